This is an optimization exercise on Yosys and OpenROAD, whose aim is small area, a short achievable clock period and few clock cycles, not a production implementation.
At most, simulation tests tie the RTL to the original design; equivalence was not proved.
The runs stand in the order in which they began. Some may have run side by side, so a run need not build on the results above it, and the first need not be the original design.
Not every run is shown, and edits may drop behaviour that the tests do not exercise.
Function not checked in runs 3 to 10, 14 to 16, 21, 23, 24, 26 and 27: the RTL went through the layout flow alone.

==> flow/config.mk <==
export PLATFORM = sky130hd
export DESIGN_NAME = conv2d_top
export DESIGN_NICKNAME = conv2d_top
export VERILOG_FILES = /design/flow/design.v
export SDC_FILE = /design/flow/constraint.sdc
export NUM_CORES = 4
export LEC_CHECK = 0
export CAP_MARGIN = 20
export CORE_MARGIN = 2
export CORE_UTILIZATION = 40
export SLEW_MARGIN = 20
==> flow/constraint.sdc <==
create_clock -name core_clock -period 8.0 [get_ports {i_clk}]
set_input_delay 1.6000 -clock core_clock [delete_from_list [all_inputs] [get_ports {i_clk}]]
set_output_delay 1.6000 -clock core_clock [all_outputs]
set_load 0.01 [all_outputs]
==> flow/design.v <==
package conv_pkg;
    localparam int IMG_W    = 8;
    localparam int IMG_H    = 8;
    localparam int KER_W    = 3;
    localparam int KER_H    = 3;
    localparam int KER_TAPS = KER_W * KER_H;
    localparam int PAD      = KER_W / 2;        
    localparam int NUM_PIX  = IMG_W * IMG_H;
    localparam int PIX_BW  = 8;
    localparam int WGT_BW  = 8;
    localparam int ACC_BW  = PIX_BW * 2 + KER_TAPS;
    localparam int ADDR_BW = $clog2(NUM_PIX);
    localparam int ROW_BW  = $clog2(IMG_H);
    localparam int COL_BW  = $clog2(IMG_W);
    localparam int KROW_BW = $clog2(KER_H);
    localparam int KCOL_BW = $clog2(KER_W);
    localparam int TAP_BW  = $clog2(KER_TAPS);
    localparam int POS_BW  = ROW_BW + 2;        
    typedef logic        [PIX_BW-1:0]  pix_t;
    typedef logic signed [WGT_BW-1:0]  wgt_t;
    typedef logic signed [ACC_BW-1:0]  acc_t;
    typedef logic        [ADDR_BW-1:0] addr_t;
    typedef wgt_t [KER_TAPS-1:0] kernel_t;      
    typedef struct packed {
        logic valid;
        logic last;
        pix_t data;
    } pix_stream_t;
    typedef struct packed {
        logic valid;
        logic last;
        wgt_t data;
    } wgt_stream_t;
    typedef struct packed {
        logic  we;
        addr_t addr;
        pix_t  data;
    } ram_wr_t;
    typedef struct packed {
        logic valid;
        logic last;
        acc_t data;
    } out_stream_t;
endpackage
module conv_loader
(
    input  logic        i_clk,
    input  logic        i_rst,
    input  conv_pkg::pix_stream_t i_pix,
    input  conv_pkg::wgt_stream_t i_wgt,
    input  logic        i_busy,
    output conv_pkg::ram_wr_t     o_wr,
    output conv_pkg::kernel_t     o_kernel,
    output logic        o_start,
    output logic        o_pending
);
    logic              wgt_take;
    logic              pix_take;
    logic [conv_pkg::TAP_BW-1:0] wgt_cnt;
    conv_pkg::addr_t             pix_cnt;
    logic [conv_pkg::KER_TAPS*conv_pkg::WGT_BW-1:0] kernel_q;    
    logic  wr_en;
    logic  wr_last;
    conv_pkg::addr_t wr_addr;
    conv_pkg::pix_t  wr_data;
    logic  start_q;
    assign wgt_take = i_wgt.valid && !i_busy;
    assign pix_take = i_pix.valid && !i_busy;
    always_ff @(posedge i_clk)
    begin
        if (i_rst)
        begin
            wgt_cnt  <= '0;
            kernel_q <= '0;
        end
        else if (wgt_take)
        begin
            if (wgt_cnt < conv_pkg::KER_TAPS)
                kernel_q[wgt_cnt*conv_pkg::WGT_BW +: conv_pkg::WGT_BW] <= i_wgt.data;
            if (i_wgt.last)
                wgt_cnt <= '0;
            else
                wgt_cnt <= wgt_cnt + 1'b1;
        end
    end
    always_ff @(posedge i_clk)
    begin
        if (i_rst)
        begin
            pix_cnt <= '0;
            wr_en   <= 1'b0;
            wr_last <= 1'b0;
            start_q <= 1'b0;
        end
        else
        begin
            wr_en   <= pix_take;
            wr_last <= pix_take && i_pix.last;
            start_q <= wr_last;             
            if (pix_take)
            begin
                if (i_pix.last)
                    pix_cnt <= '0;
                else
                    pix_cnt <= pix_cnt + 1'b1;
            end
        end
    end
    always_ff @(posedge i_clk)
    begin
        wr_addr <= pix_cnt;
        wr_data <= i_pix.data;
    end
    assign o_wr.we   = wr_en;
    assign o_wr.addr = wr_addr;
    assign o_wr.data = wr_data;
    assign o_kernel = kernel_q;
    assign o_start  = start_q;
    assign o_pending = wr_last || start_q;
endmodule
module frame_ram
(
    input  logic    i_clk,
    input  conv_pkg::ram_wr_t i_wr,
    input  conv_pkg::addr_t   i_rd_addr,
    output conv_pkg::pix_t    o_rd_data
);
    conv_pkg::pix_t mem [conv_pkg::NUM_PIX];
    conv_pkg::pix_t rd_q;
    always_ff @(posedge i_clk)
    begin
        if (i_wr.we)
            mem[i_wr.addr] <= i_wr.data;
    end
    always_ff @(posedge i_clk)
    begin
        rd_q <= mem[i_rd_addr];
    end
    assign o_rd_data = rd_q;
endmodule
module conv_engine
(
    input  logic        i_clk,
    input  logic        i_rst,
    input  logic        i_start,
    input  conv_pkg::kernel_t     i_kernel,
    output conv_pkg::addr_t       o_rd_addr,
    input  conv_pkg::pix_t        i_rd_data,
    output conv_pkg::out_stream_t o_out,
    output logic        o_busy
);
    typedef struct packed {
        logic              valid;
        logic              pad;
        logic              first;      
        logic              ninth;      
        logic              last_win;
        logic [conv_pkg::TAP_BW-1:0] tap;
    } tap_tag_t;
    logic busy;
    logic issuing;
    logic [conv_pkg::ROW_BW-1:0]  out_row;
    logic [conv_pkg::COL_BW-1:0]  out_col;
    logic [conv_pkg::KROW_BW-1:0] tap_row;
    logic [conv_pkg::KCOL_BW-1:0] tap_col;
    logic signed [conv_pkg::POS_BW-1:0] src_row;
    logic signed [conv_pkg::POS_BW-1:0] src_col;
    logic                     src_pad;
    logic signed [15:0]       rd_addr_w;
    logic [7:0]               tap_idx;
    logic [conv_pkg::KER_TAPS*conv_pkg::WGT_BW-1:0] ker_flat;
    tap_tag_t tag0;
    tap_tag_t tag1;
    tap_tag_t tag2;
    tap_tag_t tag3;
    conv_pkg::pix_t                           pix_m;
    logic signed [conv_pkg::PIX_BW:0]         pix_op;
    conv_pkg::wgt_t                           tap_wgt;
    logic signed [conv_pkg::PIX_BW+conv_pkg::WGT_BW:0]  prod;
    conv_pkg::acc_t                           acc;
    logic out_valid;
    logic out_last;
    conv_pkg::acc_t out_data;
    always_ff @(posedge i_clk)
    begin
        if (i_rst)
        begin
            busy    <= 1'b0;
            issuing <= 1'b0;
            out_row <= '0;
            out_col <= '0;
            tap_row <= '0;
            tap_col <= '0;
        end
        else if (!busy)
        begin
            if (i_start)
            begin
                busy    <= 1'b1;
                issuing <= 1'b1;
                out_row <= '0;
                out_col <= '0;
                tap_row <= '0;
                tap_col <= '0;
            end
        end
        else
        begin
            if (out_valid && out_last)
                busy <= 1'b0;                   
            if (issuing)
            begin
                if (tap_col == conv_pkg::KER_W - 1)
                begin
                    tap_col <= '0;
                    if (tap_row == conv_pkg::KER_H - 1)
                    begin
                        tap_row <= '0;
                        if (out_col == conv_pkg::IMG_W - 1)
                        begin
                            out_col <= '0;
                            if (out_row == conv_pkg::IMG_H - 1)
                                issuing <= 1'b0;
                            else
                                out_row <= out_row + 1'b1;
                        end
                        else
                            out_col <= out_col + 1'b1;
                    end
                    else
                        tap_row <= tap_row + 1'b1;
                end
                else
                    tap_col <= tap_col + 1'b1;
            end
        end
    end
    assign src_row = $signed({2'b00, out_row}) + $signed({3'b000, tap_row}) - conv_pkg::PAD;
    assign src_col = $signed({2'b00, out_col}) + $signed({3'b000, tap_col}) - conv_pkg::PAD;
    assign src_pad = (src_row < 0) || (src_row >= conv_pkg::IMG_H) || (src_col < 0) || (src_col >= conv_pkg::IMG_W);
    assign rd_addr_w = src_row * conv_pkg::IMG_W + src_col;
    assign o_rd_addr = src_pad ? '0 : rd_addr_w[conv_pkg::ADDR_BW-1:0];
    assign tap_idx       = tap_row * conv_pkg::KER_W + tap_col;
    assign tag0.valid    = issuing;
    assign tag0.pad      = src_pad;
    assign tag0.first    = (tap_row == 0) && (tap_col == 0);
    assign tag0.ninth    = (tap_row == conv_pkg::KER_H - 1) && (tap_col == conv_pkg::KER_W - 1);
    assign tag0.last_win = (out_row == conv_pkg::IMG_H - 1) && (out_col == conv_pkg::IMG_W - 1);
    assign tag0.tap      = tap_idx[conv_pkg::TAP_BW-1:0];
    always_ff @(posedge i_clk)
    begin
        if (i_rst)
        begin
            tag1 <= '0;
            tag2 <= '0;
            tag3 <= '0;
        end
        else
        begin
            tag1 <= tag0;
            tag2 <= tag1;
            tag3 <= tag2;
        end
    end
    assign pix_m   = tag1.pad ? '0 : i_rd_data;    
    assign pix_op  = {1'b0, pix_m};
    assign ker_flat = i_kernel;
    assign tap_wgt  = ker_flat[tag1.tap*conv_pkg::WGT_BW +: conv_pkg::WGT_BW];
    always_ff @(posedge i_clk)
    begin
        prod <= pix_op * tap_wgt;
        if (tag2.valid)
        begin
            if (tag2.first)
                acc <= prod;
            else
                acc <= acc + prod;
        end
    end
    always_ff @(posedge i_clk)
    begin
        if (i_rst)
        begin
            out_valid <= 1'b0;
            out_last  <= 1'b0;
        end
        else
        begin
            out_valid <= tag3.valid && tag3.ninth;
            out_last  <= tag3.valid && tag3.ninth && tag3.last_win;
        end
    end
    always_ff @(posedge i_clk)
    begin
        out_data <= acc;
    end
    assign o_out.valid = out_valid;
    assign o_out.last  = out_last;
    assign o_out.data  = out_data;
    assign o_busy = busy;
endmodule
module conv2d_top
(
    input  logic        i_clk,
    input  logic        i_rst,
    input  logic [9:0]  i_pix,      
    input  logic [9:0]  i_wgt,      
    output logic [26:0] o_out,      
    output logic        o_busy
);
    conv_pkg::pix_stream_t pix_s;
    conv_pkg::wgt_stream_t wgt_s;
    conv_pkg::out_stream_t out_s;
    logic    eng_busy;
    logic    pending;
    assign pix_s  = i_pix;
    assign wgt_s  = i_wgt;
    assign o_out  = out_s;
    assign o_busy = eng_busy || pending;
    conv_pkg::ram_wr_t ram_wr;
    conv_pkg::kernel_t kernel;
    logic    start;
    conv_pkg::addr_t   rd_addr;
    conv_pkg::pix_t    rd_data;
    conv_loader u_loader
    (
        .i_clk    (i_clk),
        .i_rst    (i_rst),
        .i_pix    (pix_s),
        .i_wgt    (wgt_s),
        .i_busy   (o_busy),
        .o_wr     (ram_wr),
        .o_kernel (kernel),
        .o_start  (start),
        .o_pending (pending)
    );
    frame_ram u_ram
    (
        .i_clk     (i_clk),
        .i_wr      (ram_wr),
        .i_rd_addr (rd_addr),
        .o_rd_data (rd_data)
    );
    conv_engine u_engine
    (
        .i_clk     (i_clk),
        .i_rst     (i_rst),
        .i_start   (start),
        .i_kernel  (kernel),
        .o_rd_addr (rd_addr),
        .i_rd_data (rd_data),
        .o_out     (out_s),
        .o_busy    (eng_busy)
    );
endmodule
==> flow/run.sh <==
#!/bin/bash
# synth_recipe.tcl (not shown) runs the flow's synth.tcl, then flattens the netlist and writes it again
# the make line also repeats each setting of config.mk as NAME=value (left out here)
make -C /OpenROAD-flow-scripts/flow DESIGN_CONFIG=/design/flow/config.mk WORK_HOME=/design/flow/orfs CLKGATE_MAP_FILE= SYNTH_SCRIPT=/design/flow/synth_recipe.tcl finish
==> results of run 1 <==
==> routing by layer <==
layer | part of all wire | up-vias
li1 | - | 9039
met1 | 0.42 | 9771
met2 | 0.49 | 623
met3 | 0.056 | 143
met4 | 0.032 | 0
met5 | 0 | -
==> worst max path at each step <==
stage,endpoint,cells past startpoint
2_1_floorplan,u_engine.prod[16],24
3_3_place_gp,u_engine.prod[16],21
3_5_place_dp,u_engine.prod[16],21
4_1_cts,u_engine.prod[16],21
5_1_grt,u_engine.prod[16],21
6_report,u_engine.prod[16],21
==> kinds of logic (layout without fill, tap and decap cells) <==
kind of cell / Yosys count / in the layout
AOI/OAI and AO/OA: 434 / 434
xor gates and xnor gates: 37 / 37
adders and majority gates: 134 / 134
buffers and inverters: 241 / 311
DFF: 716 / 716
muxes: 117 / 117
and+or+nand+nor: 767 / 767
==> state kept, by name, indices dropped and copies added, names as in the netlist, 6 cells and up <==
signal / flops
u_ram.mem: 512
u_loader.kernel_q: 72
u_engine.acc: 25
u_engine.out_data: 25
u_engine.prod: 17
u_engine.tag1: 9
u_loader.wr_data: 8
u_ram.rd_q: 8
u_loader.pix_cnt: 6
u_loader.wr_addr: 6
==> critical path: stages (launching register included) <==
cell and delay [ns]:
sky130_fd_sc_hd__dfxtp_2 0.74, sky130_fd_sc_hd__mux4_2 0.59, sky130_fd_sc_hd__mux2i_1 0.15, sky130_fd_sc_hd__nor2_1 0.05
sky130_fd_sc_hd__a21oi_1 0.56, sky130_fd_sc_hd__nand2b_1 0.21, sky130_fd_sc_hd__fa_1 0.44, sky130_fd_sc_hd__fa_1 0.54
sky130_fd_sc_hd__inv_1 0.05, sky130_fd_sc_hd__fa_1 0.53, sky130_fd_sc_hd__inv_1 0.05, sky130_fd_sc_hd__fa_1 0.52
sky130_fd_sc_hd__inv_1 0.04, sky130_fd_sc_hd__ha_1 0.32, sky130_fd_sc_hd__o21ai_0 0.12, sky130_fd_sc_hd__a21boi_0 0.15
sky130_fd_sc_hd__o21ai_0 0.22, sky130_fd_sc_hd__a21boi_0 0.15, sky130_fd_sc_hd__o21ai_0 0.21, sky130_fd_sc_hd__a21oi_1 0.12
sky130_fd_sc_hd__o41ai_1 0.35, sky130_fd_sc_hd__xnor2_1 0.16
==> placed cells by master, fill, tap and decap left out, types with 7 or more instances in the layout <==
| master | netlist | layout |
|---|---|---|
| sky130_fd_sc_hd__a21oi_1 | 86 | 86 |
| sky130_fd_sc_hd__dfxtp_2 | 0 | 9 |
| sky130_fd_sc_hd__and2_1 | 7 | 7 |
| sky130_fd_sc_hd__edfxtp_1 | 537 | 537 |
| sky130_fd_sc_hd__nor2b_1 | 22 | 22 |
| sky130_fd_sc_hd__fa_1 | 43 | 43 |
| sky130_fd_sc_hd__o31ai_1 | 11 | 11 |
| sky130_fd_sc_hd__o21ai_0 | 45 | 45 |
| sky130_fd_sc_hd__buf_4 | 9 | 20 |
| sky130_fd_sc_hd__a31oi_1 | 41 | 41 |
| sky130_fd_sc_hd__nor2_1 | 254 | 253 |
| sky130_fd_sc_hd__clkinv_2 | 0 | 8 |
| sky130_fd_sc_hd__mux2i_1 | 86 | 86 |
| sky130_fd_sc_hd__or2_2 | 7 | 7 |
| sky130_fd_sc_hd__ha_1 | 91 | 91 |
| sky130_fd_sc_hd__nand3_1 | 86 | 86 |
| sky130_fd_sc_hd__nand3b_1 | 7 | 7 |
| sky130_fd_sc_hd__dfxtp_1 | 179 | 169 |
| sky130_fd_sc_hd__clkbuf_1 | 74 | 26 |
| sky130_fd_sc_hd__xnor2_1 | 21 | 21 |
| sky130_fd_sc_hd__inv_1 | 101 | 100 |
| sky130_fd_sc_hd__and3_1 | 16 | 16 |
| sky130_fd_sc_hd__nand2b_1 | 28 | 28 |
| sky130_fd_sc_hd__nand2_1 | 281 | 280 |
| sky130_fd_sc_hd__o21bai_1 | 13 | 13 |
| sky130_fd_sc_hd__o221ai_1 | 62 | 62 |
| sky130_fd_sc_hd__clkbuf_8 | 0 | 8 |
| sky130_fd_sc_hd__nor3_1 | 21 | 21 |
| sky130_fd_sc_hd__a311oi_1 | 38 | 38 |
| sky130_fd_sc_hd__clkdlybuf4s50_1 | 0 | 48 |
| sky130_fd_sc_hd__clkinv_1 | 0 | 9 |
| sky130_fd_sc_hd__clkbuf_16 | 0 | 80 |
| sky130_fd_sc_hd__o21a_1 | 12 | 11 |
| sky130_fd_sc_hd__o22ai_1 | 61 | 61 |
| sky130_fd_sc_hd__mux4_2 | 28 | 28 |
| sky130_fd_sc_hd__xor2_1 | 15 | 15 |
| sky130_fd_sc_hd__a21o_1 | 11 | 11 |
==> layout make-up <==
class / count / area [µm²]
fill: 6911 / 42300
clock inverter: 26 / 200
inverter: 101 / 379
clock buffer: 114 / 2210
tap: 1040 / 1300
sequential: 716 / 19700
timing repair buffer: 70 / 662
multi-input combinational: 1489 / 10300
==> metrics by stage <==
| step | setup WS [ns] | instances | cell area, µm² |
|---|---|---|---|
| after floorplan | 2.18 | 2446 | 31000 |
| after global placement | 1.35 | 3416 | 32400 |
| after detailed placement | 1.18 | 3416 | 32400 |
| after CTS | 1.15 | 3556 | 34800 |
| after global routing | 1.09 | 3556 | 34800 |
| final | 1.63 | 3556 | 34800 |
==> reports/results.md, run 1 <==
## Placed design
* final RePlAce weighted congestion: 0.840
* DPL Wire Length: 45600 µm
* number of I/O port buffers: 49

## Global route
* maximum number of pins on one net before global-route repair: 150
* most crowded layer after global routing: met2
* met3 capacity usage during global routing: 0.0284
* antenna violations before repair: 3
* wire length of the first global-routing pass: 113000 µm
* met2 GRT Util: 0.315
* total global-route track usage: 0.184
* number of global-route vias before repair: 19600
* met1 layer usage reported by global route: 0.237
* leftover overflow at the end of global routing: 0

## Critical path
* number of cells traversed by the worst register-to-register path: 21
* beginning of the worst register-to-register path: u_engine.tag1[0]
* WP data arrival: 6.91 ns
* data required time of the critical path: 8.54 ns
* Critical Path Source Type: register
* flop-to-flop setup slack: 1.63 ns
* nature of the critical path endpoint: register
* start point of the critical path: u_engine.tag1[0]
* Setup Crit Path Kind: reg2reg
* endpoint of the lowest-slack register-to-register path: u_engine.prod[16]
* highest net fanout along the worst path: 17

## Timing
* number of pins with negative max-slew slack in the final report: 0
* final total negative setup slack: 0 ns
* worst slew margin relative to its limit: 0.330
* endpoints failing hold: 0
* transition time of the tightest slew-check pin: 1.00 ns
* portion of the clock cycle consumed by the worst path in the final layout: 0.796
* Highest Clock Rate: 0.157 GHz
* number of endpoints failing setup at the final stage: 0
* setup repair after global routing missed its margin: no
* Post-Route Hold Slack: 0.368 ns
* Clock Skew: 0.0230 ns
* Min Clock Period, post-route: 6.37 ns

## Die
* I/O pin count: 50
* Core ar.: 77100 µm²
* initial cell density of the core: 0.402
* number of standard-cell rows in the floorplan: 102
* horizontal die dimension: 283 µm
* vertical die dimension: 283 µm
* die area: 79800 µm²

## Yosys
* prevailing post-synth register cell: sky130_fd_sc_hd__edfxtp_1
* dominant combinational cell family by area after synthesis: simple AND/OR/NAND/NOR gates
* leading post-synthesis cells by cell area: sky130_fd_sc_hd__edfxtp_1 (52%), sky130_fd_sc_hd__dfxtp_1 (12%), sky130_fd_sc_hd__ha_1 (3.7%)
* register bit count reported by yosys: 716
* most instantiated cells after synthesis: sky130_fd_sc_hd__edfxtp_1 (537), sky130_fd_sc_hd__nand2_1 (281), sky130_fd_sc_hd__nor2_1 (254)
* Post-Syn Instances: 2446
* number of enable-type register cells in the synthesized netlist: 537
* share of the synthesized area in the top cell type: 0.520
* share of synthesized area spent on multiplexers: 0.0492
* library cell with the largest summed area after synthesis: sky130_fd_sc_hd__edfxtp_1
* Seq/Total Area, Yosys: 0.635
* most common cell in the synthesized netlist: sky130_fd_sc_hd__edfxtp_1
* syn avg cell area: 12.7 µm²
* number of distinct library cell variants in the gate-level netlist after synthesis: 76
* synthesized-area fraction occupied by xor and xnor cells: 0.0107
* share of synthesized cell area in full adder, half adder and majority cells: 0.0644
* complex-gate fraction of the synthesized area: 0.0969
* net count after synthesis: 2602
* number of warnings printed during yosys synthesis: 3
* FFs w/ async S/R, synth: 0
* simple-gate share of the synthesized area: 0.110
* post-synthesis instance area: 31000 µm²

## Clock network
* clock input transition at the sequential cells of the worst setup and hold paths: 0.06 ns
* CTS tree: done
* total CTS buffers: 77
* number of buffers inserted to repair setup after CTS: 0
* count of cells resized by post-cts repair: 0
* level count of the clock H-tree: 3
* cell chosen for the clock root: sky130_fd_sc_hd__clkbuf_16
* insertion delay to the later sink of the worst-skew pair: 0.62 ns
* sinks on the clock net: 716
* maximum root-to-sink buffer count: 3
* hold buffer count at CTS: 0

## Cells and area
* proportion of layout cells with a drive suffix above 1: 0.0799
* Nets: 2611
* final core area utilization: 0.451
* ANT cells: 0
* growth of design area from synthesis to finish: 12.1%

## Detailed routing
* vias per cell: 5.51
* via count: 19600
* first-iteration detailed-routing DRC count: 1908
* Remaining DRCs: 0
* DR WL/cell: 20.7 µm
* overall routed net length: 73600 µm
* 1st-pass router iterations: 6
* DRT antenna net count: 0

## Hold path
* hold depth: 0
* worst-case hold path end point: u_loader.wr_addr[5]
* HP Start: u_loader.pix_cnt[5]
* path class of the lowest-slack min-delay path: reg2reg

## Run status
* result of the run: finished clean

## Job
* max-cap viol count: 0

Testbench counts, summed over its fixed seeds: cycles 41,632.
Power of run 1 is not shown: the default activity estimate is doubtful for this run.
==> run 2: changes to the inputs <==
==> flow/design.v (replaced) <==
package conv_pkg;
    localparam int IMG_W    = 8;
    localparam int IMG_H    = 8;
    localparam int KER_TAPS = 9;
    localparam int PIX_BW   = 8;
    localparam int WGT_BW   = 8;
    localparam int ACC_BW   = 25;                   
    localparam int SUM_BW   = 20;                   
    localparam int LB_LEN   = 2 * IMG_W + 2;        
endpackage
module conv_loader
(
    input  logic                         i_clk,
    input  logic                         i_shift,
    input  logic [conv_pkg::WGT_BW-1:0]  i_wgt,
    output logic [conv_pkg::KER_TAPS*conv_pkg::WGT_BW-1:0] o_kernel    
);
    logic [conv_pkg::KER_TAPS*conv_pkg::WGT_BW-1:0] ker_q;
    always_ff @(posedge i_clk)
    begin
        if (i_shift)
            ker_q <= {i_wgt, ker_q[conv_pkg::KER_TAPS*conv_pkg::WGT_BW-1:conv_pkg::WGT_BW]};
    end
    assign o_kernel = ker_q;
endmodule
module frame_ram
(
    input  logic                         i_clk,
    input  logic [conv_pkg::PIX_BW-1:0]  i_pix,      
    input  logic [conv_pkg::LB_LEN-1:0]  i_en,       
    output logic [conv_pkg::LB_LEN*conv_pkg::PIX_BW-1:0] o_slots
);
    logic [conv_pkg::PIX_BW-1:0] slot [conv_pkg::LB_LEN];
    always_ff @(posedge i_clk)
    begin
        if (i_en[0])
            slot[0] <= i_pix;
        for (int j = 1; j < conv_pkg::LB_LEN; j++)
            if (i_en[j])
                slot[j] <= slot[j-1];
    end
    always_comb
        for (int j = 0; j < conv_pkg::LB_LEN; j++)
            o_slots[j*conv_pkg::PIX_BW +: conv_pkg::PIX_BW] = slot[j];
endmodule
module conv_engine
(
    input  logic [conv_pkg::KER_TAPS*conv_pkg::PIX_BW-1:0] i_win,      
    input  logic [conv_pkg::KER_TAPS-1:0]                  i_keep,     
    input  logic [conv_pkg::KER_TAPS*conv_pkg::WGT_BW-1:0] i_kernel,
    output logic signed [conv_pkg::SUM_BW-1:0]             o_sum
);
    always_comb
    begin
        o_sum = '0;
        for (int t = 0; t < conv_pkg::KER_TAPS; t++)
            o_sum = o_sum + $signed({1'b0, i_win[t*8 +: 8] & {8{i_keep[t]}}}) * $signed(i_kernel[t*8 +: 8]);
    end
endmodule
module conv2d_top
(
    input  logic        i_clk,
    input  logic        i_rst,
    input  logic [9:0]  i_pix,      
    input  logic [9:0]  i_wgt,      
    output logic [26:0] o_out,      
    output logic        o_busy
);
    localparam int LB = conv_pkg::LB_LEN;
    logic       in_pix;             
    logic       in_wgt;             
    logic [7:0] in_d;
    logic       busy_q;
    logic       take;
    logic [5:0] pix_pos;            
    logic [5:0] out_pos;            
    logic       tail;               
    logic [3:0] tail_n;             
    logic       step_pix;           
    logic       step;               
    logic       produce;            
    logic       wgt_go;             
    logic [LB-1:0] lb_en;
    logic [LB*8-1:0] slots;
    logic [71:0] kernel;
    logic [71:0] win;
    logic [8:0]  keep;
    logic signed [conv_pkg::SUM_BW-1:0] sum;
    logic        out_valid;
    logic        out_last;
    logic signed [conv_pkg::SUM_BW-1:0] out_data;
    assign take     = !busy_q && (i_pix[9] || i_wgt[9]);
    assign step_pix = in_pix;
    assign step     = in_pix || tail;
    assign wgt_go   = in_wgt && !tail;
    logic in_wgt_n;
    logic tail_n_done;
    assign tail_n_done = tail && (tail_n == 4'd9);
    always_comb
    begin
        if (take)
            in_wgt_n = i_wgt[9];
        else
            in_wgt_n = in_wgt && !wgt_go;
    end
    always_ff @(posedge i_clk)
    begin
        if (i_rst)
        begin
            in_pix <= 1'b0;
            in_wgt <= 1'b0;
            busy_q <= 1'b0;
        end
        else
        begin
            in_pix <= take && i_pix[9];
            in_wgt <= in_wgt_n;
            busy_q <= in_wgt_n && ((tail && !tail_n_done) || (step_pix && pix_pos == 6'd63));
        end
    end
    always_ff @(posedge i_clk)
    begin
        if (!busy_q)
            in_d <= i_pix[9] ? i_pix[7:0] : i_wgt[7:0];
    end
    assign o_busy = busy_q;
    assign produce = tail || (step_pix && pix_pos >= 6'd9);
    always_ff @(posedge i_clk)
    begin
        if (i_rst)
        begin
            pix_pos <= '0;
            out_pos <= '0;
            tail    <= 1'b0;
            tail_n  <= '0;
        end
        else
        begin
            if (step_pix)
                pix_pos <= pix_pos + 1'b1;
            if (produce)
                out_pos <= out_pos + 1'b1;
            if (step_pix && pix_pos == 6'd63)
            begin
                tail   <= 1'b1;
                tail_n <= 4'd1;
            end
            else if (tail)
            begin
                tail   <= !tail_n_done;
                tail_n <= tail_n + 1'b1;
            end
        end
    end
    always_comb
        for (int j = 0; j < LB; j++)
            lb_en[j] = step_pix || (tail && (j >= tail_n));
    frame_ram u_ram
    (
        .i_clk   (i_clk),
        .i_pix   (in_d),
        .i_en    (lb_en),
        .o_slots (slots)
    );
    conv_loader u_loader
    (
        .i_clk    (i_clk),
        .i_shift  (wgt_go),
        .i_wgt    (in_d),
        .o_kernel (kernel)
    );
    logic top, bot, lft, rgt;
    assign top = out_pos[5:3] == 3'd0;
    assign bot = out_pos[5:3] == 3'd7;
    assign lft = out_pos[2:0] == 3'd0;
    assign rgt = out_pos[2:0] == 3'd7;
    logic [(LB+1)*8-1:0] wpos;      
    assign wpos = {slots, in_d};
    always_comb
    begin
        win[0*8 +: 8] = wpos[18*8 +: 8];  keep[0] = !top && !lft;
        win[1*8 +: 8] = wpos[17*8 +: 8];  keep[1] = !top;
        win[2*8 +: 8] = wpos[16*8 +: 8];  keep[2] = !top && !rgt;
        win[3*8 +: 8] = wpos[10*8 +: 8];  keep[3] = !lft;
        win[4*8 +: 8] = wpos[ 9*8 +: 8];  keep[4] = 1'b1;
        win[5*8 +: 8] = wpos[ 8*8 +: 8];  keep[5] = !rgt;
        win[6*8 +: 8] = wpos[ 2*8 +: 8];  keep[6] = !bot && !lft;
        win[7*8 +: 8] = wpos[ 1*8 +: 8];  keep[7] = !bot;
        win[8*8 +: 8] = wpos[ 0*8 +: 8];  keep[8] = !bot && !rgt;
    end
    conv_engine u_engine
    (
        .i_win    (win),
        .i_keep   (keep),
        .i_kernel (kernel),
        .o_sum    (sum)
    );
    always_ff @(posedge i_clk)
    begin
        if (i_rst)
        begin
            out_valid <= 1'b0;
            out_last  <= 1'b0;
        end
        else
        begin
            out_valid <= produce;
            out_last  <= produce && out_pos == 6'd63;
        end
    end
    always_ff @(posedge i_clk)
    begin
        if (produce)
            out_data <= sum;
    end
    assign o_out = {out_valid, out_last, {(conv_pkg::ACC_BW-conv_pkg::SUM_BW){out_data[conv_pkg::SUM_BW-1]}}, out_data};
endmodule
==> run 2 against run 1 <==
Effect of this change:
- the layout now fails its checks (setup timing)
- area after synthesis increased by 4.8%
- die area up 4.8%
- via count grew 19%
- global-route usage grew 1.5 points
- worst setup slack got worse by 2.1 ns
- critical path depth increased by 11
- flip-flop and latch count shrank 450
- clock skew about the same
- cell area grew 13%
- register-to-register slack got worse by 2.1 ns
- clock-buffer cell count fell by 78
- sequential share of layout area decreased by 37 points
==> reports/results.md, run 2 <==
## Global route
* number of global-route vias before repair: 24000
* antenna violations before repair: 2
* leftover overflow at the end of global routing: 0
* maximum number of pins on one net before global-route repair: 66
* wire length of the first global-routing pass: 130000 µm
* total global-route track usage: 0.199

## Placed design
* number of I/O port buffers: 47
* final RePlAce weighted congestion: 0.865
* number of placed instances, taps included: 4566
* DPL Wire Length: 65300 µm
* total cell area at the placement stage: 37400 µm²

## Critical path
* nature of the critical path endpoint: register
* endpoint of the lowest-slack register-to-register path: out_data[19]
* Setup Crit Path Kind: reg2reg
* flop-to-flop setup slack: -0.43 ns
* slowest cell on the critical path: sky130_fd_sc_hd__fa_1
* WP data arrival: 8.73 ns
* number of cells traversed by the worst register-to-register path: 32
* beginning of the worst register-to-register path: out_pos[0]
* Critical Path Source Type: register
* cell mode on critical path: sky130_fd_sc_hd__fa_1
* highest net fanout along the worst path: 16
* data required time of the critical path: 8.31 ns
* peak per-stage delay on the critical path: 0.63 ns

## Timing
* number of endpoints failing setup at the final stage: 8
* Min Clock Period, post-route: 8.43 ns
* transition time of the tightest slew-check pin: 1.13 ns
* endpoints failing hold: 0
* number of pins with negative max-slew slack in the final report: 0
* Clock Skew: 0.0231 ns
* Post-Route Hold Slack: 0.408 ns
* portion of the clock cycle consumed by the worst path in the final layout: 1.05
* setup repair after global routing missed its margin: yes
* worst slew margin relative to its limit: 0.242
* Highest Clock Rate: 0.119 GHz
* final setup margin: -0.428 ns

## Yosys
* leading post-synthesis cells by cell area: sky130_fd_sc_hd__fa_1 (28%), sky130_fd_sc_hd__edfxtp_1 (23%), sky130_fd_sc_hd__ha_1 (16%)
* syn avg cell area: 10.3 µm²
* most common cell in the synthesized netlist: sky130_fd_sc_hd__inv_1
* register bit count reported by yosys: 266
* share of the synthesized area in the top cell type: 0.279
* net count after synthesis: 4036
* most instantiated cells after synthesis: sky130_fd_sc_hd__inv_1 (671), sky130_fd_sc_hd__fa_1 (454), sky130_fd_sc_hd__ha_1 (416)
* number of enable-type register cells in the synthesized netlist: 244
* FFs w/ async S/R, synth: 0
* prevailing post-synth register cell: sky130_fd_sc_hd__edfxtp_1
* number of distinct library cell variants in the gate-level netlist after synthesis: 63
* post-synthesis instance area: 32500 µm²
* number of warnings printed during yosys synthesis: 5
* library cell with the largest summed area after synthesis: sky130_fd_sc_hd__fa_1
* Post-Syn Instances: 3144
* Seq/Total Area, Yosys: 0.239

## Cells and area
* number of flip-flops under the largest register name: 144
* final core area utilization: 0.487
* Largest regs: u_ram.slot (144), u_loader.ker_q (72), out_data (20)
* cell area after layout: 39300 µm²
* most common cell after layout, fill and taps aside: sky130_fd_sc_hd__inv_1
* post-layout instance count excluding filler cells: 4637
* proportion of layout cells with a drive suffix above 1: 0.171
* most frequent cells in the layout: sky130_fd_sc_hd__inv_1 (652), sky130_fd_sc_hd__fa_1 (447), sky130_fd_sc_hd__ha_1 (388)
* Nets: 4446
* growth of design area from synthesis to finish: 20.7%
* register bank with the most flops: u_ram.slot
* ANT cells: 0
* number of filler cells placed in the layout: 7410

## Hold path
* hold depth: 0
* worst-case hold path end point: u_ram.slot[14][1]
* path class of the lowest-slack min-delay path: reg2reg
* HP Start: u_ram.slot[13][1]

## Clock network
* CTS tree: done
* clock input transition at the sequential cells of the worst setup and hold paths: 0.07 ns
* hold buffer count at CTS: 0
* level count of the clock H-tree: 2
* maximum root-to-sink buffer count: 3
* total CTS buffers: 34
* cell chosen for the clock root: sky130_fd_sc_hd__clkbuf_16
* insertion delay to the later sink of the worst-skew pair: 0.56 ns
* sinks on the clock net: 266

## Die
* initial cell density of the core: 0.404
* die area: 83600 µm²
* Core ar.: 80500 µm²
* vertical die dimension: 289 µm
* I/O pin count: 50
* horizontal die dimension: 289 µm
* number of standard-cell rows in the floorplan: 104

## Detailed routing
* overall routed net length: 80300 µm
* 1st-pass router iterations: 5
* via count: 23400
* DRT antenna net count: 0
* vias per cell: 5.04
* first-iteration detailed-routing DRC count: 1355
* DR WL/cell: 17.3 µm
* Remaining DRCs: 0

## Job
* max-cap viol count: 0

## Run status
* layout check failures: setup timing
* result of the run: finished with violations

[run 2: cells by family (layout without fill, tap and decap cells)]
| logic type | count (synthesis) | count (layout) | share of synthesized area |
|---|---|---|---|
| fa+ha+maj | 870 | 870 | 0.439 |
| buf+inv | 735 | 1165 | 0.0857 |
| xor+xnor | 126 | 126 | 0.0339 |
| compound gates | 315 | 315 | 0.0630 |
| simple gates | 818 | 821 | 0.135 |
| flops | 266 | 266 | 0.239 |
| mux | 14 | 14 | 0.00462 |
[run 2: final cells by class]
class / count / area [µm²] / area share
clock buffers: 36 / 880 / 0.0224
well taps: 1060 / 1330 / 0.0338
repair buffers: 435 / 3590 / 0.0914
multi-input cells: 2146 / 22900 / 0.583
flip-flops and latches: 266 / 7780 / 0.198
clock inverters: 23 / 298 / 0.00759
inverters: 671 / 2520 / 0.0642
[run 2: worst max path at each step]
stage	slack, ns	end	cells after the start	startpoint
global route	-0.79	out_data[19]	33	out_pos[5]
floorplan	-0.06	out_data[19]	30	out_pos[5]
finish	-0.43	out_data[19]	32	out_pos[0]
global placement	-0.62	out_data[16]	33	out_pos[1]
detailed placement	-0.69	out_data[16]	33	out_pos[1]
CTS	-0.47	out_data[19]	33	out_pos[5]
[run 2: per-stage QoR]
step	setup WS, ns	TNS, ns
final	-0.428	-2.29
after global routing	-0.791	-4.83
after CTS	-0.469	-2.70
after detailed placement	-0.692	-4.80
after global placement	-0.623	-4.48
after floorplan	-0.0630	-0.0630
[run 2: worst max-delay path: cells and delay by family (launching register included)]
family / cells / cell delay [ns]
flip-flops: 1 / 0.34
AO/OA/AOI/OAI: 5 / 0.87
adder cells (fa/ha/maj): 11 / 4.87
buffers and inverters: 9 / 0.82
XOR/XNOR: 1 / 0.09
AND/OR/NAND/NOR: 6 / 1.19
[run 2: what timing repair did]
| action | in CTS | in global routing |
|---|---|---|
| pin swaps | 30 | 21 |
| cloned | 4 | 1 |
| endpoints found under the setup margin | 10 | 12 |
| setup buffers | 5 | 6 |
| gates resized for setup | 70 | 44 |
[run 2: per-layer routing]
metal | GRT usage | share of wire
met5 | 0 | 0
met2 | 0.326 | 0.47
met1 | 0.283 | 0.46
met3 | 0.0238 | 0.045
met4 | 0.0460 | 0.019
Testbench counts for the RTL of run 2, summed over its fixed seeds: cycles 4,688.
Power of run 2 is left out: the tool's default activity adds up to more than one toggle a clock period on the data nets, which glitch-free logic cannot reach.
==> run 3: too many edits to list; what changed since run 2 <==
flow/design.v: 217 -> 2813 lines; modules unchanged: 2
  conv_fa: new, 11 lines
  conv_ha: new, 10 lines
  conv_engine: edited, 14 -> 2590 lines, shown in part
  conv2d_top: edited, 158 -> 156 lines, not shown
  code outside the modules changed too, not shown
==> module conv_fa as of run 3 <==
module conv_fa
(
    input  logic i_a,
    input  logic i_b,
    input  logic i_c,
    output logic o_s,
    output logic o_c
);
    assign o_s = i_a ^ i_b ^ i_c;
    assign o_c = (i_a & i_b) | (i_a & i_c) | (i_b & i_c);
endmodule
==> module conv_ha as of run 3 <==
module conv_ha
(
    input  logic i_a,
    input  logic i_b,
    output logic o_s,
    output logic o_c
);
    assign o_s = i_a ^ i_b;
    assign o_c = i_a & i_b;
endmodule
==> module conv_engine, changes in run 3, first 35 of 2601 lines <==
@@ -1,14 +1,2590 @@
 module conv_engine
 (
-    input  logic [conv_pkg::KER_TAPS*conv_pkg::PIX_BW-1:0] i_win,      
-    input  logic [conv_pkg::KER_TAPS-1:0]                  i_keep,     
-    input  logic [conv_pkg::KER_TAPS*conv_pkg::WGT_BW-1:0] i_kernel,
-    output logic signed [conv_pkg::SUM_BW-1:0]             o_sum
+    input  logic        i_clk,
+    input  logic [71:0] i_win,       
+    input  logic [8:0]  i_keep,      
+    input  logic [71:0] i_kernel,    
+    output logic signed [19:0] o_sum
 );
-    always_comb
-    begin
-        o_sum = '0;
-        for (int t = 0; t < conv_pkg::KER_TAPS; t++)
-            o_sum = o_sum + $signed({1'b0, i_win[t*8 +: 8] & {8{i_keep[t]}}}) * $signed(i_kernel[t*8 +: 8]);
-    end
+    logic pp0;
+    logic pp1;
+    logic pp2;
+    logic pp3;
+    logic pp4;
+    logic pp5;
+    logic pp6;
+    logic pp7;
+    logic pp8;
+    logic pp9;
+    logic pp10;
+    logic pp11;
+    logic pp12;
+    logic pp13;
+    logic pp14;
+    logic pp15;
--- a/flow/config.mk
+++ b/flow/config.mk
@@ -10,2 +10,4 @@
 export CORE_UTILIZATION = 40
 export SLEW_MARGIN = 20
+export SYNTH_HIERARCHICAL = 1
+export SYNTH_MINIMUM_KEEP_SIZE = 0
==> run 3 against run 2 <==
Effect of this change:
- critical path type unchanged
- critical endpoint is now u_engine.q_s1438
- wire length shrank 1.7%
- now clean on timing, DRC and antenna
- critical path depth shrank 22
- core utilization shrank 3.8 points
- largest cell class unchanged
- worst setup slack gained 3.9 ns
- die area shrank 16%
- worst hold slack lost 0.043 ns
- clock-buffer cell count grew 22
- sequential share of layout area grew 15 points
- area after synthesis shrank 16%
- cell area shrank 23%
- global-route usage grew 2.8 points
==> reports/results.md, run 3 <==
## Run status
* result of the run: finished clean

## Timing
* Min Clock Period, post-route: 4.52 ns
* number of pins with negative max-slew slack in the final report: 0
* Post-Route Hold Slack: 0.366 ns
* endpoints failing hold: 0
* worst slew margin relative to its limit: 0.406
* setup repair after global routing missed its margin: no
* Clock Skew: 0.0404 ns
* final total negative setup slack: 0 ns
* Highest Clock Rate: 0.221 GHz
* number of endpoints failing setup at the final stage: 0
* portion of the clock cycle consumed by the worst path in the final layout: 0.565
* transition time of the tightest slew-check pin: 0.888 ns

## Yosys
* post-synthesis instance area: 27300 µm²
* library cell with the largest summed area after synthesis: sky130_fd_sc_hd__fa_1
* FFs w/ async S/R, synth: 0
* Seq/Total Area, Yosys: 0.385
* share of the synthesized area in the top cell type: 0.396
* net count after synthesis: 2526
* most common cell in the synthesized netlist: sky130_fd_sc_hd__fa_1
* most instantiated cells after synthesis: sky130_fd_sc_hd__fa_1 (541), sky130_fd_sc_hd__and3_1 (505), sky130_fd_sc_hd__edfxtp_1 (224)
* number of warnings printed during yosys synthesis: 13
* Post-Syn Instances: 1911
* register bit count reported by yosys: 413
* number of enable-type register cells in the synthesized netlist: 224
* number of distinct library cell variants in the gate-level netlist after synthesis: 48
* prevailing post-synth register cell: sky130_fd_sc_hd__edfxtp_1
* leading post-synthesis cells by cell area: sky130_fd_sc_hd__fa_1 (40%), sky130_fd_sc_hd__edfxtp_1 (25%), sky130_fd_sc_hd__dfxtp_1 (14%)
* syn avg cell area: 14.3 µm²

## Clock network
* clock input transition at the sequential cells of the worst setup and hold paths: 0.06 ns
* maximum root-to-sink buffer count: 3
* number of buffers inserted to repair setup after CTS: 0
* sinks on the clock net: 413
* total CTS buffers: 48
* level count of the clock H-tree: 2
* hold buffer count at CTS: 0
* CTS tree: done
* insertion delay to the later sink of the worst-skew pair: 0.61 ns
* cell chosen for the clock root: sky130_fd_sc_hd__clkbuf_16
* count of cells resized by post-cts repair: 0

## Cells and area
* most frequent cells in the layout: sky130_fd_sc_hd__fa_1 (541), sky130_fd_sc_hd__and3_1 (505), sky130_fd_sc_hd__edfxtp_1 (224)
* growth of design area from synthesis to finish: 10.8%
* Largest regs: u_ram.slot (144), u_loader.ker_q (72), out_data (20)
* register bank with the most flops: u_ram.slot
* final core area utilization: 0.449
* Nets: 2550
* number of flip-flops under the largest register name: 144
* proportion of layout cells with a drive suffix above 1: 0.0588
* most common cell after layout, fill and taps aside: sky130_fd_sc_hd__fa_1

## Detailed routing
* DRT antenna net count: 0
* Remaining DRCs: 0
* 1st-pass router iterations: 6
* vias per cell: 5.87
* first-iteration detailed-routing DRC count: 1841
* overall routed net length: 79000 µm
* via count: 16700
* DR WL/cell: 27.7 µm

## Die
* die area: 70400 µm²
* number of standard-cell rows in the floorplan: 95
* initial cell density of the core: 0.406
* vertical die dimension: 265 µm
* Core ar.: 67400 µm²
* horizontal die dimension: 265 µm
* I/O pin count: 50

## Hold path
* hold depth: 0
* path class of the lowest-slack min-delay path: reg2reg

## Global route
* antenna violations before repair: 4
* leftover overflow at the end of global routing: 0
* total global-route track usage: 0.228
* number of global-route vias before repair: 18200
* maximum number of pins on one net before global-route repair: 73
* wire length of the first global-routing pass: 117000 µm

## Placed design
* DPL Wire Length: 60600 µm
* final RePlAce weighted congestion: 0.907
* number of I/O port buffers: 47

## Critical path
* Critical Path Source Type: register
* Setup Crit Path Kind: reg2reg
* highest net fanout along the worst path: 64
* flop-to-flop setup slack: 3.48 ns
* number of cells traversed by the worst register-to-register path: 10
* data required time of the critical path: 8.47 ns
* CP Capture Point: u_engine.q_s1438
* start point of the critical path: out_pos[1]
* beginning of the worst register-to-register path: out_pos[1]
* WP data arrival: 4.99 ns
* endpoint of the lowest-slack register-to-register path: u_engine.q_s1438
* nature of the critical path endpoint: register

## Job
* max-cap viol count: 0

## run 3: cell count changes in the layout (fill, tap and decap cells not counted), sizes merged, moves of 41 or more
| cell | before | now |
|---|---|---|
| inv | 677 | 33 |
| buf | 388 | 14 |
| ha | 416 | 52 |
| and3 | 267 | 505 |
| dfxtp | 22 | 189 |
| nand2 | 122 | 14 |
| fa | 454 | 541 |
| and2 | 88 | 2 |
| a21oi | 110 | 26 |
| nand3 | 154 | 85 |
| xnor2 | 76 | 15 |
| nor2 | 91 | 37 |
| xor2 | 50 | 9 |
## run 3: area by class of cell
type / instances / area (µm²)
fill: 5925 / 37100
multi-input combinational: 1381 / 16400
sequential: 413 / 10500
clock buffer: 58 / 1250
tap: 873 / 1090
timing repair buffer: 61 / 579
clock inverter: 31 / 353
inverter: 30 / 113
antenna: 3 / 7.51
## run 3: modules after synthesis (local to each module, per instance)
module | cell area, µm² | copies in the design | cells inside
conv_loader | 2160 | 1 | 72
conv_ha | 12.5 | 20 | 1
conv_engine | 7690 | 1 | 931
frame_ram | 4320 | 1 | 144
conv2d_top | 2090 | 1 | 204
conv_fa | 20.0 | 540 | 1
## run 3: how the worst min path moves through the flow
stage                          from       end  slack (ns)
after global routing      l_pipe[1]  out_last        0.38
after floorplan           l_pipe[1]  out_last        0.31
after detailed placement  l_pipe[1]  out_last        0.32
after CTS                 l_pipe[1]  out_last        0.36
final                     l_pipe[1]  out_last        0.37
after global placement    l_pipe[1]  out_last        0.32
## run 3: per-stage QoR
stage          cells  area [µm²]  setup WS (ns)
6_report        2850       30300           3.48
5_1_grt         2847       30300           3.33
4_1_cts         2847       30300           3.53
3_5_place_dp    2758       28700           3.54
3_3_place_gp    2758       28700           3.62
2_1_floorplan   1911       27300           3.46
## run 3: routing by layer
layer | share of wire | GRT usage | vias to the layer above
met1 | 0.38 | 0.289 | 8934
met4 | 0.058 | 0.116 | 0
li1 | - | - | 6740
met2 | 0.49 | 0.380 | 880
met5 | 0 | 0 | -
met3 | 0.071 | 0.0341 | 186
## run 3: cells by family (layout without fill, tap and decap cells)
group | count (synthesis) | count (layout) | synth area share
AOI/OAI and AO/OA | 78 | 78 | 0.0194
xor gates and xnor gates | 24 | 24 | 0.00769
adders and majority gates | 593 | 593 | 0.420
buffers and inverters | 117 | 180 | 0.0173
DFF | 413 | 413 | 0.385
muxes | 14 | 14 | 0.00554
other | 1 | 4 | 0.000137
and+or+nand+nor | 671 | 671 | 0.145
## run 3: worst max-delay path: stages, from the launching register on
cell and delay, ns:
sky130_fd_sc_hd__dfxtp_1 0.35, sky130_fd_sc_hd__ha_1 0.23, sky130_fd_sc_hd__ha_1 0.26, sky130_fd_sc_hd__nor2_4 0.12
sky130_fd_sc_hd__buf_4 0.52, sky130_fd_sc_hd__nand3_1 0.22, sky130_fd_sc_hd__fa_1 0.47, sky130_fd_sc_hd__fa_1 0.68
sky130_fd_sc_hd__fa_1 0.50, sky130_fd_sc_hd__fa_1 0.59, sky130_fd_sc_hd__fa_1 0.42
Power of run 3 is not shown: the default activity estimate is doubtful for this run.
--- run 4: outline of the changes from run 3 ---
flow/design.v: 2813 -> 3207 lines; modules unchanged: 5
  conv_engine: edited, 2590 -> 2984 lines, shown in part
  code outside the modules changed too, not shown
==> module conv_engine, changes in run 4, first 83 of 1430 lines <==
@@ -899,4 +899,276 @@
     logic s1204, c1205;
     logic s1206, c1207;
+    logic q_pp0;
+    logic q_pp64;
+    logic q_pp128;
+    logic q_pp192;
+    logic q_pp256;
+    logic q_pp320;
+    logic q_pp384;
+    logic q_pp448;
+    logic q_pp512;
+    logic q_pp1;
+    logic q_pp8;
+    logic q_pp65;
+    logic q_pp72;
+    logic q_pp129;
+    logic q_pp136;
+    logic q_pp193;
+    logic q_pp200;
+    logic q_pp257;
+    logic q_pp264;
+    logic q_pp321;
+    logic q_pp328;
+    logic q_pp385;
+    logic q_pp392;
+    logic q_pp449;
+    logic q_pp456;
+    logic q_pp513;
+    logic q_pp520;
+    logic q_s1010;
+    logic q_s1012;
+    logic q_s1014;
+    logic q_s1016;
+    logic q_pp258;
+    logic q_pp265;
+    logic q_pp272;
+    logic q_pp322;
+    logic q_pp329;
+    logic q_pp336;
+    logic q_pp386;
+    logic q_pp393;
+    logic q_pp400;
+    logic q_pp450;
+    logic q_pp457;
+    logic q_pp464;
+    logic q_pp514;
+    logic q_pp521;
+    logic q_pp528;
+    logic q_c1011;
+    logic q_c1013;
+    logic q_c1015;
+    logic q_c1017;
+    logic q_s1018;
+    logic q_s1020;
+    logic q_s1022;
+    logic q_s1024;
+    logic q_s1026;
+    logic q_s1028;
+    logic q_s1030;
+    logic q_pp515;
+    logic q_pp522;
+    logic q_pp529;
+    logic q_pp536;
+    logic q_s778;
+    logic q_s780;
+    logic q_s782;
+    logic q_s784;
+    logic q_c1019;
+    logic q_c1021;
+    logic q_c1023;
+    logic q_c1025;
+    logic q_c1027;
+    logic q_c1029;
+    logic q_c1031;
+    logic q_s1032;
+    logic q_s1034;
+    logic q_s1036;
+    logic q_s1038;
+    logic q_s1040;
+    logic q_s1042;
+    logic q_s1044;
+    logic q_s1046;
==> run 4 against run 3 <==
Effect of this change:
- still clean on timing, DRC and antenna
- sequential share of layout area rose by 6.4 points
- wire length is 9.7% higher
- cell area grew 16%
- critical path depth is 2 lower
- worst setup slack improved by 0.95 ns
- maximum frequency rose by 27%
- die area rose by 14%
- flip-flop and latch count up 199
- register-to-register slack gained 0.95 ns
- critical path type unchanged
- highest routed layer unchanged
==> reports/results.md, run 4 <==
## Cells and area
* most common cell after layout, fill and taps aside: sky130_fd_sc_hd__fa_1
* proportion of layout cells with a drive suffix above 1: 0.0682
* number of filler cells placed in the layout: 6738
* register bank with the most flops: u_ram.slot
* Largest regs: u_ram.slot (144), u_loader.ker_q (72), out_data (20)
* Nets: 2772
* number of flip-flops under the largest register name: 144
* growth of design area from synthesis to finish: 12.5%
* most frequent cells in the layout: sky130_fd_sc_hd__fa_1 (541), sky130_fd_sc_hd__and3_1 (505), sky130_fd_sc_hd__dfxtp_1 (388)

## Global route
* total global-route track usage: 0.218
* wire length of the first global-routing pass: 128000 µm
* leftover overflow at the end of global routing: 0
* maximum number of pins on one net before global-route repair: 65
* antenna violations before repair: 3
* number of global-route vias before repair: 19400

## Timing
* endpoints failing hold: 0
* number of endpoints failing setup at the final stage: 0
* portion of the clock cycle consumed by the worst path in the final layout: 0.447
* Highest Clock Rate: 0.280 GHz
* Clock Skew: 0.0259 ns
* final total negative setup slack: 0 ns
* worst slew margin relative to its limit: 0.360
* number of pins with negative max-slew slack in the final report: 0
* transition time of the tightest slew-check pin: 0.957 ns
* Min Clock Period, post-route: 3.57 ns
* setup repair after global routing missed its margin: no

## Yosys
* FFs w/ async S/R, synth: 0
* number of distinct library cell variants in the gate-level netlist after synthesis: 48
* Post-Syn Instances: 2111
* Seq/Total Area, Yosys: 0.463
* library cell with the largest summed area after synthesis: sky130_fd_sc_hd__fa_1
* number of warnings printed during yosys synthesis: 13
* prevailing post-synth register cell: sky130_fd_sc_hd__dfxtp_1
* most instantiated cells after synthesis: sky130_fd_sc_hd__fa_1 (541), sky130_fd_sc_hd__and3_1 (505), sky130_fd_sc_hd__dfxtp_1 (388)
* register bit count reported by yosys: 612
* most common cell in the synthesized netlist: sky130_fd_sc_hd__fa_1
* share of the synthesized area in the top cell type: 0.346
* post-synthesis instance area: 31300 µm²
* leading post-synthesis cells by cell area: sky130_fd_sc_hd__fa_1 (35%), sky130_fd_sc_hd__dfxtp_1 (25%), sky130_fd_sc_hd__edfxtp_1 (21%)
* number of enable-type register cells in the synthesized netlist: 224
* syn avg cell area: 14.8 µm²
* net count after synthesis: 2726

## Clock network
* maximum root-to-sink buffer count: 3
* cell chosen for the clock root: sky130_fd_sc_hd__clkbuf_16
* count of cells resized by post-cts repair: 0
* insertion delay to the later sink of the worst-skew pair: 0.63 ns
* sinks on the clock net: 612
* CTS tree: done
* level count of the clock H-tree: 3
* clock input transition at the sequential cells of the worst setup and hold paths: 0.06 ns
* hold buffer count at CTS: 0
* total CTS buffers: 68
* number of buffers inserted to repair setup after CTS: 0

## Placed design
* number of I/O port buffers: 47
* DPL Wire Length: 66200 µm
* final RePlAce weighted congestion: 0.879

## Critical path
* flop-to-flop setup slack: 4.43 ns
* nature of the critical path endpoint: register
* data required time of the critical path: 8.51 ns
* Critical Path Source Type: register
* highest net fanout along the worst path: 64
* Setup Crit Path Kind: reg2reg
* WP data arrival: 4.08 ns

## Die
* die area: 80500 µm²
* number of standard-cell rows in the floorplan: 102
* vertical die dimension: 284 µm
* Core ar.: 77500 µm²
* initial cell density of the core: 0.404
* horizontal die dimension: 284 µm
* I/O pin count: 50

## Detailed routing
* via count: 18000
* met3 routed wirelength: 4970 µm
* 1st-pass router iterations: 5
* met2 WL post-DR: 43300 µm
* vias per cell: 5.52
* first-iteration detailed-routing DRC count: 1684
* DR WL/cell: 26.6 µm
* DRT antenna net count: 0
* overall routed net length: 86600 µm
* Remaining DRCs: 0
* detailed-route wire length on metal 1: 34200 µm
* top routing layer in use: met4

## Hold path
* path class of the lowest-slack min-delay path: reg2reg

## Job
* max-cap viol count: 0

## Run status
* result of the run: finished clean

[run 4: cell types whose count changed after synthesis, sizes merged, moves of 2 or more]
cell	before	now
clkbuf	69	71
a21o	11	6
nand3	85	82
dfxtp	189	388
nand2	14	23
buf	17	15
[run 4: area by class of cell]
type	instances	area, µm²	area share
timing repair buffer	62	583	0.0166
clock inverter	31	348	0.00988
tap	1040	1300	0.0369
antenna	3	7.51	0.000213
inverter	31	116	0.00330
multi-input combinational	1382	16400	0.465
sequential	612	14500	0.412
clock buffer	95	2010	0.0571
[run 4: critical path, cell delays in order, from the launching register on]
cell and delay, ns:
sky130_fd_sc_hd__dfxtp_1 0.33, sky130_fd_sc_hd__ha_1 0.23, sky130_fd_sc_hd__ha_1 0.26, sky130_fd_sc_hd__nor2_4 0.12, sky130_fd_sc_hd__buf_4 0.51, sky130_fd_sc_hd__nand3_1 0.24, sky130_fd_sc_hd__fa_1 0.54, sky130_fd_sc_hd__fa_1 0.73
sky130_fd_sc_hd__fa_1 0.45
[run 4: cell families after synthesis]
| family | Yosys count | synth area share |
|---|---|---|
| AO/OA/AOI/OAI | 73 | 0.0159 |
| multiplexers | 14 | 0.00484 |
| buffers and inverters | 117 | 0.0149 |
| adder cells (fa/ha/maj) | 593 | 0.367 |
| AND/OR/NAND/NOR | 677 | 0.128 |
| other | 1 | 0.000120 |
| flip-flops | 612 | 0.463 |
| XOR/XNOR | 24 | 0.00672 |
[run 4: routing by layer]
layer | vias to the layer above | track usage
met1 | 9641 | 0.282
li1 | 7401 | -
met5 | - | 0
met2 | 772 | 0.364
met3 | 161 | 0.0302
met4 | 0 | 0.0995
[run 4: worst paths after layout]
path,endpoint,depth (start not counted),start
worst min register to register,u_engine.q_q_pp512,0,u_engine.q_pp512
worst min-delay path,u_engine.q_q_pp512,0,u_engine.q_pp512
worst max-delay path,u_engine.q_s1136,8,out_pos[0]
worst max register to register,u_engine.q_s1136,8,out_pos[0]
[run 4: Yosys stat by module, one instance, submodules excluded]
module	cells inside	flops+latches	cell area [µm²]	copies in the design
conv2d_top	207	54	2110	1
frame_ram	144	144	4320	1
conv_fa	1	0	20.0	540
conv_engine	1128	342	11600	1
conv_ha	1	0	12.5	20
conv_loader	72	72	2160	1
[run 4: per-stage QoR]
stage	std cells	util	instance area (µm²)	setup WS (ns)	hold slack (ns)
finish	3256	0.455	35200	4.43	0.326
global route	3253	0.455	35200	4.30	0.329
CTS	3253	0.455	35200	4.51	0.327
detailed placement	3127	0.424	32900	4.50	0.315
global placement	3127	0.424	32900	4.56	0.320
floorplan	2111	-	31300	3.72	0.310
Power of run 4 is not shown: the default activity estimate is doubtful for this run.
==> run 5: too many edits to list; what changed since run 4 <==
flow/design.v: 3207 -> 3005 lines; modules unchanged: 4
  conv_engine: edited, 2984 -> 2768 lines, shown in part
  conv2d_top: edited, 156 -> 170 lines, not shown
==> module conv_engine, changes in run 5, first 82 of 1562 lines <==
@@ -899,276 +899,4 @@
     logic s1204, c1205;
     logic s1206, c1207;
-    logic q_pp0;
-    logic q_pp64;
-    logic q_pp128;
-    logic q_pp192;
-    logic q_pp256;
-    logic q_pp320;
-    logic q_pp384;
-    logic q_pp448;
-    logic q_pp512;
-    logic q_pp1;
-    logic q_pp8;
-    logic q_pp65;
-    logic q_pp72;
-    logic q_pp129;
-    logic q_pp136;
-    logic q_pp193;
-    logic q_pp200;
-    logic q_pp257;
-    logic q_pp264;
-    logic q_pp321;
-    logic q_pp328;
-    logic q_pp385;
-    logic q_pp392;
-    logic q_pp449;
-    logic q_pp456;
-    logic q_pp513;
-    logic q_pp520;
-    logic q_s1010;
-    logic q_s1012;
-    logic q_s1014;
-    logic q_s1016;
-    logic q_pp258;
-    logic q_pp265;
-    logic q_pp272;
-    logic q_pp322;
-    logic q_pp329;
-    logic q_pp336;
-    logic q_pp386;
-    logic q_pp393;
-    logic q_pp400;
-    logic q_pp450;
-    logic q_pp457;
-    logic q_pp464;
-    logic q_pp514;
-    logic q_pp521;
-    logic q_pp528;
-    logic q_c1011;
-    logic q_c1013;
-    logic q_c1015;
-    logic q_c1017;
-    logic q_s1018;
-    logic q_s1020;
-    logic q_s1022;
-    logic q_s1024;
-    logic q_s1026;
-    logic q_s1028;
-    logic q_s1030;
-    logic q_pp515;
-    logic q_pp522;
-    logic q_pp529;
-    logic q_pp536;
-    logic q_s778;
-    logic q_s780;
-    logic q_s782;
-    logic q_s784;
-    logic q_c1019;
-    logic q_c1021;
-    logic q_c1023;
-    logic q_c1025;
-    logic q_c1027;
-    logic q_c1029;
-    logic q_c1031;
-    logic q_s1032;
-    logic q_s1034;
-    logic q_s1036;
-    logic q_s1038;
-    logic q_s1040;
-    logic q_s1042;
-    logic q_s1044;
==> run 5 against run 4 <==
Effect of this change:
- worst setup slack better by 0.25 ns
- register-to-register slack better by 0.25 ns
- clock skew up 0.0024 ns
- cell count down 5.9%
- worst hold slack better by 0.0054 ns
- global-route usage up 0.31 points
- cell area down 6.9%
- first-iteration DRC count down 0.24%
- die area down 5.9%
- sequential share of layout area down 3.1 points
- synthesized cell count down 3.9%
- largest cell class unchanged
==> reports/results.md, run 5 <==
## Timing
* Clock Skew: 0.0283 ns
* Min Clock Period, post-route: 3.32 ns
* portion of the clock cycle consumed by the worst path in the final layout: 0.415
* Post-Route Hold Slack: 0.331 ns
* number of pins with negative max-slew slack in the final report: 0
* worst slew margin relative to its limit: 0.348
* endpoints failing hold: 0
* setup repair after global routing missed its margin: no
* Highest Clock Rate: 0.301 GHz
* final total negative setup slack: 0 ns
* transition time of the tightest slew-check pin: 0.975 ns
* number of endpoints failing setup at the final stage: 0

## Cells and area
* Largest regs: u_ram.slot (144), u_loader.ker_q (72), out_data (20)
* number of flip-flops under the largest register name: 144
* most frequent cells in the layout: sky130_fd_sc_hd__fa_1 (541), sky130_fd_sc_hd__and3_1 (507), sky130_fd_sc_hd__dfxtp_1 (288)
* final core area utilization: 0.449
* most common cell after layout, fill and taps aside: sky130_fd_sc_hd__fa_1
* proportion of layout cells with a drive suffix above 1: 0.0632
* growth of design area from synthesis to finish: 11.4%
* Nets: 2669
* register bank with the most flops: u_ram.slot

## Hold path
* worst-case hold path end point: out_last
* path class of the lowest-slack min-delay path: reg2reg
* HP Start: l_pipe[2]
* hold depth: 0

## Die
* initial cell density of the core: 0.403
* horizontal die dimension: 275 µm
* Core ar.: 73000 µm²
* vertical die dimension: 275 µm
* I/O pin count: 50
* die area: 75800 µm²
* number of standard-cell rows in the floorplan: 99

## Run status
* result of the run: finished clean

## Yosys
* most instantiated cells after synthesis: sky130_fd_sc_hd__fa_1 (541), sky130_fd_sc_hd__and3_1 (507), sky130_fd_sc_hd__dfxtp_1 (288)
* library cell with the largest summed area after synthesis: sky130_fd_sc_hd__fa_1
* Post-Syn Instances: 2028
* number of distinct library cell variants in the gate-level netlist after synthesis: 51
* number of enable-type register cells in the synthesized netlist: 224
* net count after synthesis: 2642
* FFs w/ async S/R, synth: 0
* prevailing post-synth register cell: sky130_fd_sc_hd__dfxtp_1
* post-synthesis instance area: 29400 µm²
* syn avg cell area: 14.5 µm²
* Seq/Total Area, Yosys: 0.424
* leading post-synthesis cells by cell area: sky130_fd_sc_hd__fa_1 (37%), sky130_fd_sc_hd__edfxtp_1 (23%), sky130_fd_sc_hd__dfxtp_1 (20%)
* share of the synthesized area in the top cell type: 0.368
* register bit count reported by yosys: 512
* number of warnings printed during yosys synthesis: 14
* most common cell in the synthesized netlist: sky130_fd_sc_hd__fa_1

## Critical path
* Setup Crit Path Kind: reg2reg
* Critical Path Source Type: register
* highest net fanout along the worst path: 64
* WP data arrival: 3.81 ns
* data required time of the critical path: 8.49 ns
* beginning of the worst register-to-register path: keep[7]
* endpoint of the lowest-slack register-to-register path: u_engine.q_s1318
* start point of the critical path: keep[7]
* nature of the critical path endpoint: register
* flop-to-flop setup slack: 4.68 ns
* number of cells traversed by the worst register-to-register path: 6

## Detailed routing
* overall routed net length: 81600 µm
* vias per cell: 5.66
* DRT antenna net count: 0
* DR WL/cell: 26.6 µm
* Remaining DRCs: 0
* via count: 17300
* first-iteration detailed-routing DRC count: 1680
* 1st-pass router iterations: 7

## Clock network
* total CTS buffers: 57
* count of cells resized by post-cts repair: 0
* sinks on the clock net: 512
* insertion delay to the later sink of the worst-skew pair: 0.62 ns
* cell chosen for the clock root: sky130_fd_sc_hd__clkbuf_16
* number of buffers inserted to repair setup after CTS: 0
* clock input transition at the sequential cells of the worst setup and hold paths: 0.06 ns
* maximum root-to-sink buffer count: 3
* hold buffer count at CTS: 0
* CTS tree: done
* level count of the clock H-tree: 2

## Global route
* number of global-route vias before repair: 18900
* antenna violations before repair: 3
* leftover overflow at the end of global routing: 0
* total global-route track usage: 0.221
* wire length of the first global-routing pass: 121000 µm
* maximum number of pins on one net before global-route repair: 65

## Placed design
* DPL Wire Length: 62600 µm
* final RePlAce weighted congestion: 0.874
* number of I/O port buffers: 47

## Job
* max-cap viol count: 0

## run 5: kinds of logic (layout without fill, tap and decap cells)
logic type / Yosys count / in the layout / share of synthesized area
AO/OA/AOI/OAI: 77 / 77 / 0.0181
XOR/XNOR: 28 / 28 / 0.00833
adder cells (fa/ha/maj): 592 / 592 / 0.390
buffers and inverters: 117 / 192 / 0.0160
flip-flops: 512 / 512 / 0.424
multiplexers: 16 / 16 / 0.00582
other: 1 / 3 / 0.000127
AND/OR/NAND/NOR: 685 / 685 / 0.137
## run 5: layout make-up
cell class / count / area [µm²]
well taps: 959 / 1200
clock inverters: 38 / 374
flip-flops and latches: 512 / 12500
inverters: 28 / 105
multi-input cells: 1399 / 16500
diodes: 2 / 5.00
clock buffers: 69 / 1600
fillers: 6353 / 40200
repair buffers: 57 / 546
## run 5: worst max-delay path, stage by stage, from the launching register on
cell	delay [ns]
sky130_fd_sc_hd__dfxtp_1	0.34
sky130_fd_sc_hd__buf_4	0.42
sky130_fd_sc_hd__nand3_1	0.19
sky130_fd_sc_hd__fa_1	0.49
sky130_fd_sc_hd__fa_1	0.74
sky130_fd_sc_hd__fa_1	0.50
sky130_fd_sc_hd__fa_1	0.48
## run 5: how the worst max path moves through the flow
stage                                   end  slack [ns]  cells past startpoint
after global placement              keep[6]        4.57                      3
final                      u_engine.q_s1318        4.68                      6
after floorplan           u_loader.ker_q[0]        3.73                      2
after global routing       u_engine.q_s1318        4.54                      6
after detailed placement            keep[6]        4.49                      3
after CTS                  u_engine.q_s1318        4.68                      6
## run 5: through the flow
| step | area, µm² | setup slack, ns | cells |
|---|---|---|---|
| after floorplan | 29400 | 3.73 | 2028 |
| after global placement | 30800 | 4.57 | 2955 |
| after detailed placement | 30800 | 4.49 | 2955 |
| after CTS | 32800 | 4.68 | 3062 |
| after global routing | 32800 | 4.54 | 3062 |
| final | 32800 | 4.68 | 3064 |
## run 5: layer usage
layer  global-route usage  part of all wire  up-vias
li1                     -                 -     7126
met5                    0           0.00037        -
met3               0.0299             0.067      180
met4                0.106             0.055        4
met2                0.367              0.49      806
met1                0.287              0.39     9211
## run 5: modules after synthesis, one instance, submodules excluded
module | flip-flops and latches | cell area, µm² | times used
conv_engine | 234 | 9550 | 1
conv_loader | 72 | 2160 | 1
conv_fa | 0 | 20.0 | 540
frame_ram | 144 | 4320 | 1
conv2d_top | 62 | 2330 | 1
conv_ha | 0 | 12.5 | 20
Power of run 5 is not shown: the default activity estimate is doubtful for this run.
## Run 6: large edit since run 5, in outline
flow/design.v: 3005 -> 2313 lines; modules unchanged: 5
  conv_engine: edited, 2768 -> 2076 lines, shown in part
==> module conv_engine, changes in run 6, first 97 of 3600 lines <==
@@ -7,15 +7,15 @@
     output logic signed [19:0] o_sum
 );
-    logic pp0;
-    logic pp1;
-    logic pp2;
-    logic pp3;
-    logic pp4;
-    logic pp5;
-    logic pp6;
-    logic pp7;
-    logic pp8;
-    logic pp9;
-    logic pp10;
+    logic pm0;
+    logic pm1;
+    logic pm2;
+    logic pm3;
+    logic pm4;
+    logic pm5;
+    logic pm6;
+    logic pm7;
+    logic one8;
+    logic two9;
+    logic neg10;
     logic pp11;
     logic pp12;
@@ -28,7 +28,7 @@
     logic pp19;
     logic pp20;
-    logic pp21;
-    logic pp22;
-    logic pp23;
+    logic one21;
+    logic two22;
+    logic neg23;
     logic pp24;
     logic pp25;
@@ -41,7 +41,7 @@
     logic pp32;
     logic pp33;
-    logic pp34;
-    logic pp35;
-    logic pp36;
+    logic one34;
+    logic two35;
+    logic neg36;
     logic pp37;
     logic pp38;
@@ -54,7 +54,7 @@
     logic pp45;
     logic pp46;
-    logic pp47;
-    logic pp48;
-    logic pp49;
+    logic one47;
+    logic two48;
+    logic neg49;
     logic pp50;
     logic pp51;
@@ -67,15 +67,15 @@
     logic pp58;
     logic pp59;
-    logic pp60;
-    logic pp61;
-    logic pp62;
-    logic pp63;
-    logic pp64;
-    logic pp65;
-    logic pp66;
-    logic pp67;
-    logic pp68;
-    logic pp69;
-    logic pp70;
+    logic pm60;
+    logic pm61;
+    logic pm62;
+    logic pm63;
+    logic pm64;
+    logic pm65;
+    logic pm66;
+    logic pm67;
+    logic one68;
+    logic two69;
+    logic neg70;
     logic pp71;
     logic pp72;
@@ -88,7 +88,7 @@
     logic pp79;
     logic pp80;
-    logic pp81;
-    logic pp82;
-    logic pp83;
+    logic one81;
+    logic two82;
+    logic neg83;
     logic pp84;
==> run 6 against run 5 <==
Effect of this change:
- non-clock buffer count shrank 1
- first-iteration DRC count grew 7.6%
- clock skew shrank 0.014 ns
- area after synthesis shrank 5.9%
- register-to-register slack lost 0.95 ns
- global-route usage shrank 0.34 points
- wire length shrank 7.3%
- clock-buffer cell count shrank 6
- synthesized cell count grew 15%
- die area shrank 5.8%
- critical path type unchanged
- critical endpoint is now u_engine.q4_s1094
==> reports/results.md, run 6 <==
## Critical path
* CP Capture Point: u_engine.q4_s1094
* slowest cell on the critical path: sky130_fd_sc_hd__edfxtp_1
* peak per-stage delay on the critical path: 0.85 ns
* endpoint of the lowest-slack register-to-register path: u_engine.q4_s1094
* data required time of the critical path: 8.45 ns
* WP data arrival: 4.73 ns
* Critical Path Source Type: register
* start point of the critical path: u_loader.ker_q[1]
* crit-path leading delay family: adder cells
* Setup Crit Path Kind: reg2reg
* highest net fanout along the worst path: 22
* beginning of the worst register-to-register path: u_loader.ker_q[1]
* Critical Path, Cell by Cell: nand2_1, o21ai_1, a22o_1, nand2_1, xnor2_1, fa_1, fa_1, fa_1, fa_1
* cell mode on critical path: sky130_fd_sc_hd__fa_1
* number of cells traversed by the worst register-to-register path: 9
* nature of the critical path endpoint: register
* cell count along the critical path: 9
* WP buf/inv: 0
* flop-to-flop setup slack: 3.73 ns

## Die
* horizontal die dimension: 267 µm
* initial cell density of the core: 0.404
* vertical die dimension: 267 µm
* I/O pin count: 50
* number of standard-cell rows in the floorplan: 96
* Core ar.: 68600 µm²
* die area: 71300 µm²

## Global route
* wire length of the first global-routing pass: 113000 µm
* antenna violations before repair: 1
* number of global-route vias before repair: 17700
* maximum number of pins on one net before global-route repair: 73
* total global-route track usage: 0.217
* leftover overflow at the end of global routing: 0

## Hold path
* HP Start: l_pipe[1]
* path class of the lowest-slack min-delay path: reg2reg

## Cells and area
* Nets: 2708
* most common cell after layout, fill and taps aside: sky130_fd_sc_hd__fa_1
* proportion of layout cells with a drive suffix above 1: 0.0644
* number of flip-flops under the largest register name: 144
* most frequent cells in the layout: sky130_fd_sc_hd__fa_1 (359), sky130_fd_sc_hd__nand2_1 (261), sky130_fd_sc_hd__xnor2_1 (237)
* growth of design area from synthesis to finish: 9.20%
* ANT cells: 0
* Largest regs: u_ram.slot (144), u_loader.ker_q (72), out_data (20)
* number of filler cells placed in the layout: 6244
* register bank with the most flops: u_ram.slot

## Job
* max-cap viol count: 0

## Clock network
* count of cells resized by post-cts repair: 0
* sinks on the clock net: 405
* CTS tree: done
* level count of the clock H-tree: 2
* number of buffers inserted to repair setup after CTS: 0
* maximum root-to-sink buffer count: 3
* cell chosen for the clock root: sky130_fd_sc_hd__clkbuf_16
* hold buffer count at CTS: 0
* clock input transition at the sequential cells of the worst setup and hold paths: 0.06 ns
* insertion delay to the later sink of the worst-skew pair: 0.58 ns
* total CTS buffers: 46

## Detailed routing
* Remaining DRCs: 0
* first-iteration detailed-routing DRC count: 1807
* overall routed net length: 75700 µm
* DRT antenna net count: 0
* via count: 17700
* DR WL/cell: 23.4 µm
* 1st-pass router iterations: 5
* vias per cell: 5.47

## Timing
* Highest Clock Rate: 0.234 GHz
* final total negative setup slack: 0 ns
* Min Clock Period, post-route: 4.27 ns
* portion of the clock cycle consumed by the worst path in the final layout: 0.534
* setup repair after global routing missed its margin: no
* endpoints failing hold: 0
* number of pins with negative max-slew slack in the final report: 0
* Post-Route Hold Slack: 0.325 ns
* worst slew margin relative to its limit: 0.280
* transition time of the tightest slew-check pin: 1.08 ns
* number of endpoints failing setup at the final stage: 0
* Clock Skew: 0.0145 ns

## Run status
* result of the run: finished clean

## Placed design
* DPL Wire Length: 60300 µm
* final RePlAce weighted congestion: 0.983
* number of I/O port buffers: 47

## Yosys
* post-synthesis instance area: 27700 µm²
* net count after synthesis: 2774
* syn avg cell area: 11.9 µm²
* number of warnings printed during yosys synthesis: 14
* Post-Syn Instances: 2326

run 6: worst min path at each step:
stage	endpoint	slack (ns)	cells after the start
after CTS	l_pipe[2]	0.33	0
after detailed placement	l_pipe[2]	0.31	0
after floorplan	l_pipe[2]	0.31	0
after global routing	l_pipe[2]	0.33	0
final	l_pipe[2]	0.32	0
after global placement	u_engine.q8_q4_c1149	0.31	0
run 6: final cells by class:
type,instances,area (µm²),share of cell area
clock buffers,63,1290,0.0427
repair buffers,56,538,0.0178
clock inverters,23,230,0.00761
multi-input cells,1692,16400,0.544
flip-flops and latches,405,10400,0.342
well taps,931,1160,0.0385
inverters,59,221,0.00732
run 6: through the flow:
stage	cells	cell area, µm²	setup WS (ns)	util
after floorplan	2326	27700	3.74	-
after global placement	3143	28700	3.82	0.419
after detailed placement	3143	28700	3.76	0.419
after CTS	3229	30200	3.76	0.441
after global routing	3229	30200	3.46	0.441
final	3229	30200	3.73	0.441
run 6: per-layer routing:
layer | global-route usage | vias up | routed length, µm
met5 | 0 | - | 0
met2 | 0.357 | 646 | 36100
met1 | 0.296 | 9039 | 31900
li1 | - | 7862 | -
met4 | 0.0679 | 0 | 2490
met3 | 0.0354 | 129 | 5150
run 6: worst reg2reg max path: cells and delay by family, from the launching register on:
kind	cells	cell delay, ns
and+or+nand+nor	2	0.17
xor gates and xnor gates	1	0.20
AOI/OAI and AO/OA	2	0.77
adders and majority gates	4	2.17
DFF	1	0.85
Power of run 6 is not shown: the default activity estimate is doubtful for this run.
## Run 7: large edit since run 6, in outline
flow/design.v: 2313 -> 2769 lines; modules unchanged: 5
  conv_engine: edited, 2076 -> 2532 lines, shown in part
==> module conv_engine, changes in run 7, first 97 of 3364 lines <==
@@ -7,15 +7,15 @@
     output logic signed [19:0] o_sum
 );
-    logic pm0;
-    logic pm1;
-    logic pm2;
-    logic pm3;
-    logic pm4;
-    logic pm5;
-    logic pm6;
-    logic pm7;
-    logic one8;
-    logic two9;
-    logic neg10;
+    logic pp0;
+    logic pp1;
+    logic pp2;
+    logic pp3;
+    logic pp4;
+    logic pp5;
+    logic pp6;
+    logic pp7;
+    logic pp8;
+    logic pp9;
+    logic pp10;
     logic pp11;
     logic pp12;
@@ -28,7 +28,7 @@
     logic pp19;
     logic pp20;
-    logic one21;
-    logic two22;
-    logic neg23;
+    logic pp21;
+    logic pp22;
+    logic pp23;
     logic pp24;
     logic pp25;
@@ -41,7 +41,7 @@
     logic pp32;
     logic pp33;
-    logic one34;
-    logic two35;
-    logic neg36;
+    logic pp34;
+    logic pp35;
+    logic pp36;
     logic pp37;
     logic pp38;
@@ -54,7 +54,7 @@
     logic pp45;
     logic pp46;
-    logic one47;
-    logic two48;
-    logic neg49;
+    logic pp47;
+    logic pp48;
+    logic pp49;
     logic pp50;
     logic pp51;
@@ -67,15 +67,15 @@
     logic pp58;
     logic pp59;
-    logic pm60;
-    logic pm61;
-    logic pm62;
-    logic pm63;
-    logic pm64;
-    logic pm65;
-    logic pm66;
-    logic pm67;
-    logic one68;
-    logic two69;
-    logic neg70;
+    logic pp60;
+    logic pp61;
+    logic pp62;
+    logic pp63;
+    logic pp64;
+    logic pp65;
+    logic pp66;
+    logic pp67;
+    logic pp68;
+    logic pp69;
+    logic pp70;
     logic pp71;
     logic pp72;
@@ -88,7 +88,7 @@
     logic pp79;
     logic pp80;
-    logic one81;
-    logic two82;
-    logic neg83;
+    logic pp81;
+    logic pp82;
+    logic pp83;
     logic pp84;
==> run 7 against run 6 <==
Effect of this change:
- clock-buffer cell count down 6
- still clean on timing, DRC and antenna
- sequential share of layout area up 0.42 points
- die area down 2.4%
- clock skew increased by 0.012 ns
- area after synthesis shrank 2.5%
- critical endpoint is now u_engine.q5_s1522
- flip-flop and latch count fell by 1
- via count decreased by 9.4%
- highest routed layer unchanged
==> reports/results.md, run 7 <==
## Detailed routing
* DR WL/cell: 26.9 µm
* 1st-pass router iterations: 6
* vias per cell: 5.70
* via count: 16000
* DRT antenna net count: 0
* first-iteration detailed-routing DRC count: 1598
* Remaining DRCs: 0
* overall routed net length: 75600 µm

## Clock network
* total CTS buffers: 45
* hold buffer count at CTS: 0
* clock input transition at the sequential cells of the worst setup and hold paths: 0.06 ns
* number of buffers inserted to repair setup after CTS: 0
* count of cells resized by post-cts repair: 0
* sinks on the clock net: 404
* level count of the clock H-tree: 2
* maximum root-to-sink buffer count: 3
* CTS tree: done
* cell chosen for the clock root: sky130_fd_sc_hd__clkbuf_16
* insertion delay to the later sink of the worst-skew pair: 0.59 ns

## Placed design
* final RePlAce weighted congestion: 0.901
* number of I/O port buffers: 47
* DPL Wire Length: 59500 µm

## Critical path
* number of cells traversed by the worst register-to-register path: 7
* cell count along the critical path: 7
* Critical Path, Cell by Cell: buf_4, and3_1, fa_1, fa_1, fa_1, fa_1, fa_1
* Setup Crit Path Kind: reg2reg
* highest net fanout along the worst path: 64
* crit-path leading delay family: adder cells
* nature of the critical path endpoint: register
* Critical Path Source Type: register
* slowest cell on the critical path: sky130_fd_sc_hd__fa_1
* cell mode on critical path: sky130_fd_sc_hd__fa_1
* WP buf/inv: 1
* WP data arrival: 4.16 ns
* data required time of the critical path: 8.43 ns
* peak per-stage delay on the critical path: 0.56 ns

## Cells and area
* proportion of layout cells with a drive suffix above 1: 0.0568
* most common cell after layout, fill and taps aside: sky130_fd_sc_hd__fa_1
* register bank with the most flops: u_ram.slot
* growth of design area from synthesis to finish: 10.4%
* area occupied by multi-input gates: 16200 µm²
* Nets: 2505
* sequential cell area: 10300 µm²
* Largest regs: u_ram.slot (144), u_loader.ker_q (72), out_data (20)
* number of filler cells placed in the layout: 5964
* most frequent cells in the layout: sky130_fd_sc_hd__fa_1 (541), sky130_fd_sc_hd__and3_1 (510), sky130_fd_sc_hd__edfxtp_1 (224)
* number of flip-flops under the largest register name: 144

## Yosys
* number of enable-type register cells in the synthesized netlist: 224
* syn avg cell area: 14.3 µm²
* share of the synthesized area in the top cell type: 0.401
* most instantiated cells after synthesis: sky130_fd_sc_hd__fa_1 (541), sky130_fd_sc_hd__and3_1 (510), sky130_fd_sc_hd__edfxtp_1 (224)
* Seq/Total Area, Yosys: 0.383
* most common cell in the synthesized netlist: sky130_fd_sc_hd__fa_1
* number of distinct library cell variants in the gate-level netlist after synthesis: 50
* leading post-synthesis cells by cell area: sky130_fd_sc_hd__fa_1 (40%), sky130_fd_sc_hd__edfxtp_1 (25%), sky130_fd_sc_hd__dfxtp_1 (13%)
* library cell with the largest summed area after synthesis: sky130_fd_sc_hd__fa_1
* prevailing post-synth register cell: sky130_fd_sc_hd__edfxtp_1
* post-synthesis instance area: 27000 µm²
* net count after synthesis: 2491
* FFs w/ async S/R, synth: 0
* Post-Syn Instances: 1888
* number of warnings printed during yosys synthesis: 14
* register bit count reported by yosys: 404

## Job
* max-cap viol count: 0

## Die
* vertical die dimension: 264 µm
* die area: 69600 µm²
* Core ar.: 67000 µm²
* initial cell density of the core: 0.403
* I/O pin count: 50
* number of standard-cell rows in the floorplan: 95
* horizontal die dimension: 264 µm

## Timing
* Min Clock Period, post-route: 3.73 ns
* Highest Clock Rate: 0.268 GHz
* number of endpoints failing setup at the final stage: 0
* Clock Skew: 0.0260 ns
* portion of the clock cycle consumed by the worst path in the final layout: 0.466
* endpoints failing hold: 0
* final total negative setup slack: 0 ns
* setup repair after global routing missed its margin: no
* number of pins with negative max-slew slack in the final report: 0
* worst slew margin relative to its limit: 0.311
* transition time of the tightest slew-check pin: 1.03 ns

## Global route
* leftover overflow at the end of global routing: 0
* total global-route track usage: 0.220
* wire length of the first global-routing pass: 112000 µm
* maximum number of pins on one net before global-route repair: 65
* antenna violations before repair: 2
* number of global-route vias before repair: 17600

## Hold path
* path class of the lowest-slack min-delay path: reg2reg
* hold depth: 0

## Run status
* result of the run: finished clean

-- run 7: layer usage --
metal	track usage	up-vias	part of all wire
li1	-	6631	-
met1	0.286	8520	0.39
met2	0.359	726	0.48
met3	0.0263	145	0.061
met4	0.128	0	0.065
met5	0	-	0
-- run 7: Yosys stat by module (local to each module, per instance) --
module	flip-flops and latches	area [µm²]
frame_ram	144	4320
conv2d_top	62	2350
conv_ha	0	12.5
conv_loader	72	2160
conv_engine	126	7220
conv_fa	0	20.0
-- run 7: path summary, 6_finish.rpt --
kind / startpoint / end / slack (ns)
min reg2reg: u_engine.q10_q5_s960 / out_data[0] / 0.33
min: u_engine.q10_q5_s960 / out_data[0] / 0.33
max reg2reg: keep[7] / u_engine.q5_s1522 / 4.27
max: keep[7] / u_engine.q5_s1522 / 4.27
-- run 7: kinds of logic after synthesis --
| kind of cell | share of synthesized area |
|---|---|
| AO/OA/AOI/OAI | 0.0182 |
| XOR/XNOR | 0.00811 |
| adder cells (fa/ha/maj) | 0.420 |
| buffers and inverters | 0.0175 |
| flip-flops | 0.383 |
| multiplexers | 0.00570 |
| other | 0.000139 |
| AND/OR/NAND/NOR | 0.148 |
-- run 7: per-stage QoR --
stage | area (µm²) | worst slack (ns) | hold slack [ns] | cells | util
global placement | 28300 | 4.27 | 0.312 | 2728 | 0.422
detailed placement | 28300 | 4.23 | 0.312 | 2728 | 0.422
CTS | 29800 | 4.28 | 0.326 | 2810 | 0.445
global route | 29800 | 4.12 | 0.331 | 2811 | 0.444
floorplan | 27000 | 3.74 | 0.310 | 1888 | -
finish | 29800 | 4.27 | 0.325 | 2812 | 0.445
-- run 7: cell type report --
class                   count  area share
inverters                  27     0.00340
repair buffers             56      0.0179
multi-input cells        1368       0.544
clock inverters            25     0.00710
well taps                 873      0.0367
flip-flops and latches    404       0.347
clock buffers              57      0.0442
diodes                      2    0.000168
Power of run 7 is not shown: the default activity estimate is doubtful for this run.
==> run 8: changes to the inputs <==
--- a/flow/config.mk
+++ b/flow/config.mk
@@ -9,4 +9,5 @@
 export CORE_MARGIN = 2
 export CORE_UTILIZATION = 40
+export SETUP_SLACK_MARGIN = 5
 export SLEW_MARGIN = 20
 export SYNTH_HIERARCHICAL = 1
==> run 8 against run 7 <==
Effect of this change:
- sequential share of layout area down 3.7 points
- critical path depth unchanged
- maximum frequency up 5.0%
- cell area up 12%
- die area unchanged
- global-route usage up 1.8 points
- core utilization up 5.5 points
- worst setup slack better by 0.18 ns
- worst hold slack worse by 0.0059 ns
- cell count up 9.0%
- critical path type unchanged
- wire length up 12%
- first-iteration DRC count up 39%
==> reports/results.md, run 8 <==
## Cells and area
* register bank with the most flops: u_ram.slot
* post-layout instance count excluding filler cells: 3065
* final core area utilization: 0.500
* most common cell after layout, fill and taps aside: sky130_fd_sc_hd__and3_1
* number of flip-flops under the largest register name: 144
* growth of design area from synthesis to finish: 24.1%
* Nets: 2758
* cell area after layout: 33500 µm²
* number of filler cells placed in the layout: 5565
* proportion of layout cells with a drive suffix above 1: 0.337
* most frequent cells in the layout: sky130_fd_sc_hd__and3_1 (424), sky130_fd_sc_hd__fa_2 (275), sky130_fd_sc_hd__fa_1 (266)
* Largest regs: u_ram.slot (144), u_loader.ker_q (72), out_data (20)
* ANT cells: 0

## Detailed routing
* vias per cell: 5.83
* DR WL/cell: 27.6 µm
* DRT antenna net count: 0
* 1st-pass router iterations: 5
* via count: 17900
* first-iteration detailed-routing DRC count: 2227
* overall routed net length: 84700 µm
* Remaining DRCs: 0

## Timing
* Min Clock Period, post-route: 3.55 ns
* number of pins with negative max-slew slack in the final report: 0
* setup repair after global routing missed its margin: yes
* worst slew margin relative to its limit: 0.245
* endpoints failing hold: 0
* Highest Clock Rate: 0.281 GHz
* number of endpoints failing setup at the final stage: 0
* portion of the clock cycle consumed by the worst path in the final layout: 0.444
* final total negative setup slack: 0 ns
* transition time of the tightest slew-check pin: 1.13 ns
* Clock Skew: 0.00956 ns

## Clock network
* hold buffer count at CTS: 0
* clock input transition at the sequential cells of the worst setup and hold paths: 0.06 ns
* maximum root-to-sink buffer count: 3
* sinks on the clock net: 404
* total CTS buffers: 45
* insertion delay to the later sink of the worst-skew pair: 0.58 ns
* CTS tree: done
* cell chosen for the clock root: sky130_fd_sc_hd__clkbuf_16
* level count of the clock H-tree: 2

## Yosys
* net count after synthesis: 2491
* library cell with the largest summed area after synthesis: sky130_fd_sc_hd__fa_1
* number of distinct library cell variants in the gate-level netlist after synthesis: 50
* most common cell in the synthesized netlist: sky130_fd_sc_hd__fa_1
* prevailing post-synth register cell: sky130_fd_sc_hd__edfxtp_1
* syn avg cell area: 14.3 µm²
* Post-Syn Instances: 1888
* post-synthesis instance area: 27000 µm²
* number of enable-type register cells in the synthesized netlist: 224
* leading post-synthesis cells by cell area: sky130_fd_sc_hd__fa_1 (40%), sky130_fd_sc_hd__edfxtp_1 (25%), sky130_fd_sc_hd__dfxtp_1 (13%)
* Seq/Total Area, Yosys: 0.383
* number of warnings printed during yosys synthesis: 14
* FFs w/ async S/R, synth: 0
* share of the synthesized area in the top cell type: 0.401
* register bit count reported by yosys: 404
* most instantiated cells after synthesis: sky130_fd_sc_hd__fa_1 (541), sky130_fd_sc_hd__and3_1 (510), sky130_fd_sc_hd__edfxtp_1 (224)

## Die
* initial cell density of the core: 0.403
* Core ar.: 67000 µm²
* number of standard-cell rows in the floorplan: 95
* die area: 69600 µm²
* vertical die dimension: 264 µm
* horizontal die dimension: 264 µm
* I/O pin count: 50

## Job
* max-cap viol count: 0

## Critical path
* beginning of the worst register-to-register path: keep[1]
* Critical Path Source Type: register
* Setup Crit Path Kind: reg2reg
* WP data arrival: 4.00 ns
* nature of the critical path endpoint: register
* highest net fanout along the worst path: 8
* start point of the critical path: keep[1]
* data required time of the critical path: 8.45 ns

## Run status
* result of the run: finished clean

## Placed design
* DPL Wire Length: 60000 µm
* number of placed instances, taps included: 2729
* total cell area at the placement stage: 28700 µm²
* number of I/O port buffers: 47
* final RePlAce weighted congestion: 0.885

## Global route
* met3 capacity usage during global routing: 0.0460
* number of global-route vias before repair: 18900
* antenna violations before repair: 2
* wire length of the first global-routing pass: 122000 µm
* leftover overflow at the end of global routing: 0
* maximum number of pins on one net before global-route repair: 67
* met1 layer usage reported by global route: 0.304
* most crowded layer after global routing: met2
* met2 GRT Util: 0.396
* total global-route track usage: 0.239

## Hold path
* HP Start: u_engine.q5_s1484
* path class of the lowest-slack min-delay path: reg2reg

[run 8: cell types whose count changed in the layout (fill, tap and decap cells not counted), sizes merged]
cell and change:
clkinvlp +1, dlygate4sd2 +28, clkbuf +15, diode -2
clkdlybuf4s50 -27, bufinv +1, buf +242, inv +1
clkinv -6
[run 8: path summary, 6_finish.rpt]
check / to / slack, ns / cells past startpoint
hold reg to reg: u_engine.q10_q5_s1484 / 0.32 / 0
setup / recovery: u_engine.q5_s1530 / 4.45 / 7
setup reg to reg: u_engine.q5_s1530 / 4.45 / 7
hold / removal: u_engine.q10_q5_s1484 / 0.32 / 0
[run 8: cells by family after synthesis]
group           Yosys count  share of synthesized area
compound gates           71                     0.0182
xor+xnor                 25                    0.00811
fa+ha+maj               581                      0.420
buf+inv                 116                     0.0175
flops                   404                      0.383
mux                      14                    0.00570
other cells               1                   0.000139
simple gates            676                      0.148
[run 8: per-stage QoR]
stage / worst slack (ns) / hold WS, ns
floorplan: 4.70 / 0.310
global placement: 4.26 / 0.313
detailed placement: 4.24 / 0.312
CTS: 4.50 / 0.323
global route: 4.43 / 0.332
finish: 4.45 / 0.320
[run 8: per-module statistics from Yosys, one instance, submodules excluded]
module,cells,times used
frame_ram,144,1
conv_fa,1,541
conv_loader,72,1
conv2d_top,225,1
conv_engine,897,1
conv_ha,1,9
[run 8: final cells by class]
type	instances	area (µm²)	area share
Tap cell	873	1090	0.0326
Multi-Input combinational cell	1368	17400	0.519
Inverter	27	101	0.00303
Sequential cell	404	10400	0.309
Clock buffer	62	1340	0.0398
Clock inverter	22	225	0.00672
Timing Repair Buffer	309	3010	0.0900
[run 8: critical path, stage by stage, from the launching register on]
cell	delay [ns]
sky130_fd_sc_hd__dfxtp_4	0.47
sky130_fd_sc_hd__buf_12	0.17
sky130_fd_sc_hd__and3_4	0.19
sky130_fd_sc_hd__fa_2	0.45
sky130_fd_sc_hd__fa_2	0.63
sky130_fd_sc_hd__fa_2	0.46
sky130_fd_sc_hd__fa_2	0.56
sky130_fd_sc_hd__fa_2	0.47
[run 8: layer usage]
layer / vias up / share of wire / wire length [µm]
met5: - / 0.00013 / 11
met1: 9452 / 0.37 / 31600
met4: 2 / 0.057 / 4800
met2: 1052 / 0.48 / 40400
li1: 7156 / - / -
met3: 207 / 0.093 / 7880
[run 8: repair_timing]
| action | 4_1_cts | 5_1_grt |
|---|---|---|
| setup buffers | 182 | 55 |
| pin swaps | 72 | 76 |
| cloned | 7 | 8 |
| resized for setup | 192 | 140 |
| endpoints found under the setup margin | 112 | 86 |
Power of run 8 is not shown: the default activity estimate is doubtful for this run.
==> run 9: changes to the inputs <==
--- a/flow/config.mk
+++ b/flow/config.mk
@@ -9,5 +9,5 @@
 export CORE_MARGIN = 2
 export CORE_UTILIZATION = 40
-export SETUP_SLACK_MARGIN = 5
+export SETUP_SLACK_MARGIN = 4.6
 export SLEW_MARGIN = 20
 export SYNTH_HIERARCHICAL = 1
==> run 9 against run 8 <==
Effect of this change:
- first-iteration DRC count about the same
- cell count is 0.88% lower
- clock skew grew 0.016 ns
- clock-buffer cell count decreased by 6
- register-to-register slack hardly changed
- non-clock buffer count decreased by 30
- synthesized cell count unchanged
- cell area down 2.6%
- sequential share of layout area is 0.83 points higher
- critical endpoint is now u_engine.q5_s1552
- largest cell class unchanged
==> reports/results.md, run 9 <==
## Die
* horizontal die dimension: 264 µm
* vertical die dimension: 264 µm
* Core ar.: 67000 µm²
* I/O pin count: 50
* die area: 69600 µm²
* initial cell density of the core: 0.403
* number of standard-cell rows in the floorplan: 95

## Critical path
* Critical Path, Cell by Cell: and3_1, fa_1, fa_2, fa_1, fa_2, fa_2
* highest net fanout along the worst path: 8
* peak per-stage delay on the critical path: 0.71 ns
* cell mode on critical path: sky130_fd_sc_hd__fa_2
* slowest cell on the critical path: sky130_fd_sc_hd__fa_2
* flop-to-flop setup slack: 4.44 ns
* beginning of the worst register-to-register path: u_loader.ker_q[38]
* number of cells traversed by the worst register-to-register path: 6
* Setup Crit Path Kind: reg2reg
* nature of the critical path endpoint: register
* WP data arrival: 4.10 ns
* data required time of the critical path: 8.54 ns
* endpoint of the lowest-slack register-to-register path: u_engine.q5_s1552
* Critical Path Source Type: register

## Yosys
* net count after synthesis: 2491
* Post-Syn Instances: 1888
* Seq/Total Area, Yosys: 0.383
* number of distinct library cell variants in the gate-level netlist after synthesis: 50
* dominant combinational cell family by area after synthesis: adder cells
* share of synthesized cell area in full adder, half adder and majority cells: 0.420
* library cell with the largest summed area after synthesis: sky130_fd_sc_hd__fa_1
* number of enable-type register cells in the synthesized netlist: 224
* share of synthesized area spent on multiplexers: 0.00570
* post-synthesis instance area: 27000 µm²
* register bit count reported by yosys: 404
* most instantiated cells after synthesis: sky130_fd_sc_hd__fa_1 (541), sky130_fd_sc_hd__and3_1 (510), sky130_fd_sc_hd__edfxtp_1 (224)
* most common cell in the synthesized netlist: sky130_fd_sc_hd__fa_1
* synthesized-area fraction occupied by xor and xnor cells: 0.00811
* share of the synthesized area in the top cell type: 0.401
* FFs w/ async S/R, synth: 0
* number of warnings printed during yosys synthesis: 14
* prevailing post-synth register cell: sky130_fd_sc_hd__edfxtp_1
* complex-gate fraction of the synthesized area: 0.0182
* leading post-synthesis cells by cell area: sky130_fd_sc_hd__fa_1 (40%), sky130_fd_sc_hd__edfxtp_1 (25%), sky130_fd_sc_hd__dfxtp_1 (13%)
* simple-gate share of the synthesized area: 0.148
* syn avg cell area: 14.3 µm²

## Cells and area
* proportion of layout cells with a drive suffix above 1: 0.246
* growth of design area from synthesis to finish: 20.8%
* number of flip-flops under the largest register name: 144
* register bank with the most flops: u_ram.slot
* Largest regs: u_ram.slot (144), u_loader.ker_q (72), out_data (20)
* post-layout instance count excluding filler cells: 3038
* sequential cell area: 10400 µm²
* final core area utilization: 0.487
* most frequent cells in the layout: sky130_fd_sc_hd__and3_1 (461), sky130_fd_sc_hd__fa_1 (404), sky130_fd_sc_hd__edfxtp_1 (224)
* most common cell after layout, fill and taps aside: sky130_fd_sc_hd__and3_1
* number of filler cells placed in the layout: 5743
* Nets: 2729
* area occupied by multi-input gates: 16800 µm²

## Clock network
* insertion delay to the later sink of the worst-skew pair: 0.60 ns
* maximum root-to-sink buffer count: 3
* clock input transition at the sequential cells of the worst setup and hold paths: 0.06 ns
* cell chosen for the clock root: sky130_fd_sc_hd__clkbuf_16
* hold buffer count at CTS: 0
* sinks on the clock net: 404
* level count of the clock H-tree: 2
* CTS tree: done
* total CTS buffers: 46

## Timing
* final total negative setup slack: 0 ns
* portion of the clock cycle consumed by the worst path in the final layout: 0.445
* Min Clock Period, post-route: 3.56 ns
* Clock Skew: 0.0253 ns
* transition time of the tightest slew-check pin: 1.04 ns
* number of pins with negative max-slew slack in the final report: 0
* Highest Clock Rate: 0.281 GHz
* worst slew margin relative to its limit: 0.310
* setup repair after global routing missed its margin: yes
* number of endpoints failing setup at the final stage: 0
* endpoints failing hold: 0

## Detailed routing
* DR WL/cell: 27.9 µm
* met2 WL post-DR: 40300 µm
* top routing layer in use: met4
* met3 routed wirelength: 6910 µm
* Remaining DRCs: 0
* DRT antenna net count: 0
* detailed-route wire length on metal 1: 32200 µm
* first-iteration detailed-routing DRC count: 2228
* vias per cell: 5.79
* 1st-pass router iterations: 5
* overall routed net length: 84700 µm
* via count: 17600

## Hold path
* worst-case hold path end point: u_engine.q10_q5_s960
* HP Start: u_engine.q5_s960
* hold depth: 0
* path class of the lowest-slack min-delay path: reg2reg

## Global route
* wire length of the first global-routing pass: 120000 µm
* maximum number of pins on one net before global-route repair: 65
* antenna violations before repair: 1
* number of global-route vias before repair: 18700
* leftover overflow at the end of global routing: 0
* total global-route track usage: 0.235

## Placed design
* number of I/O port buffers: 47
* final RePlAce weighted congestion: 0.885
* DPL Wire Length: 60100 µm
* number of placed instances, taps included: 2728

## Job
* max-cap viol count: 0

## Run status
* result of the run: finished clean

run 9: worst max-delay path by stage:
stage                  startpoint           endpoint
4_1_cts                   keep[6]  u_engine.q5_s1514
3_3_place_gp                i_rst            keep[6]
2_1_floorplan             keep[5]  u_engine.q5_s1506
3_5_place_dp              keep[7]  u_engine.q5_s1548
6_report       u_loader.ker_q[38]  u_engine.q5_s1552
5_1_grt        u_loader.ker_q[46]  u_engine.q5_s1552
run 9: metal layers:
layer  GRT usage  vias up
li1            -     7103
met1       0.306     9272
met4       0.114        0
met5           0        -
met2       0.391     1008
met3      0.0301      222
run 9: timing repair:
| action | 4_1_cts | 5_1_grt |
|---|---|---|
| cloned | 5 | 12 |
| pin swaps | 44 | 71 |
| endpoints found under the hold margin | 0 | 0 |
| endpoints found under the setup margin | 67 | 51 |
| setup buffers | 163 | 42 |
| resized for setup | 133 | 131 |
run 9: logic make-up after synthesis:
family                     count (synthesis)
and+or+nand+nor                          676
adders and majority gates                581
DFF                                      404
buffers and inverters                    116
AOI/OAI and AO/OA                         71
xor gates and xnor gates                  25
muxes                                     14
other                                      1
run 9: per-stage QoR:
step                      hold WS [ns]  worst slack [ns]  cell area (µm²)
after floorplan                  0.310              4.61            27000
after global placement           0.312              4.28            28300
after detailed placement         0.312              4.27            28300
after CTS                        0.320              4.51            31600
after global routing             0.321              4.43            32600
final                            0.324              4.44            32600
run 9: critical path: cells and delay by family (launching register included):
kind                       cells  cell delay (ns)
adders and majority gates      5             2.64
and+or+nand+nor                1             0.30
DFF                            1             0.57
run 9: final cells by class:
class,count,share of cell area
well taps,873,0.0335
inverters,27,0.00311
diodes,2,0.000153
clock inverters,29,0.00798
flip-flops and latches,404,0.317
clock buffers,56,0.0386
repair buffers,279,0.0841
multi-input cells,1368,0.515
run 9: Yosys stat by module (local to each module, per instance):
module | flops+latches | cells inside | times used
conv2d_top | 62 | 225 | 1
conv_engine | 126 | 897 | 1
conv_fa | 0 | 1 | 541
conv_ha | 0 | 1 | 9
conv_loader | 72 | 72 | 1
frame_ram | 144 | 144 | 1
Power of run 9 is not shown: the default activity estimate is doubtful for this run.
==> run 10: changes to the inputs <==
--- a/flow/design.v
+++ b/flow/design.v
@@ -1104,4 +1104,130 @@
     logic s1480, c1481;
     logic s1482, c1483;
+    logic q4_s960;
+    logic q4_s966;
+    logic q4_s1216;
+    logic q4_s1376;
+    logic q4_s1218;
+    logic q4_s1220;
+    logic q4_c1377;
+    logic q4_s1378;
+    logic q4_s1380;
+    logic q4_c1379;
+    logic q4_c1381;
+    logic q4_s1382;
+    logic q4_s1384;
+    logic q4_s1386;
+    logic q4_s1238;
+    logic q4_c1383;
+    logic q4_c1385;
+    logic q4_c1387;
+    logic q4_s1388;
+    logic q4_s1390;
+    logic q4_s1392;
+    logic q4_s1394;
+    logic q4_s1250;
+    logic q4_c1389;
+    logic q4_c1391;
+    logic q4_c1393;
+    logic q4_c1395;
+    logic q4_s1396;
+    logic q4_s1398;
+    logic q4_s1400;
+    logic q4_s1402;
+    logic q4_s1264;
+    logic q4_s1266;
+    logic q4_c1397;
+    logic q4_c1399;
+    logic q4_c1401;
+    logic q4_c1403;
+    logic q4_s1404;
+    logic q4_s1406;
+    logic q4_s1408;
+    logic q4_s1410;
+    logic q4_s1412;
+    logic q4_s1414;
+    logic q4_s1284;
+    logic q4_c1405;
+    logic q4_c1407;
+    logic q4_c1409;
+    logic q4_c1411;
+    logic q4_c1413;
+    logic q4_c1415;
+    logic q4_s1416;
+    logic q4_s1418;
+    logic q4_s1420;
+    logic q4_s1422;
+    logic q4_s1424;
+    logic q4_s1426;
+    logic q4_s1304;
+    logic q4_c1417;
+    logic q4_c1419;
+    logic q4_c1421;
+    logic q4_c1423;
+    logic q4_c1425;
+    logic q4_c1427;
+    logic q4_s1428;
+    logic q4_s1430;
+    logic q4_s1432;
+    logic q4_s1434;
+    logic q4_s1436;
+    logic q4_s1438;
+    logic q4_s1320;
+    logic q4_s1322;
+    logic q4_c1429;
+    logic q4_c1431;
+    logic q4_c1433;
+    logic q4_c1435;
+    logic q4_c1437;
+    logic q4_c1439;
+    logic q4_s1440;
+    logic q4_s1442;
+    logic q4_s1444;
+    logic q4_s1446;
+    logic q4_s1448;
+    logic q4_s1450;
+    logic q4_c1441;
+    logic q4_c1443;
+    logic q4_c1445;
+    logic q4_c1447;
+    logic q4_c1449;
+    logic q4_c1451;
+    logic q4_s1452;
+    logic q4_s1454;
+    logic q4_s1456;
+    logic q4_s1458;
+    logic q4_s1460;
+    logic q4_s1350;
+    logic q4_c1453;
+    logic q4_c1455;
+    logic q4_c1457;
+    logic q4_c1459;
+    logic q4_c1461;
+    logic q4_s1462;
+    logic q4_s1464;
+    logic q4_s1466;
+    logic q4_s1468;
+    logic q4_c1463;
+    logic q4_c1465;
+    logic q4_c1467;
+    logic q4_c1469;
+    logic q4_s1470;
+    logic q4_s1472;
+    logic q4_s1474;
+    logic q4_c1471;
+    logic q4_c1473;
+    logic q4_c1475;
+    logic q4_s1476;
+    logic q4_s1478;
+    logic q4_s1370;
+    logic q4_s1372;
+    logic q4_c1477;
+    logic q4_c1479;
+    logic q4_s1480;
+    logic q4_c1373;
+    logic q4_s1374;
+    logic q4_c1481;
+    logic q4_s1482;
+    logic q4_c1483;
     logic s1484, c1485;
     logic s1486, c1487;
@@ -1140,94 +1266,4 @@
     logic s1552, c1553;
     logic s1554, c1555;
-    logic q5_s960;
-    logic q5_s966;
-    logic q5_s1216;
-    logic q5_s1484;
-    logic q5_c1485;
-    logic q5_s1486;
-    logic q5_c1487;
-    logic q5_s1488;
-    logic q5_s1490;
-    logic q5_c1489;
-    logic q5_c1491;
-    logic q5_s1492;
-    logic q5_s1494;
-    logic q5_s1392;
-    logic q5_s1394;
-    logic q5_c1493;
-    logic q5_c1495;
-    logic q5_s1496;
-    logic q5_s1498;
-    logic q5_s1500;
-    logic q5_s1402;
-    logic q5_c1497;
-    logic q5_c1499;
-    logic q5_c1501;
-    logic q5_s1502;
-    logic q5_s1504;
-    logic q5_s1506;
-    logic q5_s1412;
-    logic q5_s1414;
-    logic q5_c1503;
-    logic q5_c1505;
-    logic q5_c1507;
-    logic q5_s1508;
-    logic q5_s1510;
-    logic q5_s1512;
-    logic q5_s1514;
-    logic q5_s1426;
-    logic q5_c1509;
-    logic q5_c1511;
-    logic q5_c1513;
-    logic q5_c1515;
-    logic q5_s1516;
-    logic q5_s1518;
-    logic q5_s1520;
-    logic q5_s1522;
-    logic q5_s1436;
-    logic q5_s1438;
-    logic q5_c1517;
-    logic q5_c1519;
-    logic q5_c1521;
-    logic q5_c1523;
-    logic q5_s1524;
-    logic q5_s1526;
-    logic q5_s1528;
-    logic q5_s1530;
-    logic q5_c1525;
-    logic q5_c1527;
-    logic q5_c1529;
-    logic q5_c1531;
-    logic q5_s1532;
-    logic q5_s1534;
-    logic q5_s1536;
-    logic q5_s1538;
-    logic q5_c1533;
-    logic q5_c1535;
-    logic q5_c1537;
-    logic q5_c1539;
-    logic q5_s1540;
-    logic q5_s1542;
-    logic q5_s1544;
-    logic q5_c1541;
-    logic q5_c1543;
-    logic q5_c1545;
-    logic q5_s1546;
-    logic q5_s1548;
-    logic q5_s1474;
-    logic q5_c1547;
-    logic q5_c1549;
-    logic q5_s1550;
-    logic q5_s1552;
-    logic q5_s1478;
-    logic q5_c1551;
-    logic q5_c1553;
-    logic q5_s1554;
-    logic q5_c1479;
-    logic q5_s1480;
-    logic q5_c1555;
-    logic q5_c1481;
-    logic q5_s1482;
-    logic q5_c1483;
     logic s1556, c1557;
     logic s1558, c1559;
@@ -1287,4 +1323,38 @@
     logic s1666, c1667;
     logic s1668, c1669;
+    logic q9_q4_s960;
+    logic q9_q4_s966;
+    logic q9_q4_s1216;
+    logic q9_s1484;
+    logic q9_c1485;
+    logic q9_s1486;
+    logic q9_s1556;
+    logic q9_s1602;
+    logic q9_s1636;
+    logic q9_c1637;
+    logic q9_s1638;
+    logic q9_s1658;
+    logic q9_c1659;
+    logic q9_s1660;
+    logic q9_c1661;
+    logic q9_s1662;
+    logic q9_s1644;
+    logic q9_c1663;
+    logic q9_s1664;
+    logic q9_c1665;
+    logic q9_s1666;
+    logic q9_s1648;
+    logic q9_c1667;
+    logic q9_c1649;
+    logic q9_s1650;
+    logic q9_s1668;
+    logic q9_c1669;
+    logic q9_c1653;
+    logic q9_s1654;
+    logic q9_c1655;
+    logic q9_s1656;
+    logic q9_s1634;
+    logic q9_c1657;
+    logic q9_c1635;
     logic s1670, c1671;
     logic s1672, c1673;
@@ -1294,41 +1364,4 @@
     logic s1680, c1681;
     logic s1682, c1683;
-    logic s1684, c1685;
-    logic q10_q5_s960;
-    logic q10_q5_s966;
-    logic q10_q5_s1216;
-    logic q10_q5_s1484;
-    logic q10_q5_c1485;
-    logic q10_q5_s1486;
-    logic q10_s1658;
-    logic q10_q5_s1490;
-    logic q10_c1659;
-    logic q10_s1660;
-    logic q10_c1661;
-    logic q10_s1662;
-    logic q10_c1663;
-    logic q10_s1664;
-    logic q10_c1665;
-    logic q10_s1666;
-    logic q10_c1667;
-    logic q10_s1668;
-    logic q10_c1669;
-    logic q10_s1670;
-    logic q10_c1671;
-    logic q10_s1672;
-    logic q10_c1673;
-    logic q10_s1674;
-    logic q10_c1675;
-    logic q10_s1676;
-    logic q10_c1677;
-    logic q10_s1678;
-    logic q10_c1679;
-    logic q10_s1680;
-    logic q10_c1681;
-    logic q10_s1682;
-    logic q10_c1683;
-    logic q10_s1684;
-    logic q10_c1685;
-    logic q10_c1657;
     assign pp0 = i_win[0] & i_kernel[0] & i_keep[0];
     assign pp1 = i_win[0] & i_kernel[1] & i_keep[0];
@@ -2365,235 +2398,268 @@
     assign s1482 = ~(c1215 ^ c1375);
     assign c1483 = c1215 | c1375;
-    conv_fa u_s1484 (.i_a(s1218), .i_b(s1220), .i_c(s1376), .o_s(s1484), .o_c(c1485));
-    conv_fa u_s1486 (.i_a(c1377), .i_b(s1378), .i_c(s1380), .o_s(s1486), .o_c(c1487));
-    conv_fa u_s1488 (.i_a(s1238), .i_b(c1379), .i_c(c1381), .o_s(s1488), .o_c(c1489));
-    conv_fa u_s1490 (.i_a(s1382), .i_b(s1384), .i_c(s1386), .o_s(s1490), .o_c(c1491));
-    conv_fa u_s1492 (.i_a(s1250), .i_b(c1383), .i_c(c1385), .o_s(s1492), .o_c(c1493));
-    conv_fa u_s1494 (.i_a(c1387), .i_b(s1388), .i_c(s1390), .o_s(s1494), .o_c(c1495));
-    conv_fa u_s1496 (.i_a(s1264), .i_b(s1266), .i_c(c1389), .o_s(s1496), .o_c(c1497));
-    conv_fa u_s1498 (.i_a(c1391), .i_b(c1393), .i_c(c1395), .o_s(s1498), .o_c(c1499));
-    conv_fa u_s1500 (.i_a(s1396), .i_b(s1398), .i_c(s1400), .o_s(s1500), .o_c(c1501));
-    conv_fa u_s1502 (.i_a(s1284), .i_b(c1397), .i_c(c1399), .o_s(s1502), .o_c(c1503));
-    conv_fa u_s1504 (.i_a(c1401), .i_b(c1403), .i_c(s1404), .o_s(s1504), .o_c(c1505));
-    conv_fa u_s1506 (.i_a(s1406), .i_b(s1408), .i_c(s1410), .o_s(s1506), .o_c(c1507));
-    conv_fa u_s1508 (.i_a(s1304), .i_b(c1405), .i_c(c1407), .o_s(s1508), .o_c(c1509));
-    conv_fa u_s1510 (.i_a(c1409), .i_b(c1411), .i_c(c1413), .o_s(s1510), .o_c(c1511));
-    conv_fa u_s1512 (.i_a(c1415), .i_b(s1416), .i_c(s1418), .o_s(s1512), .o_c(c1513));
-    conv_fa u_s1514 (.i_a(s1420), .i_b(s1422), .i_c(s1424), .o_s(s1514), .o_c(c1515));
-    conv_fa u_s1516 (.i_a(s1320), .i_b(s1322), .i_c(c1417), .o_s(s1516), .o_c(c1517));
-    conv_fa u_s1518 (.i_a(c1419), .i_b(c1421), .i_c(c1423), .o_s(s1518), .o_c(c1519));
-    conv_fa u_s1520 (.i_a(c1425), .i_b(c1427), .i_c(s1428), .o_s(s1520), .o_c(c1521));
-    conv_fa u_s1522 (.i_a(s1430), .i_b(s1432), .i_c(s1434), .o_s(s1522), .o_c(c1523));
-    conv_fa u_s1524 (.i_a(c1429), .i_b(c1431), .i_c(c1433), .o_s(s1524), .o_c(c1525));
-    conv_fa u_s1526 (.i_a(c1435), .i_b(c1437), .i_c(c1439), .o_s(s1526), .o_c(c1527));
-    conv_fa u_s1528 (.i_a(s1440), .i_b(s1442), .i_c(s1444), .o_s(s1528), .o_c(c1529));
-    conv_fa u_s1530 (.i_a(s1446), .i_b(s1448), .i_c(s1450), .o_s(s1530), .o_c(c1531));
-    conv_fa u_s1532 (.i_a(s1350), .i_b(c1441), .i_c(c1443), .o_s(s1532), .o_c(c1533));
-    conv_fa u_s1534 (.i_a(c1445), .i_b(c1447), .i_c(c1449), .o_s(s1534), .o_c(c1535));
-    conv_fa u_s1536 (.i_a(c1451), .i_b(s1452), .i_c(s1454), .o_s(s1536), .o_c(c1537));
-    conv_fa u_s1538 (.i_a(s1456), .i_b(s1458), .i_c(s1460), .o_s(s1538), .o_c(c1539));
-    conv_fa u_s1540 (.i_a(c1453), .i_b(c1455), .i_c(c1457), .o_s(s1540), .o_c(c1541));
-    conv_fa u_s1542 (.i_a(c1459), .i_b(c1461), .i_c(s1462), .o_s(s1542), .o_c(c1543));
-    conv_fa u_s1544 (.i_a(s1464), .i_b(s1466), .i_c(s1468), .o_s(s1544), .o_c(c1545));
-    conv_fa u_s1546 (.i_a(c1463), .i_b(c1465), .i_c(c1467), .o_s(s1546), .o_c(c1547));
-    conv_fa u_s1548 (.i_a(c1469), .i_b(s1470), .i_c(s1472), .o_s(s1548), .o_c(c1549));
-    conv_fa u_s1550 (.i_a(s1370), .i_b(s1372), .i_c(c1471), .o_s(s1550), .o_c(c1551));
-    conv_fa u_s1552 (.i_a(c1473), .i_b(c1475), .i_c(s1476), .o_s(s1552), .o_c(c1553));
-    conv_fa u_s1554 (.i_a(c1373), .i_b(s1374), .i_c(c1477), .o_s(s1554), .o_c(c1555));
-    always_ff @(posedge i_clk) q5_s960 <= s960;
-    always_ff @(posedge i_clk) q5_s966 <= s966;
-    always_ff @(posedge i_clk) q5_s1216 <= s1216;
-    always_ff @(posedge i_clk) q5_s1484 <= s1484;
-    always_ff @(posedge i_clk) q5_c1485 <= c1485;
-    always_ff @(posedge i_clk) q5_s1486 <= s1486;
-    always_ff @(posedge i_clk) q5_c1487 <= c1487;
-    always_ff @(posedge i_clk) q5_s1488 <= s1488;
-    always_ff @(posedge i_clk) q5_s1490 <= s1490;
-    always_ff @(posedge i_clk) q5_c1489 <= c1489;
-    always_ff @(posedge i_clk) q5_c1491 <= c1491;
-    always_ff @(posedge i_clk) q5_s1492 <= s1492;
-    always_ff @(posedge i_clk) q5_s1494 <= s1494;
-    always_ff @(posedge i_clk) q5_s1392 <= s1392;
-    always_ff @(posedge i_clk) q5_s1394 <= s1394;
-    always_ff @(posedge i_clk) q5_c1493 <= c1493;
-    always_ff @(posedge i_clk) q5_c1495 <= c1495;
-    always_ff @(posedge i_clk) q5_s1496 <= s1496;
-    always_ff @(posedge i_clk) q5_s1498 <= s1498;
-    always_ff @(posedge i_clk) q5_s1500 <= s1500;
-    always_ff @(posedge i_clk) q5_s1402 <= s1402;
-    always_ff @(posedge i_clk) q5_c1497 <= c1497;
-    always_ff @(posedge i_clk) q5_c1499 <= c1499;
-    always_ff @(posedge i_clk) q5_c1501 <= c1501;
-    always_ff @(posedge i_clk) q5_s1502 <= s1502;
-    always_ff @(posedge i_clk) q5_s1504 <= s1504;
-    always_ff @(posedge i_clk) q5_s1506 <= s1506;
-    always_ff @(posedge i_clk) q5_s1412 <= s1412;
-    always_ff @(posedge i_clk) q5_s1414 <= s1414;
-    always_ff @(posedge i_clk) q5_c1503 <= c1503;
-    always_ff @(posedge i_clk) q5_c1505 <= c1505;
-    always_ff @(posedge i_clk) q5_c1507 <= c1507;
-    always_ff @(posedge i_clk) q5_s1508 <= s1508;
-    always_ff @(posedge i_clk) q5_s1510 <= s1510;
-    always_ff @(posedge i_clk) q5_s1512 <= s1512;
-    always_ff @(posedge i_clk) q5_s1514 <= s1514;
-    always_ff @(posedge i_clk) q5_s1426 <= s1426;
-    always_ff @(posedge i_clk) q5_c1509 <= c1509;
-    always_ff @(posedge i_clk) q5_c1511 <= c1511;
-    always_ff @(posedge i_clk) q5_c1513 <= c1513;
-    always_ff @(posedge i_clk) q5_c1515 <= c1515;
-    always_ff @(posedge i_clk) q5_s1516 <= s1516;
-    always_ff @(posedge i_clk) q5_s1518 <= s1518;
-    always_ff @(posedge i_clk) q5_s1520 <= s1520;
-    always_ff @(posedge i_clk) q5_s1522 <= s1522;
-    always_ff @(posedge i_clk) q5_s1436 <= s1436;
-    always_ff @(posedge i_clk) q5_s1438 <= s1438;
-    always_ff @(posedge i_clk) q5_c1517 <= c1517;
-    always_ff @(posedge i_clk) q5_c1519 <= c1519;
-    always_ff @(posedge i_clk) q5_c1521 <= c1521;
-    always_ff @(posedge i_clk) q5_c1523 <= c1523;
-    always_ff @(posedge i_clk) q5_s1524 <= s1524;
-    always_ff @(posedge i_clk) q5_s1526 <= s1526;
-    always_ff @(posedge i_clk) q5_s1528 <= s1528;
-    always_ff @(posedge i_clk) q5_s1530 <= s1530;
-    always_ff @(posedge i_clk) q5_c1525 <= c1525;
-    always_ff @(posedge i_clk) q5_c1527 <= c1527;
-    always_ff @(posedge i_clk) q5_c1529 <= c1529;
-    always_ff @(posedge i_clk) q5_c1531 <= c1531;
-    always_ff @(posedge i_clk) q5_s1532 <= s1532;
-    always_ff @(posedge i_clk) q5_s1534 <= s1534;
-    always_ff @(posedge i_clk) q5_s1536 <= s1536;
-    always_ff @(posedge i_clk) q5_s1538 <= s1538;
-    always_ff @(posedge i_clk) q5_c1533 <= c1533;
-    always_ff @(posedge i_clk) q5_c1535 <= c1535;
-    always_ff @(posedge i_clk) q5_c1537 <= c1537;
-    always_ff @(posedge i_clk) q5_c1539 <= c1539;
-    always_ff @(posedge i_clk) q5_s1540 <= s1540;
-    always_ff @(posedge i_clk) q5_s1542 <= s1542;
-    always_ff @(posedge i_clk) q5_s1544 <= s1544;
-    always_ff @(posedge i_clk) q5_c1541 <= c1541;
-    always_ff @(posedge i_clk) q5_c1543 <= c1543;
-    always_ff @(posedge i_clk) q5_c1545 <= c1545;
-    always_ff @(posedge i_clk) q5_s1546 <= s1546;
-    always_ff @(posedge i_clk) q5_s1548 <= s1548;
-    always_ff @(posedge i_clk) q5_s1474 <= s1474;
-    always_ff @(posedge i_clk) q5_c1547 <= c1547;
-    always_ff @(posedge i_clk) q5_c1549 <= c1549;
-    always_ff @(posedge i_clk) q5_s1550 <= s1550;
-    always_ff @(posedge i_clk) q5_s1552 <= s1552;
-    always_ff @(posedge i_clk) q5_s1478 <= s1478;
-    always_ff @(posedge i_clk) q5_c1551 <= c1551;
-    always_ff @(posedge i_clk) q5_c1553 <= c1553;
-    always_ff @(posedge i_clk) q5_s1554 <= s1554;
-    always_ff @(posedge i_clk) q5_c1479 <= c1479;
-    always_ff @(posedge i_clk) q5_s1480 <= s1480;
-    always_ff @(posedge i_clk) q5_c1555 <= c1555;
-    always_ff @(posedge i_clk) q5_c1481 <= c1481;
-    always_ff @(posedge i_clk) q5_s1482 <= s1482;
-    always_ff @(posedge i_clk) q5_c1483 <= c1483;
-    conv_ha u_s1556 (.i_a(q5_c1509), .i_b(q5_c1511), .o_s(s1556), .o_c(c1557));
-    conv_fa u_s1558 (.i_a(q5_c1497), .i_b(q5_c1499), .i_c(q5_c1501), .o_s(s1558), .o_c(c1559));
-    conv_fa u_s1560 (.i_a(q5_c1503), .i_b(q5_c1505), .i_c(q5_c1507), .o_s(s1560), .o_c(c1561));
-    conv_ha u_s1562 (.i_a(q5_s1508), .i_b(q5_s1510), .o_s(s1562), .o_c(c1563));
-    conv_fa u_s1564 (.i_a(q5_c1513), .i_b(q5_c1515), .i_c(q5_s1516), .o_s(s1564), .o_c(c1565));
-    conv_fa u_s1566 (.i_a(q5_s1518), .i_b(q5_s1520), .i_c(q5_s1522), .o_s(s1566), .o_c(c1567));
-    conv_ha u_s1568 (.i_a(q5_s1436), .i_b(q5_s1438), .o_s(s1568), .o_c(c1569));
-    conv_fa u_s1570 (.i_a(q5_c1517), .i_b(q5_c1519), .i_c(q5_c1521), .o_s(s1570), .o_c(c1571));
-    conv_fa u_s1572 (.i_a(q5_c1523), .i_b(q5_s1524), .i_c(q5_s1526), .o_s(s1572), .o_c(c1573));
-    conv_fa u_s1574 (.i_a(q5_s1528), .i_b(q5_s1530), .i_c(c1557), .o_s(s1574), .o_c(c1575));
-    conv_fa u_s1576 (.i_a(q5_c1525), .i_b(q5_c1527), .i_c(q5_c1529), .o_s(s1576), .o_c(c1577));
-    conv_fa u_s1578 (.i_a(q5_c1531), .i_b(q5_s1532), .i_c(q5_s1534), .o_s(s1578), .o_c(c1579));
-    conv_ha u_s1580 (.i_a(q5_s1536), .i_b(q5_s1538), .o_s(s1580), .o_c(c1581));
-    conv_fa u_s1582 (.i_a(q5_c1533), .i_b(q5_c1535), .i_c(q5_c1537), .o_s(s1582), .o_c(c1583));
-    conv_fa u_s1584 (.i_a(q5_c1539), .i_b(q5_s1540), .i_c(q5_s1542), .o_s(s1584), .o_c(c1585));
-    conv_fa u_s1586 (.i_a(q5_c1541), .i_b(q5_c1543), .i_c(q5_c1545), .o_s(s1586), .o_c(c1587));
-    conv_fa u_s1588 (.i_a(q5_c1489), .i_b(q5_c1491), .i_c(q5_s1492), .o_s(s1588), .o_c(c1589));
-    conv_fa u_s1590 (.i_a(q5_c1493), .i_b(q5_c1495), .i_c(q5_s1496), .o_s(s1590), .o_c(c1591));
-    conv_ha u_s1592 (.i_a(q5_s1498), .i_b(q5_s1500), .o_s(s1592), .o_c(c1593));
-    conv_fa u_s1594 (.i_a(q5_s1502), .i_b(q5_s1504), .i_c(q5_s1506), .o_s(s1594), .o_c(c1595));
-    conv_fa u_s1596 (.i_a(q5_s1412), .i_b(q5_s1414), .i_c(s1558), .o_s(s1596), .o_c(c1597));
-    conv_fa u_s1598 (.i_a(q5_s1512), .i_b(q5_s1514), .i_c(q5_s1426), .o_s(s1598), .o_c(c1599));
-    conv_fa u_s1600 (.i_a(c1559), .i_b(s1560), .i_c(s1562), .o_s(s1600), .o_c(c1601));
-    conv_fa u_s1602 (.i_a(c1561), .i_b(c1563), .i_c(s1564), .o_s(s1602), .o_c(c1603));
-    conv_fa u_s1604 (.i_a(s1566), .i_b(s1568), .i_c(s1556), .o_s(s1604), .o_c(c1605));
-    conv_fa u_s1606 (.i_a(c1565), .i_b(c1567), .i_c(c1569), .o_s(s1606), .o_c(c1607));
-    conv_fa u_s1608 (.i_a(s1570), .i_b(s1572), .i_c(s1574), .o_s(s1608), .o_c(c1609));
-    conv_fa u_s1610 (.i_a(c1571), .i_b(c1573), .i_c(s1576), .o_s(s1610), .o_c(c1611));
-    conv_fa u_s1612 (.i_a(s1578), .i_b(s1580), .i_c(c1575), .o_s(s1612), .o_c(c1613));
-    conv_fa u_s1614 (.i_a(q5_s1544), .i_b(c1577), .i_c(c1579), .o_s(s1614), .o_c(c1615));
-    conv_fa u_s1616 (.i_a(c1581), .i_b(s1582), .i_c(s1584), .o_s(s1616), .o_c(c1617));
-    conv_fa u_s1618 (.i_a(q5_s1546), .i_b(q5_s1548), .i_c(q5_s1474), .o_s(s1618), .o_c(c1619));
-    conv_fa u_s1620 (.i_a(c1583), .i_b(c1585), .i_c(s1586), .o_s(s1620), .o_c(c1621));
-    conv_fa u_s1622 (.i_a(q5_c1547), .i_b(q5_c1549), .i_c(q5_s1550), .o_s(s1622), .o_c(c1623));
-    conv_fa u_s1624 (.i_a(q5_s1552), .i_b(q5_s1478), .i_c(c1587), .o_s(s1624), .o_c(c1625));
-    conv_fa u_s1626 (.i_a(q5_c1551), .i_b(q5_c1553), .i_c(q5_s1554), .o_s(s1626), .o_c(c1627));
-    conv_ha u_s1628 (.i_a(q5_c1479), .i_b(q5_s1480), .o_s(s1628), .o_c(c1629));
-    conv_ha u_s1630 (.i_a(q5_c1555), .i_b(q5_c1481), .o_s(s1630), .o_c(c1631));
-    conv_ha u_s1632 (.i_a(q5_s1494), .i_b(q5_s1392), .o_s(s1632), .o_c(c1633));
-    conv_fa u_s1634 (.i_a(q5_s1402), .i_b(c1589), .i_c(s1590), .o_s(s1634), .o_c(c1635));
-    conv_fa u_s1636 (.i_a(c1591), .i_b(c1593), .i_c(s1594), .o_s(s1636), .o_c(c1637));
-    conv_fa u_s1638 (.i_a(c1595), .i_b(s1598), .i_c(c1597), .o_s(s1638), .o_c(c1639));
-    conv_fa u_s1640 (.i_a(c1599), .i_b(c1601), .i_c(s1602), .o_s(s1640), .o_c(c1641));
-    conv_fa u_s1642 (.i_a(c1603), .i_b(c1605), .i_c(s1606), .o_s(s1642), .o_c(c1643));
-    conv_fa u_s1644 (.i_a(c1607), .i_b(s1610), .i_c(c1609), .o_s(s1644), .o_c(c1645));
-    conv_fa u_s1646 (.i_a(c1611), .i_b(s1614), .i_c(s1616), .o_s(s1646), .o_c(c1647));
-    conv_fa u_s1648 (.i_a(s1618), .i_b(c1615), .i_c(c1617), .o_s(s1648), .o_c(c1649));
-    conv_fa u_s1650 (.i_a(c1619), .i_b(s1622), .i_c(c1621), .o_s(s1650), .o_c(c1651));
-    conv_fa u_s1652 (.i_a(c1623), .i_b(s1626), .i_c(s1628), .o_s(s1652), .o_c(c1653));
-    conv_fa u_s1654 (.i_a(q5_s1482), .i_b(c1627), .i_c(c1629), .o_s(s1654), .o_c(c1655));
-    assign s1656 = ~q5_c1483;
-    assign c1657 = q5_c1483;
-    conv_ha u_s1658 (.i_a(q5_c1487), .i_b(q5_s1488), .o_s(s1658), .o_c(c1659));
-    conv_fa u_s1660 (.i_a(q5_s1394), .i_b(s1632), .i_c(s1588), .o_s(s1660), .o_c(c1661));
-    conv_fa u_s1662 (.i_a(c1633), .i_b(s1592), .i_c(s1634), .o_s(s1662), .o_c(c1663));
-    conv_fa u_s1664 (.i_a(c1635), .i_b(s1636), .i_c(s1596), .o_s(s1664), .o_c(c1665));
-    conv_fa u_s1666 (.i_a(c1637), .i_b(s1600), .i_c(s1638), .o_s(s1666), .o_c(c1667));
-    conv_fa u_s1668 (.i_a(s1604), .i_b(c1639), .i_c(s1640), .o_s(s1668), .o_c(c1669));
-    conv_fa u_s1670 (.i_a(c1641), .i_b(s1642), .i_c(s1608), .o_s(s1670), .o_c(c1671));
-    conv_fa u_s1672 (.i_a(c1643), .i_b(s1612), .i_c(s1644), .o_s(s1672), .o_c(c1673));
-    conv_fa u_s1674 (.i_a(s1646), .i_b(c1613), .i_c(c1645), .o_s(s1674), .o_c(c1675));
-    conv_fa u_s1676 (.i_a(s1620), .i_b(c1647), .i_c(s1648), .o_s(s1676), .o_c(c1677));
-    conv_fa u_s1678 (.i_a(s1624), .i_b(c1649), .i_c(s1650), .o_s(s1678), .o_c(c1679));
-    conv_fa u_s1680 (.i_a(s1652), .i_b(c1625), .i_c(c1651), .o_s(s1680), .o_c(c1681));
-    conv_fa u_s1682 (.i_a(s1630), .i_b(c1653), .i_c(s1654), .o_s(s1682), .o_c(c1683));
-    conv_fa u_s1684 (.i_a(s1656), .i_b(c1631), .i_c(c1655), .o_s(s1684), .o_c(c1685));
-    always_ff @(posedge i_clk) q10_q5_s960 <= q5_s960;
-    always_ff @(posedge i_clk) q10_q5_s966 <= q5_s966;
-    always_ff @(posedge i_clk) q10_q5_s1216 <= q5_s1216;
-    always_ff @(posedge i_clk) q10_q5_s1484 <= q5_s1484;
-    always_ff @(posedge i_clk) q10_q5_c1485 <= q5_c1485;
-    always_ff @(posedge i_clk) q10_q5_s1486 <= q5_s1486;
-    always_ff @(posedge i_clk) q10_s1658 <= s1658;
-    always_ff @(posedge i_clk) q10_q5_s1490 <= q5_s1490;
-    always_ff @(posedge i_clk) q10_c1659 <= c1659;
-    always_ff @(posedge i_clk) q10_s1660 <= s1660;
-    always_ff @(posedge i_clk) q10_c1661 <= c1661;
-    always_ff @(posedge i_clk) q10_s1662 <= s1662;
-    always_ff @(posedge i_clk) q10_c1663 <= c1663;
-    always_ff @(posedge i_clk) q10_s1664 <= s1664;
-    always_ff @(posedge i_clk) q10_c1665 <= c1665;
-    always_ff @(posedge i_clk) q10_s1666 <= s1666;
-    always_ff @(posedge i_clk) q10_c1667 <= c1667;
-    always_ff @(posedge i_clk) q10_s1668 <= s1668;
-    always_ff @(posedge i_clk) q10_c1669 <= c1669;
-    always_ff @(posedge i_clk) q10_s1670 <= s1670;
-    always_ff @(posedge i_clk) q10_c1671 <= c1671;
-    always_ff @(posedge i_clk) q10_s1672 <= s1672;
-    always_ff @(posedge i_clk) q10_c1673 <= c1673;
-    always_ff @(posedge i_clk) q10_s1674 <= s1674;
-    always_ff @(posedge i_clk) q10_c1675 <= c1675;
-    always_ff @(posedge i_clk) q10_s1676 <= s1676;
-    always_ff @(posedge i_clk) q10_c1677 <= c1677;
-    always_ff @(posedge i_clk) q10_s1678 <= s1678;
-    always_ff @(posedge i_clk) q10_c1679 <= c1679;
-    always_ff @(posedge i_clk) q10_s1680 <= s1680;
-    always_ff @(posedge i_clk) q10_c1681 <= c1681;
-    always_ff @(posedge i_clk) q10_s1682 <= s1682;
-    always_ff @(posedge i_clk) q10_c1683 <= c1683;
-    always_ff @(posedge i_clk) q10_s1684 <= s1684;
-    always_ff @(posedge i_clk) q10_c1685 <= c1685;
-    always_ff @(posedge i_clk) q10_c1657 <= c1657;
+    always_ff @(posedge i_clk) q4_s960 <= s960;
+    always_ff @(posedge i_clk) q4_s966 <= s966;
+    always_ff @(posedge i_clk) q4_s1216 <= s1216;
+    always_ff @(posedge i_clk) q4_s1376 <= s1376;
+    always_ff @(posedge i_clk) q4_s1218 <= s1218;
+    always_ff @(posedge i_clk) q4_s1220 <= s1220;
+    always_ff @(posedge i_clk) q4_c1377 <= c1377;
+    always_ff @(posedge i_clk) q4_s1378 <= s1378;
+    always_ff @(posedge i_clk) q4_s1380 <= s1380;
+    always_ff @(posedge i_clk) q4_c1379 <= c1379;
+    always_ff @(posedge i_clk) q4_c1381 <= c1381;
+    always_ff @(posedge i_clk) q4_s1382 <= s1382;
+    always_ff @(posedge i_clk) q4_s1384 <= s1384;
+    always_ff @(posedge i_clk) q4_s1386 <= s1386;
+    always_ff @(posedge i_clk) q4_s1238 <= s1238;
+    always_ff @(posedge i_clk) q4_c1383 <= c1383;
+    always_ff @(posedge i_clk) q4_c1385 <= c1385;
+    always_ff @(posedge i_clk) q4_c1387 <= c1387;
+    always_ff @(posedge i_clk) q4_s1388 <= s1388;
+    always_ff @(posedge i_clk) q4_s1390 <= s1390;
+    always_ff @(posedge i_clk) q4_s1392 <= s1392;
+    always_ff @(posedge i_clk) q4_s1394 <= s1394;
+    always_ff @(posedge i_clk) q4_s1250 <= s1250;
+    always_ff @(posedge i_clk) q4_c1389 <= c1389;
+    always_ff @(posedge i_clk) q4_c1391 <= c1391;
+    always_ff @(posedge i_clk) q4_c1393 <= c1393;
+    always_ff @(posedge i_clk) q4_c1395 <= c1395;
+    always_ff @(posedge i_clk) q4_s1396 <= s1396;
+    always_ff @(posedge i_clk) q4_s1398 <= s1398;
+    always_ff @(posedge i_clk) q4_s1400 <= s1400;
+    always_ff @(posedge i_clk) q4_s1402 <= s1402;
+    always_ff @(posedge i_clk) q4_s1264 <= s1264;
+    always_ff @(posedge i_clk) q4_s1266 <= s1266;
+    always_ff @(posedge i_clk) q4_c1397 <= c1397;
+    always_ff @(posedge i_clk) q4_c1399 <= c1399;
+    always_ff @(posedge i_clk) q4_c1401 <= c1401;
+    always_ff @(posedge i_clk) q4_c1403 <= c1403;
+    always_ff @(posedge i_clk) q4_s1404 <= s1404;
+    always_ff @(posedge i_clk) q4_s1406 <= s1406;
+    always_ff @(posedge i_clk) q4_s1408 <= s1408;
+    always_ff @(posedge i_clk) q4_s1410 <= s1410;
+    always_ff @(posedge i_clk) q4_s1412 <= s1412;
+    always_ff @(posedge i_clk) q4_s1414 <= s1414;
+    always_ff @(posedge i_clk) q4_s1284 <= s1284;
+    always_ff @(posedge i_clk) q4_c1405 <= c1405;
+    always_ff @(posedge i_clk) q4_c1407 <= c1407;
+    always_ff @(posedge i_clk) q4_c1409 <= c1409;
+    always_ff @(posedge i_clk) q4_c1411 <= c1411;
+    always_ff @(posedge i_clk) q4_c1413 <= c1413;
+    always_ff @(posedge i_clk) q4_c1415 <= c1415;
+    always_ff @(posedge i_clk) q4_s1416 <= s1416;
+    always_ff @(posedge i_clk) q4_s1418 <= s1418;
+    always_ff @(posedge i_clk) q4_s1420 <= s1420;
+    always_ff @(posedge i_clk) q4_s1422 <= s1422;
+    always_ff @(posedge i_clk) q4_s1424 <= s1424;
+    always_ff @(posedge i_clk) q4_s1426 <= s1426;
+    always_ff @(posedge i_clk) q4_s1304 <= s1304;
+    always_ff @(posedge i_clk) q4_c1417 <= c1417;
+    always_ff @(posedge i_clk) q4_c1419 <= c1419;
+    always_ff @(posedge i_clk) q4_c1421 <= c1421;
+    always_ff @(posedge i_clk) q4_c1423 <= c1423;
+    always_ff @(posedge i_clk) q4_c1425 <= c1425;
+    always_ff @(posedge i_clk) q4_c1427 <= c1427;
+    always_ff @(posedge i_clk) q4_s1428 <= s1428;
+    always_ff @(posedge i_clk) q4_s1430 <= s1430;
+    always_ff @(posedge i_clk) q4_s1432 <= s1432;
+    always_ff @(posedge i_clk) q4_s1434 <= s1434;
+    always_ff @(posedge i_clk) q4_s1436 <= s1436;
+    always_ff @(posedge i_clk) q4_s1438 <= s1438;
+    always_ff @(posedge i_clk) q4_s1320 <= s1320;
+    always_ff @(posedge i_clk) q4_s1322 <= s1322;
+    always_ff @(posedge i_clk) q4_c1429 <= c1429;
+    always_ff @(posedge i_clk) q4_c1431 <= c1431;
+    always_ff @(posedge i_clk) q4_c1433 <= c1433;
+    always_ff @(posedge i_clk) q4_c1435 <= c1435;
+    always_ff @(posedge i_clk) q4_c1437 <= c1437;
+    always_ff @(posedge i_clk) q4_c1439 <= c1439;
+    always_ff @(posedge i_clk) q4_s1440 <= s1440;
+    always_ff @(posedge i_clk) q4_s1442 <= s1442;
+    always_ff @(posedge i_clk) q4_s1444 <= s1444;
+    always_ff @(posedge i_clk) q4_s1446 <= s1446;
+    always_ff @(posedge i_clk) q4_s1448 <= s1448;
+    always_ff @(posedge i_clk) q4_s1450 <= s1450;
+    always_ff @(posedge i_clk) q4_c1441 <= c1441;
+    always_ff @(posedge i_clk) q4_c1443 <= c1443;
+    always_ff @(posedge i_clk) q4_c1445 <= c1445;
+    always_ff @(posedge i_clk) q4_c1447 <= c1447;
+    always_ff @(posedge i_clk) q4_c1449 <= c1449;
+    always_ff @(posedge i_clk) q4_c1451 <= c1451;
+    always_ff @(posedge i_clk) q4_s1452 <= s1452;
+    always_ff @(posedge i_clk) q4_s1454 <= s1454;
+    always_ff @(posedge i_clk) q4_s1456 <= s1456;
+    always_ff @(posedge i_clk) q4_s1458 <= s1458;
+    always_ff @(posedge i_clk) q4_s1460 <= s1460;
+    always_ff @(posedge i_clk) q4_s1350 <= s1350;
+    always_ff @(posedge i_clk) q4_c1453 <= c1453;
+    always_ff @(posedge i_clk) q4_c1455 <= c1455;
+    always_ff @(posedge i_clk) q4_c1457 <= c1457;
+    always_ff @(posedge i_clk) q4_c1459 <= c1459;
+    always_ff @(posedge i_clk) q4_c1461 <= c1461;
+    always_ff @(posedge i_clk) q4_s1462 <= s1462;
+    always_ff @(posedge i_clk) q4_s1464 <= s1464;
+    always_ff @(posedge i_clk) q4_s1466 <= s1466;
+    always_ff @(posedge i_clk) q4_s1468 <= s1468;
+    always_ff @(posedge i_clk) q4_c1463 <= c1463;
+    always_ff @(posedge i_clk) q4_c1465 <= c1465;
+    always_ff @(posedge i_clk) q4_c1467 <= c1467;
+    always_ff @(posedge i_clk) q4_c1469 <= c1469;
+    always_ff @(posedge i_clk) q4_s1470 <= s1470;
+    always_ff @(posedge i_clk) q4_s1472 <= s1472;
+    always_ff @(posedge i_clk) q4_s1474 <= s1474;
+    always_ff @(posedge i_clk) q4_c1471 <= c1471;
+    always_ff @(posedge i_clk) q4_c1473 <= c1473;
+    always_ff @(posedge i_clk) q4_c1475 <= c1475;
+    always_ff @(posedge i_clk) q4_s1476 <= s1476;
+    always_ff @(posedge i_clk) q4_s1478 <= s1478;
+    always_ff @(posedge i_clk) q4_s1370 <= s1370;
+    always_ff @(posedge i_clk) q4_s1372 <= s1372;
+    always_ff @(posedge i_clk) q4_c1477 <= c1477;
+    always_ff @(posedge i_clk) q4_c1479 <= c1479;
+    always_ff @(posedge i_clk) q4_s1480 <= s1480;
+    always_ff @(posedge i_clk) q4_c1373 <= c1373;
+    always_ff @(posedge i_clk) q4_s1374 <= s1374;
+    always_ff @(posedge i_clk) q4_c1481 <= c1481;
+    always_ff @(posedge i_clk) q4_s1482 <= s1482;
+    always_ff @(posedge i_clk) q4_c1483 <= c1483;
+    conv_fa u_s1484 (.i_a(q4_s1376), .i_b(q4_s1218), .i_c(q4_s1220), .o_s(s1484), .o_c(c1485));
+    conv_fa u_s1486 (.i_a(q4_c1377), .i_b(q4_s1378), .i_c(q4_s1380), .o_s(s1486), .o_c(c1487));
+    conv_fa u_s1488 (.i_a(q4_c1379), .i_b(q4_c1381), .i_c(q4_s1382), .o_s(s1488), .o_c(c1489));
+    conv_fa u_s1490 (.i_a(q4_s1384), .i_b(q4_s1386), .i_c(q4_s1238), .o_s(s1490), .o_c(c1491));
+    conv_fa u_s1492 (.i_a(q4_c1383), .i_b(q4_c1385), .i_c(q4_c1387), .o_s(s1492), .o_c(c1493));
+    conv_fa u_s1494 (.i_a(q4_s1388), .i_b(q4_s1390), .i_c(q4_s1392), .o_s(s1494), .o_c(c1495));
+    conv_fa u_s1496 (.i_a(q4_c1389), .i_b(q4_c1391), .i_c(q4_c1393), .o_s(s1496), .o_c(c1497));
+    conv_fa u_s1498 (.i_a(q4_c1395), .i_b(q4_s1396), .i_c(q4_s1398), .o_s(s1498), .o_c(c1499));
+    conv_fa u_s1500 (.i_a(q4_s1400), .i_b(q4_s1402), .i_c(q4_s1264), .o_s(s1500), .o_c(c1501));
+    conv_fa u_s1502 (.i_a(q4_c1397), .i_b(q4_c1399), .i_c(q4_c1401), .o_s(s1502), .o_c(c1503));
+    conv_fa u_s1504 (.i_a(q4_c1403), .i_b(q4_s1404), .i_c(q4_s1406), .o_s(s1504), .o_c(c1505));
+    conv_fa u_s1506 (.i_a(q4_s1408), .i_b(q4_s1410), .i_c(q4_s1412), .o_s(s1506), .o_c(c1507));
+    conv_fa u_s1508 (.i_a(q4_c1405), .i_b(q4_c1407), .i_c(q4_c1409), .o_s(s1508), .o_c(c1509));
+    conv_fa u_s1510 (.i_a(q4_c1411), .i_b(q4_c1413), .i_c(q4_c1415), .o_s(s1510), .o_c(c1511));
+    conv_fa u_s1512 (.i_a(q4_s1416), .i_b(q4_s1418), .i_c(q4_s1420), .o_s(s1512), .o_c(c1513));
+    conv_fa u_s1514 (.i_a(q4_s1422), .i_b(q4_s1424), .i_c(q4_s1426), .o_s(s1514), .o_c(c1515));
+    conv_fa u_s1516 (.i_a(q4_c1417), .i_b(q4_c1419), .i_c(q4_c1421), .o_s(s1516), .o_c(c1517));
+    conv_fa u_s1518 (.i_a(q4_c1423), .i_b(q4_c1425), .i_c(q4_c1427), .o_s(s1518), .o_c(c1519));
+    conv_fa u_s1520 (.i_a(q4_s1428), .i_b(q4_s1430), .i_c(q4_s1432), .o_s(s1520), .o_c(c1521));
+    conv_fa u_s1522 (.i_a(q4_s1434), .i_b(q4_s1436), .i_c(q4_s1438), .o_s(s1522), .o_c(c1523));
+    conv_fa u_s1524 (.i_a(q4_c1429), .i_b(q4_c1431), .i_c(q4_c1433), .o_s(s1524), .o_c(c1525));
+    conv_fa u_s1526 (.i_a(q4_c1435), .i_b(q4_c1437), .i_c(q4_c1439), .o_s(s1526), .o_c(c1527));
+    conv_fa u_s1528 (.i_a(q4_s1440), .i_b(q4_s1442), .i_c(q4_s1444), .o_s(s1528), .o_c(c1529));
+    conv_fa u_s1530 (.i_a(q4_s1446), .i_b(q4_s1448), .i_c(q4_s1450), .o_s(s1530), .o_c(c1531));
+    conv_fa u_s1532 (.i_a(q4_c1441), .i_b(q4_c1443), .i_c(q4_c1445), .o_s(s1532), .o_c(c1533));
+    conv_fa u_s1534 (.i_a(q4_c1447), .i_b(q4_c1449), .i_c(q4_c1451), .o_s(s1534), .o_c(c1535));
+    conv_fa u_s1536 (.i_a(q4_s1452), .i_b(q4_s1454), .i_c(q4_s1456), .o_s(s1536), .o_c(c1537));
+    conv_fa u_s1538 (.i_a(q4_s1458), .i_b(q4_s1460), .i_c(q4_s1350), .o_s(s1538), .o_c(c1539));
+    conv_fa u_s1540 (.i_a(q4_c1453), .i_b(q4_c1455), .i_c(q4_c1457), .o_s(s1540), .o_c(c1541));
+    conv_fa u_s1542 (.i_a(q4_c1459), .i_b(q4_c1461), .i_c(q4_s1462), .o_s(s1542), .o_c(c1543));
+    conv_fa u_s1544 (.i_a(q4_s1464), .i_b(q4_s1466), .i_c(q4_s1468), .o_s(s1544), .o_c(c1545));
+    conv_fa u_s1546 (.i_a(q4_c1463), .i_b(q4_c1465), .i_c(q4_c1467), .o_s(s1546), .o_c(c1547));
+    conv_fa u_s1548 (.i_a(q4_c1469), .i_b(q4_s1470), .i_c(q4_s1472), .o_s(s1548), .o_c(c1549));
+    conv_fa u_s1550 (.i_a(q4_c1471), .i_b(q4_c1473), .i_c(q4_c1475), .o_s(s1550), .o_c(c1551));
+    conv_fa u_s1552 (.i_a(q4_s1476), .i_b(q4_s1478), .i_c(q4_s1370), .o_s(s1552), .o_c(c1553));
+    conv_fa u_s1554 (.i_a(q4_c1477), .i_b(q4_c1479), .i_c(q4_s1480), .o_s(s1554), .o_c(c1555));
+    conv_fa u_s1556 (.i_a(c1487), .i_b(s1488), .i_c(s1490), .o_s(s1556), .o_c(c1557));
+    conv_fa u_s1558 (.i_a(q4_s1394), .i_b(q4_s1250), .i_c(c1489), .o_s(s1558), .o_c(c1559));
+    conv_fa u_s1560 (.i_a(c1491), .i_b(s1492), .i_c(s1494), .o_s(s1560), .o_c(c1561));
+    conv_fa u_s1562 (.i_a(q4_s1266), .i_b(c1493), .i_c(c1495), .o_s(s1562), .o_c(c1563));
+    conv_fa u_s1564 (.i_a(s1496), .i_b(s1498), .i_c(s1500), .o_s(s1564), .o_c(c1565));
+    conv_fa u_s1566 (.i_a(q4_s1414), .i_b(q4_s1284), .i_c(c1497), .o_s(s1566), .o_c(c1567));
+    conv_fa u_s1568 (.i_a(c1499), .i_b(c1501), .i_c(s1502), .o_s(s1568), .o_c(c1569));
+    conv_fa u_s1570 (.i_a(q4_s1304), .i_b(c1503), .i_c(c1505), .o_s(s1570), .o_c(c1571));
+    conv_fa u_s1572 (.i_a(c1507), .i_b(s1508), .i_c(s1510), .o_s(s1572), .o_c(c1573));
+    conv_fa u_s1574 (.i_a(q4_s1320), .i_b(q4_s1322), .i_c(c1509), .o_s(s1574), .o_c(c1575));
+    conv_fa u_s1576 (.i_a(c1511), .i_b(c1513), .i_c(c1515), .o_s(s1576), .o_c(c1577));
+    conv_fa u_s1578 (.i_a(s1516), .i_b(s1518), .i_c(s1520), .o_s(s1578), .o_c(c1579));
+    conv_fa u_s1580 (.i_a(c1517), .i_b(c1519), .i_c(c1521), .o_s(s1580), .o_c(c1581));
+    conv_fa u_s1582 (.i_a(c1523), .i_b(s1524), .i_c(s1526), .o_s(s1582), .o_c(c1583));
+    conv_fa u_s1584 (.i_a(c1525), .i_b(c1527), .i_c(c1529), .o_s(s1584), .o_c(c1585));
+    conv_fa u_s1586 (.i_a(c1531), .i_b(s1532), .i_c(s1534), .o_s(s1586), .o_c(c1587));
+    conv_fa u_s1588 (.i_a(c1533), .i_b(c1535), .i_c(c1537), .o_s(s1588), .o_c(c1589));
+    conv_fa u_s1590 (.i_a(c1539), .i_b(s1540), .i_c(s1542), .o_s(s1590), .o_c(c1591));
+    conv_fa u_s1592 (.i_a(q4_s1474), .i_b(c1541), .i_c(c1543), .o_s(s1592), .o_c(c1593));
+    conv_fa u_s1594 (.i_a(c1545), .i_b(s1546), .i_c(s1548), .o_s(s1594), .o_c(c1595));
+    conv_fa u_s1596 (.i_a(q4_s1372), .i_b(c1547), .i_c(c1549), .o_s(s1596), .o_c(c1597));
+    conv_fa u_s1598 (.i_a(q4_c1373), .i_b(q4_s1374), .i_c(c1551), .o_s(s1598), .o_c(c1599));
+    conv_fa u_s1600 (.i_a(q4_c1481), .i_b(q4_s1482), .i_c(c1555), .o_s(s1600), .o_c(c1601));
+    conv_fa u_s1602 (.i_a(c1557), .i_b(s1558), .i_c(s1560), .o_s(s1602), .o_c(c1603));
+    conv_fa u_s1604 (.i_a(c1559), .i_b(c1561), .i_c(s1562), .o_s(s1604), .o_c(c1605));
+    conv_fa u_s1606 (.i_a(s1504), .i_b(s1506), .i_c(c1563), .o_s(s1606), .o_c(c1607));
+    conv_fa u_s1608 (.i_a(c1565), .i_b(s1566), .i_c(s1568), .o_s(s1608), .o_c(c1609));
+    conv_fa u_s1610 (.i_a(s1512), .i_b(s1514), .i_c(c1567), .o_s(s1610), .o_c(c1611));
+    conv_fa u_s1612 (.i_a(c1569), .i_b(s1570), .i_c(s1572), .o_s(s1612), .o_c(c1613));
+    conv_fa u_s1614 (.i_a(s1522), .i_b(c1571), .i_c(c1573), .o_s(s1614), .o_c(c1615));
+    conv_fa u_s1616 (.i_a(s1574), .i_b(s1576), .i_c(s1578), .o_s(s1616), .o_c(c1617));
+    conv_fa u_s1618 (.i_a(s1528), .i_b(s1530), .i_c(c1575), .o_s(s1618), .o_c(c1619));
+    conv_fa u_s1620 (.i_a(c1577), .i_b(c1579), .i_c(s1580), .o_s(s1620), .o_c(c1621));
+    conv_fa u_s1622 (.i_a(s1536), .i_b(s1538), .i_c(c1581), .o_s(s1622), .o_c(c1623));
+    conv_fa u_s1624 (.i_a(c1583), .i_b(s1584), .i_c(s1586), .o_s(s1624), .o_c(c1625));
+    conv_fa u_s1626 (.i_a(s1544), .i_b(c1585), .i_c(c1587), .o_s(s1626), .o_c(c1627));
+    conv_fa u_s1628 (.i_a(c1589), .i_b(c1591), .i_c(s1592), .o_s(s1628), .o_c(c1629));
+    conv_fa u_s1630 (.i_a(s1550), .i_b(s1552), .i_c(c1593), .o_s(s1630), .o_c(c1631));
+    conv_fa u_s1632 (.i_a(c1553), .i_b(s1554), .i_c(c1597), .o_s(s1632), .o_c(c1633));
+    assign s1634 = ~(q4_c1483 ^ c1601);
+    assign c1635 = q4_c1483 | c1601;
+    conv_fa u_s1636 (.i_a(s1564), .i_b(c1603), .i_c(s1604), .o_s(s1636), .o_c(c1637));
+    conv_fa u_s1638 (.i_a(c1605), .i_b(s1606), .i_c(s1608), .o_s(s1638), .o_c(c1639));
+    conv_fa u_s1640 (.i_a(c1607), .i_b(c1609), .i_c(s1610), .o_s(s1640), .o_c(c1641));
+    conv_fa u_s1642 (.i_a(c1611), .i_b(c1613), .i_c(s1614), .o_s(s1642), .o_c(c1643));
+    conv_fa u_s1644 (.i_a(s1582), .i_b(c1615), .i_c(c1617), .o_s(s1644), .o_c(c1645));
+    conv_fa u_s1646 (.i_a(c1619), .i_b(c1621), .i_c(s1622), .o_s(s1646), .o_c(c1647));
+    conv_fa u_s1648 (.i_a(s1588), .i_b(s1590), .i_c(c1623), .o_s(s1648), .o_c(c1649));
+    conv_fa u_s1650 (.i_a(s1594), .i_b(c1627), .i_c(s1628), .o_s(s1650), .o_c(c1651));
+    conv_fa u_s1652 (.i_a(c1595), .i_b(s1596), .i_c(c1629), .o_s(s1652), .o_c(c1653));
+    conv_fa u_s1654 (.i_a(s1598), .i_b(c1631), .i_c(s1632), .o_s(s1654), .o_c(c1655));
+    conv_fa u_s1656 (.i_a(c1599), .i_b(s1600), .i_c(c1633), .o_s(s1656), .o_c(c1657));
+    conv_fa u_s1658 (.i_a(s1612), .i_b(c1639), .i_c(s1640), .o_s(s1658), .o_c(c1659));
+    conv_fa u_s1660 (.i_a(s1616), .i_b(c1641), .i_c(s1642), .o_s(s1660), .o_c(c1661));
+    conv_fa u_s1662 (.i_a(s1618), .i_b(s1620), .i_c(c1643), .o_s(s1662), .o_c(c1663));
+    conv_fa u_s1664 (.i_a(s1624), .i_b(c1645), .i_c(s1646), .o_s(s1664), .o_c(c1665));
+    conv_fa u_s1666 (.i_a(c1625), .i_b(s1626), .i_c(c1647), .o_s(s1666), .o_c(c1667));
+    conv_fa u_s1668 (.i_a(s1630), .i_b(c1651), .i_c(s1652), .o_s(s1668), .o_c(c1669));
+    always_ff @(posedge i_clk) q9_q4_s960 <= q4_s960;
+    always_ff @(posedge i_clk) q9_q4_s966 <= q4_s966;
+    always_ff @(posedge i_clk) q9_q4_s1216 <= q4_s1216;
+    always_ff @(posedge i_clk) q9_s1484 <= s1484;
+    always_ff @(posedge i_clk) q9_c1485 <= c1485;
+    always_ff @(posedge i_clk) q9_s1486 <= s1486;
+    always_ff @(posedge i_clk) q9_s1556 <= s1556;
+    always_ff @(posedge i_clk) q9_s1602 <= s1602;
+    always_ff @(posedge i_clk) q9_s1636 <= s1636;
+    always_ff @(posedge i_clk) q9_c1637 <= c1637;
+    always_ff @(posedge i_clk) q9_s1638 <= s1638;
+    always_ff @(posedge i_clk) q9_s1658 <= s1658;
+    always_ff @(posedge i_clk) q9_c1659 <= c1659;
+    always_ff @(posedge i_clk) q9_s1660 <= s1660;
+    always_ff @(posedge i_clk) q9_c1661 <= c1661;
+    always_ff @(posedge i_clk) q9_s1662 <= s1662;
+    always_ff @(posedge i_clk) q9_s1644 <= s1644;
+    always_ff @(posedge i_clk) q9_c1663 <= c1663;
+    always_ff @(posedge i_clk) q9_s1664 <= s1664;
+    always_ff @(posedge i_clk) q9_c1665 <= c1665;
+    always_ff @(posedge i_clk) q9_s1666 <= s1666;
+    always_ff @(posedge i_clk) q9_s1648 <= s1648;
+    always_ff @(posedge i_clk) q9_c1667 <= c1667;
+    always_ff @(posedge i_clk) q9_c1649 <= c1649;
+    always_ff @(posedge i_clk) q9_s1650 <= s1650;
+    always_ff @(posedge i_clk) q9_s1668 <= s1668;
+    always_ff @(posedge i_clk) q9_c1669 <= c1669;
+    always_ff @(posedge i_clk) q9_c1653 <= c1653;
+    always_ff @(posedge i_clk) q9_s1654 <= s1654;
+    always_ff @(posedge i_clk) q9_c1655 <= c1655;
+    always_ff @(posedge i_clk) q9_s1656 <= s1656;
+    always_ff @(posedge i_clk) q9_s1634 <= s1634;
+    always_ff @(posedge i_clk) q9_c1657 <= c1657;
+    always_ff @(posedge i_clk) q9_c1635 <= c1635;
+    conv_ha u_s1670 (.i_a(q9_c1661), .i_b(q9_s1662), .o_s(s1670), .o_c(c1671));
+    conv_ha u_s1672 (.i_a(q9_c1663), .i_b(q9_s1664), .o_s(s1672), .o_c(c1673));
+    conv_fa u_s1674 (.i_a(q9_c1665), .i_b(q9_s1666), .i_c(q9_s1648), .o_s(s1674), .o_c(c1675));
+    conv_fa u_s1676 (.i_a(q9_c1667), .i_b(q9_c1649), .i_c(q9_s1650), .o_s(s1676), .o_c(c1677));
+    conv_ha u_s1678 (.i_a(q9_c1669), .i_b(q9_c1653), .o_s(s1678), .o_c(c1679));
+    conv_ha u_s1680 (.i_a(q9_c1655), .i_b(q9_s1656), .o_s(s1680), .o_c(c1681));
+    conv_ha u_s1682 (.i_a(q9_s1634), .i_b(q9_c1657), .o_s(s1682), .o_c(c1683));
     logic [19:0] row_a, row_b;
-    assign row_a = {1'b1, q10_c1685, q10_c1683, q10_c1681, q10_c1679, q10_c1677, q10_c1675, q10_c1673, q10_c1671, q10_c1669, q10_c1667, q10_c1665, q10_c1663, q10_c1661, q10_c1659, q10_s1658, q10_q5_c1485, q10_q5_s1484, q10_q5_s966, q10_q5_s960};
-    assign row_b = {1'b0, q10_c1657, q10_s1684, q10_s1682, q10_s1680, q10_s1678, q10_s1676, q10_s1674, q10_s1672, q10_s1670, q10_s1668, q10_s1666, q10_s1664, q10_s1662, q10_s1660, q10_q5_s1490, q10_q5_s1486, 1'b0, q10_q5_s1216, 1'b0};
+    assign row_a = {1'b1, c1683, c1681, c1679, s1678, c1677, c1675, c1673, c1671, s1670, q9_c1659, q9_s1658, q9_c1637, q9_s1636, q9_s1602, q9_s1556, q9_c1485, q9_s1484, q9_q4_s966, q9_q4_s960};
+    assign row_b = {1'b0, q9_c1635, s1682, s1680, q9_s1654, q9_s1668, s1676, s1674, s1672, q9_s1644, q9_s1660, 1'b0, q9_s1638, 1'b0, 1'b0, 1'b0, q9_s1486, 1'b0, q9_q4_s1216, 1'b0};
     assign o_sum = row_a + row_b;
 endmodule
--- a/flow/config.mk
+++ b/flow/config.mk
@@ -9,5 +9,4 @@
 export CORE_MARGIN = 2
 export CORE_UTILIZATION = 40
-export SETUP_SLACK_MARGIN = 4.6
 export SLEW_MARGIN = 20
 export SYNTH_HIERARCHICAL = 1
==> run 10 against run 9 <==
Effect of this change:
- non-clock buffer count down 222
- register-to-register slack better by 0.25 ns
- global-route usage down 1.3 points
- critical path type unchanged
- worst setup slack better by 0.25 ns
- still clean on timing, DRC and antenna
- critical path depth unchanged
- die area up 2.3%
- highest routed layer unchanged
==> reports/results.md, run 10 <==
## Run status
* result of the run: finished clean

## Timing
* Min Clock Period, post-route: 3.31 ns
* worst slew margin relative to its limit: 0.336
* portion of the clock cycle consumed by the worst path in the final layout: 0.414
* Highest Clock Rate: 0.302 GHz
* number of endpoints failing setup at the final stage: 0
* setup repair after global routing missed its margin: no
* number of pins with negative max-slew slack in the final report: 0
* final total negative setup slack: 0 ns
* transition time of the tightest slew-check pin: 0.992 ns
* endpoints failing hold: 0
* Clock Skew: 0.0252 ns

## Yosys
* number of warnings printed during yosys synthesis: 14
* most instantiated cells after synthesis: sky130_fd_sc_hd__fa_1 (544), sky130_fd_sc_hd__and3_1 (507), sky130_fd_sc_hd__edfxtp_1 (224)
* leading post-synthesis cells by cell area: sky130_fd_sc_hd__fa_1 (39%), sky130_fd_sc_hd__edfxtp_1 (24%), sky130_fd_sc_hd__dfxtp_1 (16%)
* share of the synthesized area in the top cell type: 0.394
* number of enable-type register cells in the synthesized netlist: 224
* FFs w/ async S/R, synth: 0
* most common cell in the synthesized netlist: sky130_fd_sc_hd__fa_1
* net count after synthesis: 2507
* prevailing post-synth register cell: sky130_fd_sc_hd__edfxtp_1
* Post-Syn Instances: 1908
* Seq/Total Area, Yosys: 0.399
* syn avg cell area: 14.5 µm²
* post-synthesis instance area: 27600 µm²
* number of distinct library cell variants in the gate-level netlist after synthesis: 53
* library cell with the largest summed area after synthesis: sky130_fd_sc_hd__fa_1
* register bit count reported by yosys: 438

## Cells and area
* post-layout instance count excluding filler cells: 2851
* register bank with the most flops: u_ram.slot
* proportion of layout cells with a drive suffix above 1: 0.0625
* final core area utilization: 0.449
* most frequent cells in the layout: sky130_fd_sc_hd__fa_1 (544), sky130_fd_sc_hd__and3_1 (507), sky130_fd_sc_hd__edfxtp_1 (224)
* Nets: 2524
* growth of design area from synthesis to finish: 11.3%
* most common cell after layout, fill and taps aside: sky130_fd_sc_hd__fa_1
* number of flip-flops under the largest register name: 144
* Largest regs: u_ram.slot (144), u_loader.ker_q (72), out_data (20)

## Die
* Core ar.: 68500 µm²
* I/O pin count: 50
* vertical die dimension: 267 µm
* number of standard-cell rows in the floorplan: 96
* horizontal die dimension: 267 µm
* initial cell density of the core: 0.403
* die area: 71200 µm²

## Placed design
* DPL Wire Length: 60200 µm
* number of I/O port buffers: 47
* final RePlAce weighted congestion: 0.887
* number of placed instances, taps included: 2755

## Critical path
* data required time of the critical path: 8.46 ns
* WP buf/inv: 1
* Setup Crit Path Kind: reg2reg
* highest net fanout along the worst path: 64
* nature of the critical path endpoint: register
* crit-path leading delay family: adder cells
* slowest cell on the critical path: sky130_fd_sc_hd__fa_1
* Critical Path, Cell by Cell: buf_4, and3_1, fa_1, fa_1, fa_1, fa_1
* flop-to-flop setup slack: 4.69 ns
* peak per-stage delay on the critical path: 0.59 ns
* cell mode on critical path: sky130_fd_sc_hd__fa_1
* WP data arrival: 3.77 ns
* Critical Path Source Type: register

## Global route
* wire length of the first global-routing pass: 114000 µm
* maximum number of pins on one net before global-route repair: 73
* total global-route track usage: 0.222
* number of global-route vias before repair: 17800
* antenna violations before repair: 3
* leftover overflow at the end of global routing: 0

## Clock network
* CTS tree: done
* maximum root-to-sink buffer count: 3
* sinks on the clock net: 438
* hold buffer count at CTS: 0
* level count of the clock H-tree: 2
* count of cells resized by post-cts repair: 0
* insertion delay to the later sink of the worst-skew pair: 0.61 ns
* cell chosen for the clock root: sky130_fd_sc_hd__clkbuf_16
* number of buffers inserted to repair setup after CTS: 0
* total CTS buffers: 50
* clock input transition at the sequential cells of the worst setup and hold paths: 0.06 ns

## Hold path
* path class of the lowest-slack min-delay path: reg2reg

## Detailed routing
* DRT antenna net count: 0
* overall routed net length: 76700 µm
* Remaining DRCs: 0
* 1st-pass router iterations: 5
* first-iteration detailed-routing DRC count: 1704
* vias per cell: 5.73
* via count: 16300
* DR WL/cell: 26.9 µm

## Job
* max-cap viol count: 0

[run 10: cell types whose count changed after synthesis, sizes merged, moves of 2 or more]
cell / delta
a21oi: -7
inv: +3
ha: -7
fa: +3
buf: +4
a21o: -2
a311oi: +2
nand4: +6
dfxtp: +34
o21ba: +2
nand3: -2
o21a: -4
o21ai: -7
[run 10: per-module statistics from Yosys, one instance, submodules excluded]
module | copies in the design | cell area, µm² | flops+latches | cells inside
conv_ha | 5 | 12.5 | 0 | 1
conv_engine | 1 | 7830 | 160 | 917
conv2d_top | 1 | 2360 | 62 | 226
conv_loader | 1 | 2160 | 72 | 72
conv_fa | 544 | 20.0 | 0 | 1
frame_ram | 1 | 4320 | 144 | 144
[run 10: cell type report]
| type | instances | area [µm²] |
|---|---|---|
| multi-input combinational | 1348 | 16100 |
| inverter | 30 | 113 |
| antenna | 2 | 5.00 |
| clock buffer | 61 | 1390 |
| clock inverter | 33 | 459 |
| sequential | 438 | 11000 |
| tap | 882 | 1100 |
| fill | 6018 | 37700 |
| timing repair buffer | 57 | 547 |
[run 10: cells by family after synthesis]
family,count (synthesis),share of synthesized area
compound gates,53,0.0138
xor+xnor,26,0.00824
fa+ha+maj,577,0.409
buf+inv,122,0.0183
flops,438,0.399
mux,15,0.00598
other cells,1,0.000136
simple gates,676,0.146
[run 10: worst paths after layout]
kind,startpoint,end,cells past startpoint
worst max register to register,keep[1],u_engine.q4_s1426,6
worst max-delay path,keep[1],u_engine.q4_s1426,6
worst min register to register,u_engine.q4_s1216,u_engine.q9_q4_s1216,0
worst min-delay path,u_engine.q4_s1216,u_engine.q9_q4_s1216,0
[run 10: stage by stage]
| step | hold WS, ns | area, µm² | worst slack (ns) |
|---|---|---|---|
| floorplan | 0.310 | 27600 | 3.74 |
| global placement | 0.313 | 28900 | 4.36 |
| detailed placement | 0.313 | 28900 | 4.31 |
| CTS | 0.327 | 30700 | 4.71 |
| global route | 0.329 | 30700 | 4.58 |
| finish | 0.328 | 30700 | 4.69 |
[run 10: routing by layer]
layer	GRT usage	share of wire	vias up
met3	0.0292	0.066	169
met4	0.125	0.065	0
li1	-	-	6689
met2	0.356	0.48	810
met1	0.292	0.39	8660
met5	0	0	-
Power of run 10 is not shown: the default activity estimate is doubtful for this run.
==> run 11: changes to the inputs <==
--- a/flow/design.v
+++ b/flow/design.v
@@ -1317,4 +1317,44 @@
     logic s1654, c1655;
     logic s1656, c1657;
+    logic q8_q4_s960;
+    logic q8_q4_s966;
+    logic q8_q4_s1216;
+    logic q8_s1484;
+    logic q8_c1485;
+    logic q8_s1486;
+    logic q8_s1556;
+    logic q8_s1602;
+    logic q8_s1636;
+    logic q8_c1637;
+    logic q8_s1638;
+    logic q8_c1639;
+    logic q8_s1640;
+    logic q8_s1612;
+    logic q8_c1641;
+    logic q8_s1642;
+    logic q8_s1616;
+    logic q8_c1643;
+    logic q8_s1644;
+    logic q8_s1618;
+    logic q8_s1620;
+    logic q8_c1645;
+    logic q8_s1646;
+    logic q8_s1624;
+    logic q8_c1647;
+    logic q8_s1648;
+    logic q8_c1625;
+    logic q8_s1626;
+    logic q8_c1649;
+    logic q8_s1650;
+    logic q8_c1651;
+    logic q8_s1652;
+    logic q8_s1630;
+    logic q8_c1653;
+    logic q8_s1654;
+    logic q8_c1655;
+    logic q8_s1656;
+    logic q8_c1657;
+    logic q8_s1634;
+    logic q8_c1635;
     logic s1658, c1659;
     logic s1660, c1661;
@@ -1323,38 +1363,4 @@
     logic s1666, c1667;
     logic s1668, c1669;
-    logic q9_q4_s960;
-    logic q9_q4_s966;
-    logic q9_q4_s1216;
-    logic q9_s1484;
-    logic q9_c1485;
-    logic q9_s1486;
-    logic q9_s1556;
-    logic q9_s1602;
-    logic q9_s1636;
-    logic q9_c1637;
-    logic q9_s1638;
-    logic q9_s1658;
-    logic q9_c1659;
-    logic q9_s1660;
-    logic q9_c1661;
-    logic q9_s1662;
-    logic q9_s1644;
-    logic q9_c1663;
-    logic q9_s1664;
-    logic q9_c1665;
-    logic q9_s1666;
-    logic q9_s1648;
-    logic q9_c1667;
-    logic q9_c1649;
-    logic q9_s1650;
-    logic q9_s1668;
-    logic q9_c1669;
-    logic q9_c1653;
-    logic q9_s1654;
-    logic q9_c1655;
-    logic q9_s1656;
-    logic q9_s1634;
-    logic q9_c1657;
-    logic q9_c1635;
     logic s1670, c1671;
     logic s1672, c1673;
@@ -2612,54 +2618,60 @@
     conv_fa u_s1654 (.i_a(s1598), .i_b(c1631), .i_c(s1632), .o_s(s1654), .o_c(c1655));
     conv_fa u_s1656 (.i_a(c1599), .i_b(s1600), .i_c(c1633), .o_s(s1656), .o_c(c1657));
-    conv_fa u_s1658 (.i_a(s1612), .i_b(c1639), .i_c(s1640), .o_s(s1658), .o_c(c1659));
-    conv_fa u_s1660 (.i_a(s1616), .i_b(c1641), .i_c(s1642), .o_s(s1660), .o_c(c1661));
-    conv_fa u_s1662 (.i_a(s1618), .i_b(s1620), .i_c(c1643), .o_s(s1662), .o_c(c1663));
-    conv_fa u_s1664 (.i_a(s1624), .i_b(c1645), .i_c(s1646), .o_s(s1664), .o_c(c1665));
-    conv_fa u_s1666 (.i_a(c1625), .i_b(s1626), .i_c(c1647), .o_s(s1666), .o_c(c1667));
-    conv_fa u_s1668 (.i_a(s1630), .i_b(c1651), .i_c(s1652), .o_s(s1668), .o_c(c1669));
-    always_ff @(posedge i_clk) q9_q4_s960 <= q4_s960;
-    always_ff @(posedge i_clk) q9_q4_s966 <= q4_s966;
-    always_ff @(posedge i_clk) q9_q4_s1216 <= q4_s1216;
-    always_ff @(posedge i_clk) q9_s1484 <= s1484;
-    always_ff @(posedge i_clk) q9_c1485 <= c1485;
-    always_ff @(posedge i_clk) q9_s1486 <= s1486;
-    always_ff @(posedge i_clk) q9_s1556 <= s1556;
-    always_ff @(posedge i_clk) q9_s1602 <= s1602;
-    always_ff @(posedge i_clk) q9_s1636 <= s1636;
-    always_ff @(posedge i_clk) q9_c1637 <= c1637;
-    always_ff @(posedge i_clk) q9_s1638 <= s1638;
-    always_ff @(posedge i_clk) q9_s1658 <= s1658;
-    always_ff @(posedge i_clk) q9_c1659 <= c1659;
-    always_ff @(posedge i_clk) q9_s1660 <= s1660;
-    always_ff @(posedge i_clk) q9_c1661 <= c1661;
-    always_ff @(posedge i_clk) q9_s1662 <= s1662;
-    always_ff @(posedge i_clk) q9_s1644 <= s1644;
-    always_ff @(posedge i_clk) q9_c1663 <= c1663;
-    always_ff @(posedge i_clk) q9_s1664 <= s1664;
-    always_ff @(posedge i_clk) q9_c1665 <= c1665;
-    always_ff @(posedge i_clk) q9_s1666 <= s1666;
-    always_ff @(posedge i_clk) q9_s1648 <= s1648;
-    always_ff @(posedge i_clk) q9_c1667 <= c1667;
-    always_ff @(posedge i_clk) q9_c1649 <= c1649;
-    always_ff @(posedge i_clk) q9_s1650 <= s1650;
-    always_ff @(posedge i_clk) q9_s1668 <= s1668;
-    always_ff @(posedge i_clk) q9_c1669 <= c1669;
-    always_ff @(posedge i_clk) q9_c1653 <= c1653;
-    always_ff @(posedge i_clk) q9_s1654 <= s1654;
-    always_ff @(posedge i_clk) q9_c1655 <= c1655;
-    always_ff @(posedge i_clk) q9_s1656 <= s1656;
-    always_ff @(posedge i_clk) q9_s1634 <= s1634;
-    always_ff @(posedge i_clk) q9_c1657 <= c1657;
-    always_ff @(posedge i_clk) q9_c1635 <= c1635;
-    conv_ha u_s1670 (.i_a(q9_c1661), .i_b(q9_s1662), .o_s(s1670), .o_c(c1671));
-    conv_ha u_s1672 (.i_a(q9_c1663), .i_b(q9_s1664), .o_s(s1672), .o_c(c1673));
-    conv_fa u_s1674 (.i_a(q9_c1665), .i_b(q9_s1666), .i_c(q9_s1648), .o_s(s1674), .o_c(c1675));
-    conv_fa u_s1676 (.i_a(q9_c1667), .i_b(q9_c1649), .i_c(q9_s1650), .o_s(s1676), .o_c(c1677));
-    conv_ha u_s1678 (.i_a(q9_c1669), .i_b(q9_c1653), .o_s(s1678), .o_c(c1679));
-    conv_ha u_s1680 (.i_a(q9_c1655), .i_b(q9_s1656), .o_s(s1680), .o_c(c1681));
-    conv_ha u_s1682 (.i_a(q9_s1634), .i_b(q9_c1657), .o_s(s1682), .o_c(c1683));
+    always_ff @(posedge i_clk) q8_q4_s960 <= q4_s960;
+    always_ff @(posedge i_clk) q8_q4_s966 <= q4_s966;
+    always_ff @(posedge i_clk) q8_q4_s1216 <= q4_s1216;
+    always_ff @(posedge i_clk) q8_s1484 <= s1484;
+    always_ff @(posedge i_clk) q8_c1485 <= c1485;
+    always_ff @(posedge i_clk) q8_s1486 <= s1486;
+    always_ff @(posedge i_clk) q8_s1556 <= s1556;
+    always_ff @(posedge i_clk) q8_s1602 <= s1602;
+    always_ff @(posedge i_clk) q8_s1636 <= s1636;
+    always_ff @(posedge i_clk) q8_c1637 <= c1637;
+    always_ff @(posedge i_clk) q8_s1638 <= s1638;
+    always_ff @(posedge i_clk) q8_c1639 <= c1639;
+    always_ff @(posedge i_clk) q8_s1640 <= s1640;
+    always_ff @(posedge i_clk) q8_s1612 <= s1612;
+    always_ff @(posedge i_clk) q8_c1641 <= c1641;
+    always_ff @(posedge i_clk) q8_s1642 <= s1642;
+    always_ff @(posedge i_clk) q8_s1616 <= s1616;
+    always_ff @(posedge i_clk) q8_c1643 <= c1643;
+    always_ff @(posedge i_clk) q8_s1644 <= s1644;
+    always_ff @(posedge i_clk) q8_s1618 <= s1618;
+    always_ff @(posedge i_clk) q8_s1620 <= s1620;
+    always_ff @(posedge i_clk) q8_c1645 <= c1645;
+    always_ff @(posedge i_clk) q8_s1646 <= s1646;
+    always_ff @(posedge i_clk) q8_s1624 <= s1624;
+    always_ff @(posedge i_clk) q8_c1647 <= c1647;
+    always_ff @(posedge i_clk) q8_s1648 <= s1648;
+    always_ff @(posedge i_clk) q8_c1625 <= c1625;
+    always_ff @(posedge i_clk) q8_s1626 <= s1626;
+    always_ff @(posedge i_clk) q8_c1649 <= c1649;
+    always_ff @(posedge i_clk) q8_s1650 <= s1650;
+    always_ff @(posedge i_clk) q8_c1651 <= c1651;
+    always_ff @(posedge i_clk) q8_s1652 <= s1652;
+    always_ff @(posedge i_clk) q8_s1630 <= s1630;
+    always_ff @(posedge i_clk) q8_c1653 <= c1653;
+    always_ff @(posedge i_clk) q8_s1654 <= s1654;
+    always_ff @(posedge i_clk) q8_c1655 <= c1655;
+    always_ff @(posedge i_clk) q8_s1656 <= s1656;
+    always_ff @(posedge i_clk) q8_c1657 <= c1657;
+    always_ff @(posedge i_clk) q8_s1634 <= s1634;
+    always_ff @(posedge i_clk) q8_c1635 <= c1635;
+    conv_ha u_s1658 (.i_a(q8_c1643), .i_b(q8_s1644), .o_s(s1658), .o_c(c1659));
+    conv_ha u_s1660 (.i_a(q8_c1645), .i_b(q8_s1646), .o_s(s1660), .o_c(c1661));
+    conv_fa u_s1662 (.i_a(q8_c1647), .i_b(q8_s1648), .i_c(q8_c1625), .o_s(s1662), .o_c(c1663));
+    conv_ha u_s1664 (.i_a(q8_c1639), .i_b(q8_s1640), .o_s(s1664), .o_c(c1665));
+    conv_fa u_s1666 (.i_a(q8_c1641), .i_b(q8_s1642), .i_c(q8_s1616), .o_s(s1666), .o_c(c1667));
+    conv_fa u_s1668 (.i_a(q8_s1618), .i_b(q8_s1620), .i_c(s1658), .o_s(s1668), .o_c(c1669));
+    conv_fa u_s1670 (.i_a(q8_s1624), .i_b(c1659), .i_c(s1660), .o_s(s1670), .o_c(c1671));
+    conv_fa u_s1672 (.i_a(q8_s1626), .i_b(c1661), .i_c(s1662), .o_s(s1672), .o_c(c1673));
+    conv_fa u_s1674 (.i_a(q8_c1649), .i_b(q8_s1650), .i_c(c1663), .o_s(s1674), .o_c(c1675));
+    conv_fa u_s1676 (.i_a(q8_c1651), .i_b(q8_s1652), .i_c(q8_s1630), .o_s(s1676), .o_c(c1677));
+    conv_ha u_s1678 (.i_a(q8_c1653), .i_b(q8_s1654), .o_s(s1678), .o_c(c1679));
+    conv_ha u_s1680 (.i_a(q8_c1655), .i_b(q8_s1656), .o_s(s1680), .o_c(c1681));
+    conv_ha u_s1682 (.i_a(q8_c1657), .i_b(q8_s1634), .o_s(s1682), .o_c(c1683));
     logic [19:0] row_a, row_b;
-    assign row_a = {1'b1, c1683, c1681, c1679, s1678, c1677, c1675, c1673, c1671, s1670, q9_c1659, q9_s1658, q9_c1637, q9_s1636, q9_s1602, q9_s1556, q9_c1485, q9_s1484, q9_q4_s966, q9_q4_s960};
-    assign row_b = {1'b0, q9_c1635, s1682, s1680, q9_s1654, q9_s1668, s1676, s1674, s1672, q9_s1644, q9_s1660, 1'b0, q9_s1638, 1'b0, 1'b0, 1'b0, q9_s1486, 1'b0, q9_q4_s1216, 1'b0};
+    assign row_a = {1'b1, c1683, c1681, c1679, c1677, c1675, c1673, c1671, c1669, c1667, c1665, s1664, q8_c1637, q8_s1636, q8_s1602, q8_s1556, q8_c1485, q8_s1484, q8_q4_s966, q8_q4_s960};
+    assign row_b = {1'b0, q8_c1635, s1682, s1680, s1678, s1676, s1674, s1672, s1670, s1668, s1666, q8_s1612, q8_s1638, 1'b0, 1'b0, 1'b0, q8_s1486, 1'b0, q8_q4_s1216, 1'b0};
     assign o_sum = row_a + row_b;
 endmodule
==> run 11 against run 10 <==
Effect of this change:
- still clean on timing, DRC and antenna
- first-iteration DRC count increased by 6.3%
- wire length increased by 0.53%
- global-route usage hardly changed
- worst setup slack gained 0.046 ns
- non-clock buffer count fell by 1
- area after synthesis is 0.75% higher
- critical path type unchanged
- largest cell class unchanged
==> reports/results.md, run 11 <==
## Yosys
* simple-gate share of the synthesized area: 0.146
* register bit count reported by yosys: 444
* synthesized-area fraction occupied by xor and xnor cells: 0.00755
* number of warnings printed during yosys synthesis: 14
* library cell with the largest summed area after synthesis: sky130_fd_sc_hd__fa_1
* FFs w/ async S/R, synth: 0
* share of the synthesized area in the top cell type: 0.391
* most common cell in the synthesized netlist: sky130_fd_sc_hd__fa_1
* net count after synthesis: 2535
* syn avg cell area: 14.4 µm²
* number of enable-type register cells in the synthesized netlist: 224
* complex-gate fraction of the synthesized area: 0.0175
* prevailing post-synth register cell: sky130_fd_sc_hd__edfxtp_1
* share of synthesized area spent on multiplexers: 0.00432
* dominant combinational cell family by area after synthesis: adder cells
* post-synthesis instance area: 27800 µm²
* number of distinct library cell variants in the gate-level netlist after synthesis: 56
* Seq/Total Area, Yosys: 0.400
* most instantiated cells after synthesis: sky130_fd_sc_hd__fa_1 (543), sky130_fd_sc_hd__and3_1 (510), sky130_fd_sc_hd__edfxtp_1 (224)
* share of synthesized cell area in full adder, half adder and majority cells: 0.406
* leading post-synthesis cells by cell area: sky130_fd_sc_hd__fa_1 (39%), sky130_fd_sc_hd__edfxtp_1 (24%), sky130_fd_sc_hd__dfxtp_1 (16%)
* Post-Syn Instances: 1935

## Critical path
* highest net fanout along the worst path: 64
* Critical Path Source Type: register
* data required time of the critical path: 8.45 ns
* nature of the critical path endpoint: register
* WP data arrival: 3.72 ns
* Setup Crit Path Kind: reg2reg

## Timing
* Post-Route Hold Slack: 0.330 ns
* Highest Clock Rate: 0.306 GHz
* final total negative setup slack: 0 ns
* Clock Skew: 0.0324 ns
* setup repair after global routing missed its margin: no
* worst slew margin relative to its limit: 0.229
* Min Clock Period, post-route: 3.27 ns
* number of endpoints failing setup at the final stage: 0
* endpoints failing hold: 0
* portion of the clock cycle consumed by the worst path in the final layout: 0.408
* transition time of the tightest slew-check pin: 1.16 ns
* number of pins with negative max-slew slack in the final report: 0

## Global route
* leftover overflow at the end of global routing: 0
* number of global-route vias before repair: 18100
* total global-route track usage: 0.222
* maximum number of pins on one net before global-route repair: 71
* antenna violations before repair: 4
* wire length of the first global-routing pass: 116000 µm

## Cells and area
* growth of design area from synthesis to finish: 10.8%
* number of flip-flops under the largest register name: 144
* Nets: 2549
* most common cell after layout, fill and taps aside: sky130_fd_sc_hd__fa_1
* register bank with the most flops: u_ram.slot
* most frequent cells in the layout: sky130_fd_sc_hd__fa_1 (543), sky130_fd_sc_hd__and3_1 (510), sky130_fd_sc_hd__edfxtp_1 (224)
* Largest regs: u_ram.slot (144), u_loader.ker_q (72), out_data (20)
* cell area after layout: 30800 µm²
* proportion of layout cells with a drive suffix above 1: 0.0558
* ANT cells: 0

## Clock network
* sinks on the clock net: 444
* clock input transition at the sequential cells of the worst setup and hold paths: 0.06 ns
* total CTS buffers: 49
* cell chosen for the clock root: sky130_fd_sc_hd__clkbuf_16
* number of buffers inserted to repair setup after CTS: 0
* count of cells resized by post-cts repair: 0
* hold buffer count at CTS: 0
* level count of the clock H-tree: 2
* maximum root-to-sink buffer count: 3
* insertion delay to the later sink of the worst-skew pair: 0.61 ns
* CTS tree: done

## Detailed routing
* via count: 16600
* 1st-pass router iterations: 5
* DRT antenna net count: 0
* Remaining DRCs: 0
* DR WL/cell: 26.4 µm
* overall routed net length: 77100 µm
* first-iteration detailed-routing DRC count: 1812
* vias per cell: 5.69

## Die
* vertical die dimension: 268 µm
* die area: 71700 µm²
* I/O pin count: 50
* number of standard-cell rows in the floorplan: 96
* initial cell density of the core: 0.405
* horizontal die dimension: 268 µm
* Core ar.: 68700 µm²

## Placed design
* number of I/O port buffers: 47
* total cell area at the placement stage: 29200 µm²
* final RePlAce weighted congestion: 0.888
* DPL Wire Length: 60500 µm

## Run status
* result of the run: finished clean

## Job
* max-cap viol count: 0

## Hold path
* path class of the lowest-slack min-delay path: reg2reg

==> run 11: cell count changes in the layout (fill, tap and decap cells not counted), sizes merged, moves of 3 or more <==
cell,before,now
a21o,7,13
a21oi,15,20
bufinv,8,3
clkbuf,61,66
dfxtp,214,220
mux2,12,8
nand2,15,12
nand3,77,90
nand4,11,6
nor2,36,32
nor2b,11,7
==> run 11: area by class of cell <==
| cell class | instances | area (µm²) |
|---|---|---|
| clock buffer | 66 | 1410 |
| clock inverter | 26 | 267 |
| fill | 6110 | 37900 |
| inverter | 34 | 128 |
| multi-input combinational | 1364 | 16200 |
| sequential | 444 | 11100 |
| tap | 931 | 1160 |
| timing repair buffer | 56 | 538 |
==> run 11: final timing paths <==
check	start	endpoint	slack, ns	cells after the start
max	keep[6]	u_engine.q4_s1410	4.73	6
min	u_engine.q4_s960	u_engine.q8_q4_s960	0.33	0
max reg2reg	keep[6]	u_engine.q4_s1410	4.73	6
min reg2reg	u_engine.q4_s960	u_engine.q8_q4_s960	0.33	0
==> run 11: per-stage QoR <==
stage                     worst slack [ns]  instances   util
after floorplan                       3.63       1935      -
after global placement                4.46       2829  0.424
after detailed placement              4.41       2829  0.424
after CTS                             4.72       2921  0.449
after global routing                  4.57       2921  0.449
final                                 4.73       2921  0.449
==> run 11: worst max-delay path: stages, from the launching register on <==
cell and delay, ns:
sky130_fd_sc_hd__dfxtp_1 0.35, sky130_fd_sc_hd__buf_4 0.41, sky130_fd_sc_hd__and3_1 0.26, sky130_fd_sc_hd__fa_1 0.46, sky130_fd_sc_hd__fa_1 0.53, sky130_fd_sc_hd__fa_1 0.51
sky130_fd_sc_hd__fa_1 0.56
==> run 11: layer usage <==
| layer | routed length [µm] | vias to the layer above | share of wire | GRT usage |
|---|---|---|---|---|
| met2 | 36800 | 786 | 0.48 | 0.354 |
| met3 | 5210 | 178 | 0.068 | 0.0306 |
| met5 | 0 | - | 0 | 0 |
| li1 | - | 6775 | - | - |
| met4 | 4780 | 0 | 0.062 | 0.118 |
| met1 | 30300 | 8868 | 0.39 | 0.295 |
==> run 11: logic make-up (layout without fill, tap and decap cells) <==
kind of cell,Yosys count,in the layout
AO/OA/AOI/OAI,67,67
XOR/XNOR,24,24
adder cells (fa/ha/maj),578,578
buffers and inverters,127,182
flip-flops,444,444
multiplexers,11,11
other,1,1
AND/OR/NAND/NOR,683,683
==> run 11: modules after synthesis (local to each module, per instance) <==
module	cells inside	flops+latches	area, µm²
conv_ha	1	0	12.5
conv_fa	1	0	20.0
conv_loader	72	72	2160
conv_engine	940	166	8030
frame_ram	144	144	4320
conv2d_top	230	62	2370
Testbench counts for the RTL of run 11, summed over its fixed seeds: cycles 4,704.
Power of run 11 is not shown: the default activity estimate is doubtful for this run.
==> run 12: changes to the inputs <==
--- a/flow/config.mk
+++ b/flow/config.mk
@@ -9,4 +9,6 @@
 export CORE_MARGIN = 2
 export CORE_UTILIZATION = 40
+export CTS_CLUSTER_DIAMETER = 100
+export CTS_CLUSTER_SIZE = 22
 export SLEW_MARGIN = 20
 export SYNTH_HIERARCHICAL = 1
==> run 12 against run 11 <==
Effect of this change:
- area after synthesis stayed put
- clock skew up 0.0060 ns
- flip-flop and latch count is the same
- worst setup slack worse by 0.037 ns
- critical path depth did not move
==> reports/results.md, run 12 <==
## Run status
* result of the run: finished clean

## Cells and area
* growth of design area from synthesis to finish: 7.42%
* post-layout instance count excluding filler cells: 2873
* cell area after layout: 29900 µm²
* ANT cells: 0
* Largest regs: u_ram.slot (144), u_loader.ker_q (72), out_data (20)
* most frequent cells in the layout: sky130_fd_sc_hd__fa_1 (543), sky130_fd_sc_hd__and3_1 (510), sky130_fd_sc_hd__edfxtp_1 (224)
* most common cell after layout, fill and taps aside: sky130_fd_sc_hd__fa_1
* register bank with the most flops: u_ram.slot
* Nets: 2525
* number of filler cells placed in the layout: 6201
* proportion of layout cells with a drive suffix above 1: 0.0314
* number of flip-flops under the largest register name: 144

## Timing
* Min Clock Period, post-route: 3.30 ns
* Highest Clock Rate: 0.303 GHz
* number of endpoints failing setup at the final stage: 0
* portion of the clock cycle consumed by the worst path in the final layout: 0.413
* number of pins with negative max-slew slack in the final report: 0
* endpoints failing hold: 0
* transition time of the tightest slew-check pin: 1.14 ns
* final total negative setup slack: 0 ns
* worst slew margin relative to its limit: 0.243
* setup repair after global routing missed its margin: no
* Clock Skew: 0.0383 ns

## Detailed routing
* vias per cell: 5.76
* overall routed net length: 76400 µm
* first-iteration detailed-routing DRC count: 1966
* via count: 16600
* DRT antenna net count: 0
* DR WL/cell: 26.6 µm
* Remaining DRCs: 0
* 1st-pass router iterations: 6

## Critical path
* Critical Path Source Type: register
* cell mode on critical path: sky130_fd_sc_hd__fa_1
* Setup Crit Path Kind: reg2reg
* peak per-stage delay on the critical path: 0.54 ns
* slowest cell on the critical path: sky130_fd_sc_hd__fa_1
* nature of the critical path endpoint: register
* WP data arrival: 3.75 ns
* data required time of the critical path: 8.44 ns
* Critical Path, Cell by Cell: buf_4, and3_1, fa_1, fa_1, fa_1, fa_1
* highest net fanout along the worst path: 64

## Yosys
* most instantiated cells after synthesis: sky130_fd_sc_hd__fa_1 (543), sky130_fd_sc_hd__and3_1 (510), sky130_fd_sc_hd__edfxtp_1 (224)
* number of distinct library cell variants in the gate-level netlist after synthesis: 56
* leading post-synthesis cells by cell area: sky130_fd_sc_hd__fa_1 (39%), sky130_fd_sc_hd__edfxtp_1 (24%), sky130_fd_sc_hd__dfxtp_1 (16%)
* number of warnings printed during yosys synthesis: 14
* syn avg cell area: 14.4 µm²
* number of enable-type register cells in the synthesized netlist: 224
* FFs w/ async S/R, synth: 0
* Seq/Total Area, Yosys: 0.400
* library cell with the largest summed area after synthesis: sky130_fd_sc_hd__fa_1
* most common cell in the synthesized netlist: sky130_fd_sc_hd__fa_1
* register bit count reported by yosys: 444
* prevailing post-synth register cell: sky130_fd_sc_hd__edfxtp_1
* Post-Syn Instances: 1935
* net count after synthesis: 2535
* share of the synthesized area in the top cell type: 0.391
* post-synthesis instance area: 27800 µm²

## Global route
* maximum number of pins on one net before global-route repair: 71
* wire length of the first global-routing pass: 114000 µm
* number of global-route vias before repair: 17900
* total global-route track usage: 0.218
* leftover overflow at the end of global routing: 0
* antenna violations before repair: 9

## Die
* initial cell density of the core: 0.405
* Core ar.: 68700 µm²
* vertical die dimension: 268 µm
* number of standard-cell rows in the floorplan: 96
* horizontal die dimension: 268 µm
* I/O pin count: 50
* die area: 71700 µm²

## Clock network
* CTS tree: done
* sinks on the clock net: 444
* clock input transition at the sequential cells of the worst setup and hold paths: 0.09 ns
* count of cells resized by post-cts repair: 0
* number of buffers inserted to repair setup after CTS: 0
* cell chosen for the clock root: sky130_fd_sc_hd__clkbuf_16
* hold buffer count at CTS: 0
* insertion delay to the later sink of the worst-skew pair: 0.60 ns
* maximum root-to-sink buffer count: 3
* total CTS buffers: 25
* level count of the clock H-tree: 1

## Placed design
* DPL Wire Length: 60500 µm
* final RePlAce weighted congestion: 0.888
* number of placed instances, taps included: 2829
* total cell area at the placement stage: 29200 µm²
* number of I/O port buffers: 47

## Job
* max-cap viol count: 0

## Hold path
* path class of the lowest-slack min-delay path: reg2reg

[run 12: changes by cell type in the layout (fill, tap and decap cells not counted), sizes merged]
cell,before,now
clkinvlp,5,0
bufinv,3,1
clkbuf,66,37
clkinv,13,1
[run 12: modules after synthesis (local to each module, per instance)]
module | copies in the design | cell area (µm²) | flip-flops and latches
conv_loader | 1 | 2160 | 72
conv_ha | 6 | 12.5 | 0
conv2d_top | 1 | 2370 | 62
conv_engine | 1 | 8030 | 166
conv_fa | 543 | 20.0 | 0
frame_ram | 1 | 4320 | 144
[run 12: final timing paths]
kind                         start             endpoint  slack, ns  depth (start not counted)
setup / recovery           keep[7]    u_engine.q4_s1402       4.70                          6
hold / removal    u_engine.q4_s960  u_engine.q8_q4_s960       0.33                          0
setup reg to reg           keep[7]    u_engine.q4_s1402       4.70                          6
hold reg to reg   u_engine.q4_s960  u_engine.q8_q4_s960       0.33                          0
[run 12: per-layer routing]
| metal | vias to the layer above | wire [µm] | track usage |
|---|---|---|---|
| met1 | 8864 | 29800 | 0.297 |
| li1 | 6700 | - | - |
| met5 | - | 0 | 0 |
| met4 | 0 | 5130 | 0.120 |
| met3 | 160 | 5390 | 0.0224 |
| met2 | 838 | 36000 | 0.348 |
[run 12: cell type report]
cell class              instances  area [µm²]  share of cell area
multi-input cells            1364       16200               0.542
flip-flops and latches        444       11100               0.372
well taps                     931        1160              0.0390
clock buffers                  37         671              0.0224
repair buffers                 56         538              0.0180
inverters                      34         128             0.00427
clock inverters                 7        72.6             0.00243
[run 12: cell families (layout without fill, tap and decap cells)]
| group | Yosys count | after routing | synth area share |
|---|---|---|---|
| AND/OR/NAND/NOR | 683 | 683 | 0.146 |
| adder cells (fa/ha/maj) | 578 | 578 | 0.406 |
| flip-flops | 444 | 444 | 0.400 |
| buffers and inverters | 127 | 134 | 0.0186 |
| AO/OA/AOI/OAI | 67 | 67 | 0.0175 |
| XOR/XNOR | 24 | 24 | 0.00755 |
| multiplexers | 11 | 11 | 0.00432 |
| other | 1 | 1 | 0.000135 |
[run 12: through the flow]
stage	setup WS, ns	utilization	hold WS, ns
floorplan	3.63	-	0.310
global placement	4.46	0.424	0.315
detailed placement	4.41	0.424	0.315
CTS	4.73	0.435	0.335
global route	4.59	0.435	0.349
finish	4.70	0.435	0.334
[run 12: critical path: cells and delay by family (launching register included)]
kind,cells,cell delay (ns)
adder cells (fa/ha/maj),4,2.08
buffers and inverters,1,0.41
flip-flops,1,0.32
AND/OR/NAND/NOR,1,0.29
Power of run 12 is not shown: the default activity estimate is doubtful for this run.
==> run 13: changes to the inputs <==
--- a/flow/config.mk
+++ b/flow/config.mk
@@ -9,6 +9,6 @@
 export CORE_MARGIN = 2
 export CORE_UTILIZATION = 40
-export CTS_CLUSTER_DIAMETER = 100
-export CTS_CLUSTER_SIZE = 22
+export CTS_CLUSTER_DIAMETER = 90
+export CTS_CLUSTER_SIZE = 26
 export SLEW_MARGIN = 20
 export SYNTH_HIERARCHICAL = 1
==> run 13 against run 12 <==
Effect of this change:
- critical path type unchanged
- worst setup slack gained 0.029 ns
- core utilization is 0.28 points higher
- clock-buffer cell count fell by 1
- area after synthesis is the same
- cell area grew 0.64%
- still clean on timing, DRC and antenna
==> reports/results.md, run 13 <==
## Critical path
* Critical Path Source Type: register
* endpoint of the lowest-slack register-to-register path: u_engine.q4_s1474
* number of cells traversed by the worst register-to-register path: 6
* data required time of the critical path: 8.47 ns
* Critical Path, Cell by Cell: buf_4, nand3_1, fa_1, fa_1, fa_1, fa_1
* beginning of the worst register-to-register path: keep[6]
* flop-to-flop setup slack: 4.72 ns
* Setup Crit Path Kind: reg2reg
* slowest cell on the critical path: sky130_fd_sc_hd__fa_1
* peak per-stage delay on the critical path: 0.60 ns
* highest net fanout along the worst path: 64
* WP data arrival: 3.75 ns
* nature of the critical path endpoint: register
* cell mode on critical path: sky130_fd_sc_hd__fa_1

## Yosys
* leading post-synthesis cells by cell area: sky130_fd_sc_hd__fa_1 (39%), sky130_fd_sc_hd__edfxtp_1 (24%), sky130_fd_sc_hd__dfxtp_1 (16%)
* Seq/Total Area, Yosys: 0.400
* Post-Syn Instances: 1935
* register bit count reported by yosys: 444
* FFs w/ async S/R, synth: 0
* most common cell in the synthesized netlist: sky130_fd_sc_hd__fa_1
* library cell with the largest summed area after synthesis: sky130_fd_sc_hd__fa_1
* share of the synthesized area in the top cell type: 0.391
* number of enable-type register cells in the synthesized netlist: 224
* post-synthesis instance area: 27800 µm²
* prevailing post-synth register cell: sky130_fd_sc_hd__edfxtp_1
* number of distinct library cell variants in the gate-level netlist after synthesis: 56
* syn avg cell area: 14.4 µm²
* most instantiated cells after synthesis: sky130_fd_sc_hd__fa_1 (543), sky130_fd_sc_hd__and3_1 (510), sky130_fd_sc_hd__edfxtp_1 (224)
* net count after synthesis: 2535
* number of warnings printed during yosys synthesis: 14

## Detailed routing
* 1st-pass router iterations: 5
* overall routed net length: 76300 µm
* first-iteration detailed-routing DRC count: 1905
* vias per cell: 5.73
* DR WL/cell: 26.5 µm
* Remaining DRCs: 0
* via count: 16500
* DRT antenna net count: 0

## Global route
* antenna violations before repair: 9
* number of global-route vias before repair: 17800
* total global-route track usage: 0.218
* leftover overflow at the end of global routing: 0
* wire length of the first global-routing pass: 114000 µm
* maximum number of pins on one net before global-route repair: 71

## Timing
* portion of the clock cycle consumed by the worst path in the final layout: 0.409
* setup repair after global routing missed its margin: no
* transition time of the tightest slew-check pin: 1.15 ns
* Post-Route Hold Slack: 0.337 ns
* endpoints failing hold: 0
* number of endpoints failing setup at the final stage: 0
* final total negative setup slack: 0 ns
* Highest Clock Rate: 0.305 GHz
* number of pins with negative max-slew slack in the final report: 0
* worst slew margin relative to its limit: 0.230
* Min Clock Period, post-route: 3.28 ns
* Clock Skew: 0.0210 ns

## Cells and area
* register bank with the most flops: u_ram.slot
* most common cell after layout, fill and taps aside: sky130_fd_sc_hd__fa_1
* Nets: 2526
* number of flip-flops under the largest register name: 144
* growth of design area from synthesis to finish: 8.11%
* final core area utilization: 0.438
* proportion of layout cells with a drive suffix above 1: 0.0360
* Largest regs: u_ram.slot (144), u_loader.ker_q (72), out_data (20)
* most frequent cells in the layout: sky130_fd_sc_hd__fa_1 (543), sky130_fd_sc_hd__and3_1 (510), sky130_fd_sc_hd__edfxtp_1 (224)

## Hold path
* worst-case hold path end point: u_engine.q8_q4_s960
* path class of the lowest-slack min-delay path: reg2reg
* hold depth: 0
* HP Start: u_engine.q4_s960

## Clock network
* clock input transition at the sequential cells of the worst setup and hold paths: 0.10 ns
* hold buffer count at CTS: 0
* count of cells resized by post-cts repair: 0
* level count of the clock H-tree: 1
* sinks on the clock net: 444
* maximum root-to-sink buffer count: 3
* number of buffers inserted to repair setup after CTS: 0
* cell chosen for the clock root: sky130_fd_sc_hd__clkbuf_16
* insertion delay to the later sink of the worst-skew pair: 0.61 ns
* total CTS buffers: 26
* CTS tree: done

## Placed design
* DPL Wire Length: 60500 µm
* final RePlAce weighted congestion: 0.888
* number of I/O port buffers: 47

## Die
* I/O pin count: 50
* initial cell density of the core: 0.405
* vertical die dimension: 268 µm
* number of standard-cell rows in the floorplan: 96
* Core ar.: 68700 µm²
* horizontal die dimension: 268 µm
* die area: 71700 µm²

## Run status
* result of the run: finished clean

## Job
* max-cap viol count: 0

run 13: cell counts after synthesis:
Identical to the previous run, type by type.
run 13: metrics by stage:
step	instance area (µm²)	cells	setup WS [ns]
global placement	29200	2829	4.46
detailed placement	29200	2829	4.41
CTS	30100	2877	4.73
floorplan	27800	1935	3.63
global route	30100	2878	4.58
finish	30100	2878	4.72
run 13: logic make-up (layout without fill, tap and decap cells):
family | count (synthesis) | count (layout) | synth area share
muxes | 11 | 11 | 0.00432
other | 1 | 2 | 0.000135
AOI/OAI and AO/OA | 67 | 67 | 0.0175
buffers and inverters | 127 | 138 | 0.0186
and+or+nand+nor | 683 | 683 | 0.146
adders and majority gates | 578 | 578 | 0.406
xor gates and xnor gates | 24 | 24 | 0.00755
DFF | 444 | 444 | 0.400
run 13: final cells by class:
| cell class | count | area (µm²) |
|---|---|---|
| fill | 6182 | 38600 |
| timing repair buffer | 56 | 538 |
| inverter | 34 | 128 |
| clock buffer | 36 | 741 |
| antenna | 1 | 2.50 |
| multi-input combinational | 1364 | 16200 |
| sequential | 444 | 11100 |
| clock inverter | 12 | 193 |
| tap | 931 | 1160 |
run 13: worst max path at each step:
stage                  from                 to  slack [ns]  cells past startpoint
floorplan              tail  u_loader.ker_q[0]        3.63                      3
global placement      i_rst            keep[6]        4.46                      3
detailed placement    i_rst            keep[6]        4.41                      3
CTS                 keep[6]  u_engine.q4_s1474        4.73                      6
global route        keep[6]  u_engine.q4_s1474        4.58                      6
finish              keep[6]  u_engine.q4_s1474        4.72                      6
run 13: per-module statistics from Yosys, one instance, submodules excluded:
module	flip-flops and latches	cells inside	copies in the design
conv_engine	166	940	1
frame_ram	144	144	1
conv2d_top	62	230	1
conv_loader	72	72	1
conv_fa	0	1	543
conv_ha	0	1	6
run 13: per-layer routing:
metal  GRT usage  part of all wire  up-vias
met5           0                 0        -
met4       0.118             0.065        0
met3      0.0223             0.063      156
met2       0.348              0.47      820
met1       0.297              0.40     8806
li1            -                 -     6703
run 13: critical path, delay by kind of cell, from the launching register on:
| family | cells | cell delay [ns] |
|---|---|---|
| simple gates | 1 | 0.18 |
| flops | 1 | 0.35 |
| buf+inv | 1 | 0.42 |
| fa+ha+maj | 4 | 2.18 |
Power of run 13 is not shown: the default activity estimate is doubtful for this run.
--- run 14: outline of the changes from run 13 ---
flow/design.v: 2847 -> 2975 lines; modules unchanged: 5
  conv_engine: edited, 2610 -> 2738 lines, shown in part
==> module conv_engine, changes in run 14, first 78 of 3305 lines <==
@@ -7,12 +7,12 @@
     output logic signed [19:0] o_sum
 );
-    logic pp0;
-    logic pp1;
-    logic pp2;
-    logic pp3;
-    logic pp4;
-    logic pp5;
-    logic pp6;
-    logic pp7;
+    logic wk0;
+    logic wk1;
+    logic wk2;
+    logic wk3;
+    logic wk4;
+    logic wk5;
+    logic wk6;
+    logic wk7;
     logic pp8;
     logic pp9;
@@ -79,12 +79,12 @@
     logic pp70;
     logic pp71;
-    logic pp72;
-    logic pp73;
-    logic pp74;
-    logic pp75;
-    logic pp76;
-    logic pp77;
-    logic pp78;
-    logic pp79;
+    logic wk72;
+    logic wk73;
+    logic wk74;
+    logic wk75;
+    logic wk76;
+    logic wk77;
+    logic wk78;
+    logic wk79;
     logic pp80;
     logic pp81;
@@ -151,12 +151,12 @@
     logic pp142;
     logic pp143;
-    logic pp144;
-    logic pp145;
-    logic pp146;
-    logic pp147;
-    logic pp148;
-    logic pp149;
-    logic pp150;
-    logic pp151;
+    logic wk144;
+    logic wk145;
+    logic wk146;
+    logic wk147;
+    logic wk148;
+    logic wk149;
+    logic wk150;
+    logic wk151;
     logic pp152;
     logic pp153;
@@ -223,12 +223,12 @@
     logic pp214;
     logic pp215;
-    logic pp216;
-    logic pp217;
-    logic pp218;
-    logic pp219;
-    logic pp220;
-    logic pp221;
-    logic pp222;
-    logic pp223;
+    logic wk216;
+    logic wk217;
+    logic wk218;
+    logic wk219;
--- a/flow/config.mk
+++ b/flow/config.mk
@@ -8,7 +8,8 @@
 export CAP_MARGIN = 20
 export CORE_MARGIN = 2
-export CORE_UTILIZATION = 40
+export CORE_UTILIZATION = 60
 export CTS_CLUSTER_DIAMETER = 90
 export CTS_CLUSTER_SIZE = 26
+export PLACE_DENSITY = 0.7
 export SLEW_MARGIN = 20
 export SYNTH_HIERARCHICAL = 1
==> run 14 against run 13 <==
Effect of this change:
- cell count decreased by 12%
- register-to-register slack got worse by 0.36 ns
- sequential share of layout area increased by 0.83 points
==> reports/results.md, run 14 <==
## Clock network
* clock input transition at the sequential cells of the worst setup and hold paths: 0.10 ns
* sinks on the clock net: 444
* level count of the clock H-tree: 1
* count of cells resized by post-cts repair: 0
* number of buffers inserted to repair setup after CTS: 0
* maximum root-to-sink buffer count: 3
* insertion delay to the later sink of the worst-skew pair: 0.60 ns
* hold buffer count at CTS: 0
* total CTS buffers: 24
* CTS tree: done
* cell chosen for the clock root: sky130_fd_sc_hd__clkbuf_16

## Timing
* portion of the clock cycle consumed by the worst path in the final layout: 0.454
* number of endpoints failing setup at the final stage: 0
* Highest Clock Rate: 0.275 GHz
* endpoints failing hold: 0
* Clock Skew: 0.0321 ns
* final total negative setup slack: 0 ns
* Min Clock Period, post-route: 3.64 ns
* worst slew margin relative to its limit: 0.411
* transition time of the tightest slew-check pin: 0.880 ns
* number of pins with negative max-slew slack in the final report: 0
* setup repair after global routing missed its margin: no

## Die
* horizontal die dimension: 219 µm
* initial cell density of the core: 0.609
* die area: 47800 µm²
* I/O pin count: 50
* number of standard-cell rows in the floorplan: 78
* vertical die dimension: 219 µm
* Core ar.: 45400 µm²

## Critical path
* highest net fanout along the worst path: 57
* slowest cell on the critical path: sky130_fd_sc_hd__dfxtp_2
* endpoint of the lowest-slack register-to-register path: u_engine.q4_s1538
* cell mode on critical path: sky130_fd_sc_hd__fa_1
* data required time of the critical path: 8.46 ns
* flop-to-flop setup slack: 4.36 ns
* Setup Crit Path Kind: reg2reg
* WP buf/inv: 0
* peak per-stage delay on the critical path: 0.80 ns
* Critical Path, Cell by Cell: and2_1, nand2_1, fa_1, fa_1, fa_1, fa_1
* crit-path leading delay family: adder cells
* WP data arrival: 4.10 ns
* number of cells traversed by the worst register-to-register path: 6
* Critical Path Source Type: register
* beginning of the worst register-to-register path: keep[8]
* nature of the critical path endpoint: register

## Yosys
* post-synthesis instance area: 27600 µm²
* net count after synthesis: 2507
* number of warnings printed during yosys synthesis: 14
* syn avg cell area: 14.5 µm²
* Post-Syn Instances: 1907

## Global route
* number of global-route vias before repair: 17400
* total global-route track usage: 0.320
* maximum number of pins on one net before global-route repair: 60
* antenna violations before repair: 2
* leftover overflow at the end of global routing: 0
* wire length of the first global-routing pass: 109000 µm

## Detailed routing
* vias per cell: 6.39
* 1st-pass router iterations: 5
* first-iteration detailed-routing DRC count: 1822
* DRT antenna net count: 0
* via count: 16200
* DR WL/cell: 28.8 µm
* overall routed net length: 73000 µm
* Remaining DRCs: 0

## Cells and area
* Largest regs: u_ram.slot (144), u_loader.ker_q (72), out_data (20)
* ANT cells: 0
* Nets: 2515
* most frequent cells in the layout: sky130_fd_sc_hd__fa_1 (543), sky130_fd_sc_hd__and3_1 (451), sky130_fd_sc_hd__edfxtp_1 (224)
* area occupied by multi-input gates: 16100 µm²
* most common cell after layout, fill and taps aside: sky130_fd_sc_hd__fa_1
* proportion of layout cells with a drive suffix above 1: 0.0342
* register bank with the most flops: u_ram.slot
* sequential cell area: 11100 µm²
* number of flip-flops under the largest register name: 144
* growth of design area from synthesis to finish: 6.50%
* number of filler cells placed in the layout: 3316

## Hold path
* HP Start: u_engine.q4_s1024
* hold depth: 0
* worst-case hold path end point: u_engine.q8_q4_s1024
* path class of the lowest-slack min-delay path: reg2reg

## Placed design
* DPL Wire Length: 58100 µm
* number of I/O port buffers: 47
* final RePlAce weighted congestion: 0.921

## Run status
* result of the run: finished clean

## Job
* max-cap viol count: 0

-- run 14: area by class of cell --
cell class | instances | share of cell area
clock buffer | 33 | 0.0223
clock inverter | 10 | 0.00519
sequential | 444 | 0.378
timing repair buffer | 56 | 0.0183
tap | 600 | 0.0255
inverter | 28 | 0.00366
multi-input combinational | 1361 | 0.547
-- run 14: worst max-delay path by stage --
stage	start	end	slack, ns	depth (start not counted)
3_5_place_dp	keep[8]	u_engine.q4_s1538	3.98	6
4_1_cts	keep[8]	u_engine.q4_s1538	3.95	6
2_1_floorplan	tail	u_loader.ker_q[0]	3.59	3
6_report	keep[8]	u_engine.q4_s1538	4.36	6
5_1_grt	keep[8]	u_engine.q4_s1538	4.20	6
3_3_place_gp	keep[8]	u_engine.q4_s1538	4.07	6
-- run 14: worst register-to-register path, cell delays in order (launching register included) --
cell and delay (ns):
sky130_fd_sc_hd__dfxtp_2 0.80, sky130_fd_sc_hd__and2_1 0.44, sky130_fd_sc_hd__nand2_1 0.13, sky130_fd_sc_hd__fa_1 0.49, sky130_fd_sc_hd__fa_1 0.59, sky130_fd_sc_hd__fa_1 0.61, sky130_fd_sc_hd__fa_1 0.45
-- run 14: stage by stage --
stage	hold slack (ns)	cell area, µm²	instances	setup WS (ns)	utilization
after detailed placement	0.315	28600	2489	3.98	0.631
after global routing	0.350	29400	2532	4.20	0.649
after global placement	0.311	28600	2489	4.07	0.631
after floorplan	0.310	27600	1907	3.59	-
final	0.336	29400	2532	4.36	0.649
after CTS	0.338	29400	2532	3.95	0.649
-- run 14: metal layers --
layer,routed length [µm],track usage,share of wire
met3,5530,0.0349,0.076
met5,0,0,0
met2,35400,0.516,0.49
met1,26600,0.424,0.36
met4,5440,0.193,0.075
Power of run 14 is not shown: the default activity estimate is doubtful for this run.
==> run 15: changes to the inputs <==
--- a/flow/config.mk
+++ b/flow/config.mk
@@ -8,8 +8,7 @@
 export CAP_MARGIN = 20
 export CORE_MARGIN = 2
-export CORE_UTILIZATION = 60
+export CORE_UTILIZATION = 40
 export CTS_CLUSTER_DIAMETER = 90
 export CTS_CLUSTER_SIZE = 26
-export PLACE_DENSITY = 0.7
 export SLEW_MARGIN = 20
 export SYNTH_HIERARCHICAL = 1
==> run 15 against run 14 <==
Effect of this change:
- still clean
- area after synthesis stayed put
- clock skew is 0.0074 ns lower
- synthesized cell count stayed put
==> reports/results.md, run 15 <==
## Global route
* number of global-route vias before repair: 17200
* wire length of the first global-routing pass: 111000 µm
* maximum number of pins on one net before global-route repair: 73
* total global-route track usage: 0.213
* antenna violations before repair: 2
* leftover overflow at the end of global routing: 0

## Clock network
* cell chosen for the clock root: sky130_fd_sc_hd__clkbuf_16
* total CTS buffers: 26
* clock input transition at the sequential cells of the worst setup and hold paths: 0.10 ns
* insertion delay to the later sink of the worst-skew pair: 0.60 ns
* count of cells resized by post-cts repair: 0
* number of buffers inserted to repair setup after CTS: 0
* sinks on the clock net: 444
* CTS tree: done
* maximum root-to-sink buffer count: 3
* hold buffer count at CTS: 0
* level count of the clock H-tree: 1

## Cells and area
* growth of design area from synthesis to finish: 8.20%
* most frequent cells in the layout: sky130_fd_sc_hd__fa_1 (543), sky130_fd_sc_hd__and3_1 (451), sky130_fd_sc_hd__edfxtp_1 (224)
* post-layout instance count excluding filler cells: 2818
* number of flip-flops under the largest register name: 144
* Nets: 2516
* number of filler cells placed in the layout: 6114
* register bank with the most flops: u_ram.slot
* most common cell after layout, fill and taps aside: sky130_fd_sc_hd__fa_1
* Largest regs: u_ram.slot (144), u_loader.ker_q (72), out_data (20)
* proportion of layout cells with a drive suffix above 1: 0.0372
* ANT cells: 0

## Timing
* Min Clock Period, post-route: 3.70 ns
* worst slew margin relative to its limit: 0.394
* final total negative setup slack: 0 ns
* transition time of the tightest slew-check pin: 0.908 ns
* endpoints failing hold: 0
* final setup margin: 4.30 ns
* setup repair after global routing missed its margin: no
* number of endpoints failing setup at the final stage: 0
* number of pins with negative max-slew slack in the final report: 0
* Clock Skew: 0.0248 ns
* Post-Route Hold Slack: 0.334 ns
* portion of the clock cycle consumed by the worst path in the final layout: 0.463
* Highest Clock Rate: 0.270 GHz

## Placed design
* post-placement worst setup slack: 3.89 ns
* number of I/O port buffers: 47
* number of placed instances, taps included: 2770
* DPL Wire Length: 59900 µm
* final RePlAce weighted congestion: 0.925

## Detailed routing
* overall routed net length: 74500 µm
* Remaining DRCs: 0
* first-iteration detailed-routing DRC count: 1706
* vias per cell: 5.58
* 1st-pass router iterations: 5
* DRT antenna net count: 0
* DR WL/cell: 26.4 µm
* via count: 15700

## Die
* horizontal die dimension: 267 µm
* number of standard-cell rows in the floorplan: 96
* vertical die dimension: 267 µm
* Core ar.: 68500 µm²
* I/O pin count: 50
* initial cell density of the core: 0.404
* die area: 71200 µm²

## Hold path
* worst-case hold path end point: u_engine.q8_q4_s1024
* path class of the lowest-slack min-delay path: reg2reg
* hold depth: 0
* HP Start: u_engine.q4_s1024

## Critical path
* flop-to-flop setup slack: 4.30 ns
* cell mode on critical path: sky130_fd_sc_hd__fa_1
* Critical Path Source Type: register
* number of cells traversed by the worst register-to-register path: 6
* peak per-stage delay on the critical path: 0.80 ns
* Critical Path, Cell by Cell: and2_1, nand2_1, fa_1, fa_1, fa_1, fa_1
* endpoint of the lowest-slack register-to-register path: u_engine.q4_s1538
* slowest cell on the critical path: sky130_fd_sc_hd__dfxtp_2
* beginning of the worst register-to-register path: keep[8]
* highest net fanout along the worst path: 57
* data required time of the critical path: 8.45 ns
* WP data arrival: 4.15 ns
* Setup Crit Path Kind: reg2reg
* nature of the critical path endpoint: register

## Yosys
* post-synthesis instance area: 27600 µm²
* net count after synthesis: 2507
* syn avg cell area: 14.5 µm²
* Post-Syn Instances: 1907
* number of warnings printed during yosys synthesis: 14

## Job
* max-cap viol count: 0

## Run status
* result of the run: finished clean

==> run 15: routing by layer <==
layer,routed length [µm],GRT usage,vias up
met5,0,0,-
met4,4460,0.105,0
met3,4150,0.0244,121
met2,36500,0.353,646
met1,29400,0.281,8416
li1,-,-,6533
==> run 15: metrics by stage <==
step           area, µm²  utilization
2_1_floorplan      27600            -
3_3_place_gp       29000        0.423
3_5_place_dp       29000        0.423
4_1_cts            29900        0.437
5_1_grt            29900        0.437
6_report           29900        0.437
==> run 15: area by class of cell <==
| cell class | instances | area [µm²] | share of cell area |
|---|---|---|---|
| Sequential cell | 444 | 11100 | 0.372 |
| Clock buffer | 36 | 731 | 0.0244 |
| Timing Repair Buffer | 55 | 529 | 0.0177 |
| Tap cell | 882 | 1100 | 0.0369 |
| Multi-Input combinational cell | 1361 | 16100 | 0.538 |
| Clock inverter | 12 | 204 | 0.00682 |
| Inverter | 28 | 108 | 0.00360 |
==> run 15: worst max path at each step <==
| stage | start | endpoint | slack (ns) |
|---|---|---|---|
| after global routing | keep[8] | u_engine.q4_s1538 | 4.14 |
| after floorplan | tail | u_loader.ker_q[0] | 3.59 |
| after detailed placement | keep[8] | u_engine.q4_s1538 | 3.89 |
| after global placement | keep[8] | u_engine.q4_s1538 | 4.06 |
| after CTS | keep[8] | u_engine.q4_s1538 | 3.87 |
| final | keep[8] | u_engine.q4_s1538 | 4.30 |
==> run 15: worst max-delay path, delay by kind of cell, from the launching register on <==
kind	cells	cell delay (ns)
fa+ha+maj	4	2.15
simple gates	2	0.61
flops	1	0.80
Power of run 15 is not shown: the default activity estimate is doubtful for this run.
--- run 16: outline of the changes from run 15 ---
flow/design.v: 2975 -> 2871 lines; modules unchanged: 5
  conv_wmask: new, 8 lines
  conv_engine: edited, 2738 -> 2626 lines, shown in part
==> module conv_wmask as of run 16 <==
module conv_wmask
(
    input  logic [7:0] i_w,
    input  logic       i_k,
    output logic [7:0] o_w
);
    assign o_w = i_w & {8{i_k}};
endmodule
==> module conv_engine, changes in run 16, first 84 of 3356 lines <==
@@ -7,12 +7,13 @@
     output logic signed [19:0] o_sum
 );
-    logic wk0;
-    logic wk1;
-    logic wk2;
-    logic wk3;
-    logic wk4;
-    logic wk5;
-    logic wk6;
-    logic wk7;
+    logic [7:0] wk0;
+    logic pp0;
+    logic pp1;
+    logic pp2;
+    logic pp3;
+    logic pp4;
+    logic pp5;
+    logic pp6;
+    logic pp7;
     logic pp8;
     logic pp9;
@@ -71,4 +72,5 @@
     logic pp62;
     logic pp63;
+    logic [7:0] wk1;
     logic pp64;
     logic pp65;
@@ -79,12 +81,12 @@
     logic pp70;
     logic pp71;
-    logic wk72;
-    logic wk73;
-    logic wk74;
-    logic wk75;
-    logic wk76;
-    logic wk77;
-    logic wk78;
-    logic wk79;
+    logic pp72;
+    logic pp73;
+    logic pp74;
+    logic pp75;
+    logic pp76;
+    logic pp77;
+    logic pp78;
+    logic pp79;
     logic pp80;
     logic pp81;
@@ -135,4 +137,5 @@
     logic pp126;
     logic pp127;
+    logic [7:0] wk2;
     logic pp128;
     logic pp129;
@@ -151,12 +154,12 @@
     logic pp142;
     logic pp143;
-    logic wk144;
-    logic wk145;
-    logic wk146;
-    logic wk147;
-    logic wk148;
-    logic wk149;
-    logic wk150;
-    logic wk151;
+    logic pp144;
+    logic pp145;
+    logic pp146;
+    logic pp147;
+    logic pp148;
+    logic pp149;
+    logic pp150;
+    logic pp151;
     logic pp152;
     logic pp153;
@@ -199,4 +202,5 @@
     logic pp190;
     logic pp191;
+    logic [7:0] wk3;
     logic pp192;
     logic pp193;
@@ -223,12 +227,12 @@
     logic pp214;
==> run 16 against run 15 <==
Effect of this change:
- still clean
- synthesized cell count increased by 0.58%
- cell count increased by 3.6%
- register-to-register slack improved by 0.34 ns
- core utilization increased by 0.34 points
- worst setup slack improved by 0.34 ns
- critical path depth unchanged
- non-clock buffer count decreased by 7
- sequential share of layout area decreased by 0.42 points
- global-route usage decreased by 0.32 points
- wire length decreased by 3.5%
- clock-buffer cell count unchanged
- maximum frequency increased by 10%
- highest routed layer is now met5
==> reports/results.md, run 16 <==
## Hold path
* worst-case hold path end point: l_pipe[2]
* path class of the lowest-slack min-delay path: reg2reg
* hold depth: 0
* HP Start: l_pipe[1]

## Detailed routing
* 1st-pass router iterations: 5
* Remaining DRCs: 0
* vias per cell: 5.06
* overall routed net length: 71900 µm
* via count: 14800
* DRT antenna net count: 0
* DR WL/cell: 24.6 µm
* first-iteration detailed-routing DRC count: 1131

## Die
* die area: 71600 µm²
* I/O pin count: 50
* Core ar.: 68700 µm²
* number of standard-cell rows in the floorplan: 96
* initial cell density of the core: 0.405
* vertical die dimension: 268 µm
* horizontal die dimension: 268 µm

## Critical path
* highest net fanout along the worst path: 8
* WP data arrival: 3.83 ns
* peak per-stage delay on the critical path: 0.57 ns
* endpoint of the lowest-slack register-to-register path: u_engine.q4_s1450
* crit-path leading delay family: adder cells
* Setup Crit Path Kind: reg2reg
* WP buf/inv: 0
* slowest cell on the critical path: sky130_fd_sc_hd__fa_1
* beginning of the worst register-to-register path: keep[1]
* cell mode on critical path: sky130_fd_sc_hd__fa_1
* Critical Path Source Type: register
* number of cells traversed by the worst register-to-register path: 6
* Critical Path, Cell by Cell: and2_1, nand2_1, fa_1, fa_1, fa_1, fa_1
* data required time of the critical path: 8.47 ns
* flop-to-flop setup slack: 4.64 ns
* nature of the critical path endpoint: register

## Cells and area
* most frequent cells in the layout: sky130_fd_sc_hd__and2_1 (571), sky130_fd_sc_hd__fa_1 (543), sky130_fd_sc_hd__edfxtp_1 (224)
* Largest regs: u_ram.slot (144), u_loader.ker_q (72), out_data (20)
* growth of design area from synthesis to finish: 8.78%
* number of filler cells placed in the layout: 6192
* register bank with the most flops: u_ram.slot
* most common cell after layout, fill and taps aside: sky130_fd_sc_hd__and2_1
* Nets: 2567
* proportion of layout cells with a drive suffix above 1: 0.0297
* number of flip-flops under the largest register name: 144

## Global route
* number of global-route vias before repair: 16600
* wire length of the first global-routing pass: 109000 µm
* total global-route track usage: 0.210
* maximum number of pins on one net before global-route repair: 73
* leftover overflow at the end of global routing: 0
* antenna violations before repair: 3

## Clock network
* CTS tree: done
* level count of the clock H-tree: 1
* hold buffer count at CTS: 0
* sinks on the clock net: 444
* total CTS buffers: 26
* cell chosen for the clock root: sky130_fd_sc_hd__clkbuf_16
* clock input transition at the sequential cells of the worst setup and hold paths: 0.10 ns
* number of buffers inserted to repair setup after CTS: 0
* insertion delay to the later sink of the worst-skew pair: 0.61 ns
* count of cells resized by post-cts repair: 0
* maximum root-to-sink buffer count: 3

## Timing
* number of pins with negative max-slew slack in the final report: 0
* final total negative setup slack: 0 ns
* Highest Clock Rate: 0.297 GHz
* portion of the clock cycle consumed by the worst path in the final layout: 0.420
* worst slew margin relative to its limit: 0.291
* setup repair after global routing missed its margin: no
* Clock Skew: 0.0335 ns
* endpoints failing hold: 0
* number of endpoints failing setup at the final stage: 0
* transition time of the tightest slew-check pin: 1.06 ns
* Min Clock Period, post-route: 3.36 ns

## Placed design
* final RePlAce weighted congestion: 0.954
* DPL Wire Length: 60800 µm
* number of I/O port buffers: 47

## Run status
* result of the run: finished clean

## Yosys
* number of warnings printed during yosys synthesis: 14
* post-synthesis instance area: 27800 µm²
* syn avg cell area: 14.5 µm²
* Post-Syn Instances: 1918
* net count after synthesis: 2518

## Job
* max-cap viol count: 0

run 16: area by class of cell:
cell class | count | area, µm² | share of cell area
Timing Repair Buffer | 48 | 478 | 0.0158
Clock inverter | 12 | 198 | 0.00654
Tap cell | 931 | 1160 | 0.0385
Inverter | 29 | 109 | 0.00360
Clock buffer | 36 | 729 | 0.0241
Sequential cell | 444 | 11100 | 0.368
Antenna cell | 1 | 2.50 | 0.0000827
Multi-Input combinational cell | 1418 | 16400 | 0.543
run 16: worst max-delay path by stage:
stage                 start  cells after the start                 to
floorplan              tail                      3  u_loader.ker_q[0]
global placement      i_rst                      3            keep[8]
detailed placement    i_rst                      3            keep[8]
CTS                 keep[1]                      6  u_engine.q4_s1450
global route        keep[0]                      6  u_engine.q4_s1474
finish              keep[1]                      6  u_engine.q4_s1450
run 16: stage by stage:
stage / hold slack (ns) / worst slack, ns / instances / utilization / cell area (µm²)
finish: 0.335 / 4.64 / 2919 / 0.440 / 30200
CTS: 0.338 / 4.65 / 2918 / 0.440 / 30200
detailed placement: 0.315 / 4.35 / 2870 / 0.427 / 29300
global route: 0.347 / 4.54 / 2918 / 0.440 / 30200
floorplan: 0.310 / 3.63 / 1918 / - / 27800
global placement: 0.311 / 4.27 / 2870 / 0.427 / 29300
run 16: routing by layer:
metal	up-vias	global-route usage	part of all wire
li1	6249	-	-
met1	7986	0.286	0.43
met2	436	0.346	0.48
met3	93	0.0498	0.077
met4	4	0.0408	0.016
met5	-	0	0.00038
Power of run 16 is not shown: the default activity estimate is doubtful for this run.
==> run 17: changes to the inputs <==
==> flow/design.v: back to that of run 11 <==
--- a/flow/config.mk
+++ b/flow/config.mk
@@ -11,4 +11,5 @@
 export CTS_CLUSTER_DIAMETER = 90
 export CTS_CLUSTER_SIZE = 26
+export SETUP_SLACK_MARGIN = 4.85
 export SLEW_MARGIN = 20
 export SYNTH_HIERARCHICAL = 1
==> run 17 against run 16 <==
Effect of this change:
- via count up 13%
- non-clock buffer count up 90
- largest cell class unchanged
- flip-flop and latch count unchanged
- core utilization up 0.69 points
- synthesized cell count up 0.89%
- still clean on timing, DRC and antenna
- maximum frequency up 5.7%
- critical path type unchanged
- area after synthesis up 0.11%
- die area up 0.11%
- sequential share of layout area down 0.54 points
- worst hold slack worse by 0.00071 ns
- cell area up 1.6%
- first-iteration DRC count up 68%
==> reports/results.md, run 17 <==
## Critical path
* Setup Crit Path Kind: reg2reg
* WP buf/inv: 0
* highest net fanout along the worst path: 9
* Critical Path Source Type: register
* slowest cell on the critical path: sky130_fd_sc_hd__fa_1
* nature of the critical path endpoint: register
* WP data arrival: 3.65 ns
* Critical Path, Cell by Cell: and3_1, fa_1, fa_1, fa_1, fa_1
* crit-path leading delay family: adder cells
* data required time of the critical path: 8.47 ns
* peak per-stage delay on the critical path: 0.71 ns
* cell mode on critical path: sky130_fd_sc_hd__fa_1

## Cells and area
* number of filler cells placed in the layout: 6170
* growth of design area from synthesis to finish: 10.4%
* area occupied by multi-input gates: 16200 µm²
* proportion of layout cells with a drive suffix above 1: 0.0756
* final core area utilization: 0.447
* sequential cell area: 11100 µm²
* register bank with the most flops: u_ram.slot
* Nets: 2606
* most common cell after layout, fill and taps aside: sky130_fd_sc_hd__fa_1
* most frequent cells in the layout: sky130_fd_sc_hd__fa_1 (541), sky130_fd_sc_hd__and3_1 (510), sky130_fd_sc_hd__edfxtp_1 (224)
* Largest regs: u_ram.slot (144), u_loader.ker_q (72), out_data (20)
* number of flip-flops under the largest register name: 144

## Global route
* number of global-route vias before repair: 17500
* wire length of the first global-routing pass: 114000 µm
* leftover overflow at the end of global routing: 0
* antenna violations before repair: 6
* total global-route track usage: 0.219
* maximum number of pins on one net before global-route repair: 73

## Die
* die area: 71700 µm²
* initial cell density of the core: 0.405
* I/O pin count: 50
* Core ar.: 68700 µm²
* vertical die dimension: 268 µm
* number of standard-cell rows in the floorplan: 96
* horizontal die dimension: 268 µm

## Yosys
* FFs w/ async S/R, synth: 0
* Seq/Total Area, Yosys: 0.400
* number of distinct library cell variants in the gate-level netlist after synthesis: 56
* net count after synthesis: 2535
* share of the synthesized area in the top cell type: 0.391
* Post-Syn Instances: 1935
* register bit count reported by yosys: 444
* number of warnings printed during yosys synthesis: 14
* leading post-synthesis cells by cell area: sky130_fd_sc_hd__fa_1 (39%), sky130_fd_sc_hd__edfxtp_1 (24%), sky130_fd_sc_hd__dfxtp_1 (16%)
* prevailing post-synth register cell: sky130_fd_sc_hd__edfxtp_1
* most common cell in the synthesized netlist: sky130_fd_sc_hd__fa_1
* post-synthesis instance area: 27800 µm²
* library cell with the largest summed area after synthesis: sky130_fd_sc_hd__fa_1
* most instantiated cells after synthesis: sky130_fd_sc_hd__fa_1 (543), sky130_fd_sc_hd__and3_1 (510), sky130_fd_sc_hd__edfxtp_1 (224)
* number of enable-type register cells in the synthesized netlist: 224
* syn avg cell area: 14.4 µm²

## Hold path
* path class of the lowest-slack min-delay path: reg2reg

## Timing
* portion of the clock cycle consumed by the worst path in the final layout: 0.398
* endpoints failing hold: 0
* Clock Skew: 0.0349 ns
* number of endpoints failing setup at the final stage: 0
* final setup margin: 4.82 ns
* Post-Route Hold Slack: 0.334 ns
* final total negative setup slack: 0 ns
* worst slew margin relative to its limit: 0.335
* Highest Clock Rate: 0.314 GHz
* number of pins with negative max-slew slack in the final report: 0
* setup repair after global routing missed its margin: yes
* transition time of the tightest slew-check pin: 0.995 ns
* Min Clock Period, post-route: 3.18 ns

## Job
* max-cap viol count: 0

## Clock network
* cell chosen for the clock root: sky130_fd_sc_hd__clkbuf_16
* level count of the clock H-tree: 1
* CTS tree: done
* insertion delay to the later sink of the worst-skew pair: 0.61 ns
* total CTS buffers: 24
* sinks on the clock net: 444
* clock input transition at the sequential cells of the worst setup and hold paths: 0.09 ns
* maximum root-to-sink buffer count: 3

## Placed design
* final RePlAce weighted congestion: 0.901
* post-placement worst setup slack: 4.47 ns
* DPL Wire Length: 60700 µm
* number of I/O port buffers: 47

## Detailed routing
* vias per cell: 5.66
* DR WL/cell: 26.3 µm
* 1st-pass router iterations: 5
* Remaining DRCs: 0
* DRT antenna net count: 0
* via count: 16700
* first-iteration detailed-routing DRC count: 1899
* overall routed net length: 77800 µm

## Run status
* result of the run: finished clean

## run 17: changes by cell type in the layout (fill, tap and decap cells not counted), moves of 6 or more
| cell | delta |
|---|---|
| sky130_fd_sc_hd__buf_12 | +7 |
| sky130_fd_sc_hd__nand2_1 | -76 |
| sky130_fd_sc_hd__buf_4 | +76 |
| sky130_fd_sc_hd__and2_1 | -568 |
| sky130_fd_sc_hd__nand3_1 | +78 |
| sky130_fd_sc_hd__and3_1 | +503 |
| sky130_fd_sc_hd__dlygate4sd2_1 | +6 |
| sky130_fd_sc_hd__clkdlybuf4s50_1 | -6 |
## run 17: path summary, 6_finish.rpt
path                     from                  end  slack [ns]  cells past startpoint
max          u_ram.slot[7][7]    u_engine.q4_s1460        4.82                      5
min          u_engine.q4_s960  u_engine.q8_q4_s960        0.33                      0
max reg2reg  u_ram.slot[7][7]    u_engine.q4_s1460        4.82                      5
min reg2reg  u_engine.q4_s960  u_engine.q8_q4_s960        0.33                      0
## run 17: timing repair
| item | 4_1_cts | 5_1_grt |
|---|---|---|
| hold buffers | 0 | 0 |
| resized for setup | 15 | 28 |
| pin swaps | 0 | 0 |
| gates cloned | 0 | 1 |
| setup buffers | 14 | 67 |
| endpoints found under the setup margin | 35 | 31 |
## run 17: stage by stage
step | instance area [µm²] | cells
floorplan | 27800 | 1935
global placement | 29200 | 2829
detailed placement | 29200 | 2829
CTS | 30100 | 2887
global route | 30700 | 2955
finish | 30700 | 2957
## run 17: Yosys stat by module (local to each module, per instance)
module / times used / cell area [µm²]
conv_fa: 543 / 20.0
conv_engine: 1 / 8030
frame_ram: 1 / 4320
conv2d_top: 1 / 2370
conv_ha: 6 / 12.5
conv_loader: 1 / 2160
## run 17: cell families after synthesis
group | after synthesis | share of synthesized area
buffers and inverters | 127 | 0.0186
AO/OA/AOI/OAI | 67 | 0.0175
multiplexers | 11 | 0.00432
XOR/XNOR | 24 | 0.00755
adder cells (fa/ha/maj) | 578 | 0.406
flip-flops | 444 | 0.400
AND/OR/NAND/NOR | 683 | 0.146
other | 1 | 0.000135
## run 17: layout make-up
type | count | area share
clock inverter | 9 | 0.00391
tap | 931 | 0.0379
timing repair buffer | 138 | 0.0414
sequential | 444 | 0.363
inverter | 34 | 0.00415
multi-input combinational | 1364 | 0.528
clock buffer | 35 | 0.0222
antenna | 2 | 0.000163
## run 17: routing by layer
metal	GRT usage	share of wire	wire length, µm	vias to the layer above
li1	-	-	-	6872
met1	0.299	0.40	31100	8921
met2	0.355	0.48	37700	801
met3	0.0221	0.061	4750	138
met4	0.101	0.055	4270	4
met5	0	0.00033	26	-
Testbench counts for the RTL of run 17, summed over its fixed seeds: cycles 4,704.
Power of run 17 is not shown: the default activity estimate is doubtful for this run.
==> run 18: changes to the inputs <==
--- a/flow/config.mk
+++ b/flow/config.mk
@@ -11,5 +11,5 @@
 export CTS_CLUSTER_DIAMETER = 90
 export CTS_CLUSTER_SIZE = 26
-export SETUP_SLACK_MARGIN = 4.85
+export SETUP_SLACK_MARGIN = 5
 export SLEW_MARGIN = 20
 export SYNTH_HIERARCHICAL = 1
==> run 18 against run 17 <==
Effect of this change:
- cell area grew 5.6%
- worst hold slack improved by 0.0012 ns
- flip-flop and latch count did not move
- cell count grew 5.2%
- register-to-register slack better by 0.10 ns
- wire length grew 6.8%
- non-clock buffer count rose by 156
- critical path depth is the same
- area after synthesis stayed put
- core utilization grew 2.5 points
- still clean
- worst setup slack better by 0.10 ns
==> reports/results.md, run 18 <==
## Global route
* antenna violations before repair: 4
* leftover overflow at the end of global routing: 0
* wire length of the first global-routing pass: 117000 µm
* maximum number of pins on one net before global-route repair: 73
* number of global-route vias before repair: 18500
* total global-route track usage: 0.224

## Critical path
* peak per-stage delay on the critical path: 0.61 ns
* data required time of the critical path: 8.45 ns
* number of cells traversed by the worst register-to-register path: 5
* cell count along the critical path: 5
* WP buf/inv: 0
* highest net fanout along the worst path: 8
* nature of the critical path endpoint: register
* Critical Path Source Type: register
* WP data arrival: 3.53 ns
* Critical Path, Cell by Cell: and3_4, fa_1, fa_2, fa_2, fa_1
* Setup Crit Path Kind: reg2reg
* slowest cell on the critical path: sky130_fd_sc_hd__fa_2
* crit-path leading delay family: adder cells

## Clock network
* total CTS buffers: 24
* clock input transition at the sequential cells of the worst setup and hold paths: 0.11 ns
* insertion delay to the later sink of the worst-skew pair: 0.60 ns
* sinks on the clock net: 444
* cell chosen for the clock root: sky130_fd_sc_hd__clkbuf_16
* maximum root-to-sink buffer count: 3
* CTS tree: done
* level count of the clock H-tree: 1
* hold buffer count at CTS: 0

## Yosys
* syn avg cell area: 14.4 µm²
* number of distinct library cell variants in the gate-level netlist after synthesis: 56
* most common cell in the synthesized netlist: sky130_fd_sc_hd__fa_1
* prevailing post-synth register cell: sky130_fd_sc_hd__edfxtp_1
* number of enable-type register cells in the synthesized netlist: 224
* most instantiated cells after synthesis: sky130_fd_sc_hd__fa_1 (543), sky130_fd_sc_hd__and3_1 (510), sky130_fd_sc_hd__edfxtp_1 (224)
* FFs w/ async S/R, synth: 0
* leading post-synthesis cells by cell area: sky130_fd_sc_hd__fa_1 (39%), sky130_fd_sc_hd__edfxtp_1 (24%), sky130_fd_sc_hd__dfxtp_1 (16%)
* share of the synthesized area in the top cell type: 0.391
* net count after synthesis: 2535
* Seq/Total Area, Yosys: 0.400
* post-synthesis instance area: 27800 µm²
* register bit count reported by yosys: 444
* library cell with the largest summed area after synthesis: sky130_fd_sc_hd__fa_1
* Post-Syn Instances: 1935
* number of warnings printed during yosys synthesis: 14

## Timing
* portion of the clock cycle consumed by the worst path in the final layout: 0.385
* worst slew margin relative to its limit: 0.291
* Min Clock Period, post-route: 3.08 ns
* number of pins with negative max-slew slack in the final report: 0
* Clock Skew: 0.0331 ns
* final total negative setup slack: 0 ns
* number of endpoints failing setup at the final stage: 0
* Highest Clock Rate: 0.325 GHz
* transition time of the tightest slew-check pin: 1.06 ns
* Post-Route Hold Slack: 0.335 ns
* endpoints failing hold: 0
* setup repair after global routing missed its margin: yes

## Cells and area
* most frequent cells in the layout: sky130_fd_sc_hd__and3_1 (488), sky130_fd_sc_hd__fa_1 (464), sky130_fd_sc_hd__edfxtp_1 (224)
* Nets: 2762
* ANT cells: 0
* growth of design area from synthesis to finish: 16.5%
* register bank with the most flops: u_ram.slot
* Largest regs: u_ram.slot (144), u_loader.ker_q (72), out_data (20)
* most common cell after layout, fill and taps aside: sky130_fd_sc_hd__and3_1
* proportion of layout cells with a drive suffix above 1: 0.188
* number of flip-flops under the largest register name: 144

## Placed design
* DPL Wire Length: 60000 µm
* final RePlAce weighted congestion: 0.893
* number of I/O port buffers: 47

## Hold path
* path class of the lowest-slack min-delay path: reg2reg
* hold depth: 0

## Detailed routing
* DRT antenna net count: 0
* first-iteration detailed-routing DRC count: 2010
* overall routed net length: 83000 µm
* 1st-pass router iterations: 7
* via count: 17900
* DR WL/cell: 26.7 µm
* vias per cell: 5.75
* Remaining DRCs: 0

## Die
* horizontal die dimension: 268 µm
* Core ar.: 68700 µm²
* initial cell density of the core: 0.405
* I/O pin count: 50
* number of standard-cell rows in the floorplan: 96
* die area: 71700 µm²
* vertical die dimension: 268 µm

## Run status
* result of the run: finished clean

## Job
* max-cap viol count: 0

## run 18: cell counts after synthesis
No cell type changed its count.
## run 18: cell type report
| class | instances | area, µm² |
|---|---|---|
| fill | 5981 | 36300 |
| multi-input combinational | 1364 | 16500 |
| sequential | 444 | 11200 |
| timing repair buffer | 294 | 2650 |
| tap | 931 | 1160 |
| clock buffer | 34 | 669 |
| clock inverter | 10 | 153 |
| inverter | 34 | 128 |
## run 18: cell families after synthesis
group,after synthesis,synth area share
and+or+nand+nor,683,0.146
adders and majority gates,578,0.406
DFF,444,0.400
buffers and inverters,127,0.0186
AOI/OAI and AO/OA,67,0.0175
xor gates and xnor gates,24,0.00755
muxes,11,0.00432
other,1,0.000135
## run 18: metal layers
layer | up-vias | track usage | share of wire
li1 | 7185 | - | -
met1 | 9479 | 0.301 | 0.38
met2 | 1041 | 0.362 | 0.47
met3 | 194 | 0.0242 | 0.088
met4 | 2 | 0.119 | 0.065
met5 | - | 0 | 0.00054
## run 18: path summary, 6_finish.rpt
path | from | end | slack (ns)
setup / recovery | u_loader.ker_q[60] | u_engine.q4_s1414 | 4.92
hold reg to reg | u_engine.q8_q4_s960 | out_data[0] | 0.34
setup reg to reg | u_loader.ker_q[60] | u_engine.q4_s1414 | 4.92
hold / removal | u_engine.q8_q4_s960 | out_data[0] | 0.34
## run 18: metrics by stage
| step | setup slack [ns] | utilization | std cells | area, µm² |
|---|---|---|---|---|
| 2_1_floorplan | 5.00 | - | 1935 | 27800 |
| 3_3_place_gp | 4.45 | 0.424 | 2829 | 29200 |
| 3_5_place_dp | 4.38 | 0.424 | 2829 | 29200 |
| 4_1_cts | 4.88 | 0.459 | 3047 | 31500 |
| 5_1_grt | 4.91 | 0.472 | 3111 | 32400 |
| 6_report | 4.92 | 0.472 | 3111 | 32400 |
## run 18: per-module statistics from Yosys, one instance, submodules excluded
module       area (µm²)  times used
frame_ram          4320           1
conv_fa            20.0         543
conv_ha            12.5           6
conv_loader        2160           1
conv_engine        8030           1
conv2d_top         2370           1
## run 18: timing repair
item                       4_1_cts  5_1_grt
resized for setup               98       94
pin swaps                       22       51
setup buffers                  171       54
setup endpoints to repair      115       54
cloned                           3        9
## run 18: worst reg2reg max path, delay by kind of cell, from the launching register on
| family | cells | cell delay, ns |
|---|---|---|
| simple gates | 1 | 0.27 |
| fa+ha+maj | 4 | 2.07 |
| flops | 1 | 0.59 |
Power of run 18 is not shown: the default activity estimate is doubtful for this run.
==> run 19: changes to the inputs <==
--- a/flow/config.mk
+++ b/flow/config.mk
@@ -8,8 +8,9 @@
 export CAP_MARGIN = 20
 export CORE_MARGIN = 2
-export CORE_UTILIZATION = 40
+export CORE_UTILIZATION = 60
 export CTS_CLUSTER_DIAMETER = 90
 export CTS_CLUSTER_SIZE = 26
-export SETUP_SLACK_MARGIN = 5
+export PLACE_DENSITY = 0.7
+export SETUP_SLACK_MARGIN = 4.85
 export SLEW_MARGIN = 20
 export SYNTH_HIERARCHICAL = 1
==> run 19 against run 18 <==
Effect of this change:
- still clean
- worst setup slack lost 0.071 ns
- maximum frequency shrank 2.3%
- cell count shrank 17%
- wire length shrank 9.6%
- sequential share of layout area grew 2.7 points
- flip-flop and latch count is the same
- first-iteration DRC count grew 10%
- largest cell class unchanged
- highest routed layer is now met4
==> reports/results.md, run 19 <==
## Yosys
* number of enable-type register cells in the synthesized netlist: 224
* net count after synthesis: 2535
* library cell with the largest summed area after synthesis: sky130_fd_sc_hd__fa_1
* share of the synthesized area in the top cell type: 0.391
* register bit count reported by yosys: 444
* number of warnings printed during yosys synthesis: 14
* leading post-synthesis cells by cell area: sky130_fd_sc_hd__fa_1 (39%), sky130_fd_sc_hd__edfxtp_1 (24%), sky130_fd_sc_hd__dfxtp_1 (16%)
* most instantiated cells after synthesis: sky130_fd_sc_hd__fa_1 (543), sky130_fd_sc_hd__and3_1 (510), sky130_fd_sc_hd__edfxtp_1 (224)
* Seq/Total Area, Yosys: 0.400
* Post-Syn Instances: 1935
* number of distinct library cell variants in the gate-level netlist after synthesis: 56
* syn avg cell area: 14.4 µm²
* prevailing post-synth register cell: sky130_fd_sc_hd__edfxtp_1
* post-synthesis instance area: 27800 µm²
* FFs w/ async S/R, synth: 0
* most common cell in the synthesized netlist: sky130_fd_sc_hd__fa_1

## Clock network
* total CTS buffers: 22
* hold buffer count at CTS: 0
* clock input transition at the sequential cells of the worst setup and hold paths: 0.11 ns
* cell chosen for the clock root: sky130_fd_sc_hd__clkbuf_16
* level count of the clock H-tree: 1
* maximum root-to-sink buffer count: 3
* CTS tree: done
* insertion delay to the later sink of the worst-skew pair: 0.59 ns
* sinks on the clock net: 444

## Timing
* Highest Clock Rate: 0.317 GHz
* Post-Route Hold Slack: 0.335 ns
* number of pins with negative max-slew slack in the final report: 0
* Clock Skew: 0.0250 ns
* transition time of the tightest slew-check pin: 1.12 ns
* final total negative setup slack: 0 ns
* number of endpoints failing setup at the final stage: 0
* setup repair after global routing missed its margin: yes
* worst slew margin relative to its limit: 0.253
* endpoints failing hold: 0
* portion of the clock cycle consumed by the worst path in the final layout: 0.394
* Min Clock Period, post-route: 3.15 ns

## Placed design
* number of placed instances, taps included: 2498
* DPL Wire Length: 58000 µm
* total cell area at the placement stage: 28700 µm²
* final RePlAce weighted congestion: 0.940
* number of I/O port buffers: 47

## Cells and area
* cell area after layout: 30000 µm²
* most common cell after layout, fill and taps aside: sky130_fd_sc_hd__fa_1
* post-layout instance count excluding filler cells: 2596
* number of filler cells placed in the layout: 3282
* sequential cell area: 11100 µm²
* number of flip-flops under the largest register name: 144
* growth of design area from synthesis to finish: 7.75%
* proportion of layout cells with a drive suffix above 1: 0.0612
* area occupied by multi-input gates: 16200 µm²
* Nets: 2580
* most frequent cells in the layout: sky130_fd_sc_hd__fa_1 (541), sky130_fd_sc_hd__and3_1 (510), sky130_fd_sc_hd__edfxtp_1 (224)
* register bank with the most flops: u_ram.slot
* Largest regs: u_ram.slot (144), u_loader.ker_q (72), out_data (20)

## Detailed routing
* overall routed net length: 75100 µm
* 1st-pass router iterations: 6
* vias per cell: 6.47
* first-iteration detailed-routing DRC count: 2213
* DR WL/cell: 28.9 µm
* Remaining DRCs: 0
* via count: 16800
* DRT antenna net count: 0

## Die
* die area: 48100 µm²
* number of standard-cell rows in the floorplan: 78
* initial cell density of the core: 0.611
* vertical die dimension: 219 µm
* horizontal die dimension: 219 µm
* I/O pin count: 50
* Core ar.: 45600 µm²

## Critical path
* data required time of the critical path: 8.47 ns
* Critical Path Source Type: register
* WP data arrival: 3.62 ns
* Setup Crit Path Kind: reg2reg
* highest net fanout along the worst path: 9
* nature of the critical path endpoint: register

## Global route
* maximum number of pins on one net before global-route repair: 72
* number of global-route vias before repair: 17700
* antenna violations before repair: 2
* wire length of the first global-routing pass: 112000 µm
* total global-route track usage: 0.325
* leftover overflow at the end of global routing: 0

## Job
* max-cap viol count: 0

## Run status
* result of the run: finished clean

## Hold path
* path class of the lowest-slack min-delay path: reg2reg

-- run 19: layout make-up --
| type | count | area share |
|---|---|---|
| clock buffers | 32 | 0.0196 |
| clock inverters | 7 | 0.00263 |
| inverters | 34 | 0.00426 |
| multi-input cells | 1364 | 0.540 |
| diodes | 1 | 0.0000834 |
| repair buffers | 114 | 0.0370 |
| well taps | 600 | 0.0250 |
| flip-flops and latches | 444 | 0.371 |
-- run 19: worst paths after layout --
check	start	to	slack, ns	depth (start not counted)
setup / recovery	u_ram.slot[9][5]	u_engine.q4_s1468	4.85	5
hold / removal	l_pipe[1]	l_pipe[2]	0.34	0
setup reg to reg	u_ram.slot[9][5]	u_engine.q4_s1468	4.85	5
hold reg to reg	l_pipe[1]	l_pipe[2]	0.34	0
-- run 19: per-layer routing --
layer / vias up / wire length [µm] / global-route usage
li1: 6813 / - / -
met1: 8824 / 28400 / 0.449
met2: 981 / 35200 / 0.506
met3: 186 / 5950 / 0.0359
met4: 0 / 5560 / 0.191
met5: - / 0 / 0
-- run 19: cells by family (layout without fill, tap and decap cells) --
group | Yosys count | after routing | share of synthesized area
AO/OA/AOI/OAI | 67 | 67 | 0.0175
XOR/XNOR | 24 | 24 | 0.00755
adder cells (fa/ha/maj) | 578 | 578 | 0.406
buffers and inverters | 127 | 187 | 0.0186
flip-flops | 444 | 444 | 0.400
multiplexers | 11 | 11 | 0.00432
other | 1 | 2 | 0.000135
AND/OR/NAND/NOR | 683 | 683 | 0.146
-- run 19: what timing repair did --
action | in CTS | in global routing
gates resized for setup | 14 | 18
gates cloned | 0 | 2
setup endpoints to repair | 64 | 36
setup buffers | 16 | 40
-- run 19: critical path, cell delays in order, from the launching register on --
cell and delay (ns):
sky130_fd_sc_hd__edfxtp_1 0.71, sky130_fd_sc_hd__nand3_1 0.20, sky130_fd_sc_hd__fa_1 0.54, sky130_fd_sc_hd__fa_1 0.65
sky130_fd_sc_hd__fa_1 0.45, sky130_fd_sc_hd__fa_1 0.46
-- run 19: through the flow --
step,worst slack (ns),utilization
3_5_place_dp,4.53,0.631
6_report,4.85,0.658
5_1_grt,4.81,0.658
3_3_place_gp,4.55,0.631
4_1_cts,4.83,0.649
2_1_floorplan,4.98,-
-- run 19: modules after synthesis (local to each module, per instance) --
module / flip-flops and latches / times used / cells
conv_ha: 0 / 6 / 1
frame_ram: 144 / 1 / 144
conv_loader: 72 / 1 / 72
conv_engine: 166 / 1 / 940
conv_fa: 0 / 543 / 1
conv2d_top: 62 / 1 / 230
Power of run 19 is not shown: the default activity estimate is doubtful for this run.
==> run 20: changes to the inputs <==
--- a/flow/config.mk
+++ b/flow/config.mk
@@ -8,8 +8,8 @@
 export CAP_MARGIN = 20
 export CORE_MARGIN = 2
-export CORE_UTILIZATION = 60
+export CORE_UTILIZATION = 70
 export CTS_CLUSTER_DIAMETER = 90
 export CTS_CLUSTER_SIZE = 26
-export PLACE_DENSITY = 0.7
+export PLACE_DENSITY = 0.8
 export SETUP_SLACK_MARGIN = 4.85
 export SLEW_MARGIN = 20
==> run 20 against run 19 <==
Effect of this change:
- still clean
- worst hold slack about the same
- clock-buffer cell count increased by 1
- critical path depth unchanged
- clock skew increased by 0.00053 ns
- first-iteration DRC count increased by 1.5%
- register-to-register slack about the same
- global-route usage increased by 4.6 points
- critical path type unchanged
- largest cell class unchanged
- highest routed layer unchanged
==> reports/results.md, run 20 <==
## Run status
* result of the run: finished clean

## Timing
* portion of the clock cycle consumed by the worst path in the final layout: 0.395
* Min Clock Period, post-route: 3.16 ns
* number of pins with negative max-slew slack in the final report: 0
* Post-Route Hold Slack: 0.335 ns
* number of endpoints failing setup at the final stage: 0
* worst slew margin relative to its limit: 0.256
* Highest Clock Rate: 0.317 GHz
* Clock Skew: 0.0256 ns
* transition time of the tightest slew-check pin: 1.12 ns
* final total negative setup slack: 0 ns
* setup repair after global routing missed its margin: yes
* endpoints failing hold: 0

## Die
* die area: 41400 µm²
* number of standard-cell rows in the floorplan: 73
* Core ar.: 39500 µm²
* horizontal die dimension: 203 µm
* initial cell density of the core: 0.705
* vertical die dimension: 203 µm
* I/O pin count: 50

## Critical path
* Setup Crit Path Kind: reg2reg
* highest net fanout along the worst path: 9
* number of cells traversed by the worst register-to-register path: 5
* Critical Path Source Type: register
* crit-path leading delay family: adder cells
* Critical Path, Cell by Cell: and3_1, fa_1, fa_1, fa_1, fa_1
* endpoint of the lowest-slack register-to-register path: u_engine.q4_s1460
* cell mode on critical path: sky130_fd_sc_hd__fa_1
* peak per-stage delay on the critical path: 0.62 ns
* data required time of the critical path: 8.45 ns
* WP data arrival: 3.60 ns
* WP buf/inv: 0
* nature of the critical path endpoint: register
* beginning of the worst register-to-register path: u_ram.slot[8][6]
* flop-to-flop setup slack: 4.84 ns
* start point of the critical path: u_ram.slot[8][6]
* slowest cell on the critical path: sky130_fd_sc_hd__fa_1

## Yosys
* library cell with the largest summed area after synthesis: sky130_fd_sc_hd__fa_1
* Seq/Total Area, Yosys: 0.400
* syn avg cell area: 14.4 µm²
* post-synthesis instance area: 27800 µm²
* number of distinct library cell variants in the gate-level netlist after synthesis: 56
* number of warnings printed during yosys synthesis: 14
* FFs w/ async S/R, synth: 0
* number of enable-type register cells in the synthesized netlist: 224
* share of the synthesized area in the top cell type: 0.391
* most common cell in the synthesized netlist: sky130_fd_sc_hd__fa_1
* net count after synthesis: 2535
* most instantiated cells after synthesis: sky130_fd_sc_hd__fa_1 (543), sky130_fd_sc_hd__and3_1 (510), sky130_fd_sc_hd__edfxtp_1 (224)
* leading post-synthesis cells by cell area: sky130_fd_sc_hd__fa_1 (39%), sky130_fd_sc_hd__edfxtp_1 (24%), sky130_fd_sc_hd__dfxtp_1 (16%)
* prevailing post-synth register cell: sky130_fd_sc_hd__edfxtp_1
* Post-Syn Instances: 1935
* register bit count reported by yosys: 444

## Cells and area
* most frequent cells in the layout: sky130_fd_sc_hd__fa_1 (538), sky130_fd_sc_hd__and3_1 (510), sky130_fd_sc_hd__edfxtp_1 (224)
* sequential cell area: 11100 µm²
* register bank with the most flops: u_ram.slot
* Largest regs: u_ram.slot (144), u_loader.ker_q (72), out_data (20)
* Nets: 2564
* final core area utilization: 0.752
* number of filler cells placed in the layout: 2421
* proportion of layout cells with a drive suffix above 1: 0.0526
* ANT cells: 0
* number of flip-flops under the largest register name: 144
* most common cell after layout, fill and taps aside: sky130_fd_sc_hd__fa_1
* growth of design area from synthesis to finish: 6.63%
* area occupied by multi-input gates: 16200 µm²

## Global route
* total global-route track usage: 0.370
* maximum number of pins on one net before global-route repair: 73
* number of global-route vias before repair: 18200
* wire length of the first global-routing pass: 110000 µm
* leftover overflow at the end of global routing: 0
* antenna violations before repair: 1

## Placed design
* final RePlAce weighted congestion: 0.964
* DPL Wire Length: 56600 µm
* number of I/O port buffers: 47

## Hold path
* HP Start: u_engine.q4_s960
* path class of the lowest-slack min-delay path: reg2reg
* hold depth: 0
* worst-case hold path end point: u_engine.q8_q4_s960

## Clock network
* insertion delay to the later sink of the worst-skew pair: 0.58 ns
* CTS tree: done
* cell chosen for the clock root: sky130_fd_sc_hd__clkbuf_16
* total CTS buffers: 21
* level count of the clock H-tree: 1
* sinks on the clock net: 444
* hold buffer count at CTS: 0
* clock input transition at the sequential cells of the worst setup and hold paths: 0.10 ns
* maximum root-to-sink buffer count: 3

## Detailed routing
* DR WL/cell: 29.6 µm
* first-iteration detailed-routing DRC count: 2247
* via count: 17300
* vias per cell: 6.90
* overall routed net length: 74100 µm
* DRT antenna net count: 0
* Remaining DRCs: 0
* 1st-pass router iterations: 6

## Job
* max-cap viol count: 0

-- run 20: changes by cell type in the layout (fill, tap and decap cells not counted), moves of 2 or more --
cell	previous run	this run
sky130_fd_sc_hd__clkbuf_8	0	2
sky130_fd_sc_hd__buf_4	56	41
sky130_fd_sc_hd__buf_12	7	3
sky130_fd_sc_hd__fa_1	541	538
sky130_fd_sc_hd__dfxtp_1	216	218
sky130_fd_sc_hd__fa_2	2	5
sky130_fd_sc_hd__dfxtp_2	4	2
sky130_fd_sc_hd__clkbuf_1	10	12
sky130_fd_sc_hd__clkbuf_16	24	22
-- run 20: cell type report --
| type | instances | share of cell area |
|---|---|---|
| timing repair buffer | 99 | 0.0320 |
| tap | 525 | 0.0221 |
| clock buffer | 33 | 0.0192 |
| inverter | 34 | 0.00430 |
| multi-input combinational | 1364 | 0.546 |
| clock inverter | 3 | 0.000970 |
| sequential | 444 | 0.375 |
-- run 20: per-stage QoR --
stage / setup WS (ns) / cells / area [µm²]
2_1_floorplan: 4.98 / 1935 / 27800
3_3_place_gp: 4.35 / 2423 / 28600
3_5_place_dp: 4.37 / 2423 / 28600
4_1_cts: 4.83 / 2459 / 29300
5_1_grt: 4.82 / 2502 / 29700
6_report: 4.84 / 2502 / 29700
-- run 20: worst register-to-register path, delay by kind of cell, from the launching register on --
| kind | cells | cell delay [ns] |
|---|---|---|
| flops | 1 | 0.57 |
| fa+ha+maj | 4 | 2.17 |
| simple gates | 1 | 0.29 |
-- run 20: cells by family after synthesis --
logic type / count (synthesis) / share of synthesized area
multiplexers: 11 / 0.00432
flip-flops: 444 / 0.400
adder cells (fa/ha/maj): 578 / 0.406
AO/OA/AOI/OAI: 67 / 0.0175
buffers and inverters: 127 / 0.0186
XOR/XNOR: 24 / 0.00755
AND/OR/NAND/NOR: 683 / 0.146
other: 1 / 0.000135
-- run 20: layer usage --
layer	part of all wire	wire [µm]	global-route usage	vias to the layer above
met4	0.096	7120	0.283	0
met3	0.10	7610	0.0631	314
met2	0.46	34300	0.569	1328
li1	-	-	-	6766
met5	0	0	0	-
met1	0.34	25100	0.480	8858
-- run 20: worst max path at each step --
stage,to,slack [ns],cells past startpoint
floorplan,u_engine.q4_s1450,4.98,7
detailed placement,keep[8],4.37,3
finish,u_engine.q4_s1460,4.84,5
global placement,keep[8],4.35,3
CTS,u_engine.q4_s1474,4.83,6
global route,u_engine.q4_s1474,4.82,6
-- run 20: per-module statistics from Yosys, one instance, submodules excluded --
module | cell area, µm² | flip-flops and latches
conv_loader | 2160 | 72
conv2d_top | 2370 | 62
frame_ram | 4320 | 144
conv_ha | 12.5 | 0
conv_fa | 20.0 | 0
conv_engine | 8030 | 166
-- run 20: timing repair --
item	CTS	global route
endpoints found under the setup margin	42	47
gates cloned	0	1
gates resized for setup	10	21
setup buffers	0	42
pin swaps	0	0
Power of run 20 is not shown: the default activity estimate is doubtful for this run.
==> run 21: changes to the inputs <==
--- a/flow/design.v
+++ b/flow/design.v
@@ -2711,5 +2711,5 @@
     assign step_pix = in_pix;
     assign step     = in_pix || tail;
-    assign wgt_go   = in_wgt && !tail;
+    assign wgt_go   = in_wgt && (!tail || tail_n_done);
     logic in_wgt_n;
     logic tail_n_done;
@@ -2734,5 +2734,5 @@
             in_pix <= take && i_pix[9];
             in_wgt <= in_wgt_n;
-            busy_q <= in_wgt_n && ((tail && !tail_n_done) || (step_pix && pix_pos == 6'd63));
+            busy_q <= in_wgt_n && ((tail && tail_n < 4'd8) || (step_pix && pix_pos == 6'd63));
         end
     end
--- a/flow/config.mk
+++ b/flow/config.mk
@@ -8,8 +8,8 @@
 export CAP_MARGIN = 20
 export CORE_MARGIN = 2
-export CORE_UTILIZATION = 70
+export CORE_UTILIZATION = 60
 export CTS_CLUSTER_DIAMETER = 90
 export CTS_CLUSTER_SIZE = 26
-export PLACE_DENSITY = 0.8
+export PLACE_DENSITY = 0.7
 export SETUP_SLACK_MARGIN = 4.85
 export SLEW_MARGIN = 20
==> run 21 against run 20 <==
Effect of this change:
- worst hold slack hardly changed
- flip-flop and latch count stayed put
- worst setup slack hardly changed
- cell area is 1.8% higher
- critical path type unchanged
- clock skew is 0.0036 ns higher
- die area is 16% higher
- register-to-register slack hardly changed
- still clean on timing, DRC and antenna
- critical endpoint is now u_engine.q4_s1426
==> reports/results.md, run 21 <==
## Yosys
* register bit count reported by yosys: 444
* FFs w/ async S/R, synth: 0
* Post-Syn Instances: 1937
* share of the synthesized area in the top cell type: 0.390
* library cell with the largest summed area after synthesis: sky130_fd_sc_hd__fa_1
* post-synthesis instance area: 27900 µm²
* prevailing post-synth register cell: sky130_fd_sc_hd__edfxtp_1
* syn avg cell area: 14.4 µm²
* number of enable-type register cells in the synthesized netlist: 224
* most common cell in the synthesized netlist: sky130_fd_sc_hd__fa_1
* number of distinct library cell variants in the gate-level netlist after synthesis: 57
* number of warnings printed during yosys synthesis: 14
* Seq/Total Area, Yosys: 0.400
* most instantiated cells after synthesis: sky130_fd_sc_hd__fa_1 (543), sky130_fd_sc_hd__and3_1 (508), sky130_fd_sc_hd__edfxtp_1 (224)
* net count after synthesis: 2537
* leading post-synthesis cells by cell area: sky130_fd_sc_hd__fa_1 (39%), sky130_fd_sc_hd__edfxtp_1 (24%), sky130_fd_sc_hd__dfxtp_1 (16%)

## Clock network
* level count of the clock H-tree: 1
* total CTS buffers: 26
* clock input transition at the sequential cells of the worst setup and hold paths: 0.10 ns
* maximum root-to-sink buffer count: 3
* CTS tree: done
* insertion delay to the later sink of the worst-skew pair: 0.61 ns
* sinks on the clock net: 444
* hold buffer count at CTS: 0
* cell chosen for the clock root: sky130_fd_sc_hd__clkbuf_16

## Global route
* maximum number of pins on one net before global-route repair: 73
* antenna violations before repair: 2
* number of global-route vias before repair: 17800
* total global-route track usage: 0.320
* leftover overflow at the end of global routing: 0
* wire length of the first global-routing pass: 110000 µm

## Run status
* result of the run: finished clean

## Critical path
* Setup Crit Path Kind: reg2reg
* peak per-stage delay on the critical path: 0.61 ns
* Critical Path Source Type: register
* number of cells traversed by the worst register-to-register path: 5
* Critical Path, Cell by Cell: and3_1, fa_1, fa_1, fa_1, fa_1
* WP buf/inv: 0
* data required time of the critical path: 8.46 ns
* crit-path leading delay family: adder cells
* endpoint of the lowest-slack register-to-register path: u_engine.q4_s1426
* cell mode on critical path: sky130_fd_sc_hd__fa_1
* slowest cell on the critical path: sky130_fd_sc_hd__fa_1
* WP data arrival: 3.62 ns
* flop-to-flop setup slack: 4.84 ns
* highest net fanout along the worst path: 9
* beginning of the worst register-to-register path: u_ram.slot[1][5]
* nature of the critical path endpoint: register

## Hold path
* hold depth: 0
* HP Start: l_pipe[2]
* worst-case hold path end point: out_last
* path class of the lowest-slack min-delay path: reg2reg

## Cells and area
* proportion of layout cells with a drive suffix above 1: 0.0690
* most common cell after layout, fill and taps aside: sky130_fd_sc_hd__fa_1
* number of filler cells placed in the layout: 3225
* ANT cells: 0
* cell area after layout: 30200 µm²
* Largest regs: u_ram.slot (144), u_loader.ker_q (72), out_data (20)
* growth of design area from synthesis to finish: 8.41%
* final core area utilization: 0.663
* number of flip-flops under the largest register name: 144
* Nets: 2579
* register bank with the most flops: u_ram.slot
* most frequent cells in the layout: sky130_fd_sc_hd__fa_1 (540), sky130_fd_sc_hd__and3_1 (507), sky130_fd_sc_hd__edfxtp_1 (224)

## Timing
* final total negative setup slack: 0 ns
* Highest Clock Rate: 0.317 GHz
* endpoints failing hold: 0
* worst slew margin relative to its limit: 0.498
* portion of the clock cycle consumed by the worst path in the final layout: 0.395
* setup repair after global routing missed its margin: yes
* transition time of the tightest slew-check pin: 0.754 ns
* Min Clock Period, post-route: 3.16 ns
* number of pins with negative max-slew slack in the final report: 0
* Clock Skew: 0.0292 ns
* number of endpoints failing setup at the final stage: 0

## Detailed routing
* DR WL/cell: 28.7 µm
* first-iteration detailed-routing DRC count: 1864
* overall routed net length: 74600 µm
* 1st-pass router iterations: 5
* Remaining DRCs: 0
* vias per cell: 6.47
* via count: 16800
* DRT antenna net count: 0

## Die
* I/O pin count: 50
* Core ar.: 45600 µm²
* die area: 48200 µm²
* number of standard-cell rows in the floorplan: 78
* horizontal die dimension: 219 µm
* initial cell density of the core: 0.611
* vertical die dimension: 219 µm

## Placed design
* number of I/O port buffers: 47
* DPL Wire Length: 57600 µm
* total cell area at the placement stage: 28800 µm²
* final RePlAce weighted congestion: 0.922

## Job
* max-cap viol count: 0

==> run 21: area by class of cell <==
class / instances / area (µm²) / share of cell area
inverter: 29 / 109 / 0.00360
clock buffer: 31 / 669 / 0.0222
sequential: 444 / 11100 / 0.369
clock inverter: 17 / 225 / 0.00746
tap: 600 / 751 / 0.0249
multi-input combinational: 1370 / 16300 / 0.538
timing repair buffer: 108 / 1060 / 0.0352
==> run 21: Yosys stat by module, one instance, submodules excluded <==
module | flip-flops and latches | area, µm² | cells
conv2d_top | 62 | 2400 | 232
conv_loader | 72 | 2160 | 72
conv_fa | 0 | 20.0 | 1
conv_ha | 0 | 12.5 | 1
frame_ram | 144 | 4320 | 144
conv_engine | 166 | 8030 | 940
==> run 21: routing by layer <==
layer	track usage	vias up	part of all wire
li1	-	6812	-
met1	0.423	8827	0.37
met2	0.521	988	0.48
met3	0.0381	176	0.078
met4	0.186	0	0.072
met5	0	-	0
==> run 21: worst max path at each step <==
stage	start	end	cells past startpoint
final	u_ram.slot[1][5]	u_engine.q4_s1426	5
after global routing	u_ram.slot[1][5]	u_engine.q4_s1426	5
after CTS	u_ram.slot[9][2]	u_engine.q4_s1426	5
after detailed placement	keep[0]	u_engine.q4_s1426	6
after global placement	keep[0]	u_engine.q4_s1426	6
after floorplan	keep[1]	u_engine.q4_s1450	7
==> run 21: what timing repair did <==
item	CTS	global route
gates cloned	0	1
pin swaps	0	1
endpoints found under the setup margin	25	29
setup buffers	13	35
gates resized for setup	11	29
==> run 21: cells by family (layout without fill, tap and decap cells) <==
family,count (synthesis),in the layout,share of synthesized area
buf+inv,123,185,0.0181
fa+ha+maj,578,578,0.406
xor+xnor,24,24,0.00755
mux,14,14,0.00552
other cells,1,1,0.000135
compound gates,58,58,0.0153
simple gates,695,695,0.148
flops,444,444,0.400
==> run 21: stage by stage <==
step	hold slack, ns	std cells	worst slack [ns]
global placement	0.311	2501	4.80
global route	0.337	2599	4.81
floorplan	0.310	1937	4.98
detailed placement	0.316	2501	4.74
CTS	0.336	2562	4.85
finish	0.335	2599	4.84
Power of run 21 is not shown: the default activity estimate is doubtful for this run.
==> run 22: too many edits to list; what changed since run 21 <==
flow/design.v: 2847 -> 2895 lines; modules unchanged: 5
  conv_wmask: new, 8 lines
  conv_engine: edited, 2610 -> 2650 lines, shown in part
==> module conv_wmask as of run 22 <==
module conv_wmask
(
    input  logic [7:0] i_w,
    input  logic       i_k,
    output logic [7:0] o_w
);
    assign o_w = i_w & {8{i_k}};
endmodule
==> module conv_engine, changes in run 22, first 74 of 2642 lines <==
@@ -7,4 +7,5 @@
     output logic signed [19:0] o_sum
 );
+    logic [7:0] wk0;
     logic pp0;
     logic pp1;
@@ -71,4 +72,5 @@
     logic pp62;
     logic pp63;
+    logic [7:0] wk1;
     logic pp64;
     logic pp65;
@@ -135,4 +137,5 @@
     logic pp126;
     logic pp127;
+    logic [7:0] wk2;
     logic pp128;
     logic pp129;
@@ -199,4 +202,5 @@
     logic pp190;
     logic pp191;
+    logic [7:0] wk3;
     logic pp192;
     logic pp193;
@@ -327,4 +331,5 @@
     logic pp318;
     logic pp319;
+    logic [7:0] wk5;
     logic pp320;
     logic pp321;
@@ -391,4 +396,5 @@
     logic pp382;
     logic pp383;
+    logic [7:0] wk6;
     logic pp384;
     logic pp385;
@@ -455,4 +461,5 @@
     logic pp446;
     logic pp447;
+    logic [7:0] wk7;
     logic pp448;
     logic pp449;
@@ -519,4 +526,5 @@
     logic pp510;
     logic pp511;
+    logic [7:0] wk8;
     logic pp512;
     logic pp513;
@@ -1037,28 +1045,25 @@
     logic s1480, c1481;
     logic s1482, c1483;
+    logic s1484, c1485;
+    logic s1486, c1487;
+    logic s1488, c1489;
+    logic s1490, c1491;
+    logic s1492, c1493;
     logic q4_s960;
-    logic q4_s966;
-    logic q4_s1216;
-    logic q4_s1376;
-    logic q4_s1218;
-    logic q4_s1220;
-    logic q4_c1377;
-    logic q4_s1378;
-    logic q4_s1380;
-    logic q4_c1379;
-    logic q4_c1381;
     logic q4_s1382;
-    logic q4_s1384;
-    logic q4_s1386;
-    logic q4_s1238;
     logic q4_c1383;
+    logic q4_s1384;
+    logic q4_s1222;
==> run 22 against run 21 <==
Effect of this change:
- wire length up 2.2%
- first-iteration DRC count decreased by 16%
- maximum frequency increased by 0.80%
- die area shrank 2.8%
- flip-flop and latch count is 1 higher
- worst setup slack better by 0.025 ns
- critical path type unchanged
- critical endpoint is now u_engine.q4_s1446
- highest routed layer unchanged
==> reports/results.md, run 22 <==
## Yosys
* number of warnings printed during yosys synthesis: 14
* syn avg cell area: 13.7 µm²
* post-synthesis instance area: 27100 µm²
* net count after synthesis: 2585
* Post-Syn Instances: 1978

## Timing
* Highest Clock Rate: 0.319 GHz
* worst slew margin relative to its limit: 0.312
* Min Clock Period, post-route: 3.13 ns
* portion of the clock cycle consumed by the worst path in the final layout: 0.392
* number of pins with negative max-slew slack in the final report: 0
* transition time of the tightest slew-check pin: 1.03 ns
* Clock Skew: 0.0395 ns
* endpoints failing hold: 0
* setup repair after global routing missed its margin: no
* final total negative setup slack: 0 ns
* number of endpoints failing setup at the final stage: 0

## Job
* max-cap viol count: 0

## Critical path
* beginning of the worst register-to-register path: u_ram.slot[1][3]
* Setup Crit Path Kind: reg2reg
* slowest cell on the critical path: sky130_fd_sc_hd__edfxtp_1
* cell mode on critical path: sky130_fd_sc_hd__fa_1
* number of cells traversed by the worst register-to-register path: 5
* data required time of the critical path: 8.45 ns
* flop-to-flop setup slack: 4.87 ns
* crit-path leading delay family: adder cells
* endpoint of the lowest-slack register-to-register path: u_engine.q4_s1446
* Critical Path Source Type: register
* Critical Path, Cell by Cell: nand2_1, fa_1, fa_1, fa_1, fa_1
* highest net fanout along the worst path: 9
* WP data arrival: 3.59 ns
* nature of the critical path endpoint: register
* peak per-stage delay on the critical path: 0.70 ns
* start point of the critical path: u_ram.slot[1][3]
* WP buf/inv: 0

## Cells and area
* number of flip-flops under the largest register name: 144
* proportion of layout cells with a drive suffix above 1: 0.105
* ANT cells: 0
* Nets: 2661
* most frequent cells in the layout: sky130_fd_sc_hd__fa_1 (539), sky130_fd_sc_hd__nand2_1 (511), sky130_fd_sc_hd__edfxtp_1 (224)
* register bank with the most flops: u_ram.slot
* most common cell after layout, fill and taps aside: sky130_fd_sc_hd__fa_1
* growth of design area from synthesis to finish: 9.85%
* number of filler cells placed in the layout: 3193
* Largest regs: u_ram.slot (144), u_loader.ker_q (72), out_data (20)

## Global route
* antenna violations before repair: 1
* wire length of the first global-routing pass: 113000 µm
* maximum number of pins on one net before global-route repair: 73
* leftover overflow at the end of global routing: 0
* total global-route track usage: 0.343
* number of global-route vias before repair: 16900

## Run status
* result of the run: finished clean

## Clock network
* total CTS buffers: 23
* clock input transition at the sequential cells of the worst setup and hold paths: 0.10 ns
* hold buffer count at CTS: 0
* level count of the clock H-tree: 1
* sinks on the clock net: 445
* cell chosen for the clock root: sky130_fd_sc_hd__clkbuf_16
* insertion delay to the later sink of the worst-skew pair: 0.61 ns
* CTS tree: done
* maximum root-to-sink buffer count: 3

## Detailed routing
* via count: 15800
* 1st-pass router iterations: 5
* overall routed net length: 76300 µm
* DR WL/cell: 28.6 µm
* first-iteration detailed-routing DRC count: 1558
* Remaining DRCs: 0
* DRT antenna net count: 0
* vias per cell: 5.93

## Die
* die area: 46800 µm²
* I/O pin count: 50
* Core ar.: 44300 µm²
* number of standard-cell rows in the floorplan: 77
* vertical die dimension: 216 µm
* initial cell density of the core: 0.611
* horizontal die dimension: 216 µm

## Hold path
* path class of the lowest-slack min-delay path: reg2reg
* HP Start: l_pipe[1]
* worst-case hold path end point: l_pipe[2]
* hold depth: 0

## Placed design
* DPL Wire Length: 61000 µm
* final RePlAce weighted congestion: 1.01
* number of I/O port buffers: 47

## run 22: worst max path at each step
stage                                    to  slack [ns]  depth (start not counted)
final                     u_engine.q4_s1446        4.87                          5
after global routing      u_engine.q4_s1446        4.84                          5
after CTS                 u_engine.q4_s1424        4.76                          6
after detailed placement  u_engine.q4_s1424        4.48                          6
after global placement    u_engine.q4_s1424        4.50                          6
after floorplan           u_loader.ker_q[0]        4.96                          3
## run 22: final cells by class
class	instances	area [µm²]	share of cell area
clock buffers	31	606	0.0204
well taps	592	741	0.0249
multi-input cells	1409	15600	0.525
inverters	45	169	0.00568
clock inverters	11	119	0.00400
repair buffers	130	1320	0.0443
flip-flops and latches	445	11200	0.376
## run 22: per-layer routing
metal,wire (µm),up-vias,track usage
li1,-,6405,-
met1,30300,8386,0.491
met2,35400,855,0.539
met3,8050,156,0.0782
met4,2510,0,0.0977
met5,0,-,0
## run 22: repair_timing
item                                    CTS  global route
endpoints found under the hold margin     0             0
endpoints found under the setup margin  116            41
setup buffers                            28            53
pin swaps                                 0             4
gates resized for setup                 109            35
## run 22: per-stage QoR
| step | std cells | utilization | hold WS, ns | worst slack [ns] | instance area [µm²] |
|---|---|---|---|---|---|
| global placement | 2540 | 0.631 | 0.310 | 4.50 | 28000 |
| floorplan | 1978 | - | 0.310 | 4.96 | 27100 |
| global route | 2663 | 0.671 | 0.342 | 4.84 | 29700 |
| CTS | 2610 | 0.658 | 0.341 | 4.76 | 29100 |
| finish | 2663 | 0.671 | 0.338 | 4.87 | 29700 |
| detailed placement | 2540 | 0.631 | 0.314 | 4.48 | 28000 |
Testbench counts for the RTL of run 22, summed over its fixed seeds: cycles 4,680.
Power of run 22 is not shown: the default activity estimate is doubtful for this run.
--- run 23: outline of the changes from run 22 ---
flow/design.v: 2895 -> 3121 lines; modules unchanged: 6
  conv_engine: edited, 2650 -> 2876 lines, shown in part
  code outside the modules changed too, not shown
==> module conv_engine, changes in run 23, first 46 of 1246 lines <==
@@ -994,4 +994,186 @@
     logic s1378, c1379;
     logic s1380, c1381;
+    logic q3_s960;
+    logic q3_s1216;
+    logic q3_s964;
+    logic q3_s966;
+    logic q3_c1217;
+    logic q3_s1218;
+    logic q3_s1220;
+    logic q3_s1222;
+    logic q3_c1219;
+    logic q3_c1221;
+    logic q3_c1223;
+    logic q3_s1224;
+    logic q3_s1226;
+    logic q3_s1228;
+    logic q3_s1230;
+    logic q3_c1225;
+    logic q3_c1227;
+    logic q3_c1229;
+    logic q3_c1231;
+    logic q3_s1232;
+    logic q3_s1234;
+    logic q3_s1236;
+    logic q3_s1238;
+    logic q3_s1240;
+    logic q3_s1006;
+    logic q3_s1008;
+    logic q3_c1233;
+    logic q3_c1235;
+    logic q3_c1237;
+    logic q3_c1239;
+    logic q3_c1241;
+    logic q3_s1242;
+    logic q3_s1244;
+    logic q3_s1246;
+    logic q3_s1248;
+    logic q3_s1250;
+    logic q3_s1252;
+    logic q3_s1254;
+    logic q3_c1243;
+    logic q3_c1245;
+    logic q3_c1247;
+    logic q3_c1249;
+    logic q3_c1251;
removed: flow/run.sh
==> flow/flow/run.sh (new file) <==
#!/bin/bash
set -euo pipefail
export BUFFER_PORTS_ARGS="-buffer_cell sky130_fd_sc_hd__buf_2"
export SETUP_SLACK_MARGIN=5.3
bash standard.sh > standard.log 2>&1
==> flow/standard.sh (new file) <==
#!/bin/bash
# synth_recipe.tcl (not shown) runs the flow's synth.tcl, then flattens the netlist and writes it again
# the make line also repeats each setting of config.mk as NAME=value (left out here)
make -C /OpenROAD-flow-scripts/flow DESIGN_CONFIG=/design/flow/config.mk WORK_HOME=/design/flow/orfs CLKGATE_MAP_FILE= SYNTH_SCRIPT=/design/flow/synth_recipe.tcl "${@:-finish}"
--- a/flow/config.mk
+++ b/flow/config.mk
@@ -12,5 +12,4 @@
 export CTS_CLUSTER_SIZE = 26
 export PLACE_DENSITY = 0.7
-export SETUP_SLACK_MARGIN = 4.85
 export SLEW_MARGIN = 20
 export SYNTH_HIERARCHICAL = 1
==> run 23 against run 22 <==
Effect of this change:
- clock-buffer cell count up 10
- synthesized cell count up 6.1%
- cell area up 6.6%
- core utilization down 2.0 points
- critical path type is now reg2out
- critical endpoint is now o_out[20]
- largest cell class unchanged
==> reports/results.md, run 23 <==
## Global route
* wire length of the first global-routing pass: 115000 µm
* leftover overflow at the end of global routing: 0
* maximum number of pins on one net before global-route repair: 73
* total global-route track usage: 0.324
* number of global-route vias before repair: 17800
* antenna violations before repair: 7

## Clock network
* clock input transition at the sequential cells of the worst setup and hold paths: 0.10 ns
* maximum root-to-sink buffer count: 3
* insertion delay to the later sink of the worst-skew pair: 0.62 ns
* hold buffer count at CTS: 0
* total CTS buffers: 30
* CTS tree: done
* sinks on the clock net: 562
* cell chosen for the clock root: sky130_fd_sc_hd__clkbuf_16
* level count of the clock H-tree: 1

## Placed design
* DPL Wire Length: 62700 µm
* number of I/O port buffers: 47
* final RePlAce weighted congestion: 0.969
* total cell area at the placement stage: 30100 µm²

## Critical path
* WP data arrival: 1.12 ns
* CP Capture Point: o_out[20]
* Critical Path, Cell by Cell: buf_2
* highest net fanout along the worst path: 6
* number of cells traversed by the worst register-to-register path: 4
* cell count along the critical path: 1
* nature of the critical path endpoint: output port
* flop-to-flop setup slack: 5.33 ns
* endpoint of the lowest-slack register-to-register path: u_engine.q3_s1270
* crit-path leading delay family: flip-flops
* peak per-stage delay on the critical path: 0.36 ns
* start point of the critical path: out_data[19]
* data required time of the critical path: 6.40 ns
* Setup Crit Path Kind: reg2out
* WP buf/inv: 1
* slowest cell on the critical path: sky130_fd_sc_hd__dfxtp_4
* Critical Path Source Type: register
* beginning of the worst register-to-register path: u_ram.slot[7][6]

## Detailed routing
* DRT antenna net count: 0
* vias per cell: 5.82
* overall routed net length: 77500 µm
* first-iteration detailed-routing DRC count: 1263
* 1st-pass router iterations: 5
* via count: 16100
* DR WL/cell: 28.0 µm
* Remaining DRCs: 0

## Cells and area
* ANT cells: 0
* number of filler cells placed in the layout: 3604
* most frequent cells in the layout: sky130_fd_sc_hd__fa_1 (543), sky130_fd_sc_hd__nand2_1 (511), sky130_fd_sc_hd__dfxtp_1 (320)
* Nets: 2733
* cell area after layout: 31700 µm²
* Largest regs: u_ram.slot (144), u_loader.ker_q (72), out_data (20)
* growth of design area from synthesis to finish: 7.68%
* most common cell after layout, fill and taps aside: sky130_fd_sc_hd__fa_1
* register bank with the most flops: u_ram.slot
* number of flip-flops under the largest register name: 144
* proportion of layout cells with a drive suffix above 1: 0.109

## Timing
* setup repair after global routing missed its margin: yes
* transition time of the tightest slew-check pin: 1.03 ns
* Min Clock Period, post-route: 2.72 ns
* endpoints failing hold: 0
* worst slew margin relative to its limit: 0.313
* number of endpoints failing setup at the final stage: 0
* Highest Clock Rate: 0.368 GHz
* Clock Skew: 0.0238 ns
* final total negative setup slack: 0 ns
* number of pins with negative max-slew slack in the final report: 0
* portion of the clock cycle consumed by the worst path in the final layout: 0.340

## Yosys
* syn avg cell area: 14.0 µm²
* post-synthesis instance area: 29400 µm²
* net count after synthesis: 2703
* number of warnings printed during yosys synthesis: 14
* Post-Syn Instances: 2099

## Die
* initial cell density of the core: 0.605
* horizontal die dimension: 225 µm
* I/O pin count: 50
* die area: 50800 µm²
* Core ar.: 48600 µm²
* vertical die dimension: 225 µm
* number of standard-cell rows in the floorplan: 81

## Job
* max-cap viol count: 0

## Hold path
* hold depth: 0
* path class of the lowest-slack min-delay path: reg2reg

## Run status
* result of the run: finished clean

[run 23: layout make-up]
cell class | instances | area, µm² | share of cell area
clock inverters | 11 | 160 | 0.00506
inverters | 54 | 203 | 0.00640
clock buffers | 41 | 845 | 0.0267
well taps | 622 | 778 | 0.0246
multi-input cells | 1405 | 15600 | 0.492
flip-flops and latches | 562 | 13500 | 0.427
repair buffers | 76 | 584 | 0.0185
[run 23: worst min-delay path by stage]
stage                            to         startpoint
2_1_floorplan             l_pipe[2]          l_pipe[1]
3_3_place_gp              l_pipe[2]          l_pipe[1]
3_5_place_dp              l_pipe[2]          l_pipe[1]
4_1_cts                    out_last          l_pipe[3]
5_1_grt        u_engine.q9_q6_s1564  u_engine.q6_s1564
6_report        u_engine.q6_q3_s960   u_engine.q3_s960
[run 23: what timing repair did]
action / in CTS / in global routing
pin swaps: 1 / 0
resized for setup: 104 / 37
endpoints found under the setup margin: 159 / 64
setup buffers: 8 / 20
[run 23: stage by stage]
step / hold slack [ns] / setup WS (ns) / cells / utilization
floorplan: 0.310 / 5.37 / 2099 / -
global placement: 0.310 / 4.88 / 2691 / 0.619
detailed placement: 0.313 / 4.85 / 2691 / 0.619
CTS: 0.340 / 5.25 / 2751 / 0.644
global route: 0.346 / 5.24 / 2771 / 0.651
finish: 0.333 / 5.28 / 2771 / 0.651
[run 23: metal layers]
metal  GRT usage  wire, µm  up-vias
met4      0.0919      2130        0
li1            -         -     6673
met5           0         0        -
met1       0.463     32100     8565
met2       0.503     35900      753
met3      0.0797      7490      133
Power of run 23 is not shown: the default activity estimate is doubtful for this run.
--- run 24: outline of the changes from run 23 ---
flow/design.v: 3121 -> 2975 lines; modules unchanged: 6
  conv_engine: edited, 2876 -> 2730 lines, shown in part
==> module conv_engine, changes in run 24, first 79 of 1328 lines <==
@@ -994,186 +994,4 @@
     logic s1378, c1379;
     logic s1380, c1381;
-    logic q3_s960;
-    logic q3_s1216;
-    logic q3_s964;
-    logic q3_s966;
-    logic q3_c1217;
-    logic q3_s1218;
-    logic q3_s1220;
-    logic q3_s1222;
-    logic q3_c1219;
-    logic q3_c1221;
-    logic q3_c1223;
-    logic q3_s1224;
-    logic q3_s1226;
-    logic q3_s1228;
-    logic q3_s1230;
-    logic q3_c1225;
-    logic q3_c1227;
-    logic q3_c1229;
-    logic q3_c1231;
-    logic q3_s1232;
-    logic q3_s1234;
-    logic q3_s1236;
-    logic q3_s1238;
-    logic q3_s1240;
-    logic q3_s1006;
-    logic q3_s1008;
-    logic q3_c1233;
-    logic q3_c1235;
-    logic q3_c1237;
-    logic q3_c1239;
-    logic q3_c1241;
-    logic q3_s1242;
-    logic q3_s1244;
-    logic q3_s1246;
-    logic q3_s1248;
-    logic q3_s1250;
-    logic q3_s1252;
-    logic q3_s1254;
-    logic q3_c1243;
-    logic q3_c1245;
-    logic q3_c1247;
-    logic q3_c1249;
-    logic q3_c1251;
-    logic q3_c1253;
-    logic q3_c1255;
-    logic q3_s1256;
-    logic q3_s1258;
-    logic q3_s1260;
-    logic q3_s1262;
-    logic q3_s1264;
-    logic q3_s1266;
-    logic q3_s1268;
-    logic q3_s1270;
-    logic q3_s1056;
-    logic q3_c1257;
-    logic q3_c1259;
-    logic q3_c1261;
-    logic q3_c1263;
-    logic q3_c1265;
-    logic q3_c1267;
-    logic q3_c1269;
-    logic q3_c1271;
-    logic q3_s1272;
-    logic q3_s1274;
-    logic q3_s1276;
-    logic q3_s1278;
-    logic q3_s1280;
-    logic q3_s1282;
-    logic q3_s1284;
-    logic q3_s1286;
-    logic q3_s1288;
-    logic q3_s1086;
-    logic q3_c1273;
-    logic q3_c1275;
-    logic q3_c1277;
-    logic q3_c1279;
==> run 24 against run 23 <==
Effect of this change:
- still clean on timing, DRC and antenna
- synthesized cell count decreased by 3.4%
- wire length up 3.4%
- non-clock buffer count increased by 228
- maximum frequency down 11%
- cell area increased by 6.6%
- first-iteration DRC count is 18% higher
- critical path depth is 4 higher
- worst setup slack worse by 0.33 ns
- flip-flop and latch count fell by 73
- sequential share of layout area fell by 6.9 points
- global-route usage rose by 1.8 points
- area after synthesis shrank 5.0%
==> reports/results.md, run 24 <==
## Run status
* result of the run: finished clean

## Cells and area
* post-layout instance count excluding filler cells: 2904
* register bank with the most flops: u_ram.slot
* proportion of layout cells with a drive suffix above 1: 0.402
* Largest regs: u_ram.slot (144), u_loader.ker_q (72), out_data (20)
* most common cell after layout, fill and taps aside: sky130_fd_sc_hd__nand2_1
* most frequent cells in the layout: sky130_fd_sc_hd__nand2_1 (406), sky130_fd_sc_hd__fa_2 (346), sky130_fd_sc_hd__dfxtp_1 (244)
* ANT cells: 0
* Nets: 2886
* growth of design area from synthesis to finish: 20.9%
* number of flip-flops under the largest register name: 144

## Global route
* leftover overflow at the end of global routing: 0
* total global-route track usage: 0.342
* antenna violations before repair: 0
* number of global-route vias before repair: 18400
* wire length of the first global-routing pass: 116000 µm
* maximum number of pins on one net before global-route repair: 57

## Detailed routing
* 1st-pass router iterations: 6
* DRT antenna net count: 0
* via count: 17000
* vias per cell: 5.87
* overall routed net length: 80200 µm
* Remaining DRCs: 0
* first-iteration detailed-routing DRC count: 1485
* DR WL/cell: 27.6 µm

## Clock network
* sinks on the clock net: 489
* CTS tree: done
* total CTS buffers: 27
* clock input transition at the sequential cells of the worst setup and hold paths: 0.10 ns
* level count of the clock H-tree: 1
* hold buffer count at CTS: 0
* maximum root-to-sink buffer count: 3
* cell chosen for the clock root: sky130_fd_sc_hd__clkbuf_16
* insertion delay to the later sink of the worst-skew pair: 0.63 ns

## Timing
* transition time of the tightest slew-check pin: 0.790 ns
* number of pins with negative max-slew slack in the final report: 0
* Min Clock Period, post-route: 3.05 ns
* Clock Skew: 0.0294 ns
* portion of the clock cycle consumed by the worst path in the final layout: 0.381
* setup repair after global routing missed its margin: yes
* number of endpoints failing setup at the final stage: 0
* Post-Route Hold Slack: 0.332 ns
* endpoints failing hold: 0
* final total negative setup slack: 0 ns
* Highest Clock Rate: 0.328 GHz
* worst slew margin relative to its limit: 0.473

## Yosys
* net count after synthesis: 2631
* syn avg cell area: 13.8 µm²
* Post-Syn Instances: 2027
* post-synthesis instance area: 27900 µm²
* number of warnings printed during yosys synthesis: 14

## Die
* die area: 48300 µm²
* I/O pin count: 50
* vertical die dimension: 220 µm
* number of standard-cell rows in the floorplan: 79
* initial cell density of the core: 0.604
* horizontal die dimension: 220 µm
* Core ar.: 46300 µm²

## Hold path
* path class of the lowest-slack min-delay path: reg2reg

## Critical path
* peak per-stage delay on the critical path: 0.63 ns
* nature of the critical path endpoint: register
* data required time of the critical path: 8.50 ns
* slowest cell on the critical path: sky130_fd_sc_hd__fa_2
* Critical Path Source Type: register
* highest net fanout along the worst path: 6
* WP data arrival: 3.55 ns
* Setup Crit Path Kind: reg2reg
* cell mode on critical path: sky130_fd_sc_hd__fa_2
* Critical Path, Cell by Cell: and2_4, fa_2, fa_1, fa_2, fa_2

## Placed design
* final RePlAce weighted congestion: 1.00
* number of I/O port buffers: 47
* DPL Wire Length: 60400 µm
* number of placed instances, taps included: 2604

## Job
* max-cap viol count: 0

[run 24: cell count changes in the layout (fill, tap and decap cells not counted), moves of 20 or more]
cell	before	now
sky130_fd_sc_hd__and2_1	84	64
sky130_fd_sc_hd__nand2_4	0	28
sky130_fd_sc_hd__and2_2	24	1
sky130_fd_sc_hd__dfxtp_1	320	244
sky130_fd_sc_hd__fa_1	543	200
sky130_fd_sc_hd__and2_4	41	84
sky130_fd_sc_hd__buf_6	5	68
sky130_fd_sc_hd__nand2_2	0	75
sky130_fd_sc_hd__buf_12	8	42
sky130_fd_sc_hd__buf_4	21	155
sky130_fd_sc_hd__nand2_1	511	406
sky130_fd_sc_hd__fa_2	3	346
[run 24: worst paths after layout]
check / cells past startpoint / slack, ns / start / end
worst max-delay path: 5 / 4.95 / u_ram.slot[17][6] / u_engine.q4_s1484
worst max register to register: 5 / 4.95 / u_ram.slot[17][6] / u_engine.q4_s1484
worst min-delay path: 0 / 0.33 / u_engine.q7_s1494 / u_engine.q10_q7_s1494
worst min register to register: 0 / 0.33 / u_engine.q7_s1494 / u_engine.q10_q7_s1494
[run 24: cell type report]
cell class / count / area, µm²
Timing Repair Buffer: 304 / 2970
Inverter: 55 / 206
Multi-Input combinational cell: 1405 / 16900
Fill cell: 2944 / 12500
Clock buffer: 34 / 702
Sequential cell: 489 / 12100
Clock inverter: 10 / 185
Tap cell: 607 / 759
[run 24: stage by stage]
step	setup WS [ns]	util	area, µm²
6_report	4.95	0.730	33800
5_1_grt	4.93	0.730	33800
4_1_cts	4.99	0.707	32700
3_5_place_dp	4.58	0.621	28700
3_3_place_gp	4.59	0.621	28700
2_1_floorplan	5.25	-	28400
[run 24: what timing repair did]
action | in CTS | in global routing
pin swaps | 234 | 229
gates resized for setup | 454 | 209
setup buffers | 198 | 58
endpoints found under the setup margin | 137 | 181
[run 24: critical path: cells and delay by family (launching register included)]
kind	cells	cell delay (ns)
flip-flops	1	0.55
AND/OR/NAND/NOR	1	0.24
adder cells (fa/ha/maj)	4	2.15
[run 24: per-layer routing]
| metal | wire, µm | vias up | track usage | part of all wire |
|---|---|---|---|---|
| met5 | 0 | - | 0 | 0 |
| met4 | 3930 | 0 | 0.132 | 0.049 |
| met3 | 7750 | 272 | 0.0712 | 0.097 |
| met2 | 37900 | 987 | 0.554 | 0.47 |
| met1 | 30600 | 8872 | 0.459 | 0.38 |
| li1 | - | 6909 | - | - |
Power of run 24 is not shown: the default activity estimate is doubtful for this run.
==> run 25: changes to the inputs <==
--- a/flow/design.v
+++ b/flow/design.v
@@ -1069,4 +1069,186 @@
     logic s1378, c1379;
     logic s1380, c1381;
+    logic q3_s960;
+    logic q3_s1216;
+    logic q3_s964;
+    logic q3_s966;
+    logic q3_c1217;
+    logic q3_s1218;
+    logic q3_s1220;
+    logic q3_s1222;
+    logic q3_c1219;
+    logic q3_c1221;
+    logic q3_c1223;
+    logic q3_s1224;
+    logic q3_s1226;
+    logic q3_s1228;
+    logic q3_s1230;
+    logic q3_c1225;
+    logic q3_c1227;
+    logic q3_c1229;
+    logic q3_c1231;
+    logic q3_s1232;
+    logic q3_s1234;
+    logic q3_s1236;
+    logic q3_s1238;
+    logic q3_s1240;
+    logic q3_s1006;
+    logic q3_s1008;
+    logic q3_c1233;
+    logic q3_c1235;
+    logic q3_c1237;
+    logic q3_c1239;
+    logic q3_c1241;
+    logic q3_s1242;
+    logic q3_s1244;
+    logic q3_s1246;
+    logic q3_s1248;
+    logic q3_s1250;
+    logic q3_s1252;
+    logic q3_s1254;
+    logic q3_c1243;
+    logic q3_c1245;
+    logic q3_c1247;
+    logic q3_c1249;
+    logic q3_c1251;
+    logic q3_c1253;
+    logic q3_c1255;
+    logic q3_s1256;
+    logic q3_s1258;
+    logic q3_s1260;
+    logic q3_s1262;
+    logic q3_s1264;
+    logic q3_s1266;
+    logic q3_s1268;
+    logic q3_s1270;
+    logic q3_s1056;
+    logic q3_c1257;
+    logic q3_c1259;
+    logic q3_c1261;
+    logic q3_c1263;
+    logic q3_c1265;
+    logic q3_c1267;
+    logic q3_c1269;
+    logic q3_c1271;
+    logic q3_s1272;
+    logic q3_s1274;
+    logic q3_s1276;
+    logic q3_s1278;
+    logic q3_s1280;
+    logic q3_s1282;
+    logic q3_s1284;
+    logic q3_s1286;
+    logic q3_s1288;
+    logic q3_s1086;
+    logic q3_c1273;
+    logic q3_c1275;
+    logic q3_c1277;
+    logic q3_c1279;
+    logic q3_c1281;
+    logic q3_c1283;
+    logic q3_c1285;
+    logic q3_c1287;
+    logic q3_c1289;
+    logic q3_s1290;
+    logic q3_s1292;
+    logic q3_s1294;
+    logic q3_s1296;
+    logic q3_s1298;
+    logic q3_s1300;
+    logic q3_s1302;
+    logic q3_s1304;
+    logic q3_s1306;
+    logic q3_s1308;
+    logic q3_s1116;
+    logic q3_c1291;
+    logic q3_c1293;
+    logic q3_c1295;
+    logic q3_c1297;
+    logic q3_c1299;
+    logic q3_c1301;
+    logic q3_c1303;
+    logic q3_c1305;
+    logic q3_c1307;
+    logic q3_c1309;
+    logic q3_s1310;
+    logic q3_s1312;
+    logic q3_s1314;
+    logic q3_s1316;
+    logic q3_s1318;
+    logic q3_s1320;
+    logic q3_s1322;
+    logic q3_s1324;
+    logic q3_s1326;
+    logic q3_s1142;
+    logic q3_c1311;
+    logic q3_c1313;
+    logic q3_c1315;
+    logic q3_c1317;
+    logic q3_c1319;
+    logic q3_c1321;
+    logic q3_c1323;
+    logic q3_c1325;
+    logic q3_c1327;
+    logic q3_s1328;
+    logic q3_s1330;
+    logic q3_s1332;
+    logic q3_s1334;
+    logic q3_s1336;
+    logic q3_s1338;
+    logic q3_s1340;
+    logic q3_s1342;
+    logic q3_s1164;
+    logic q3_c1329;
+    logic q3_c1331;
+    logic q3_c1333;
+    logic q3_c1335;
+    logic q3_c1337;
+    logic q3_c1339;
+    logic q3_c1341;
+    logic q3_c1343;
+    logic q3_s1344;
+    logic q3_s1346;
+    logic q3_s1348;
+    logic q3_s1350;
+    logic q3_s1352;
+    logic q3_s1354;
+    logic q3_s1356;
+    logic q3_c1345;
+    logic q3_c1347;
+    logic q3_c1349;
+    logic q3_c1351;
+    logic q3_c1353;
+    logic q3_c1355;
+    logic q3_c1357;
+    logic q3_s1358;
+    logic q3_s1360;
+    logic q3_s1362;
+    logic q3_s1364;
+    logic q3_s1366;
+    logic q3_s1196;
+    logic q3_c1359;
+    logic q3_c1361;
+    logic q3_c1363;
+    logic q3_c1365;
+    logic q3_c1367;
+    logic q3_s1368;
+    logic q3_s1370;
+    logic q3_s1372;
+    logic q3_s1374;
+    logic q3_c1369;
+    logic q3_c1371;
+    logic q3_c1373;
+    logic q3_c1375;
+    logic q3_s1376;
+    logic q3_s1378;
+    logic q3_s1210;
+    logic q3_s1212;
+    logic q3_c1377;
+    logic q3_c1379;
+    logic q3_s1380;
+    logic q3_c1213;
+    logic q3_s1214;
+    logic q3_c1381;
+    logic q3_c1215;
     logic s1382, c1383;
     logic s1384, c1385;
@@ -1125,131 +1307,4 @@
     logic s1490, c1491;
     logic s1492, c1493;
-    logic q4_s960;
-    logic q4_s1382;
-    logic q4_c1383;
-    logic q4_s1384;
-    logic q4_s1222;
-    logic q4_c1385;
-    logic q4_s1386;
-    logic q4_s1388;
-    logic q4_s1230;
-    logic q4_c1387;
-    logic q4_c1389;
-    logic q4_s1390;
-    logic q4_s1392;
-    logic q4_s1394;
-    logic q4_s1238;
-    logic q4_s1240;
-    logic q4_c1391;
-    logic q4_c1393;
-    logic q4_c1395;
-    logic q4_s1396;
-    logic q4_s1398;
-    logic q4_s1400;
-    logic q4_s1402;
-    logic q4_c1397;
-    logic q4_c1399;
-    logic q4_c1401;
-    logic q4_c1403;
-    logic q4_s1404;
-    logic q4_s1406;
-    logic q4_s1408;
-    logic q4_s1410;
-    logic q4_s1412;
-    logic q4_s1270;
-    logic q4_c1405;
-    logic q4_c1407;
-    logic q4_c1409;
-    logic q4_c1411;
-    logic q4_c1413;
-    logic q4_s1414;
-    logic q4_s1416;
-    logic q4_s1418;
-    logic q4_s1420;
-    logic q4_s1422;
-    logic q4_s1424;
-    logic q4_c1415;
-    logic q4_c1417;
-    logic q4_c1419;
-    logic q4_c1421;
-    logic q4_c1423;
-    logic q4_c1425;
-    logic q4_s1426;
-    logic q4_s1428;
-    logic q4_s1430;
-    logic q4_s1432;
-    logic q4_s1434;
-    logic q4_s1436;
-    logic q4_s1306;
-    logic q4_s1308;
-    logic q4_c1427;
-    logic q4_c1429;
-    logic q4_c1431;
-    logic q4_c1433;
-    logic q4_c1435;
-    logic q4_c1437;
-    logic q4_s1438;
-    logic q4_s1440;
-    logic q4_s1442;
-    logic q4_s1444;
-    logic q4_s1446;
-    logic q4_s1448;
-    logic q4_s1324;
-    logic q4_s1326;
-    logic q4_c1439;
-    logic q4_c1441;
-    logic q4_c1443;
-    logic q4_c1445;
-    logic q4_c1447;
-    logic q4_c1449;
-    logic q4_s1450;
-    logic q4_s1452;
-    logic q4_s1454;
-    logic q4_s1456;
-    logic q4_s1458;
-    logic q4_s1460;
-    logic q4_c1451;
-    logic q4_c1453;
-    logic q4_c1455;
-    logic q4_c1457;
-    logic q4_c1459;
-    logic q4_c1461;
-    logic q4_s1462;
-    logic q4_s1464;
-    logic q4_s1466;
-    logic q4_s1468;
-    logic q4_s1470;
-    logic q4_c1463;
-    logic q4_c1465;
-    logic q4_c1467;
-    logic q4_c1469;
-    logic q4_c1471;
-    logic q4_s1472;
-    logic q4_s1474;
-    logic q4_s1476;
-    logic q4_s1478;
-    logic q4_s1366;
-    logic q4_c1473;
-    logic q4_c1475;
-    logic q4_c1477;
-    logic q4_c1479;
-    logic q4_s1480;
-    logic q4_s1482;
-    logic q4_s1484;
-    logic q4_c1481;
-    logic q4_c1483;
-    logic q4_c1485;
-    logic q4_s1486;
-    logic q4_s1488;
-    logic q4_s1376;
-    logic q4_s1378;
-    logic q4_c1487;
-    logic q4_c1489;
-    logic q4_s1490;
-    logic q4_c1379;
-    logic q4_s1380;
-    logic q4_c1491;
-    logic q4_s1492;
-    logic q4_c1493;
     logic s1494, c1495;
     logic s1496, c1497;
@@ -1329,6 +1384,6 @@
     logic s1644, c1645;
     logic s1646, c1647;
-    logic q7_q4_s960;
-    logic q7_q4_s1382;
+    logic q7_q3_s960;
+    logic q7_s1382;
     logic q7_s1494;
     logic q7_s1564;
@@ -1404,6 +1459,6 @@
     logic s1692, c1693;
     logic s1694, c1695;
-    logic q10_q7_q4_s960;
-    logic q10_q7_q4_s1382;
+    logic q10_q7_q3_s960;
+    logic q10_q7_s1382;
     logic q10_q7_s1494;
     logic q10_q7_s1564;
@@ -2431,248 +2486,303 @@
     conv_fa u_s1378 (.i_a(c1205), .i_b(c1207), .i_c(s1208), .o_s(s1378), .o_c(c1379));
     conv_fa u_s1380 (.i_a(c959), .i_b(c1209), .i_c(c1211), .o_s(s1380), .o_c(c1381));
-    conv_fa u_s1382 (.i_a(s964), .i_b(s966), .i_c(s1216), .o_s(s1382), .o_c(c1383));
-    conv_fa u_s1384 (.i_a(c1217), .i_b(s1218), .i_c(s1220), .o_s(s1384), .o_c(c1385));
-    conv_fa u_s1386 (.i_a(c1219), .i_b(c1221), .i_c(c1223), .o_s(s1386), .o_c(c1387));
-    conv_fa u_s1388 (.i_a(s1224), .i_b(s1226), .i_c(s1228), .o_s(s1388), .o_c(c1389));
-    conv_fa u_s1390 (.i_a(s1006), .i_b(s1008), .i_c(c1225), .o_s(s1390), .o_c(c1391));
-    conv_fa u_s1392 (.i_a(c1227), .i_b(c1229), .i_c(c1231), .o_s(s1392), .o_c(c1393));
-    conv_fa u_s1394 (.i_a(s1232), .i_b(s1234), .i_c(s1236), .o_s(s1394), .o_c(c1395));
-    conv_fa u_s1396 (.i_a(c1233), .i_b(c1235), .i_c(c1237), .o_s(s1396), .o_c(c1397));
-    conv_fa u_s1398 (.i_a(c1239), .i_b(c1241), .i_c(s1242), .o_s(s1398), .o_c(c1399));
-    conv_fa u_s1400 (.i_a(s1244), .i_b(s1246), .i_c(s1248), .o_s(s1400), .o_c(c1401));
-    conv_fa u_s1402 (.i_a(s1250), .i_b(s1252), .i_c(s1254), .o_s(s1402), .o_c(c1403));
-    conv_fa u_s1404 (.i_a(s1056), .i_b(c1243), .i_c(c1245), .o_s(s1404), .o_c(c1405));
-    conv_fa u_s1406 (.i_a(c1247), .i_b(c1249), .i_c(c1251), .o_s(s1406), .o_c(c1407));
-    conv_fa u_s1408 (.i_a(c1253), .i_b(c1255), .i_c(s1256), .o_s(s1408), .o_c(c1409));
-    conv_fa u_s1410 (.i_a(s1258), .i_b(s1260), .i_c(s1262), .o_s(s1410), .o_c(c1411));
-    conv_fa u_s1412 (.i_a(s1264), .i_b(s1266), .i_c(s1268), .o_s(s1412), .o_c(c1413));
-    conv_fa u_s1414 (.i_a(s1086), .i_b(c1257), .i_c(c1259), .o_s(s1414), .o_c(c1415));
-    conv_fa u_s1416 (.i_a(c1261), .i_b(c1263), .i_c(c1265), .o_s(s1416), .o_c(c1417));
-    conv_fa u_s1418 (.i_a(c1267), .i_b(c1269), .i_c(c1271), .o_s(s1418), .o_c(c1419));
-    conv_fa u_s1420 (.i_a(s1272), .i_b(s1274), .i_c(s1276), .o_s(s1420), .o_c(c1421));
-    conv_fa u_s1422 (.i_a(s1278), .i_b(s1280), .i_c(s1282), .o_s(s1422), .o_c(c1423));
-    conv_fa u_s1424 (.i_a(s1284), .i_b(s1286), .i_c(s1288), .o_s(s1424), .o_c(c1425));
-    conv_fa u_s1426 (.i_a(s1116), .i_b(c1273), .i_c(c1275), .o_s(s1426), .o_c(c1427));
-    conv_fa u_s1428 (.i_a(c1277), .i_b(c1279), .i_c(c1281), .o_s(s1428), .o_c(c1429));
-    conv_fa u_s1430 (.i_a(c1283), .i_b(c1285), .i_c(c1287), .o_s(s1430), .o_c(c1431));
-    conv_fa u_s1432 (.i_a(c1289), .i_b(s1290), .i_c(s1292), .o_s(s1432), .o_c(c1433));
-    conv_fa u_s1434 (.i_a(s1294), .i_b(s1296), .i_c(s1298), .o_s(s1434), .o_c(c1435));
-    conv_fa u_s1436 (.i_a(s1300), .i_b(s1302), .i_c(s1304), .o_s(s1436), .o_c(c1437));
-    conv_fa u_s1438 (.i_a(s1142), .i_b(c1291), .i_c(c1293), .o_s(s1438), .o_c(c1439));
-    conv_fa u_s1440 (.i_a(c1295), .i_b(c1297), .i_c(c1299), .o_s(s1440), .o_c(c1441));
-    conv_fa u_s1442 (.i_a(c1301), .i_b(c1303), .i_c(c1305), .o_s(s1442), .o_c(c1443));
-    conv_fa u_s1444 (.i_a(c1307), .i_b(c1309), .i_c(s1310), .o_s(s1444), .o_c(c1445));
-    conv_fa u_s1446 (.i_a(s1312), .i_b(s1314), .i_c(s1316), .o_s(s1446), .o_c(c1447));
-    conv_fa u_s1448 (.i_a(s1318), .i_b(s1320), .i_c(s1322), .o_s(s1448), .o_c(c1449));
-    conv_fa u_s1450 (.i_a(s1164), .i_b(c1311), .i_c(c1313), .o_s(s1450), .o_c(c1451));
-    conv_fa u_s1452 (.i_a(c1315), .i_b(c1317), .i_c(c1319), .o_s(s1452), .o_c(c1453));
-    conv_fa u_s1454 (.i_a(c1321), .i_b(c1323), .i_c(c1325), .o_s(s1454), .o_c(c1455));
-    conv_fa u_s1456 (.i_a(c1327), .i_b(s1328), .i_c(s1330), .o_s(s1456), .o_c(c1457));
-    conv_fa u_s1458 (.i_a(s1332), .i_b(s1334), .i_c(s1336), .o_s(s1458), .o_c(c1459));
-    conv_fa u_s1460 (.i_a(s1338), .i_b(s1340), .i_c(s1342), .o_s(s1460), .o_c(c1461));
-    conv_fa u_s1462 (.i_a(c1329), .i_b(c1331), .i_c(c1333), .o_s(s1462), .o_c(c1463));
-    conv_fa u_s1464 (.i_a(c1335), .i_b(c1337), .i_c(c1339), .o_s(s1464), .o_c(c1465));
-    conv_fa u_s1466 (.i_a(c1341), .i_b(c1343), .i_c(s1344), .o_s(s1466), .o_c(c1467));
-    conv_fa u_s1468 (.i_a(s1346), .i_b(s1348), .i_c(s1350), .o_s(s1468), .o_c(c1469));
-    conv_fa u_s1470 (.i_a(s1352), .i_b(s1354), .i_c(s1356), .o_s(s1470), .o_c(c1471));
-    conv_fa u_s1472 (.i_a(s1196), .i_b(c1345), .i_c(c1347), .o_s(s1472), .o_c(c1473));
-    conv_fa u_s1474 (.i_a(c1349), .i_b(c1351), .i_c(c1353), .o_s(s1474), .o_c(c1475));
-    conv_fa u_s1476 (.i_a(c1355), .i_b(c1357), .i_c(s1358), .o_s(s1476), .o_c(c1477));
-    conv_fa u_s1478 (.i_a(s1360), .i_b(s1362), .i_c(s1364), .o_s(s1478), .o_c(c1479));
-    conv_fa u_s1480 (.i_a(c1359), .i_b(c1361), .i_c(c1363), .o_s(s1480), .o_c(c1481));
-    conv_fa u_s1482 (.i_a(c1365), .i_b(c1367), .i_c(s1368), .o_s(s1482), .o_c(c1483));
-    conv_fa u_s1484 (.i_a(s1370), .i_b(s1372), .i_c(s1374), .o_s(s1484), .o_c(c1485));
-    conv_fa u_s1486 (.i_a(s1210), .i_b(s1212), .i_c(c1369), .o_s(s1486), .o_c(c1487));
-    conv_fa u_s1488 (.i_a(c1371), .i_b(c1373), .i_c(c1375), .o_s(s1488), .o_c(c1489));
-    conv_fa u_s1490 (.i_a(c1213), .i_b(s1214), .i_c(c1377), .o_s(s1490), .o_c(c1491));
-    assign s1492 = ~(c1215 ^ c1381);
-    assign c1493 = c1215 | c1381;
-    always_ff @(posedge i_clk) q4_s960 <= s960;
-    always_ff @(posedge i_clk) q4_s1382 <= s1382;
-    always_ff @(posedge i_clk) q4_c1383 <= c1383;
-    always_ff @(posedge i_clk) q4_s1384 <= s1384;
-    always_ff @(posedge i_clk) q4_s1222 <= s1222;
-    always_ff @(posedge i_clk) q4_c1385 <= c1385;
-    always_ff @(posedge i_clk) q4_s1386 <= s1386;
-    always_ff @(posedge i_clk) q4_s1388 <= s1388;
-    always_ff @(posedge i_clk) q4_s1230 <= s1230;
-    always_ff @(posedge i_clk) q4_c1387 <= c1387;
-    always_ff @(posedge i_clk) q4_c1389 <= c1389;
-    always_ff @(posedge i_clk) q4_s1390 <= s1390;
-    always_ff @(posedge i_clk) q4_s1392 <= s1392;
-    always_ff @(posedge i_clk) q4_s1394 <= s1394;
-    always_ff @(posedge i_clk) q4_s1238 <= s1238;
-    always_ff @(posedge i_clk) q4_s1240 <= s1240;
-    always_ff @(posedge i_clk) q4_c1391 <= c1391;
-    always_ff @(posedge i_clk) q4_c1393 <= c1393;
-    always_ff @(posedge i_clk) q4_c1395 <= c1395;
-    always_ff @(posedge i_clk) q4_s1396 <= s1396;
-    always_ff @(posedge i_clk) q4_s1398 <= s1398;
-    always_ff @(posedge i_clk) q4_s1400 <= s1400;
-    always_ff @(posedge i_clk) q4_s1402 <= s1402;
-    always_ff @(posedge i_clk) q4_c1397 <= c1397;
-    always_ff @(posedge i_clk) q4_c1399 <= c1399;
-    always_ff @(posedge i_clk) q4_c1401 <= c1401;
-    always_ff @(posedge i_clk) q4_c1403 <= c1403;
-    always_ff @(posedge i_clk) q4_s1404 <= s1404;
-    always_ff @(posedge i_clk) q4_s1406 <= s1406;
-    always_ff @(posedge i_clk) q4_s1408 <= s1408;
-    always_ff @(posedge i_clk) q4_s1410 <= s1410;
-    always_ff @(posedge i_clk) q4_s1412 <= s1412;
-    always_ff @(posedge i_clk) q4_s1270 <= s1270;
-    always_ff @(posedge i_clk) q4_c1405 <= c1405;
-    always_ff @(posedge i_clk) q4_c1407 <= c1407;
-    always_ff @(posedge i_clk) q4_c1409 <= c1409;
-    always_ff @(posedge i_clk) q4_c1411 <= c1411;
-    always_ff @(posedge i_clk) q4_c1413 <= c1413;
-    always_ff @(posedge i_clk) q4_s1414 <= s1414;
-    always_ff @(posedge i_clk) q4_s1416 <= s1416;
-    always_ff @(posedge i_clk) q4_s1418 <= s1418;
-    always_ff @(posedge i_clk) q4_s1420 <= s1420;
-    always_ff @(posedge i_clk) q4_s1422 <= s1422;
-    always_ff @(posedge i_clk) q4_s1424 <= s1424;
-    always_ff @(posedge i_clk) q4_c1415 <= c1415;
-    always_ff @(posedge i_clk) q4_c1417 <= c1417;
-    always_ff @(posedge i_clk) q4_c1419 <= c1419;
-    always_ff @(posedge i_clk) q4_c1421 <= c1421;
-    always_ff @(posedge i_clk) q4_c1423 <= c1423;
-    always_ff @(posedge i_clk) q4_c1425 <= c1425;
-    always_ff @(posedge i_clk) q4_s1426 <= s1426;
-    always_ff @(posedge i_clk) q4_s1428 <= s1428;
-    always_ff @(posedge i_clk) q4_s1430 <= s1430;
-    always_ff @(posedge i_clk) q4_s1432 <= s1432;
-    always_ff @(posedge i_clk) q4_s1434 <= s1434;
-    always_ff @(posedge i_clk) q4_s1436 <= s1436;
-    always_ff @(posedge i_clk) q4_s1306 <= s1306;
-    always_ff @(posedge i_clk) q4_s1308 <= s1308;
-    always_ff @(posedge i_clk) q4_c1427 <= c1427;
-    always_ff @(posedge i_clk) q4_c1429 <= c1429;
-    always_ff @(posedge i_clk) q4_c1431 <= c1431;
-    always_ff @(posedge i_clk) q4_c1433 <= c1433;
-    always_ff @(posedge i_clk) q4_c1435 <= c1435;
-    always_ff @(posedge i_clk) q4_c1437 <= c1437;
-    always_ff @(posedge i_clk) q4_s1438 <= s1438;
-    always_ff @(posedge i_clk) q4_s1440 <= s1440;
-    always_ff @(posedge i_clk) q4_s1442 <= s1442;
-    always_ff @(posedge i_clk) q4_s1444 <= s1444;
-    always_ff @(posedge i_clk) q4_s1446 <= s1446;
-    always_ff @(posedge i_clk) q4_s1448 <= s1448;
-    always_ff @(posedge i_clk) q4_s1324 <= s1324;
-    always_ff @(posedge i_clk) q4_s1326 <= s1326;
-    always_ff @(posedge i_clk) q4_c1439 <= c1439;
-    always_ff @(posedge i_clk) q4_c1441 <= c1441;
-    always_ff @(posedge i_clk) q4_c1443 <= c1443;
-    always_ff @(posedge i_clk) q4_c1445 <= c1445;
-    always_ff @(posedge i_clk) q4_c1447 <= c1447;
-    always_ff @(posedge i_clk) q4_c1449 <= c1449;
-    always_ff @(posedge i_clk) q4_s1450 <= s1450;
-    always_ff @(posedge i_clk) q4_s1452 <= s1452;
-    always_ff @(posedge i_clk) q4_s1454 <= s1454;
-    always_ff @(posedge i_clk) q4_s1456 <= s1456;
-    always_ff @(posedge i_clk) q4_s1458 <= s1458;
-    always_ff @(posedge i_clk) q4_s1460 <= s1460;
-    always_ff @(posedge i_clk) q4_c1451 <= c1451;
-    always_ff @(posedge i_clk) q4_c1453 <= c1453;
-    always_ff @(posedge i_clk) q4_c1455 <= c1455;
-    always_ff @(posedge i_clk) q4_c1457 <= c1457;
-    always_ff @(posedge i_clk) q4_c1459 <= c1459;
-    always_ff @(posedge i_clk) q4_c1461 <= c1461;
-    always_ff @(posedge i_clk) q4_s1462 <= s1462;
-    always_ff @(posedge i_clk) q4_s1464 <= s1464;
-    always_ff @(posedge i_clk) q4_s1466 <= s1466;
-    always_ff @(posedge i_clk) q4_s1468 <= s1468;
-    always_ff @(posedge i_clk) q4_s1470 <= s1470;
-    always_ff @(posedge i_clk) q4_c1463 <= c1463;
-    always_ff @(posedge i_clk) q4_c1465 <= c1465;
-    always_ff @(posedge i_clk) q4_c1467 <= c1467;
-    always_ff @(posedge i_clk) q4_c1469 <= c1469;
-    always_ff @(posedge i_clk) q4_c1471 <= c1471;
-    always_ff @(posedge i_clk) q4_s1472 <= s1472;
-    always_ff @(posedge i_clk) q4_s1474 <= s1474;
-    always_ff @(posedge i_clk) q4_s1476 <= s1476;
-    always_ff @(posedge i_clk) q4_s1478 <= s1478;
-    always_ff @(posedge i_clk) q4_s1366 <= s1366;
-    always_ff @(posedge i_clk) q4_c1473 <= c1473;
-    always_ff @(posedge i_clk) q4_c1475 <= c1475;
-    always_ff @(posedge i_clk) q4_c1477 <= c1477;
-    always_ff @(posedge i_clk) q4_c1479 <= c1479;
-    always_ff @(posedge i_clk) q4_s1480 <= s1480;
-    always_ff @(posedge i_clk) q4_s1482 <= s1482;
-    always_ff @(posedge i_clk) q4_s1484 <= s1484;
-    always_ff @(posedge i_clk) q4_c1481 <= c1481;
-    always_ff @(posedge i_clk) q4_c1483 <= c1483;
-    always_ff @(posedge i_clk) q4_c1485 <= c1485;
-    always_ff @(posedge i_clk) q4_s1486 <= s1486;
-    always_ff @(posedge i_clk) q4_s1488 <= s1488;
-    always_ff @(posedge i_clk) q4_s1376 <= s1376;
-    always_ff @(posedge i_clk) q4_s1378 <= s1378;
-    always_ff @(posedge i_clk) q4_c1487 <= c1487;
-    always_ff @(posedge i_clk) q4_c1489 <= c1489;
-    always_ff @(posedge i_clk) q4_s1490 <= s1490;
-    always_ff @(posedge i_clk) q4_c1379 <= c1379;
-    always_ff @(posedge i_clk) q4_s1380 <= s1380;
-    always_ff @(posedge i_clk) q4_c1491 <= c1491;
-    always_ff @(posedge i_clk) q4_s1492 <= s1492;
-    always_ff @(posedge i_clk) q4_c1493 <= c1493;
-    conv_fa u_s1494 (.i_a(q4_c1383), .i_b(q4_s1384), .i_c(q4_s1222), .o_s(s1494), .o_c(c1495));
-    conv_fa u_s1496 (.i_a(q4_c1385), .i_b(q4_s1386), .i_c(q4_s1388), .o_s(s1496), .o_c(c1497));
-    conv_fa u_s1498 (.i_a(q4_c1387), .i_b(q4_c1389), .i_c(q4_s1390), .o_s(s1498), .o_c(c1499));
-    conv_fa u_s1500 (.i_a(q4_s1392), .i_b(q4_s1394), .i_c(q4_s1238), .o_s(s1500), .o_c(c1501));
-    conv_fa u_s1502 (.i_a(q4_c1391), .i_b(q4_c1393), .i_c(q4_c1395), .o_s(s1502), .o_c(c1503));
-    conv_fa u_s1504 (.i_a(q4_s1396), .i_b(q4_s1398), .i_c(q4_s1400), .o_s(s1504), .o_c(c1505));
-    conv_fa u_s1506 (.i_a(q4_c1397), .i_b(q4_c1399), .i_c(q4_c1401), .o_s(s1506), .o_c(c1507));
-    conv_fa u_s1508 (.i_a(q4_c1403), .i_b(q4_s1404), .i_c(q4_s1406), .o_s(s1508), .o_c(c1509));
-    conv_fa u_s1510 (.i_a(q4_s1408), .i_b(q4_s1410), .i_c(q4_s1412), .o_s(s1510), .o_c(c1511));
-    conv_fa u_s1512 (.i_a(q4_c1405), .i_b(q4_c1407), .i_c(q4_c1409), .o_s(s1512), .o_c(c1513));
-    conv_fa u_s1514 (.i_a(q4_c1411), .i_b(q4_c1413), .i_c(q4_s1414), .o_s(s1514), .o_c(c1515));
-    conv_fa u_s1516 (.i_a(q4_s1416), .i_b(q4_s1418), .i_c(q4_s1420), .o_s(s1516), .o_c(c1517));
-    conv_fa u_s1518 (.i_a(q4_c1415), .i_b(q4_c1417), .i_c(q4_c1419), .o_s(s1518), .o_c(c1519));
-    conv_fa u_s1520 (.i_a(q4_c1421), .i_b(q4_c1423), .i_c(q4_c1425), .o_s(s1520), .o_c(c1521));
-    conv_fa u_s1522 (.i_a(q4_s1426), .i_b(q4_s1428), .i_c(q4_s1430), .o_s(s1522), .o_c(c1523));
-    conv_fa u_s1524 (.i_a(q4_s1432), .i_b(q4_s1434), .i_c(q4_s1436), .o_s(s1524), .o_c(c1525));
-    conv_fa u_s1526 (.i_a(q4_c1427), .i_b(q4_c1429), .i_c(q4_c1431), .o_s(s1526), .o_c(c1527));
-    conv_fa u_s1528 (.i_a(q4_c1433), .i_b(q4_c1435), .i_c(q4_c1437), .o_s(s1528), .o_c(c1529));
-    conv_fa u_s1530 (.i_a(q4_s1438), .i_b(q4_s1440), .i_c(q4_s1442), .o_s(s1530), .o_c(c1531));
-    conv_fa u_s1532 (.i_a(q4_s1444), .i_b(q4_s1446), .i_c(q4_s1448), .o_s(s1532), .o_c(c1533));
-    conv_fa u_s1534 (.i_a(q4_c1439), .i_b(q4_c1441), .i_c(q4_c1443), .o_s(s1534), .o_c(c1535));
-    conv_fa u_s1536 (.i_a(q4_c1445), .i_b(q4_c1447), .i_c(q4_c1449), .o_s(s1536), .o_c(c1537));
-    conv_fa u_s1538 (.i_a(q4_s1450), .i_b(q4_s1452), .i_c(q4_s1454), .o_s(s1538), .o_c(c1539));
-    conv_fa u_s1540 (.i_a(q4_s1456), .i_b(q4_s1458), .i_c(q4_s1460), .o_s(s1540), .o_c(c1541));
-    conv_fa u_s1542 (.i_a(q4_c1451), .i_b(q4_c1453), .i_c(q4_c1455), .o_s(s1542), .o_c(c1543));
-    conv_fa u_s1544 (.i_a(q4_c1457), .i_b(q4_c1459), .i_c(q4_c1461), .o_s(s1544), .o_c(c1545));
-    conv_fa u_s1546 (.i_a(q4_s1462), .i_b(q4_s1464), .i_c(q4_s1466), .o_s(s1546), .o_c(c1547));
-    conv_fa u_s1548 (.i_a(q4_c1463), .i_b(q4_c1465), .i_c(q4_c1467), .o_s(s1548), .o_c(c1549));
-    conv_fa u_s1550 (.i_a(q4_c1469), .i_b(q4_c1471), .i_c(q4_s1472), .o_s(s1550), .o_c(c1551));
-    conv_fa u_s1552 (.i_a(q4_s1474), .i_b(q4_s1476), .i_c(q4_s1478), .o_s(s1552), .o_c(c1553));
-    conv_fa u_s1554 (.i_a(q4_c1473), .i_b(q4_c1475), .i_c(q4_c1477), .o_s(s1554), .o_c(c1555));
-    conv_fa u_s1556 (.i_a(q4_c1479), .i_b(q4_s1480), .i_c(q4_s1482), .o_s(s1556), .o_c(c1557));
-    conv_fa u_s1558 (.i_a(q4_c1481), .i_b(q4_c1483), .i_c(q4_c1485), .o_s(s1558), .o_c(c1559));
-    conv_fa u_s1560 (.i_a(q4_s1486), .i_b(q4_s1488), .i_c(q4_s1376), .o_s(s1560), .o_c(c1561));
-    conv_fa u_s1562 (.i_a(q4_c1487), .i_b(q4_c1489), .i_c(q4_s1490), .o_s(s1562), .o_c(c1563));
-    conv_fa u_s1564 (.i_a(q4_s1230), .i_b(c1495), .i_c(s1496), .o_s(s1564), .o_c(c1565));
-    conv_fa u_s1566 (.i_a(q4_s1240), .i_b(c1497), .i_c(s1498), .o_s(s1566), .o_c(c1567));
-    conv_fa u_s1568 (.i_a(q4_s1402), .i_b(c1499), .i_c(c1501), .o_s(s1568), .o_c(c1569));
-    conv_fa u_s1570 (.i_a(q4_s1270), .i_b(c1503), .i_c(c1505), .o_s(s1570), .o_c(c1571));
+    always_ff @(posedge i_clk) q3_s960 <= s960;
+    always_ff @(posedge i_clk) q3_s1216 <= s1216;
+    always_ff @(posedge i_clk) q3_s964 <= s964;
+    always_ff @(posedge i_clk) q3_s966 <= s966;
+    always_ff @(posedge i_clk) q3_c1217 <= c1217;
+    always_ff @(posedge i_clk) q3_s1218 <= s1218;
+    always_ff @(posedge i_clk) q3_s1220 <= s1220;
+    always_ff @(posedge i_clk) q3_s1222 <= s1222;
+    always_ff @(posedge i_clk) q3_c1219 <= c1219;
+    always_ff @(posedge i_clk) q3_c1221 <= c1221;
+    always_ff @(posedge i_clk) q3_c1223 <= c1223;
+    always_ff @(posedge i_clk) q3_s1224 <= s1224;
+    always_ff @(posedge i_clk) q3_s1226 <= s1226;
+    always_ff @(posedge i_clk) q3_s1228 <= s1228;
+    always_ff @(posedge i_clk) q3_s1230 <= s1230;
+    always_ff @(posedge i_clk) q3_c1225 <= c1225;
+    always_ff @(posedge i_clk) q3_c1227 <= c1227;
+    always_ff @(posedge i_clk) q3_c1229 <= c1229;
+    always_ff @(posedge i_clk) q3_c1231 <= c1231;
+    always_ff @(posedge i_clk) q3_s1232 <= s1232;
+    always_ff @(posedge i_clk) q3_s1234 <= s1234;
+    always_ff @(posedge i_clk) q3_s1236 <= s1236;
+    always_ff @(posedge i_clk) q3_s1238 <= s1238;
+    always_ff @(posedge i_clk) q3_s1240 <= s1240;
+    always_ff @(posedge i_clk) q3_s1006 <= s1006;
+    always_ff @(posedge i_clk) q3_s1008 <= s1008;
+    always_ff @(posedge i_clk) q3_c1233 <= c1233;
+    always_ff @(posedge i_clk) q3_c1235 <= c1235;
+    always_ff @(posedge i_clk) q3_c1237 <= c1237;
+    always_ff @(posedge i_clk) q3_c1239 <= c1239;
+    always_ff @(posedge i_clk) q3_c1241 <= c1241;
+    always_ff @(posedge i_clk) q3_s1242 <= s1242;
+    always_ff @(posedge i_clk) q3_s1244 <= s1244;
+    always_ff @(posedge i_clk) q3_s1246 <= s1246;
+    always_ff @(posedge i_clk) q3_s1248 <= s1248;
+    always_ff @(posedge i_clk) q3_s1250 <= s1250;
+    always_ff @(posedge i_clk) q3_s1252 <= s1252;
+    always_ff @(posedge i_clk) q3_s1254 <= s1254;
+    always_ff @(posedge i_clk) q3_c1243 <= c1243;
+    always_ff @(posedge i_clk) q3_c1245 <= c1245;
+    always_ff @(posedge i_clk) q3_c1247 <= c1247;
+    always_ff @(posedge i_clk) q3_c1249 <= c1249;
+    always_ff @(posedge i_clk) q3_c1251 <= c1251;
+    always_ff @(posedge i_clk) q3_c1253 <= c1253;
+    always_ff @(posedge i_clk) q3_c1255 <= c1255;
+    always_ff @(posedge i_clk) q3_s1256 <= s1256;
+    always_ff @(posedge i_clk) q3_s1258 <= s1258;
+    always_ff @(posedge i_clk) q3_s1260 <= s1260;
+    always_ff @(posedge i_clk) q3_s1262 <= s1262;
+    always_ff @(posedge i_clk) q3_s1264 <= s1264;
+    always_ff @(posedge i_clk) q3_s1266 <= s1266;
+    always_ff @(posedge i_clk) q3_s1268 <= s1268;
+    always_ff @(posedge i_clk) q3_s1270 <= s1270;
+    always_ff @(posedge i_clk) q3_s1056 <= s1056;
+    always_ff @(posedge i_clk) q3_c1257 <= c1257;
+    always_ff @(posedge i_clk) q3_c1259 <= c1259;
+    always_ff @(posedge i_clk) q3_c1261 <= c1261;
+    always_ff @(posedge i_clk) q3_c1263 <= c1263;
+    always_ff @(posedge i_clk) q3_c1265 <= c1265;
+    always_ff @(posedge i_clk) q3_c1267 <= c1267;
+    always_ff @(posedge i_clk) q3_c1269 <= c1269;
+    always_ff @(posedge i_clk) q3_c1271 <= c1271;
+    always_ff @(posedge i_clk) q3_s1272 <= s1272;
+    always_ff @(posedge i_clk) q3_s1274 <= s1274;
+    always_ff @(posedge i_clk) q3_s1276 <= s1276;
+    always_ff @(posedge i_clk) q3_s1278 <= s1278;
+    always_ff @(posedge i_clk) q3_s1280 <= s1280;
+    always_ff @(posedge i_clk) q3_s1282 <= s1282;
+    always_ff @(posedge i_clk) q3_s1284 <= s1284;
+    always_ff @(posedge i_clk) q3_s1286 <= s1286;
+    always_ff @(posedge i_clk) q3_s1288 <= s1288;
+    always_ff @(posedge i_clk) q3_s1086 <= s1086;
+    always_ff @(posedge i_clk) q3_c1273 <= c1273;
+    always_ff @(posedge i_clk) q3_c1275 <= c1275;
+    always_ff @(posedge i_clk) q3_c1277 <= c1277;
+    always_ff @(posedge i_clk) q3_c1279 <= c1279;
+    always_ff @(posedge i_clk) q3_c1281 <= c1281;
+    always_ff @(posedge i_clk) q3_c1283 <= c1283;
+    always_ff @(posedge i_clk) q3_c1285 <= c1285;
+    always_ff @(posedge i_clk) q3_c1287 <= c1287;
+    always_ff @(posedge i_clk) q3_c1289 <= c1289;
+    always_ff @(posedge i_clk) q3_s1290 <= s1290;
+    always_ff @(posedge i_clk) q3_s1292 <= s1292;
+    always_ff @(posedge i_clk) q3_s1294 <= s1294;
+    always_ff @(posedge i_clk) q3_s1296 <= s1296;
+    always_ff @(posedge i_clk) q3_s1298 <= s1298;
+    always_ff @(posedge i_clk) q3_s1300 <= s1300;
+    always_ff @(posedge i_clk) q3_s1302 <= s1302;
+    always_ff @(posedge i_clk) q3_s1304 <= s1304;
+    always_ff @(posedge i_clk) q3_s1306 <= s1306;
+    always_ff @(posedge i_clk) q3_s1308 <= s1308;
+    always_ff @(posedge i_clk) q3_s1116 <= s1116;
+    always_ff @(posedge i_clk) q3_c1291 <= c1291;
+    always_ff @(posedge i_clk) q3_c1293 <= c1293;
+    always_ff @(posedge i_clk) q3_c1295 <= c1295;
+    always_ff @(posedge i_clk) q3_c1297 <= c1297;
+    always_ff @(posedge i_clk) q3_c1299 <= c1299;
+    always_ff @(posedge i_clk) q3_c1301 <= c1301;
+    always_ff @(posedge i_clk) q3_c1303 <= c1303;
+    always_ff @(posedge i_clk) q3_c1305 <= c1305;
+    always_ff @(posedge i_clk) q3_c1307 <= c1307;
+    always_ff @(posedge i_clk) q3_c1309 <= c1309;
+    always_ff @(posedge i_clk) q3_s1310 <= s1310;
+    always_ff @(posedge i_clk) q3_s1312 <= s1312;
+    always_ff @(posedge i_clk) q3_s1314 <= s1314;
+    always_ff @(posedge i_clk) q3_s1316 <= s1316;
+    always_ff @(posedge i_clk) q3_s1318 <= s1318;
+    always_ff @(posedge i_clk) q3_s1320 <= s1320;
+    always_ff @(posedge i_clk) q3_s1322 <= s1322;
+    always_ff @(posedge i_clk) q3_s1324 <= s1324;
+    always_ff @(posedge i_clk) q3_s1326 <= s1326;
+    always_ff @(posedge i_clk) q3_s1142 <= s1142;
+    always_ff @(posedge i_clk) q3_c1311 <= c1311;
+    always_ff @(posedge i_clk) q3_c1313 <= c1313;
+    always_ff @(posedge i_clk) q3_c1315 <= c1315;
+    always_ff @(posedge i_clk) q3_c1317 <= c1317;
+    always_ff @(posedge i_clk) q3_c1319 <= c1319;
+    always_ff @(posedge i_clk) q3_c1321 <= c1321;
+    always_ff @(posedge i_clk) q3_c1323 <= c1323;
+    always_ff @(posedge i_clk) q3_c1325 <= c1325;
+    always_ff @(posedge i_clk) q3_c1327 <= c1327;
+    always_ff @(posedge i_clk) q3_s1328 <= s1328;
+    always_ff @(posedge i_clk) q3_s1330 <= s1330;
+    always_ff @(posedge i_clk) q3_s1332 <= s1332;
+    always_ff @(posedge i_clk) q3_s1334 <= s1334;
+    always_ff @(posedge i_clk) q3_s1336 <= s1336;
+    always_ff @(posedge i_clk) q3_s1338 <= s1338;
+    always_ff @(posedge i_clk) q3_s1340 <= s1340;
+    always_ff @(posedge i_clk) q3_s1342 <= s1342;
+    always_ff @(posedge i_clk) q3_s1164 <= s1164;
+    always_ff @(posedge i_clk) q3_c1329 <= c1329;
+    always_ff @(posedge i_clk) q3_c1331 <= c1331;
+    always_ff @(posedge i_clk) q3_c1333 <= c1333;
+    always_ff @(posedge i_clk) q3_c1335 <= c1335;
+    always_ff @(posedge i_clk) q3_c1337 <= c1337;
+    always_ff @(posedge i_clk) q3_c1339 <= c1339;
+    always_ff @(posedge i_clk) q3_c1341 <= c1341;
+    always_ff @(posedge i_clk) q3_c1343 <= c1343;
+    always_ff @(posedge i_clk) q3_s1344 <= s1344;
+    always_ff @(posedge i_clk) q3_s1346 <= s1346;
+    always_ff @(posedge i_clk) q3_s1348 <= s1348;
+    always_ff @(posedge i_clk) q3_s1350 <= s1350;
+    always_ff @(posedge i_clk) q3_s1352 <= s1352;
+    always_ff @(posedge i_clk) q3_s1354 <= s1354;
+    always_ff @(posedge i_clk) q3_s1356 <= s1356;
+    always_ff @(posedge i_clk) q3_c1345 <= c1345;
+    always_ff @(posedge i_clk) q3_c1347 <= c1347;
+    always_ff @(posedge i_clk) q3_c1349 <= c1349;
+    always_ff @(posedge i_clk) q3_c1351 <= c1351;
+    always_ff @(posedge i_clk) q3_c1353 <= c1353;
+    always_ff @(posedge i_clk) q3_c1355 <= c1355;
+    always_ff @(posedge i_clk) q3_c1357 <= c1357;
+    always_ff @(posedge i_clk) q3_s1358 <= s1358;
+    always_ff @(posedge i_clk) q3_s1360 <= s1360;
+    always_ff @(posedge i_clk) q3_s1362 <= s1362;
+    always_ff @(posedge i_clk) q3_s1364 <= s1364;
+    always_ff @(posedge i_clk) q3_s1366 <= s1366;
+    always_ff @(posedge i_clk) q3_s1196 <= s1196;
+    always_ff @(posedge i_clk) q3_c1359 <= c1359;
+    always_ff @(posedge i_clk) q3_c1361 <= c1361;
+    always_ff @(posedge i_clk) q3_c1363 <= c1363;
+    always_ff @(posedge i_clk) q3_c1365 <= c1365;
+    always_ff @(posedge i_clk) q3_c1367 <= c1367;
+    always_ff @(posedge i_clk) q3_s1368 <= s1368;
+    always_ff @(posedge i_clk) q3_s1370 <= s1370;
+    always_ff @(posedge i_clk) q3_s1372 <= s1372;
+    always_ff @(posedge i_clk) q3_s1374 <= s1374;
+    always_ff @(posedge i_clk) q3_c1369 <= c1369;
+    always_ff @(posedge i_clk) q3_c1371 <= c1371;
+    always_ff @(posedge i_clk) q3_c1373 <= c1373;
+    always_ff @(posedge i_clk) q3_c1375 <= c1375;
+    always_ff @(posedge i_clk) q3_s1376 <= s1376;
+    always_ff @(posedge i_clk) q3_s1378 <= s1378;
+    always_ff @(posedge i_clk) q3_s1210 <= s1210;
+    always_ff @(posedge i_clk) q3_s1212 <= s1212;
+    always_ff @(posedge i_clk) q3_c1377 <= c1377;
+    always_ff @(posedge i_clk) q3_c1379 <= c1379;
+    always_ff @(posedge i_clk) q3_s1380 <= s1380;
+    always_ff @(posedge i_clk) q3_c1213 <= c1213;
+    always_ff @(posedge i_clk) q3_s1214 <= s1214;
+    always_ff @(posedge i_clk) q3_c1381 <= c1381;
+    always_ff @(posedge i_clk) q3_c1215 <= c1215;
+    conv_fa u_s1382 (.i_a(q3_s1216), .i_b(q3_s964), .i_c(q3_s966), .o_s(s1382), .o_c(c1383));
+    conv_fa u_s1384 (.i_a(q3_c1217), .i_b(q3_s1218), .i_c(q3_s1220), .o_s(s1384), .o_c(c1385));
+    conv_fa u_s1386 (.i_a(q3_c1219), .i_b(q3_c1221), .i_c(q3_c1223), .o_s(s1386), .o_c(c1387));
+    conv_fa u_s1388 (.i_a(q3_s1224), .i_b(q3_s1226), .i_c(q3_s1228), .o_s(s1388), .o_c(c1389));
+    conv_fa u_s1390 (.i_a(q3_c1225), .i_b(q3_c1227), .i_c(q3_c1229), .o_s(s1390), .o_c(c1391));
+    conv_fa u_s1392 (.i_a(q3_c1231), .i_b(q3_s1232), .i_c(q3_s1234), .o_s(s1392), .o_c(c1393));
+    conv_fa u_s1394 (.i_a(q3_s1236), .i_b(q3_s1238), .i_c(q3_s1240), .o_s(s1394), .o_c(c1395));
+    conv_fa u_s1396 (.i_a(q3_c1233), .i_b(q3_c1235), .i_c(q3_c1237), .o_s(s1396), .o_c(c1397));
+    conv_fa u_s1398 (.i_a(q3_c1239), .i_b(q3_c1241), .i_c(q3_s1242), .o_s(s1398), .o_c(c1399));
+    conv_fa u_s1400 (.i_a(q3_s1244), .i_b(q3_s1246), .i_c(q3_s1248), .o_s(s1400), .o_c(c1401));
+    conv_fa u_s1402 (.i_a(q3_s1250), .i_b(q3_s1252), .i_c(q3_s1254), .o_s(s1402), .o_c(c1403));
+    conv_fa u_s1404 (.i_a(q3_c1243), .i_b(q3_c1245), .i_c(q3_c1247), .o_s(s1404), .o_c(c1405));
+    conv_fa u_s1406 (.i_a(q3_c1249), .i_b(q3_c1251), .i_c(q3_c1253), .o_s(s1406), .o_c(c1407));
+    conv_fa u_s1408 (.i_a(q3_c1255), .i_b(q3_s1256), .i_c(q3_s1258), .o_s(s1408), .o_c(c1409));
+    conv_fa u_s1410 (.i_a(q3_s1260), .i_b(q3_s1262), .i_c(q3_s1264), .o_s(s1410), .o_c(c1411));
+    conv_fa u_s1412 (.i_a(q3_s1266), .i_b(q3_s1268), .i_c(q3_s1270), .o_s(s1412), .o_c(c1413));
+    conv_fa u_s1414 (.i_a(q3_c1257), .i_b(q3_c1259), .i_c(q3_c1261), .o_s(s1414), .o_c(c1415));
+    conv_fa u_s1416 (.i_a(q3_c1263), .i_b(q3_c1265), .i_c(q3_c1267), .o_s(s1416), .o_c(c1417));
+    conv_fa u_s1418 (.i_a(q3_c1269), .i_b(q3_c1271), .i_c(q3_s1272), .o_s(s1418), .o_c(c1419));
+    conv_fa u_s1420 (.i_a(q3_s1274), .i_b(q3_s1276), .i_c(q3_s1278), .o_s(s1420), .o_c(c1421));
+    conv_fa u_s1422 (.i_a(q3_s1280), .i_b(q3_s1282), .i_c(q3_s1284), .o_s(s1422), .o_c(c1423));
+    conv_fa u_s1424 (.i_a(q3_s1286), .i_b(q3_s1288), .i_c(q3_s1086), .o_s(s1424), .o_c(c1425));
+    conv_fa u_s1426 (.i_a(q3_c1273), .i_b(q3_c1275), .i_c(q3_c1277), .o_s(s1426), .o_c(c1427));
+    conv_fa u_s1428 (.i_a(q3_c1279), .i_b(q3_c1281), .i_c(q3_c1283), .o_s(s1428), .o_c(c1429));
+    conv_fa u_s1430 (.i_a(q3_c1285), .i_b(q3_c1287), .i_c(q3_c1289), .o_s(s1430), .o_c(c1431));
+    conv_fa u_s1432 (.i_a(q3_s1290), .i_b(q3_s1292), .i_c(q3_s1294), .o_s(s1432), .o_c(c1433));
+    conv_fa u_s1434 (.i_a(q3_s1296), .i_b(q3_s1298), .i_c(q3_s1300), .o_s(s1434), .o_c(c1435));
+    conv_fa u_s1436 (.i_a(q3_s1302), .i_b(q3_s1304), .i_c(q3_s1306), .o_s(s1436), .o_c(c1437));
+    conv_fa u_s1438 (.i_a(q3_c1291), .i_b(q3_c1293), .i_c(q3_c1295), .o_s(s1438), .o_c(c1439));
+    conv_fa u_s1440 (.i_a(q3_c1297), .i_b(q3_c1299), .i_c(q3_c1301), .o_s(s1440), .o_c(c1441));
+    conv_fa u_s1442 (.i_a(q3_c1303), .i_b(q3_c1305), .i_c(q3_c1307), .o_s(s1442), .o_c(c1443));
+    conv_fa u_s1444 (.i_a(q3_c1309), .i_b(q3_s1310), .i_c(q3_s1312), .o_s(s1444), .o_c(c1445));
+    conv_fa u_s1446 (.i_a(q3_s1314), .i_b(q3_s1316), .i_c(q3_s1318), .o_s(s1446), .o_c(c1447));
+    conv_fa u_s1448 (.i_a(q3_s1320), .i_b(q3_s1322), .i_c(q3_s1324), .o_s(s1448), .o_c(c1449));
+    conv_fa u_s1450 (.i_a(q3_c1311), .i_b(q3_c1313), .i_c(q3_c1315), .o_s(s1450), .o_c(c1451));
+    conv_fa u_s1452 (.i_a(q3_c1317), .i_b(q3_c1319), .i_c(q3_c1321), .o_s(s1452), .o_c(c1453));
+    conv_fa u_s1454 (.i_a(q3_c1323), .i_b(q3_c1325), .i_c(q3_c1327), .o_s(s1454), .o_c(c1455));
+    conv_fa u_s1456 (.i_a(q3_s1328), .i_b(q3_s1330), .i_c(q3_s1332), .o_s(s1456), .o_c(c1457));
+    conv_fa u_s1458 (.i_a(q3_s1334), .i_b(q3_s1336), .i_c(q3_s1338), .o_s(s1458), .o_c(c1459));
+    conv_fa u_s1460 (.i_a(q3_s1340), .i_b(q3_s1342), .i_c(q3_s1164), .o_s(s1460), .o_c(c1461));
+    conv_fa u_s1462 (.i_a(q3_c1329), .i_b(q3_c1331), .i_c(q3_c1333), .o_s(s1462), .o_c(c1463));
+    conv_fa u_s1464 (.i_a(q3_c1335), .i_b(q3_c1337), .i_c(q3_c1339), .o_s(s1464), .o_c(c1465));
+    conv_fa u_s1466 (.i_a(q3_c1341), .i_b(q3_c1343), .i_c(q3_s1344), .o_s(s1466), .o_c(c1467));
+    conv_fa u_s1468 (.i_a(q3_s1346), .i_b(q3_s1348), .i_c(q3_s1350), .o_s(s1468), .o_c(c1469));
+    conv_fa u_s1470 (.i_a(q3_s1352), .i_b(q3_s1354), .i_c(q3_s1356), .o_s(s1470), .o_c(c1471));
+    conv_fa u_s1472 (.i_a(q3_c1345), .i_b(q3_c1347), .i_c(q3_c1349), .o_s(s1472), .o_c(c1473));
+    conv_fa u_s1474 (.i_a(q3_c1351), .i_b(q3_c1353), .i_c(q3_c1355), .o_s(s1474), .o_c(c1475));
+    conv_fa u_s1476 (.i_a(q3_c1357), .i_b(q3_s1358), .i_c(q3_s1360), .o_s(s1476), .o_c(c1477));
+    conv_fa u_s1478 (.i_a(q3_s1362), .i_b(q3_s1364), .i_c(q3_s1366), .o_s(s1478), .o_c(c1479));
+    conv_fa u_s1480 (.i_a(q3_c1359), .i_b(q3_c1361), .i_c(q3_c1363), .o_s(s1480), .o_c(c1481));
+    conv_fa u_s1482 (.i_a(q3_c1365), .i_b(q3_c1367), .i_c(q3_s1368), .o_s(s1482), .o_c(c1483));
+    conv_fa u_s1484 (.i_a(q3_s1370), .i_b(q3_s1372), .i_c(q3_s1374), .o_s(s1484), .o_c(c1485));
+    conv_fa u_s1486 (.i_a(q3_c1369), .i_b(q3_c1371), .i_c(q3_c1373), .o_s(s1486), .o_c(c1487));
+    conv_fa u_s1488 (.i_a(q3_c1375), .i_b(q3_s1376), .i_c(q3_s1378), .o_s(s1488), .o_c(c1489));
+    conv_fa u_s1490 (.i_a(q3_c1377), .i_b(q3_c1379), .i_c(q3_s1380), .o_s(s1490), .o_c(c1491));
+    assign s1492 = ~(q3_c1381 ^ q3_c1215);
+    assign c1493 = q3_c1381 | q3_c1215;
+    conv_fa u_s1494 (.i_a(q3_s1222), .i_b(c1383), .i_c(s1384), .o_s(s1494), .o_c(c1495));
+    conv_fa u_s1496 (.i_a(q3_s1230), .i_b(c1385), .i_c(s1386), .o_s(s1496), .o_c(c1497));
+    conv_fa u_s1498 (.i_a(q3_s1006), .i_b(q3_s1008), .i_c(c1387), .o_s(s1498), .o_c(c1499));
+    conv_fa u_s1500 (.i_a(c1389), .i_b(s1390), .i_c(s1392), .o_s(s1500), .o_c(c1501));
+    conv_fa u_s1502 (.i_a(c1391), .i_b(c1393), .i_c(c1395), .o_s(s1502), .o_c(c1503));
+    conv_fa u_s1504 (.i_a(s1396), .i_b(s1398), .i_c(s1400), .o_s(s1504), .o_c(c1505));
+    conv_fa u_s1506 (.i_a(q3_s1056), .i_b(c1397), .i_c(c1399), .o_s(s1506), .o_c(c1507));
+    conv_fa u_s1508 (.i_a(c1401), .i_b(c1403), .i_c(s1404), .o_s(s1508), .o_c(c1509));
+    conv_fa u_s1510 (.i_a(s1406), .i_b(s1408), .i_c(s1410), .o_s(s1510), .o_c(c1511));
+    conv_fa u_s1512 (.i_a(c1405), .i_b(c1407), .i_c(c1409), .o_s(s1512), .o_c(c1513));
+    conv_fa u_s1514 (.i_a(c1411), .i_b(c1413), .i_c(s1414), .o_s(s1514), .o_c(c1515));
+    conv_fa u_s1516 (.i_a(s1416), .i_b(s1418), .i_c(s1420), .o_s(s1516), .o_c(c1517));
+    conv_fa u_s1518 (.i_a(q3_s1308), .i_b(q3_s1116), .i_c(c1415), .o_s(s1518), .o_c(c1519));
+    conv_fa u_s1520 (.i_a(c1417), .i_b(c1419), .i_c(c1421), .o_s(s1520), .o_c(c1521));
+    conv_fa u_s1522 (.i_a(c1423), .i_b(c1425), .i_c(s1426), .o_s(s1522), .o_c(c1523));
+    conv_fa u_s1524 (.i_a(s1428), .i_b(s1430), .i_c(s1432), .o_s(s1524), .o_c(c1525));
+    conv_fa u_s1526 (.i_a(q3_s1326), .i_b(q3_s1142), .i_c(c1427), .o_s(s1526), .o_c(c1527));
+    conv_fa u_s1528 (.i_a(c1429), .i_b(c1431), .i_c(c1433), .o_s(s1528), .o_c(c1529));
+    conv_fa u_s1530 (.i_a(c1435), .i_b(c1437), .i_c(s1438), .o_s(s1530), .o_c(c1531));
+    conv_fa u_s1532 (.i_a(s1440), .i_b(s1442), .i_c(s1444), .o_s(s1532), .o_c(c1533));
+    conv_fa u_s1534 (.i_a(c1439), .i_b(c1441), .i_c(c1443), .o_s(s1534), .o_c(c1535));
+    conv_fa u_s1536 (.i_a(c1445), .i_b(c1447), .i_c(c1449), .o_s(s1536), .o_c(c1537));
+    conv_fa u_s1538 (.i_a(s1450), .i_b(s1452), .i_c(s1454), .o_s(s1538), .o_c(c1539));
+    conv_fa u_s1540 (.i_a(s1456), .i_b(s1458), .i_c(s1460), .o_s(s1540), .o_c(c1541));
+    conv_fa u_s1542 (.i_a(c1451), .i_b(c1453), .i_c(c1455), .o_s(s1542), .o_c(c1543));
+    conv_fa u_s1544 (.i_a(c1457), .i_b(c1459), .i_c(c1461), .o_s(s1544), .o_c(c1545));
+    conv_fa u_s1546 (.i_a(s1462), .i_b(s1464), .i_c(s1466), .o_s(s1546), .o_c(c1547));
+    conv_fa u_s1548 (.i_a(q3_s1196), .i_b(c1463), .i_c(c1465), .o_s(s1548), .o_c(c1549));
+    conv_fa u_s1550 (.i_a(c1467), .i_b(c1469), .i_c(c1471), .o_s(s1550), .o_c(c1551));
+    conv_fa u_s1552 (.i_a(s1472), .i_b(s1474), .i_c(s1476), .o_s(s1552), .o_c(c1553));
+    conv_fa u_s1554 (.i_a(c1473), .i_b(c1475), .i_c(c1477), .o_s(s1554), .o_c(c1555));
+    conv_fa u_s1556 (.i_a(c1479), .i_b(s1480), .i_c(s1482), .o_s(s1556), .o_c(c1557));
+    conv_fa u_s1558 (.i_a(q3_s1210), .i_b(q3_s1212), .i_c(c1481), .o_s(s1558), .o_c(c1559));
+    conv_fa u_s1560 (.i_a(c1483), .i_b(c1485), .i_c(s1486), .o_s(s1560), .o_c(c1561));
+    conv_fa u_s1562 (.i_a(q3_c1213), .i_b(q3_s1214), .i_c(c1487), .o_s(s1562), .o_c(c1563));
+    conv_fa u_s1564 (.i_a(s1388), .i_b(c1495), .i_c(s1496), .o_s(s1564), .o_c(c1565));
+    conv_fa u_s1566 (.i_a(s1394), .i_b(c1497), .i_c(s1498), .o_s(s1566), .o_c(c1567));
+    conv_fa u_s1568 (.i_a(s1402), .i_b(c1499), .i_c(c1501), .o_s(s1568), .o_c(c1569));
+    conv_fa u_s1570 (.i_a(s1412), .i_b(c1503), .i_c(c1505), .o_s(s1570), .o_c(c1571));
     conv_fa u_s1572 (.i_a(s1506), .i_b(s1508), .i_c(s1510), .o_s(s1572), .o_c(c1573));
-    conv_fa u_s1574 (.i_a(q4_s1422), .i_b(q4_s1424), .i_c(c1507), .o_s(s1574), .o_c(c1575));
+    conv_fa u_s1574 (.i_a(s1422), .i_b(s1424), .i_c(c1507), .o_s(s1574), .o_c(c1575));
     conv_fa u_s1576 (.i_a(c1509), .i_b(c1511), .i_c(s1512), .o_s(s1576), .o_c(c1577));
-    conv_fa u_s1578 (.i_a(q4_s1306), .i_b(q4_s1308), .i_c(c1513), .o_s(s1578), .o_c(c1579));
+    conv_fa u_s1578 (.i_a(s1434), .i_b(s1436), .i_c(c1513), .o_s(s1578), .o_c(c1579));
     conv_fa u_s1580 (.i_a(c1515), .i_b(c1517), .i_c(s1518), .o_s(s1580), .o_c(c1581));
     conv_fa u_s1582 (.i_a(s1520), .i_b(s1522), .i_c(s1524), .o_s(s1582), .o_c(c1583));
-    conv_fa u_s1584 (.i_a(q4_s1324), .i_b(q4_s1326), .i_c(c1519), .o_s(s1584), .o_c(c1585));
+    conv_fa u_s1584 (.i_a(s1446), .i_b(s1448), .i_c(c1519), .o_s(s1584), .o_c(c1585));
     conv_fa u_s1586 (.i_a(c1521), .i_b(c1523), .i_c(c1525), .o_s(s1586), .o_c(c1587));
     conv_fa u_s1588 (.i_a(s1526), .i_b(s1528), .i_c(s1530), .o_s(s1588), .o_c(c1589));
     conv_fa u_s1590 (.i_a(c1527), .i_b(c1529), .i_c(c1531), .o_s(s1590), .o_c(c1591));
     conv_fa u_s1592 (.i_a(c1533), .i_b(s1534), .i_c(s1536), .o_s(s1592), .o_c(c1593));
-    conv_fa u_s1594 (.i_a(q4_s1468), .i_b(q4_s1470), .i_c(c1535), .o_s(s1594), .o_c(c1595));
+    conv_fa u_s1594 (.i_a(s1468), .i_b(s1470), .i_c(c1535), .o_s(s1594), .o_c(c1595));
     conv_fa u_s1596 (.i_a(c1537), .i_b(c1539), .i_c(c1541), .o_s(s1596), .o_c(c1597));
     conv_fa u_s1598 (.i_a(s1542), .i_b(s1544), .i_c(s1546), .o_s(s1598), .o_c(c1599));
-    conv_fa u_s1600 (.i_a(q4_s1366), .i_b(c1543), .i_c(c1545), .o_s(s1600), .o_c(c1601));
+    conv_fa u_s1600 (.i_a(s1478), .i_b(c1543), .i_c(c1545), .o_s(s1600), .o_c(c1601));
     conv_fa u_s1602 (.i_a(c1547), .i_b(s1548), .i_c(s1550), .o_s(s1602), .o_c(c1603));
-    conv_fa u_s1604 (.i_a(q4_s1484), .i_b(c1549), .i_c(c1551), .o_s(s1604), .o_c(c1605));
+    conv_fa u_s1604 (.i_a(s1484), .i_b(c1549), .i_c(c1551), .o_s(s1604), .o_c(c1605));
     conv_fa u_s1606 (.i_a(c1553), .i_b(s1554), .i_c(s1556), .o_s(s1606), .o_c(c1607));
-    conv_fa u_s1608 (.i_a(q4_s1378), .i_b(c1555), .i_c(c1557), .o_s(s1608), .o_c(c1609));
-    conv_fa u_s1610 (.i_a(q4_c1379), .i_b(q4_s1380), .i_c(c1559), .o_s(s1610), .o_c(c1611));
-    conv_fa u_s1612 (.i_a(q4_c1491), .i_b(q4_s1492), .i_c(c1563), .o_s(s1612), .o_c(c1613));
+    conv_fa u_s1608 (.i_a(s1488), .i_b(c1555), .i_c(c1557), .o_s(s1608), .o_c(c1609));
+    conv_fa u_s1610 (.i_a(c1489), .i_b(s1490), .i_c(c1559), .o_s(s1610), .o_c(c1611));
+    conv_fa u_s1612 (.i_a(c1491), .i_b(s1492), .i_c(c1563), .o_s(s1612), .o_c(c1613));
     conv_fa u_s1614 (.i_a(s1500), .i_b(c1565), .i_c(s1566), .o_s(s1614), .o_c(c1615));
     conv_fa u_s1616 (.i_a(s1502), .i_b(s1504), .i_c(c1567), .o_s(s1616), .o_c(c1617));
@@ -2691,8 +2801,8 @@
     conv_fa u_s1642 (.i_a(s1558), .i_b(s1560), .i_c(c1605), .o_s(s1642), .o_c(c1643));
     conv_fa u_s1644 (.i_a(c1561), .i_b(s1562), .i_c(c1609), .o_s(s1644), .o_c(c1645));
-    assign s1646 = ~(q4_c1493 ^ c1613);
-    assign c1647 = q4_c1493 | c1613;
-    always_ff @(posedge i_clk) q7_q4_s960 <= q4_s960;
-    always_ff @(posedge i_clk) q7_q4_s1382 <= q4_s1382;
+    assign s1646 = ~(c1493 ^ c1613);
+    assign c1647 = c1493 | c1613;
+    always_ff @(posedge i_clk) q7_q3_s960 <= q3_s960;
+    always_ff @(posedge i_clk) q7_s1382 <= s1382;
     always_ff @(posedge i_clk) q7_s1494 <= s1494;
     always_ff @(posedge i_clk) q7_s1564 <= s1564;
@@ -2768,6 +2878,6 @@
     conv_ha u_s1692 (.i_a(c1667), .i_b(s1668), .o_s(s1692), .o_c(c1693));
     conv_ha u_s1694 (.i_a(q7_s1646), .i_b(c1669), .o_s(s1694), .o_c(c1695));
-    always_ff @(posedge i_clk) q10_q7_q4_s960 <= q7_q4_s960;
-    always_ff @(posedge i_clk) q10_q7_q4_s1382 <= q7_q4_s1382;
+    always_ff @(posedge i_clk) q10_q7_q3_s960 <= q7_q3_s960;
+    always_ff @(posedge i_clk) q10_q7_s1382 <= q7_s1382;
     always_ff @(posedge i_clk) q10_q7_s1494 <= q7_s1494;
     always_ff @(posedge i_clk) q10_q7_s1564 <= q7_s1564;
@@ -2800,5 +2910,5 @@
     always_ff @(posedge i_clk) q10_q7_c1647 <= q7_c1647;
     logic [19:0] row_a, row_b;
-    assign row_a = {1'b1, q10_c1695, q10_c1693, q10_c1691, q10_s1690, q10_c1681, q10_c1689, q10_c1687, q10_c1685, q10_s1684, q10_c1673, q10_s1652, q10_s1650, q10_s1670, q10_s1648, q10_q7_s1614, q10_q7_s1564, q10_q7_s1494, q10_q7_q4_s1382, q10_q7_q4_s960};
+    assign row_a = {1'b1, q10_c1695, q10_c1693, q10_c1691, q10_s1690, q10_c1681, q10_c1689, q10_c1687, q10_c1685, q10_s1684, q10_c1673, q10_s1652, q10_s1650, q10_s1670, q10_s1648, q10_q7_s1614, q10_q7_s1564, q10_q7_s1494, q10_q7_s1382, q10_q7_q3_s960};
     assign row_b = {1'b0, q10_q7_c1647, q10_s1694, q10_s1692, q10_c1683, q10_s1682, q10_s1680, q10_s1688, q10_s1686, q10_s1676, q10_s1674, q10_s1672, q10_c1671, 1'b0, 1'b0, 1'b0, 1'b0, 1'b0, 1'b0, 1'b0};
     assign o_sum = ~(row_a + row_b);
==> run 25 against run 24 <==
Effect of this change:
- clock-buffer cell count is 3 higher
- critical path depth is 4 lower
- via count down 6.3%
- clock skew fell by 0.012 ns
- first-iteration DRC count is 7.9% lower
- register-to-register slack better by 0.34 ns
- critical endpoint is now o_out[22]
- highest routed layer unchanged
==> reports/results.md, run 25 <==
## Detailed routing
* top routing layer in use: met4
* vias per cell: 5.81
* detailed-route wire length on metal 1: 31100 µm
* 1st-pass router iterations: 5
* Remaining DRCs: 0
* met2 WL post-DR: 35400 µm
* met3 routed wirelength: 8150 µm
* DRT antenna net count: 0
* overall routed net length: 76700 µm
* DR WL/cell: 28.0 µm
* first-iteration detailed-routing DRC count: 1367
* via count: 16000

## Cells and area
* most common cell after layout, fill and taps aside: sky130_fd_sc_hd__fa_1
* register bank with the most flops: u_ram.slot
* growth of design area from synthesis to finish: 7.23%
* most frequent cells in the layout: sky130_fd_sc_hd__fa_1 (540), sky130_fd_sc_hd__nand2_1 (511), sky130_fd_sc_hd__dfxtp_1 (301)
* Largest regs: u_ram.slot (144), u_loader.ker_q (72), out_data (20)
* number of flip-flops under the largest register name: 144
* proportion of layout cells with a drive suffix above 1: 0.111
* Nets: 2715

## Yosys
* net count after synthesis: 2683
* Post-Syn Instances: 2079
* post-synthesis instance area: 29000 µm²
* number of warnings printed during yosys synthesis: 14
* syn avg cell area: 14.0 µm²

## Run status
* result of the run: finished clean

## Critical path
* Critical Path Source Type: register
* data required time of the critical path: 6.40 ns
* endpoint of the lowest-slack register-to-register path: u_engine.q3_s1324
* flop-to-flop setup slack: 5.29 ns
* nature of the critical path endpoint: output port
* WP data arrival: 1.13 ns
* crit-path leading delay family: flip-flops
* peak per-stage delay on the critical path: 0.38 ns
* Critical Path, Cell by Cell: buf_2
* slowest cell on the critical path: sky130_fd_sc_hd__dfxtp_4
* number of cells traversed by the worst register-to-register path: 4
* beginning of the worst register-to-register path: in_d[6]
* highest net fanout along the worst path: 6
* Setup Crit Path Kind: reg2out
* WP buf/inv: 1

## Placed design
* number of I/O port buffers: 47
* DPL Wire Length: 62000 µm
* final RePlAce weighted congestion: 0.938

## Global route
* maximum number of pins on one net before global-route repair: 73
* number of global-route vias before repair: 17600
* antenna violations before repair: 5
* wire length of the first global-routing pass: 114000 µm
* total global-route track usage: 0.324
* leftover overflow at the end of global routing: 0

## Timing
* setup repair after global routing missed its margin: yes
* endpoints failing hold: 0
* Min Clock Period, post-route: 2.73 ns
* transition time of the tightest slew-check pin: 1.03 ns
* portion of the clock cycle consumed by the worst path in the final layout: 0.342
* Post-Route Hold Slack: 0.332 ns
* number of pins with negative max-slew slack in the final report: 0
* number of endpoints failing setup at the final stage: 0
* worst slew margin relative to its limit: 0.314
* final total negative setup slack: 0 ns
* Highest Clock Rate: 0.366 GHz
* Clock Skew: 0.0178 ns

## Die
* horizontal die dimension: 224 µm
* Core ar.: 47700 µm²
* I/O pin count: 50
* number of standard-cell rows in the floorplan: 80
* die area: 50200 µm²
* vertical die dimension: 224 µm
* initial cell density of the core: 0.608

## Clock network
* hold buffer count at CTS: 0
* cell chosen for the clock root: sky130_fd_sc_hd__clkbuf_16
* CTS tree: done
* sinks on the clock net: 544
* insertion delay to the later sink of the worst-skew pair: 0.62 ns
* clock input transition at the sequential cells of the worst setup and hold paths: 0.10 ns
* total CTS buffers: 28
* maximum root-to-sink buffer count: 3
* level count of the clock H-tree: 1

## Hold path
* HP Start: l_pipe[3]
* path class of the lowest-slack min-delay path: reg2reg
* hold depth: 0
* worst-case hold path end point: out_last

## Job
* max-cap viol count: 0

[run 25: worst max-delay path by stage]
stage                     slack (ns)          from  cells past startpoint                end
after global placement          4.91       keep[8]                      5  u_engine.q3_s1306
after CTS                       5.25  out_data[19]                      1          o_out[22]
final                           5.27  out_data[19]                      1          o_out[22]
after global routing            5.23  out_data[19]                      1          o_out[24]
after floorplan                 5.37         i_rst                      4             in_pix
after detailed placement        4.87       keep[8]                      5  u_engine.q3_s1228
[run 25: repair_timing]
action,4_1_cts,5_1_grt
resized for setup,103,37
endpoints found under the setup margin,162,64
setup buffers,17,15
pin swaps,1,0
[run 25: metrics by stage]
step / cell area (µm²) / utilization / worst slack [ns] / instances
global route: 31100 / 0.652 / 5.23 / 2744
finish: 31100 / 0.652 / 5.27 / 2745
CTS: 30900 / 0.648 / 5.25 / 2729
detailed placement: 29700 / 0.623 / 4.87 / 2664
floorplan: 29000 / - / 5.37 / 2079
global placement: 29700 / 0.623 / 4.91 / 2664
[run 25: layout make-up]
cell class / count / area [µm²]
fillers: 3526 / 16600
multi-input cells: 1405 / 15500
flip-flops and latches: 544 / 13200
well taps: 615 / 769
clock buffers: 37 / 734
repair buffers: 80 / 589
inverters: 52 / 195
clock inverters: 11 / 139
diodes: 1 / 2.50
[run 25: per-layer routing]
| metal | track usage | vias to the layer above |
|---|---|---|
| met5 | 0 | - |
| met4 | 0.0858 | 0 |
| met3 | 0.0985 | 128 |
| met2 | 0.505 | 720 |
| met1 | 0.452 | 8490 |
| li1 | - | 6623 |
Testbench counts for the RTL of run 25, summed over its fixed seeds: cycles 4,688.
Power of run 25 is not shown: the default activity estimate is doubtful for this run.
--- run 26: outline of the changes from run 25 ---
flow/design.v: 3085 -> 2994 lines; modules unchanged: 4
  conv_mux8: new, 9 lines
  frame_ram: edited, 20 -> 47 lines, not shown
  conv_engine: edited, 2840 -> 2708 lines, shown in part
  conv2d_top: edited, 170 -> 175 lines
==> module conv_mux8 as of run 26 <==
module conv_mux8
(
    input  logic       i_s,
    input  logic [7:0] i_a,
    input  logic [7:0] i_b,
    output logic [7:0] o_y
);
    assign o_y = i_s ? i_a : i_b;
endmodule
==> module conv_engine, changes in run 26, first 45 of 1164 lines <==
@@ -994,186 +994,4 @@
     logic s1378, c1379;
     logic s1380, c1381;
-    logic q3_s960;
-    logic q3_s1216;
-    logic q3_s964;
-    logic q3_s966;
-    logic q3_c1217;
-    logic q3_s1218;
-    logic q3_s1220;
-    logic q3_s1222;
-    logic q3_c1219;
-    logic q3_c1221;
-    logic q3_c1223;
-    logic q3_s1224;
-    logic q3_s1226;
-    logic q3_s1228;
-    logic q3_s1230;
-    logic q3_c1225;
-    logic q3_c1227;
-    logic q3_c1229;
-    logic q3_c1231;
-    logic q3_s1232;
-    logic q3_s1234;
-    logic q3_s1236;
-    logic q3_s1238;
-    logic q3_s1240;
-    logic q3_s1006;
-    logic q3_s1008;
-    logic q3_c1233;
-    logic q3_c1235;
-    logic q3_c1237;
-    logic q3_c1239;
-    logic q3_c1241;
-    logic q3_s1242;
-    logic q3_s1244;
-    logic q3_s1246;
-    logic q3_s1248;
-    logic q3_s1250;
-    logic q3_s1252;
-    logic q3_s1254;
-    logic q3_c1243;
-    logic q3_c1245;
-    logic q3_c1247;
-    logic q3_c1249;
==> module conv2d_top, changes in run 26 <==
@@ -60,9 +60,14 @@
         end
     end
+    logic [7:0] in_d_nxt;
+    conv_mux8 u_in_mux
+    (
+        .i_s (busy_q),
+        .i_a (in_d),
+        .i_b (i_pix[9] ? i_pix[7:0] : i_wgt[7:0]),
+        .o_y (in_d_nxt)
+    );
     always_ff @(posedge i_clk)
-    begin
-        if (!busy_q)
-            in_d <= i_pix[9] ? i_pix[7:0] : i_wgt[7:0];
-    end
+        in_d <= in_d_nxt;
     assign o_busy = busy_q;
     assign produce = tail || (step_pix && pix_pos >= 6'd9);
==> run 26 against run 25 <==
Effect of this change:
- cell count increased by 3.0%
- global-route usage down 0.22 points
- die area shrank 2.9%
- sequential share of layout area is 7.8 points lower
- critical path type is now reg2reg
==> reports/results.md, run 26 <==
## Clock network
* total CTS buffers: 24
* level count of the clock H-tree: 1
* clock input transition at the sequential cells of the worst setup and hold paths: 0.10 ns
* hold buffer count at CTS: 0
* CTS tree: done
* maximum root-to-sink buffer count: 3
* insertion delay to the later sink of the worst-skew pair: 0.59 ns
* sinks on the clock net: 478
* cell chosen for the clock root: sky130_fd_sc_hd__clkbuf_16

## Cells and area
* Nets: 2807
* most common cell after layout, fill and taps aside: sky130_fd_sc_hd__nand2_1
* cell area after layout: 32600 µm²
* number of flip-flops under the largest register name: 144
* register bank with the most flops: u_ram.slot
* Largest regs: u_ram.slot (144), u_loader.ker_q (72), out_data (20)
* growth of design area from synthesis to finish: 15.5%
* number of filler cells placed in the layout: 3139
* most frequent cells in the layout: sky130_fd_sc_hd__nand2_1 (397), sky130_fd_sc_hd__fa_2 (342), sky130_fd_sc_hd__dfxtp_1 (245)
* proportion of layout cells with a drive suffix above 1: 0.417
* post-layout instance count excluding filler cells: 2827

## Critical path
* beginning of the worst register-to-register path: keep[3]
* Setup Crit Path Kind: reg2reg
* Critical Path, Cell by Cell: and2_4, nand2_2, fa_1, fa_2, fa_2, fa_2
* WP data arrival: 3.52 ns
* highest net fanout along the worst path: 8
* WP buf/inv: 0
* endpoint of the lowest-slack register-to-register path: u_engine.q4_s1412
* nature of the critical path endpoint: register
* flop-to-flop setup slack: 4.93 ns
* slowest cell on the critical path: sky130_fd_sc_hd__fa_2
* CP Capture Point: u_engine.q4_s1412
* start point of the critical path: keep[3]
* number of cells traversed by the worst register-to-register path: 6
* Critical Path Source Type: register
* peak per-stage delay on the critical path: 0.61 ns
* cell mode on critical path: sky130_fd_sc_hd__fa_2
* crit-path leading delay family: adder cells
* cell count along the critical path: 6
* data required time of the critical path: 8.46 ns

## Hold path
* HP Start: u_engine.q4_s1382
* path class of the lowest-slack min-delay path: reg2reg

## Global route
* maximum number of pins on one net before global-route repair: 73
* leftover overflow at the end of global routing: 0
* wire length of the first global-routing pass: 111000 µm
* number of global-route vias before repair: 17800
* total global-route track usage: 0.322
* antenna violations before repair: 2

## Job
* max-cap viol count: 0

## Yosys
* number of warnings printed during yosys synthesis: 13
* syn avg cell area: 13.5 µm²
* post-synthesis instance area: 28200 µm²
* net count after synthesis: 2698
* Post-Syn Instances: 2094

## Die
* I/O pin count: 50
* initial cell density of the core: 0.607
* number of standard-cell rows in the floorplan: 79
* Core ar.: 46500 µm²
* die area: 48700 µm²
* horizontal die dimension: 221 µm
* vertical die dimension: 221 µm

## Detailed routing
* via count: 16700
* overall routed net length: 75200 µm
* vias per cell: 5.90
* DRT antenna net count: 0
* Remaining DRCs: 0
* DR WL/cell: 26.6 µm
* first-iteration detailed-routing DRC count: 1727
* 1st-pass router iterations: 5

## Timing
* endpoints failing hold: 0
* Min Clock Period, post-route: 3.07 ns
* portion of the clock cycle consumed by the worst path in the final layout: 0.383
* final total negative setup slack: 0 ns
* number of pins with negative max-slew slack in the final report: 0
* setup repair after global routing missed its margin: yes
* transition time of the tightest slew-check pin: 1.01 ns
* Clock Skew: 0.0328 ns
* Post-Route Hold Slack: 0.334 ns
* Highest Clock Rate: 0.326 GHz
* worst slew margin relative to its limit: 0.326
* number of endpoints failing setup at the final stage: 0

## Placed design
* number of I/O port buffers: 47
* final RePlAce weighted congestion: 1.00
* DPL Wire Length: 58900 µm
* total cell area at the placement stage: 28900 µm²
* number of placed instances, taps included: 2662

## Run status
* result of the run: finished clean

==> run 26: area by class of cell <==
cell class                 instances  area (µm²)  area share
inverter                          51         191     0.00588
multi-input combinational       1478       18000       0.554
clock buffer                      35         663      0.0204
clock inverter                     6        98.8     0.00304
antenna                            2        5.00    0.000154
sequential                       478       11200       0.345
timing repair buffer             170        1570      0.0482
tap                              607         759      0.0233
==> run 26: timing repair <==
action | CTS | global route
gates cloned | 0 | 0
setup buffers | 84 | 38
endpoints found under the setup margin | 138 | 118
gates resized for setup | 498 | 214
pin swaps | 211 | 237
==> run 26: worst min path at each step <==
stage | to | slack, ns | depth (start not counted)
2_1_floorplan | l_pipe[2] | 0.31 | 0
3_3_place_gp | u_engine.q10_q8_s1614 | 0.31 | 0
3_5_place_dp | u_engine.q8_q4_s1382 | 0.31 | 0
4_1_cts | u_engine.q8_q4_s960 | 0.34 | 0
5_1_grt | out_last | 0.34 | 0
6_report | u_engine.q8_q4_s1382 | 0.33 | 0
==> run 26: through the flow <==
step / setup WS, ns / util
2_1_floorplan: 5.24 / -
3_3_place_gp: 4.71 / 0.622
3_5_place_dp: 4.60 / 0.622
4_1_cts: 5.00 / 0.679
5_1_grt: 4.93 / 0.701
6_report: 4.93 / 0.701
==> run 26: routing by layer <==
layer / vias up / global-route usage / wire (µm)
met5: - / 0 / 0
met4: 0 / 0.0933 / 2800
met3: 193 / 0.117 / 8960
met2: 908 / 0.503 / 34900
met1: 8754 / 0.429 / 28500
li1: 6827 / - / -
Power of run 26 is not shown: the default activity estimate is doubtful for this run.
==> run 27: changes to the inputs <==
--- a/flow/design.v
+++ b/flow/design.v
@@ -1105,4 +1105,186 @@
     logic s1378, c1379;
     logic s1380, c1381;
+    logic q3_s960;
+    logic q3_s1216;
+    logic q3_s964;
+    logic q3_s966;
+    logic q3_c1217;
+    logic q3_s1218;
+    logic q3_s1220;
+    logic q3_s1222;
+    logic q3_c1219;
+    logic q3_c1221;
+    logic q3_c1223;
+    logic q3_s1224;
+    logic q3_s1226;
+    logic q3_s1228;
+    logic q3_s1230;
+    logic q3_c1225;
+    logic q3_c1227;
+    logic q3_c1229;
+    logic q3_c1231;
+    logic q3_s1232;
+    logic q3_s1234;
+    logic q3_s1236;
+    logic q3_s1238;
+    logic q3_s1240;
+    logic q3_s1006;
+    logic q3_s1008;
+    logic q3_c1233;
+    logic q3_c1235;
+    logic q3_c1237;
+    logic q3_c1239;
+    logic q3_c1241;
+    logic q3_s1242;
+    logic q3_s1244;
+    logic q3_s1246;
+    logic q3_s1248;
+    logic q3_s1250;
+    logic q3_s1252;
+    logic q3_s1254;
+    logic q3_c1243;
+    logic q3_c1245;
+    logic q3_c1247;
+    logic q3_c1249;
+    logic q3_c1251;
+    logic q3_c1253;
+    logic q3_c1255;
+    logic q3_s1256;
+    logic q3_s1258;
+    logic q3_s1260;
+    logic q3_s1262;
+    logic q3_s1264;
+    logic q3_s1266;
+    logic q3_s1268;
+    logic q3_s1270;
+    logic q3_s1056;
+    logic q3_c1257;
+    logic q3_c1259;
+    logic q3_c1261;
+    logic q3_c1263;
+    logic q3_c1265;
+    logic q3_c1267;
+    logic q3_c1269;
+    logic q3_c1271;
+    logic q3_s1272;
+    logic q3_s1274;
+    logic q3_s1276;
+    logic q3_s1278;
+    logic q3_s1280;
+    logic q3_s1282;
+    logic q3_s1284;
+    logic q3_s1286;
+    logic q3_s1288;
+    logic q3_s1086;
+    logic q3_c1273;
+    logic q3_c1275;
+    logic q3_c1277;
+    logic q3_c1279;
+    logic q3_c1281;
+    logic q3_c1283;
+    logic q3_c1285;
+    logic q3_c1287;
+    logic q3_c1289;
+    logic q3_s1290;
+    logic q3_s1292;
+    logic q3_s1294;
+    logic q3_s1296;
+    logic q3_s1298;
+    logic q3_s1300;
+    logic q3_s1302;
+    logic q3_s1304;
+    logic q3_s1306;
+    logic q3_s1308;
+    logic q3_s1116;
+    logic q3_c1291;
+    logic q3_c1293;
+    logic q3_c1295;
+    logic q3_c1297;
+    logic q3_c1299;
+    logic q3_c1301;
+    logic q3_c1303;
+    logic q3_c1305;
+    logic q3_c1307;
+    logic q3_c1309;
+    logic q3_s1310;
+    logic q3_s1312;
+    logic q3_s1314;
+    logic q3_s1316;
+    logic q3_s1318;
+    logic q3_s1320;
+    logic q3_s1322;
+    logic q3_s1324;
+    logic q3_s1326;
+    logic q3_s1142;
+    logic q3_c1311;
+    logic q3_c1313;
+    logic q3_c1315;
+    logic q3_c1317;
+    logic q3_c1319;
+    logic q3_c1321;
+    logic q3_c1323;
+    logic q3_c1325;
+    logic q3_c1327;
+    logic q3_s1328;
+    logic q3_s1330;
+    logic q3_s1332;
+    logic q3_s1334;
+    logic q3_s1336;
+    logic q3_s1338;
+    logic q3_s1340;
+    logic q3_s1342;
+    logic q3_s1164;
+    logic q3_c1329;
+    logic q3_c1331;
+    logic q3_c1333;
+    logic q3_c1335;
+    logic q3_c1337;
+    logic q3_c1339;
+    logic q3_c1341;
+    logic q3_c1343;
+    logic q3_s1344;
+    logic q3_s1346;
+    logic q3_s1348;
+    logic q3_s1350;
+    logic q3_s1352;
+    logic q3_s1354;
+    logic q3_s1356;
+    logic q3_c1345;
+    logic q3_c1347;
+    logic q3_c1349;
+    logic q3_c1351;
+    logic q3_c1353;
+    logic q3_c1355;
+    logic q3_c1357;
+    logic q3_s1358;
+    logic q3_s1360;
+    logic q3_s1362;
+    logic q3_s1364;
+    logic q3_s1366;
+    logic q3_s1196;
+    logic q3_c1359;
+    logic q3_c1361;
+    logic q3_c1363;
+    logic q3_c1365;
+    logic q3_c1367;
+    logic q3_s1368;
+    logic q3_s1370;
+    logic q3_s1372;
+    logic q3_s1374;
+    logic q3_c1369;
+    logic q3_c1371;
+    logic q3_c1373;
+    logic q3_c1375;
+    logic q3_s1376;
+    logic q3_s1378;
+    logic q3_s1210;
+    logic q3_s1212;
+    logic q3_c1377;
+    logic q3_c1379;
+    logic q3_s1380;
+    logic q3_c1213;
+    logic q3_s1214;
+    logic q3_c1381;
+    logic q3_c1215;
     logic s1382, c1383;
     logic s1384, c1385;
@@ -1161,131 +1343,4 @@
     logic s1490, c1491;
     logic s1492, c1493;
-    logic q4_s960;
-    logic q4_s1382;
-    logic q4_c1383;
-    logic q4_s1384;
-    logic q4_s1222;
-    logic q4_c1385;
-    logic q4_s1386;
-    logic q4_s1388;
-    logic q4_s1230;
-    logic q4_c1387;
-    logic q4_c1389;
-    logic q4_s1390;
-    logic q4_s1392;
-    logic q4_s1394;
-    logic q4_s1238;
-    logic q4_s1240;
-    logic q4_c1391;
-    logic q4_c1393;
-    logic q4_c1395;
-    logic q4_s1396;
-    logic q4_s1398;
-    logic q4_s1400;
-    logic q4_s1402;
-    logic q4_c1397;
-    logic q4_c1399;
-    logic q4_c1401;
-    logic q4_c1403;
-    logic q4_s1404;
-    logic q4_s1406;
-    logic q4_s1408;
-    logic q4_s1410;
-    logic q4_s1412;
-    logic q4_s1270;
-    logic q4_c1405;
-    logic q4_c1407;
-    logic q4_c1409;
-    logic q4_c1411;
-    logic q4_c1413;
-    logic q4_s1414;
-    logic q4_s1416;
-    logic q4_s1418;
-    logic q4_s1420;
-    logic q4_s1422;
-    logic q4_s1424;
-    logic q4_c1415;
-    logic q4_c1417;
-    logic q4_c1419;
-    logic q4_c1421;
-    logic q4_c1423;
-    logic q4_c1425;
-    logic q4_s1426;
-    logic q4_s1428;
-    logic q4_s1430;
-    logic q4_s1432;
-    logic q4_s1434;
-    logic q4_s1436;
-    logic q4_s1306;
-    logic q4_s1308;
-    logic q4_c1427;
-    logic q4_c1429;
-    logic q4_c1431;
-    logic q4_c1433;
-    logic q4_c1435;
-    logic q4_c1437;
-    logic q4_s1438;
-    logic q4_s1440;
-    logic q4_s1442;
-    logic q4_s1444;
-    logic q4_s1446;
-    logic q4_s1448;
-    logic q4_s1324;
-    logic q4_s1326;
-    logic q4_c1439;
-    logic q4_c1441;
-    logic q4_c1443;
-    logic q4_c1445;
-    logic q4_c1447;
-    logic q4_c1449;
-    logic q4_s1450;
-    logic q4_s1452;
-    logic q4_s1454;
-    logic q4_s1456;
-    logic q4_s1458;
-    logic q4_s1460;
-    logic q4_c1451;
-    logic q4_c1453;
-    logic q4_c1455;
-    logic q4_c1457;
-    logic q4_c1459;
-    logic q4_c1461;
-    logic q4_s1462;
-    logic q4_s1464;
-    logic q4_s1466;
-    logic q4_s1468;
-    logic q4_s1470;
-    logic q4_c1463;
-    logic q4_c1465;
-    logic q4_c1467;
-    logic q4_c1469;
-    logic q4_c1471;
-    logic q4_s1472;
-    logic q4_s1474;
-    logic q4_s1476;
-    logic q4_s1478;
-    logic q4_s1366;
-    logic q4_c1473;
-    logic q4_c1475;
-    logic q4_c1477;
-    logic q4_c1479;
-    logic q4_s1480;
-    logic q4_s1482;
-    logic q4_s1484;
-    logic q4_c1481;
-    logic q4_c1483;
-    logic q4_c1485;
-    logic q4_s1486;
-    logic q4_s1488;
-    logic q4_s1376;
-    logic q4_s1378;
-    logic q4_c1487;
-    logic q4_c1489;
-    logic q4_s1490;
-    logic q4_c1379;
-    logic q4_s1380;
-    logic q4_c1491;
-    logic q4_s1492;
-    logic q4_c1493;
     logic s1494, c1495;
     logic s1496, c1497;
@@ -1365,4 +1420,55 @@
     logic s1644, c1645;
     logic s1646, c1647;
+    logic q7_q3_s960;
+    logic q7_s1382;
+    logic q7_s1494;
+    logic q7_s1564;
+    logic q7_s1614;
+    logic q7_c1615;
+    logic q7_s1616;
+    logic q7_s1568;
+    logic q7_c1617;
+    logic q7_s1618;
+    logic q7_c1619;
+    logic q7_s1620;
+    logic q7_s1622;
+    logic q7_c1621;
+    logic q7_c1623;
+    logic q7_s1624;
+    logic q7_s1580;
+    logic q7_s1582;
+    logic q7_c1625;
+    logic q7_s1626;
+    logic q7_s1628;
+    logic q7_s1588;
+    logic q7_c1627;
+    logic q7_c1629;
+    logic q7_s1630;
+    logic q7_s1632;
+    logic q7_s1592;
+    logic q7_c1631;
+    logic q7_c1633;
+    logic q7_s1634;
+    logic q7_s1596;
+    logic q7_s1598;
+    logic q7_c1635;
+    logic q7_s1636;
+    logic q7_s1638;
+    logic q7_c1637;
+    logic q7_c1639;
+    logic q7_s1640;
+    logic q7_s1606;
+    logic q7_c1641;
+    logic q7_s1642;
+    logic q7_c1607;
+    logic q7_s1608;
+    logic q7_c1643;
+    logic q7_s1644;
+    logic q7_s1610;
+    logic q7_c1645;
+    logic q7_c1611;
+    logic q7_s1612;
+    logic q7_s1646;
+    logic q7_c1647;
     logic s1648, c1649;
     logic s1650, c1651;
@@ -1376,44 +1482,4 @@
     logic s1666, c1667;
     logic s1668, c1669;
-    logic q8_q4_s960;
-    logic q8_q4_s1382;
-    logic q8_s1494;
-    logic q8_s1564;
-    logic q8_s1614;
-    logic q8_s1648;
-    logic q8_c1649;
-    logic q8_c1617;
-    logic q8_s1618;
-    logic q8_s1650;
-    logic q8_c1651;
-    logic q8_s1652;
-    logic q8_c1623;
-    logic q8_s1624;
-    logic q8_c1653;
-    logic q8_s1654;
-    logic q8_s1628;
-    logic q8_c1655;
-    logic q8_s1656;
-    logic q8_s1630;
-    logic q8_s1632;
-    logic q8_c1657;
-    logic q8_s1658;
-    logic q8_c1633;
-    logic q8_s1634;
-    logic q8_c1659;
-    logic q8_s1660;
-    logic q8_c1661;
-    logic q8_s1662;
-    logic q8_s1640;
-    logic q8_c1663;
-    logic q8_s1664;
-    logic q8_s1642;
-    logic q8_c1665;
-    logic q8_s1666;
-    logic q8_c1667;
-    logic q8_s1668;
-    logic q8_c1669;
-    logic q8_s1646;
-    logic q8_c1647;
     logic s1670, c1671;
     logic s1672, c1673;
@@ -1429,14 +1495,14 @@
     logic s1692, c1693;
     logic s1694, c1695;
-    logic q10_q8_q4_s960;
-    logic q10_q8_q4_s1382;
-    logic q10_q8_s1494;
-    logic q10_q8_s1564;
-    logic q10_q8_s1614;
-    logic q10_q8_s1648;
+    logic q10_q7_q3_s960;
+    logic q10_q7_s1382;
+    logic q10_q7_s1494;
+    logic q10_q7_s1564;
+    logic q10_q7_s1614;
+    logic q10_s1648;
     logic q10_s1670;
-    logic q10_q8_s1650;
+    logic q10_s1650;
     logic q10_c1671;
-    logic q10_q8_s1624;
+    logic q10_s1652;
     logic q10_s1672;
     logic q10_c1673;
@@ -1459,5 +1525,5 @@
     logic q10_s1694;
     logic q10_c1695;
-    logic q10_q8_c1647;
+    logic q10_q7_c1647;
     conv_wmask u_wm0 (.i_w(i_kernel[7:0]), .i_k(i_keep[0]), .o_w(wk0));
     assign pp0 = ~(i_win[0] & wk0[0]);
@@ -2456,248 +2522,303 @@
     conv_fa u_s1378 (.i_a(c1205), .i_b(c1207), .i_c(s1208), .o_s(s1378), .o_c(c1379));
     conv_fa u_s1380 (.i_a(c959), .i_b(c1209), .i_c(c1211), .o_s(s1380), .o_c(c1381));
-    conv_fa u_s1382 (.i_a(s964), .i_b(s966), .i_c(s1216), .o_s(s1382), .o_c(c1383));
-    conv_fa u_s1384 (.i_a(c1217), .i_b(s1218), .i_c(s1220), .o_s(s1384), .o_c(c1385));
-    conv_fa u_s1386 (.i_a(c1219), .i_b(c1221), .i_c(c1223), .o_s(s1386), .o_c(c1387));
-    conv_fa u_s1388 (.i_a(s1224), .i_b(s1226), .i_c(s1228), .o_s(s1388), .o_c(c1389));
-    conv_fa u_s1390 (.i_a(s1006), .i_b(s1008), .i_c(c1225), .o_s(s1390), .o_c(c1391));
-    conv_fa u_s1392 (.i_a(c1227), .i_b(c1229), .i_c(c1231), .o_s(s1392), .o_c(c1393));
-    conv_fa u_s1394 (.i_a(s1232), .i_b(s1234), .i_c(s1236), .o_s(s1394), .o_c(c1395));
-    conv_fa u_s1396 (.i_a(c1233), .i_b(c1235), .i_c(c1237), .o_s(s1396), .o_c(c1397));
-    conv_fa u_s1398 (.i_a(c1239), .i_b(c1241), .i_c(s1242), .o_s(s1398), .o_c(c1399));
-    conv_fa u_s1400 (.i_a(s1244), .i_b(s1246), .i_c(s1248), .o_s(s1400), .o_c(c1401));
-    conv_fa u_s1402 (.i_a(s1250), .i_b(s1252), .i_c(s1254), .o_s(s1402), .o_c(c1403));
-    conv_fa u_s1404 (.i_a(s1056), .i_b(c1243), .i_c(c1245), .o_s(s1404), .o_c(c1405));
-    conv_fa u_s1406 (.i_a(c1247), .i_b(c1249), .i_c(c1251), .o_s(s1406), .o_c(c1407));
-    conv_fa u_s1408 (.i_a(c1253), .i_b(c1255), .i_c(s1256), .o_s(s1408), .o_c(c1409));
-    conv_fa u_s1410 (.i_a(s1258), .i_b(s1260), .i_c(s1262), .o_s(s1410), .o_c(c1411));
-    conv_fa u_s1412 (.i_a(s1264), .i_b(s1266), .i_c(s1268), .o_s(s1412), .o_c(c1413));
-    conv_fa u_s1414 (.i_a(s1086), .i_b(c1257), .i_c(c1259), .o_s(s1414), .o_c(c1415));
-    conv_fa u_s1416 (.i_a(c1261), .i_b(c1263), .i_c(c1265), .o_s(s1416), .o_c(c1417));
-    conv_fa u_s1418 (.i_a(c1267), .i_b(c1269), .i_c(c1271), .o_s(s1418), .o_c(c1419));
-    conv_fa u_s1420 (.i_a(s1272), .i_b(s1274), .i_c(s1276), .o_s(s1420), .o_c(c1421));
-    conv_fa u_s1422 (.i_a(s1278), .i_b(s1280), .i_c(s1282), .o_s(s1422), .o_c(c1423));
-    conv_fa u_s1424 (.i_a(s1284), .i_b(s1286), .i_c(s1288), .o_s(s1424), .o_c(c1425));
-    conv_fa u_s1426 (.i_a(s1116), .i_b(c1273), .i_c(c1275), .o_s(s1426), .o_c(c1427));
-    conv_fa u_s1428 (.i_a(c1277), .i_b(c1279), .i_c(c1281), .o_s(s1428), .o_c(c1429));
-    conv_fa u_s1430 (.i_a(c1283), .i_b(c1285), .i_c(c1287), .o_s(s1430), .o_c(c1431));
-    conv_fa u_s1432 (.i_a(c1289), .i_b(s1290), .i_c(s1292), .o_s(s1432), .o_c(c1433));
-    conv_fa u_s1434 (.i_a(s1294), .i_b(s1296), .i_c(s1298), .o_s(s1434), .o_c(c1435));
-    conv_fa u_s1436 (.i_a(s1300), .i_b(s1302), .i_c(s1304), .o_s(s1436), .o_c(c1437));
-    conv_fa u_s1438 (.i_a(s1142), .i_b(c1291), .i_c(c1293), .o_s(s1438), .o_c(c1439));
-    conv_fa u_s1440 (.i_a(c1295), .i_b(c1297), .i_c(c1299), .o_s(s1440), .o_c(c1441));
-    conv_fa u_s1442 (.i_a(c1301), .i_b(c1303), .i_c(c1305), .o_s(s1442), .o_c(c1443));
-    conv_fa u_s1444 (.i_a(c1307), .i_b(c1309), .i_c(s1310), .o_s(s1444), .o_c(c1445));
-    conv_fa u_s1446 (.i_a(s1312), .i_b(s1314), .i_c(s1316), .o_s(s1446), .o_c(c1447));
-    conv_fa u_s1448 (.i_a(s1318), .i_b(s1320), .i_c(s1322), .o_s(s1448), .o_c(c1449));
-    conv_fa u_s1450 (.i_a(s1164), .i_b(c1311), .i_c(c1313), .o_s(s1450), .o_c(c1451));
-    conv_fa u_s1452 (.i_a(c1315), .i_b(c1317), .i_c(c1319), .o_s(s1452), .o_c(c1453));
-    conv_fa u_s1454 (.i_a(c1321), .i_b(c1323), .i_c(c1325), .o_s(s1454), .o_c(c1455));
-    conv_fa u_s1456 (.i_a(c1327), .i_b(s1328), .i_c(s1330), .o_s(s1456), .o_c(c1457));
-    conv_fa u_s1458 (.i_a(s1332), .i_b(s1334), .i_c(s1336), .o_s(s1458), .o_c(c1459));
-    conv_fa u_s1460 (.i_a(s1338), .i_b(s1340), .i_c(s1342), .o_s(s1460), .o_c(c1461));
-    conv_fa u_s1462 (.i_a(c1329), .i_b(c1331), .i_c(c1333), .o_s(s1462), .o_c(c1463));
-    conv_fa u_s1464 (.i_a(c1335), .i_b(c1337), .i_c(c1339), .o_s(s1464), .o_c(c1465));
-    conv_fa u_s1466 (.i_a(c1341), .i_b(c1343), .i_c(s1344), .o_s(s1466), .o_c(c1467));
-    conv_fa u_s1468 (.i_a(s1346), .i_b(s1348), .i_c(s1350), .o_s(s1468), .o_c(c1469));
-    conv_fa u_s1470 (.i_a(s1352), .i_b(s1354), .i_c(s1356), .o_s(s1470), .o_c(c1471));
-    conv_fa u_s1472 (.i_a(s1196), .i_b(c1345), .i_c(c1347), .o_s(s1472), .o_c(c1473));
-    conv_fa u_s1474 (.i_a(c1349), .i_b(c1351), .i_c(c1353), .o_s(s1474), .o_c(c1475));
-    conv_fa u_s1476 (.i_a(c1355), .i_b(c1357), .i_c(s1358), .o_s(s1476), .o_c(c1477));
-    conv_fa u_s1478 (.i_a(s1360), .i_b(s1362), .i_c(s1364), .o_s(s1478), .o_c(c1479));
-    conv_fa u_s1480 (.i_a(c1359), .i_b(c1361), .i_c(c1363), .o_s(s1480), .o_c(c1481));
-    conv_fa u_s1482 (.i_a(c1365), .i_b(c1367), .i_c(s1368), .o_s(s1482), .o_c(c1483));
-    conv_fa u_s1484 (.i_a(s1370), .i_b(s1372), .i_c(s1374), .o_s(s1484), .o_c(c1485));
-    conv_fa u_s1486 (.i_a(s1210), .i_b(s1212), .i_c(c1369), .o_s(s1486), .o_c(c1487));
-    conv_fa u_s1488 (.i_a(c1371), .i_b(c1373), .i_c(c1375), .o_s(s1488), .o_c(c1489));
-    conv_fa u_s1490 (.i_a(c1213), .i_b(s1214), .i_c(c1377), .o_s(s1490), .o_c(c1491));
-    assign s1492 = ~(c1215 ^ c1381);
-    assign c1493 = c1215 | c1381;
-    always_ff @(posedge i_clk) q4_s960 <= s960;
-    always_ff @(posedge i_clk) q4_s1382 <= s1382;
-    always_ff @(posedge i_clk) q4_c1383 <= c1383;
-    always_ff @(posedge i_clk) q4_s1384 <= s1384;
-    always_ff @(posedge i_clk) q4_s1222 <= s1222;
-    always_ff @(posedge i_clk) q4_c1385 <= c1385;
-    always_ff @(posedge i_clk) q4_s1386 <= s1386;
-    always_ff @(posedge i_clk) q4_s1388 <= s1388;
-    always_ff @(posedge i_clk) q4_s1230 <= s1230;
-    always_ff @(posedge i_clk) q4_c1387 <= c1387;
-    always_ff @(posedge i_clk) q4_c1389 <= c1389;
-    always_ff @(posedge i_clk) q4_s1390 <= s1390;
-    always_ff @(posedge i_clk) q4_s1392 <= s1392;
-    always_ff @(posedge i_clk) q4_s1394 <= s1394;
-    always_ff @(posedge i_clk) q4_s1238 <= s1238;
-    always_ff @(posedge i_clk) q4_s1240 <= s1240;
-    always_ff @(posedge i_clk) q4_c1391 <= c1391;
-    always_ff @(posedge i_clk) q4_c1393 <= c1393;
-    always_ff @(posedge i_clk) q4_c1395 <= c1395;
-    always_ff @(posedge i_clk) q4_s1396 <= s1396;
-    always_ff @(posedge i_clk) q4_s1398 <= s1398;
-    always_ff @(posedge i_clk) q4_s1400 <= s1400;
-    always_ff @(posedge i_clk) q4_s1402 <= s1402;
-    always_ff @(posedge i_clk) q4_c1397 <= c1397;
-    always_ff @(posedge i_clk) q4_c1399 <= c1399;
-    always_ff @(posedge i_clk) q4_c1401 <= c1401;
-    always_ff @(posedge i_clk) q4_c1403 <= c1403;
-    always_ff @(posedge i_clk) q4_s1404 <= s1404;
-    always_ff @(posedge i_clk) q4_s1406 <= s1406;
-    always_ff @(posedge i_clk) q4_s1408 <= s1408;
-    always_ff @(posedge i_clk) q4_s1410 <= s1410;
-    always_ff @(posedge i_clk) q4_s1412 <= s1412;
-    always_ff @(posedge i_clk) q4_s1270 <= s1270;
-    always_ff @(posedge i_clk) q4_c1405 <= c1405;
-    always_ff @(posedge i_clk) q4_c1407 <= c1407;
-    always_ff @(posedge i_clk) q4_c1409 <= c1409;
-    always_ff @(posedge i_clk) q4_c1411 <= c1411;
-    always_ff @(posedge i_clk) q4_c1413 <= c1413;
-    always_ff @(posedge i_clk) q4_s1414 <= s1414;
-    always_ff @(posedge i_clk) q4_s1416 <= s1416;
-    always_ff @(posedge i_clk) q4_s1418 <= s1418;
-    always_ff @(posedge i_clk) q4_s1420 <= s1420;
-    always_ff @(posedge i_clk) q4_s1422 <= s1422;
-    always_ff @(posedge i_clk) q4_s1424 <= s1424;
-    always_ff @(posedge i_clk) q4_c1415 <= c1415;
-    always_ff @(posedge i_clk) q4_c1417 <= c1417;
-    always_ff @(posedge i_clk) q4_c1419 <= c1419;
-    always_ff @(posedge i_clk) q4_c1421 <= c1421;
-    always_ff @(posedge i_clk) q4_c1423 <= c1423;
-    always_ff @(posedge i_clk) q4_c1425 <= c1425;
-    always_ff @(posedge i_clk) q4_s1426 <= s1426;
-    always_ff @(posedge i_clk) q4_s1428 <= s1428;
-    always_ff @(posedge i_clk) q4_s1430 <= s1430;
-    always_ff @(posedge i_clk) q4_s1432 <= s1432;
-    always_ff @(posedge i_clk) q4_s1434 <= s1434;
-    always_ff @(posedge i_clk) q4_s1436 <= s1436;
-    always_ff @(posedge i_clk) q4_s1306 <= s1306;
-    always_ff @(posedge i_clk) q4_s1308 <= s1308;
-    always_ff @(posedge i_clk) q4_c1427 <= c1427;
-    always_ff @(posedge i_clk) q4_c1429 <= c1429;
-    always_ff @(posedge i_clk) q4_c1431 <= c1431;
-    always_ff @(posedge i_clk) q4_c1433 <= c1433;
-    always_ff @(posedge i_clk) q4_c1435 <= c1435;
-    always_ff @(posedge i_clk) q4_c1437 <= c1437;
-    always_ff @(posedge i_clk) q4_s1438 <= s1438;
-    always_ff @(posedge i_clk) q4_s1440 <= s1440;
-    always_ff @(posedge i_clk) q4_s1442 <= s1442;
-    always_ff @(posedge i_clk) q4_s1444 <= s1444;
-    always_ff @(posedge i_clk) q4_s1446 <= s1446;
-    always_ff @(posedge i_clk) q4_s1448 <= s1448;
-    always_ff @(posedge i_clk) q4_s1324 <= s1324;
-    always_ff @(posedge i_clk) q4_s1326 <= s1326;
-    always_ff @(posedge i_clk) q4_c1439 <= c1439;
-    always_ff @(posedge i_clk) q4_c1441 <= c1441;
-    always_ff @(posedge i_clk) q4_c1443 <= c1443;
-    always_ff @(posedge i_clk) q4_c1445 <= c1445;
-    always_ff @(posedge i_clk) q4_c1447 <= c1447;
-    always_ff @(posedge i_clk) q4_c1449 <= c1449;
-    always_ff @(posedge i_clk) q4_s1450 <= s1450;
-    always_ff @(posedge i_clk) q4_s1452 <= s1452;
-    always_ff @(posedge i_clk) q4_s1454 <= s1454;
-    always_ff @(posedge i_clk) q4_s1456 <= s1456;
-    always_ff @(posedge i_clk) q4_s1458 <= s1458;
-    always_ff @(posedge i_clk) q4_s1460 <= s1460;
-    always_ff @(posedge i_clk) q4_c1451 <= c1451;
-    always_ff @(posedge i_clk) q4_c1453 <= c1453;
-    always_ff @(posedge i_clk) q4_c1455 <= c1455;
-    always_ff @(posedge i_clk) q4_c1457 <= c1457;
-    always_ff @(posedge i_clk) q4_c1459 <= c1459;
-    always_ff @(posedge i_clk) q4_c1461 <= c1461;
-    always_ff @(posedge i_clk) q4_s1462 <= s1462;
-    always_ff @(posedge i_clk) q4_s1464 <= s1464;
-    always_ff @(posedge i_clk) q4_s1466 <= s1466;
-    always_ff @(posedge i_clk) q4_s1468 <= s1468;
-    always_ff @(posedge i_clk) q4_s1470 <= s1470;
-    always_ff @(posedge i_clk) q4_c1463 <= c1463;
-    always_ff @(posedge i_clk) q4_c1465 <= c1465;
-    always_ff @(posedge i_clk) q4_c1467 <= c1467;
-    always_ff @(posedge i_clk) q4_c1469 <= c1469;
-    always_ff @(posedge i_clk) q4_c1471 <= c1471;
-    always_ff @(posedge i_clk) q4_s1472 <= s1472;
-    always_ff @(posedge i_clk) q4_s1474 <= s1474;
-    always_ff @(posedge i_clk) q4_s1476 <= s1476;
-    always_ff @(posedge i_clk) q4_s1478 <= s1478;
-    always_ff @(posedge i_clk) q4_s1366 <= s1366;
-    always_ff @(posedge i_clk) q4_c1473 <= c1473;
-    always_ff @(posedge i_clk) q4_c1475 <= c1475;
-    always_ff @(posedge i_clk) q4_c1477 <= c1477;
-    always_ff @(posedge i_clk) q4_c1479 <= c1479;
-    always_ff @(posedge i_clk) q4_s1480 <= s1480;
-    always_ff @(posedge i_clk) q4_s1482 <= s1482;
-    always_ff @(posedge i_clk) q4_s1484 <= s1484;
-    always_ff @(posedge i_clk) q4_c1481 <= c1481;
-    always_ff @(posedge i_clk) q4_c1483 <= c1483;
-    always_ff @(posedge i_clk) q4_c1485 <= c1485;
-    always_ff @(posedge i_clk) q4_s1486 <= s1486;
-    always_ff @(posedge i_clk) q4_s1488 <= s1488;
-    always_ff @(posedge i_clk) q4_s1376 <= s1376;
-    always_ff @(posedge i_clk) q4_s1378 <= s1378;
-    always_ff @(posedge i_clk) q4_c1487 <= c1487;
-    always_ff @(posedge i_clk) q4_c1489 <= c1489;
-    always_ff @(posedge i_clk) q4_s1490 <= s1490;
-    always_ff @(posedge i_clk) q4_c1379 <= c1379;
-    always_ff @(posedge i_clk) q4_s1380 <= s1380;
-    always_ff @(posedge i_clk) q4_c1491 <= c1491;
-    always_ff @(posedge i_clk) q4_s1492 <= s1492;
-    always_ff @(posedge i_clk) q4_c1493 <= c1493;
-    conv_fa u_s1494 (.i_a(q4_c1383), .i_b(q4_s1384), .i_c(q4_s1222), .o_s(s1494), .o_c(c1495));
-    conv_fa u_s1496 (.i_a(q4_c1385), .i_b(q4_s1386), .i_c(q4_s1388), .o_s(s1496), .o_c(c1497));
-    conv_fa u_s1498 (.i_a(q4_c1387), .i_b(q4_c1389), .i_c(q4_s1390), .o_s(s1498), .o_c(c1499));
-    conv_fa u_s1500 (.i_a(q4_s1392), .i_b(q4_s1394), .i_c(q4_s1238), .o_s(s1500), .o_c(c1501));
-    conv_fa u_s1502 (.i_a(q4_c1391), .i_b(q4_c1393), .i_c(q4_c1395), .o_s(s1502), .o_c(c1503));
-    conv_fa u_s1504 (.i_a(q4_s1396), .i_b(q4_s1398), .i_c(q4_s1400), .o_s(s1504), .o_c(c1505));
-    conv_fa u_s1506 (.i_a(q4_c1397), .i_b(q4_c1399), .i_c(q4_c1401), .o_s(s1506), .o_c(c1507));
-    conv_fa u_s1508 (.i_a(q4_c1403), .i_b(q4_s1404), .i_c(q4_s1406), .o_s(s1508), .o_c(c1509));
-    conv_fa u_s1510 (.i_a(q4_s1408), .i_b(q4_s1410), .i_c(q4_s1412), .o_s(s1510), .o_c(c1511));
-    conv_fa u_s1512 (.i_a(q4_c1405), .i_b(q4_c1407), .i_c(q4_c1409), .o_s(s1512), .o_c(c1513));
-    conv_fa u_s1514 (.i_a(q4_c1411), .i_b(q4_c1413), .i_c(q4_s1414), .o_s(s1514), .o_c(c1515));
-    conv_fa u_s1516 (.i_a(q4_s1416), .i_b(q4_s1418), .i_c(q4_s1420), .o_s(s1516), .o_c(c1517));
-    conv_fa u_s1518 (.i_a(q4_c1415), .i_b(q4_c1417), .i_c(q4_c1419), .o_s(s1518), .o_c(c1519));
-    conv_fa u_s1520 (.i_a(q4_c1421), .i_b(q4_c1423), .i_c(q4_c1425), .o_s(s1520), .o_c(c1521));
-    conv_fa u_s1522 (.i_a(q4_s1426), .i_b(q4_s1428), .i_c(q4_s1430), .o_s(s1522), .o_c(c1523));
-    conv_fa u_s1524 (.i_a(q4_s1432), .i_b(q4_s1434), .i_c(q4_s1436), .o_s(s1524), .o_c(c1525));
-    conv_fa u_s1526 (.i_a(q4_c1427), .i_b(q4_c1429), .i_c(q4_c1431), .o_s(s1526), .o_c(c1527));
-    conv_fa u_s1528 (.i_a(q4_c1433), .i_b(q4_c1435), .i_c(q4_c1437), .o_s(s1528), .o_c(c1529));
-    conv_fa u_s1530 (.i_a(q4_s1438), .i_b(q4_s1440), .i_c(q4_s1442), .o_s(s1530), .o_c(c1531));
-    conv_fa u_s1532 (.i_a(q4_s1444), .i_b(q4_s1446), .i_c(q4_s1448), .o_s(s1532), .o_c(c1533));
-    conv_fa u_s1534 (.i_a(q4_c1439), .i_b(q4_c1441), .i_c(q4_c1443), .o_s(s1534), .o_c(c1535));
-    conv_fa u_s1536 (.i_a(q4_c1445), .i_b(q4_c1447), .i_c(q4_c1449), .o_s(s1536), .o_c(c1537));
-    conv_fa u_s1538 (.i_a(q4_s1450), .i_b(q4_s1452), .i_c(q4_s1454), .o_s(s1538), .o_c(c1539));
-    conv_fa u_s1540 (.i_a(q4_s1456), .i_b(q4_s1458), .i_c(q4_s1460), .o_s(s1540), .o_c(c1541));
-    conv_fa u_s1542 (.i_a(q4_c1451), .i_b(q4_c1453), .i_c(q4_c1455), .o_s(s1542), .o_c(c1543));
-    conv_fa u_s1544 (.i_a(q4_c1457), .i_b(q4_c1459), .i_c(q4_c1461), .o_s(s1544), .o_c(c1545));
-    conv_fa u_s1546 (.i_a(q4_s1462), .i_b(q4_s1464), .i_c(q4_s1466), .o_s(s1546), .o_c(c1547));
-    conv_fa u_s1548 (.i_a(q4_c1463), .i_b(q4_c1465), .i_c(q4_c1467), .o_s(s1548), .o_c(c1549));
-    conv_fa u_s1550 (.i_a(q4_c1469), .i_b(q4_c1471), .i_c(q4_s1472), .o_s(s1550), .o_c(c1551));
-    conv_fa u_s1552 (.i_a(q4_s1474), .i_b(q4_s1476), .i_c(q4_s1478), .o_s(s1552), .o_c(c1553));
-    conv_fa u_s1554 (.i_a(q4_c1473), .i_b(q4_c1475), .i_c(q4_c1477), .o_s(s1554), .o_c(c1555));
-    conv_fa u_s1556 (.i_a(q4_c1479), .i_b(q4_s1480), .i_c(q4_s1482), .o_s(s1556), .o_c(c1557));
-    conv_fa u_s1558 (.i_a(q4_c1481), .i_b(q4_c1483), .i_c(q4_c1485), .o_s(s1558), .o_c(c1559));
-    conv_fa u_s1560 (.i_a(q4_s1486), .i_b(q4_s1488), .i_c(q4_s1376), .o_s(s1560), .o_c(c1561));
-    conv_fa u_s1562 (.i_a(q4_c1487), .i_b(q4_c1489), .i_c(q4_s1490), .o_s(s1562), .o_c(c1563));
-    conv_fa u_s1564 (.i_a(q4_s1230), .i_b(c1495), .i_c(s1496), .o_s(s1564), .o_c(c1565));
-    conv_fa u_s1566 (.i_a(q4_s1240), .i_b(c1497), .i_c(s1498), .o_s(s1566), .o_c(c1567));
-    conv_fa u_s1568 (.i_a(q4_s1402), .i_b(c1499), .i_c(c1501), .o_s(s1568), .o_c(c1569));
-    conv_fa u_s1570 (.i_a(q4_s1270), .i_b(c1503), .i_c(c1505), .o_s(s1570), .o_c(c1571));
+    always_ff @(posedge i_clk) q3_s960 <= s960;
+    always_ff @(posedge i_clk) q3_s1216 <= s1216;
+    always_ff @(posedge i_clk) q3_s964 <= s964;
+    always_ff @(posedge i_clk) q3_s966 <= s966;
+    always_ff @(posedge i_clk) q3_c1217 <= c1217;
+    always_ff @(posedge i_clk) q3_s1218 <= s1218;
+    always_ff @(posedge i_clk) q3_s1220 <= s1220;
+    always_ff @(posedge i_clk) q3_s1222 <= s1222;
+    always_ff @(posedge i_clk) q3_c1219 <= c1219;
+    always_ff @(posedge i_clk) q3_c1221 <= c1221;
+    always_ff @(posedge i_clk) q3_c1223 <= c1223;
+    always_ff @(posedge i_clk) q3_s1224 <= s1224;
+    always_ff @(posedge i_clk) q3_s1226 <= s1226;
+    always_ff @(posedge i_clk) q3_s1228 <= s1228;
+    always_ff @(posedge i_clk) q3_s1230 <= s1230;
+    always_ff @(posedge i_clk) q3_c1225 <= c1225;
+    always_ff @(posedge i_clk) q3_c1227 <= c1227;
+    always_ff @(posedge i_clk) q3_c1229 <= c1229;
+    always_ff @(posedge i_clk) q3_c1231 <= c1231;
+    always_ff @(posedge i_clk) q3_s1232 <= s1232;
+    always_ff @(posedge i_clk) q3_s1234 <= s1234;
+    always_ff @(posedge i_clk) q3_s1236 <= s1236;
+    always_ff @(posedge i_clk) q3_s1238 <= s1238;
+    always_ff @(posedge i_clk) q3_s1240 <= s1240;
+    always_ff @(posedge i_clk) q3_s1006 <= s1006;
+    always_ff @(posedge i_clk) q3_s1008 <= s1008;
+    always_ff @(posedge i_clk) q3_c1233 <= c1233;
+    always_ff @(posedge i_clk) q3_c1235 <= c1235;
+    always_ff @(posedge i_clk) q3_c1237 <= c1237;
+    always_ff @(posedge i_clk) q3_c1239 <= c1239;
+    always_ff @(posedge i_clk) q3_c1241 <= c1241;
+    always_ff @(posedge i_clk) q3_s1242 <= s1242;
+    always_ff @(posedge i_clk) q3_s1244 <= s1244;
+    always_ff @(posedge i_clk) q3_s1246 <= s1246;
+    always_ff @(posedge i_clk) q3_s1248 <= s1248;
+    always_ff @(posedge i_clk) q3_s1250 <= s1250;
+    always_ff @(posedge i_clk) q3_s1252 <= s1252;
+    always_ff @(posedge i_clk) q3_s1254 <= s1254;
+    always_ff @(posedge i_clk) q3_c1243 <= c1243;
+    always_ff @(posedge i_clk) q3_c1245 <= c1245;
+    always_ff @(posedge i_clk) q3_c1247 <= c1247;
+    always_ff @(posedge i_clk) q3_c1249 <= c1249;
+    always_ff @(posedge i_clk) q3_c1251 <= c1251;
+    always_ff @(posedge i_clk) q3_c1253 <= c1253;
+    always_ff @(posedge i_clk) q3_c1255 <= c1255;
+    always_ff @(posedge i_clk) q3_s1256 <= s1256;
+    always_ff @(posedge i_clk) q3_s1258 <= s1258;
+    always_ff @(posedge i_clk) q3_s1260 <= s1260;
+    always_ff @(posedge i_clk) q3_s1262 <= s1262;
+    always_ff @(posedge i_clk) q3_s1264 <= s1264;
+    always_ff @(posedge i_clk) q3_s1266 <= s1266;
+    always_ff @(posedge i_clk) q3_s1268 <= s1268;
+    always_ff @(posedge i_clk) q3_s1270 <= s1270;
+    always_ff @(posedge i_clk) q3_s1056 <= s1056;
+    always_ff @(posedge i_clk) q3_c1257 <= c1257;
+    always_ff @(posedge i_clk) q3_c1259 <= c1259;
+    always_ff @(posedge i_clk) q3_c1261 <= c1261;
+    always_ff @(posedge i_clk) q3_c1263 <= c1263;
+    always_ff @(posedge i_clk) q3_c1265 <= c1265;
+    always_ff @(posedge i_clk) q3_c1267 <= c1267;
+    always_ff @(posedge i_clk) q3_c1269 <= c1269;
+    always_ff @(posedge i_clk) q3_c1271 <= c1271;
+    always_ff @(posedge i_clk) q3_s1272 <= s1272;
+    always_ff @(posedge i_clk) q3_s1274 <= s1274;
+    always_ff @(posedge i_clk) q3_s1276 <= s1276;
+    always_ff @(posedge i_clk) q3_s1278 <= s1278;
+    always_ff @(posedge i_clk) q3_s1280 <= s1280;
+    always_ff @(posedge i_clk) q3_s1282 <= s1282;
+    always_ff @(posedge i_clk) q3_s1284 <= s1284;
+    always_ff @(posedge i_clk) q3_s1286 <= s1286;
+    always_ff @(posedge i_clk) q3_s1288 <= s1288;
+    always_ff @(posedge i_clk) q3_s1086 <= s1086;
+    always_ff @(posedge i_clk) q3_c1273 <= c1273;
+    always_ff @(posedge i_clk) q3_c1275 <= c1275;
+    always_ff @(posedge i_clk) q3_c1277 <= c1277;
+    always_ff @(posedge i_clk) q3_c1279 <= c1279;
+    always_ff @(posedge i_clk) q3_c1281 <= c1281;
+    always_ff @(posedge i_clk) q3_c1283 <= c1283;
+    always_ff @(posedge i_clk) q3_c1285 <= c1285;
+    always_ff @(posedge i_clk) q3_c1287 <= c1287;
+    always_ff @(posedge i_clk) q3_c1289 <= c1289;
+    always_ff @(posedge i_clk) q3_s1290 <= s1290;
+    always_ff @(posedge i_clk) q3_s1292 <= s1292;
+    always_ff @(posedge i_clk) q3_s1294 <= s1294;
+    always_ff @(posedge i_clk) q3_s1296 <= s1296;
+    always_ff @(posedge i_clk) q3_s1298 <= s1298;
+    always_ff @(posedge i_clk) q3_s1300 <= s1300;
+    always_ff @(posedge i_clk) q3_s1302 <= s1302;
+    always_ff @(posedge i_clk) q3_s1304 <= s1304;
+    always_ff @(posedge i_clk) q3_s1306 <= s1306;
+    always_ff @(posedge i_clk) q3_s1308 <= s1308;
+    always_ff @(posedge i_clk) q3_s1116 <= s1116;
+    always_ff @(posedge i_clk) q3_c1291 <= c1291;
+    always_ff @(posedge i_clk) q3_c1293 <= c1293;
+    always_ff @(posedge i_clk) q3_c1295 <= c1295;
+    always_ff @(posedge i_clk) q3_c1297 <= c1297;
+    always_ff @(posedge i_clk) q3_c1299 <= c1299;
+    always_ff @(posedge i_clk) q3_c1301 <= c1301;
+    always_ff @(posedge i_clk) q3_c1303 <= c1303;
+    always_ff @(posedge i_clk) q3_c1305 <= c1305;
+    always_ff @(posedge i_clk) q3_c1307 <= c1307;
+    always_ff @(posedge i_clk) q3_c1309 <= c1309;
+    always_ff @(posedge i_clk) q3_s1310 <= s1310;
+    always_ff @(posedge i_clk) q3_s1312 <= s1312;
+    always_ff @(posedge i_clk) q3_s1314 <= s1314;
+    always_ff @(posedge i_clk) q3_s1316 <= s1316;
+    always_ff @(posedge i_clk) q3_s1318 <= s1318;
+    always_ff @(posedge i_clk) q3_s1320 <= s1320;
+    always_ff @(posedge i_clk) q3_s1322 <= s1322;
+    always_ff @(posedge i_clk) q3_s1324 <= s1324;
+    always_ff @(posedge i_clk) q3_s1326 <= s1326;
+    always_ff @(posedge i_clk) q3_s1142 <= s1142;
+    always_ff @(posedge i_clk) q3_c1311 <= c1311;
+    always_ff @(posedge i_clk) q3_c1313 <= c1313;
+    always_ff @(posedge i_clk) q3_c1315 <= c1315;
+    always_ff @(posedge i_clk) q3_c1317 <= c1317;
+    always_ff @(posedge i_clk) q3_c1319 <= c1319;
+    always_ff @(posedge i_clk) q3_c1321 <= c1321;
+    always_ff @(posedge i_clk) q3_c1323 <= c1323;
+    always_ff @(posedge i_clk) q3_c1325 <= c1325;
+    always_ff @(posedge i_clk) q3_c1327 <= c1327;
+    always_ff @(posedge i_clk) q3_s1328 <= s1328;
+    always_ff @(posedge i_clk) q3_s1330 <= s1330;
+    always_ff @(posedge i_clk) q3_s1332 <= s1332;
+    always_ff @(posedge i_clk) q3_s1334 <= s1334;
+    always_ff @(posedge i_clk) q3_s1336 <= s1336;
+    always_ff @(posedge i_clk) q3_s1338 <= s1338;
+    always_ff @(posedge i_clk) q3_s1340 <= s1340;
+    always_ff @(posedge i_clk) q3_s1342 <= s1342;
+    always_ff @(posedge i_clk) q3_s1164 <= s1164;
+    always_ff @(posedge i_clk) q3_c1329 <= c1329;
+    always_ff @(posedge i_clk) q3_c1331 <= c1331;
+    always_ff @(posedge i_clk) q3_c1333 <= c1333;
+    always_ff @(posedge i_clk) q3_c1335 <= c1335;
+    always_ff @(posedge i_clk) q3_c1337 <= c1337;
+    always_ff @(posedge i_clk) q3_c1339 <= c1339;
+    always_ff @(posedge i_clk) q3_c1341 <= c1341;
+    always_ff @(posedge i_clk) q3_c1343 <= c1343;
+    always_ff @(posedge i_clk) q3_s1344 <= s1344;
+    always_ff @(posedge i_clk) q3_s1346 <= s1346;
+    always_ff @(posedge i_clk) q3_s1348 <= s1348;
+    always_ff @(posedge i_clk) q3_s1350 <= s1350;
+    always_ff @(posedge i_clk) q3_s1352 <= s1352;
+    always_ff @(posedge i_clk) q3_s1354 <= s1354;
+    always_ff @(posedge i_clk) q3_s1356 <= s1356;
+    always_ff @(posedge i_clk) q3_c1345 <= c1345;
+    always_ff @(posedge i_clk) q3_c1347 <= c1347;
+    always_ff @(posedge i_clk) q3_c1349 <= c1349;
+    always_ff @(posedge i_clk) q3_c1351 <= c1351;
+    always_ff @(posedge i_clk) q3_c1353 <= c1353;
+    always_ff @(posedge i_clk) q3_c1355 <= c1355;
+    always_ff @(posedge i_clk) q3_c1357 <= c1357;
+    always_ff @(posedge i_clk) q3_s1358 <= s1358;
+    always_ff @(posedge i_clk) q3_s1360 <= s1360;
+    always_ff @(posedge i_clk) q3_s1362 <= s1362;
+    always_ff @(posedge i_clk) q3_s1364 <= s1364;
+    always_ff @(posedge i_clk) q3_s1366 <= s1366;
+    always_ff @(posedge i_clk) q3_s1196 <= s1196;
+    always_ff @(posedge i_clk) q3_c1359 <= c1359;
+    always_ff @(posedge i_clk) q3_c1361 <= c1361;
+    always_ff @(posedge i_clk) q3_c1363 <= c1363;
+    always_ff @(posedge i_clk) q3_c1365 <= c1365;
+    always_ff @(posedge i_clk) q3_c1367 <= c1367;
+    always_ff @(posedge i_clk) q3_s1368 <= s1368;
+    always_ff @(posedge i_clk) q3_s1370 <= s1370;
+    always_ff @(posedge i_clk) q3_s1372 <= s1372;
+    always_ff @(posedge i_clk) q3_s1374 <= s1374;
+    always_ff @(posedge i_clk) q3_c1369 <= c1369;
+    always_ff @(posedge i_clk) q3_c1371 <= c1371;
+    always_ff @(posedge i_clk) q3_c1373 <= c1373;
+    always_ff @(posedge i_clk) q3_c1375 <= c1375;
+    always_ff @(posedge i_clk) q3_s1376 <= s1376;
+    always_ff @(posedge i_clk) q3_s1378 <= s1378;
+    always_ff @(posedge i_clk) q3_s1210 <= s1210;
+    always_ff @(posedge i_clk) q3_s1212 <= s1212;
+    always_ff @(posedge i_clk) q3_c1377 <= c1377;
+    always_ff @(posedge i_clk) q3_c1379 <= c1379;
+    always_ff @(posedge i_clk) q3_s1380 <= s1380;
+    always_ff @(posedge i_clk) q3_c1213 <= c1213;
+    always_ff @(posedge i_clk) q3_s1214 <= s1214;
+    always_ff @(posedge i_clk) q3_c1381 <= c1381;
+    always_ff @(posedge i_clk) q3_c1215 <= c1215;
+    conv_fa u_s1382 (.i_a(q3_s1216), .i_b(q3_s964), .i_c(q3_s966), .o_s(s1382), .o_c(c1383));
+    conv_fa u_s1384 (.i_a(q3_c1217), .i_b(q3_s1218), .i_c(q3_s1220), .o_s(s1384), .o_c(c1385));
+    conv_fa u_s1386 (.i_a(q3_c1219), .i_b(q3_c1221), .i_c(q3_c1223), .o_s(s1386), .o_c(c1387));
+    conv_fa u_s1388 (.i_a(q3_s1224), .i_b(q3_s1226), .i_c(q3_s1228), .o_s(s1388), .o_c(c1389));
+    conv_fa u_s1390 (.i_a(q3_c1225), .i_b(q3_c1227), .i_c(q3_c1229), .o_s(s1390), .o_c(c1391));
+    conv_fa u_s1392 (.i_a(q3_c1231), .i_b(q3_s1232), .i_c(q3_s1234), .o_s(s1392), .o_c(c1393));
+    conv_fa u_s1394 (.i_a(q3_s1236), .i_b(q3_s1238), .i_c(q3_s1240), .o_s(s1394), .o_c(c1395));
+    conv_fa u_s1396 (.i_a(q3_c1233), .i_b(q3_c1235), .i_c(q3_c1237), .o_s(s1396), .o_c(c1397));
+    conv_fa u_s1398 (.i_a(q3_c1239), .i_b(q3_c1241), .i_c(q3_s1242), .o_s(s1398), .o_c(c1399));
+    conv_fa u_s1400 (.i_a(q3_s1244), .i_b(q3_s1246), .i_c(q3_s1248), .o_s(s1400), .o_c(c1401));
+    conv_fa u_s1402 (.i_a(q3_s1250), .i_b(q3_s1252), .i_c(q3_s1254), .o_s(s1402), .o_c(c1403));
+    conv_fa u_s1404 (.i_a(q3_c1243), .i_b(q3_c1245), .i_c(q3_c1247), .o_s(s1404), .o_c(c1405));
+    conv_fa u_s1406 (.i_a(q3_c1249), .i_b(q3_c1251), .i_c(q3_c1253), .o_s(s1406), .o_c(c1407));
+    conv_fa u_s1408 (.i_a(q3_c1255), .i_b(q3_s1256), .i_c(q3_s1258), .o_s(s1408), .o_c(c1409));
+    conv_fa u_s1410 (.i_a(q3_s1260), .i_b(q3_s1262), .i_c(q3_s1264), .o_s(s1410), .o_c(c1411));
+    conv_fa u_s1412 (.i_a(q3_s1266), .i_b(q3_s1268), .i_c(q3_s1270), .o_s(s1412), .o_c(c1413));
+    conv_fa u_s1414 (.i_a(q3_c1257), .i_b(q3_c1259), .i_c(q3_c1261), .o_s(s1414), .o_c(c1415));
+    conv_fa u_s1416 (.i_a(q3_c1263), .i_b(q3_c1265), .i_c(q3_c1267), .o_s(s1416), .o_c(c1417));
+    conv_fa u_s1418 (.i_a(q3_c1269), .i_b(q3_c1271), .i_c(q3_s1272), .o_s(s1418), .o_c(c1419));
+    conv_fa u_s1420 (.i_a(q3_s1274), .i_b(q3_s1276), .i_c(q3_s1278), .o_s(s1420), .o_c(c1421));
+    conv_fa u_s1422 (.i_a(q3_s1280), .i_b(q3_s1282), .i_c(q3_s1284), .o_s(s1422), .o_c(c1423));
+    conv_fa u_s1424 (.i_a(q3_s1286), .i_b(q3_s1288), .i_c(q3_s1086), .o_s(s1424), .o_c(c1425));
+    conv_fa u_s1426 (.i_a(q3_c1273), .i_b(q3_c1275), .i_c(q3_c1277), .o_s(s1426), .o_c(c1427));
+    conv_fa u_s1428 (.i_a(q3_c1279), .i_b(q3_c1281), .i_c(q3_c1283), .o_s(s1428), .o_c(c1429));
+    conv_fa u_s1430 (.i_a(q3_c1285), .i_b(q3_c1287), .i_c(q3_c1289), .o_s(s1430), .o_c(c1431));
+    conv_fa u_s1432 (.i_a(q3_s1290), .i_b(q3_s1292), .i_c(q3_s1294), .o_s(s1432), .o_c(c1433));
+    conv_fa u_s1434 (.i_a(q3_s1296), .i_b(q3_s1298), .i_c(q3_s1300), .o_s(s1434), .o_c(c1435));
+    conv_fa u_s1436 (.i_a(q3_s1302), .i_b(q3_s1304), .i_c(q3_s1306), .o_s(s1436), .o_c(c1437));
+    conv_fa u_s1438 (.i_a(q3_c1291), .i_b(q3_c1293), .i_c(q3_c1295), .o_s(s1438), .o_c(c1439));
+    conv_fa u_s1440 (.i_a(q3_c1297), .i_b(q3_c1299), .i_c(q3_c1301), .o_s(s1440), .o_c(c1441));
+    conv_fa u_s1442 (.i_a(q3_c1303), .i_b(q3_c1305), .i_c(q3_c1307), .o_s(s1442), .o_c(c1443));
+    conv_fa u_s1444 (.i_a(q3_c1309), .i_b(q3_s1310), .i_c(q3_s1312), .o_s(s1444), .o_c(c1445));
+    conv_fa u_s1446 (.i_a(q3_s1314), .i_b(q3_s1316), .i_c(q3_s1318), .o_s(s1446), .o_c(c1447));
+    conv_fa u_s1448 (.i_a(q3_s1320), .i_b(q3_s1322), .i_c(q3_s1324), .o_s(s1448), .o_c(c1449));
+    conv_fa u_s1450 (.i_a(q3_c1311), .i_b(q3_c1313), .i_c(q3_c1315), .o_s(s1450), .o_c(c1451));
+    conv_fa u_s1452 (.i_a(q3_c1317), .i_b(q3_c1319), .i_c(q3_c1321), .o_s(s1452), .o_c(c1453));
+    conv_fa u_s1454 (.i_a(q3_c1323), .i_b(q3_c1325), .i_c(q3_c1327), .o_s(s1454), .o_c(c1455));
+    conv_fa u_s1456 (.i_a(q3_s1328), .i_b(q3_s1330), .i_c(q3_s1332), .o_s(s1456), .o_c(c1457));
+    conv_fa u_s1458 (.i_a(q3_s1334), .i_b(q3_s1336), .i_c(q3_s1338), .o_s(s1458), .o_c(c1459));
+    conv_fa u_s1460 (.i_a(q3_s1340), .i_b(q3_s1342), .i_c(q3_s1164), .o_s(s1460), .o_c(c1461));
+    conv_fa u_s1462 (.i_a(q3_c1329), .i_b(q3_c1331), .i_c(q3_c1333), .o_s(s1462), .o_c(c1463));
+    conv_fa u_s1464 (.i_a(q3_c1335), .i_b(q3_c1337), .i_c(q3_c1339), .o_s(s1464), .o_c(c1465));
+    conv_fa u_s1466 (.i_a(q3_c1341), .i_b(q3_c1343), .i_c(q3_s1344), .o_s(s1466), .o_c(c1467));
+    conv_fa u_s1468 (.i_a(q3_s1346), .i_b(q3_s1348), .i_c(q3_s1350), .o_s(s1468), .o_c(c1469));
+    conv_fa u_s1470 (.i_a(q3_s1352), .i_b(q3_s1354), .i_c(q3_s1356), .o_s(s1470), .o_c(c1471));
+    conv_fa u_s1472 (.i_a(q3_c1345), .i_b(q3_c1347), .i_c(q3_c1349), .o_s(s1472), .o_c(c1473));
+    conv_fa u_s1474 (.i_a(q3_c1351), .i_b(q3_c1353), .i_c(q3_c1355), .o_s(s1474), .o_c(c1475));
+    conv_fa u_s1476 (.i_a(q3_c1357), .i_b(q3_s1358), .i_c(q3_s1360), .o_s(s1476), .o_c(c1477));
+    conv_fa u_s1478 (.i_a(q3_s1362), .i_b(q3_s1364), .i_c(q3_s1366), .o_s(s1478), .o_c(c1479));
+    conv_fa u_s1480 (.i_a(q3_c1359), .i_b(q3_c1361), .i_c(q3_c1363), .o_s(s1480), .o_c(c1481));
+    conv_fa u_s1482 (.i_a(q3_c1365), .i_b(q3_c1367), .i_c(q3_s1368), .o_s(s1482), .o_c(c1483));
+    conv_fa u_s1484 (.i_a(q3_s1370), .i_b(q3_s1372), .i_c(q3_s1374), .o_s(s1484), .o_c(c1485));
+    conv_fa u_s1486 (.i_a(q3_c1369), .i_b(q3_c1371), .i_c(q3_c1373), .o_s(s1486), .o_c(c1487));
+    conv_fa u_s1488 (.i_a(q3_c1375), .i_b(q3_s1376), .i_c(q3_s1378), .o_s(s1488), .o_c(c1489));
+    conv_fa u_s1490 (.i_a(q3_c1377), .i_b(q3_c1379), .i_c(q3_s1380), .o_s(s1490), .o_c(c1491));
+    assign s1492 = ~(q3_c1381 ^ q3_c1215);
+    assign c1493 = q3_c1381 | q3_c1215;
+    conv_fa u_s1494 (.i_a(q3_s1222), .i_b(c1383), .i_c(s1384), .o_s(s1494), .o_c(c1495));
+    conv_fa u_s1496 (.i_a(q3_s1230), .i_b(c1385), .i_c(s1386), .o_s(s1496), .o_c(c1497));
+    conv_fa u_s1498 (.i_a(q3_s1006), .i_b(q3_s1008), .i_c(c1387), .o_s(s1498), .o_c(c1499));
+    conv_fa u_s1500 (.i_a(c1389), .i_b(s1390), .i_c(s1392), .o_s(s1500), .o_c(c1501));
+    conv_fa u_s1502 (.i_a(c1391), .i_b(c1393), .i_c(c1395), .o_s(s1502), .o_c(c1503));
+    conv_fa u_s1504 (.i_a(s1396), .i_b(s1398), .i_c(s1400), .o_s(s1504), .o_c(c1505));
+    conv_fa u_s1506 (.i_a(q3_s1056), .i_b(c1397), .i_c(c1399), .o_s(s1506), .o_c(c1507));
+    conv_fa u_s1508 (.i_a(c1401), .i_b(c1403), .i_c(s1404), .o_s(s1508), .o_c(c1509));
+    conv_fa u_s1510 (.i_a(s1406), .i_b(s1408), .i_c(s1410), .o_s(s1510), .o_c(c1511));
+    conv_fa u_s1512 (.i_a(c1405), .i_b(c1407), .i_c(c1409), .o_s(s1512), .o_c(c1513));
+    conv_fa u_s1514 (.i_a(c1411), .i_b(c1413), .i_c(s1414), .o_s(s1514), .o_c(c1515));
+    conv_fa u_s1516 (.i_a(s1416), .i_b(s1418), .i_c(s1420), .o_s(s1516), .o_c(c1517));
+    conv_fa u_s1518 (.i_a(q3_s1308), .i_b(q3_s1116), .i_c(c1415), .o_s(s1518), .o_c(c1519));
+    conv_fa u_s1520 (.i_a(c1417), .i_b(c1419), .i_c(c1421), .o_s(s1520), .o_c(c1521));
+    conv_fa u_s1522 (.i_a(c1423), .i_b(c1425), .i_c(s1426), .o_s(s1522), .o_c(c1523));
+    conv_fa u_s1524 (.i_a(s1428), .i_b(s1430), .i_c(s1432), .o_s(s1524), .o_c(c1525));
+    conv_fa u_s1526 (.i_a(q3_s1326), .i_b(q3_s1142), .i_c(c1427), .o_s(s1526), .o_c(c1527));
+    conv_fa u_s1528 (.i_a(c1429), .i_b(c1431), .i_c(c1433), .o_s(s1528), .o_c(c1529));
+    conv_fa u_s1530 (.i_a(c1435), .i_b(c1437), .i_c(s1438), .o_s(s1530), .o_c(c1531));
+    conv_fa u_s1532 (.i_a(s1440), .i_b(s1442), .i_c(s1444), .o_s(s1532), .o_c(c1533));
+    conv_fa u_s1534 (.i_a(c1439), .i_b(c1441), .i_c(c1443), .o_s(s1534), .o_c(c1535));
+    conv_fa u_s1536 (.i_a(c1445), .i_b(c1447), .i_c(c1449), .o_s(s1536), .o_c(c1537));
+    conv_fa u_s1538 (.i_a(s1450), .i_b(s1452), .i_c(s1454), .o_s(s1538), .o_c(c1539));
+    conv_fa u_s1540 (.i_a(s1456), .i_b(s1458), .i_c(s1460), .o_s(s1540), .o_c(c1541));
+    conv_fa u_s1542 (.i_a(c1451), .i_b(c1453), .i_c(c1455), .o_s(s1542), .o_c(c1543));
+    conv_fa u_s1544 (.i_a(c1457), .i_b(c1459), .i_c(c1461), .o_s(s1544), .o_c(c1545));
+    conv_fa u_s1546 (.i_a(s1462), .i_b(s1464), .i_c(s1466), .o_s(s1546), .o_c(c1547));
+    conv_fa u_s1548 (.i_a(q3_s1196), .i_b(c1463), .i_c(c1465), .o_s(s1548), .o_c(c1549));
+    conv_fa u_s1550 (.i_a(c1467), .i_b(c1469), .i_c(c1471), .o_s(s1550), .o_c(c1551));
+    conv_fa u_s1552 (.i_a(s1472), .i_b(s1474), .i_c(s1476), .o_s(s1552), .o_c(c1553));
+    conv_fa u_s1554 (.i_a(c1473), .i_b(c1475), .i_c(c1477), .o_s(s1554), .o_c(c1555));
+    conv_fa u_s1556 (.i_a(c1479), .i_b(s1480), .i_c(s1482), .o_s(s1556), .o_c(c1557));
+    conv_fa u_s1558 (.i_a(q3_s1210), .i_b(q3_s1212), .i_c(c1481), .o_s(s1558), .o_c(c1559));
+    conv_fa u_s1560 (.i_a(c1483), .i_b(c1485), .i_c(s1486), .o_s(s1560), .o_c(c1561));
+    conv_fa u_s1562 (.i_a(q3_c1213), .i_b(q3_s1214), .i_c(c1487), .o_s(s1562), .o_c(c1563));
+    conv_fa u_s1564 (.i_a(s1388), .i_b(c1495), .i_c(s1496), .o_s(s1564), .o_c(c1565));
+    conv_fa u_s1566 (.i_a(s1394), .i_b(c1497), .i_c(s1498), .o_s(s1566), .o_c(c1567));
+    conv_fa u_s1568 (.i_a(s1402), .i_b(c1499), .i_c(c1501), .o_s(s1568), .o_c(c1569));
+    conv_fa u_s1570 (.i_a(s1412), .i_b(c1503), .i_c(c1505), .o_s(s1570), .o_c(c1571));
     conv_fa u_s1572 (.i_a(s1506), .i_b(s1508), .i_c(s1510), .o_s(s1572), .o_c(c1573));
-    conv_fa u_s1574 (.i_a(q4_s1422), .i_b(q4_s1424), .i_c(c1507), .o_s(s1574), .o_c(c1575));
+    conv_fa u_s1574 (.i_a(s1422), .i_b(s1424), .i_c(c1507), .o_s(s1574), .o_c(c1575));
     conv_fa u_s1576 (.i_a(c1509), .i_b(c1511), .i_c(s1512), .o_s(s1576), .o_c(c1577));
-    conv_fa u_s1578 (.i_a(q4_s1306), .i_b(q4_s1308), .i_c(c1513), .o_s(s1578), .o_c(c1579));
+    conv_fa u_s1578 (.i_a(s1434), .i_b(s1436), .i_c(c1513), .o_s(s1578), .o_c(c1579));
     conv_fa u_s1580 (.i_a(c1515), .i_b(c1517), .i_c(s1518), .o_s(s1580), .o_c(c1581));
     conv_fa u_s1582 (.i_a(s1520), .i_b(s1522), .i_c(s1524), .o_s(s1582), .o_c(c1583));
-    conv_fa u_s1584 (.i_a(q4_s1324), .i_b(q4_s1326), .i_c(c1519), .o_s(s1584), .o_c(c1585));
+    conv_fa u_s1584 (.i_a(s1446), .i_b(s1448), .i_c(c1519), .o_s(s1584), .o_c(c1585));
     conv_fa u_s1586 (.i_a(c1521), .i_b(c1523), .i_c(c1525), .o_s(s1586), .o_c(c1587));
     conv_fa u_s1588 (.i_a(s1526), .i_b(s1528), .i_c(s1530), .o_s(s1588), .o_c(c1589));
     conv_fa u_s1590 (.i_a(c1527), .i_b(c1529), .i_c(c1531), .o_s(s1590), .o_c(c1591));
     conv_fa u_s1592 (.i_a(c1533), .i_b(s1534), .i_c(s1536), .o_s(s1592), .o_c(c1593));
-    conv_fa u_s1594 (.i_a(q4_s1468), .i_b(q4_s1470), .i_c(c1535), .o_s(s1594), .o_c(c1595));
+    conv_fa u_s1594 (.i_a(s1468), .i_b(s1470), .i_c(c1535), .o_s(s1594), .o_c(c1595));
     conv_fa u_s1596 (.i_a(c1537), .i_b(c1539), .i_c(c1541), .o_s(s1596), .o_c(c1597));
     conv_fa u_s1598 (.i_a(s1542), .i_b(s1544), .i_c(s1546), .o_s(s1598), .o_c(c1599));
-    conv_fa u_s1600 (.i_a(q4_s1366), .i_b(c1543), .i_c(c1545), .o_s(s1600), .o_c(c1601));
+    conv_fa u_s1600 (.i_a(s1478), .i_b(c1543), .i_c(c1545), .o_s(s1600), .o_c(c1601));
     conv_fa u_s1602 (.i_a(c1547), .i_b(s1548), .i_c(s1550), .o_s(s1602), .o_c(c1603));
-    conv_fa u_s1604 (.i_a(q4_s1484), .i_b(c1549), .i_c(c1551), .o_s(s1604), .o_c(c1605));
+    conv_fa u_s1604 (.i_a(s1484), .i_b(c1549), .i_c(c1551), .o_s(s1604), .o_c(c1605));
     conv_fa u_s1606 (.i_a(c1553), .i_b(s1554), .i_c(s1556), .o_s(s1606), .o_c(c1607));
-    conv_fa u_s1608 (.i_a(q4_s1378), .i_b(c1555), .i_c(c1557), .o_s(s1608), .o_c(c1609));
-    conv_fa u_s1610 (.i_a(q4_c1379), .i_b(q4_s1380), .i_c(c1559), .o_s(s1610), .o_c(c1611));
-    conv_fa u_s1612 (.i_a(q4_c1491), .i_b(q4_s1492), .i_c(c1563), .o_s(s1612), .o_c(c1613));
+    conv_fa u_s1608 (.i_a(s1488), .i_b(c1555), .i_c(c1557), .o_s(s1608), .o_c(c1609));
+    conv_fa u_s1610 (.i_a(c1489), .i_b(s1490), .i_c(c1559), .o_s(s1610), .o_c(c1611));
+    conv_fa u_s1612 (.i_a(c1491), .i_b(s1492), .i_c(c1563), .o_s(s1612), .o_c(c1613));
     conv_fa u_s1614 (.i_a(s1500), .i_b(c1565), .i_c(s1566), .o_s(s1614), .o_c(c1615));
     conv_fa u_s1616 (.i_a(s1502), .i_b(s1504), .i_c(c1567), .o_s(s1616), .o_c(c1617));
@@ -2716,80 +2837,91 @@
     conv_fa u_s1642 (.i_a(s1558), .i_b(s1560), .i_c(c1605), .o_s(s1642), .o_c(c1643));
     conv_fa u_s1644 (.i_a(c1561), .i_b(s1562), .i_c(c1609), .o_s(s1644), .o_c(c1645));
-    assign s1646 = ~(q4_c1493 ^ c1613);
-    assign c1647 = q4_c1493 | c1613;
-    conv_fa u_s1648 (.i_a(s1568), .i_b(c1615), .i_c(s1616), .o_s(s1648), .o_c(c1649));
-    conv_fa u_s1650 (.i_a(c1619), .i_b(s1620), .i_c(s1622), .o_s(s1650), .o_c(c1651));
-    conv_fa u_s1652 (.i_a(s1580), .i_b(s1582), .i_c(c1621), .o_s(s1652), .o_c(c1653));
-    conv_fa u_s1654 (.i_a(s1588), .i_b(c1625), .i_c(s1626), .o_s(s1654), .o_c(c1655));
-    conv_fa u_s1656 (.i_a(s1592), .i_b(c1627), .i_c(c1629), .o_s(s1656), .o_c(c1657));
-    conv_fa u_s1658 (.i_a(s1596), .i_b(s1598), .i_c(c1631), .o_s(s1658), .o_c(c1659));
-    conv_fa u_s1660 (.i_a(c1635), .i_b(s1636), .i_c(s1638), .o_s(s1660), .o_c(c1661));
-    conv_fa u_s1662 (.i_a(s1606), .i_b(c1637), .i_c(c1639), .o_s(s1662), .o_c(c1663));
-    conv_fa u_s1664 (.i_a(c1607), .i_b(s1608), .i_c(c1641), .o_s(s1664), .o_c(c1665));
-    conv_fa u_s1666 (.i_a(s1610), .i_b(c1643), .i_c(s1644), .o_s(s1666), .o_c(c1667));
-    conv_fa u_s1668 (.i_a(c1611), .i_b(s1612), .i_c(c1645), .o_s(s1668), .o_c(c1669));
-    always_ff @(posedge i_clk) q8_q4_s960 <= q4_s960;
-    always_ff @(posedge i_clk) q8_q4_s1382 <= q4_s1382;
-    always_ff @(posedge i_clk) q8_s1494 <= s1494;
-    always_ff @(posedge i_clk) q8_s1564 <= s1564;
-    always_ff @(posedge i_clk) q8_s1614 <= s1614;
-    always_ff @(posedge i_clk) q8_s1648 <= s1648;
-    always_ff @(posedge i_clk) q8_c1649 <= c1649;
-    always_ff @(posedge i_clk) q8_c1617 <= c1617;
-    always_ff @(posedge i_clk) q8_s1618 <= s1618;
-    always_ff @(posedge i_clk) q8_s1650 <= s1650;
-    always_ff @(posedge i_clk) q8_c1651 <= c1651;
-    always_ff @(posedge i_clk) q8_s1652 <= s1652;
-    always_ff @(posedge i_clk) q8_c1623 <= c1623;
-    always_ff @(posedge i_clk) q8_s1624 <= s1624;
-    always_ff @(posedge i_clk) q8_c1653 <= c1653;
-    always_ff @(posedge i_clk) q8_s1654 <= s1654;
-    always_ff @(posedge i_clk) q8_s1628 <= s1628;
-    always_ff @(posedge i_clk) q8_c1655 <= c1655;
-    always_ff @(posedge i_clk) q8_s1656 <= s1656;
-    always_ff @(posedge i_clk) q8_s1630 <= s1630;
-    always_ff @(posedge i_clk) q8_s1632 <= s1632;
-    always_ff @(posedge i_clk) q8_c1657 <= c1657;
-    always_ff @(posedge i_clk) q8_s1658 <= s1658;
-    always_ff @(posedge i_clk) q8_c1633 <= c1633;
-    always_ff @(posedge i_clk) q8_s1634 <= s1634;
-    always_ff @(posedge i_clk) q8_c1659 <= c1659;
-    always_ff @(posedge i_clk) q8_s1660 <= s1660;
-    always_ff @(posedge i_clk) q8_c1661 <= c1661;
-    always_ff @(posedge i_clk) q8_s1662 <= s1662;
-    always_ff @(posedge i_clk) q8_s1640 <= s1640;
-    always_ff @(posedge i_clk) q8_c1663 <= c1663;
-    always_ff @(posedge i_clk) q8_s1664 <= s1664;
-    always_ff @(posedge i_clk) q8_s1642 <= s1642;
-    always_ff @(posedge i_clk) q8_c1665 <= c1665;
-    always_ff @(posedge i_clk) q8_s1666 <= s1666;
-    always_ff @(posedge i_clk) q8_c1667 <= c1667;
-    always_ff @(posedge i_clk) q8_s1668 <= s1668;
-    always_ff @(posedge i_clk) q8_c1669 <= c1669;
-    always_ff @(posedge i_clk) q8_s1646 <= s1646;
-    always_ff @(posedge i_clk) q8_c1647 <= c1647;
-    conv_fa u_s1670 (.i_a(q8_c1649), .i_b(q8_c1617), .i_c(q8_s1618), .o_s(s1670), .o_c(c1671));
-    conv_fa u_s1672 (.i_a(q8_c1651), .i_b(q8_s1652), .i_c(q8_c1623), .o_s(s1672), .o_c(c1673));
-    conv_fa u_s1674 (.i_a(q8_c1653), .i_b(q8_s1654), .i_c(q8_s1628), .o_s(s1674), .o_c(c1675));
-    conv_fa u_s1676 (.i_a(q8_c1655), .i_b(q8_s1656), .i_c(q8_s1630), .o_s(s1676), .o_c(c1677));
-    conv_fa u_s1678 (.i_a(q8_c1657), .i_b(q8_s1658), .i_c(q8_c1633), .o_s(s1678), .o_c(c1679));
-    conv_fa u_s1680 (.i_a(q8_c1661), .i_b(q8_s1662), .i_c(q8_s1640), .o_s(s1680), .o_c(c1681));
-    conv_fa u_s1682 (.i_a(q8_c1663), .i_b(q8_s1664), .i_c(q8_s1642), .o_s(s1682), .o_c(c1683));
-    conv_ha u_s1684 (.i_a(q8_s1632), .i_b(c1675), .o_s(s1684), .o_c(c1685));
-    conv_fa u_s1686 (.i_a(q8_s1634), .i_b(c1677), .i_c(s1678), .o_s(s1686), .o_c(c1687));
-    conv_fa u_s1688 (.i_a(q8_c1659), .i_b(q8_s1660), .i_c(c1679), .o_s(s1688), .o_c(c1689));
-    conv_ha u_s1690 (.i_a(q8_c1665), .i_b(q8_s1666), .o_s(s1690), .o_c(c1691));
-    conv_ha u_s1692 (.i_a(q8_c1667), .i_b(q8_s1668), .o_s(s1692), .o_c(c1693));
-    conv_ha u_s1694 (.i_a(q8_c1669), .i_b(q8_s1646), .o_s(s1694), .o_c(c1695));
-    always_ff @(posedge i_clk) q10_q8_q4_s960 <= q8_q4_s960;
-    always_ff @(posedge i_clk) q10_q8_q4_s1382 <= q8_q4_s1382;
-    always_ff @(posedge i_clk) q10_q8_s1494 <= q8_s1494;
-    always_ff @(posedge i_clk) q10_q8_s1564 <= q8_s1564;
-    always_ff @(posedge i_clk) q10_q8_s1614 <= q8_s1614;
-    always_ff @(posedge i_clk) q10_q8_s1648 <= q8_s1648;
+    assign s1646 = ~(c1493 ^ c1613);
+    assign c1647 = c1493 | c1613;
+    always_ff @(posedge i_clk) q7_q3_s960 <= q3_s960;
+    always_ff @(posedge i_clk) q7_s1382 <= s1382;
+    always_ff @(posedge i_clk) q7_s1494 <= s1494;
+    always_ff @(posedge i_clk) q7_s1564 <= s1564;
+    always_ff @(posedge i_clk) q7_s1614 <= s1614;
+    always_ff @(posedge i_clk) q7_c1615 <= c1615;
+    always_ff @(posedge i_clk) q7_s1616 <= s1616;
+    always_ff @(posedge i_clk) q7_s1568 <= s1568;
+    always_ff @(posedge i_clk) q7_c1617 <= c1617;
+    always_ff @(posedge i_clk) q7_s1618 <= s1618;
+    always_ff @(posedge i_clk) q7_c1619 <= c1619;
+    always_ff @(posedge i_clk) q7_s1620 <= s1620;
+    always_ff @(posedge i_clk) q7_s1622 <= s1622;
+    always_ff @(posedge i_clk) q7_c1621 <= c1621;
+    always_ff @(posedge i_clk) q7_c1623 <= c1623;
+    always_ff @(posedge i_clk) q7_s1624 <= s1624;
+    always_ff @(posedge i_clk) q7_s1580 <= s1580;
+    always_ff @(posedge i_clk) q7_s1582 <= s1582;
+    always_ff @(posedge i_clk) q7_c1625 <= c1625;
+    always_ff @(posedge i_clk) q7_s1626 <= s1626;
+    always_ff @(posedge i_clk) q7_s1628 <= s1628;
+    always_ff @(posedge i_clk) q7_s1588 <= s1588;
+    always_ff @(posedge i_clk) q7_c1627 <= c1627;
+    always_ff @(posedge i_clk) q7_c1629 <= c1629;
+    always_ff @(posedge i_clk) q7_s1630 <= s1630;
+    always_ff @(posedge i_clk) q7_s1632 <= s1632;
+    always_ff @(posedge i_clk) q7_s1592 <= s1592;
+    always_ff @(posedge i_clk) q7_c1631 <= c1631;
+    always_ff @(posedge i_clk) q7_c1633 <= c1633;
+    always_ff @(posedge i_clk) q7_s1634 <= s1634;
+    always_ff @(posedge i_clk) q7_s1596 <= s1596;
+    always_ff @(posedge i_clk) q7_s1598 <= s1598;
+    always_ff @(posedge i_clk) q7_c1635 <= c1635;
+    always_ff @(posedge i_clk) q7_s1636 <= s1636;
+    always_ff @(posedge i_clk) q7_s1638 <= s1638;
+    always_ff @(posedge i_clk) q7_c1637 <= c1637;
+    always_ff @(posedge i_clk) q7_c1639 <= c1639;
+    always_ff @(posedge i_clk) q7_s1640 <= s1640;
+    always_ff @(posedge i_clk) q7_s1606 <= s1606;
+    always_ff @(posedge i_clk) q7_c1641 <= c1641;
+    always_ff @(posedge i_clk) q7_s1642 <= s1642;
+    always_ff @(posedge i_clk) q7_c1607 <= c1607;
+    always_ff @(posedge i_clk) q7_s1608 <= s1608;
+    always_ff @(posedge i_clk) q7_c1643 <= c1643;
+    always_ff @(posedge i_clk) q7_s1644 <= s1644;
+    always_ff @(posedge i_clk) q7_s1610 <= s1610;
+    always_ff @(posedge i_clk) q7_c1645 <= c1645;
+    always_ff @(posedge i_clk) q7_c1611 <= c1611;
+    always_ff @(posedge i_clk) q7_s1612 <= s1612;
+    always_ff @(posedge i_clk) q7_s1646 <= s1646;
+    always_ff @(posedge i_clk) q7_c1647 <= c1647;
+    conv_fa u_s1648 (.i_a(q7_c1615), .i_b(q7_s1616), .i_c(q7_s1568), .o_s(s1648), .o_c(c1649));
+    conv_fa u_s1650 (.i_a(q7_c1619), .i_b(q7_s1620), .i_c(q7_s1622), .o_s(s1650), .o_c(c1651));
+    conv_fa u_s1652 (.i_a(q7_c1621), .i_b(q7_c1623), .i_c(q7_s1624), .o_s(s1652), .o_c(c1653));
+    conv_fa u_s1654 (.i_a(q7_c1625), .i_b(q7_s1626), .i_c(q7_s1628), .o_s(s1654), .o_c(c1655));
+    conv_fa u_s1656 (.i_a(q7_c1627), .i_b(q7_c1629), .i_c(q7_s1630), .o_s(s1656), .o_c(c1657));
+    conv_fa u_s1658 (.i_a(q7_c1631), .i_b(q7_c1633), .i_c(q7_s1634), .o_s(s1658), .o_c(c1659));
+    conv_fa u_s1660 (.i_a(q7_c1635), .i_b(q7_s1636), .i_c(q7_s1638), .o_s(s1660), .o_c(c1661));
+    conv_fa u_s1662 (.i_a(q7_c1637), .i_b(q7_c1639), .i_c(q7_s1640), .o_s(s1662), .o_c(c1663));
+    conv_fa u_s1664 (.i_a(q7_c1641), .i_b(q7_s1642), .i_c(q7_c1607), .o_s(s1664), .o_c(c1665));
+    conv_fa u_s1666 (.i_a(q7_c1643), .i_b(q7_s1644), .i_c(q7_s1610), .o_s(s1666), .o_c(c1667));
+    conv_fa u_s1668 (.i_a(q7_c1645), .i_b(q7_c1611), .i_c(q7_s1612), .o_s(s1668), .o_c(c1669));
+    conv_fa u_s1670 (.i_a(q7_c1617), .i_b(q7_s1618), .i_c(c1649), .o_s(s1670), .o_c(c1671));
+    conv_fa u_s1672 (.i_a(q7_s1580), .i_b(q7_s1582), .i_c(c1651), .o_s(s1672), .o_c(c1673));
+    conv_fa u_s1674 (.i_a(q7_s1588), .i_b(c1653), .i_c(s1654), .o_s(s1674), .o_c(c1675));
+    conv_fa u_s1676 (.i_a(q7_s1632), .i_b(q7_s1592), .i_c(c1655), .o_s(s1676), .o_c(c1677));
+    conv_fa u_s1678 (.i_a(q7_s1596), .i_b(q7_s1598), .i_c(c1657), .o_s(s1678), .o_c(c1679));
+    conv_fa u_s1680 (.i_a(q7_s1606), .i_b(c1661), .i_c(s1662), .o_s(s1680), .o_c(c1681));
+    conv_fa u_s1682 (.i_a(q7_s1608), .i_b(c1663), .i_c(s1664), .o_s(s1682), .o_c(c1683));
+    conv_ha u_s1684 (.i_a(s1656), .i_b(c1675), .o_s(s1684), .o_c(c1685));
+    conv_fa u_s1686 (.i_a(s1658), .i_b(c1677), .i_c(s1678), .o_s(s1686), .o_c(c1687));
+    conv_fa u_s1688 (.i_a(c1659), .i_b(s1660), .i_c(c1679), .o_s(s1688), .o_c(c1689));
+    conv_ha u_s1690 (.i_a(c1665), .i_b(s1666), .o_s(s1690), .o_c(c1691));
+    conv_ha u_s1692 (.i_a(c1667), .i_b(s1668), .o_s(s1692), .o_c(c1693));
+    conv_ha u_s1694 (.i_a(q7_s1646), .i_b(c1669), .o_s(s1694), .o_c(c1695));
+    always_ff @(posedge i_clk) q10_q7_q3_s960 <= q7_q3_s960;
+    always_ff @(posedge i_clk) q10_q7_s1382 <= q7_s1382;
+    always_ff @(posedge i_clk) q10_q7_s1494 <= q7_s1494;
+    always_ff @(posedge i_clk) q10_q7_s1564 <= q7_s1564;
+    always_ff @(posedge i_clk) q10_q7_s1614 <= q7_s1614;
+    always_ff @(posedge i_clk) q10_s1648 <= s1648;
     always_ff @(posedge i_clk) q10_s1670 <= s1670;
-    always_ff @(posedge i_clk) q10_q8_s1650 <= q8_s1650;
+    always_ff @(posedge i_clk) q10_s1650 <= s1650;
     always_ff @(posedge i_clk) q10_c1671 <= c1671;
-    always_ff @(posedge i_clk) q10_q8_s1624 <= q8_s1624;
+    always_ff @(posedge i_clk) q10_s1652 <= s1652;
     always_ff @(posedge i_clk) q10_s1672 <= s1672;
     always_ff @(posedge i_clk) q10_c1673 <= c1673;
@@ -2812,8 +2944,8 @@
     always_ff @(posedge i_clk) q10_s1694 <= s1694;
     always_ff @(posedge i_clk) q10_c1695 <= c1695;
-    always_ff @(posedge i_clk) q10_q8_c1647 <= q8_c1647;
+    always_ff @(posedge i_clk) q10_q7_c1647 <= q7_c1647;
     logic [19:0] row_a, row_b;
-    assign row_a = {1'b1, q10_c1695, q10_c1693, q10_c1691, q10_s1690, q10_c1681, q10_c1689, q10_c1687, q10_c1685, q10_s1684, q10_c1673, q10_q8_s1624, q10_q8_s1650, q10_s1670, q10_q8_s1648, q10_q8_s1614, q10_q8_s1564, q10_q8_s1494, q10_q8_q4_s1382, q10_q8_q4_s960};
-    assign row_b = {1'b0, q10_q8_c1647, q10_s1694, q10_s1692, q10_c1683, q10_s1682, q10_s1680, q10_s1688, q10_s1686, q10_s1676, q10_s1674, q10_s1672, q10_c1671, 1'b0, 1'b0, 1'b0, 1'b0, 1'b0, 1'b0, 1'b0};
+    assign row_a = {1'b1, q10_c1695, q10_c1693, q10_c1691, q10_s1690, q10_c1681, q10_c1689, q10_c1687, q10_c1685, q10_s1684, q10_c1673, q10_s1652, q10_s1650, q10_s1670, q10_s1648, q10_q7_s1614, q10_q7_s1564, q10_q7_s1494, q10_q7_s1382, q10_q7_q3_s960};
+    assign row_b = {1'b0, q10_q7_c1647, q10_s1694, q10_s1692, q10_c1683, q10_s1682, q10_s1680, q10_s1688, q10_s1686, q10_s1676, q10_s1674, q10_s1672, q10_c1671, 1'b0, 1'b0, 1'b0, 1'b0, 1'b0, 1'b0, 1'b0};
     assign o_sum = ~(row_a + row_b);
 endmodule
==> run 27 against run 26 <==
Effect of this change:
- cell area fell by 2.9%
- clock-buffer cell count rose by 3
- worst hold slack got worse by 0.0035 ns
- synthesized cell count increased by 3.5%
- critical path type is now reg2out
- still clean on timing, DRC and antenna
- core utilization fell by 5.3 points
- critical endpoint is now o_out[22]
- clock skew is 0.0080 ns lower
- register-to-register slack gained 0.37 ns
==> reports/results.md, run 27 <==
## Timing
* number of pins with negative max-slew slack in the final report: 0
* Clock Skew: 0.0247 ns
* setup repair after global routing missed its margin: yes
* Post-Route Hold Slack: 0.331 ns
* Highest Clock Rate: 0.366 GHz
* worst slew margin relative to its limit: 0.324
* portion of the clock cycle consumed by the worst path in the final layout: 0.342
* endpoints failing hold: 0
* number of endpoints failing setup at the final stage: 0
* Min Clock Period, post-route: 2.73 ns
* final total negative setup slack: 0 ns
* transition time of the tightest slew-check pin: 1.01 ns

## Critical path
* endpoint of the lowest-slack register-to-register path: u_engine.q3_s1366
* slowest cell on the critical path: sky130_fd_sc_hd__dfxtp_4
* CP Capture Point: o_out[22]
* data required time of the critical path: 6.40 ns
* WP data arrival: 1.13 ns
* Setup Crit Path Kind: reg2out
* start point of the critical path: out_data[19]
* highest net fanout along the worst path: 6
* Critical Path Source Type: register
* cell count along the critical path: 1
* flop-to-flop setup slack: 5.30 ns
* nature of the critical path endpoint: output port
* peak per-stage delay on the critical path: 0.38 ns
* number of cells traversed by the worst register-to-register path: 4
* crit-path leading delay family: flip-flops
* Critical Path, Cell by Cell: buf_2
* beginning of the worst register-to-register path: u_ram.slot[125]
* WP buf/inv: 1

## Detailed routing
* DRT antenna net count: 0
* via count: 16600
* first-iteration detailed-routing DRC count: 1537
* Remaining DRCs: 0
* overall routed net length: 78400 µm
* vias per cell: 5.81
* 1st-pass router iterations: 8
* DR WL/cell: 27.5 µm

## Global route
* antenna violations before repair: 5
* wire length of the first global-routing pass: 117000 µm
* maximum number of pins on one net before global-route repair: 73
* number of global-route vias before repair: 17900
* total global-route track usage: 0.326
* leftover overflow at the end of global routing: 0

## Clock network
* cell chosen for the clock root: sky130_fd_sc_hd__clkbuf_16
* clock input transition at the sequential cells of the worst setup and hold paths: 0.09 ns
* insertion delay to the later sink of the worst-skew pair: 0.63 ns
* level count of the clock H-tree: 1
* CTS tree: done
* hold buffer count at CTS: 0
* sinks on the clock net: 544
* total CTS buffers: 30
* maximum root-to-sink buffer count: 3

## Yosys
* post-synthesis instance area: 29500 µm²
* Post-Syn Instances: 2168
* net count after synthesis: 2772
* syn avg cell area: 13.6 µm²
* number of warnings printed during yosys synthesis: 13

## Cells and area
* area occupied by multi-input gates: 16700 µm²
* Nets: 2771
* Largest regs: u_ram.slot (144), u_loader.ker_q (72), out_data (20)
* sequential cell area: 12500 µm²
* most common cell after layout, fill and taps aside: sky130_fd_sc_hd__fa_1
* growth of design area from synthesis to finish: 7.08%
* number of filler cells placed in the layout: 3561
* number of flip-flops under the largest register name: 144
* proportion of layout cells with a drive suffix above 1: 0.145
* most frequent cells in the layout: sky130_fd_sc_hd__fa_1 (544), sky130_fd_sc_hd__nand2_1 (522), sky130_fd_sc_hd__dfxtp_1 (351)
* register bank with the most flops: u_ram.slot

## Die
* number of standard-cell rows in the floorplan: 81
* I/O pin count: 50
* die area: 51000 µm²
* initial cell density of the core: 0.605
* horizontal die dimension: 226 µm
* vertical die dimension: 226 µm
* Core ar.: 48700 µm²

## Job
* max-cap viol count: 0

## Placed design
* DPL Wire Length: 62500 µm
* final RePlAce weighted congestion: 0.982
* number of I/O port buffers: 47

## Hold path
* path class of the lowest-slack min-delay path: reg2reg

## Run status
* result of the run: finished clean

[run 27: cell type report]
cell class / count / share of cell area
Antenna cell: 3 / 0.000238
Inverter: 52 / 0.00618
Sequential cell: 544 / 0.395
Multi-Input combinational cell: 1483 / 0.528
Timing Repair Buffer: 56 / 0.0116
Clock buffer: 38 / 0.0257
Tap cell: 664 / 0.0263
Clock inverter: 13 / 0.00756
[run 27: timing repair]
item	in CTS	in global routing
resized for setup	105	59
setup buffers	2	4
endpoints found under the setup margin	166	71
pin swaps	1	4
[run 27: routing by layer]
metal / vias to the layer above / part of all wire / GRT usage
met5: - / 0.00064 / 0
met4: 8 / 0.030 / 0.0906
met3: 165 / 0.11 / 0.101
met2: 826 / 0.46 / 0.508
met1: 8746 / 0.40 / 0.447
li1: 6828 / - / -
[run 27: metrics by stage]
stage	cells	util	worst slack [ns]	cell area, µm²
final	2853	0.648	5.27	31600
after global routing	2850	0.648	5.23	31600
after CTS	2846	0.644	5.24	31400
after detailed placement	2793	0.619	4.96	30200
after global placement	2793	0.619	5.00	30200
after floorplan	2168	-	5.38	29500
[run 27: worst min path at each step]
stage	startpoint	endpoint	slack, ns	cells after the start
final	u_engine.q7_s1382	u_engine.q10_q7_s1382	0.33	0
after global routing	u_engine.q3_s960	u_engine.q7_q3_s960	0.34	0
after CTS	u_engine.q7_s1382	u_engine.q10_q7_s1382	0.33	0
after detailed placement	l_pipe[1]	l_pipe[2]	0.31	0
after global placement	u_engine.q7_q3_s960	u_engine.q10_q7_q3_s960	0.31	0
after floorplan	l_pipe[1]	l_pipe[2]	0.31	0
Power of run 27 is not shown: the default activity estimate is doubtful for this run.
==> run 28: changes to the inputs <==
--- a/flow/design.v
+++ b/flow/design.v
@@ -25,13 +25,4 @@
     assign o_kernel = ker_q;
 endmodule
-module conv_mux8
-(
-    input  logic       i_s,
-    input  logic [7:0] i_a,
-    input  logic [7:0] i_b,
-    output logic [7:0] o_y
-);
-    assign o_y = i_s ? i_a : i_b;
-endmodule
 module frame_ram
 (
@@ -41,40 +32,13 @@
     output logic [conv_pkg::LB_LEN*conv_pkg::PIX_BW-1:0] o_slots
 );
-    localparam logic [conv_pkg::LB_LEN-1:0] WIN = 18'b11_1000_0011_1000_0011;
-    logic [conv_pkg::LB_LEN-1:0][conv_pkg::PIX_BW-1:0] slot;
-    genvar g;
-    generate
-        for (g = 0; g < conv_pkg::LB_LEN; g++)
-        begin : g_slot
-            logic [conv_pkg::PIX_BW-1:0] prev;
-            if (g == 0)
-            begin : g_first
-                assign prev = i_pix;
-            end
-            else
-            begin : g_next
-                assign prev = slot[g-1];
-            end
-            if (WIN[g])
-            begin : g_win
-                logic [conv_pkg::PIX_BW-1:0] nxt;
-                conv_mux8 u_mux
-                (
-                    .i_s (i_en[g]),
-                    .i_a (prev),
-                    .i_b (slot[g]),
-                    .o_y (nxt)
-                );
-                always_ff @(posedge i_clk)
-                    slot[g] <= nxt;
-            end
-            else
-            begin : g_store
-                always_ff @(posedge i_clk)
-                    if (i_en[g])
-                        slot[g] <= prev;
-            end
-        end
-    endgenerate
+    logic [conv_pkg::PIX_BW-1:0] slot [conv_pkg::LB_LEN];
+    always_ff @(posedge i_clk)
+    begin
+        if (i_en[0])
+            slot[0] <= i_pix;
+        for (int j = 1; j < conv_pkg::LB_LEN; j++)
+            if (i_en[j])
+                slot[j] <= slot[j-1];
+    end
     always_comb
         for (int j = 0; j < conv_pkg::LB_LEN; j++)
@@ -3011,14 +2975,9 @@
         end
     end
-    logic [7:0] in_d_nxt;
-    conv_mux8 u_in_mux
-    (
-        .i_s (busy_q),
-        .i_a (in_d),
-        .i_b (i_pix[9] ? i_pix[7:0] : i_wgt[7:0]),
-        .o_y (in_d_nxt)
-    );
     always_ff @(posedge i_clk)
-        in_d <= in_d_nxt;
+    begin
+        if (!busy_q)
+            in_d <= i_pix[9] ? i_pix[7:0] : i_wgt[7:0];
+    end
     assign o_busy = busy_q;
     assign produce = tail || (step_pix && pix_pos >= 6'd9);
--- a/flow/config.mk
+++ b/flow/config.mk
@@ -8,8 +8,8 @@
 export CAP_MARGIN = 20
 export CORE_MARGIN = 2
-export CORE_UTILIZATION = 60
+export CORE_UTILIZATION = 70
 export CTS_CLUSTER_DIAMETER = 90
 export CTS_CLUSTER_SIZE = 26
-export PLACE_DENSITY = 0.7
+export PLACE_DENSITY = 0.8
 export SLEW_MARGIN = 20
 export SYNTH_HIERARCHICAL = 1
==> run 28 against run 27 <==
Effect of this change:
- cell count decreased by 6.6%
- synthesized cell count decreased by 4.1%
- sequential share of layout area increased by 3.0 points
- via count increased by 0.29%
- global-route usage increased by 4.5 points
- area after synthesis decreased by 1.6%
- critical path depth increased by 4
- worst hold slack improved by 0.0031 ns
- worst setup slack improved by 0.0012 ns
==> reports/results.md, run 28 <==
## Hold path
* path class of the lowest-slack min-delay path: reg2reg

## Timing
* number of pins with negative max-slew slack in the final report: 0
* worst slew margin relative to its limit: 0.320
* endpoints failing hold: 0
* transition time of the tightest slew-check pin: 1.02 ns
* setup repair after global routing missed its margin: yes
* portion of the clock cycle consumed by the worst path in the final layout: 0.342
* Highest Clock Rate: 0.366 GHz
* Clock Skew: 0.0345 ns
* final total negative setup slack: 0 ns
* number of endpoints failing setup at the final stage: 0
* Min Clock Period, post-route: 2.73 ns
* Post-Route Hold Slack: 0.334 ns

## Detailed routing
* Remaining DRCs: 0
* 1st-pass router iterations: 5
* vias per cell: 6.24
* first-iteration detailed-routing DRC count: 2213
* via count: 16600
* DRT antenna net count: 0
* DR WL/cell: 28.7 µm
* overall routed net length: 76500 µm

## Critical path
* peak per-stage delay on the critical path: 0.59 ns
* slowest cell on the critical path: sky130_fd_sc_hd__fa_1
* WP data arrival: 3.19 ns
* data required time of the critical path: 8.46 ns
* Setup Crit Path Kind: reg2reg
* Critical Path, Cell by Cell: and2_2, nand2_1, fa_1, fa_1, fa_1
* nature of the critical path endpoint: register
* cell mode on critical path: sky130_fd_sc_hd__fa_1
* Critical Path Source Type: register
* highest net fanout along the worst path: 8

## Yosys
* post-synthesis instance area: 29000 µm²
* syn avg cell area: 14.0 µm²
* net count after synthesis: 2683
* Post-Syn Instances: 2079
* number of warnings printed during yosys synthesis: 14

## Die
* initial cell density of the core: 0.710
* I/O pin count: 50
* Core ar.: 40900 µm²
* die area: 43100 µm²
* vertical die dimension: 208 µm
* horizontal die dimension: 208 µm
* number of standard-cell rows in the floorplan: 74

## Cells and area
* final core area utilization: 0.757
* proportion of layout cells with a drive suffix above 1: 0.107
* number of flip-flops under the largest register name: 144
* Nets: 2720
* most common cell after layout, fill and taps aside: sky130_fd_sc_hd__fa_1
* most frequent cells in the layout: sky130_fd_sc_hd__fa_1 (542), sky130_fd_sc_hd__nand2_1 (511), sky130_fd_sc_hd__dfxtp_1 (308)
* number of filler cells placed in the layout: 2530
* Largest regs: u_ram.slot (144), u_loader.ker_q (72), out_data (20)
* register bank with the most flops: u_ram.slot
* post-layout instance count excluding filler cells: 2665
* growth of design area from synthesis to finish: 6.73%

## Clock network
* clock input transition at the sequential cells of the worst setup and hold paths: 0.10 ns
* maximum root-to-sink buffer count: 3
* total CTS buffers: 26
* insertion delay to the later sink of the worst-skew pair: 0.62 ns
* cell chosen for the clock root: sky130_fd_sc_hd__clkbuf_16
* CTS tree: done
* sinks on the clock net: 544
* level count of the clock H-tree: 1

## Global route
* maximum number of pins on one net before global-route repair: 73
* wire length of the first global-routing pass: 113000 µm
* antenna violations before repair: 5
* number of global-route vias before repair: 17900
* total global-route track usage: 0.370
* leftover overflow at the end of global routing: 0

## Job
* max-cap viol count: 0

## Placed design
* number of I/O port buffers: 47
* DPL Wire Length: 60600 µm
* number of placed instances, taps included: 2581
* final RePlAce weighted congestion: 1.06

## Run status
* result of the run: finished clean

run 28: repair_timing:
item	CTS	global route
setup endpoints to repair	154	39
hold buffers	0	0
setup buffers	17	22
pin swaps	1	0
gates resized for setup	103	20
endpoints found under the hold margin	0	0
run 28: final cells by class:
class                      count  area, µm²  share of cell area
clock buffer                  39        701              0.0226
sequential                   544      13200               0.424
timing repair buffer          87        654              0.0211
tap                          532        666              0.0215
multi-input combinational   1405      15500               0.501
antenna                        1       2.50           0.0000807
clock inverter                 5       90.1             0.00291
inverter                      52        195             0.00630
run 28: worst max-delay path: cells and delay by family (launching register included):
family,cells,cell delay [ns]
adders and majority gates,3,1.65
and+or+nand+nor,2,0.48
DFF,1,0.44
run 28: path summary, 6_finish.rpt:
kind	from	end	slack, ns	cells after the start
setup reg to reg	keep[6]	u_engine.q3_s1254	5.27	5
setup / recovery	keep[6]	u_engine.q3_s1254	5.27	5
hold / removal	u_engine.q7_s1494	u_engine.q10_q7_s1494	0.33	0
hold reg to reg	u_engine.q7_s1494	u_engine.q10_q7_s1494	0.33	0
run 28: per-stage QoR:
step	cell area, µm²	setup slack [ns]
finish	31000	5.27
global route	31000	5.23
CTS	30700	5.27
detailed placement	29600	5.02
global placement	29600	5.06
floorplan	29000	5.37
run 28: per-layer routing:
layer	up-vias	track usage	share of wire
met5	-	0	0.00021
met4	2	0.106	0.037
met3	242	0.148	0.15
met2	1245	0.575	0.46
met1	8514	0.494	0.36
li1	6618	-	-
Testbench counts for the RTL of run 28, summed over its fixed seeds: cycles 4,688.
Power of run 28 is not shown: the default activity estimate is doubtful for this run.
==> run 29: changes to the inputs <==
==> flow/flow/run.sh (replaced) <==
#!/bin/bash
set -euo pipefail
export BUFFER_PORTS_ARGS="-buffer_cell sky130_fd_sc_hd__buf_2"
export SETUP_SLACK_MARGIN=5.25
bash standard.sh > standard.log 2>&1
--- a/flow/config.mk
+++ b/flow/config.mk
@@ -8,8 +8,8 @@
 export CAP_MARGIN = 20
 export CORE_MARGIN = 2
-export CORE_UTILIZATION = 70
+export CORE_UTILIZATION = 60
 export CTS_CLUSTER_DIAMETER = 90
 export CTS_CLUSTER_SIZE = 26
-export PLACE_DENSITY = 0.8
+export PLACE_DENSITY = 0.7
 export SLEW_MARGIN = 20
 export SYNTH_HIERARCHICAL = 1
==> run 29 against run 28 <==
Effect of this change:
- still clean on timing, DRC and antenna
- non-clock buffer count is 21 lower
- synthesized cell count unchanged
- critical path type is now reg2out
- die area is 16% higher
- clock-buffer cell count is 2 lower
==> reports/results.md, run 29 <==
## Timing
* Highest Clock Rate: 0.363 GHz
* Min Clock Period, post-route: 2.76 ns
* setup repair after global routing missed its margin: yes
* portion of the clock cycle consumed by the worst path in the final layout: 0.344
* worst slew margin relative to its limit: 0.321
* Clock Skew: 0.0191 ns
* endpoints failing hold: 0
* number of pins with negative max-slew slack in the final report: 0
* number of endpoints failing setup at the final stage: 0
* final total negative setup slack: 0 ns
* transition time of the tightest slew-check pin: 1.02 ns

## Detailed routing
* 1st-pass router iterations: 8
* DRT antenna net count: 0
* DR WL/cell: 28.0 µm
* vias per cell: 5.80
* overall routed net length: 76500 µm
* via count: 15800
* first-iteration detailed-routing DRC count: 1390
* Remaining DRCs: 0

## Die
* Core ar.: 47700 µm²
* vertical die dimension: 224 µm
* initial cell density of the core: 0.608
* I/O pin count: 50
* horizontal die dimension: 224 µm
* number of standard-cell rows in the floorplan: 80
* die area: 50200 µm²

## Cells and area
* number of flip-flops under the largest register name: 144
* most frequent cells in the layout: sky130_fd_sc_hd__fa_1 (543), sky130_fd_sc_hd__nand2_1 (511), sky130_fd_sc_hd__dfxtp_1 (309)
* Nets: 2701
* proportion of layout cells with a drive suffix above 1: 0.0998
* register bank with the most flops: u_ram.slot
* cell area after layout: 31000 µm²
* most common cell after layout, fill and taps aside: sky130_fd_sc_hd__fa_1
* ANT cells: 0
* Largest regs: u_ram.slot (144), u_loader.ker_q (72), out_data (20)
* post-layout instance count excluding filler cells: 2730
* number of filler cells placed in the layout: 3522
* final core area utilization: 0.650
* growth of design area from synthesis to finish: 6.87%

## Placed design
* DPL Wire Length: 62000 µm
* total cell area at the placement stage: 29700 µm²
* final RePlAce weighted congestion: 0.938
* number of placed instances, taps included: 2664
* number of I/O port buffers: 47

## Job
* max-cap viol count: 0

## Clock network
* total CTS buffers: 28
* maximum root-to-sink buffer count: 3
* insertion delay to the later sink of the worst-skew pair: 0.63 ns
* clock input transition at the sequential cells of the worst setup and hold paths: 0.10 ns
* hold buffer count at CTS: 0
* CTS tree: done
* sinks on the clock net: 544
* cell chosen for the clock root: sky130_fd_sc_hd__clkbuf_16
* level count of the clock H-tree: 1

## Hold path
* path class of the lowest-slack min-delay path: reg2reg

## Critical path
* Setup Crit Path Kind: reg2out
* WP data arrival: 1.16 ns
* Critical Path Source Type: register
* highest net fanout along the worst path: 6
* crit-path leading delay family: flip-flops
* Critical Path, Cell by Cell: buf_6
* slowest cell on the critical path: sky130_fd_sc_hd__dfxtp_4
* data required time of the critical path: 6.40 ns
* WP buf/inv: 1
* peak per-stage delay on the critical path: 0.41 ns
* nature of the critical path endpoint: output port

## Global route
* antenna violations before repair: 4
* leftover overflow at the end of global routing: 0
* wire length of the first global-routing pass: 114000 µm
* maximum number of pins on one net before global-route repair: 73
* total global-route track usage: 0.324
* number of global-route vias before repair: 17500

## Yosys
* syn avg cell area: 14.0 µm²
* post-synthesis instance area: 29000 µm²
* Post-Syn Instances: 2079
* net count after synthesis: 2683
* number of warnings printed during yosys synthesis: 14

## Run status
* result of the run: finished clean

==> run 29: metrics by stage <==
| stage | worst slack (ns) | hold slack [ns] |
|---|---|---|
| global placement | 4.91 | 0.310 |
| CTS | 5.22 | 0.335 |
| floorplan | 5.37 | 0.310 |
| global route | 5.22 | 0.340 |
| detailed placement | 4.87 | 0.312 |
| finish | 5.24 | 0.331 |
==> run 29: worst register-to-register path, cell delays in order, from the launching register on <==
cell,delay [ns]
sky130_fd_sc_hd__edfxtp_1,0.73
sky130_fd_sc_hd__nand2_1,0.16
sky130_fd_sc_hd__fa_1,0.59
sky130_fd_sc_hd__fa_1,0.45
sky130_fd_sc_hd__fa_1,0.70
==> run 29: final cells by class <==
cell class | instances | area [µm²] | area share
clock inverters | 11 | 139 | 0.00447
well taps | 615 | 769 | 0.0248
repair buffers | 66 | 503 | 0.0162
inverters | 52 | 195 | 0.00629
clock buffers | 37 | 734 | 0.0237
flip-flops and latches | 544 | 13200 | 0.424
multi-input cells | 1405 | 15500 | 0.501
==> run 29: routing by layer <==
layer	vias to the layer above	track usage	wire, µm
met3	116	0.101	8240
met4	0	0.0830	1930
li1	6598	-	-
met1	8367	0.449	30800
met5	-	0	0
met2	748	0.505	35600
==> run 29: worst paths after layout <==
check / startpoint / end / slack [ns] / depth (start not counted)
min reg2reg: u_engine.q3_s960 / u_engine.q7_q3_s960 / 0.33 / 0
max reg2reg: u_ram.slot[8][7] / u_engine.q3_s1288 / 5.27 / 4
max: out_data[19] / o_out[22] / 5.24 / 1
min: u_engine.q3_s960 / u_engine.q7_q3_s960 / 0.33 / 0
==> run 29: timing repair <==
item / 4_1_cts / 5_1_grt
endpoints found under the setup margin: 139 / 76
setup buffers: 4 / 14
pin swaps: 1 / 1
gates cloned: 0 / 0
endpoints found under the hold margin: 0 / 0
gates resized for setup: 81 / 34
Power of run 29 is not shown: the default activity estimate is doubtful for this run.

-- what the ideal ports hide --
How much do the figures lean on ideal ports? The routed layouts below were timed once more, with nothing changed but the port constraints.
Step 1 (the two cells are an assumption about what drives the block):
set clk [get_ports {i_clk}]
set_driving_cell -lib_cell sky130_fd_sc_hd__clkbuf_16 $clk
set_driving_cell -lib_cell sky130_fd_sc_hd__buf_2 [delete_from_list [all_inputs] $clk]
Step 2 moves the port delays by t, midway between the first and last clock arrival at a register: inputs arrive t later, outputs are due t later. That takes back most of the time a late clock gives input paths.
a / b / c = ideal / step 1 / step 2; a / b = the first two.
run | t, ns | setup WS [ns] | worst register clock-pin slew, ns | worst data-port slew with drivers (ns) | cell pins on the clock port's net
run 1 | 0.679 | 1.628 / 1.628 / 1.628 | 0.06 / 0.06 | 0.06 | 1
run 2 | 0.611 | -0.428 / -0.428 / -0.428 | 0.07 / 0.07 | 0.04 | 1
run 3 | 0.650 | 3.477 / 3.477 / 3.477 | 0.07 / 0.07 | 0.04 | 1
run 4 | 0.677 | 4.426 / 4.426 / 4.426 | 0.06 / 0.06 | 0.04 | 1
run 5 | 0.669 | 4.678 / 4.678 / 4.508 | 0.07 / 0.07 | 0.05 | 1
run 6 | 0.637 | 3.726 / 3.726 / 3.726 | 0.07 / 0.07 | 0.05 | 1
run 7 | 0.632 | 4.271 / 4.271 / 4.271 | 0.07 / 0.07 | 0.04 | 1
run 8 | 0.639 | 4.448 / 4.448 / 4.448 | 0.06 / 0.06 | 0.05 | 1
run 9 | 0.644 | 4.437 / 4.437 / 4.437 | 0.07 / 0.07 | 0.04 | 1
run 10 | 0.661 | 4.687 / 4.687 / 4.348 | 0.07 / 0.07 | 0.04 | 1
run 11 | 0.653 | 4.732 / 4.732 / 4.412 | 0.07 / 0.07 | 0.04 | 1
run 12 | 0.649 | 4.696 / 4.696 / 4.436 | 0.10 / 0.10 | 0.04 | 1
run 13 | 0.667 | 4.725 / 4.725 / 4.427 | 0.11 / 0.11 | 0.04 | 1
run 14 | 0.645 | 4.364 / 4.364 / 4.364 | 0.11 / 0.11 | 0.04 | 1
run 15 | 0.647 | 4.298 / 4.298 / 4.298 | 0.10 / 0.10 | 0.04 | 1
run 16 | 0.650 | 4.637 / 4.637 / 4.386 | 0.11 / 0.11 | 0.03 | 1
run 17 | 0.653 | 4.818 / 4.818 / 4.550 | 0.11 / 0.11 | 0.04 | 1
run 18 | 0.641 | 4.921 / 4.921 / 4.921 | 0.11 / 0.11 | 0.04 | 1
run 19 | 0.633 | 4.850 / 4.833 / 4.585 | 0.11 / 0.11 | 0.04 | 1
run 20 | 0.623 | 4.843 / 4.838 / 4.517 | 0.12 / 0.12 | 0.04 | 1
run 21 | 0.651 | 4.843 / 4.840 / 4.830 | 0.10 / 0.10 | 0.04 | 1
run 22 | 0.652 | 4.868 / 4.835 / 4.790 | 0.10 / 0.10 | 0.04 | 1
run 23 | 0.674 | 5.280 / 5.218 / 5.179 | 0.10 / 0.10 | 0.03 | 1
run 24 | 0.673 | 4.953 / 4.953 / 4.953 | 0.10 / 0.10 | 0.03 | 1
run 25 | 0.673 | 5.267 / 5.209 / 5.209 | 0.10 / 0.10 | 0.03 | 1
run 26 | 0.631 | 4.934 / 4.934 / 4.934 | 0.11 / 0.11 | 0.03 | 1
run 27 | 0.681 | 5.267 / 5.207 / 5.183 | 0.10 / 0.10 | 0.03 | 1
run 28 | 0.664 | 5.268 / 5.214 / 5.232 | 0.11 / 0.11 | 0.03 | 1
run 29 | 0.675 | 5.245 / 5.187 / 5.248 | 0.10 / 0.10 | 0.03 | 1
For run 10, which loses most, drivers alone change the setup slack by 0.000 ns; drivers and shift together by -0.339 ns.
